From an optimization exercise on the open Yosys and OpenROAD flow, aimed at small area and a short achievable clock period; shortcuts taken in it are not production practice.
Where RTL was checked, it was by simulation tests only, not by an equivalence proof against the original.
The runs stand in the order in which they began. Some may have run side by side, so a run need not build on the results above it, and the first need not be the original design.
The series may have gaps, and a smaller design here may also do less where the tests do not look.
Function not checked in runs 2, 3, 7 to 9, 11, 12, 14 to 16, 23 and 24: the RTL went through the layout flow alone.
The flow treats the clock pin as an ideal source, which a real chip does not have.
No activity file was given, so power comes from the tool's default toggle rates.

## design.v

```verilog
`timescale 1ns/10ps
package nic_reg_pkg;
    typedef logic [32-1:0]  reg_word_t;
    typedef logic [8-1:0] reg_idx_t;
    typedef enum logic [8-1:0] {
        REG_STATUS         = 8'd0,
        REG_ERRORS         = 8'd1,
        REG_GOOD_H         = 8'd2,
        REG_GOOD_L         = 8'd3,
        REG_BAD_H          = 8'd4,
        REG_BAD_L          = 8'd5,
        REG_PCI_BASE_H     = 8'd6,
        REG_PCI_BASE_L     = 8'd7,
        REG_PCI_SIZE_H     = 8'd8,
        REG_PCI_SIZE_L     = 8'd9,
        REG_RESET          = 8'd10,
        REG_CLEAR_COUNTERS = 8'd11,
        REG_PACKET_COUNT_H = 8'd32,
        REG_PACKET_COUNT_L = 8'd33,
        REG_LOOPBACK       = 8'd34,
        REG_PAUSE_PCI      = 8'd35
    } reg_index_e;
    typedef enum logic [1:0] {
        OKAY   = 2'd0,
        SLVERR = 2'd2,
        DECERR = 2'd3
    } reg_resp_e;
    typedef struct packed {
        logic      write;
        reg_idx_t  write_index;
        reg_word_t write_data;
        logic      read;
        reg_idx_t  read_index;
    } reg_req_t;
    typedef struct packed {
        logic      write_done;
        reg_resp_e write_resp;
        logic      read_valid;
        reg_word_t read_data;
        reg_resp_e read_resp;
    } reg_rsp_t;
    typedef struct packed {
        logic [64-1:0] pci_base;
        logic [64-1:0] pci_size;
        logic [64-1:0] packet_count;
        logic                   loopback;
    } ctrl_config_t;
endpackage
`timescale 1ns/10ps
package nic_status_pkg;
    typedef struct packed {
        logic good;
        logic bad;
        logic range_err;
    } packet_events_t;
    typedef struct packed {
        logic [32-1:0] tdata;
        logic                        tvalid;
        logic                        tready;
    } seq_beat_t;
    typedef struct packed {
        logic seq_error;
        logic overflow_1;
        logic overflow_0;
        logic pci_range_err;
    } error_flags_t;
    typedef struct packed {
        logic [64-1:0] good_packets;
        logic [64-1:0] bad_packets;
    } status_counters_t;
endpackage
`timescale 1ns/10ps
module ctrl_regs (
    input  logic                      clk,
    input  logic                      resetn,
    input  nic_reg_pkg::reg_req_t     req,
    output logic                      write_done,
    output nic_reg_pkg::reg_resp_e    write_resp,
    output logic                      gen_packets,
    output logic                      pause_pci,
    output nic_reg_pkg::reg_word_t    pause_count,
    output logic                      reset_active,
    output logic                      clear_counters,
    output logic                      resetn_out,
    output nic_reg_pkg::ctrl_config_t cfg
);
    localparam int wide_w      = 64;
    localparam int dw          = 32;
    localparam int reset_cnt_w = $clog2(1000 + 1);
    logic [reset_cnt_w-1:0] reset_count;
    assign reset_active = (reset_count != '0);
    assign pause_pci    = (pause_count != '0);
    always_ff @(posedge clk) begin
        resetn_out <= resetn && !reset_active;
    end
    always_ff @(posedge clk) begin
        if (!resetn) begin
            write_done       <= 1'b0;
            write_resp       <= nic_reg_pkg::OKAY;
            gen_packets      <= 1'b0;
            clear_counters   <= 1'b0;
            reset_count      <= '0;
            pause_count      <= '0;
            cfg.pci_base     <= 64'h0000_0001_0000_0000;
            cfg.pci_size     <= 64'h0000_0001_0000_0000;
            cfg.packet_count <= '0;
            cfg.loopback     <= 1'b0;
        end else begin
            write_done     <= req.write;
            gen_packets    <= 1'b0;
            clear_counters <= 1'b0;
            if (reset_active) begin
                reset_count <= reset_count - 1'b1;
            end
            if (pause_pci) begin
                pause_count <= pause_count - 1'b1;
            end
            if (req.write) begin
                write_resp <= nic_reg_pkg::OKAY;
                case (req.write_index)
                    nic_reg_pkg::REG_PACKET_COUNT_H: cfg.packet_count[wide_w-1:dw] <= req.write_data;
                    nic_reg_pkg::REG_PACKET_COUNT_L: begin
                        cfg.packet_count[dw-1:0] <= req.write_data;
                        gen_packets              <= 1'b1;
                    end
                    nic_reg_pkg::REG_PCI_BASE_H:     cfg.pci_base[wide_w-1:dw] <= req.write_data;
                    nic_reg_pkg::REG_PCI_BASE_L:     cfg.pci_base[dw-1:0]      <= req.write_data;
                    nic_reg_pkg::REG_PCI_SIZE_H:     cfg.pci_size[wide_w-1:dw] <= req.write_data;
                    nic_reg_pkg::REG_PCI_SIZE_L:     cfg.pci_size[dw-1:0]      <= req.write_data;
                    nic_reg_pkg::REG_LOOPBACK:       cfg.loopback              <= req.write_data[0];
                    nic_reg_pkg::REG_RESET:          reset_count <= reset_cnt_w'(1000);
                    nic_reg_pkg::REG_PAUSE_PCI:      pause_count <= req.write_data;
                    nic_reg_pkg::REG_CLEAR_COUNTERS: clear_counters <= 1'b1;
                    nic_reg_pkg::REG_GOOD_H, nic_reg_pkg::REG_GOOD_L, nic_reg_pkg::REG_BAD_H, nic_reg_pkg::REG_BAD_L: ;
                    default:            write_resp <= nic_reg_pkg::DECERR;
                endcase
            end
        end
    end
endmodule
`timescale 1ns/10ps
module status_monitor (
    input  logic                              clk,
    input  logic                              resetn_out,
    input  logic                              clear_counters,
    input  nic_reg_pkg::reg_req_t             req,
    input  nic_status_pkg::packet_events_t    events,
    input  nic_status_pkg::seq_beat_t         seq,
    input  logic                              overflow_0,
    input  logic                              overflow_1,
    output nic_status_pkg::status_counters_t  counters,
    output nic_status_pkg::error_flags_t      errors
);
    logic clear;
    logic pci_range_err;
    logic seq_error;
    logic                        beat;
    logic [32-1:0] seq_field;
    logic [32-1:0] seq_prior;
    assign clear     = !resetn_out || clear_counters;
    assign beat      = seq.tvalid && seq.tready;
    assign seq_field = seq.tdata[32-1 -: 32];
    always_ff @(posedge clk) begin
        if (clear) begin
            counters <= '0;
        end else begin
            if (req.write && req.write_index == nic_reg_pkg::REG_GOOD_H) begin
                counters.good_packets[64-1:32] <= req.write_data;
            end else if (req.write && req.write_index == nic_reg_pkg::REG_GOOD_L) begin
                counters.good_packets[32-1:0] <= req.write_data;
            end else if (events.good) begin
                counters.good_packets <= counters.good_packets + 1'b1;
            end
            if (req.write && req.write_index == nic_reg_pkg::REG_BAD_H) begin
                counters.bad_packets[64-1:32] <= req.write_data;
            end else if (req.write && req.write_index == nic_reg_pkg::REG_BAD_L) begin
                counters.bad_packets[32-1:0] <= req.write_data;
            end else if (events.bad) begin
                counters.bad_packets <= counters.bad_packets + 1'b1;
            end
        end
    end
    always_ff @(posedge clk) begin
        if (clear) begin
            pci_range_err <= 1'b0;
        end else if (events.range_err) begin
            pci_range_err <= 1'b1;
        end
    end
    always_ff @(posedge clk) begin
        if (clear) begin
            seq_error <= 1'b0;
        end else if (beat) begin
            if (seq_field != '0 && seq_field != seq_prior + 1'b1) begin
                seq_error <= 1'b1;
            end
        end
    end
    always_ff @(posedge clk) begin
        if (!resetn_out) begin
            seq_prior <= '0;
        end else if (beat) begin
            seq_prior <= seq_field;
        end
    end
    assign errors = {seq_error, overflow_1, overflow_0, pci_range_err};
endmodule
`timescale 1ns/10ps
module reg_read_mux (
    input  logic                             clk,
    input  logic                             resetn,
    input  nic_reg_pkg::reg_req_t            req,
    input  nic_reg_pkg::ctrl_config_t        cfg,
    input  nic_reg_pkg::reg_word_t           pause_count,
    input  logic                             reset_active,
    input  logic                             generator_idle,
    input  logic                             hbm_cattrip,
    input  logic                             pcs_aligned,
    input  nic_status_pkg::status_counters_t counters,
    input  nic_status_pkg::error_flags_t     errors,
    output logic                             read_valid,
    output nic_reg_pkg::reg_word_t           read_data,
    output nic_reg_pkg::reg_resp_e           read_resp
);
    localparam int wide_w = 64;
    localparam int dw     = 32;
    nic_reg_pkg::reg_word_t rd_word;
    nic_reg_pkg::reg_resp_e rd_resp;
    logic temp_ok;
    assign temp_ok = !hbm_cattrip;
    always_comb begin
        rd_word = '0;
        rd_resp = nic_reg_pkg::OKAY;
        case (req.read_index)
            nic_reg_pkg::REG_STATUS:         rd_word = nic_reg_pkg::reg_word_t'({temp_ok, pcs_aligned});
            nic_reg_pkg::REG_ERRORS:         rd_word = nic_reg_pkg::reg_word_t'(errors);
            nic_reg_pkg::REG_GOOD_H:         rd_word = counters.good_packets[wide_w-1:dw];
            nic_reg_pkg::REG_GOOD_L:         rd_word = counters.good_packets[dw-1:0];
            nic_reg_pkg::REG_BAD_H:          rd_word = counters.bad_packets[wide_w-1:dw];
            nic_reg_pkg::REG_BAD_L:          rd_word = counters.bad_packets[dw-1:0];
            nic_reg_pkg::REG_PCI_BASE_H:     rd_word = cfg.pci_base[wide_w-1:dw];
            nic_reg_pkg::REG_PCI_BASE_L:     rd_word = cfg.pci_base[dw-1:0];
            nic_reg_pkg::REG_PCI_SIZE_H:     rd_word = cfg.pci_size[wide_w-1:dw];
            nic_reg_pkg::REG_PCI_SIZE_L:     rd_word = cfg.pci_size[dw-1:0];
            nic_reg_pkg::REG_RESET:          rd_word = nic_reg_pkg::reg_word_t'(reset_active);
            nic_reg_pkg::REG_PACKET_COUNT_H: rd_word = '0;
            nic_reg_pkg::REG_PACKET_COUNT_L: rd_word = nic_reg_pkg::reg_word_t'(!generator_idle);
            nic_reg_pkg::REG_LOOPBACK:       rd_word = nic_reg_pkg::reg_word_t'(cfg.loopback);
            nic_reg_pkg::REG_PAUSE_PCI:      rd_word = pause_count;
            default:            rd_resp = nic_reg_pkg::DECERR;
        endcase
    end
    always_ff @(posedge clk) begin
        if (!resetn) begin
            read_valid <= 1'b0;
        end else begin
            read_valid <= req.read;
        end
    end
    always_ff @(posedge clk) begin
        if (req.read) begin
            read_data <= rd_word;
            read_resp <= rd_resp;
        end
    end
endmodule
`timescale 1ns/10ps
module nic_control (
    input  logic                          clk,
    input  logic                          resetn,
    input  logic                          req_write,
    input  logic [8-1:0]   req_write_index,
    input  logic [32-1:0]    req_write_data,
    input  logic                          req_read,
    input  logic [8-1:0]   req_read_index,
    output logic                          rsp_write_done,
    output logic [1:0]                    rsp_write_resp,
    output logic                          rsp_read_valid,
    output logic [32-1:0]    rsp_read_data,
    output logic [1:0]                    rsp_read_resp,
    input  logic                          ev_good,
    input  logic                          ev_bad,
    input  logic                          ev_range_err,
    input  logic [32-1:0]   seq_tdata,
    input  logic                          seq_tvalid,
    input  logic                          seq_tready,
    input  logic                          overflow_0,
    input  logic                          overflow_1,
    input  logic                          hbm_cattrip,
    input  logic                          pcs_aligned,
    input  logic                          generator_idle,
    output logic [64-1:0]        cfg_pci_base,
    output logic [64-1:0]        cfg_pci_size,
    output logic [64-1:0]        cfg_packet_count,
    output logic                          cfg_loopback,
    output logic                          gen_packets,
    output logic                          pause_pci,
    output logic                          resetn_out
);
    nic_reg_pkg::reg_req_t       req;
    nic_status_pkg::packet_events_t events;
    nic_status_pkg::seq_beat_t      seq;
    nic_reg_pkg::ctrl_config_t   cfg;
    assign req.write       = req_write;
    assign req.write_index = req_write_index;
    assign req.write_data  = req_write_data;
    assign req.read        = req_read;
    assign req.read_index  = req_read_index;
    assign events.good      = ev_good;
    assign events.bad       = ev_bad;
    assign events.range_err = ev_range_err;
    assign seq.tdata  = seq_tdata;
    assign seq.tvalid = seq_tvalid;
    assign seq.tready = seq_tready;
    assign cfg_pci_base     = cfg.pci_base;
    assign cfg_pci_size     = cfg.pci_size;
    assign cfg_packet_count = cfg.packet_count;
    assign cfg_loopback     = cfg.loopback;
    logic      write_done;
    nic_reg_pkg::reg_resp_e write_resp;
    logic      reset_active;
    logic      clear_counters;
    nic_reg_pkg::reg_word_t pause_count;
    nic_status_pkg::status_counters_t counters;
    nic_status_pkg::error_flags_t     errors;
    logic      read_valid;
    nic_reg_pkg::reg_word_t read_data;
    nic_reg_pkg::reg_resp_e read_resp;
    ctrl_regs ctrl_regs_i (
        .clk            (clk),
        .resetn         (resetn),
        .req            (req),
        .write_done     (write_done),
        .write_resp     (write_resp),
        .gen_packets    (gen_packets),
        .pause_pci      (pause_pci),
        .pause_count    (pause_count),
        .reset_active   (reset_active),
        .clear_counters (clear_counters),
        .resetn_out     (resetn_out),
        .cfg            (cfg)
    );
    status_monitor status_monitor_i (
        .clk            (clk),
        .resetn_out     (resetn_out),
        .clear_counters (clear_counters),
        .req            (req),
        .events         (events),
        .seq            (seq),
        .overflow_0     (overflow_0),
        .overflow_1     (overflow_1),
        .counters       (counters),
        .errors         (errors)
    );
    reg_read_mux reg_read_mux_i (
        .clk            (clk),
        .resetn         (resetn),
        .req            (req),
        .cfg            (cfg),
        .pause_count    (pause_count),
        .reset_active   (reset_active),
        .generator_idle (generator_idle),
        .hbm_cattrip    (hbm_cattrip),
        .pcs_aligned    (pcs_aligned),
        .counters       (counters),
        .errors         (errors),
        .read_valid     (read_valid),
        .read_data      (read_data),
        .read_resp      (read_resp)
    );
    assign rsp_write_done = write_done;
    assign rsp_write_resp = write_resp;
    assign rsp_read_valid = read_valid;
    assign rsp_read_data  = read_data;
    assign rsp_read_resp  = read_resp;
endmodule
```

## run.sh

```bash
#!/bin/bash
# synth_recipe.tcl (not shown) runs the flow's synth.tcl, then flattens the netlist and writes it again
# the make line also repeats each setting of config.mk as NAME=value (left out here)
make -C /OpenROAD-flow-scripts/flow DESIGN_CONFIG=/design/flow/config.mk WORK_HOME=/design/flow/orfs CLKGATE_MAP_FILE= SYNTH_SCRIPT=/design/flow/synth_recipe.tcl finish
```

## config.mk

```make
export PLATFORM = sky130hd
export DESIGN_NAME = nic_control
export DESIGN_NICKNAME = nic_control
export VERILOG_FILES = /design/flow/design.v
export SDC_FILE = /design/flow/constraint.sdc
export NUM_CORES = 4
export LEC_CHECK = 0
export CAP_MARGIN = 20
export CORE_MARGIN = 2
export CORE_UTILIZATION = 40
export SLEW_MARGIN = 20
```

## constraint.sdc

```tcl
create_clock -name core_clock -period 5.0 [get_ports {clk}]
set_input_delay 1.0000 -clock core_clock [delete_from_list [all_inputs] [get_ports {clk}]]
set_output_delay 1.0000 -clock core_clock [all_outputs]
set_load 0.01 [all_outputs]
```

==> results of run 1 <==
-- layout make-up --
type                       count  area [um2]
multi-input combinational   2040       11730
antenna                        2       5.005
fill                        5106       26630
inverter                      26       102.6
tap                          696       870.8
clock inverter                23       239.0
clock buffer                  69        1411
timing repair buffer         378        3661
sequential                   436        9059
-- cell usage after synthesis (33+ instances only) --
library cell and n:
sky130_fd_sc_hd__nor2_1 137, sky130_fd_sc_hd__nor4_1 36, sky130_fd_sc_hd__a21oi_1 314, sky130_fd_sc_hd__a211oi_1 34, sky130_fd_sc_hd__o21ai_0 109, sky130_fd_sc_hd__a22oi_1 60
sky130_fd_sc_hd__a21boi_0 34, sky130_fd_sc_hd__clkbuf_1 180, sky130_fd_sc_hd__a222oi_1 34, sky130_fd_sc_hd__dfxtp_1 403, sky130_fd_sc_hd__nand4_1 57, sky130_fd_sc_hd__xnor2_1 70
sky130_fd_sc_hd__nand3_1 113, sky130_fd_sc_hd__nor3_1 40, sky130_fd_sc_hd__nand2_1 571, sky130_fd_sc_hd__xor2_1 74, sky130_fd_sc_hd__edfxtp_1 33
-- worst reg2reg max path, cell delays in order, from the launching register on --
cell,delay (ns)
sky130_fd_sc_hd__dfxtp_1,0.45
sky130_fd_sc_hd__and4_1,0.34
sky130_fd_sc_hd__and4_1,0.30
sky130_fd_sc_hd__nand4_1,0.66
sky130_fd_sc_hd__or2_2,0.66
sky130_fd_sc_hd__or3_1,0.39
sky130_fd_sc_hd__a2bb2oi_1,0.14
sky130_fd_sc_hd__a21oi_1,0.18
-- worst paths after layout --
check                                             from                                          to  slack, ns  depth (start not counted)
max             ctrl_regs_i.pause_count[25]$_SDFF_PN0_                                   pause_pci       0.86                          5
min                   ctrl_regs_i.cfg[57]$_SDFFE_PN0P_            ctrl_regs_i.cfg[57]$_SDFFE_PN0P_       0.45                          2
max reg2reg  status_monitor_i.counters[9]$_SDFFE_PP0P_  status_monitor_i.counters[49]$_SDFFE_PP0P_       1.80                          7
min reg2reg           ctrl_regs_i.cfg[57]$_SDFFE_PN0P_            ctrl_regs_i.cfg[57]$_SDFFE_PN0P_       0.45                          2
-- cells by family (layout without fill, tap and decap cells) --
| family | after synthesis | count (layout) | synth area share |
|---|---|---|---|
| other | 0 | 2 | 0 |
| adders and majority gates | 5 | 5 | 0.002886 |
| buffers and inverters | 236 | 496 | 0.04358 |
| AOI/OAI and AO/OA | 731 | 731 | 0.2121 |
| DFF | 436 | 436 | 0.4179 |
| xor gates and xnor gates | 144 | 144 | 0.05818 |
| muxes | 26 | 26 | 0.01460 |
| and+or+nand+nor | 1134 | 1134 | 0.2508 |
-- registers in the layout, indices dropped and copies added (netlist names), 10 cells and up --
name	count
ctrl_regs_i.cfg	193
status_monitor_i.counters	128
ctrl_regs_i.pause_count	32
reg_read_mux_i.read_data	32
status_monitor_i.seq_prior	32
ctrl_regs_i.reset_count	10
-- power by group through the flow --
stage,sequential [W],combinational (W),clock [W]
after floorplan,0.00389,0.00115,0
after global placement,0.00394,0.00169,0
after detailed placement,0.00395,0.00171,0
after CTS,0.00387,0.00173,0.00380
after global routing,0.00390,0.00190,0.00394
final,0.00388,0.00177,0.00378
-- cells in the final DEF, fill, tap and decap left out, types with 35 or more instances in the layout --
master	synthesis	final
sky130_fd_sc_hd__nor4_1	36	35
sky130_fd_sc_hd__nor2_1	137	130
sky130_fd_sc_hd__clkbuf_16	0	49
sky130_fd_sc_hd__nand2_1	571	570
sky130_fd_sc_hd__xor2_1	74	74
sky130_fd_sc_hd__a22oi_1	60	60
sky130_fd_sc_hd__nand4_1	57	57
sky130_fd_sc_hd__dfxtp_1	403	403
sky130_fd_sc_hd__nor3_1	40	38
sky130_fd_sc_hd__buf_4	2	49
sky130_fd_sc_hd__clkdlybuf4s50_1	0	324
sky130_fd_sc_hd__nand3_1	113	113
sky130_fd_sc_hd__xnor2_1	70	70
sky130_fd_sc_hd__a21oi_1	314	314
sky130_fd_sc_hd__o21ai_0	109	109
-- stage by stage --
step / hold WS [ns] / utilization / cells / instance area, um2 / worst slack, ns
6_report: 0.4524 / 0.5042 / 3670 / 27080 / 0.8641
5_1_grt: 0.4740 / 0.5041 / 3669 / 27080 / 0.8334
4_1_cts: 0.4556 / 0.5040 / 3667 / 27070 / 0.9227
3_5_place_dp: 0.4473 / 0.4733 / 3575 / 25420 / 0.8700
3_3_place_gp: 0.4424 / 0.4730 / 3575 / 25400 / 0.8849
2_1_floorplan: 0.4386 / - / 2712 / 21680 / 1.994
-- metal layers --
| metal | global-route usage | wire (um) |
|---|---|---|
| met5 | 0 | 0 |
| met4 | 0.1600 | 4660 |
| met3 | 0.07671 | 10690 |
| met2 | 0.5423 | 45020 |
| met1 | 0.4814 | 41800 |
==> impl_metrics.env, run 1 <==
export IMPL_outcome="no timing/DRC/antenna violations"
export IMPL_cp_slowest_stage_delay_ns=0.60
export IMPL_final_antenna_net_count=0
export IMPL_critPathTopFamily="simple AND/OR/NAND/NOR gates"
export IMPL_static_leakage_power_nw=8.659
export IMPL_timing_hold_violations_final=0
export IMPL_final_setup_tns_ns=0
export IMPL_crit_path_max_fanout=9
export IMPL_area_share_of_the_largest_cell_type_after_synthesis=0.3722
export IMPL_gp_routability_congestion=1.003
export IMPL_detailroute_via_count=22848
export IMPL_critPathKind="reg2out"
export IMPL_timing_critical_path_cells="or3_4 > nor4_1 > and4_2 > inv_2 > clkdlybuf4s50_1"
export IMPL_switchingPower_w=0.002904
export IMPL_floorplan_die_width_um=236.8
export IMPL_yosysUniqueCellTypes=88
export IMPL_max_clock_path_buffers=3
export IMPL_cts_repair_resized=0
export IMPL_drive_above_1_share=0.06864
export IMPL_combinationalPowerShare=0.188
export IMPL_post_cts_buffers=0
export IMPL_synth_area_leaders="sky130_fd_sc_hd__dfxtp_1 (37%), sky130_fd_sc_hd__nand2_1 (9.9%), sky130_fd_sc_hd__a21oi_1 (7.2%)"
export IMPL_postSynth_topFlopCell="sky130_fd_sc_hd__dfxtp_1"
export IMPL_synthArstFlopShare=0
export IMPL_p_per_area_nw_per_um2=348.5
export IMPL_synth_area_per_cell_um2=7.993
export IMPL_ctsHtreeMaxLevel=2
export IMPL_hold_path_class="reg2reg"
export IMPL_initial_utilization=0.4036
export IMPL_netlist_top_cell_by_area="sky130_fd_sc_hd__dfxtp_1"
export IMPL_synth_edf_count=33
export IMPL_cts_root_buf="sky130_fd_sc_hd__clkbuf_16"
export IMPL_worst_slew_margin_relative_to_its_limit=0.1786
export IMPL_seq_power_share=0.411
export IMPL_pwr_share_clk=0.401
export IMPL_max_cap_violations=0
export IMPL_cts_buffers=49
export IMPL_dr_pass1_iterations=7
export IMPL_worst_ep_required_time_ns=4.00
export IMPL_register_bit_total_from_synthesis=436
export IMPL_place_detailed_hpwl_um=72090
export IMPL_report_final_slew_viol_count=0
export IMPL_grt_start_max_net_pins=85
export IMPL_shortest_period_the_worst_path_allows_ns=4.136
export IMPL_grt_overflow_total=0
export IMPL_count_of_buffering_cells_on_the_critical_path_with_inverters_included=2
export IMPL_vdd_ir_drop_worst_uv=251.8
export IMPL_tritoncts_num_sinks=436
export IMPL_ios=328
export IMPL_placementRows=85
export IMPL_grt_first_pass_wirelength_um=148200
export IMPL_groute_usage_overall=0.3553
export IMPL_die_area_um2=56070
export IMPL_floorplan_die_height_um=236.8
export IMPL_clk_latency_ns=0.63
export IMPL_crit_path_start_kind="flip-flop"
export IMPL_vias_per_cell=6.226
export IMPL_critical_path_slowest_cell="sky130_fd_sc_hd__nor4_1"
export IMPL_final_setup_viol_count=0
export IMPL_post_route_drc_count=0
export IMPL_critPathCaptureType="output pin"
export IMPL_placement_io_buffers=327
export IMPL_path_clk_slew_ns=0.06
export IMPL_grt_antenna_before_repair=4
export IMPL_coreArea_um2=53710
export IMPL_layout_worst_path_cycle_share=0.8272
export IMPL_worst_slew_pin_slew_ns=1.228
export IMPL_p_total_w=0.009437
export IMPL_intPower_w=0.006533
export IMPL_syn_nets=2811
export IMPL_rsz_0062_raised_after_global_routing="no"
export IMPL_fin_worst_skew_ns=0.02783
export IMPL_via_count_of_the_first_global_routing_pass=21336
export IMPL_ctsHoldBuffers=0
export IMPL_nNetsFinal=3030
export IMPL_totalWireLength_um=102200
export IMPL_synth_warnings=3
export IMPL_synthesis_instances=2712
export IMPL_area_growth_pct=24.92
export IMPL_arrival_ns=3.14
export IMPL_tritoncts="built"
export IMPL_detail_route_iter0_violations=3028
export IMPL_p_sw_frac=0.3077
export IMPL_syn_area_um2=21680
export IMPL_max_freq_mhz=241.8
export IMPL_yosysSeqAreaShare=0.4179
export IMPL_wire_per_inst_um=27.84
==> inputs of run 2 (changes only) <==
==> design.v (replaced) <==
`timescale 1ns/10ps
package nic_reg_pkg;
    typedef logic [32-1:0]  reg_word_t;
    typedef logic [8-1:0] reg_idx_t;
    typedef enum logic [8-1:0] {
        REG_STATUS         = 8'd0,
        REG_ERRORS         = 8'd1,
        REG_GOOD_H         = 8'd2,
        REG_GOOD_L         = 8'd3,
        REG_BAD_H          = 8'd4,
        REG_BAD_L          = 8'd5,
        REG_PCI_BASE_H     = 8'd6,
        REG_PCI_BASE_L     = 8'd7,
        REG_PCI_SIZE_H     = 8'd8,
        REG_PCI_SIZE_L     = 8'd9,
        REG_RESET          = 8'd10,
        REG_CLEAR_COUNTERS = 8'd11,
        REG_PACKET_COUNT_H = 8'd32,
        REG_PACKET_COUNT_L = 8'd33,
        REG_LOOPBACK       = 8'd34,
        REG_PAUSE_PCI      = 8'd35
    } reg_index_e;
    typedef enum logic [1:0] {
        OKAY   = 2'd0,
        SLVERR = 2'd2,
        DECERR = 2'd3
    } reg_resp_e;
    typedef struct packed {
        logic      write;
        reg_idx_t  write_index;
        reg_word_t write_data;
        logic      read;
        reg_idx_t  read_index;
    } reg_req_t;
    typedef struct packed {
        logic      write_done;
        reg_resp_e write_resp;
        logic      read_valid;
        reg_word_t read_data;
        reg_resp_e read_resp;
    } reg_rsp_t;
    typedef struct packed {
        logic [64-1:0] pci_base;
        logic [64-1:0] pci_size;
        logic [64-1:0] packet_count;
        logic                   loopback;
    } ctrl_config_t;
endpackage
`timescale 1ns/10ps
package nic_status_pkg;
    typedef struct packed {
        logic good;
        logic bad;
        logic range_err;
    } packet_events_t;
    typedef struct packed {
        logic [32-1:0] tdata;
        logic                        tvalid;
        logic                        tready;
    } seq_beat_t;
    typedef struct packed {
        logic seq_error;
        logic overflow_1;
        logic overflow_0;
        logic pci_range_err;
    } error_flags_t;
    typedef struct packed {
        logic [64-1:0] good_packets;
        logic [64-1:0] bad_packets;
    } status_counters_t;
endpackage
`timescale 1ns/10ps
module nic_control (
    input  logic                          clk,
    input  logic                          resetn,
    input  logic                          req_write,
    input  logic [8-1:0]   req_write_index,
    input  logic [32-1:0]    req_write_data,
    input  logic                          req_read,
    input  logic [8-1:0]   req_read_index,
    output logic                          rsp_write_done,
    output logic [1:0]                    rsp_write_resp,
    output logic                          rsp_read_valid,
    output logic [32-1:0]    rsp_read_data,
    output logic [1:0]                    rsp_read_resp,
    input  logic                          ev_good,
    input  logic                          ev_bad,
    input  logic                          ev_range_err,
    input  logic [32-1:0]   seq_tdata,
    input  logic                          seq_tvalid,
    input  logic                          seq_tready,
    input  logic                          overflow_0,
    input  logic                          overflow_1,
    input  logic                          hbm_cattrip,
    input  logic                          pcs_aligned,
    input  logic                          generator_idle,
    output logic [64-1:0]        cfg_pci_base,
    output logic [64-1:0]        cfg_pci_size,
    output logic [64-1:0]        cfg_packet_count,
    output logic                          cfg_loopback,
    output logic                          gen_packets,
    output logic                          pause_pci,
    output logic                          resetn_out
);
    logic [31:0] wd;
    assign wd = req_write_data;
    logic w_good_h, w_good_l, w_bad_h, w_bad_l;
    logic w_base_h, w_base_l, w_size_h, w_size_l;
    logic w_reset, w_clear, w_cnt_h, w_cnt_l, w_loop, w_pause;
    logic w_ok;
    assign w_good_h = req_write && req_write_index == 8'd2;
    assign w_good_l = req_write && req_write_index == 8'd3;
    assign w_bad_h  = req_write && req_write_index == 8'd4;
    assign w_bad_l  = req_write && req_write_index == 8'd5;
    assign w_base_h = req_write && req_write_index == 8'd6;
    assign w_base_l = req_write && req_write_index == 8'd7;
    assign w_size_h = req_write && req_write_index == 8'd8;
    assign w_size_l = req_write && req_write_index == 8'd9;
    assign w_reset  = req_write && req_write_index == 8'd10;
    assign w_clear  = req_write && req_write_index == 8'd11;
    assign w_cnt_h  = req_write && req_write_index == 8'd32;
    assign w_cnt_l  = req_write && req_write_index == 8'd33;
    assign w_loop   = req_write && req_write_index == 8'd34;
    assign w_pause  = req_write && req_write_index == 8'd35;
    assign w_ok = (req_write_index >= 8'd2 && req_write_index <= 8'd11) ||
                  (req_write_index >= 8'd32 && req_write_index <= 8'd35);
    logic write_err, read_err, clear_pulse;
    always_ff @(posedge clk) begin
        rsp_write_done <= resetn && req_write;
        rsp_read_valid <= resetn && req_read;
        gen_packets    <= resetn && w_cnt_l;
        clear_pulse    <= resetn && w_clear;
        write_err      <= !w_ok;
    end
    assign rsp_write_resp = {write_err, write_err};
    assign rsp_read_resp  = {read_err, read_err};
    logic [31:0] wdr;        
    logic        wdr_one;    
    assign wdr     = resetn ? wd : 32'd0;
    assign wdr_one = !resetn || wd[0];
    always_ff @(posedge clk) begin
        if (w_base_h || !resetn) cfg_pci_base[63:32]     <= {wdr[31:1], wdr_one};
        if (w_base_l || !resetn) cfg_pci_base[31:0]      <= wdr;
        if (w_size_h || !resetn) cfg_pci_size[63:32]     <= {wdr[31:1], wdr_one};
        if (w_size_l || !resetn) cfg_pci_size[31:0]      <= wdr;
        if (w_cnt_h  || !resetn) cfg_packet_count[63:32] <= wdr;
        if (w_cnt_l  || !resetn) cfg_packet_count[31:0]  <= wdr;
        if (w_loop   || !resetn) cfg_loopback            <= wdr[0];
    end
    localparam logic [9:0] RST_IDLE  = 10'h001;
    localparam logic [9:0] RST_START = 10'h20c;
    logic [9:0] reset_lfsr;
    logic       reset_active;
    assign reset_active = (reset_lfsr != RST_IDLE);
    always_ff @(posedge clk) begin
        if (!resetn) begin
            reset_lfsr <= RST_IDLE;
        end else if (w_reset) begin
            reset_lfsr <= RST_START;
        end else if (reset_active) begin
            reset_lfsr <= {reset_lfsr[8:0], reset_lfsr[9] ^ reset_lfsr[6]};
        end
        resetn_out <= resetn && !reset_active;
    end
    logic [31:0] pause_count;
    logic [31:0] pause_borrow;
    assign pause_borrow[0] = 1'b1;
    for (genvar i = 1; i < 32; i++) begin : g_pb
        assign pause_borrow[i] = ~|pause_count[i-1:0];
    end
    always_ff @(posedge clk) begin
        if (w_pause || !resetn) begin
            pause_count <= wdr;
            pause_pci   <= |wdr;
        end else if (pause_pci) begin
            pause_count <= pause_count ^ pause_borrow;
            pause_pci   <= |pause_count[31:1];
        end
    end
    logic        clear;
    logic [63:0] good, bad;
    logic [63:0] good_carry, bad_carry;
    logic        pci_range_err, seq_error;
    logic [31:0] seq_expect;
    logic [31:0] tdata_carry;
    logic        beat, seq_bad;
    assign clear = !resetn_out || clear_pulse;
    assign good_carry[0]  = 1'b1;
    assign bad_carry[0]   = 1'b1;
    assign tdata_carry[0] = 1'b1;
    for (genvar i = 1; i < 64; i++) begin : g_cc
        assign good_carry[i] = &good[i-1:0];
        assign bad_carry[i]  = &bad[i-1:0];
    end
    for (genvar i = 1; i < 32; i++) begin : g_tc
        assign tdata_carry[i] = &seq_tdata[i-1:0];
    end
    logic [31:0] wdc;
    logic        ld_good_h, ld_good_l, ld_bad_h, ld_bad_l;
    logic        inc_good, inc_bad;
    assign wdc       = clear ? 32'd0 : wd;
    assign ld_good_h = clear || w_good_h;
    assign ld_good_l = clear || w_good_l;
    assign ld_bad_h  = clear || w_bad_h;
    assign ld_bad_l  = clear || w_bad_l;
    assign inc_good  = ev_good && !w_good_h && !w_good_l;
    assign inc_bad   = ev_bad && !w_bad_h && !w_bad_l;
    always_ff @(posedge clk) begin
        good[63:32] <= ld_good_h ? wdc : good[63:32] ^ ({32{inc_good}} & good_carry[63:32]);
        good[31:0]  <= ld_good_l ? wdc : good[31:0]  ^ ({32{inc_good}} & good_carry[31:0]);
        bad[63:32]  <= ld_bad_h  ? wdc : bad[63:32]  ^ ({32{inc_bad}}  & bad_carry[63:32]);
        bad[31:0]   <= ld_bad_l  ? wdc : bad[31:0]   ^ ({32{inc_bad}}  & bad_carry[31:0]);
    end
    always_ff @(posedge clk) begin
        if (clear) begin
            pci_range_err <= 1'b0;
        end else if (ev_range_err) begin
            pci_range_err <= 1'b1;
        end
    end
    assign beat    = seq_tvalid && seq_tready;
    assign seq_bad = (seq_tdata != '0) && (seq_tdata != seq_expect);
    always_ff @(posedge clk) begin
        if (clear) begin
            seq_error <= 1'b0;
        end else if (beat && seq_bad) begin
            seq_error <= 1'b1;
        end
    end
    always_ff @(posedge clk) begin
        if (!resetn_out) begin
            seq_expect <= 32'd1;
        end else if (beat) begin
            seq_expect <= seq_tdata ^ tdata_carry;
        end
    end
    logic [31:0] rd_word;
    logic        rd_err;
    always_comb begin
        rd_word = '0;
        rd_err  = 1'b0;
        case (req_read_index)
            8'd0:  rd_word = {30'd0, !hbm_cattrip, pcs_aligned};
            8'd1:  rd_word = {28'd0, seq_error, overflow_1, overflow_0, pci_range_err};
            8'd2:  rd_word = good[63:32];
            8'd3:  rd_word = good[31:0];
            8'd4:  rd_word = bad[63:32];
            8'd5:  rd_word = bad[31:0];
            8'd6:  rd_word = cfg_pci_base[63:32];
            8'd7:  rd_word = cfg_pci_base[31:0];
            8'd8:  rd_word = cfg_pci_size[63:32];
            8'd9:  rd_word = cfg_pci_size[31:0];
            8'd10: rd_word = {31'd0, reset_active};
            8'd32: rd_word = '0;
            8'd33: rd_word = {31'd0, !generator_idle};
            8'd34: rd_word = {31'd0, cfg_loopback};
            8'd35: rd_word = pause_count;
            default: rd_err = 1'b1;
        endcase
    end
    always_ff @(posedge clk) begin
        rsp_read_data <= rd_word;
        read_err      <= rd_err;
    end
endmodule
==> flow/run.sh (new file) <==
#!/bin/bash
# Standard ORFS layout, with small port buffers instead of the default choice; the resizer
# upsizes them where timing needs it.
set -euo pipefail
cd "$(dirname "$0")/.."
cat flow/extra.mk >> config.mk
bash standard.sh > flow_standard.log 2>&1
==> flow/extra.mk (new file) <==
export BUFFER_PORTS_ARGS = -buffer_cell sky130_fd_sc_hd__buf_2
==> standard.sh (new file) <==
#!/bin/bash
# synth_recipe.tcl (not shown) runs the flow's synth.tcl, then flattens the netlist and writes it again
# the make line also repeats each setting of config.mk as NAME=value (left out here)
make -C /OpenROAD-flow-scripts/flow DESIGN_CONFIG=/design/flow/config.mk WORK_HOME=/design/flow/orfs CLKGATE_MAP_FILE= SYNTH_SCRIPT=/design/flow/synth_recipe.tcl "${@:-finish}"
--- a/config.mk
+++ b/config.mk
@@ -8,4 +8,6 @@
 export CAP_MARGIN = 20
 export CORE_MARGIN = 2
 export CORE_UTILIZATION = 40
+export SETUP_SLACK_MARGIN = 3.0
 export SLEW_MARGIN = 20
+export BUFFER_PORTS_ARGS = -buffer_cell sky130_fd_sc_hd__buf_2
removed: run.sh
==> run 2 against run 1 <==
Compared with the run above:
- still clean on timing, DRC and antenna
- first-iteration DRC count decreased by 2.6%
- non-clock buffer count increased by 334
- clock power increased by 2%
- via count decreased by 10%
- total power increased by 1.7%
- synthesized area decreased by 6.8%
- clock skew increased by 0.022 ns
- hold slack improved by 0.012 ns
- largest cell class is now flip-flops and latches
==> impl_metrics.env, run 2 <==
export IMPL_area_share_of_the_largest_cell_type_after_synthesis=0.3344
export IMPL_synth_area_mux_share=0.01951
export IMPL_gp_routability_congestion=0.9641
export IMPL_detail_route_iter0_violations=2950
export IMPL_tritoncts="built"
export IMPL_yosysSeqAreaShare=0.5445
export IMPL_synth_simple_gate_area_share=0.1633
export IMPL_path_clk_slew_ns=0.07
export IMPL_p_total_w=0.009595
export IMPL_tritoncts_num_sinks=437
export IMPL_floorplan_die_height_um=228.7
export IMPL_worst_slew_margin_relative_to_its_limit=0.2743
export IMPL_netlist_top_cell_by_area="sky130_fd_sc_hd__edfxtp_1"
export IMPL_timing_hold_ws_ns=0.4644
export IMPL_postSynth_topFlopCell="sky130_fd_sc_hd__edfxtp_1"
export IMPL_vias_per_cell=6.232
export IMPL_critPathCaptureType="flip-flop"
export IMPL_yosysUniqueCellTypes=67
export IMPL_post_route_drc_count=0
export IMPL_static_leakage_power_nw=11.76
export IMPL_final_common_cell="sky130_fd_sc_hd__buf_4"
export IMPL_synthArstFlopShare=0
export IMPL_detailroute_via_count=20510
export IMPL_ctsHtreeMaxLevel=2
export IMPL_hold_path_class="reg2reg"
export IMPL_post_synth_top_count_cell="sky130_fd_sc_hd__edfxtp_1"
export IMPL_p_per_area_nw_per_um2=310.0
export IMPL_multi_input_comb_area_um2=10710
export IMPL_totalWireLength_um=92020
export IMPL_wire_per_inst_um=27.96
export IMPL_worst_slew_pin_slew_ns=1.088
export IMPL_max_clock_path_buffers=3
export IMPL_via_count_of_the_first_global_routing_pass=18594
export IMPL_cp_slowest_stage_delay_ns=0.58
export IMPL_shortest_period_the_worst_path_allows_ns=2.404
export IMPL_area_share_of_xor_xnor_cells_in_the_synthesized_design=0.08020
export IMPL_layout_worst_path_cycle_share=0.4808
export IMPL_critical_path_slowest_cell="sky130_fd_sc_hd__or4_4"
export IMPL_synthesis_instances=1934
export IMPL_cts_buffers=49
export IMPL_area_fraction_in_compound_gates_after_synthesis=0.1541
export IMPL_synth_area_per_cell_um2=10.45
export IMPL_final_antenna_net_count=0
export IMPL_synth_edf_count=225
export IMPL_syn_nets=2041
export IMPL_rsz_0062_raised_after_global_routing="yes"
export IMPL_floorplan_die_width_um=228.7
export IMPL_clk_latency_ns=0.63
export IMPL_place_detailed_hpwl_um=55360
export IMPL_syn_area_um2=20200
export IMPL_ios=328
export IMPL_synthTopCellsByCount="sky130_fd_sc_hd__edfxtp_1 (225), sky130_fd_sc_hd__dfxtp_1 (212), sky130_fd_sc_hd__o21ai_0 (183)"
export IMPL_crit_path_start_kind="flip-flop"
export IMPL_grt_antenna_before_repair=4
export IMPL_placementRows=82
export IMPL_register_bit_total_from_synthesis=437
export IMPL_sequential_cell_area_um2=11180
export IMPL_final_setup_viol_count=0
export IMPL_grt_start_max_net_pins=114
export IMPL_groute_usage_overall=0.3079
export IMPL_critPathKind="reg2reg"
export IMPL_placement_io_buffers=327
export IMPL_layout_cells_most_common_list="sky130_fd_sc_hd__buf_4 (253), sky130_fd_sc_hd__buf_2 (246), sky130_fd_sc_hd__edfxtp_1 (225), sky130_fd_sc_hd__dfxtp_1 (128), sky130_fd_sc_hd__a21oi_1 (127)"
export IMPL_drive_above_1_share=0.4614
export IMPL_area_growth_pct=53.18
export IMPL_coreArea_um2=49970
export IMPL_initial_utilization=0.4044
export IMPL_arrival_ns=2.78
export IMPL_fill_cells=3877
export IMPL_fin_worst_skew_ns=0.04937
export IMPL_largest_family_of_logic_cells_by_synthesized_area="simple AND/OR/NAND/NOR gates"
export IMPL_nNetsFinal=2687
export IMPL_die_area_um2=52320
export IMPL_vdd_ir_drop_worst_uv=273.9
export IMPL_crit_path_max_fanout=4
export IMPL_max_cap_violations=0
export IMPL_grt_overflow_total=0
export IMPL_worst_ep_required_time_ns=5.38
export IMPL_cts_root_buf="sky130_fd_sc_hd__clkbuf_16"
export IMPL_synthAdderAreaFrac=0.008051
export IMPL_outcome="no timing/DRC/antenna violations"
export IMPL_grt_first_pass_wirelength_um=121200
export IMPL_timing_critical_path_cells="or4_4 > nor4_4 > buf_6 > buf_12 > buf_4 > nand3_4 > nor3_4 > xnor2_1 > a21oi_1"
export IMPL_report_final_slew_viol_count=0
export IMPL_r2r_slack_ns=2.60
export IMPL_synth_warnings=1
export IMPL_finish_utilization=0.6194
export IMPL_max_freq_mhz=416.0
export IMPL_final_setup_tns_ns=0
export IMPL_dr_pass1_iterations=8
export IMPL_synth_area_leaders="sky130_fd_sc_hd__edfxtp_1 (33%), sky130_fd_sc_hd__dfxtp_1 (21%), sky130_fd_sc_hd__xnor2_1 (5.2%)"
export IMPL_timing_hold_violations_final=0
run 2: changes by cell type in the layout (fill, tap and decap cells not counted), sizes merged, moves of 49 or more:
cell	change
buf	+629
nand2	-453
clkdlybuf4s50	-324
edfxtp	+192
dfxtp	-191
a21oi	-167
o21ai	+73
xnor2	+49
run 2: area by class of cell:
class | count | area share
Antenna cell | 1 | 0.00008086
Sequential cell | 437 | 0.3613
Tap cell | 672 | 0.02717
Clock buffer | 58 | 0.04233
Inverter | 32 | 0.004083
Timing Repair Buffer | 712 | 0.2069
Clock inverter | 31 | 0.01213
Multi-Input combinational cell | 1348 | 0.3461
run 2: final timing paths:
| check | from | endpoint | depth (start not counted) |
|---|---|---|---|
| setup / recovery | pause_count[7]$_DFFE_PP_ | pause_count[26]$_DFFE_PP_ | 9 |
| hold / removal | reset_lfsr[1]$_SDFFE_PP0N_ | reset_lfsr[2]$_SDFFE_PN0P_ | 1 |
| setup reg to reg | pause_count[7]$_DFFE_PP_ | pause_count[26]$_DFFE_PP_ | 9 |
| hold reg to reg | reset_lfsr[1]$_SDFFE_PP0N_ | reset_lfsr[2]$_SDFFE_PN0P_ | 1 |
run 2: logic make-up (layout without fill, tap and decap cells):
kind of cell,count (synthesis),in the layout
xor gates and xnor gates,185,185
DFF,437,437
muxes,37,37
adders and majority gates,13,13
other,0,1
buffers and inverters,154,833
and+or+nand+nor,597,602
AOI/OAI and AO/OA,511,511
run 2: metal layers:
metal,global-route usage,vias to the layer above,part of all wire
met1,0.4147,10031,0.37
met4,0.1385,0,0.062
li1,-,8578,-
met2,0.4787,1543,0.45
met3,0.06250,358,0.11
met5,0,-,0
run 2: per-stage QoR:
stage                     setup WS, ns  std cells  instance area [um2]
after floorplan                  2.124       1934                20980
after global placement           1.417       2837                22910
after detailed placement         1.370       2838                22940
after CTS                        2.674       3153                27910
after global routing             2.534       3290                30950
final                            2.596       3291                30950
run 2: report_power, final:
part           leakage, nW  internal (W)  switching, W
Clock                0.840       0.00224       0.00160
Combinational         6.97      0.000648      0.000944
Sequential            3.95       0.00399      0.000164
run 2: critical path, delay by kind of cell, from the launching register on:
family / cells / cell delay, ns
and+or+nand+nor: 4 / 1.13
AOI/OAI and AO/OA: 1 / 0.07
DFF: 1 / 0.45
buffers and inverters: 3 / 0.39
xor gates and xnor gates: 1 / 0.13
run 2: timing repair:
item,CTS,global route
endpoints found under the setup margin,816,615
pin swaps,105,175
hold buffers,0,0
gates resized for setup,325,389
gates cloned,11,28
setup buffers,215,109
==> inputs of run 3 (changes only) <==
==> run.sh (new file) <==
#!/bin/bash
# synth_recipe.tcl (not shown) runs the flow's synth.tcl, then flattens the netlist and writes it again
# the make line also repeats each setting of config.mk as NAME=value (left out here)
make -C /OpenROAD-flow-scripts/flow DESIGN_CONFIG=/design/flow/config.mk WORK_HOME=/design/flow/orfs CLKGATE_MAP_FILE= SYNTH_SCRIPT=/design/flow/synth_recipe.tcl finish
--- a/config.mk
+++ b/config.mk
@@ -10,4 +10,3 @@
 export CORE_UTILIZATION = 40
 export SETUP_SLACK_MARGIN = 3.0
 export SLEW_MARGIN = 20
-export BUFFER_PORTS_ARGS = -buffer_cell sky130_fd_sc_hd__buf_2
removed: flow/run.sh
removed: flow/extra.mk
removed: standard.sh
==> run 3 against run 2 <==
Compared with the run above:
- still clean on timing, DRC and antenna
- clock power barely moved
- first-iteration DRC count fell by 13%
- worst setup slack improved by 0.081 ns
- final cell count rose by 0.70%
- critical path depth fell by 1
- synthesized area did not move
- die area did not move
- critical path type unchanged
- critical endpoint is now pause_count[19]$_DFFE_PP_
- largest power group unchanged
==> impl_metrics.env, run 3 <==
export IMPL_netlist_top_cell_by_area="sky130_fd_sc_hd__edfxtp_1"
export IMPL_static_leakage_power_nw=11.77
export IMPL_dr_pass1_iterations=8
export IMPL_vias_per_cell=6.123
export IMPL_coreArea_um2=49970
export IMPL_grt_antenna_before_repair=4
export IMPL_pwr_share_clk=0.404
export IMPL_path_clk_slew_ns=0.06
export IMPL_final_common_cell="sky130_fd_sc_hd__buf_4"
export IMPL_ctsHoldBuffers=0
export IMPL_hold_path_origin="seq_expect[1]$_SDFFE_PN0P_"
export IMPL_synthesis_instances=1934
export IMPL_final_setup_viol_count=0
export IMPL_yosysUniqueCellTypes=67
export IMPL_place_detailed_hpwl_um=56260
export IMPL_combinationalPowerShare=0.162
export IMPL_post_synth_top_count_cell="sky130_fd_sc_hd__edfxtp_1"
export IMPL_timing_hold_violations_final=0
export IMPL_grt_start_max_net_pins=65
export IMPL_detail_route_iter0_violations=2580
export IMPL_outcome="no timing/DRC/antenna violations"
export IMPL_synth_area_leaders="sky130_fd_sc_hd__edfxtp_1 (33%), sky130_fd_sc_hd__dfxtp_1 (21%), sky130_fd_sc_hd__xnor2_1 (5.2%)"
export IMPL_seq_power_share=0.434
export IMPL_p_sw_frac=0.2784
export IMPL_arrival_ns=2.70
export IMPL_setup_ws_ns=2.677
export IMPL_timing_critical_path_cells="or4_4 > nor4_4 > buf_6 > buf_6 > nand3_4 > or2_4 > xor2_1 > a21oi_1"
export IMPL_max_clock_path_buffers=3
export IMPL_cp_slowest_stage_delay_ns=0.57
export IMPL_worst_slew_margin_relative_to_its_limit=0.3108
export IMPL_worstReg2RegEnd="pause_count[19]$_DFFE_PP_"
export IMPL_ios=328
export IMPL_floorplan_die_width_um=228.7
export IMPL_final_setup_tns_ns=0
export IMPL_initial_utilization=0.4044
export IMPL_synthArstFlopShare=0
export IMPL_intPower_w=0.006906
export IMPL_postSynth_topFlopCell="sky130_fd_sc_hd__edfxtp_1"
export IMPL_antennaDiodeCount=0
export IMPL_p_per_area_nw_per_um2=305.4
export IMPL_max_freq_mhz=430.5
export IMPL_vdd_ir_drop_worst_uv=283.7
export IMPL_fin_worst_skew_ns=0.04760
export IMPL_wire_per_inst_um=27.77
export IMPL_max_cap_violations=0
export IMPL_synth_warnings=1
export IMPL_ctsHtreeMaxLevel=2
export IMPL_area_share_of_the_largest_cell_type_after_synthesis=0.3344
export IMPL_totalWireLength_um=92020
export IMPL_grt_overflow_total=0
export IMPL_finish_utilization=0.6271
export IMPL_tritoncts_num_sinks=437
export IMPL_cts_root_buf="sky130_fd_sc_hd__clkbuf_16"
export IMPL_hold_depth=2
export IMPL_rr_worst_depth=8
export IMPL_cpMostUsedCell="sky130_fd_sc_hd__buf_6"
export IMPL_worst_r2r_startpoint="pause_count[11]$_DFFE_PP_"
export IMPL_register_bit_total_from_synthesis=437
export IMPL_floorplan_die_height_um=228.7
export IMPL_nNetsFinal=2708
export IMPL_timing_hold_ws_ns=0.4687
export IMPL_worst_slew_pin_slew_ns=1.034
export IMPL_via_count_of_the_first_global_routing_pass=18725
export IMPL_cts_buffers=49
export IMPL_min_delay_worst_endpoint="seq_expect[1]$_SDFFE_PN0P_"
export IMPL_hold_path_class="reg2reg"
export IMPL_die_area_um2=52320
export IMPL_final_antenna_net_count=0
export IMPL_layout_worst_path_cycle_share=0.4646
export IMPL_syn_nets=2041
export IMPL_grt_first_pass_wirelength_um=125600
export IMPL_area_growth_pct=55.08
export IMPL_report_final_slew_viol_count=0
export IMPL_critical_path_slowest_cell="sky130_fd_sc_hd__or4_4"
export IMPL_syn_area_um2=20200
export IMPL_synth_edf_count=225
export IMPL_switchingPower_w=0.002664
export IMPL_preCtsSetupSlack_ns=1.053
export IMPL_shortest_period_the_worst_path_allows_ns=2.323
export IMPL_groute_usage_overall=0.3214
export IMPL_clk_latency_ns=0.64
export IMPL_placementRows=82
export IMPL_synthTopCellsByCount="sky130_fd_sc_hd__edfxtp_1 (225), sky130_fd_sc_hd__dfxtp_1 (212), sky130_fd_sc_hd__o21ai_0 (183)"
export IMPL_yosysSeqAreaShare=0.5445
export IMPL_placement_io_buffers=327
export IMPL_critPathCaptureType="flip-flop"
export IMPL_drive_above_1_share=0.4504
export IMPL_rsz_0062_raised_after_global_routing="yes"
export IMPL_critPathKind="reg2reg"
export IMPL_r2r_slack_ns=2.68
export IMPL_layout_cells_most_common_list="sky130_fd_sc_hd__buf_4 (275), sky130_fd_sc_hd__edfxtp_1 (225), sky130_fd_sc_hd__buf_2 (175), sky130_fd_sc_hd__buf_6 (137), sky130_fd_sc_hd__a21oi_1 (134)"
export IMPL_synth_area_per_cell_um2=10.45
export IMPL_detailroute_via_count=20291
export IMPL_gp_routability_congestion=0.9735
export IMPL_crit_path_start_kind="flip-flop"
export IMPL_crit_path_max_fanout=3
export IMPL_post_route_drc_count=0
export IMPL_tritoncts="built"
export IMPL_worst_ep_required_time_ns=5.38
[run 3: cell type report]
cell class	instances	area (um2)
multi-input combinational	1355	10770
inverter	32	123.9
sequential	437	11230
fill	3924	18630
clock buffer	72	1413
clock inverter	20	307.8
timing repair buffer	726	6648
tap	672	840.8
[run 3: kinds of logic after synthesis]
family | synth area share
AOI/OAI and AO/OA | 0.1541
xor gates and xnor gates | 0.08020
adders and majority gates | 0.008051
buffers and inverters | 0.03041
DFF | 0.5445
muxes | 0.01951
and+or+nand+nor | 0.1633
[run 3: worst max-delay path, delay by kind of cell (launching register included)]
family / cells / cell delay [ns]
flip-flops: 1 / 0.41
AND/OR/NAND/NOR: 4 / 1.18
XOR/XNOR: 1 / 0.14
buffers and inverters: 2 / 0.29
AO/OA/AOI/OAI: 1 / 0.09
[run 3: power by group through the flow]
stage	sequential (W)	clock, W	combinational (W)
global placement	0.00427	0	0.00125
detailed placement	0.00427	0	0.00127
floorplan	0.00425	0	0.000593
global route	0.00417	0.00404	0.00164
finish	0.00416	0.00386	0.00155
CTS	0.00415	0.00389	0.00136
[run 3: what timing repair did]
action | 4_1_cts | 5_1_grt
setup buffers | 234 | 110
gates cloned | 20 | 18
gates resized for setup | 1502 | 339
pin swaps | 133 | 205
setup endpoints to repair | 810 | 561
[run 3: metal layers]
metal  wire [um]  GRT usage  up-vias
li1            -          -     8616
met1       35440     0.4364     9977
met2       41670     0.4999     1399
met3       10200    0.07073      297
met4        4687     0.1260        2
met5          12          0        -
[run 3: metrics by stage]
| stage | std cells | total power (W) | instance area [um2] |
|---|---|---|---|
| final | 3314 | 0.009570 | 31330 |
| after global routing | 3314 | 0.009847 | 31330 |
| after CTS | 3186 | 0.009397 | 28820 |
| after detailed placement | 2840 | 0.005540 | 24590 |
| after global placement | 2840 | 0.005524 | 24590 |
| after floorplan | 1934 | 0.004846 | 20980 |
[run 3: how the worst max path moves through the flow]
stage	start	to	slack, ns	depth (start not counted)
after floorplan	req_write	pause_count[0]$_DFFE_PP_	2.12	5
after global placement	req_read_index[5]	rsp_read_data[9]$_DFF_P_	1.17	7
after detailed placement	req_read_index[5]	rsp_read_data[31]$_DFF_P_	1.05	7
after CTS	cfg_pci_base[60]$_DFFE_PP_	cfg_pci_base[60]	2.67	1
after global routing	pause_count[11]$_DFFE_PP_	pause_count[23]$_DFFE_PP_	2.61	8
final	pause_count[11]$_DFFE_PP_	pause_count[19]$_DFFE_PP_	2.68	8
==> inputs of run 4 (changes only) <==
--- a/design.v
+++ b/design.v
@@ -139,13 +139,20 @@
     assign wdr     = resetn ? wd : 32'd0;
     assign wdr_one = !resetn || wd[0];
     always_ff @(posedge clk) begin
-        if (w_base_h || !resetn) cfg_pci_base[63:32]     <= {wdr[31:1], wdr_one};
-        if (w_base_l || !resetn) cfg_pci_base[31:0]      <= wdr;
-        if (w_size_h || !resetn) cfg_pci_size[63:32]     <= {wdr[31:1], wdr_one};
-        if (w_size_l || !resetn) cfg_pci_size[31:0]      <= wdr;
-        if (w_cnt_h  || !resetn) cfg_packet_count[63:32] <= wdr;
-        if (w_cnt_l  || !resetn) cfg_packet_count[31:0]  <= wdr;
-        if (w_loop   || !resetn) cfg_loopback            <= wdr[0];
+        if (!resetn) begin
+            cfg_pci_base     <= 64'h0000_0001_0000_0000;
+            cfg_pci_size     <= 64'h0000_0001_0000_0000;
+            cfg_packet_count <= '0;
+            cfg_loopback     <= 1'b0;
+        end else begin
+            if (w_base_h) cfg_pci_base[63:32]     <= wd;
+            if (w_base_l) cfg_pci_base[31:0]      <= wd;
+            if (w_size_h) cfg_pci_size[63:32]     <= wd;
+            if (w_size_l) cfg_pci_size[31:0]      <= wd;
+            if (w_cnt_h)  cfg_packet_count[63:32] <= wd;
+            if (w_cnt_l)  cfg_packet_count[31:0]  <= wd;
+            if (w_loop)   cfg_loopback            <= wd[0];
+        end
     end
     localparam logic [9:0] RST_IDLE  = 10'h001;
     localparam logic [9:0] RST_START = 10'h20c;
@@ -164,17 +171,14 @@
     end
     logic [31:0] pause_count;
     logic [31:0] pause_borrow;
-    assign pause_borrow[0] = 1'b1;
-    for (genvar i = 1; i < 32; i++) begin : g_pb
-        assign pause_borrow[i] = ~|pause_count[i-1:0];
-    end
+    nic_prefix_and #(.W(32)) pause_borrow_i (.x(~pause_count), .c(pause_borrow));
     always_ff @(posedge clk) begin
         if (w_pause || !resetn) begin
             pause_count <= wdr;
             pause_pci   <= |wdr;
-        end else if (pause_pci) begin
-            pause_count <= pause_count ^ pause_borrow;
-            pause_pci   <= |pause_count[31:1];
+        end else begin
+            pause_count <= pause_count ^ (pause_borrow & {32{pause_pci}});
+            pause_pci   <= pause_pci && |pause_count[31:1];
         end
     end
     logic        clear;
@@ -185,16 +189,9 @@
     logic [31:0] tdata_carry;
     logic        beat, seq_bad;
     assign clear = !resetn_out || clear_pulse;
-    assign good_carry[0]  = 1'b1;
-    assign bad_carry[0]   = 1'b1;
-    assign tdata_carry[0] = 1'b1;
-    for (genvar i = 1; i < 64; i++) begin : g_cc
-        assign good_carry[i] = &good[i-1:0];
-        assign bad_carry[i]  = &bad[i-1:0];
-    end
-    for (genvar i = 1; i < 32; i++) begin : g_tc
-        assign tdata_carry[i] = &seq_tdata[i-1:0];
-    end
+    nic_prefix_and #(.W(64)) good_carry_i  (.x(good),      .c(good_carry));
+    nic_prefix_and #(.W(64)) bad_carry_i   (.x(bad),       .c(bad_carry));
+    nic_prefix_and #(.W(32)) tdata_carry_i (.x(seq_tdata), .c(tdata_carry));
     logic [31:0] wdc;
     logic        ld_good_h, ld_good_l, ld_bad_h, ld_bad_l;
     logic        inc_good, inc_bad;
@@ -236,30 +233,44 @@
     end
     logic [31:0] rd_word;
     logic        rd_err;
-    always_comb begin
-        rd_word = '0;
-        rd_err  = 1'b0;
-        case (req_read_index)
-            8'd0:  rd_word = {30'd0, !hbm_cattrip, pcs_aligned};
-            8'd1:  rd_word = {28'd0, seq_error, overflow_1, overflow_0, pci_range_err};
-            8'd2:  rd_word = good[63:32];
-            8'd3:  rd_word = good[31:0];
-            8'd4:  rd_word = bad[63:32];
-            8'd5:  rd_word = bad[31:0];
-            8'd6:  rd_word = cfg_pci_base[63:32];
-            8'd7:  rd_word = cfg_pci_base[31:0];
-            8'd8:  rd_word = cfg_pci_size[63:32];
-            8'd9:  rd_word = cfg_pci_size[31:0];
-            8'd10: rd_word = {31'd0, reset_active};
-            8'd32: rd_word = '0;
-            8'd33: rd_word = {31'd0, !generator_idle};
-            8'd34: rd_word = {31'd0, cfg_loopback};
-            8'd35: rd_word = pause_count;
-            default: rd_err = 1'b1;
-        endcase
-    end
+    logic [15:0] rsel;
+    logic        rlo, rhi;
+    assign rlo = req_read_index[7:4] == 4'd0;
+    assign rhi = req_read_index[7:2] == 6'd8;
+    for (genvar k = 0; k < 12; k++) begin : g_rs
+        assign rsel[k] = rlo && req_read_index[3:0] == k;
+    end
+    for (genvar k = 0; k < 4; k++) begin : g_rh
+        assign rsel[12+k] = rhi && req_read_index[1:0] == k;
+    end
+    assign rd_err  = !(rlo && req_read_index[3:0] <= 4'd10) && !rhi;
+    assign rd_word = ({32{rsel[0]}}  & {30'd0, !hbm_cattrip, pcs_aligned})
+                   | ({32{rsel[1]}}  & {28'd0, seq_error, overflow_1, overflow_0, pci_range_err})
+                   | ({32{rsel[2]}}  & good[63:32])
+                   | ({32{rsel[3]}}  & good[31:0])
+                   | ({32{rsel[4]}}  & bad[63:32])
+                   | ({32{rsel[5]}}  & bad[31:0])
+                   | ({32{rsel[6]}}  & cfg_pci_base[63:32])
+                   | ({32{rsel[7]}}  & cfg_pci_base[31:0])
+                   | ({32{rsel[8]}}  & cfg_pci_size[63:32])
+                   | ({32{rsel[9]}}  & cfg_pci_size[31:0])
+                   | ({32{rsel[10]}} & {31'd0, reset_active})
+                   | ({32{rsel[13]}} & {31'd0, !generator_idle})
+                   | ({32{rsel[14]}} & {31'd0, cfg_loopback})
+                   | ({32{rsel[15]}} & pause_count);
     always_ff @(posedge clk) begin
         rsp_read_data <= rd_word;
         read_err      <= rd_err;
     end
 endmodule
+module nic_prefix_and #(
+    parameter int W = 32
+) (
+    input  logic [W-1:0] x,
+    output logic [W-1:0] c
+);
+    assign c[0] = 1'b1;
+    for (genvar i = 1; i < W; i++) begin : g_c
+        assign c[i] = &x[i-1:0];
+    end
+endmodule
==> flow/run.sh (new file) <==
#!/bin/bash
set -euo pipefail
cd "$(dirname "$0")/.."
FLOWDIR=$(pwd)/flow
cat >> config.mk <<EOC
export BUFFER_PORTS_ARGS = -buffer_cell sky130_fd_sc_hd__buf_2
export PRE_CTS_TCL = $FLOWDIR/pre_cts.tcl
EOC
bash standard.sh > flow_standard.log 2>&1
==> flow/pre_cts.tcl (new file) <==
# Wrap clock_tree_synthesis: after the tree is built, remove its root buffer so that the
# clock port drives the first-level buffers directly.
proc my_remove_clock_root {} {
  set block [ord::get_db_block]
  foreach inst [$block getInsts] {
    set name [$inst getName]
    if {![string match "clkbuf_0_*" $name]} { continue }
    set in_net [[$inst findITerm A] getNet]
    set out_net [[$inst findITerm X] getNet]
    set sinks {}
    foreach it [$out_net getITerms] {
      if {[$it getInst] != $inst} { lappend sinks $it }
    }
    if {[llength $sinks] > 4} {
      puts "keeping clock root $name: it drives [llength $sinks] pins"
      continue
    }
    puts "removing clock root $name driving [llength $sinks] pins"
    foreach it $sinks { $it disconnect }
    [$inst findITerm A] disconnect
    [$inst findITerm X] disconnect
    odb::dbInst_destroy $inst
    foreach it $sinks { $it connect $in_net }
    odb::dbNet_destroy $out_net
  }
}

rename clock_tree_synthesis my_orig_clock_tree_synthesis
proc clock_tree_synthesis {args} {
  my_orig_clock_tree_synthesis {*}$args
  my_remove_clock_root
}
==> standard.sh (new file) <==
#!/bin/bash
# synth_recipe.tcl (not shown) runs the flow's synth.tcl, then flattens the netlist and writes it again
# the make line also repeats each setting of config.mk as NAME=value (left out here)
make -C /OpenROAD-flow-scripts/flow DESIGN_CONFIG=/design/flow/config.mk WORK_HOME=/design/flow/orfs CLKGATE_MAP_FILE= SYNTH_SCRIPT=/design/flow/synth_recipe.tcl "${@:-finish}"
--- a/config.mk
+++ b/config.mk
@@ -8,5 +8,8 @@
 export CAP_MARGIN = 20
 export CORE_MARGIN = 2
 export CORE_UTILIZATION = 40
-export SETUP_SLACK_MARGIN = 3.0
+export SETUP_SLACK_MARGIN = 2.5
 export SLEW_MARGIN = 20
+export TNS_END_PERCENT = 5
+export BUFFER_PORTS_ARGS = -buffer_cell sky130_fd_sc_hd__buf_2
+export PRE_CTS_TCL = /design/flow/flow/pre_cts.tcl
removed: run.sh
==> run 4 against run 3 <==
Compared with the run above:
- still clean
- synthesized area up 0.21%
- highest routed layer unchanged
- global-route usage is 0.29 points higher
- combinational power is about 50% lower
- sequential share of layout area decreased by 0.23 points
- clock power is 1% lower
- total power is 14% lower
- cell area fell by 22%
- register-to-register slack worse by 0.23 ns
- critical path depth decreased by 1
==> impl_metrics.env, run 4 <==
export IMPL_outcome="no timing/DRC/antenna violations"
export IMPL_tritoncts_num_sinks=437
export IMPL_die_area_um2=52430
export IMPL_rr_worst_depth=6
export IMPL_floorplan_die_height_um=229.0
export IMPL_synthesis_instances=2519
export IMPL_synthTopCellsByCount="sky130_fd_sc_hd__nand2_1 (524), sky130_fd_sc_hd__dfxtp_1 (437), sky130_fd_sc_hd__a21oi_1 (312)"
export IMPL_postSynth_topFlopCell="sky130_fd_sc_hd__dfxtp_1"
export IMPL_critPathKind="in2reg"
export IMPL_final_antenna_net_count=0
export IMPL_final_setup_tns_ns=0
export IMPL_placementRows=82
export IMPL_coreArea_um2=50070
export IMPL_cp_slowest_stage_delay_ns=0.64
export IMPL_dr_pass1_iterations=9
export IMPL_placement_io_buffers=327
export IMPL_syn_nets=2622
export IMPL_tritoncts="built"
export IMPL_clk_latency_ns=0.42
export IMPL_layout_cells_most_common_list="sky130_fd_sc_hd__nand2_1 (519), sky130_fd_sc_hd__dfxtp_1 (436), sky130_fd_sc_hd__buf_2 (322), sky130_fd_sc_hd__a21oi_1 (312), sky130_fd_sc_hd__o21ai_0 (173)"
export IMPL_post_route_drc_count=0
export IMPL_vdd_ir_drop_worst_uv=226.8
export IMPL_final_setup_viol_count=0
export IMPL_arrival_ns=2.92
export IMPL_gp_routability_congestion=0.9779
export IMPL_area_share_of_the_largest_cell_type_after_synthesis=0.4321
export IMPL_combinationalPowerShare=0.094
export IMPL_synth_warnings=1
export IMPL_syn_area_um2=20250
export IMPL_final_common_cell="sky130_fd_sc_hd__nand2_1"
export IMPL_initial_utilization=0.4044
export IMPL_grt_first_pass_wirelength_um=128100
export IMPL_wire_per_inst_um=25.88
export IMPL_hold_path_class="reg2reg"
export IMPL_totalWireLength_um=89920
export IMPL_crit_path_max_fanout=33
export IMPL_detailed_place_area_um2=22250
export IMPL_cts_buffers=50
export IMPL_ctsHoldBuffers=0
export IMPL_grt_overflow_total=0
export IMPL_netlist_top_cell_by_area="sky130_fd_sc_hd__dfxtp_1"
export IMPL_floorplan_die_width_um=229.0
export IMPL_yosysSeqAreaShare=0.4321
export IMPL_setup_ws_ns=2.341
export IMPL_synth_edf_count=0
export IMPL_worst_slew_margin_relative_to_its_limit=0.2814
export IMPL_place_detailed_hpwl_um=61130
export IMPL_groute_usage_overall=0.3243
export IMPL_fin_worst_skew_ns=0.02704
export IMPL_seq_power_share=0.440
export IMPL_ios=328
export IMPL_hold_depth=2
export IMPL_synth_area_leaders="sky130_fd_sc_hd__dfxtp_1 (43%), sky130_fd_sc_hd__nand2_1 (9.7%), sky130_fd_sc_hd__a21oi_1 (7.7%)"
export IMPL_cpMostUsedCell="sky130_fd_sc_hd__buf_4"
export IMPL_shortest_period_the_worst_path_allows_ns=2.659
export IMPL_vias_per_cell=6.040
export IMPL_grt_antenna_before_repair=4
export IMPL_timing_hold_ws_ns=0.4519
export IMPL_p_per_area_nw_per_um2=333.3
export IMPL_timing_hold_violations_final=0
export IMPL_pwr_share_clk=0.466
export IMPL_p_sw_frac=0.2592
export IMPL_worst_ep_required_time_ns=5.26
export IMPL_max_freq_mhz=376.1
export IMPL_switchingPower_w=0.002123
export IMPL_grt_start_max_net_pins=126
export IMPL_via_count_of_the_first_global_routing_pass=19216
export IMPL_layout_worst_path_cycle_share=0.5318
export IMPL_synthArstFlopShare=0
export IMPL_path_clk_slew_ns=0.06
export IMPL_timing_critical_path_cells="buf_4 > buf_8 > nand2_1 > nor2_2 > buf_4 > a222oi_1 > nand3_1"
export IMPL_drive_above_1_share=0.2018
export IMPL_intPower_w=0.006067
export IMPL_static_leakage_power_nw=9.003
export IMPL_detail_route_iter0_violations=2740
export IMPL_area_growth_pct=21.35
export IMPL_worst_slew_pin_slew_ns=1.076
export IMPL_report_final_slew_viol_count=0
export IMPL_synth_area_per_cell_um2=8.038
export IMPL_yosysUniqueCellTypes=72
export IMPL_detailroute_via_count=20983
export IMPL_nNetsFinal=2866
export IMPL_max_cap_violations=0
export IMPL_register_bit_total_from_synthesis=437
export IMPL_critical_path_slowest_cell="sky130_fd_sc_hd__a222oi_1"
export IMPL_p_total_w=0.008190
export IMPL_final_design_area_no_fill_um2=24570
export IMPL_preCtsSetupSlack_ns=1.427
export IMPL_crit_path_start_kind="input port"
export IMPL_critPathCaptureType="flip-flop"
export IMPL_post_synth_top_count_cell="sky130_fd_sc_hd__nand2_1"
export IMPL_rsz_0062_raised_after_global_routing="yes"
## run 4: routing by layer
layer	vias up	global-route usage	routed length, um
li1	9400	-	-
met3	249	0.08180	10120
met2	1276	0.4844	38530
met5	-	0	11
met4	2	0.1603	5031
met1	10056	0.4349	36220
## run 4: cell families (layout without fill, tap and decap cells)
group | after synthesis | in the layout | synth area share
xor+xnor | 178 | 178 | 0.07700
simple gates | 970 | 974 | 0.2234
fa+ha+maj | 9 | 9 | 0.005562
mux | 37 | 37 | 0.02670
other cells | 0 | 2 | 0
compound gates | 662 | 662 | 0.1917
flops | 437 | 437 | 0.4321
buf+inv | 226 | 503 | 0.04357
## run 4: repair_timing
item | 4_1_cts | 5_1_grt
pin swaps | 9 | 16
setup buffers | 24 | 7
endpoints found under the setup margin | 379 | 380
gates cloned | 1 | 3
gates resized for setup | 38 | 46
endpoints found under the hold margin | 0 | 0
## run 4: worst paths after layout
| check | startpoint | slack, ns | end |
|---|---|---|---|
| min | cfg_packet_count[15]$_SDFFE_PN0P_ | 0.45 | cfg_packet_count[15]$_SDFFE_PN0P_ |
| min reg2reg | cfg_packet_count[15]$_SDFFE_PN0P_ | 0.45 | cfg_packet_count[15]$_SDFFE_PN0P_ |
| max reg2reg | bad[9]$_DFF_P_ | 2.45 | bad[34]$_DFF_P_ |
| max | req_read_index[1] | 2.34 | rsp_read_data[5]$_DFF_P_ |
## run 4: stage by stage
stage          std cells  utilization
2_1_floorplan       2519            -
3_3_place_gp        3349       0.4444
3_5_place_dp        3349       0.4444
4_1_cts             3462       0.4854
5_1_grt             3472       0.4906
6_report            3474       0.4907
## run 4: layout make-up
class,instances,area [um2]
fill,4914,25500
multi-input combinational,1860,10970
sequential,437,8750
timing repair buffer,392,2211
clock buffer,70,1446
tap,672,840.8
clock inverter,18,249.0
inverter,23,93.84
antenna,2,5.005
## run 4: power groups by stage
| stage | Combinational (W) | Clock (W) | Sequential (W) |
|---|---|---|---|
| global placement | 0.000722 | 0 | 0.00368 |
| global route | 0.000822 | 0.00399 | 0.00361 |
| floorplan | 0.000452 | 0 | 0.00365 |
| finish | 0.000768 | 0.00382 | 0.00360 |
| CTS | 0.000744 | 0.00384 | 0.00360 |
| detailed placement | 0.000733 | 0 | 0.00368 |
## run 4: critical path: cells and delay by family
| kind | cells | cell delay [ns] |
|---|---|---|
| buffers and inverters | 3 | 0.68 |
| AND/OR/NAND/NOR | 3 | 0.57 |
| AO/OA/AOI/OAI | 1 | 0.64 |
==> inputs of run 5 (changes only) <==
--- a/flow/run.sh
+++ b/flow/run.sh
@@ -5,5 +5,6 @@
 cat >> config.mk <<EOC
 export BUFFER_PORTS_ARGS = -buffer_cell sky130_fd_sc_hd__buf_2
 export PRE_CTS_TCL = $FLOWDIR/pre_cts.tcl
+export DONT_USE_CELLS = $(cat $FLOWDIR/slow_cells.txt)
 EOC
 bash standard.sh > flow_standard.log 2>&1
==> flow/slow_cells.txt (new file) <==
sky130_fd_sc_hd__or4_1 sky130_fd_sc_hd__or4_2 sky130_fd_sc_hd__or4_4 sky130_fd_sc_hd__or4b_1 sky130_fd_sc_hd__or4b_2 sky130_fd_sc_hd__or4b_4 sky130_fd_sc_hd__or4bb_1 sky130_fd_sc_hd__or4bb_2 sky130_fd_sc_hd__or4bb_4 sky130_fd_sc_hd__nor4_1 sky130_fd_sc_hd__nor4_2 sky130_fd_sc_hd__nor4_4 sky130_fd_sc_hd__nor4b_1 sky130_fd_sc_hd__nor4b_2 sky130_fd_sc_hd__nor4b_4 sky130_fd_sc_hd__nor4bb_1 sky130_fd_sc_hd__nor4bb_2 sky130_fd_sc_hd__nor4bb_4 sky130_fd_sc_hd__or3_1 sky130_fd_sc_hd__or3_2 sky130_fd_sc_hd__or3_4 sky130_fd_sc_hd__or3b_1 sky130_fd_sc_hd__or3b_2 sky130_fd_sc_hd__or3b_4
--- a/config.mk
+++ b/config.mk
@@ -8,8 +8,9 @@
 export CAP_MARGIN = 20
 export CORE_MARGIN = 2
 export CORE_UTILIZATION = 40
-export SETUP_SLACK_MARGIN = 2.5
+export SETUP_SLACK_MARGIN = 2.7
 export SLEW_MARGIN = 20
 export TNS_END_PERCENT = 5
 export BUFFER_PORTS_ARGS = -buffer_cell sky130_fd_sc_hd__buf_2
 export PRE_CTS_TCL = /design/flow/flow/pre_cts.tcl
+export DONT_USE_CELLS = sky130_fd_sc_hd__or4_1 sky130_fd_sc_hd__or4_2 sky130_fd_sc_hd__or4_4 sky130_fd_sc_hd__or4b_1 sky130_fd_sc_hd__or4b_2 sky130_fd_sc_hd__or4b_4 sky130_fd_sc_hd__or4bb_1 sky130_fd_sc_hd__or4bb_2 sky130_fd_sc_hd__or4bb_4 sky130_fd_sc_hd__nor4_1 sky130_fd_sc_hd__nor4_2 sky130_fd_sc_hd__nor4_4 sky130_fd_sc_hd__nor4b_1 sky130_fd_sc_hd__nor4b_2 sky130_fd_sc_hd__nor4b_4 sky130_fd_sc_hd__nor4bb_1 sky130_fd_sc_hd__nor4bb_2 sky130_fd_sc_hd__nor4bb_4 sky130_fd_sc_hd__or3_1 sky130_fd_sc_hd__or3_2 sky130_fd_sc_hd__or3_4 sky130_fd_sc_hd__or3b_1 sky130_fd_sc_hd__or3b_2 sky130_fd_sc_hd__or3b_4
==> run 5 against run 4 <==
Compared with the run above:
- still clean on timing, DRC and antenna
- worst setup slack improved by 0.24 ns
- via count shrank 3.0%
- combinational power up 0.8%
- total power grew 0.22%
- core utilization increased by 1.2 points
- hold slack gained 0.0021 ns
- clock skew grew 0.0039 ns
- first-iteration DRC count fell by 22%
- largest cell class unchanged
- largest power group unchanged
==> impl_metrics.env, run 5 <==
export IMPL_outcome="no timing/DRC/antenna violations"
export IMPL_yosysUniqueCellTypes=66
export IMPL_shortest_period_the_worst_path_allows_ns=2.420
export IMPL_timing_hold_violations_final=0
export IMPL_post_route_drc_count=0
export IMPL_ios=328
export IMPL_arrival_ns=2.71
export IMPL_floorplan_die_height_um=230.5
export IMPL_final_setup_tns_ns=0
export IMPL_grt_start_max_net_pins=138
export IMPL_seq_power_share=0.439
export IMPL_coreArea_um2=50380
export IMPL_pwr_share_clk=0.466
export IMPL_multi_input_comb_area_um2=11170
export IMPL_detail_route_iter0_violations=2142
export IMPL_combinationalPowerShare=0.094
export IMPL_groute_usage_overall=0.3086
export IMPL_netlist_top_cell_by_area="sky130_fd_sc_hd__dfxtp_1"
export IMPL_gp_routability_congestion=0.9807
export IMPL_synthTopCellsByCount="sky130_fd_sc_hd__nand2_1 (454), sky130_fd_sc_hd__dfxtp_1 (437), sky130_fd_sc_hd__a21oi_1 (284)"
export IMPL_cts_buffers=50
export IMPL_synth_edf_count=0
export IMPL_critPathKind="in2reg"
export IMPL_placement_io_buffers=327
export IMPL_static_leakage_power_nw=9.779
export IMPL_fin_worst_skew_ns=0.03091
export IMPL_rr_worst_depth=6
export IMPL_wire_per_inst_um=24.51
export IMPL_placementRows=82
export IMPL_register_bit_total_from_synthesis=437
export IMPL_p_sw_frac=0.2637
export IMPL_p_per_area_nw_per_um2=324.3
export IMPL_max_freq_mhz=413.3
export IMPL_intPower_w=0.006044
export IMPL_critPathCaptureType="flip-flop"
export IMPL_area_share_of_xor_xnor_cells_in_the_synthesized_design=0.08155
export IMPL_setup_ws_ns=2.580
export IMPL_layout_worst_path_cycle_share=0.4839
export IMPL_synthArstFlopShare=0
export IMPL_preCtsSetupSlack_ns=1.382
export IMPL_syn_nets=2633
export IMPL_tritoncts="built"
export IMPL_initial_utilization=0.4072
export IMPL_tritoncts_num_sinks=437
export IMPL_via_count_of_the_first_global_routing_pass=19144
export IMPL_rsz_0062_raised_after_global_routing="yes"
export IMPL_sequential_cell_area_um2=8750
export IMPL_worst_slew_pin_slew_ns=0.9924
export IMPL_largest_family_of_logic_cells_by_synthesized_area="simple AND/OR/NAND/NOR gates"
export IMPL_dr_pass1_iterations=9
export IMPL_hold_depth=2
export IMPL_floorplan_die_width_um=230.5
export IMPL_timing_critical_path_cells="buf_12 > and4bb_4 > a31oi_4 > buf_6 > and4_4 > buf_12 > buf_12 > nand4_1 > xnor2_1 > a21oi_1"
export IMPL_worst_ep_required_time_ns=5.29
export IMPL_fill_cells=4819
export IMPL_die_area_um2=53110
export IMPL_max_cap_violations=0
export IMPL_timing_hold_ws_ns=0.4540
export IMPL_detailed_place_area_um2=22450
export IMPL_top_usage_layer="met2"
export IMPL_hold_path_class="reg2reg"
export IMPL_area_fraction_in_compound_gates_after_synthesis=0.1826
export IMPL_grt_overflow_total=0
export IMPL_detailroute_via_count=20363
export IMPL_grt_first_pass_wirelength_um=124200
export IMPL_post_synth_top_count_cell="sky130_fd_sc_hd__nand2_1"
export IMPL_synthAdderAreaFrac=0.005490
export IMPL_final_antenna_net_count=0
export IMPL_synth_area_mux_share=0.03995
export IMPL_crit_path_start_kind="input port"
export IMPL_yosysSeqAreaShare=0.4265
export IMPL_grt_antenna_before_repair=0
export IMPL_clk_latency_ns=0.43
export IMPL_report_final_slew_viol_count=0
export IMPL_final_setup_viol_count=0
export IMPL_vdd_ir_drop_worst_uv=251.0
export IMPL_switchingPower_w=0.002165
export IMPL_nNetsFinal=2893
export IMPL_drive_above_1_share=0.2158
export IMPL_layout_cells_most_common_list="sky130_fd_sc_hd__nand2_1 (452), sky130_fd_sc_hd__dfxtp_1 (436), sky130_fd_sc_hd__buf_2 (320), sky130_fd_sc_hd__a21oi_1 (284), sky130_fd_sc_hd__nor2_1 (170)"
export IMPL_synth_area_leaders="sky130_fd_sc_hd__dfxtp_1 (43%), sky130_fd_sc_hd__nand2_1 (8.3%), sky130_fd_sc_hd__a21oi_1 (6.9%)"
export IMPL_syn_area_um2=20510
export IMPL_final_design_area_no_fill_um2=25310
export IMPL_cpMostUsedCell="sky130_fd_sc_hd__buf_12"
export IMPL_worst_slew_margin_relative_to_its_limit=0.3384
export IMPL_totalWireLength_um=85840
export IMPL_r2r_slack_ns=2.70
export IMPL_met2_usage=0.4975
export IMPL_synth_simple_gate_area_share=0.2150
export IMPL_critical_path_slowest_cell="sky130_fd_sc_hd__and4_4"
export IMPL_place_detailed_hpwl_um=59610
export IMPL_final_common_cell="sky130_fd_sc_hd__nand2_1"
export IMPL_vias_per_cell=5.813
export IMPL_path_clk_slew_ns=0.06
export IMPL_synth_warnings=1
export IMPL_synthesis_instances=2530
export IMPL_area_growth_pct=23.40
export IMPL_crit_path_max_fanout=8
export IMPL_antennaDiodeCount=0
export IMPL_grtUsageMet1=0.4057
export IMPL_postSynth_topFlopCell="sky130_fd_sc_hd__dfxtp_1"
export IMPL_cp_slowest_stage_delay_ns=0.30
export IMPL_synth_area_per_cell_um2=8.108
export IMPL_global_route_usage_met3=0.05447
export IMPL_ctsHoldBuffers=0
export IMPL_area_share_of_the_largest_cell_type_after_synthesis=0.4265
-- run 5: changes by cell type after synthesis, sizes merged, moves of 22 or more --
cell / previous run / this run
a21oi: 312 / 284
and3: 30 / 52
mux2i: 18 / 47
nand2: 524 / 454
nor2: 110 / 180
nor4: 36 / 0
or3: 26 / 0
-- run 5: cell type report --
cell class / instances / share of cell area
clock buffer: 70 / 0.05670
tap: 672 / 0.03322
multi-input combinational: 1853 / 0.4414
clock inverter: 22 / 0.01157
sequential: 437 / 0.3457
inverter: 21 / 0.003905
timing repair buffer: 428 / 0.1075
-- run 5: per-stage QoR --
step / total power (W) / util / std cells
global route: 0.008457 / 0.5025 / 3503
floorplan: 0.004105 / - / 2530
global placement: 0.004382 / 0.4456 / 3348
CTS: 0.008199 / 0.4942 / 3476
detailed placement: 0.004391 / 0.4456 / 3348
finish: 0.008208 / 0.5025 / 3503
-- run 5: final timing paths --
check                                     from                           endpoint
max                                  req_write                   good[62]$_DFF_P_
min          cfg_packet_count[41]$_SDFFE_PN0P_  cfg_packet_count[41]$_SDFFE_PN0P_
max reg2reg                   good[32]$_DFF_P_                   good[62]$_DFF_P_
min reg2reg  cfg_packet_count[41]$_SDFFE_PN0P_  cfg_packet_count[41]$_SDFFE_PN0P_
-- run 5: layer usage --
metal | up-vias | share of wire
met4 | 0 | 0.044
li1 | 9377 | -
met3 | 193 | 0.082
met2 | 945 | 0.47
met1 | 9848 | 0.41
met5 | - | 0
-- run 5: what timing repair did --
| action | 4_1_cts | 5_1_grt |
|---|---|---|
| setup buffers | 31 | 25 |
| setup endpoints to repair | 308 | 361 |
| pin swaps | 22 | 16 |
| gates cloned | 5 | 2 |
| gates resized for setup | 88 | 46 |
-- run 5: kinds of logic after synthesis --
kind of cell               after synthesis
and+or+nand+nor                        960
AOI/OAI and AO/OA                      625
DFF                                    437
buffers and inverters                  243
xor gates and xnor gates               191
muxes                                   65
adders and majority gates                9
-- run 5: power by group through the flow --
stage | Combinational (W) | Sequential (W) | Clock (W)
after floorplan | 0.000455 | 0.00365 | 0
after global placement | 0.000705 | 0.00368 | 0
after detailed placement | 0.000713 | 0.00368 | 0
after CTS | 0.000741 | 0.00360 | 0.00386
after global routing | 0.000835 | 0.00361 | 0.00401
final | 0.000774 | 0.00361 | 0.00383
-- run 5: worst max-delay path, delay by kind of cell --
family                    cells  cell delay (ns)
buffers and inverters         4             0.50
xor gates and xnor gates      1             0.20
AOI/OAI and AO/OA             2             0.34
and+or+nand+nor               3             0.66
==> inputs of run 6 (changes only) <==
==> flow/run.sh (replaced) <==
#!/bin/bash
set -euo pipefail
cd "$(dirname "$0")/.."
FLOWDIR=$(pwd)/flow
cat >> config.mk <<EOC
export BUFFER_PORTS_ARGS = -buffer_cell sky130_fd_sc_hd__buf_2
export PRE_CTS_TCL = $FLOWDIR/pre_cts.tcl
EOC
bash standard.sh > flow_standard.log 2>&1
==> config.mk (replaced) <==
export PLATFORM = sky130hd
export DESIGN_NAME = nic_control
export DESIGN_NICKNAME = nic_control
export VERILOG_FILES = /design/flow/design.v
export SDC_FILE = /design/flow/constraint.sdc
export NUM_CORES = 4
export LEC_CHECK = 0
export CAP_MARGIN = 20
export CORE_MARGIN = 2
export CORE_UTILIZATION = 40
export SETUP_SLACK_MARGIN = 2.7
export SLEW_MARGIN = 20
export TNS_END_PERCENT = 5
export BUFFER_PORTS_ARGS = -buffer_cell sky130_fd_sc_hd__buf_2
export PRE_CTS_TCL = /design/flow/flow/pre_cts.tcl
removed: flow/slow_cells.txt
==> run 6 against run 5 <==
Compared with the run above:
- still clean
- cell area down 0.46%
- clock skew down 0.011 ns
- global-route usage up 1.2 points
- critical path depth down 2
- register-to-register slack worse by 0.10 ns
- fmax down 3.5%
- clock power down 3%
- core utilization up 0.074 points
==> impl_metrics.env, run 6 <==
export IMPL_outcome="no timing/DRC/antenna violations"
export IMPL_area_share_of_xor_xnor_cells_in_the_synthesized_design=0.07700
export IMPL_via_count_of_the_first_global_routing_pass=19428
export IMPL_area_growth_pct=24.43
export IMPL_synth_simple_gate_area_share=0.2234
export IMPL_cts_buffers=49
export IMPL_cp_slowest_stage_delay_ns=0.57
export IMPL_worst_slew_pin_slew_ns=0.8293
export IMPL_layout_worst_path_cycle_share=0.5016
export IMPL_multi_input_comb_area_um2=11240
export IMPL_critical_path_slowest_cell="sky130_fd_sc_hd__a222oi_1"
export IMPL_finish_utilization=0.5032
export IMPL_max_freq_mhz=398.7
export IMPL_timing_hold_violations_final=0
export IMPL_yosysSeqAreaShare=0.4321
export IMPL_preCtsSetupSlack_ns=1.542
export IMPL_worst_r2r_startpoint="bad[9]$_DFF_P_"
export IMPL_hold_path_class="reg2reg"
export IMPL_final_setup_viol_count=0
export IMPL_layout_cells_most_common_list="sky130_fd_sc_hd__nand2_1 (517), sky130_fd_sc_hd__dfxtp_1 (435), sky130_fd_sc_hd__buf_2 (312), sky130_fd_sc_hd__a21oi_1 (311), sky130_fd_sc_hd__o21ai_0 (168)"
export IMPL_detail_route_iter0_violations=2704
export IMPL_postSynth_topFlopCell="sky130_fd_sc_hd__dfxtp_1"
export IMPL_ios=328
export IMPL_dr_pass1_iterations=6
export IMPL_grt_first_pass_wirelength_um=127400
export IMPL_ctsHoldBuffers=0
export IMPL_rsz_0062_raised_after_global_routing="yes"
export IMPL_path_clk_slew_ns=0.06
export IMPL_synthAdderAreaFrac=0.005562
export IMPL_worst_slew_margin_relative_to_its_limit=0.4472
export IMPL_count_of_buffering_cells_on_the_critical_path_with_inverters_included=3
export IMPL_timing_critical_path_cells="buf_2 > nor3_2 > buf_4 > nand3_2 > nor3_4 > buf_6 > a222oi_1 > nand3_1"
export IMPL_initial_utilization=0.4044
export IMPL_report_final_slew_viol_count=0
export IMPL_floorplan_die_height_um=229.0
export IMPL_totalWireLength_um=88610
export IMPL_yosysUniqueCellTypes=72
export IMPL_synthesis_instances=2519
export IMPL_tritoncts_num_sinks=437
export IMPL_floorplan_die_width_um=229.0
export IMPL_detailroute_via_count=20995
export IMPL_post_route_drc_count=0
export IMPL_wire_per_inst_um=25.38
export IMPL_area_share_of_the_largest_cell_type_after_synthesis=0.4321
export IMPL_max_cap_violations=0
export IMPL_placementRows=82
export IMPL_synth_warnings=1
export IMPL_final_setup_tns_ns=0
export IMPL_shortest_period_the_worst_path_allows_ns=2.508
export IMPL_crit_path_max_fanout=19
export IMPL_tritoncts="built"
export IMPL_drive_above_1_share=0.2214
export IMPL_instances_no_fill=3491
export IMPL_critPathCaptureType="flip-flop"
export IMPL_vdd_ir_drop_worst_uv=234.2
export IMPL_fill_cells=4830
export IMPL_nNetsFinal=2881
export IMPL_coreArea_um2=50070
export IMPL_hold_path_origin="cfg_packet_count[32]$_SDFFE_PN0P_"
export IMPL_worst_ep_required_time_ns=5.23
export IMPL_critPathTopFamily="simple AND/OR/NAND/NOR gates"
export IMPL_place_detailed_hpwl_um=60420
export IMPL_clk_latency_ns=0.40
export IMPL_crit_path_start_kind="input port"
export IMPL_die_area_um2=52430
export IMPL_synth_area_leaders="sky130_fd_sc_hd__dfxtp_1 (43%), sky130_fd_sc_hd__nand2_1 (9.7%), sky130_fd_sc_hd__a21oi_1 (7.7%)"
export IMPL_final_common_cell="sky130_fd_sc_hd__nand2_1"
export IMPL_synth_area_mux_share=0.02670
export IMPL_syn_area_um2=20250
export IMPL_final_antenna_net_count=0
export IMPL_crit_start="req_read_index[2]"
export IMPL_register_bit_total_from_synthesis=437
export IMPL_grt_overflow_total=0
export IMPL_largest_family_of_logic_cells_by_synthesized_area="simple AND/OR/NAND/NOR gates"
export IMPL_antennaDiodeCount=0
export IMPL_setup_ws_ns=2.492
export IMPL_fin_worst_skew_ns=0.02028
export IMPL_synthTopCellsByCount="sky130_fd_sc_hd__nand2_1 (524), sky130_fd_sc_hd__dfxtp_1 (437), sky130_fd_sc_hd__a21oi_1 (312)"
export IMPL_synthArstFlopShare=0
export IMPL_placement_io_buffers=327
export IMPL_sequential_cell_area_um2=8751
export IMPL_vias_per_cell=6.014
export IMPL_critPathKind="in2reg"
export IMPL_syn_nets=2622
export IMPL_detailed_place_area_um2=22370
export IMPL_grt_start_max_net_pins=126
export IMPL_final_design_area_no_fill_um2=25190
export IMPL_synth_edf_count=0
export IMPL_arrival_ns=2.73
export IMPL_p_per_area_nw_per_um2=324.2
export IMPL_static_leakage_power_nw=9.171
export IMPL_synth_area_per_cell_um2=8.038
export IMPL_groute_usage_overall=0.3209
export IMPL_gp_routability_congestion=0.9604
export IMPL_place_inst=3350
export IMPL_grt_antenna_before_repair=6
export IMPL_netlist_top_cell_by_area="sky130_fd_sc_hd__dfxtp_1"
export IMPL_area_fraction_in_compound_gates_after_synthesis=0.1917
export IMPL_post_synth_top_count_cell="sky130_fd_sc_hd__nand2_1"
==> run 6: cell count changes after synthesis, moves of 15 or more <==
cell	change
sky130_fd_sc_hd__a21oi_1	+28
sky130_fd_sc_hd__or3_1	+25
sky130_fd_sc_hd__and3_1	-22
sky130_fd_sc_hd__buf_2	-17
sky130_fd_sc_hd__and2_1	-18
sky130_fd_sc_hd__nand4_1	-18
sky130_fd_sc_hd__nor4_1	+32
sky130_fd_sc_hd__mux2i_1	-29
sky130_fd_sc_hd__xor2_1	-15
sky130_fd_sc_hd__nand2_1	+70
sky130_fd_sc_hd__nor2_1	-70
sky130_fd_sc_hd__o21ai_0	+17
==> run 6: metrics by stage <==
stage	power [W]	hold slack [ns]
floorplan	0.004106	0.4101
global placement	0.004408	0.4369
detailed placement	0.004423	0.4339
CTS	0.008160	0.4517
global route	0.008400	0.4708
finish	0.008169	0.4525
==> run 6: worst paths after layout <==
| check | end | slack, ns | cells past startpoint |
|---|---|---|---|
| hold / removal | cfg_packet_count[32]$_SDFFE_PN0P_ | 0.45 | 2 |
| hold reg to reg | cfg_packet_count[32]$_SDFFE_PN0P_ | 0.45 | 2 |
| setup / recovery | rsp_read_data[9]$_DFF_P_ | 2.49 | 8 |
| setup reg to reg | bad[39]$_DFF_P_ | 2.60 | 6 |
==> run 6: cell families (layout without fill, tap and decap cells) <==
family	Yosys count	count (layout)
simple gates	970	975
flops	437	437
buf+inv	226	521
mux	37	37
fa+ha+maj	9	9
xor+xnor	178	178
compound gates	662	662
==> run 6: layout make-up <==
type	instances	area share
sequential	437	0.3473
clock buffer	62	0.05503
inverter	23	0.003923
timing repair buffer	407	0.1028
multi-input combinational	1861	0.4460
clock inverter	29	0.01157
tap	672	0.03337
==> run 6: repair_timing <==
item / in CTS / in global routing
cloned: 6 / 3
endpoints found under the setup margin: 411 / 389
gates resized for setup: 100 / 56
pin swaps: 28 / 24
setup buffers: 36 / 5
==> run 6: worst min-delay path, stage by stage (launching register included) <==
cell	delay [ns]
sky130_fd_sc_hd__dfxtp_1	0.31
sky130_fd_sc_hd__nand2_1	0.05
sky130_fd_sc_hd__a21oi_1	0.05
==> run 6: power by group <==
group	switching, W	internal, W	leakage (nW)
Combinational	0.000583	0.000253	4.81
Clock	0.00150	0.00222	0.835
Sequential	0.0000687	0.00354	3.52
Total	0.00215	0.00602	9.17
==> run 6: layer usage <==
layer	global-route usage	share of wire
met1	0.4298	0.39
met2	0.4858	0.43
met3	0.08118	0.12
met4	0.1457	0.052
met5	0	0.00015
==> inputs of run 7 (changes only) <==
--- a/design.v
+++ b/design.v
@@ -183,30 +183,54 @@
     end
     logic        clear;
     logic [63:0] good, bad;
-    logic [63:0] good_carry, bad_carry;
     logic        pci_range_err, seq_error;
     logic [31:0] seq_expect;
     logic [31:0] tdata_carry;
     logic        beat, seq_bad;
     assign clear = !resetn_out || clear_pulse;
-    nic_prefix_and #(.W(64)) good_carry_i  (.x(good),      .c(good_carry));
-    nic_prefix_and #(.W(64)) bad_carry_i   (.x(bad),       .c(bad_carry));
     nic_prefix_and #(.W(32)) tdata_carry_i (.x(seq_tdata), .c(tdata_carry));
     logic [31:0] wdc;
-    logic        ld_good_h, ld_good_l, ld_bad_h, ld_bad_l;
-    logic        inc_good, inc_bad;
-    assign wdc       = clear ? 32'd0 : wd;
-    assign ld_good_h = clear || w_good_h;
-    assign ld_good_l = clear || w_good_l;
-    assign ld_bad_h  = clear || w_bad_h;
-    assign ld_bad_l  = clear || w_bad_l;
-    assign inc_good  = ev_good && !w_good_h && !w_good_l;
-    assign inc_bad   = ev_bad && !w_bad_h && !w_bad_l;
-    always_ff @(posedge clk) begin
-        good[63:32] <= ld_good_h ? wdc : good[63:32] ^ ({32{inc_good}} & good_carry[63:32]);
-        good[31:0]  <= ld_good_l ? wdc : good[31:0]  ^ ({32{inc_good}} & good_carry[31:0]);
-        bad[63:32]  <= ld_bad_h  ? wdc : bad[63:32]  ^ ({32{inc_bad}}  & bad_carry[63:32]);
-        bad[31:0]   <= ld_bad_l  ? wdc : bad[31:0]   ^ ({32{inc_bad}}  & bad_carry[31:0]);
+    logic        wdc_lo_ones, wdc_hi_ones;
+    assign wdc         = clear ? 32'd0 : wd;
+    assign wdc_lo_ones = &wdc[15:0];
+    assign wdc_hi_ones = &wdc[31:16];
+    logic [1:0][63:0] cnt;
+    logic [1:0][2:0]  seg_full;
+    logic [1:0]       ev, w_h, w_l, ld_h, ld_l, inc;
+    logic [1:0][3:0]  seg_cin;
+    logic [1:0][63:0] cnt_carry;
+    assign ev  = {ev_bad, ev_good};
+    assign w_h = {w_bad_h, w_good_h};
+    assign w_l = {w_bad_l, w_good_l};
+    assign good = cnt[0];
+    assign bad  = cnt[1];
+    for (genvar c = 0; c < 2; c++) begin : g_cnt
+        assign ld_h[c] = clear || w_h[c];
+        assign ld_l[c] = clear || w_l[c];
+        assign inc[c]  = ev[c] && !w_h[c] && !w_l[c];
+        assign seg_cin[c][0] = inc[c];
+        for (genvar k = 1; k < 4; k++) begin : g_cin
+            assign seg_cin[c][k] = inc[c] && &seg_full[c][k-1:0];
+        end
+        for (genvar i = 0; i < 64; i++) begin : g_bit
+            if (i % 16 == 0) begin : g_first
+                assign cnt_carry[c][i] = seg_cin[c][i/16];
+            end else begin : g_rest
+                assign cnt_carry[c][i] = seg_cin[c][i/16] && &cnt[c][i-1:(i/16)*16];
+            end
+        end
+    end
+    always_ff @(posedge clk) begin
+        for (int c = 0; c < 2; c++) begin
+            cnt[c][63:32] <= ld_h[c] ? wdc : cnt[c][63:32] ^ cnt_carry[c][63:32];
+            cnt[c][31:0]  <= ld_l[c] ? wdc : cnt[c][31:0]  ^ cnt_carry[c][31:0];
+            seg_full[c][0] <= ld_l[c] ? wdc_lo_ones :
+                              seg_cin[c][0] ? (cnt[c][15:0] == 16'hfffe) : seg_full[c][0];
+            seg_full[c][1] <= ld_l[c] ? wdc_hi_ones :
+                              seg_cin[c][1] ? (cnt[c][31:16] == 16'hfffe) : seg_full[c][1];
+            seg_full[c][2] <= ld_h[c] ? wdc_lo_ones :
+                              seg_cin[c][2] ? (cnt[c][47:32] == 16'hfffe) : seg_full[c][2];
+        end
     end
     always_ff @(posedge clk) begin
         if (clear) begin
--- a/flow/run.sh
+++ b/flow/run.sh
@@ -5,5 +5,6 @@
 cat >> config.mk <<EOC
 export BUFFER_PORTS_ARGS = -buffer_cell sky130_fd_sc_hd__buf_2
 export PRE_CTS_TCL = $FLOWDIR/pre_cts.tcl
+export DONT_USE_CELLS = $(cat $FLOWDIR/slow_cells.txt)
 EOC
 bash standard.sh > flow_standard.log 2>&1
==> flow/slow_cells.txt (new file) <==
sky130_fd_sc_hd__or4_1 sky130_fd_sc_hd__or4_2 sky130_fd_sc_hd__or4_4 sky130_fd_sc_hd__or4b_1 sky130_fd_sc_hd__or4b_2 sky130_fd_sc_hd__or4b_4 sky130_fd_sc_hd__or4bb_1 sky130_fd_sc_hd__or4bb_2 sky130_fd_sc_hd__or4bb_4 sky130_fd_sc_hd__nor4_1 sky130_fd_sc_hd__nor4_2 sky130_fd_sc_hd__nor4_4 sky130_fd_sc_hd__nor4b_1 sky130_fd_sc_hd__nor4b_2 sky130_fd_sc_hd__nor4b_4 sky130_fd_sc_hd__nor4bb_1 sky130_fd_sc_hd__nor4bb_2 sky130_fd_sc_hd__nor4bb_4 sky130_fd_sc_hd__or3_1 sky130_fd_sc_hd__or3_2 sky130_fd_sc_hd__or3_4 sky130_fd_sc_hd__or3b_1 sky130_fd_sc_hd__or3b_2 sky130_fd_sc_hd__or3b_4
--- a/config.mk
+++ b/config.mk
@@ -7,9 +7,11 @@
 export LEC_CHECK = 0
 export CAP_MARGIN = 20
 export CORE_MARGIN = 2
-export CORE_UTILIZATION = 40
+export CORE_UTILIZATION = 65
+export PLACE_DENSITY = 0.75
 export SETUP_SLACK_MARGIN = 2.7
 export SLEW_MARGIN = 20
 export TNS_END_PERCENT = 5
 export BUFFER_PORTS_ARGS = -buffer_cell sky130_fd_sc_hd__buf_2
 export PRE_CTS_TCL = /design/flow/flow/pre_cts.tcl
+export DONT_USE_CELLS = sky130_fd_sc_hd__or4_1 sky130_fd_sc_hd__or4_2 sky130_fd_sc_hd__or4_4 sky130_fd_sc_hd__or4b_1 sky130_fd_sc_hd__or4b_2 sky130_fd_sc_hd__or4b_4 sky130_fd_sc_hd__or4bb_1 sky130_fd_sc_hd__or4bb_2 sky130_fd_sc_hd__or4bb_4 sky130_fd_sc_hd__nor4_1 sky130_fd_sc_hd__nor4_2 sky130_fd_sc_hd__nor4_4 sky130_fd_sc_hd__nor4b_1 sky130_fd_sc_hd__nor4b_2 sky130_fd_sc_hd__nor4b_4 sky130_fd_sc_hd__nor4bb_1 sky130_fd_sc_hd__nor4bb_2 sky130_fd_sc_hd__nor4bb_4 sky130_fd_sc_hd__or3_1 sky130_fd_sc_hd__or3_2 sky130_fd_sc_hd__or3_4 sky130_fd_sc_hd__or3b_1 sky130_fd_sc_hd__or3b_2 sky130_fd_sc_hd__or3b_4
==> run 7 against run 6 <==
Compared with the run above:
- final cell count shrank 6.2%
- core utilization up 26 points
- synthesized cell count rose by 3.5%
- total power increased by 0.83%
- clock skew grew 0.0062 ns
- register-to-register slack improved by 0.02 ns
- critical path type unchanged
==> impl_metrics.env, run 7 <==
export IMPL_via_count_of_the_first_global_routing_pass=20038
export IMPL_finish_utilization=0.7647
export IMPL_critPathKind="in2reg"
export IMPL_tritoncts_num_sinks=443
export IMPL_groute_usage_overall=0.4271
export IMPL_r2r_slack_ns=2.62
export IMPL_outcome="no timing/DRC/antenna violations"
export IMPL_preCtsSetupSlack_ns=1.544
export IMPL_final_setup_tns_ns=0
export IMPL_grt_overflow_total=0
export IMPL_vias_per_cell=6.590
export IMPL_timing_critical_path_cells="buf_2 > and4bb_4 > a31oi_4 > and3_4 > ha_4 > mux2i_1 > nor2_1"
export IMPL_setup_ws_ns=2.529
export IMPL_drive_above_1_share=0.1870
export IMPL_area_fraction_in_compound_gates_after_synthesis=0.1842
export IMPL_register_bit_total_from_synthesis=443
export IMPL_wire_per_inst_um=23.03
export IMPL_switchingPower_w=0.002219
export IMPL_worst_slew_margin_relative_to_its_limit=0.2909
export IMPL_syn_nets=2716
export IMPL_detail_route_iter0_violations=3017
export IMPL_crit_path_max_fanout=16
export IMPL_fin_worst_skew_ns=0.02651
export IMPL_report_final_slew_viol_count=0
export IMPL_synthArstFlopShare=0
export IMPL_syn_area_um2=21280
export IMPL_cp_slowest_stage_delay_ns=0.54
export IMPL_final_common_cell="sky130_fd_sc_hd__dfxtp_1"
export IMPL_placementRows=66
export IMPL_clk_latency_ns=0.40
export IMPL_detailroute_via_count=21575
export IMPL_dr_pass1_iterations=9
export IMPL_netlist_top_cell_by_area="sky130_fd_sc_hd__dfxtp_1"
export IMPL_grt_first_pass_wirelength_um=113400
export IMPL_die_area_um2=34200
export IMPL_max_freq_mhz=404.7
export IMPL_floorplan_die_height_um=184.9
export IMPL_place_detailed_hpwl_um=51120
export IMPL_area_share_of_the_largest_cell_type_after_synthesis=0.4112
export IMPL_coreArea_um2=32370
export IMPL_crit_path_start_kind="input port"
export IMPL_postSynth_topFlopCell="sky130_fd_sc_hd__dfxtp_1"
export IMPL_synth_simple_gate_area_share=0.2305
export IMPL_yosysUniqueCellTypes=69
export IMPL_synth_warnings=1
export IMPL_critical_path_slowest_cell="sky130_fd_sc_hd__a31oi_4"
export IMPL_hold_depth=2
export IMPL_initial_utilization=0.6572
export IMPL_synthesis_instances=2607
export IMPL_synthTopCellsByCount="sky130_fd_sc_hd__dfxtp_1 (437), sky130_fd_sc_hd__nand2_1 (423), sky130_fd_sc_hd__a21oi_1 (272)"
export IMPL_hold_path_origin="cfg_packet_count[27]$_SDFFE_PN0P_"
export IMPL_layout_worst_path_cycle_share=0.4942
export IMPL_vdd_ir_drop_worst_uv=281.3
export IMPL_nNetsFinal=2904
export IMPL_synth_area_mux_share=0.04181
export IMPL_intPower_w=0.006018
export IMPL_ios=328
export IMPL_rsz_0062_raised_after_global_routing="yes"
export IMPL_post_route_drc_count=0
export IMPL_combinationalPowerShare=0.117
export IMPL_area_growth_pct=16.35
export IMPL_post_synth_top_count_cell="sky130_fd_sc_hd__dfxtp_1"
export IMPL_hold_path_class="reg2reg"
export IMPL_synth_area_per_cell_um2=8.161
export IMPL_static_leakage_power_nw=9.715
export IMPL_worst_ep_required_time_ns=5.26
export IMPL_seq_power_share=0.455
export IMPL_rr_worst_depth=5
export IMPL_synthAdderAreaFrac=0.008821
export IMPL_layout_cells_most_common_list="sky130_fd_sc_hd__dfxtp_1 (436), sky130_fd_sc_hd__nand2_1 (419), sky130_fd_sc_hd__buf_2 (324), sky130_fd_sc_hd__a21oi_1 (272), sky130_fd_sc_hd__nor2_1 (183)"
export IMPL_final_antenna_net_count=0
export IMPL_worst_r2r_startpoint="pause_pci$_DFF_P_"
export IMPL_gp_routability_congestion=1.007
export IMPL_timing_hold_violations_final=0
export IMPL_synth_edf_count=6
export IMPL_largest_register_ffs=128
export IMPL_tritoncts="built"
export IMPL_critPathCaptureType="flip-flop"
export IMPL_largest_family_of_logic_cells_by_synthesized_area="simple AND/OR/NAND/NOR gates"
export IMPL_path_clk_slew_ns=0.06
export IMPL_max_cap_violations=0
export IMPL_grt_start_max_net_pins=94
export IMPL_totalWireLength_um=75400
export IMPL_synth_area_leaders="sky130_fd_sc_hd__dfxtp_1 (41%), sky130_fd_sc_hd__nand2_1 (7.5%), sky130_fd_sc_hd__a21oi_1 (6.4%)"
export IMPL_final_setup_viol_count=0
export IMPL_cts_buffers=46
export IMPL_p_total_w=0.008237
export IMPL_p_sw_frac=0.2694
export IMPL_arrival_ns=2.73
export IMPL_pwr_share_clk=0.427
export IMPL_shortest_period_the_worst_path_allows_ns=2.471
export IMPL_yosysSeqAreaShare=0.4197
export IMPL_ctsHoldBuffers=0
export IMPL_area_share_of_xor_xnor_cells_in_the_synthesized_design=0.06834
export IMPL_p_per_area_nw_per_um2=332.7
export IMPL_largest_register="cnt"
export IMPL_worstReg2RegEnd="pause_count[31]$_DFF_P_"
export IMPL_placement_io_buffers=327
export IMPL_min_delay_worst_endpoint="cfg_packet_count[27]$_SDFFE_PN0P_"
export IMPL_grt_antenna_before_repair=2
export IMPL_floorplan_die_width_um=184.9
export IMPL_worst_slew_pin_slew_ns=1.064
run 7: cell families after synthesis:
family,Yosys count
multiplexers,74
XOR/XNOR,166
AO/OA/AOI/OAI,647
AND/OR/NAND/NOR,1019
buffers and inverters,243
adder cells (fa/ha/maj),15
flip-flops,443
run 7: power by group through the flow:
stage | sequential [W] | combinational, W | clock [W]
finish | 0.00375 | 0.000967 | 0.00352
global route | 0.00376 | 0.00104 | 0.00365
CTS | 0.00375 | 0.000932 | 0.00350
detailed placement | 0.00382 | 0.000908 | 0
global placement | 0.00382 | 0.000885 | 0
floorplan | 0.00378 | 0.000630 | 0
run 7: worst max path at each step:
| stage | start | end | slack [ns] | depth (start not counted) |
|---|---|---|---|---|
| detailed placement | req_read_index[0] | rsp_read_data[0]$_DFF_P_ | 1.54 | 7 |
| floorplan | req_write_index[7] | cnt[81]$_DFF_P_ | 2.61 | 9 |
| global route | req_write_index[7] | cfg_pci_base[18]$_SDFFE_PN0P_ | 2.44 | 8 |
| finish | req_write_index[2] | cnt[48]$_DFF_P_ | 2.53 | 7 |
| CTS | seq_tdata[0] | seq_expect[26]$_SDFFE_PN0P_ | 2.50 | 7 |
| global placement | req_read_index[0] | rsp_read_data[0]$_DFF_P_ | 1.51 | 7 |
run 7: what timing repair did:
item / in CTS / in global routing
pin swaps: 3 / 3
setup buffers: 6 / 4
endpoints found under the setup margin: 358 / 366
gates cloned: 2 / 0
resized for setup: 42 / 12
run 7: layer usage:
| layer | global-route usage | part of all wire |
|---|---|---|
| met1 | 0.5693 | 0.38 |
| met4 | 0.1790 | 0.043 |
| met3 | 0.1150 | 0.14 |
| met5 | 0 | 0.00017 |
| met2 | 0.6548 | 0.44 |
run 7: final cells by class:
class | count | area [um2]
tap | 442 | 553.0
clock buffer | 66 | 1358
clock inverter | 15 | 192.7
sequential | 443 | 8930
multi-input combinational | 1923 | 11600
fill | 2475 | 7617
inverter | 17 | 77.57
timing repair buffer | 365 | 2038
antenna | 3 | 7.507
run 7: stage by stage:
step / hold slack, ns / cells / cell area, um2
5_1_grt: 0.4759 / 3272 / 24750
3_5_place_dp: 0.4451 / 3178 / 22870
3_3_place_gp: 0.4394 / 3178 / 22860
6_report: 0.4515 / 3274 / 24750
2_1_floorplan: 0.4169 / 2607 / 21410
4_1_cts: 0.4544 / 3267 / 24650
run 7: critical path: cells and delay by family:
kind / cells / cell delay, ns
AO/OA/AOI/OAI: 1 / 0.54
adder cells (fa/ha/maj): 1 / 0.19
buffers and inverters: 1 / 0.18
multiplexers: 1 / 0.14
AND/OR/NAND/NOR: 3 / 0.68
==> inputs of run 8 (changes only) <==
--- a/design.v
+++ b/design.v
@@ -124,12 +124,11 @@
     assign w_pause  = req_write && req_write_index == 8'd35;
     assign w_ok = (req_write_index >= 8'd2 && req_write_index <= 8'd11) ||
                   (req_write_index >= 8'd32 && req_write_index <= 8'd35);
-    logic write_err, read_err, clear_pulse;
+    logic write_err, read_err;
     always_ff @(posedge clk) begin
         rsp_write_done <= resetn && req_write;
         rsp_read_valid <= resetn && req_read;
         gen_packets    <= resetn && w_cnt_l;
-        clear_pulse    <= resetn && w_clear;
         write_err      <= !w_ok;
     end
     assign rsp_write_resp = {write_err, write_err};
@@ -158,6 +157,7 @@
     localparam logic [9:0] RST_START = 10'h20c;
     logic [9:0] reset_lfsr;
     logic       reset_active;
+    logic       clear, seq_reset;
     assign reset_active = (reset_lfsr != RST_IDLE);
     always_ff @(posedge clk) begin
         if (!resetn) begin
@@ -168,6 +168,8 @@
             reset_lfsr <= {reset_lfsr[8:0], reset_lfsr[9] ^ reset_lfsr[6]};
         end
         resetn_out <= resetn && !reset_active;
+        clear     <= !resetn || reset_active || w_clear;
+        seq_reset <= !resetn || reset_active;
     end
     logic [31:0] pause_count;
     logic [31:0] pause_borrow;
@@ -181,13 +183,11 @@
             pause_pci   <= pause_pci && |pause_count[31:1];
         end
     end
-    logic        clear;
     logic [63:0] good, bad;
     logic        pci_range_err, seq_error;
     logic [31:0] seq_expect;
     logic [31:0] tdata_carry;
     logic        beat, seq_bad;
-    assign clear = !resetn_out || clear_pulse;
     nic_prefix_and #(.W(32)) tdata_carry_i (.x(seq_tdata), .c(tdata_carry));
     logic [31:0] wdc;
     logic        wdc_lo_ones, wdc_hi_ones;
@@ -249,7 +249,7 @@
         end
     end
     always_ff @(posedge clk) begin
-        if (!resetn_out) begin
+        if (seq_reset) begin
             seq_expect <= 32'd1;
         end else if (beat) begin
             seq_expect <= seq_tdata ^ tdata_carry;
--- a/config.mk
+++ b/config.mk
@@ -7,9 +7,9 @@
 export LEC_CHECK = 0
 export CAP_MARGIN = 20
 export CORE_MARGIN = 2
-export CORE_UTILIZATION = 65
-export PLACE_DENSITY = 0.75
-export SETUP_SLACK_MARGIN = 2.7
+export CORE_UTILIZATION = 55
+export PLACE_DENSITY = 0.7
+export SETUP_SLACK_MARGIN = 2.8
 export SLEW_MARGIN = 20
 export TNS_END_PERCENT = 5
 export BUFFER_PORTS_ARGS = -buffer_cell sky130_fd_sc_hd__buf_2
==> run 8 against run 7 <==
Compared with the run above:
- sequential share of layout area is 1.6 points lower
- first-iteration DRC count fell by 22%
- sequential cell count grew 1
- critical path type unchanged
- clock-buffer cell count up 2
- sequential power barely moved
- via count fell by 3.6%
- still clean on timing, DRC and antenna
- die area rose by 20%
- routed wire length increased by 5.1%
- fmax increased by 7.2%
- critical path depth did not move
==> impl_metrics.env, run 8 <==
export IMPL_outcome="no timing/DRC/antenna violations"
export IMPL_fill_cells=3188
export IMPL_rr_worst_depth=6
export IMPL_largest_register_ffs=128
export IMPL_p_sw_frac=0.2569
export IMPL_dr_pass1_iterations=5
export IMPL_largest_register="cnt"
export IMPL_static_leakage_power_nw=10.94
export IMPL_path_clk_slew_ns=0.06
export IMPL_worst_ep_required_time_ns=5.33
export IMPL_arrival_ns=2.64
export IMPL_die_area_um2=40910
export IMPL_fin_worst_skew_ns=0.01348
export IMPL_placement_io_buffers=327
export IMPL_synthTopCellsByCount="sky130_fd_sc_hd__dfxtp_1 (438), sky130_fd_sc_hd__nor2_1 (365), sky130_fd_sc_hd__nand2_1 (231)"
export IMPL_postSynth_topFlopCell="sky130_fd_sc_hd__dfxtp_1"
export IMPL_area_growth_pct=20.24
export IMPL_final_antenna_net_count=0
export IMPL_multi_input_comb_area_um2=12190
export IMPL_area_share_of_the_largest_cell_type_after_synthesis=0.4056
export IMPL_register_bit_total_from_synthesis=444
export IMPL_preCtsSetupSlack_ns=1.652
export IMPL_seq_power_share=0.467
export IMPL_report_final_slew_viol_count=0
export IMPL_p_total_w=0.008039
export IMPL_synthArstFlopShare=0
export IMPL_shortest_period_the_worst_path_allows_ns=2.306
export IMPL_worstReg2RegEnd="seg_full[0]$_DFFE_PP_"
export IMPL_post_synth_top_count_cell="sky130_fd_sc_hd__dfxtp_1"
export IMPL_pwr_share_clk=0.443
export IMPL_via_count_of_the_first_global_routing_pass=19293
export IMPL_worst_r2r_startpoint="clear$_DFF_P_"
export IMPL_hold_path_origin="seq_expect[2]$_SDFFE_PP0P_"
export IMPL_intPower_w=0.005974
export IMPL_ios=328
export IMPL_crit_path_start_kind="input port"
export IMPL_clk_latency_ns=0.40
export IMPL_final_common_cell="sky130_fd_sc_hd__dfxtp_1"
export IMPL_syn_area_um2=21620
export IMPL_timing_hold_violations_final=0
export IMPL_max_cap_violations=0
export IMPL_yosysSeqAreaShare=0.4139
export IMPL_r2r_slack_ns=2.82
export IMPL_detailroute_via_count=20800
export IMPL_placementRows=72
export IMPL_final_setup_viol_count=0
export IMPL_final_setup_tns_ns=0
export IMPL_drive_above_1_share=0.2272
export IMPL_synth_area_leaders="sky130_fd_sc_hd__dfxtp_1 (41%), sky130_fd_sc_hd__mux2i_1 (6.5%), sky130_fd_sc_hd__nor2_1 (6.3%)"
export IMPL_p_per_area_nw_per_um2=309.2
export IMPL_coreArea_um2=38740
export IMPL_layout_worst_path_cycle_share=0.4612
export IMPL_post_route_drc_count=0
export IMPL_place_detailed_hpwl_um=52290
export IMPL_syn_nets=2581
export IMPL_combinationalPowerShare=0.090
export IMPL_detail_route_iter0_violations=2359
export IMPL_rsz_0062_raised_after_global_routing="yes"
export IMPL_groute_usage_overall=0.3691
export IMPL_grt_overflow_total=0
export IMPL_critPathKind="in2reg"
export IMPL_layout_cells_most_common_list="sky130_fd_sc_hd__dfxtp_1 (436), sky130_fd_sc_hd__nor2_1 (362), sky130_fd_sc_hd__buf_2 (326), sky130_fd_sc_hd__nand2_1 (224), sky130_fd_sc_hd__mux2i_1 (140)"
export IMPL_gp_routability_congestion=0.9830
export IMPL_wire_per_inst_um=24.13
export IMPL_synth_area_per_cell_um2=8.746
export IMPL_vias_per_cell=6.336
export IMPL_hold_path_class="reg2reg"
export IMPL_floorplan_die_height_um=202.3
export IMPL_sequential_cell_area_um2=8954
export IMPL_timing_hold_ws_ns=0.4650
export IMPL_yosysUniqueCellTypes=78
export IMPL_vdd_ir_drop_worst_uv=252.0
export IMPL_floorplan_die_width_um=202.3
export IMPL_grt_antenna_before_repair=3
export IMPL_max_freq_mhz=433.7
export IMPL_worst_slew_pin_slew_ns=1.045
export IMPL_grt_first_pass_wirelength_um=117000
export IMPL_nNetsFinal=2837
export IMPL_grt_start_max_net_pins=132
export IMPL_netlist_top_cell_by_area="sky130_fd_sc_hd__dfxtp_1"
export IMPL_crit_path_max_fanout=31
export IMPL_totalWireLength_um=79220
export IMPL_cts_buffers=47
export IMPL_switchingPower_w=0.002065
export IMPL_tritoncts_num_sinks=444
export IMPL_initial_utilization=0.5581
export IMPL_synth_warnings=1
export IMPL_min_delay_worst_endpoint="seq_expect[2]$_SDFFE_PP0P_"
export IMPL_synthesis_instances=2472
export IMPL_hold_depth=2
export IMPL_setup_ws_ns=2.694
export IMPL_critPathCaptureType="flip-flop"
export IMPL_worst_slew_margin_relative_to_its_limit=0.3033
export IMPL_synth_edf_count=6
export IMPL_tritoncts="built"
-- run 8: cell types whose count changed after synthesis, moves of 20 or more --
cell,delta
sky130_fd_sc_hd__nand2_1,-192
sky130_fd_sc_hd__a22oi_1,+36
sky130_fd_sc_hd__nor2_1,+180
sky130_fd_sc_hd__o21ai_0,-147
sky130_fd_sc_hd__mux2i_1,+87
sky130_fd_sc_hd__a222oi_1,-23
sky130_fd_sc_hd__a211oi_1,+88
sky130_fd_sc_hd__a21oi_1,-181
sky130_fd_sc_hd__nor3b_1,-20
sky130_fd_sc_hd__and3_1,-26
sky130_fd_sc_hd__clkbuf_1,-34
-- run 8: cells by family (layout without fill, tap and decap cells) --
group                    Yosys count  in the layout  synth area share
AND/OR/NAND/NOR                  996           1003            0.2235
AO/OA/AOI/OAI                    448            449            0.1458
flip-flops                       444            444            0.4139
buffers and inverters            232            516           0.04589
multiplexers                     171            171           0.09496
XOR/XNOR                         166            166           0.06725
adder cells (fa/ha/maj)           15             15          0.008681
other                              0              1                 0
-- run 8: worst max-delay path, stage by stage --
cell                      delay, ns
sky130_fd_sc_hd__buf_2         0.15
sky130_fd_sc_hd__nor3_2        0.30
sky130_fd_sc_hd__and3_2        0.35
sky130_fd_sc_hd__and3_1        0.20
sky130_fd_sc_hd__buf_6         0.29
sky130_fd_sc_hd__a22oi_1       0.19
sky130_fd_sc_hd__nand3_1       0.12
-- run 8: area by class of cell --
type / instances / share of cell area
Multi-Input combinational cell: 1804 / 0.4690
Sequential cell: 444 / 0.3444
Timing Repair Buffer: 410 / 0.09731
Clock buffer: 68 / 0.05323
Tap cell: 518 / 0.02493
Clock inverter: 16 / 0.007364
Inverter: 22 / 0.003658
Antenna cell: 1 / 0.00009626
-- run 8: worst max path at each step --
stage                       start                  endpoint  slack (ns)
2_1_floorplan  req_write_index[7]           cnt[97]$_DFF_P_        2.62
4_1_cts        req_write_index[0]          cnt[104]$_DFF_P_        2.59
6_report        req_read_index[5]  rsp_read_data[8]$_DFF_P_        2.69
5_1_grt                 req_write          cnt[120]$_DFF_P_        2.62
3_5_place_dp   req_write_index[5]           cnt[52]$_DFF_P_        1.65
3_3_place_gp   req_write_index[5]           cnt[59]$_DFF_P_        1.74
-- run 8: power groups by stage --
| stage | sequential (W) | clock (W) | combinational (W) |
|---|---|---|---|
| after floorplan | 0.00375 | 0 | 0.000462 |
| after detailed placement | 0.00382 | 0 | 0.000646 |
| after CTS | 0.00374 | 0.00357 | 0.000684 |
| final | 0.00375 | 0.00356 | 0.000723 |
| after global placement | 0.00382 | 0 | 0.000638 |
| after global routing | 0.00376 | 0.00372 | 0.000761 |
-- run 8: metal layers --
| metal | vias to the layer above | global-route usage | wire length, um |
|---|---|---|---|
| li1 | 9373 | - | - |
| met1 | 9921 | 0.4807 | 30960 |
| met2 | 1221 | 0.5772 | 35610 |
| met3 | 281 | 0.06063 | 7458 |
| met4 | 4 | 0.2211 | 5158 |
| met5 | - | 0 | 28 |
-- run 8: stage by stage --
stage | instances | utilization | instance area (um2)
2_1_floorplan | 2472 | - | 21830
3_3_place_gp | 3133 | 0.6038 | 23390
3_5_place_dp | 3133 | 0.6038 | 23390
4_1_cts | 3255 | 0.6606 | 25590
5_1_grt | 3283 | 0.6711 | 26000
6_report | 3283 | 0.6711 | 26000
-- run 8: repair_timing --
item	in CTS	in global routing
endpoints found under the setup margin	415	413
hold buffers	0	0
resized for setup	51	47
pin swaps	14	8
setup buffers	30	24
cloned	8	3
==> inputs of run 9 (changes only) <==
--- a/design.v
+++ b/design.v
@@ -138,20 +138,13 @@
     assign wdr     = resetn ? wd : 32'd0;
     assign wdr_one = !resetn || wd[0];
     always_ff @(posedge clk) begin
-        if (!resetn) begin
-            cfg_pci_base     <= 64'h0000_0001_0000_0000;
-            cfg_pci_size     <= 64'h0000_0001_0000_0000;
-            cfg_packet_count <= '0;
-            cfg_loopback     <= 1'b0;
-        end else begin
-            if (w_base_h) cfg_pci_base[63:32]     <= wd;
-            if (w_base_l) cfg_pci_base[31:0]      <= wd;
-            if (w_size_h) cfg_pci_size[63:32]     <= wd;
-            if (w_size_l) cfg_pci_size[31:0]      <= wd;
-            if (w_cnt_h)  cfg_packet_count[63:32] <= wd;
-            if (w_cnt_l)  cfg_packet_count[31:0]  <= wd;
-            if (w_loop)   cfg_loopback            <= wd[0];
-        end
+        if (w_base_h || !resetn) cfg_pci_base[63:32]     <= {wdr[31:1], wdr_one};
+        if (w_base_l || !resetn) cfg_pci_base[31:0]      <= wdr;
+        if (w_size_h || !resetn) cfg_pci_size[63:32]     <= {wdr[31:1], wdr_one};
+        if (w_size_l || !resetn) cfg_pci_size[31:0]      <= wdr;
+        if (w_cnt_h  || !resetn) cfg_packet_count[63:32] <= wdr;
+        if (w_cnt_l  || !resetn) cfg_packet_count[31:0]  <= wdr;
+        if (w_loop   || !resetn) cfg_loopback            <= wdr[0];
     end
     localparam logic [9:0] RST_IDLE  = 10'h001;
     localparam logic [9:0] RST_START = 10'h20c;
@@ -249,10 +242,8 @@
         end
     end
     always_ff @(posedge clk) begin
-        if (seq_reset) begin
-            seq_expect <= 32'd1;
-        end else if (beat) begin
-            seq_expect <= seq_tdata ^ tdata_carry;
+        if (beat || seq_reset) begin
+            seq_expect <= seq_reset ? 32'd1 : seq_tdata ^ tdata_carry;
         end
     end
     logic [31:0] rd_word;
==> flow/run.sh (replaced) <==
#!/bin/bash
set -euo pipefail
cd "$(dirname "$0")/.."
FLOWDIR=$(pwd)/flow
cat >> config.mk <<EOC
export BUFFER_PORTS_ARGS = -buffer_cell sky130_fd_sc_hd__buf_1
export PRE_CTS_TCL = $FLOWDIR/pre_cts.tcl
export DONT_USE_CELLS = $(cat $FLOWDIR/slow_cells.txt)
EOC
bash standard.sh > flow_standard.log 2>&1
--- a/config.mk
+++ b/config.mk
@@ -8,10 +8,12 @@
 export CAP_MARGIN = 20
 export CORE_MARGIN = 2
 export CORE_UTILIZATION = 55
+export CTS_CLUSTER_DIAMETER = 60
+export CTS_CLUSTER_SIZE = 20
 export PLACE_DENSITY = 0.7
 export SETUP_SLACK_MARGIN = 2.8
 export SLEW_MARGIN = 20
 export TNS_END_PERCENT = 5
-export BUFFER_PORTS_ARGS = -buffer_cell sky130_fd_sc_hd__buf_2
+export BUFFER_PORTS_ARGS = -buffer_cell sky130_fd_sc_hd__buf_1
 export PRE_CTS_TCL = /design/flow/flow/pre_cts.tcl
 export DONT_USE_CELLS = sky130_fd_sc_hd__or4_1 sky130_fd_sc_hd__or4_2 sky130_fd_sc_hd__or4_4 sky130_fd_sc_hd__or4b_1 sky130_fd_sc_hd__or4b_2 sky130_fd_sc_hd__or4b_4 sky130_fd_sc_hd__or4bb_1 sky130_fd_sc_hd__or4bb_2 sky130_fd_sc_hd__or4bb_4 sky130_fd_sc_hd__nor4_1 sky130_fd_sc_hd__nor4_2 sky130_fd_sc_hd__nor4_4 sky130_fd_sc_hd__nor4b_1 sky130_fd_sc_hd__nor4b_2 sky130_fd_sc_hd__nor4b_4 sky130_fd_sc_hd__nor4bb_1 sky130_fd_sc_hd__nor4bb_2 sky130_fd_sc_hd__nor4bb_4 sky130_fd_sc_hd__or3_1 sky130_fd_sc_hd__or3_2 sky130_fd_sc_hd__or3_4 sky130_fd_sc_hd__or3b_1 sky130_fd_sc_hd__or3b_2 sky130_fd_sc_hd__or3b_4
==> run 9 against run 8 <==
Compared with the run above:
- clock power fell by 17%
- non-clock buffer count rose by 28
- combinational power rose by 140%
- register-to-register slack got worse by 0.05 ns
- still clean
- total power rose by 16%
- global-route usage rose by 1.4 points
- fmax fell by 4.3%
- via count fell by 9.6%
- hold slack got worse by 0.0054 ns
- final cell count fell by 12%
- first-iteration DRC count rose by 15%
==> impl_metrics.env, run 9 <==
export IMPL_grt_antenna_before_repair=4
export IMPL_detailroute_via_count=18812
export IMPL_shortest_period_the_worst_path_allows_ns=2.410
export IMPL_multi_input_comb_area_um2=9570
export IMPL_synthesis_instances=2005
export IMPL_hold_depth=2
export IMPL_p_per_area_nw_per_um2=368.2
export IMPL_synthArstFlopShare=0
export IMPL_rsz_0062_raised_after_global_routing="yes"
export IMPL_post_route_drc_count=0
export IMPL_worst_slew_pin_slew_ns=0.9316
export IMPL_sequential_cell_area_um2=11200
export IMPL_placement_io_buffers=327
export IMPL_register_bit_total_from_synthesis=444
export IMPL_drive_above_1_share=0.1410
export IMPL_placementRows=71
export IMPL_synth_area_leaders="sky130_fd_sc_hd__edfxtp_1 (33%), sky130_fd_sc_hd__dfxtp_1 (20%), sky130_fd_sc_hd__nor2_1 (4.4%)"
export IMPL_floorplan_die_height_um=199.5
export IMPL_final_setup_viol_count=0
export IMPL_layout_worst_path_cycle_share=0.4819
export IMPL_path_clk_slew_ns=0.07
export IMPL_vdd_ir_drop_worst_uv=291.5
export IMPL_timing_hold_ws_ns=0.4596
export IMPL_final_setup_tns_ns=0
export IMPL_area_growth_pct=20.67
export IMPL_vias_per_cell=6.532
export IMPL_fin_worst_skew_ns=0.02017
export IMPL_crit_path_max_fanout=13
export IMPL_syn_nets=2114
export IMPL_rr_worst_depth=5
export IMPL_layout_cells_most_common_list="sky130_fd_sc_hd__buf_1 (285), sky130_fd_sc_hd__nor2_1 (236), sky130_fd_sc_hd__edfxtp_1 (231), sky130_fd_sc_hd__dfxtp_1 (212), sky130_fd_sc_hd__a211oi_1 (110)"
export IMPL_die_area_um2=39810
export IMPL_critPathKind="in2reg"
export IMPL_dr_pass1_iterations=7
export IMPL_floorplan_die_width_um=199.5
export IMPL_yosysSeqAreaShare=0.5327
export IMPL_max_cap_violations=0
export IMPL_outcome="no timing/DRC/antenna violations"
export IMPL_place_inst=2742
export IMPL_yosysUniqueCellTypes=68
export IMPL_static_leakage_power_nw=8.876
export IMPL_initial_utilization=0.5582
export IMPL_gp_routability_congestion=0.9750
export IMPL_final_antenna_net_count=0
export IMPL_final_common_cell="sky130_fd_sc_hd__buf_1"
export IMPL_clk_latency_ns=0.37
export IMPL_hold_path_class="reg2reg"
export IMPL_grt_overflow_total=0
export IMPL_crit_path_start_kind="input port"
export IMPL_syn_area_um2=21030
export IMPL_max_freq_mhz=415.0
export IMPL_synthTopCellsByCount="sky130_fd_sc_hd__nor2_1 (248), sky130_fd_sc_hd__edfxtp_1 (231), sky130_fd_sc_hd__dfxtp_1 (213)"
export IMPL_cts_buffers=37
export IMPL_worst_slew_margin_relative_to_its_limit=0.3789
export IMPL_post_synth_top_count_cell="sky130_fd_sc_hd__nor2_1"
export IMPL_detail_route_iter0_violations=2722
export IMPL_place_detailed_hpwl_um=53240
export IMPL_largest_register_ffs=128
export IMPL_report_final_slew_viol_count=0
export IMPL_tritoncts_num_sinks=444
export IMPL_grt_first_pass_wirelength_um=112000
export IMPL_postSynth_topFlopCell="sky130_fd_sc_hd__edfxtp_1"
export IMPL_wire_per_inst_um=27.39
export IMPL_ctsHoldBuffers=0
export IMPL_synth_warnings=1
export IMPL_arrival_ns=2.47
export IMPL_groute_usage_overall=0.3836
export IMPL_area_share_of_the_largest_cell_type_after_synthesis=0.3299
export IMPL_fill_cells=2958
export IMPL_coreArea_um2=37670
export IMPL_ios=328
export IMPL_netlist_top_cell_by_area="sky130_fd_sc_hd__edfxtp_1"
export IMPL_synth_edf_count=231
export IMPL_instances_no_fill=2880
export IMPL_worst_ep_required_time_ns=5.06
export IMPL_largest_register="cnt"
export IMPL_timing_hold_violations_final=0
export IMPL_critPathCaptureType="flip-flop"
export IMPL_synth_area_per_cell_um2=10.49
export IMPL_tritoncts="built"
export IMPL_grt_start_max_net_pins=64
export IMPL_via_count_of_the_first_global_routing_pass=17348
export IMPL_totalWireLength_um=78880
export IMPL_nNetsFinal=2451
run 9: cell types whose count changed after synthesis, moves of 19 or more:
cell                       before  now
sky130_fd_sc_hd__a211oi_1     135  116
sky130_fd_sc_hd__a21oi_1       91   46
sky130_fd_sc_hd__a22oi_1       86   28
sky130_fd_sc_hd__and2_1        32   59
sky130_fd_sc_hd__clkbuf_1     138   88
sky130_fd_sc_hd__dfxtp_1      438  213
sky130_fd_sc_hd__edfxtp_1       6  231
sky130_fd_sc_hd__mux2i_1      141   43
sky130_fd_sc_hd__mux4_2        27    6
sky130_fd_sc_hd__nand2_1      231   87
sky130_fd_sc_hd__nor2_1       365  248
sky130_fd_sc_hd__o21ai_0       22   64
run 9: path summary, 6_finish.rpt:
path                              startpoint  slack, ns                         end
hold reg to reg   reset_lfsr[0]$_SDFFE_PN1P_       0.46  reset_lfsr[1]$_SDFFE_PP0P_
hold / removal    reset_lfsr[0]$_SDFFE_PN1P_       0.46  reset_lfsr[1]$_SDFFE_PP0P_
setup reg to reg       seg_full[0]$_DFFE_PP_       2.77             cnt[39]$_DFF_P_
setup / recovery          req_write_index[6]       2.59  cfg_pci_base[23]$_DFFE_PP_
run 9: area by class of cell:
| class | instances | area share |
|---|---|---|
| well taps | 511 | 0.02520 |
| clock inverters | 23 | 0.009913 |
| inverters | 28 | 0.004439 |
| flip-flops and latches | 444 | 0.4416 |
| multi-input cells | 1393 | 0.3772 |
| clock buffers | 41 | 0.03792 |
| repair inverters | 1 | 0.0002959 |
| repair buffers | 438 | 0.1033 |
| diodes | 1 | 0.00009863 |
run 9: cell families after synthesis:
group | Yosys count | share of synthesized area
AOI/OAI and AO/OA | 387 | 0.1299
DFF | 444 | 0.5327
and+or+nand+nor | 765 | 0.1912
xor gates and xnor gates | 162 | 0.06748
buffers and inverters | 170 | 0.03594
muxes | 62 | 0.03386
adders and majority gates | 15 | 0.008926
run 9: worst max-delay path, stage by stage:
cell	delay [ns]
sky130_fd_sc_hd__buf_6	0.10
sky130_fd_sc_hd__nor3_4	0.24
sky130_fd_sc_hd__buf_6	0.16
sky130_fd_sc_hd__nand4b_4	0.18
sky130_fd_sc_hd__buf_4	0.20
sky130_fd_sc_hd__o21ai_4	0.32
sky130_fd_sc_hd__buf_8	0.25
run 9: per-stage QoR:
stage	setup WS [ns]	power, W	cell area [um2]	util
detailed placement	1.506	0.006296	22640	0.6011
floorplan	2.323	0.005636	21090	-
finish	2.590	0.009341	25370	0.6736
global route	2.552	0.009642	25370	0.6736
global placement	1.573	0.006255	22640	0.6011
CTS	2.627	0.009220	24680	0.6553
run 9: routing by layer:
metal,share of wire,track usage,wire length [um]
met1,0.39,0.5509,30620
met2,0.42,0.5441,32920
met3,0.15,0.1132,11980
met4,0.043,0.1484,3368
met5,0,0,0
run 9: report_power, final:
group,total [W],switching [W],internal (W)
Sequential,0.00467,0.000405,0.00426
Clock,0.00295,0.00144,0.00151
Combinational,0.00173,0.00110,0.000629
run 9: repair_timing:
action	CTS	global route
gates cloned	7	4
pin swaps	20	30
endpoints found under the setup margin	503	443
resized for setup	116	108
setup buffers	34	28
==> inputs of run 10 (changes only) <==
--- a/design.v
+++ b/design.v
@@ -177,53 +177,29 @@
         end
     end
     logic [63:0] good, bad;
+    logic [63:0] good_carry, bad_carry;
     logic        pci_range_err, seq_error;
     logic [31:0] seq_expect;
     logic [31:0] tdata_carry;
     logic        beat, seq_bad;
     nic_prefix_and #(.W(32)) tdata_carry_i (.x(seq_tdata), .c(tdata_carry));
+    nic_prefix_and #(.W(64)) good_carry_i  (.x(good),      .c(good_carry));
+    nic_prefix_and #(.W(64)) bad_carry_i   (.x(bad),       .c(bad_carry));
     logic [31:0] wdc;
-    logic        wdc_lo_ones, wdc_hi_ones;
-    assign wdc         = clear ? 32'd0 : wd;
-    assign wdc_lo_ones = &wdc[15:0];
-    assign wdc_hi_ones = &wdc[31:16];
-    logic [1:0][63:0] cnt;
-    logic [1:0][2:0]  seg_full;
-    logic [1:0]       ev, w_h, w_l, ld_h, ld_l, inc;
-    logic [1:0][3:0]  seg_cin;
-    logic [1:0][63:0] cnt_carry;
-    assign ev  = {ev_bad, ev_good};
-    assign w_h = {w_bad_h, w_good_h};
-    assign w_l = {w_bad_l, w_good_l};
-    assign good = cnt[0];
-    assign bad  = cnt[1];
-    for (genvar c = 0; c < 2; c++) begin : g_cnt
-        assign ld_h[c] = clear || w_h[c];
-        assign ld_l[c] = clear || w_l[c];
-        assign inc[c]  = ev[c] && !w_h[c] && !w_l[c];
-        assign seg_cin[c][0] = inc[c];
-        for (genvar k = 1; k < 4; k++) begin : g_cin
-            assign seg_cin[c][k] = inc[c] && &seg_full[c][k-1:0];
-        end
-        for (genvar i = 0; i < 64; i++) begin : g_bit
-            if (i % 16 == 0) begin : g_first
-                assign cnt_carry[c][i] = seg_cin[c][i/16];
-            end else begin : g_rest
-                assign cnt_carry[c][i] = seg_cin[c][i/16] && &cnt[c][i-1:(i/16)*16];
-            end
-        end
-    end
-    always_ff @(posedge clk) begin
-        for (int c = 0; c < 2; c++) begin
-            cnt[c][63:32] <= ld_h[c] ? wdc : cnt[c][63:32] ^ cnt_carry[c][63:32];
-            cnt[c][31:0]  <= ld_l[c] ? wdc : cnt[c][31:0]  ^ cnt_carry[c][31:0];
-            seg_full[c][0] <= ld_l[c] ? wdc_lo_ones :
-                              seg_cin[c][0] ? (cnt[c][15:0] == 16'hfffe) : seg_full[c][0];
-            seg_full[c][1] <= ld_l[c] ? wdc_hi_ones :
-                              seg_cin[c][1] ? (cnt[c][31:16] == 16'hfffe) : seg_full[c][1];
-            seg_full[c][2] <= ld_h[c] ? wdc_lo_ones :
-                              seg_cin[c][2] ? (cnt[c][47:32] == 16'hfffe) : seg_full[c][2];
-        end
+    logic        ld_good_h, ld_good_l, ld_bad_h, ld_bad_l;
+    logic        inc_good, inc_bad;
+    assign wdc       = clear ? 32'd0 : wd;
+    assign ld_good_h = clear || w_good_h;
+    assign ld_good_l = clear || w_good_l;
+    assign ld_bad_h  = clear || w_bad_h;
+    assign ld_bad_l  = clear || w_bad_l;
+    assign inc_good  = ev_good && !w_good_h && !w_good_l;
+    assign inc_bad   = ev_bad && !w_bad_h && !w_bad_l;
+    always_ff @(posedge clk) begin
+        good[63:32] <= ld_good_h ? wdc : good[63:32] ^ ({32{inc_good}} & good_carry[63:32]);
+        good[31:0]  <= ld_good_l ? wdc : good[31:0]  ^ ({32{inc_good}} & good_carry[31:0]);
+        bad[63:32]  <= ld_bad_h  ? wdc : bad[63:32]  ^ ({32{inc_bad}}  & bad_carry[63:32]);
+        bad[31:0]   <= ld_bad_l  ? wdc : bad[31:0]   ^ ({32{inc_bad}}  & bad_carry[31:0]);
     end
     always_ff @(posedge clk) begin
         if (clear) begin
==> run 10 against run 9 <==
Compared with the run above:
- combinational power about the same
- sequential share of layout area increased by 1.4 points
- clock skew decreased by 0.0039 ns
- total power decreased by 2.1%
- sequential cell count decreased by 6
- clock power decreased by 4%
- synthesized area decreased by 4.1%
- routed wire length decreased by 12%
- via count decreased by 7.8%
- largest cell class unchanged
==> impl_metrics.env, run 10 <==
export IMPL_outcome="no timing/DRC/antenna violations"
export IMPL_fin_worst_skew_ns=0.01632
export IMPL_register_bit_total_from_synthesis=438
export IMPL_vias_per_cell=6.494
export IMPL_totalWireLength_um=69780
export IMPL_groute_usage_overall=0.3387
export IMPL_placementRows=70
export IMPL_dr_pass1_iterations=6
export IMPL_layout_worst_path_cycle_share=0.4912
export IMPL_clk_latency_ns=0.37
export IMPL_critPathTopFamily="buffers and inverters"
export IMPL_crit_path_start_kind="input port"
export IMPL_gp_routability_congestion=0.8861
export IMPL_area_growth_pct=19.87
export IMPL_hold_path_class="reg2reg"
export IMPL_rsz_0062_raised_after_global_routing="yes"
export IMPL_seq_power_share=0.504
export IMPL_cts_buffers=35
export IMPL_syn_area_um2=20170
export IMPL_synth_area_per_cell_um2=10.91
export IMPL_final_setup_tns_ns=0
export IMPL_grt_first_pass_wirelength_um=98740
export IMPL_floorplan_die_width_um=195.5
export IMPL_final_setup_viol_count=0
export IMPL_shortest_period_the_worst_path_allows_ns=2.456
export IMPL_cpMostUsedCell="sky130_fd_sc_hd__buf_6"
export IMPL_via_count_of_the_first_global_routing_pass=16146
export IMPL_netlist_top_cell_by_area="sky130_fd_sc_hd__edfxtp_1"
export IMPL_grt_start_max_net_pins=89
export IMPL_initial_utilization=0.5550
export IMPL_combinationalPowerShare=0.186
export IMPL_worst_slew_margin_relative_to_its_limit=0.2342
export IMPL_worst_slew_pin_slew_ns=1.149
export IMPL_ctsHoldBuffers=0
export IMPL_wire_per_inst_um=26.14
export IMPL_timing_hold_violations_final=0
export IMPL_synth_edf_count=225
export IMPL_grtUsageMet1=0.4685
export IMPL_ios=328
export IMPL_synthTopCellsByCount="sky130_fd_sc_hd__nor2_1 (234), sky130_fd_sc_hd__edfxtp_1 (225), sky130_fd_sc_hd__dfxtp_1 (213)"
export IMPL_coreArea_um2=36350
export IMPL_crit_path_max_fanout=5
export IMPL_met2_usage=0.5299
export IMPL_yosysUniqueCellTypes=69
export IMPL_syn_nets=1952
export IMPL_path_clk_slew_ns=0.07
export IMPL_switchingPower_w=0.002805
export IMPL_timing_hold_ws_ns=0.4698
export IMPL_finish_utilization=0.6653
export IMPL_postSynth_topFlopCell="sky130_fd_sc_hd__edfxtp_1"
export IMPL_critical_path_slowest_cell="sky130_fd_sc_hd__nor3_4"
export IMPL_max_freq_mhz=407.1
export IMPL_vdd_ir_drop_worst_uv=341.1
export IMPL_critPathCaptureType="flip-flop"
export IMPL_grt_overflow_total=0
export IMPL_floorplan_die_height_um=195.5
export IMPL_crit_cells=11
export IMPL_post_route_drc_count=0
export IMPL_place_detailed_hpwl_um=44230
export IMPL_p_per_area_nw_per_um2=378.2
export IMPL_synthesis_instances=1849
export IMPL_rr_worst_depth=6
export IMPL_timing_critical_path_cells="buf_6 > nor3_4 > buf_6 > a41oi_4 > buf_12 > buf_6 > nand4_1 > buf_4 > nor2_4 > xnor2_1 > a211oi_1"
export IMPL_cp_slowest_stage_delay_ns=0.24
export IMPL_layout_cells_most_common_list="sky130_fd_sc_hd__buf_1 (297), sky130_fd_sc_hd__edfxtp_1 (225), sky130_fd_sc_hd__nor2_1 (222), sky130_fd_sc_hd__dfxtp_1 (212), sky130_fd_sc_hd__a211oi_1 (114)"
export IMPL_p_sw_frac=0.3067
export IMPL_placement_io_buffers=327
export IMPL_grt_antenna_before_repair=0
export IMPL_intPower_w=0.006340
export IMPL_critPathKind="in2reg"
export IMPL_tritoncts="built"
export IMPL_count_of_buffering_cells_on_the_critical_path_with_inverters_included=5
export IMPL_detail_route_iter0_violations=2150
export IMPL_global_route_usage_met3=0.07168
export IMPL_static_leakage_power_nw=8.227
export IMPL_nNetsFinal=2278
export IMPL_worst_ep_required_time_ns=5.27
export IMPL_arrival_ns=2.72
export IMPL_report_final_slew_viol_count=0
export IMPL_pwr_share_clk=0.311
export IMPL_area_share_of_the_largest_cell_type_after_synthesis=0.3349
export IMPL_drive_above_1_share=0.1445
export IMPL_synthArstFlopShare=0
export IMPL_tritoncts_num_sinks=438
export IMPL_final_common_cell="sky130_fd_sc_hd__buf_1"
export IMPL_final_antenna_net_count=0
export IMPL_max_cap_violations=0
export IMPL_synth_warnings=1
export IMPL_detailroute_via_count=17338
export IMPL_top_usage_layer="met2"
export IMPL_synth_area_leaders="sky130_fd_sc_hd__edfxtp_1 (33%), sky130_fd_sc_hd__dfxtp_1 (21%), sky130_fd_sc_hd__xnor2_1 (4.6%)"
export IMPL_hold_depth=1
export IMPL_die_area_um2=38230
export IMPL_post_synth_top_count_cell="sky130_fd_sc_hd__nor2_1"
export IMPL_yosysSeqAreaShare=0.5463
-- run 10: cell types whose count changed in the layout (fill, tap and decap cells not counted), moves of 20 or more --
| cell | previous run | this run |
|---|---|---|
| sky130_fd_sc_hd__a22oi_1 | 25 | 93 |
| sky130_fd_sc_hd__mux2i_1 | 39 | 4 |
| sky130_fd_sc_hd__xnor2_1 | 71 | 105 |
| sky130_fd_sc_hd__and3_1 | 52 | 26 |
| sky130_fd_sc_hd__mux4_2 | 6 | 29 |
| sky130_fd_sc_hd__o21ai_0 | 57 | 34 |
| sky130_fd_sc_hd__nand2_1 | 85 | 63 |
| sky130_fd_sc_hd__buf_4 | 68 | 48 |
-- run 10: cells by family (layout without fill, tap and decap cells) --
kind of cell	count (synthesis)	count (layout)	share of synthesized area
fa+ha+maj	9	9	0.005582
mux	36	36	0.03604
buf+inv	147	486	0.03200
xor+xnor	200	200	0.08683
other cells	0	1	0
flops	438	438	0.5463
simple gates	683	696	0.1745
compound gates	336	336	0.1187
-- run 10: path summary, 6_finish.rpt --
kind	from	endpoint	slack, ns
worst max-delay path	req_write_index[6]	good[20]$_DFF_P_	2.54
worst min-delay path	reset_lfsr[1]$_SDFFE_PP0P_	reset_lfsr[2]$_SDFFE_PN0P_	0.47
worst max register to register	good[34]$_DFF_P_	good[63]$_DFF_P_	2.68
worst min register to register	reset_lfsr[1]$_SDFFE_PP0P_	reset_lfsr[2]$_SDFFE_PN0P_	0.47
-- run 10: power by group through the flow --
stage | clock network, W | logic (W) | registers [W]
3_5_place_dp | 0 | 0.00157 | 0.00467
3_3_place_gp | 0 | 0.00154 | 0.00466
5_1_grt | 0.00297 | 0.00182 | 0.00464
2_1_floorplan | 0 | 0.00109 | 0.00455
6_report | 0.00284 | 0.00170 | 0.00461
4_1_cts | 0.00284 | 0.00161 | 0.00459
-- run 10: area by class of cell --
cell class	instances	area, um2
antenna	1	2.502
inverter	20	75.07
sequential	438	11020
clock buffer	45	975.9
clock inverter	17	175.2
fill	2732	12170
multi-input combinational	1277	9173
timing repair buffer	404	2170
tap	468	585.6
-- run 10: through the flow --
| stage | setup slack, ns | std cells | total power (W) | area (um2) |
|---|---|---|---|---|
| final | 2.544 | 2670 | 0.009146 | 24180 |
| after global routing | 2.526 | 2669 | 0.009433 | 24180 |
| after CTS | 2.631 | 2640 | 0.009041 | 23490 |
| after detailed placement | 1.539 | 2543 | 0.006239 | 21750 |
| after global placement | 1.457 | 2543 | 0.006196 | 21740 |
| after floorplan | 2.240 | 1849 | 0.005634 | 20290 |
-- run 10: per-layer routing --
layer | wire length [um] | vias up | part of all wire
met5 | 0 | - | 0
met4 | 3485 | 0 | 0.050
met3 | 8025 | 222 | 0.11
met2 | 31220 | 1196 | 0.45
met1 | 27060 | 8386 | 0.39
li1 | - | 7534 | -
-- run 10: what timing repair did --
action / CTS / global route
setup buffers: 27 / 17
setup endpoints to repair: 539 / 415
cloned: 8 / 12
pin swaps: 21 / 48
hold endpoints to repair: 0 / 0
gates resized for setup: 83 / 110
==> inputs of run 11 (changes only) <==
--- a/design.v
+++ b/design.v
@@ -179,10 +179,8 @@
     logic [63:0] good, bad;
     logic [63:0] good_carry, bad_carry;
     logic        pci_range_err, seq_error;
-    logic [31:0] seq_expect;
-    logic [31:0] tdata_carry;
+    logic [31:0] seq_prior;
     logic        beat, seq_bad;
-    nic_prefix_and #(.W(32)) tdata_carry_i (.x(seq_tdata), .c(tdata_carry));
     nic_prefix_and #(.W(64)) good_carry_i  (.x(good),      .c(good_carry));
     nic_prefix_and #(.W(64)) bad_carry_i   (.x(bad),       .c(bad_carry));
     logic [31:0] wdc;
@@ -209,7 +207,13 @@
         end
     end
     assign beat    = seq_tvalid && seq_tready;
-    assign seq_bad = (seq_tdata != '0) && (seq_tdata != seq_expect);
+    logic [32:0] seq_diff;
+    logic [31:0] seq_step_ok;
+    assign seq_diff = {1'b0, seq_tdata ^ seq_prior};
+    for (genvar i = 0; i < 32; i++) begin : g_seq
+        assign seq_step_ok[i] = seq_diff[i] ? (seq_diff[i+1] ^ seq_tdata[i]) : !seq_diff[i+1];
+    end
+    assign seq_bad = (seq_tdata != '0) && !(seq_diff[0] && &seq_step_ok);
     always_ff @(posedge clk) begin
         if (clear) begin
             seq_error <= 1'b0;
@@ -219,7 +223,7 @@
     end
     always_ff @(posedge clk) begin
         if (beat || seq_reset) begin
-            seq_expect <= seq_reset ? 32'd1 : seq_tdata ^ tdata_carry;
+            seq_prior <= seq_reset ? 32'd0 : seq_tdata;
         end
     end
     logic [31:0] rd_word;
==> run 11 against run 10 <==
Compared with the run above:
- clock-buffer cell count down 3
- sequential cell count unchanged
- via count up 2.7%
- synthesized cell count up 4.7%
- highest routed layer is now met5
- cell area down 1.6%
- worst setup slack worse by 0.061 ns
- final cell count up 2.5%
- non-clock buffer count down 15
- critical path depth down 5
==> impl_metrics.env, run 11 <==
export IMPL_max_cap_violations=0
export IMPL_synth_warnings=1
export IMPL_vdd_ir_drop_worst_uv=272.7
export IMPL_timing_critical_path_cells="clkbuf_8 > nor2b_1 > a21oi_1 > nor2_1 > a221oi_1 > nand3_1"
export IMPL_coreArea_um2=36430
export IMPL_rr_worst_depth=7
export IMPL_synthTopCellsByCount="sky130_fd_sc_hd__nor2_1 (269), sky130_fd_sc_hd__edfxtp_1 (225), sky130_fd_sc_hd__dfxtp_1 (213)"
export IMPL_final_setup_tns_ns=0
export IMPL_initial_utilization=0.5557
export IMPL_dr_pass1_iterations=6
export IMPL_max_freq_mhz=397.2
export IMPL_syn_area_um2=20250
export IMPL_r2r_slack_ns=2.62
export IMPL_groute_usage_overall=0.3555
export IMPL_floorplan_die_width_um=195.9
export IMPL_worstReg2RegEnd="pause_count[31]$_DFF_P_"
export IMPL_crit_path_max_fanout=25
export IMPL_cp_slowest_stage_delay_ns=0.92
export IMPL_post_synth_top_count_cell="sky130_fd_sc_hd__nor2_1"
export IMPL_wire_per_inst_um=26.08
export IMPL_worst_slew_margin_relative_to_its_limit=0.2496
export IMPL_die_area_um2=38360
export IMPL_min_delay_worst_endpoint="reset_lfsr[9]$_SDFFE_PN0P_"
export IMPL_grt_first_pass_wirelength_um=102500
export IMPL_synthArstFlopShare=0
export IMPL_timing_hold_violations_final=0
export IMPL_synth_edf_count=225
export IMPL_vias_per_cell=6.505
export IMPL_hold_path_class="reg2reg"
export IMPL_worst_slew_pin_slew_ns=1.123
export IMPL_syn_nets=2034
export IMPL_timing_hold_ws_ns=0.4844
export IMPL_report_final_slew_viol_count=0
export IMPL_detail_route_iter0_violations=2174
export IMPL_grt_start_max_net_pins=65
export IMPL_layout_worst_path_cycle_share=0.5035
export IMPL_path_clk_slew_ns=0.08
export IMPL_synth_area_leaders="sky130_fd_sc_hd__edfxtp_1 (33%), sky130_fd_sc_hd__dfxtp_1 (21%), sky130_fd_sc_hd__nor2_1 (5.0%)"
export IMPL_critPathTopFamily="simple AND/OR/NAND/NOR gates"
export IMPL_worst_ep_required_time_ns=5.29
export IMPL_critPathKind="in2reg"
export IMPL_via_count_of_the_first_global_routing_pass=16378
export IMPL_final_antenna_net_count=0
export IMPL_postSynth_topFlopCell="sky130_fd_sc_hd__edfxtp_1"
export IMPL_final_setup_viol_count=0
export IMPL_ios=328
export IMPL_final_common_cell="sky130_fd_sc_hd__buf_1"
export IMPL_yosysSeqAreaShare=0.5443
export IMPL_tritoncts_num_sinks=438
export IMPL_clk_latency_ns=0.37
export IMPL_crit_path_start_kind="input port"
export IMPL_outcome="no timing/DRC/antenna violations"
export IMPL_detailroute_via_count=17810
export IMPL_synthesis_instances=1936
export IMPL_layout_cells_most_common_list="sky130_fd_sc_hd__buf_1 (318), sky130_fd_sc_hd__nor2_1 (262), sky130_fd_sc_hd__edfxtp_1 (225), sky130_fd_sc_hd__dfxtp_1 (212), sky130_fd_sc_hd__a211oi_1 (118)"
export IMPL_placementRows=70
export IMPL_critPathCaptureType="flip-flop"
export IMPL_post_route_drc_count=0
export IMPL_hold_path_origin="reset_lfsr[8]$_SDFFE_PP0P_"
export IMPL_p_per_area_nw_per_um2=349.0
export IMPL_grt_antenna_before_repair=4
export IMPL_hold_depth=2
export IMPL_area_growth_pct=17.48
export IMPL_placement_io_buffers=327
export IMPL_yosysUniqueCellTypes=63
export IMPL_totalWireLength_um=71400
export IMPL_synth_area_per_cell_um2=10.46
export IMPL_grt_overflow_total=0
export IMPL_nNetsFinal=2338
export IMPL_worst_r2r_startpoint="pause_pci$_DFF_P_"
export IMPL_static_leakage_power_nw=8.015
export IMPL_rsz_0062_raised_after_global_routing="yes"
export IMPL_fin_worst_skew_ns=0.01357
export IMPL_drive_above_1_share=0.09356
export IMPL_floorplan_die_height_um=195.9
export IMPL_gp_routability_congestion=0.9688
export IMPL_critical_path_slowest_cell="sky130_fd_sc_hd__nor2b_1"
export IMPL_tritoncts="built"
export IMPL_area_share_of_the_largest_cell_type_after_synthesis=0.3337
export IMPL_arrival_ns=2.81
export IMPL_cts_buffers=35
export IMPL_count_of_buffering_cells_on_the_critical_path_with_inverters_included=1
export IMPL_register_bit_total_from_synthesis=438
export IMPL_netlist_top_cell_by_area="sky130_fd_sc_hd__edfxtp_1"
export IMPL_shortest_period_the_worst_path_allows_ns=2.518
export IMPL_place_detailed_hpwl_um=49340
-- run 11: how the worst max path moves through the flow --
stage	startpoint	to	cells after the start	slack, ns
4_1_cts	req_write_index[2]	bad[63]$_DFF_P_	8	2.40
2_1_floorplan	req_write_index[4]	cfg_pci_size[0]$_DFFE_PP_	4	2.31
3_3_place_gp	req_write_index[4]	bad[63]$_DFF_P_	8	1.67
5_1_grt	req_write_index[6]	cfg_pci_size[55]$_DFFE_PP_	8	2.41
3_5_place_dp	req_write_index[4]	bad[63]$_DFF_P_	8	1.61
6_report	req_read_index[0]	rsp_read_data[7]$_DFF_P_	6	2.48
-- run 11: cell type report --
type / count / area [um2]
timing repair buffer: 389 / 1917
clock inverter: 20 / 259.0
fill: 2877 / 12650
clock buffer: 42 / 933.4
multi-input combinational: 1353 / 8967
inverter: 24 / 90.09
antenna: 4 / 10.01
sequential: 438 / 11020
tap: 468 / 585.6
-- run 11: per-layer routing --
layer | GRT usage | vias up | share of wire
met3 | 0.06068 | 181 | 0.12
li1 | - | 7824 | -
met2 | 0.5316 | 1138 | 0.44
met1 | 0.5187 | 8665 | 0.40
met5 | 0 | - | 0.00017
met4 | 0.1375 | 2 | 0.042
-- run 11: logic make-up (layout without fill, tap and decap cells) --
family / after synthesis / count (layout) / share of synthesized area
and+or+nand+nor: 770 / 774 / 0.1952
DFF: 438 / 438 / 0.5443
AOI/OAI and AO/OA: 382 / 384 / 0.1360
xor gates and xnor gates: 151 / 151 / 0.06532
buffers and inverters: 151 / 475 / 0.03139
muxes: 40 / 40 / 0.02534
adders and majority gates: 4 / 4 / 0.002472
other: 0 / 4 / 0
-- run 11: power by group --
part	internal [W]	switching, W
Sequential	0.00409	0.000257
Clock	0.00154	0.00137
Combinational	0.000347	0.000700
-- run 11: metrics by stage --
step	utilization	cells	area, um2	setup slack [ns]	total power [W]
finish	0.6529	2738	23790	2.482	0.008303
CTS	0.6444	2719	23480	2.405	0.008257
detailed placement	0.5980	2627	21790	1.609	0.005389
global route	0.6526	2735	23780	2.413	0.008533
floorplan	-	1936	20320	2.313	0.004934
global placement	0.5980	2627	21790	1.675	0.005365
-- run 11: repair_timing --
action                                  4_1_cts  5_1_grt
setup buffers                                25       12
pin swaps                                    16       13
hold buffers                                  0        0
endpoints found under the setup margin      385      382
resized for setup                            65       43
gates cloned                                  5        3
-- run 11: tightest hold or removal path: stages, from the launching register on --
cell and delay (ns):
sky130_fd_sc_hd__dfxtp_1 0.32, sky130_fd_sc_hd__nor2_1 0.09, sky130_fd_sc_hd__nor2_1 0.04
==> inputs of run 12 (changes only) <==
--- a/design.v
+++ b/design.v
@@ -185,19 +185,22 @@
     nic_prefix_and #(.W(64)) bad_carry_i   (.x(bad),       .c(bad_carry));
     logic [31:0] wdc;
     logic        ld_good_h, ld_good_l, ld_bad_h, ld_bad_l;
-    logic        inc_good, inc_bad;
+    logic        good_pend, bad_pend;
+    logic [63:0] good_v, bad_v;
     assign wdc       = clear ? 32'd0 : wd;
     assign ld_good_h = clear || w_good_h;
     assign ld_good_l = clear || w_good_l;
     assign ld_bad_h  = clear || w_bad_h;
     assign ld_bad_l  = clear || w_bad_l;
-    assign inc_good  = ev_good && !w_good_h && !w_good_l;
-    assign inc_bad   = ev_bad && !w_bad_h && !w_bad_l;
-    always_ff @(posedge clk) begin
-        good[63:32] <= ld_good_h ? wdc : good[63:32] ^ ({32{inc_good}} & good_carry[63:32]);
-        good[31:0]  <= ld_good_l ? wdc : good[31:0]  ^ ({32{inc_good}} & good_carry[31:0]);
-        bad[63:32]  <= ld_bad_h  ? wdc : bad[63:32]  ^ ({32{inc_bad}}  & bad_carry[63:32]);
-        bad[31:0]   <= ld_bad_l  ? wdc : bad[31:0]   ^ ({32{inc_bad}}  & bad_carry[31:0]);
+    assign good_v    = good ^ ({64{good_pend}} & good_carry);
+    assign bad_v     = bad ^ ({64{bad_pend}} & bad_carry);
+    always_ff @(posedge clk) begin
+        good[63:32] <= ld_good_h ? wdc : good_v[63:32];
+        good[31:0]  <= ld_good_l ? wdc : good_v[31:0];
+        bad[63:32]  <= ld_bad_h  ? wdc : bad_v[63:32];
+        bad[31:0]   <= ld_bad_l  ? wdc : bad_v[31:0];
+        good_pend   <= ev_good && !ld_good_h && !ld_good_l;
+        bad_pend    <= ev_bad && !ld_bad_h && !ld_bad_l;
     end
     always_ff @(posedge clk) begin
         if (clear) begin
@@ -241,10 +244,10 @@
     assign rd_err  = !(rlo && req_read_index[3:0] <= 4'd10) && !rhi;
     assign rd_word = ({32{rsel[0]}}  & {30'd0, !hbm_cattrip, pcs_aligned})
                    | ({32{rsel[1]}}  & {28'd0, seq_error, overflow_1, overflow_0, pci_range_err})
-                   | ({32{rsel[2]}}  & good[63:32])
-                   | ({32{rsel[3]}}  & good[31:0])
-                   | ({32{rsel[4]}}  & bad[63:32])
-                   | ({32{rsel[5]}}  & bad[31:0])
+                   | ({32{rsel[2]}}  & good_v[63:32])
+                   | ({32{rsel[3]}}  & good_v[31:0])
+                   | ({32{rsel[4]}}  & bad_v[63:32])
+                   | ({32{rsel[5]}}  & bad_v[31:0])
                    | ({32{rsel[6]}}  & cfg_pci_base[63:32])
                    | ({32{rsel[7]}}  & cfg_pci_base[31:0])
                    | ({32{rsel[8]}}  & cfg_pci_size[63:32])
--- a/config.mk
+++ b/config.mk
@@ -8,8 +8,8 @@
 export CAP_MARGIN = 20
 export CORE_MARGIN = 2
 export CORE_UTILIZATION = 55
-export CTS_CLUSTER_DIAMETER = 60
-export CTS_CLUSTER_SIZE = 20
+export CTS_CLUSTER_DIAMETER = 80
+export CTS_CLUSTER_SIZE = 25
 export PLACE_DENSITY = 0.7
 export SETUP_SLACK_MARGIN = 2.8
 export SLEW_MARGIN = 20
==> run 12 against run 11 <==
Compared with the run above:
- synthesized cell count decreased by 1.8%
- final cell count decreased by 0.33%
- critical path type unchanged
- hold slack got worse by 0.017 ns
- total power decreased by 1.2%
- sequential power increased by 5.8%
- critical endpoint is now rsp_read_data[31]$_DFF_P_
- first-iteration DRC count increased by 41%
- register-to-register slack improved by 0.04 ns
==> impl_metrics.env, run 12 <==
export IMPL_critPathKind="in2reg"
export IMPL_worst_slew_pin_slew_ns=1.105
export IMPL_largest_family_of_logic_cells_by_synthesized_area="simple AND/OR/NAND/NOR gates"
export IMPL_layout_cells_most_common_list="sky130_fd_sc_hd__buf_1 (315), sky130_fd_sc_hd__edfxtp_1 (225), sky130_fd_sc_hd__nor2_1 (222), sky130_fd_sc_hd__dfxtp_1 (212), sky130_fd_sc_hd__a211oi_1 (116)"
export IMPL_critPathCaptureType="flip-flop"
export IMPL_vias_per_cell=6.586
export IMPL_tritoncts_num_sinks=440
export IMPL_syn_nets=2000
export IMPL_area_share_of_xor_xnor_cells_in_the_synthesized_design=0.07527
export IMPL_grt_start_max_net_pins=88
export IMPL_postSynth_topFlopCell="sky130_fd_sc_hd__edfxtp_1"
export IMPL_floorplan_die_height_um=195.9
export IMPL_p_per_area_nw_per_um2=343.0
export IMPL_arrival_ns=2.75
export IMPL_intPower_w=0.005660
export IMPL_crit_path_start_kind="input port"
export IMPL_rsz_0062_raised_after_global_routing="yes"
export IMPL_grt_antenna_before_repair=3
export IMPL_final_antenna_net_count=0
export IMPL_placement_io_buffers=327
export IMPL_worst_slew_margin_relative_to_its_limit=0.2633
export IMPL_synth_warnings=1
export IMPL_vdd_ir_drop_worst_uv=276.9
export IMPL_hold_depth=1
export IMPL_ctsHoldBuffers=0
export IMPL_max_cap_violations=0
export IMPL_area_share_of_the_largest_cell_type_after_synthesis=0.3337
export IMPL_timing_hold_violations_final=0
export IMPL_switchingPower_w=0.002542
export IMPL_layout_worst_path_cycle_share=0.4765
export IMPL_clk_latency_ns=0.46
export IMPL_synthArstFlopShare=0
export IMPL_antennaDiodeCount=0
export IMPL_gp_routability_congestion=0.9585
export IMPL_area_growth_pct=18.10
export IMPL_final_setup_tns_ns=0
export IMPL_cts_buffers=24
export IMPL_wire_per_inst_um=26.48
export IMPL_totalWireLength_um=72260
export IMPL_coreArea_um2=36430
export IMPL_place_detailed_hpwl_um=49030
export IMPL_worst_ep_required_time_ns=5.37
export IMPL_crit_path_max_fanout=15
export IMPL_synthesis_instances=1902
export IMPL_final_common_cell="sky130_fd_sc_hd__buf_1"
export IMPL_detailed_place_area_um2=21860
export IMPL_synthTopCellsByCount="sky130_fd_sc_hd__nor2_1 (227), sky130_fd_sc_hd__edfxtp_1 (225), sky130_fd_sc_hd__dfxtp_1 (215)"
export IMPL_syn_area_um2=20250
export IMPL_shortest_period_the_worst_path_allows_ns=2.382
export IMPL_max_freq_mhz=419.8
export IMPL_yosysSeqAreaShare=0.5463
export IMPL_synth_edf_count=225
export IMPL_area_fraction_in_compound_gates_after_synthesis=0.1382
export IMPL_synth_area_per_cell_um2=10.64
export IMPL_nNetsFinal=2341
export IMPL_floorplan_die_width_um=195.9
export IMPL_p_sw_frac=0.3099
export IMPL_detailroute_via_count=17974
export IMPL_static_leakage_power_nw=7.960
export IMPL_outcome="no timing/DRC/antenna violations"
export IMPL_final_design_area_no_fill_um2=23910
export IMPL_path_clk_slew_ns=0.10
export IMPL_initial_utilization=0.5557
export IMPL_grt_first_pass_wirelength_um=102000
export IMPL_grt_overflow_total=0
export IMPL_groute_usage_overall=0.3496
export IMPL_seq_power_share=0.559
export IMPL_synth_simple_gate_area_share=0.1984
export IMPL_synthAdderAreaFrac=0.002472
export IMPL_ios=328
export IMPL_post_route_drc_count=0
export IMPL_netlist_top_cell_by_area="sky130_fd_sc_hd__edfxtp_1"
export IMPL_via_count_of_the_first_global_routing_pass=16366
export IMPL_die_area_um2=38360
export IMPL_combinationalPowerShare=0.177
export IMPL_report_final_slew_viol_count=0
export IMPL_synth_area_leaders="sky130_fd_sc_hd__edfxtp_1 (33%), sky130_fd_sc_hd__dfxtp_1 (21%), sky130_fd_sc_hd__a211oi_1 (4.4%)"
export IMPL_fin_worst_skew_ns=0.05423
export IMPL_post_synth_top_count_cell="sky130_fd_sc_hd__nor2_1"
export IMPL_rr_worst_depth=6
export IMPL_tritoncts="built"
export IMPL_detail_route_iter0_violations=3057
export IMPL_final_setup_viol_count=0
export IMPL_register_bit_total_from_synthesis=440
export IMPL_hold_path_class="reg2reg"
export IMPL_dr_pass1_iterations=9
export IMPL_pwr_share_clk=0.264
export IMPL_placementRows=70
export IMPL_yosysUniqueCellTypes=65
export IMPL_drive_above_1_share=0.1163
export IMPL_synth_area_mux_share=0.009394
run 12: changes by cell type in the layout (fill, tap and decap cells not counted), moves of 14 or more:
cell and delta:
sky130_fd_sc_hd__a311oi_1 -19, sky130_fd_sc_hd__nor2_1 -40, sky130_fd_sc_hd__a22oi_1 -33, sky130_fd_sc_hd__xnor2_1 +37, sky130_fd_sc_hd__xor2_1 -19, sky130_fd_sc_hd__and4_1 +19, sky130_fd_sc_hd__nand3_1 -40, sky130_fd_sc_hd__buf_4 +24
sky130_fd_sc_hd__o221a_2 +14, sky130_fd_sc_hd__nand2_1 +26, sky130_fd_sc_hd__o221ai_1 +23
run 12: critical path: stages:
cell,delay (ns)
sky130_fd_sc_hd__buf_2,0.13
sky130_fd_sc_hd__nor3_2,0.45
sky130_fd_sc_hd__and4_4,0.36
sky130_fd_sc_hd__buf_12,0.11
sky130_fd_sc_hd__clkbuf_16,0.17
sky130_fd_sc_hd__nand2_1,0.06
sky130_fd_sc_hd__and3_1,0.23
sky130_fd_sc_hd__o221a_2,0.15
sky130_fd_sc_hd__o221ai_1,0.08
run 12: worst paths after layout:
path,startpoint,endpoint,slack (ns)
hold / removal,reset_lfsr[2]$_SDFFE_PN0P_,reset_lfsr[3]$_SDFFE_PN0P_,0.47
setup / recovery,req_read_index[6],rsp_read_data[31]$_DFF_P_,2.62
hold reg to reg,reset_lfsr[2]$_SDFFE_PN0P_,reset_lfsr[3]$_SDFFE_PN0P_,0.47
setup reg to reg,good[3]$_DFF_P_,rsp_read_data[10]$_DFF_P_,2.66
run 12: metal layers:
layer | wire length (um) | global-route usage
met1 | 28650 | 0.5055
met2 | 31730 | 0.5304
met3 | 9097 | 0.07117
met4 | 2786 | 0.1108
met5 | 0 | 0
run 12: cell type report:
cell class,instances,area (um2)
timing repair buffer,421,2300
clock buffer,33,613.1
multi-input combinational,1341,9159
inverter,16,62.56
sequential,440,11070
fill,2903,12520
clock inverter,10,123.9
tap,468,585.6
run 12: kinds of logic (layout without fill, tap and decap cells):
kind of cell	count (synthesis)	after routing
adders and majority gates	4	4
xor gates and xnor gates	174	174
DFF	440	440
and+or+nand+nor	755	768
AOI/OAI and AO/OA	375	376
muxes	19	19
buffers and inverters	135	480
run 12: power by group through the flow:
stage          Sequential, W  Clock [W]  Combinational [W]
2_1_floorplan        0.00453          0           0.000927
3_3_place_gp         0.00464          0            0.00135
3_5_place_dp         0.00464          0            0.00137
4_1_cts              0.00456    0.00216            0.00141
5_1_grt              0.00462    0.00228            0.00157
6_report             0.00459    0.00216            0.00145
run 12: timing repair:
action / 4_1_cts / 5_1_grt
setup buffers: 29 / 20
gates resized for setup: 98 / 55
endpoints found under the hold margin: 0 / 0
cloned: 6 / 19
pin swaps: 22 / 17
endpoints found under the setup margin: 420 / 445
run 12: through the flow:
stage	setup slack (ns)	hold WS, ns	total power (W)	std cells	util
floorplan	2.086	0.4319	0.005458	1902	-
CTS	2.631	0.4697	0.008134	2690	0.6385
detailed placement	1.425	0.4467	0.006017	2612	0.5999
global route	2.585	0.4763	0.008471	2729	0.6563
finish	2.618	0.4676	0.008202	2729	0.6563
global placement	1.544	0.4398	0.005992	2612	0.5998
==> inputs of run 13 (changes only) <==
==> design.v: back to that of run 10 <==
==> run 13 against run 12 <==
Compared with the run above:
- still clean on timing, DRC and antenna
- clock power decreased by 4%
- fmax is 2.9% higher
- global-route usage fell by 1.8 points
- critical path depth down 3
- combinational power up 17%
- sequential cell count shrank 2
- via count fell by 4.8%
- cell area fell by 1.1%
- clock skew is 0.026 ns lower
- synthesized cell count shrank 2.8%
- routed wire length down 4.9%
- worst setup slack improved by 0.067 ns
- critical path type is now reg2reg
- largest cell class unchanged
- largest power group unchanged
==> impl_metrics.env, run 13 <==
export IMPL_worst_slew_margin_relative_to_its_limit=0.2389
export IMPL_syn_area_um2=20170
export IMPL_layout_worst_path_cycle_share=0.4631
export IMPL_synthTopCellsByCount="sky130_fd_sc_hd__nor2_1 (234), sky130_fd_sc_hd__edfxtp_1 (225), sky130_fd_sc_hd__dfxtp_1 (213)"
export IMPL_ios=328
export IMPL_crit_path_max_fanout=13
export IMPL_area_share_of_the_largest_cell_type_after_synthesis=0.3349
export IMPL_seq_power_share=0.549
export IMPL_static_leakage_power_nw=8.002
export IMPL_critPathKind="reg2reg"
export IMPL_vdd_ir_drop_worst_uv=273.3
export IMPL_initial_utilization=0.5550
export IMPL_p_per_area_nw_per_um2=354.3
export IMPL_multi_input_comb_area_um2=9090
export IMPL_worstReg2RegEnd="bad[40]$_DFF_P_"
export IMPL_crit_start="bad[21]$_DFF_P_"
export IMPL_final_setup_viol_count=0
export IMPL_synth_warnings=1
export IMPL_report_final_slew_viol_count=0
export IMPL_coreArea_um2=36350
export IMPL_clk_latency_ns=0.44
export IMPL_grt_start_max_net_pins=89
export IMPL_switchingPower_w=0.002647
export IMPL_postSynth_topFlopCell="sky130_fd_sc_hd__edfxtp_1"
export IMPL_arrival_ns=2.66
export IMPL_p_sw_frac=0.3159
export IMPL_final_antenna_net_count=0
export IMPL_netlist_top_cell_by_area="sky130_fd_sc_hd__edfxtp_1"
export IMPL_post_synth_top_count_cell="sky130_fd_sc_hd__nor2_1"
export IMPL_floorplan_die_height_um=195.5
export IMPL_yosysSeqAreaShare=0.5463
export IMPL_intPower_w=0.005732
export IMPL_sequential_cell_area_um2=11020
export IMPL_worst_r2r_startpoint="bad[21]$_DFF_P_"
export IMPL_worst_ep_required_time_ns=5.35
export IMPL_layout_cells_most_common_list="sky130_fd_sc_hd__buf_1 (297), sky130_fd_sc_hd__edfxtp_1 (225), sky130_fd_sc_hd__nor2_1 (223), sky130_fd_sc_hd__dfxtp_1 (212), sky130_fd_sc_hd__a211oi_1 (118)"
export IMPL_max_freq_mhz=431.8
export IMPL_groute_usage_overall=0.3312
export IMPL_wire_per_inst_um=25.91
export IMPL_path_clk_slew_ns=0.11
export IMPL_final_setup_tns_ns=0
export IMPL_synth_area_per_cell_um2=10.91
export IMPL_hold_path_origin="reset_lfsr[3]$_SDFFE_PN0P_"
export IMPL_min_delay_worst_endpoint="reset_lfsr[4]$_SDFFE_PP0P_"
export IMPL_fill_cells=2802
export IMPL_synthArstFlopShare=0
export IMPL_tritoncts="built"
export IMPL_outcome="no timing/DRC/antenna violations"
export IMPL_synthesis_instances=1849
export IMPL_pwr_share_clk=0.248
export IMPL_place_detailed_hpwl_um=44230
export IMPL_rsz_0062_raised_after_global_routing="yes"
export IMPL_max_cap_violations=0
export IMPL_nNetsFinal=2268
export IMPL_post_route_drc_count=0
export IMPL_drive_above_1_share=0.1279
export IMPL_gp_routability_congestion=0.8861
export IMPL_via_count_of_the_first_global_routing_pass=15916
export IMPL_syn_nets=1952
export IMPL_synth_area_leaders="sky130_fd_sc_hd__edfxtp_1 (33%), sky130_fd_sc_hd__dfxtp_1 (21%), sky130_fd_sc_hd__xnor2_1 (4.6%)"
export IMPL_shortest_period_the_worst_path_allows_ns=2.316
export IMPL_critPathCaptureType="flip-flop"
export IMPL_setup_ws_ns=2.684
export IMPL_hold_path_class="reg2reg"
export IMPL_fin_worst_skew_ns=0.02818
export IMPL_crit_path_start_kind="flip-flop"
export IMPL_r2r_slack_ns=2.68
export IMPL_vias_per_cell=6.448
export IMPL_final_common_cell="sky130_fd_sc_hd__buf_1"
export IMPL_yosysUniqueCellTypes=69
export IMPL_combinationalPowerShare=0.202
export IMPL_worst_slew_pin_slew_ns=1.142
export IMPL_grt_antenna_before_repair=1
export IMPL_die_area_um2=38230
export IMPL_totalWireLength_um=68730
export IMPL_rr_worst_depth=6
export IMPL_placementRows=70
export IMPL_detailroute_via_count=17107
export IMPL_grt_first_pass_wirelength_um=96750
export IMPL_register_bit_total_from_synthesis=438
export IMPL_grt_overflow_total=0
export IMPL_synth_edf_count=225
export IMPL_cts_buffers=23
export IMPL_area_growth_pct=17.22
export IMPL_dr_pass1_iterations=6
export IMPL_detail_route_iter0_violations=2156
export IMPL_tritoncts_num_sinks=438
export IMPL_timing_hold_violations_final=0
export IMPL_placement_io_buffers=327
export IMPL_preCtsSetupSlack_ns=1.539
export IMPL_floorplan_die_width_um=195.5
export IMPL_hold_depth=1
run 13: logic make-up (layout without fill, tap and decap cells):
group | Yosys count | count (layout) | share of synthesized area
buffers and inverters | 147 | 466 | 0.03200
adder cells (fa/ha/maj) | 9 | 9 | 0.005582
other | 0 | 3 | 0
multiplexers | 36 | 36 | 0.03604
XOR/XNOR | 200 | 200 | 0.08683
flip-flops | 438 | 438 | 0.5463
AND/OR/NAND/NOR | 683 | 697 | 0.1745
AO/OA/AOI/OAI | 336 | 336 | 0.1187
run 13: routing by layer:
layer	wire length, um	vias up	track usage
li1	-	7480	-
met1	26810	8256	0.4632
met2	31100	1179	0.5300
met3	7852	192	0.05458
met4	2965	0	0.1060
met5	0	-	0
run 13: layout make-up:
type                    count  share of cell area
inverters                  20            0.003175
clock inverters             9            0.003598
flip-flops and latches    438              0.4662
repair buffers            405             0.09223
multi-input cells        1278              0.3844
diodes                      3           0.0003175
well taps                 468             0.02476
clock buffers              32             0.02529
run 13: repair_timing:
action,4_1_cts,5_1_grt
pin swaps,18,40
hold buffers,0,0
gates cloned,7,14
endpoints found under the setup margin,415,387
gates resized for setup,85,92
setup buffers,28,17
run 13: power by group through the flow:
stage	logic (W)	registers, W	clock network, W
after global placement	0.00154	0.00466	0
final	0.00170	0.00460	0.00208
after floorplan	0.00109	0.00455	0
after CTS	0.00161	0.00458	0.00210
after detailed placement	0.00157	0.00467	0
after global routing	0.00181	0.00464	0.00221
run 13: worst max-delay path: stages, from the launching register on:
cell	delay (ns)
sky130_fd_sc_hd__dfxtp_1	0.47
sky130_fd_sc_hd__and3_1	0.38
sky130_fd_sc_hd__nand2_1	0.25
sky130_fd_sc_hd__nor2_4	0.53
sky130_fd_sc_hd__nand4_1	0.19
sky130_fd_sc_hd__xor2_1	0.18
sky130_fd_sc_hd__a211oi_1	0.22
run 13: how the worst max path moves through the flow:
stage,endpoint,cells past startpoint
CTS,pause_pci$_DFF_P_,6
finish,bad[40]$_DFF_P_,6
floorplan,seq_expect[31]$_SDFFCE_PP0P_,9
detailed placement,bad[34]$_DFF_P_,8
global route,bad[53]$_DFF_P_,6
global placement,rsp_read_data[19]$_DFF_P_,7
run 13: metrics by stage:
stage / hold WS [ns] / cell area, um2 / total power [W] / instances / utilization
4_1_cts: 0.4773 / 23020 / 0.008294 / 2619 / 0.6333
2_1_floorplan: 0.4372 / 20290 / 0.005634 / 1849 / -
6_report: 0.4766 / 23650 / 0.008378 / 2653 / 0.6506
5_1_grt: 0.4801 / 23640 / 0.008666 / 2650 / 0.6504
3_5_place_dp: 0.4657 / 21750 / 0.006239 / 2543 / 0.5985
3_3_place_gp: 0.4538 / 21740 / 0.006196 / 2543 / 0.5981
==> inputs of run 14 (changes only) <==
--- a/design.v
+++ b/design.v
@@ -176,30 +176,52 @@
             pause_pci   <= pause_pci && |pause_count[31:1];
         end
     end
-    logic [63:0] good, bad;
-    logic [63:0] good_carry, bad_carry;
+    logic [63:0] good_v, bad_v;
     logic        pci_range_err, seq_error;
-    logic [31:0] seq_expect;
-    logic [31:0] tdata_carry;
+    logic [31:0] seq_prior;
     logic        beat, seq_bad;
-    nic_prefix_and #(.W(32)) tdata_carry_i (.x(seq_tdata), .c(tdata_carry));
-    nic_prefix_and #(.W(64)) good_carry_i  (.x(good),      .c(good_carry));
-    nic_prefix_and #(.W(64)) bad_carry_i   (.x(bad),       .c(bad_carry));
-    logic [31:0] wdc;
-    logic        ld_good_h, ld_good_l, ld_bad_h, ld_bad_l;
-    logic        inc_good, inc_bad;
-    assign wdc       = clear ? 32'd0 : wd;
-    assign ld_good_h = clear || w_good_h;
-    assign ld_good_l = clear || w_good_l;
-    assign ld_bad_h  = clear || w_bad_h;
-    assign ld_bad_l  = clear || w_bad_l;
-    assign inc_good  = ev_good && !w_good_h && !w_good_l;
-    assign inc_bad   = ev_bad && !w_bad_h && !w_bad_l;
-    always_ff @(posedge clk) begin
-        good[63:32] <= ld_good_h ? wdc : good[63:32] ^ ({32{inc_good}} & good_carry[63:32]);
-        good[31:0]  <= ld_good_l ? wdc : good[31:0]  ^ ({32{inc_good}} & good_carry[31:0]);
-        bad[63:32]  <= ld_bad_h  ? wdc : bad[63:32]  ^ ({32{inc_bad}}  & bad_carry[63:32]);
-        bad[31:0]   <= ld_bad_l  ? wdc : bad[31:0]   ^ ({32{inc_bad}}  & bad_carry[31:0]);
+    logic [31:0]      wdc;
+    logic             wdc_lo_ones, wdc_hi_ones;
+    logic [1:0][63:0] cnt, cnt_v, cnt_carry;
+    logic [1:0][2:0]  seg_full;
+    logic [1:0][3:0]  seg_cin;
+    logic [1:0]       pend, ev, w_h, w_l, ld_h, ld_l;
+    assign wdc         = clear ? 32'd0 : wd;
+    assign wdc_lo_ones = &wdc[15:0];
+    assign wdc_hi_ones = &wdc[31:16];
+    assign ev          = {ev_bad, ev_good};
+    assign w_h         = {w_bad_h, w_good_h};
+    assign w_l         = {w_bad_l, w_good_l};
+    for (genvar c = 0; c < 2; c++) begin : g_cnt
+        assign ld_h[c] = clear || w_h[c];
+        assign ld_l[c] = clear || w_l[c];
+        assign seg_cin[c][0] = pend[c];
+        for (genvar k = 1; k < 4; k++) begin : g_cin
+            assign seg_cin[c][k] = pend[c] && &seg_full[c][k-1:0];
+        end
+        for (genvar i = 0; i < 64; i++) begin : g_bit
+            if (i % 16 == 0) begin : g_first
+                assign cnt_carry[c][i] = seg_cin[c][i/16];
+            end else begin : g_rest
+                assign cnt_carry[c][i] = seg_cin[c][i/16] && &cnt[c][i-1:(i/16)*16];
+            end
+        end
+        assign cnt_v[c] = cnt[c] ^ cnt_carry[c];
+    end
+    assign good_v = cnt_v[0];
+    assign bad_v  = cnt_v[1];
+    always_ff @(posedge clk) begin
+        for (int c = 0; c < 2; c++) begin
+            cnt[c][63:32] <= ld_h[c] ? wdc : cnt_v[c][63:32];
+            cnt[c][31:0]  <= ld_l[c] ? wdc : cnt_v[c][31:0];
+            pend[c]       <= ev[c] && !ld_h[c] && !ld_l[c];
+            seg_full[c][0] <= ld_l[c] ? wdc_lo_ones :
+                              seg_cin[c][0] ? (cnt[c][15:0] == 16'hfffe) : seg_full[c][0];
+            seg_full[c][1] <= ld_l[c] ? wdc_hi_ones :
+                              seg_cin[c][1] ? (cnt[c][31:16] == 16'hfffe) : seg_full[c][1];
+            seg_full[c][2] <= ld_h[c] ? wdc_lo_ones :
+                              seg_cin[c][2] ? (cnt[c][47:32] == 16'hfffe) : seg_full[c][2];
+        end
     end
     always_ff @(posedge clk) begin
         if (clear) begin
@@ -209,7 +231,13 @@
         end
     end
     assign beat    = seq_tvalid && seq_tready;
-    assign seq_bad = (seq_tdata != '0) && (seq_tdata != seq_expect);
+    logic [32:0] seq_diff;
+    logic [31:0] seq_step_ok;
+    assign seq_diff = {1'b0, seq_tdata ^ seq_prior};
+    for (genvar i = 0; i < 32; i++) begin : g_seq
+        assign seq_step_ok[i] = seq_diff[i] ? (seq_diff[i+1] ^ seq_tdata[i]) : !seq_diff[i+1];
+    end
+    assign seq_bad = (seq_tdata != '0) && !(seq_diff[0] && &seq_step_ok);
     always_ff @(posedge clk) begin
         if (clear) begin
             seq_error <= 1'b0;
@@ -219,7 +247,7 @@
     end
     always_ff @(posedge clk) begin
         if (beat || seq_reset) begin
-            seq_expect <= seq_reset ? 32'd1 : seq_tdata ^ tdata_carry;
+            seq_prior <= seq_reset ? 32'd0 : seq_tdata;
         end
     end
     logic [31:0] rd_word;
@@ -237,10 +265,10 @@
     assign rd_err  = !(rlo && req_read_index[3:0] <= 4'd10) && !rhi;
     assign rd_word = ({32{rsel[0]}}  & {30'd0, !hbm_cattrip, pcs_aligned})
                    | ({32{rsel[1]}}  & {28'd0, seq_error, overflow_1, overflow_0, pci_range_err})
-                   | ({32{rsel[2]}}  & good[63:32])
-                   | ({32{rsel[3]}}  & good[31:0])
-                   | ({32{rsel[4]}}  & bad[63:32])
-                   | ({32{rsel[5]}}  & bad[31:0])
+                   | ({32{rsel[2]}}  & good_v[63:32])
+                   | ({32{rsel[3]}}  & good_v[31:0])
+                   | ({32{rsel[4]}}  & bad_v[63:32])
+                   | ({32{rsel[5]}}  & bad_v[31:0])
                    | ({32{rsel[6]}}  & cfg_pci_base[63:32])
                    | ({32{rsel[7]}}  & cfg_pci_base[31:0])
                    | ({32{rsel[8]}}  & cfg_pci_size[63:32])
==> run 14 against run 13 <==
Compared with the run above:
- cell area is 0.49% higher
- hold slack better by 0.0031 ns
- routed wire length grew 9.7%
- sequential power grew 3%
- synthesized area up 2.1%
- sequential share of layout area is 0.70 points higher
- critical path depth is 3 higher
- sequential cell count is 8 higher
- worst setup slack worse by 0.29 ns
- still clean on timing, DRC and antenna
- synthesized cell count grew 5.9%
- non-clock buffer count decreased by 5
==> impl_metrics.env, run 14 <==
export IMPL_outcome="no timing/DRC/antenna violations"
export IMPL_final_setup_viol_count=0
export IMPL_hold_path_class="reg2reg"
export IMPL_place_detailed_hpwl_um=54970
export IMPL_rr_worst_depth=6
export IMPL_vias_per_cell=6.479
export IMPL_timing_hold_violations_final=0
export IMPL_synth_area_leaders="sky130_fd_sc_hd__edfxtp_1 (34%), sky130_fd_sc_hd__dfxtp_1 (21%), sky130_fd_sc_hd__nor2_1 (4.6%)"
export IMPL_nNetsFinal=2367
export IMPL_tritoncts_num_sinks=446
export IMPL_grt_overflow_total=0
export IMPL_largest_register_ffs=128
export IMPL_worstReg2RegEnd="rsp_read_data[11]$_DFF_P_"
export IMPL_syn_nets=2062
export IMPL_arrival_ns=2.92
export IMPL_detailroute_via_count=17818
export IMPL_gp_routability_congestion=0.9947
export IMPL_placement_io_buffers=327
export IMPL_crit_path_start_kind="input port"
export IMPL_final_design_area_no_fill_um2=23760
export IMPL_synth_area_per_cell_um2=10.52
export IMPL_cp_slowest_stage_delay_ns=0.39
export IMPL_max_cap_violations=0
export IMPL_detailed_place_area_um2=22210
export IMPL_synth_warnings=1
export IMPL_detail_route_iter0_violations=2552
export IMPL_r2r_slack_ns=2.67
export IMPL_tritoncts="built"
export IMPL_area_growth_pct=15.38
export IMPL_worst_ep_required_time_ns=5.32
export IMPL_post_route_drc_count=0
export IMPL_ios=328
export IMPL_wire_per_inst_um=27.42
export IMPL_synthesis_instances=1958
export IMPL_layout_cells_most_common_list="sky130_fd_sc_hd__buf_1 (318), sky130_fd_sc_hd__nor2_1 (246), sky130_fd_sc_hd__edfxtp_1 (231), sky130_fd_sc_hd__dfxtp_1 (214), sky130_fd_sc_hd__nand2_1 (107)"
export IMPL_clk_latency_ns=0.45
export IMPL_report_final_slew_viol_count=0
export IMPL_layout_worst_path_cycle_share=0.5206
export IMPL_die_area_um2=39010
export IMPL_critPathCaptureType="flip-flop"
export IMPL_area_share_of_the_largest_cell_type_after_synthesis=0.3368
export IMPL_dr_pass1_iterations=6
export IMPL_critPathTopFamily="compound AO/OA/AOI/OAI gates"
export IMPL_initial_utilization=0.5599
export IMPL_grt_start_max_net_pins=102
export IMPL_seq_power_share=0.537
export IMPL_p_per_area_nw_per_um2=371.2
export IMPL_worst_slew_pin_slew_ns=1.024
export IMPL_intPower_w=0.005930
export IMPL_cts_buffers=24
export IMPL_max_freq_mhz=384.2
export IMPL_coreArea_um2=36790
export IMPL_yosysUniqueCellTypes=77
export IMPL_final_setup_tns_ns=0
export IMPL_totalWireLength_um=75400
export IMPL_min_delay_worst_endpoint="reset_lfsr[9]$_SDFFE_PN0P_"
export IMPL_postSynth_topFlopCell="sky130_fd_sc_hd__edfxtp_1"
export IMPL_critPathKind="in2reg"
export IMPL_switchingPower_w=0.002890
export IMPL_pwr_share_clk=0.249
export IMPL_critical_path_slowest_cell="sky130_fd_sc_hd__a221oi_2"
export IMPL_final_antenna_net_count=0
export IMPL_yosysSeqAreaShare=0.5458
export IMPL_final_common_cell="sky130_fd_sc_hd__buf_1"
export IMPL_grt_antenna_before_repair=9
export IMPL_largest_register="cnt"
export IMPL_hold_path_origin="reset_lfsr[8]$_SDFFE_PP0N_"
export IMPL_netlist_top_cell_by_area="sky130_fd_sc_hd__edfxtp_1"
export IMPL_path_clk_slew_ns=0.10
export IMPL_ctsHoldBuffers=0
export IMPL_post_synth_top_count_cell="sky130_fd_sc_hd__nor2_1"
export IMPL_grt_first_pass_wirelength_um=107800
export IMPL_hold_depth=2
export IMPL_syn_area_um2=20600
export IMPL_via_count_of_the_first_global_routing_pass=16799
export IMPL_register_bit_total_from_synthesis=446
export IMPL_p_sw_frac=0.3277
export IMPL_placementRows=70
export IMPL_crit_path_max_fanout=13
export IMPL_shortest_period_the_worst_path_allows_ns=2.603
export IMPL_rsz_0062_raised_after_global_routing="yes"
export IMPL_drive_above_1_share=0.09338
export IMPL_count_of_buffering_cells_on_the_critical_path_with_inverters_included=3
export IMPL_crit_start="req_read_index[0]"
export IMPL_synthArstFlopShare=0
export IMPL_floorplan_die_width_um=197.5
export IMPL_floorplan_die_height_um=197.5
export IMPL_timing_critical_path_cells="clkbuf_8 > buf_12 > nor2_2 > and3_4 > clkdlybuf4s18_2 > a22o_1 > a221oi_2 > o221a_2 > o221ai_1"
export IMPL_groute_usage_overall=0.3739
export IMPL_fin_worst_skew_ns=0.02165
export IMPL_vdd_ir_drop_worst_uv=336.5
export IMPL_combinationalPowerShare=0.214
export IMPL_synth_edf_count=231
export IMPL_synthTopCellsByCount="sky130_fd_sc_hd__nor2_1 (255), sky130_fd_sc_hd__edfxtp_1 (231), sky130_fd_sc_hd__dfxtp_1 (215)"
export IMPL_static_leakage_power_nw=8.132
export IMPL_worst_r2r_startpoint="pend[1]$_DFF_P_"
export IMPL_worst_slew_margin_relative_to_its_limit=0.3171
[run 14: what timing repair did]
action / in CTS / in global routing
gates cloned: 4 / 5
pin swaps: 13 / 4
setup buffers: 21 / 8
setup endpoints to repair: 372 / 364
gates resized for setup: 88 / 22
[run 14: logic make-up after synthesis]
| logic type | count (synthesis) | share of synthesized area |
|---|---|---|
| buffers and inverters | 154 | 0.03432 |
| DFF | 446 | 0.5458 |
| xor gates and xnor gates | 161 | 0.06846 |
| adders and majority gates | 11 | 0.006561 |
| muxes | 44 | 0.02151 |
| AOI/OAI and AO/OA | 395 | 0.1370 |
| and+or+nand+nor | 747 | 0.1864 |
[run 14: how the worst max path moves through the flow]
stage | end | cells past startpoint
2_1_floorplan | cfg_packet_count[0]$_DFFE_PP_ | 4
3_3_place_gp | rsp_read_data[12]$_DFF_P_ | 6
3_5_place_dp | rsp_read_data[12]$_DFF_P_ | 6
4_1_cts | cfg_packet_count[24]$_DFFE_PP_ | 5
5_1_grt | cfg_pci_base[43]$_DFFE_PP_ | 5
6_report | rsp_read_data[29]$_DFF_P_ | 9
[run 14: through the flow]
stage	setup slack, ns	total power [W]	std cells	util	hold slack, ns
2_1_floorplan	2.382	0.005901	1958	-	0.4311
3_3_place_gp	1.292	0.006528	2666	0.6031	0.4471
3_5_place_dp	1.171	0.006566	2667	0.6039	0.4652
4_1_cts	2.216	0.008726	2735	0.6390	0.4840
5_1_grt	2.382	0.009097	2749	0.6459	0.5075
6_report	2.397	0.008821	2750	0.6460	0.4797
[run 14: cell type report]
cell class,instances,area [um2]
Multi-Input combinational cell,1365,9101
Fill cell,3002,13020
Clock inverter,10,98.84
Clock buffer,33,644.4
Antenna cell,1,2.502
Tap cell,468,585.6
Timing Repair Buffer,400,1977
Sequential cell,446,11240
Inverter,27,108.9
[run 14: layer usage]
| metal | wire (um) | GRT usage |
|---|---|---|
| met1 | 30070 | 0.5338 |
| met2 | 32300 | 0.5520 |
| met3 | 9915 | 0.09834 |
| met4 | 3092 | 0.1284 |
| met5 | 24 | 0 |
[run 14: worst reg2reg max path, stage by stage (launching register included)]
cell and delay (ns):
sky130_fd_sc_hd__dfxtp_1 0.49, sky130_fd_sc_hd__and3_1 0.39, sky130_fd_sc_hd__nand4_1 0.36, sky130_fd_sc_hd__nor2_1 0.25, sky130_fd_sc_hd__xnor2_1 0.12, sky130_fd_sc_hd__a222oi_1 0.42, sky130_fd_sc_hd__o2111ai_1 0.17
[run 14: power groups by stage]
stage / sequential (W) / clock, W / combinational, W
5_1_grt: 0.00477 / 0.00231 / 0.00203
3_3_place_gp: 0.00479 / 0 / 0.00174
2_1_floorplan: 0.00468 / 0 / 0.00122
6_report: 0.00474 / 0.00220 / 0.00188
3_5_place_dp: 0.00479 / 0 / 0.00178
4_1_cts: 0.00471 / 0.00220 / 0.00181
==> inputs of run 15 (changes only) <==
==> design.v: back to that of run 11 <==
==> run 15 against run 14 <==
Compared with the run above:
- final cell count fell by 1.3%
- hold slack got worse by 0.00062 ns
- total power fell by 14%
- sequential share of layout area rose by 0.23 points
- non-clock buffer count fell by 11
- first-iteration DRC count fell by 14%
- via count fell by 1.1%
- global-route usage fell by 2.3 points
- critical path type unchanged
- critical endpoint is now rsp_read_data[7]$_DFF_P_
- highest routed layer unchanged
==> impl_metrics.env, run 15 <==
export IMPL_max_cap_violations=0
export IMPL_sequential_cell_area_um2=11020
export IMPL_postSynth_topFlopCell="sky130_fd_sc_hd__edfxtp_1"
export IMPL_die_area_um2=38360
export IMPL_area_fraction_in_compound_gates_after_synthesis=0.1360
export IMPL_post_route_drc_count=0
export IMPL_layout_cells_most_common_list="sky130_fd_sc_hd__buf_1 (320), sky130_fd_sc_hd__nor2_1 (262), sky130_fd_sc_hd__edfxtp_1 (225), sky130_fd_sc_hd__dfxtp_1 (212), sky130_fd_sc_hd__a211oi_1 (121)"
export IMPL_final_common_cell="sky130_fd_sc_hd__buf_1"
export IMPL_hold_depth=1
export IMPL_r2r_slack_ns=2.67
export IMPL_grt_overflow_total=0
export IMPL_dr_pass1_iterations=6
export IMPL_netlist_top_cell_by_area="sky130_fd_sc_hd__edfxtp_1"
export IMPL_detail_route_iter0_violations=2198
export IMPL_met2_usage=0.5300
export IMPL_report_final_slew_viol_count=0
export IMPL_drive_above_1_share=0.08151
export IMPL_largest_family_of_logic_cells_by_synthesized_area="simple AND/OR/NAND/NOR gates"
export IMPL_syn_nets=2034
export IMPL_hold_path_class="reg2reg"
export IMPL_worst_slew_pin_slew_ns=1.233
export IMPL_coreArea_um2=36430
export IMPL_synth_edf_count=225
export IMPL_area_share_of_xor_xnor_cells_in_the_synthesized_design=0.06532
export IMPL_worstReg2RegEnd="pause_count[31]$_DFF_P_"
export IMPL_via_count_of_the_first_global_routing_pass=16242
export IMPL_placementRows=70
export IMPL_critical_path_slowest_cell="sky130_fd_sc_hd__nor2b_1"
export IMPL_global_route_usage_met3=0.06068
export IMPL_ios=328
export IMPL_grtUsageMet1=0.5154
export IMPL_crit_path_start_kind="input port"
export IMPL_top_usage_layer="met2"
export IMPL_rr_worst_depth=7
export IMPL_final_setup_viol_count=0
export IMPL_timing_hold_violations_final=0
export IMPL_gp_routability_congestion=0.9688
export IMPL_tritoncts_num_sinks=438
export IMPL_grt_first_pass_wirelength_um=101800
export IMPL_synth_warnings=1
export IMPL_groute_usage_overall=0.3510
export IMPL_wire_per_inst_um=25.73
export IMPL_cp_slowest_stage_delay_ns=1.01
export IMPL_synthAdderAreaFrac=0.002472
export IMPL_nNetsFinal=2325
export IMPL_count_of_buffering_cells_on_the_critical_path_with_inverters_included=1
export IMPL_yosysSeqAreaShare=0.5443
export IMPL_grt_start_max_net_pins=65
export IMPL_synthArstFlopShare=0
export IMPL_critPathCaptureType="flip-flop"
export IMPL_floorplan_die_width_um=195.9
export IMPL_area_share_of_the_largest_cell_type_after_synthesis=0.3337
export IMPL_crit_path_max_fanout=25
export IMPL_synth_area_mux_share=0.02534
export IMPL_synth_area_per_cell_um2=10.46
export IMPL_detailroute_via_count=17622
export IMPL_vias_per_cell=6.493
export IMPL_final_setup_tns_ns=0
export IMPL_syn_area_um2=20250
export IMPL_p_per_area_nw_per_um2=325.3
export IMPL_final_antenna_net_count=0
export IMPL_outcome="no timing/DRC/antenna violations"
export IMPL_rsz_0062_raised_after_global_routing="yes"
export IMPL_placement_io_buffers=327
export IMPL_static_leakage_power_nw=7.759
export IMPL_min_delay_worst_endpoint="reset_lfsr[6]$_SDFFE_PP0P_"
export IMPL_max_freq_mhz=381.6
export IMPL_worst_slew_margin_relative_to_its_limit=0.1765
export IMPL_register_bit_total_from_synthesis=438
export IMPL_floorplan_die_height_um=195.9
export IMPL_ctsHoldBuffers=0
export IMPL_synthesis_instances=1936
export IMPL_synth_area_leaders="sky130_fd_sc_hd__edfxtp_1 (33%), sky130_fd_sc_hd__dfxtp_1 (21%), sky130_fd_sc_hd__nor2_1 (5.0%)"
export IMPL_critPathKind="in2reg"
export IMPL_fin_worst_skew_ns=0.02430
export IMPL_tritoncts="built"
export IMPL_place_detailed_hpwl_um=49340
export IMPL_post_synth_top_count_cell="sky130_fd_sc_hd__nor2_1"
export IMPL_synthTopCellsByCount="sky130_fd_sc_hd__nor2_1 (269), sky130_fd_sc_hd__edfxtp_1 (225), sky130_fd_sc_hd__dfxtp_1 (213)"
export IMPL_fill_cells=3006
export IMPL_worst_r2r_startpoint="pause_pci$_DFF_P_"
export IMPL_vdd_ir_drop_worst_uv=261.6
export IMPL_multi_input_comb_area_um2=8891
export IMPL_totalWireLength_um=69840
export IMPL_hold_path_origin="reset_lfsr[5]$_SDFFE_PP0P_"
export IMPL_timing_critical_path_cells="clkbuf_4 > nor2b_1 > a21oi_1 > nor2_1 > a221oi_1 > nand3_1"
export IMPL_layout_worst_path_cycle_share=0.5241
export IMPL_arrival_ns=3.00
export IMPL_timing_hold_ws_ns=0.4791
export IMPL_cts_buffers=24
export IMPL_path_clk_slew_ns=0.10
export IMPL_crit_cells=6
export IMPL_grt_antenna_before_repair=4
export IMPL_critPathTopFamily="simple AND/OR/NAND/NOR gates"
export IMPL_synth_simple_gate_area_share=0.1952
export IMPL_initial_utilization=0.5557
export IMPL_area_growth_pct=14.52
export IMPL_yosysUniqueCellTypes=63
export IMPL_worst_ep_required_time_ns=5.37
export IMPL_clk_latency_ns=0.45
export IMPL_shortest_period_the_worst_path_allows_ns=2.620
==> run 15: cell types whose count changed after synthesis, sizes merged, moves of 20 or more <==
cell	change
nand3	+30
nand2	-39
o22ai	-27
mux2i	-20
a22oi	+25
and3	+21
==> run 15: through the flow <==
| stage | setup slack [ns] | power (W) | cell area (um2) | cells | utilization |
|---|---|---|---|---|---|
| final | 2.380 | 0.007542 | 23190 | 2714 | 0.6364 |
| after global routing | 2.432 | 0.007776 | 23180 | 2713 | 0.6363 |
| after CTS | 2.450 | 0.007515 | 22990 | 2701 | 0.6310 |
| after detailed placement | 1.609 | 0.005389 | 21790 | 2627 | 0.5980 |
| after global placement | 1.675 | 0.005365 | 21790 | 2627 | 0.5980 |
| after floorplan | 2.313 | 0.004934 | 20320 | 1936 | - |
==> run 15: final cells by class <==
class | count | share of cell area
inverters | 24 | 0.003885
clock buffers | 30 | 0.02639
well taps | 468 | 0.02525
clock inverters | 13 | 0.005558
flip-flops and latches | 438 | 0.4755
multi-input cells | 1351 | 0.3835
diodes | 1 | 0.0001079
repair buffers | 389 | 0.07987
==> run 15: worst register-to-register path: stages, from the launching register on <==
cell                       delay, ns
sky130_fd_sc_hd__dfxtp_1        0.50
sky130_fd_sc_hd__nor3b_1        0.31
sky130_fd_sc_hd__nor2b_1        0.21
sky130_fd_sc_hd__buf_4          0.25
sky130_fd_sc_hd__nand4b_1       0.35
sky130_fd_sc_hd__nor2_1         0.32
sky130_fd_sc_hd__xnor2_1        0.10
sky130_fd_sc_hd__a211oi_1       0.21
==> run 15: metal layers <==
metal  share of wire  wire, um  up-vias
met4           0.040      2767        6
met1            0.40     28040     8490
met2            0.43     30340     1168
met5         0.00053        37        -
met3            0.12      8652      172
li1                -         -     7786
==> run 15: report_power, final <==
part | switching, W | internal, W | total, W
combinational | 0.000688 | 0.000340 | 0.00103
sequential | 0.000258 | 0.00409 | 0.00434
clock | 0.00126 | 0.000914 | 0.00217
total | 0.00220 | 0.00534 | 0.00754
==> run 15: repair_timing <==
item                       in CTS  in global routing
gates cloned                    5                  1
resized for setup              56                 20
pin swaps                      19                  6
setup buffers                  26                 11
setup endpoints to repair     357                352
==> run 15: cells by family after synthesis <==
kind of cell	count (synthesis)
AO/OA/AOI/OAI	382
XOR/XNOR	151
adder cells (fa/ha/maj)	4
buffers and inverters	151
flip-flops	438
multiplexers	40
AND/OR/NAND/NOR	770
==> run 15: how the worst max path moves through the flow <==
| stage | from | endpoint |
|---|---|---|
| 4_1_cts | req_read_index[1] | rsp_read_data[10]$_DFF_P_ |
| 3_5_place_dp | req_write_index[4] | bad[63]$_DFF_P_ |
| 3_3_place_gp | req_write_index[4] | bad[63]$_DFF_P_ |
| 6_report | req_read_index[0] | rsp_read_data[7]$_DFF_P_ |
| 5_1_grt | req_write_index[6] | good[15]$_DFF_P_ |
| 2_1_floorplan | req_write_index[4] | cfg_pci_size[0]$_DFFE_PP_ |
==> inputs of run 16 (changes only) <==
--- a/config.mk
+++ b/config.mk
@@ -12,7 +12,7 @@
 export CTS_CLUSTER_SIZE = 25
 export PLACE_DENSITY = 0.7
 export SETUP_SLACK_MARGIN = 2.8
-export SLEW_MARGIN = 20
+export SLEW_MARGIN = 70
 export TNS_END_PERCENT = 5
 export BUFFER_PORTS_ARGS = -buffer_cell sky130_fd_sc_hd__buf_1
 export PRE_CTS_TCL = /design/flow/flow/pre_cts.tcl
==> run 16 against run 15 <==
Compared with the run above:
- clock power up 2%
- hold slack better by 0.00094 ns
- critical path type unchanged
- die area did not move
- total power increased by 1.9%
- clock skew fell by 0.0031 ns
- non-clock buffer count is 34 higher
- critical path depth rose by 4
- worst setup slack better by 0.25 ns
- sequential share of layout area down 1.3 points
- synthesized cell count unchanged
- synthesized area is the same
- largest cell class unchanged
==> impl_metrics.env, run 16 <==
export IMPL_post_synth_top_count_cell="sky130_fd_sc_hd__nor2_1"
export IMPL_synth_edf_count=225
export IMPL_hold_path_class="reg2reg"
export IMPL_initial_utilization=0.5557
export IMPL_place_detailed_hpwl_um=50620
export IMPL_arrival_ns=2.71
export IMPL_final_design_area_no_fill_um2=23820
export IMPL_critPathCaptureType="flip-flop"
export IMPL_tritoncts_num_sinks=438
export IMPL_place_inst=2650
export IMPL_grt_first_pass_wirelength_um=101600
export IMPL_synthesis_instances=1936
export IMPL_synth_warnings=1
export IMPL_grt_start_max_net_pins=60
export IMPL_totalWireLength_um=70810
export IMPL_static_leakage_power_nw=8.143
export IMPL_grt_antenna_before_repair=4
export IMPL_area_growth_pct=17.66
export IMPL_drive_above_1_share=0.1169
export IMPL_synth_area_per_cell_um2=10.46
export IMPL_fin_worst_skew_ns=0.02123
export IMPL_area_share_of_the_largest_cell_type_after_synthesis=0.3337
export IMPL_postSynth_topFlopCell="sky130_fd_sc_hd__edfxtp_1"
export IMPL_tritoncts="built"
export IMPL_netlist_top_cell_by_area="sky130_fd_sc_hd__edfxtp_1"
export IMPL_clk_latency_ns=0.45
export IMPL_groute_usage_overall=0.3492
export IMPL_ios=328
export IMPL_synthTopCellsByCount="sky130_fd_sc_hd__nor2_1 (269), sky130_fd_sc_hd__edfxtp_1 (225), sky130_fd_sc_hd__dfxtp_1 (213)"
export IMPL_instances_no_fill=2747
export IMPL_nNetsFinal=2356
export IMPL_cts_buffers=23
export IMPL_max_freq_mhz=421.2
export IMPL_via_count_of_the_first_global_routing_pass=16405
export IMPL_detail_route_iter0_violations=2330
export IMPL_rsz_0062_raised_after_global_routing="yes"
export IMPL_detailed_place_area_um2=22240
export IMPL_floorplan_die_width_um=195.9
export IMPL_finish_utilization=0.6538
export IMPL_yosysSeqAreaShare=0.5443
export IMPL_synthArstFlopShare=0
export IMPL_timing_hold_violations_final=0
export IMPL_p_per_area_nw_per_um2=322.5
export IMPL_wire_per_inst_um=25.78
export IMPL_dr_pass1_iterations=9
export IMPL_placement_io_buffers=327
export IMPL_register_bit_total_from_synthesis=438
export IMPL_worst_slew_margin_relative_to_its_limit=0.6808
export IMPL_vdd_ir_drop_worst_uv=313.9
export IMPL_die_area_um2=38360
export IMPL_worst_ep_required_time_ns=5.34
export IMPL_vias_per_cell=6.526
export IMPL_final_common_cell="sky130_fd_sc_hd__buf_1"
export IMPL_report_final_slew_viol_count=0
export IMPL_layout_cells_most_common_list="sky130_fd_sc_hd__buf_1 (288), sky130_fd_sc_hd__nor2_1 (255), sky130_fd_sc_hd__edfxtp_1 (225), sky130_fd_sc_hd__dfxtp_1 (211), sky130_fd_sc_hd__a211oi_1 (121)"
export IMPL_crit_path_start_kind="input port"
export IMPL_path_clk_slew_ns=0.10
export IMPL_detailroute_via_count=17928
export IMPL_outcome="no timing/DRC/antenna violations"
export IMPL_layout_worst_path_cycle_share=0.4748
export IMPL_syn_area_um2=20250
export IMPL_placementRows=70
export IMPL_worst_slew_pin_slew_ns=0.4770
export IMPL_syn_nets=2034
export IMPL_synth_area_leaders="sky130_fd_sc_hd__edfxtp_1 (33%), sky130_fd_sc_hd__dfxtp_1 (21%), sky130_fd_sc_hd__nor2_1 (5.0%)"
export IMPL_max_cap_violations=0
export IMPL_post_route_drc_count=0
export IMPL_shortest_period_the_worst_path_allows_ns=2.374
export IMPL_coreArea_um2=36430
export IMPL_final_setup_viol_count=0
export IMPL_gp_routability_congestion=0.9688
export IMPL_crit_path_max_fanout=8
export IMPL_ctsHoldBuffers=0
export IMPL_critPathKind="in2reg"
export IMPL_yosysUniqueCellTypes=63
export IMPL_grt_overflow_total=0
export IMPL_final_antenna_net_count=0
export IMPL_final_setup_tns_ns=0
export IMPL_floorplan_die_height_um=195.9
-- run 16: metal layers --
metal	track usage	share of wire	vias up
li1	-	-	7833
met1	0.5033	0.40	8724
met2	0.5270	0.44	1183
met3	0.07667	0.12	186
met4	0.1122	0.043	2
met5	0	0.00025	-
-- run 16: cell families after synthesis --
group | count (synthesis) | share of synthesized area
AO/OA/AOI/OAI | 382 | 0.1360
adder cells (fa/ha/maj) | 4 | 0.002472
XOR/XNOR | 151 | 0.06532
flip-flops | 438 | 0.5443
buffers and inverters | 151 | 0.03139
multiplexers | 40 | 0.02534
AND/OR/NAND/NOR | 770 | 0.1952
-- run 16: what timing repair did --
action	CTS	global route
gates cloned	2	6
pin swaps	8	14
endpoints found under the setup margin	314	306
setup buffers	25	19
gates resized for setup	56	34
-- run 16: worst paths after layout --
path | cells after the start | slack (ns) | end | start
hold reg to reg | 1 | 0.48 | reset_lfsr[6]$_SDFFE_PP0P_ | reset_lfsr[5]$_SDFFE_PP0P_
setup / recovery | 10 | 2.63 | bad[49]$_DFF_P_ | req_write_index[4]
hold / removal | 1 | 0.48 | reset_lfsr[6]$_SDFFE_PP0P_ | reset_lfsr[5]$_SDFFE_PP0P_
setup reg to reg | 7 | 2.77 | good[59]$_DFF_P_ | good[32]$_DFF_P_
-- run 16: stage by stage --
stage	power [W]	hold slack (ns)	setup slack, ns
finish	0.007682	0.4800	2.626
global route	0.007916	0.4989	2.584
CTS	0.007636	0.4868	2.615
detailed placement	0.005471	0.4634	1.760
global placement	0.005365	0.4399	1.675
floorplan	0.004934	0.4311	2.313
-- run 16: worst max-delay path: stages --
cell and delay, ns:
sky130_fd_sc_hd__buf_6 0.10, sky130_fd_sc_hd__nor3_4 0.28, sky130_fd_sc_hd__buf_6 0.16, sky130_fd_sc_hd__nand4_1 0.14
sky130_fd_sc_hd__buf_6 0.18, sky130_fd_sc_hd__and3_4 0.22, sky130_fd_sc_hd__buf_4 0.16, sky130_fd_sc_hd__nand4_1 0.13
sky130_fd_sc_hd__mux2i_1 0.24, sky130_fd_sc_hd__a31oi_1 0.10
-- run 16: report_power, final --
group	total, W	switching, W	internal, W
Combinational	0.00116	0.000754	0.000407
Sequential	0.00430	0.000216	0.00408
Clock	0.00222	0.00122	0.000999
-- run 16: final cells by class --
cell class	instances	area, um2
fill	2915	12610
sequential	438	11030
multi-input combinational	1349	8940
timing repair buffer	423	2416
clock buffer	31	615.6
tap	468	585.6
clock inverter	10	137.6
inverter	24	92.59
antenna	4	10.01
==> inputs of run 17 (changes only) <==
--- a/design.v
+++ b/design.v
@@ -179,8 +179,10 @@
     logic [63:0] good, bad;
     logic [63:0] good_carry, bad_carry;
     logic        pci_range_err, seq_error;
-    logic [31:0] seq_prior;
+    logic [31:0] seq_expect;
+    logic [31:0] tdata_carry;
     logic        beat, seq_bad;
+    nic_prefix_and #(.W(32)) tdata_carry_i (.x(seq_tdata), .c(tdata_carry));
     nic_prefix_and #(.W(64)) good_carry_i  (.x(good),      .c(good_carry));
     nic_prefix_and #(.W(64)) bad_carry_i   (.x(bad),       .c(bad_carry));
     logic [31:0] wdc;
@@ -207,13 +209,7 @@
         end
     end
     assign beat    = seq_tvalid && seq_tready;
-    logic [32:0] seq_diff;
-    logic [31:0] seq_step_ok;
-    assign seq_diff = {1'b0, seq_tdata ^ seq_prior};
-    for (genvar i = 0; i < 32; i++) begin : g_seq
-        assign seq_step_ok[i] = seq_diff[i] ? (seq_diff[i+1] ^ seq_tdata[i]) : !seq_diff[i+1];
-    end
-    assign seq_bad = (seq_tdata != '0) && !(seq_diff[0] && &seq_step_ok);
+    assign seq_bad = (seq_tdata != '0) && (seq_tdata != seq_expect);
     always_ff @(posedge clk) begin
         if (clear) begin
             seq_error <= 1'b0;
@@ -223,7 +219,7 @@
     end
     always_ff @(posedge clk) begin
         if (beat || seq_reset) begin
-            seq_prior <= seq_reset ? 32'd0 : seq_tdata;
+            seq_expect <= seq_reset ? 32'd1 : seq_tdata ^ tdata_carry;
         end
     end
     logic [31:0] rd_word;
--- a/config.mk
+++ b/config.mk
@@ -5,14 +5,14 @@
 export SDC_FILE = /design/flow/constraint.sdc
 export NUM_CORES = 4
 export LEC_CHECK = 0
-export CAP_MARGIN = 20
+export CAP_MARGIN = 50
 export CORE_MARGIN = 2
 export CORE_UTILIZATION = 55
 export CTS_CLUSTER_DIAMETER = 80
 export CTS_CLUSTER_SIZE = 25
 export PLACE_DENSITY = 0.7
 export SETUP_SLACK_MARGIN = 2.8
-export SLEW_MARGIN = 70
+export SLEW_MARGIN = 85
 export TNS_END_PERCENT = 5
 export BUFFER_PORTS_ARGS = -buffer_cell sky130_fd_sc_hd__buf_1
 export PRE_CTS_TCL = /design/flow/flow/pre_cts.tcl
==> run 17 against run 16 <==
Compared with the run above:
- still clean
- cell area increased by 11%
- routed wire length decreased by 1.8%
- sequential power grew 6.0%
- clock skew is 0.0033 ns higher
- worst setup slack got worse by 0.18 ns
- largest cell class unchanged
==> impl_metrics.env, run 17 <==
export IMPL_outcome="no timing/DRC/antenna violations"
export IMPL_report_final_slew_viol_count=0
export IMPL_detail_route_iter0_violations=1987
export IMPL_synth_area_per_cell_um2=10.91
export IMPL_synth_warnings=1
export IMPL_wire_per_inst_um=24.48
export IMPL_ios=328
export IMPL_dr_pass1_iterations=5
export IMPL_final_design_area_no_fill_um2=26420
export IMPL_clk_latency_ns=0.45
export IMPL_grt_start_max_net_pins=27
export IMPL_place_detailed_hpwl_um=49710
export IMPL_hold_path_class="reg2reg"
export IMPL_rsz_0062_raised_after_global_routing="yes"
export IMPL_totalWireLength_um=69540
export IMPL_layout_cells_most_common_list="sky130_fd_sc_hd__buf_1 (257), sky130_fd_sc_hd__edfxtp_1 (225), sky130_fd_sc_hd__nor2_1 (213), sky130_fd_sc_hd__dfxtp_1 (158), sky130_fd_sc_hd__xnor2_1 (99)"
export IMPL_fin_worst_skew_ns=0.02457
export IMPL_syn_nets=1952
export IMPL_grt_antenna_before_repair=2
export IMPL_tritoncts_num_sinks=438
export IMPL_worst_slew_pin_slew_ns=0.2595
export IMPL_synthTopCellsByCount="sky130_fd_sc_hd__nor2_1 (234), sky130_fd_sc_hd__edfxtp_1 (225), sky130_fd_sc_hd__dfxtp_1 (213)"
export IMPL_detailroute_via_count=17991
export IMPL_nNetsFinal=2455
export IMPL_die_area_um2=38230
export IMPL_synthesis_instances=1849
export IMPL_place_inst=2716
export IMPL_postSynth_topFlopCell="sky130_fd_sc_hd__edfxtp_1"
export IMPL_initial_utilization=0.5550
export IMPL_floorplan_die_width_um=195.5
export IMPL_area_growth_pct=30.97
export IMPL_yosysUniqueCellTypes=69
export IMPL_vias_per_cell=6.333
export IMPL_max_cap_violations=0
export IMPL_arrival_ns=2.72
export IMPL_detailed_place_area_um2=23900
export IMPL_placementRows=70
export IMPL_critPathCaptureType="flip-flop"
export IMPL_layout_worst_path_cycle_share=0.5100
export IMPL_p_per_area_nw_per_um2=338.7
export IMPL_area_share_of_the_largest_cell_type_after_synthesis=0.3349
export IMPL_static_leakage_power_nw=9.517
export IMPL_via_count_of_the_first_global_routing_pass=17153
export IMPL_fill_cells=2421
export IMPL_post_synth_top_count_cell="sky130_fd_sc_hd__nor2_1"
export IMPL_preCtsSetupSlack_ns=-2.151
export IMPL_drive_above_1_share=0.2872
export IMPL_final_common_cell="sky130_fd_sc_hd__buf_1"
export IMPL_groute_usage_overall=0.3437
export IMPL_worst_slew_margin_relative_to_its_limit=0.8252
export IMPL_path_clk_slew_ns=0.10
export IMPL_gp_routability_congestion=0.8861
export IMPL_crit_path_start_kind="input port"
export IMPL_worst_ep_required_time_ns=5.17
export IMPL_post_route_drc_count=0
export IMPL_tritoncts="built"
export IMPL_synth_area_leaders="sky130_fd_sc_hd__edfxtp_1 (33%), sky130_fd_sc_hd__dfxtp_1 (21%), sky130_fd_sc_hd__xnor2_1 (4.6%)"
export IMPL_grt_first_pass_wirelength_um=100900
export IMPL_final_setup_tns_ns=0
export IMPL_critPathKind="in2reg"
export IMPL_coreArea_um2=36350
export IMPL_crit_path_max_fanout=4
export IMPL_vdd_ir_drop_worst_uv=278.3
export IMPL_floorplan_die_height_um=195.5
export IMPL_yosysSeqAreaShare=0.5463
export IMPL_max_freq_mhz=392.1
export IMPL_timing_hold_violations_final=0
export IMPL_instances_no_fill=2841
export IMPL_final_setup_viol_count=0
export IMPL_netlist_top_cell_by_area="sky130_fd_sc_hd__edfxtp_1"
export IMPL_shortest_period_the_worst_path_allows_ns=2.550
export IMPL_synthArstFlopShare=0
export IMPL_syn_area_um2=20170
export IMPL_register_bit_total_from_synthesis=438
export IMPL_synth_edf_count=225
export IMPL_grt_overflow_total=0
export IMPL_cts_buffers=25
export IMPL_setup_ws_ns=2.450
export IMPL_final_antenna_net_count=0
export IMPL_placement_io_buffers=327
run 17: cell count changes in the layout (fill, tap and decap cells not counted), sizes merged, moves of 15 or more:
| cell | previous run | this run |
|---|---|---|
| buf | 411 | 557 |
| xnor2 | 55 | 107 |
| a22oi | 60 | 94 |
| nor2 | 269 | 235 |
| nor2b | 46 | 17 |
| nand4 | 56 | 78 |
| a221oi | 21 | 0 |
| mux4 | 8 | 29 |
| clkbuf | 42 | 62 |
| a311oi | 19 | 0 |
| mux2i | 22 | 4 |
| nor3 | 33 | 51 |
| and3 | 51 | 36 |
run 17: final timing paths:
path / from / end / slack [ns] / depth (start not counted)
setup / recovery: req_write_index[6] / cfg_pci_size[52]$_DFFE_PP_ / 2.45 / 13
hold / removal: reset_lfsr[4]$_SDFFE_PP0P_ / reset_lfsr[5]$_SDFFE_PP0P_ / 0.49 / 1
setup reg to reg: bad[33]$_DFF_P_ / bad[60]$_DFF_P_ / 2.61 / 10
hold reg to reg: reset_lfsr[4]$_SDFFE_PP0P_ / reset_lfsr[5]$_SDFFE_PP0P_ / 0.49 / 1
run 17: worst max-delay path, stage by stage:
cell	delay, ns
sky130_fd_sc_hd__buf_6	0.10
sky130_fd_sc_hd__nor3_4	0.21
sky130_fd_sc_hd__buf_6	0.14
sky130_fd_sc_hd__and2_4	0.18
sky130_fd_sc_hd__nand3b_1	0.12
sky130_fd_sc_hd__buf_6	0.15
sky130_fd_sc_hd__buf_6	0.11
sky130_fd_sc_hd__o21ai_4	0.14
sky130_fd_sc_hd__buf_6	0.13
sky130_fd_sc_hd__buf_6	0.09
sky130_fd_sc_hd__buf_6	0.11
sky130_fd_sc_hd__buf_6	0.12
sky130_fd_sc_hd__buf_6	0.12
run 17: repair_timing:
item                                    4_1_cts  5_1_grt
endpoints found under the setup margin      297      314
hold buffers                                  0        0
pin swaps                                    19       38
gates resized for setup                     211      101
cloned                                        3        2
setup buffers                                42       23
run 17: routing by layer:
| layer | track usage | up-vias | part of all wire |
|---|---|---|---|
| met3 | 0.05354 | 244 | 0.10 |
| met4 | 0.1380 | 2 | 0.050 |
| li1 | - | 7838 | - |
| met5 | 0 | - | 0.00019 |
| met1 | 0.4711 | 8745 | 0.39 |
| met2 | 0.5504 | 1162 | 0.46 |
run 17: cell families (layout without fill, tap and decap cells):
logic type                 count (synthesis)  count (layout)  share of synthesized area
AOI/OAI and AO/OA                        336             336                     0.1187
xor gates and xnor gates                 200             200                    0.08683
adders and majority gates                  9               9                   0.005582
buffers and inverters                    147             669                    0.03200
DFF                                      438             438                     0.5463
muxes                                     36              36                    0.03604
other                                      0               2                          0
and+or+nand+nor                          683             683                     0.1745
run 17: per-stage QoR:
step	power, W	hold slack (ns)	util
floorplan	0.005634	0.4372	-
global placement	0.006196	0.4538	0.5981
detailed placement	0.006555	0.4693	0.6575
CTS	0.008788	0.4837	0.6963
global route	0.009243	0.4905	0.7269
finish	0.008950	0.4853	0.7269
run 17: final cells by class:
class | count | area (um2) | share of cell area
Clock buffer | 33 | 634.4 | 0.02401
Antenna cell | 2 | 5.005 | 0.0001894
Sequential cell | 438 | 11100 | 0.4200
Multi-Input combinational cell | 1264 | 9692 | 0.3668
Tap cell | 468 | 585.6 | 0.02216
Inverter | 20 | 75.07 | 0.002841
Clock inverter | 12 | 151.4 | 0.005730
Timing Repair Buffer | 604 | 4182 | 0.1583
run 17: where the power goes:
group          total (W)  leakage, nW  switching, W  internal [W]
Combinational    0.00213         5.17       0.00123      0.000905
Sequential       0.00456         3.97      0.000349       0.00421
Clock            0.00225        0.377       0.00130      0.000959
==> inputs of run 18 (changes only) <==
--- a/config.mk
+++ b/config.mk
@@ -5,14 +5,14 @@
 export SDC_FILE = /design/flow/constraint.sdc
 export NUM_CORES = 4
 export LEC_CHECK = 0
-export CAP_MARGIN = 50
+export CAP_MARGIN = 20
 export CORE_MARGIN = 2
 export CORE_UTILIZATION = 55
 export CTS_CLUSTER_DIAMETER = 80
 export CTS_CLUSTER_SIZE = 25
 export PLACE_DENSITY = 0.7
 export SETUP_SLACK_MARGIN = 2.8
-export SLEW_MARGIN = 85
+export SLEW_MARGIN = 70
 export TNS_END_PERCENT = 5
 export BUFFER_PORTS_ARGS = -buffer_cell sky130_fd_sc_hd__buf_1
 export PRE_CTS_TCL = /design/flow/flow/pre_cts.tcl
==> run 18 against run 17 <==
Compared with the run above:
- synthesized cell count unchanged
- cell area fell by 9.4%
- critical path depth down 5
- non-clock buffer count shrank 179
- critical endpoint is now bad[52]$_DFF_P_
- still clean
- worst setup slack better by 0.29 ns
==> impl_metrics.env, run 18 <==
export IMPL_final_antenna_net_count=0
export IMPL_area_share_of_the_largest_cell_type_after_synthesis=0.3349
export IMPL_timing_hold_violations_final=0
export IMPL_synthArstFlopShare=0
export IMPL_postSynth_topFlopCell="sky130_fd_sc_hd__edfxtp_1"
export IMPL_post_synth_top_count_cell="sky130_fd_sc_hd__nor2_1"
export IMPL_ios=328
export IMPL_crit_path_start_kind="input port"
export IMPL_register_bit_total_from_synthesis=438
export IMPL_crit_path_max_fanout=6
export IMPL_area_growth_pct=18.60
export IMPL_met2_wirelength_um=29500
export IMPL_post_route_drc_count=0
export IMPL_detailroute_via_count=16829
export IMPL_shortest_period_the_worst_path_allows_ns=2.262
export IMPL_place_detailed_hpwl_um=45580
export IMPL_timing_critical_path_cells="buf_1 > and4_2 > and2_4 > clkbuf_4 > and4_4 > nand4_1 > xor2_1 > a211oi_1"
export IMPL_detailed_place_area_um2=22200
export IMPL_outcome="no timing/DRC/antenna violations"
export IMPL_crit_cells=8
export IMPL_coreArea_um2=36350
export IMPL_crit_start="ev_bad"
export IMPL_nNetsFinal=2280
export IMPL_initial_utilization=0.5550
export IMPL_final_setup_viol_count=0
export IMPL_pwr_share_clk=0.260
export IMPL_grt_start_max_net_pins=65
export IMPL_synthesis_instances=1849
export IMPL_critPathCaptureType="flip-flop"
export IMPL_netlist_top_cell_by_area="sky130_fd_sc_hd__edfxtp_1"
export IMPL_critPathCapture="bad[52]$_DFF_P_"
export IMPL_max_cap_violations=0
export IMPL_floorplan_die_height_um=195.5
export IMPL_r2r_slack_ns=2.75
export IMPL_rr_worst_depth=6
export IMPL_clk_latency_ns=0.45
export IMPL_top_layer="met5"
export IMPL_vdd_ir_drop_worst_uv=280.8
export IMPL_synth_edf_count=225
export IMPL_synth_warnings=1
export IMPL_p_sw_frac=0.3121
export IMPL_fin_worst_skew_ns=0.02440
export IMPL_rsz_0062_raised_after_global_routing="yes"
export IMPL_worst_r2r_startpoint="bad[7]$_DFF_P_"
export IMPL_grt_overflow_total=0
export IMPL_layout_worst_path_cycle_share=0.4523
export IMPL_worst_ep_required_time_ns=5.37
export IMPL_dr_pass1_iterations=6
export IMPL_critPathTopFamily="simple AND/OR/NAND/NOR gates"
export IMPL_cts_buffers=24
export IMPL_drive_above_1_share=0.1494
export IMPL_route_met3_wl_um=6039
export IMPL_intPower_w=0.005923
export IMPL_tritoncts_num_sinks=438
export IMPL_detail_route_iter0_violations=1791
export IMPL_count_of_buffering_cells_on_the_critical_path_with_inverters_included=2
export IMPL_hold_path_class="reg2reg"
export IMPL_layout_cells_most_common_list="sky130_fd_sc_hd__buf_1 (269), sky130_fd_sc_hd__nor2_1 (225), sky130_fd_sc_hd__edfxtp_1 (225), sky130_fd_sc_hd__dfxtp_1 (211), sky130_fd_sc_hd__a211oi_1 (118)"
export IMPL_yosysUniqueCellTypes=69
export IMPL_critPathKind="in2reg"
export IMPL_switchingPower_w=0.002687
export IMPL_via_count_of_the_first_global_routing_pass=15890
export IMPL_wire_per_inst_um=24.34
export IMPL_die_area_um2=38230
export IMPL_arrival_ns=2.63
export IMPL_synth_area_per_cell_um2=10.91
export IMPL_placementRows=70
export IMPL_combinationalPowerShare=0.214
export IMPL_report_final_slew_viol_count=0
export IMPL_grt_first_pass_wirelength_um=94560
export IMPL_syn_area_um2=20170
export IMPL_syn_nets=1952
export IMPL_max_freq_mhz=442.1
export IMPL_final_setup_tns_ns=0
export IMPL_final_common_cell="sky130_fd_sc_hd__buf_1"
export IMPL_vias_per_cell=6.310
export IMPL_floorplan_die_width_um=195.5
export IMPL_worst_slew_margin_relative_to_its_limit=0.6739
export IMPL_critical_path_slowest_cell="sky130_fd_sc_hd__and4_4"
export IMPL_final_design_area_no_fill_um2=23930
export IMPL_cp_slowest_stage_delay_ns=0.35
export IMPL_worst_slew_pin_slew_ns=0.4891
export IMPL_seq_power_share=0.526
export IMPL_placement_io_buffers=327
export IMPL_gp_routability_congestion=0.8861
export IMPL_totalWireLength_um=64900
export IMPL_static_leakage_power_nw=8.196
export IMPL_worstReg2RegEnd="bad[63]$_DFF_P_"
export IMPL_path_clk_slew_ns=0.10
export IMPL_met1_length_um=26360
export IMPL_synthTopCellsByCount="sky130_fd_sc_hd__nor2_1 (234), sky130_fd_sc_hd__edfxtp_1 (225), sky130_fd_sc_hd__dfxtp_1 (213)"
export IMPL_synth_area_leaders="sky130_fd_sc_hd__edfxtp_1 (33%), sky130_fd_sc_hd__dfxtp_1 (21%), sky130_fd_sc_hd__xnor2_1 (4.6%)"
export IMPL_yosysSeqAreaShare=0.5463
export IMPL_grt_antenna_before_repair=2
export IMPL_groute_usage_overall=0.3240
export IMPL_tritoncts="built"
export IMPL_p_per_area_nw_per_um2=359.9
[run 18: cell counts after synthesis]
No cell type changed its count.
[run 18: power groups by stage]
stage / registers, W / clock network [W] / logic, W
after floorplan: 0.00455 / 0 / 0.00109
after global placement: 0.00466 / 0 / 0.00154
after detailed placement: 0.00459 / 0 / 0.00174
after CTS: 0.00451 / 0.00225 / 0.00178
after global routing: 0.00456 / 0.00235 / 0.00198
final: 0.00453 / 0.00224 / 0.00184
[run 18: final cells by class]
cell class / count / area [um2]
inverter: 20 / 75.07
clock inverter: 11 / 131.4
tap: 468 / 585.6
sequential: 438 / 11030
antenna: 4 / 10.01
fill: 2740 / 12420
timing repair buffer: 425 / 2444
multi-input combinational: 1269 / 9014
clock buffer: 32 / 640.6
[run 18: cells by family (layout without fill, tap and decap cells)]
family / count (synthesis) / in the layout / synth area share
and+or+nand+nor: 683 / 688 / 0.1745
other: 0 / 4 / 0
buffers and inverters: 147 / 488 / 0.03200
adders and majority gates: 9 / 9 / 0.005582
xor gates and xnor gates: 200 / 200 / 0.08683
muxes: 36 / 36 / 0.03604
AOI/OAI and AO/OA: 336 / 336 / 0.1187
DFF: 438 / 438 / 0.5463
[run 18: metal layers]
metal / up-vias / GRT usage
met4: 4 / 0.1487
met1: 8228 / 0.4457
met3: 171 / 0.05734
li1: 7519 / -
met2: 907 / 0.5029
met5: - / 0
[run 18: what timing repair did]
item,4_1_cts,5_1_grt
setup buffers,18,28
hold buffers,0,0
hold endpoints to repair,0,0
pin swaps,8,27
cloned,3,3
endpoints found under the setup margin,359,271
gates resized for setup,58,82
[run 18: worst min path at each step]
stage	startpoint	to	slack, ns	depth (start not counted)
after detailed placement	pci_range_err$_SDFFE_PP0P_	pci_range_err$_SDFFE_PP0P_	0.47	2
final	reset_lfsr[2]$_SDFFE_PN0P_	reset_lfsr[3]$_SDFFE_PN0P_	0.47	1
after CTS	reset_lfsr[2]$_SDFFE_PN0P_	reset_lfsr[3]$_SDFFE_PN0P_	0.48	1
after global placement	pci_range_err$_SDFFE_PP0P_	pci_range_err$_SDFFE_PP0P_	0.45	2
after floorplan	seq_error$_SDFFE_PP0P_	seq_error$_SDFFE_PP0P_	0.44	2
after global routing	reset_lfsr[5]$_SDFFE_PP0P_	reset_lfsr[6]$_SDFFE_PP0P_	0.50	1
[run 18: through the flow]
stage	setup WS (ns)	std cells	util	hold slack (ns)	power, W
global route	2.686	2663	0.6580	0.4980	0.008897
detailed placement	1.693	2565	0.6108	0.4672	0.006334
finish	2.738	2667	0.6582	0.4712	0.008610
global placement	1.457	2543	0.5981	0.4538	0.006196
CTS	2.697	2629	0.6420	0.4849	0.008549
floorplan	2.240	1849	-	0.4372	0.005634
==> inputs of run 19 (changes only) <==
--- a/config.mk
+++ b/config.mk
@@ -12,7 +12,7 @@
 export CTS_CLUSTER_SIZE = 25
 export PLACE_DENSITY = 0.7
 export SETUP_SLACK_MARGIN = 2.8
-export SLEW_MARGIN = 70
+export SLEW_MARGIN = 50
 export TNS_END_PERCENT = 5
 export BUFFER_PORTS_ARGS = -buffer_cell sky130_fd_sc_hd__buf_1
 export PRE_CTS_TCL = /design/flow/flow/pre_cts.tcl
==> run 19 against run 18 <==
Compared with the run above:
- largest power group unchanged
- clock skew decreased by 0.0021 ns
- still clean
- worst setup slack got worse by 0.053 ns
- sequential share of layout area increased by 0.94 points
- cell area decreased by 2.0%
- register-to-register slack got worse by 0.05 ns
==> impl_metrics.env, run 19 <==
export IMPL_outcome="no timing/DRC/antenna violations"
export IMPL_pwr_share_clk=0.254
export IMPL_dr_pass1_iterations=6
export IMPL_preCtsSetupSlack_ns=1.605
export IMPL_max_freq_mhz=432.0
export IMPL_synth_edf_count=225
export IMPL_area_growth_pct=16.23
export IMPL_detailroute_via_count=16856
export IMPL_combinationalPowerShare=0.206
export IMPL_die_area_um2=38230
export IMPL_postSynth_topFlopCell="sky130_fd_sc_hd__edfxtp_1"
export IMPL_r2r_slack_ns=2.70
export IMPL_floorplan_die_height_um=195.5
export IMPL_groute_usage_overall=0.3301
export IMPL_register_bit_total_from_synthesis=438
export IMPL_final_setup_viol_count=0
export IMPL_static_leakage_power_nw=7.879
export IMPL_syn_area_um2=20170
export IMPL_ctsHoldBuffers=0
export IMPL_final_common_cell="sky130_fd_sc_hd__buf_1"
export IMPL_yosysSeqAreaShare=0.5463
export IMPL_arrival_ns=2.61
export IMPL_crit_path_max_fanout=9
export IMPL_grt_start_max_net_pins=65
export IMPL_place_detailed_hpwl_um=44760
export IMPL_coreArea_um2=36350
export IMPL_syn_nets=1952
export IMPL_worst_slew_margin_relative_to_its_limit=0.5663
export IMPL_antennaDiodeCount=0
export IMPL_report_final_slew_viol_count=0
export IMPL_synth_area_per_cell_um2=10.91
export IMPL_fin_worst_skew_ns=0.02234
export IMPL_max_cap_violations=0
export IMPL_tritoncts_num_sinks=438
export IMPL_synthArstFlopShare=0
export IMPL_synthesis_instances=1849
export IMPL_gp_routability_congestion=0.8861
export IMPL_nNetsFinal=2251
export IMPL_setup_ws_ns=2.685
export IMPL_synth_area_leaders="sky130_fd_sc_hd__edfxtp_1 (33%), sky130_fd_sc_hd__dfxtp_1 (21%), sky130_fd_sc_hd__xnor2_1 (4.6%)"
export IMPL_synth_warnings=1
export IMPL_seq_power_share=0.539
export IMPL_path_clk_slew_ns=0.10
export IMPL_hold_path_class="reg2reg"
export IMPL_placementRows=70
export IMPL_p_per_area_nw_per_um2=358.7
export IMPL_place_inst=2548
export IMPL_clk_latency_ns=0.44
export IMPL_placement_io_buffers=327
export IMPL_worst_slew_pin_slew_ns=0.6505
export IMPL_critPathCaptureType="flip-flop"
export IMPL_ios=328
export IMPL_intPower_w=0.005798
export IMPL_layout_worst_path_cycle_share=0.4630
export IMPL_vdd_ir_drop_worst_uv=332.7
export IMPL_final_setup_tns_ns=0
export IMPL_totalWireLength_um=66600
export IMPL_grt_first_pass_wirelength_um=96280
export IMPL_detailed_place_area_um2=21850
export IMPL_shortest_period_the_worst_path_allows_ns=2.315
export IMPL_switchingPower_w=0.002613
export IMPL_layout_cells_most_common_list="sky130_fd_sc_hd__buf_1 (301), sky130_fd_sc_hd__nor2_1 (226), sky130_fd_sc_hd__edfxtp_1 (225), sky130_fd_sc_hd__dfxtp_1 (212), sky130_fd_sc_hd__a211oi_1 (117)"
export IMPL_tritoncts="built"
export IMPL_detail_route_iter0_violations=1930
export IMPL_instances_no_fill=2632
export IMPL_fill_cells=2847
export IMPL_floorplan_die_width_um=195.5
export IMPL_final_design_area_no_fill_um2=23450
export IMPL_synthTopCellsByCount="sky130_fd_sc_hd__nor2_1 (234), sky130_fd_sc_hd__edfxtp_1 (225), sky130_fd_sc_hd__dfxtp_1 (213)"
export IMPL_netlist_top_cell_by_area="sky130_fd_sc_hd__edfxtp_1"
export IMPL_final_antenna_net_count=0
export IMPL_wire_per_inst_um=25.30
export IMPL_via_count_of_the_first_global_routing_pass=15895
export IMPL_drive_above_1_share=0.1188
export IMPL_worst_ep_required_time_ns=5.29
export IMPL_vias_per_cell=6.404
export IMPL_critPathKind="in2reg"
export IMPL_yosysUniqueCellTypes=69
export IMPL_post_route_drc_count=0
export IMPL_grt_antenna_before_repair=2
export IMPL_grt_overflow_total=0
export IMPL_p_sw_frac=0.3107
export IMPL_initial_utilization=0.5550
export IMPL_crit_path_start_kind="input port"
export IMPL_timing_hold_violations_final=0
export IMPL_cts_buffers=23
export IMPL_post_synth_top_count_cell="sky130_fd_sc_hd__nor2_1"
export IMPL_area_share_of_the_largest_cell_type_after_synthesis=0.3349
export IMPL_rsz_0062_raised_after_global_routing="yes"
run 19: final cells by class:
| class | count | area (um2) | area share |
|---|---|---|---|
| Sequential cell | 438 | 11020 | 0.4702 |
| Clock inverter | 9 | 98.84 | 0.004216 |
| Timing Repair Buffer | 393 | 2058 | 0.08778 |
| Tap cell | 468 | 585.6 | 0.02497 |
| Multi-Input combinational cell | 1273 | 8999 | 0.3838 |
| Inverter | 20 | 75.07 | 0.003202 |
| Clock buffer | 31 | 605.6 | 0.02583 |
run 19: logic make-up after synthesis:
group                    after synthesis  synth area share
AND/OR/NAND/NOR                      683            0.1745
multiplexers                          36           0.03604
AO/OA/AOI/OAI                        336            0.1187
XOR/XNOR                             200           0.08683
adder cells (fa/ha/maj)                9          0.005582
buffers and inverters                147           0.03200
flip-flops                           438            0.5463
run 19: per-layer routing:
layer | track usage | vias up | wire length, um
met5 | 0 | - | 23
met4 | 0.1204 | 4 | 2666
met3 | 0.06839 | 186 | 6989
met2 | 0.5222 | 1008 | 30500
met1 | 0.4517 | 8221 | 26410
li1 | - | 7437 | -
run 19: final timing paths:
kind	start	endpoint	cells after the start
worst max-delay path	req_write_index[4]	good[6]$_DFF_P_	10
worst min-delay path	reset_lfsr[4]$_SDFFE_PP0P_	reset_lfsr[5]$_SDFFE_PP0P_	1
worst max register to register	good[33]$_DFF_P_	good[63]$_DFF_P_	6
worst min register to register	reset_lfsr[4]$_SDFFE_PP0P_	reset_lfsr[5]$_SDFFE_PP0P_	1
run 19: through the flow:
stage | hold WS, ns | power, W | utilization
2_1_floorplan | 0.4372 | 0.005634 | -
5_1_grt | 0.4980 | 0.008708 | 0.6451
3_3_place_gp | 0.4538 | 0.006196 | 0.5981
4_1_cts | 0.4834 | 0.008353 | 0.6326
3_5_place_dp | 0.4655 | 0.006271 | 0.6012
6_report | 0.4834 | 0.008411 | 0.6451
run 19: what timing repair did:
action	CTS	global route
pin swaps	15	25
setup buffers	21	8
endpoints found under the setup margin	425	382
gates cloned	6	7
resized for setup	74	65
run 19: worst max-delay path, stage by stage:
cell,delay (ns)
sky130_fd_sc_hd__buf_6,0.09
sky130_fd_sc_hd__nor3_4,0.33
sky130_fd_sc_hd__buf_6,0.16
sky130_fd_sc_hd__a41oi_4,0.12
sky130_fd_sc_hd__buf_12,0.19
sky130_fd_sc_hd__buf_6,0.14
sky130_fd_sc_hd__and4_1,0.20
sky130_fd_sc_hd__nand2_1,0.08
sky130_fd_sc_hd__xor2_1,0.20
sky130_fd_sc_hd__a211oi_2,0.10
run 19: power groups by stage:
| stage | combinational, W | sequential, W | clock [W] |
|---|---|---|---|
| floorplan | 0.00109 | 0.00455 | 0 |
| global placement | 0.00154 | 0.00466 | 0 |
| detailed placement | 0.00166 | 0.00461 | 0 |
| CTS | 0.00170 | 0.00453 | 0.00213 |
| global route | 0.00187 | 0.00458 | 0.00226 |
| finish | 0.00173 | 0.00454 | 0.00214 |
==> inputs of run 20 (changes only) <==
--- a/config.mk
+++ b/config.mk
@@ -10,9 +10,9 @@
 export CORE_UTILIZATION = 55
 export CTS_CLUSTER_DIAMETER = 80
 export CTS_CLUSTER_SIZE = 25
-export PLACE_DENSITY = 0.7
+export PLACE_DENSITY = 0.8
 export SETUP_SLACK_MARGIN = 2.8
-export SLEW_MARGIN = 50
+export SLEW_MARGIN = 70
 export TNS_END_PERCENT = 5
 export BUFFER_PORTS_ARGS = -buffer_cell sky130_fd_sc_hd__buf_1
 export PRE_CTS_TCL = /design/flow/flow/pre_cts.tcl
==> run 20 against run 19 <==
Compared with the run above:
- sequential cell count did not move
- register-to-register slack improved by 0.06 ns
- routed wire length fell by 2.9%
- sequential power barely moved
- highest routed layer is now met4
==> impl_metrics.env, run 20 <==
export IMPL_worst_slew_pin_slew_ns=0.4823
export IMPL_yosysSeqAreaShare=0.5463
export IMPL_fin_worst_skew_ns=0.03043
export IMPL_hold_path_class="reg2reg"
export IMPL_cp_slowest_stage_delay_ns=0.33
export IMPL_post_synth_top_count_cell="sky130_fd_sc_hd__nor2_1"
export IMPL_syn_nets=1952
export IMPL_wire_per_inst_um=24.43
export IMPL_totalWireLength_um=64700
export IMPL_floorplan_die_height_um=195.5
export IMPL_timing_hold_violations_final=0
export IMPL_final_setup_tns_ns=0
export IMPL_postSynth_topFlopCell="sky130_fd_sc_hd__edfxtp_1"
export IMPL_max_cap_violations=0
export IMPL_finish_utilization=0.6500
export IMPL_fill_cells=2716
export IMPL_crit_path_max_fanout=8
export IMPL_final_antenna_net_count=0
export IMPL_synthArstFlopShare=0
export IMPL_path_clk_slew_ns=0.10
export IMPL_grt_first_pass_wirelength_um=96310
export IMPL_layout_worst_path_cycle_share=0.4664
export IMPL_tritoncts="built"
export IMPL_arrival_ns=2.68
export IMPL_syn_area_um2=20170
export IMPL_detail_route_iter0_violations=2216
export IMPL_outcome="no timing/DRC/antenna violations"
export IMPL_placementRows=70
export IMPL_drive_above_1_share=0.1400
export IMPL_ios=328
export IMPL_place_detailed_hpwl_um=44440
export IMPL_synth_area_per_cell_um2=10.91
export IMPL_final_setup_viol_count=0
export IMPL_shortest_period_the_worst_path_allows_ns=2.332
export IMPL_placement_io_buffers=327
export IMPL_vias_per_cell=6.420
export IMPL_final_common_cell="sky130_fd_sc_hd__buf_1"
export IMPL_die_area_um2=38230
export IMPL_coreArea_um2=36350
export IMPL_report_final_slew_viol_count=0
export IMPL_max_freq_mhz=428.8
export IMPL_groute_usage_overall=0.3252
export IMPL_static_leakage_power_nw=8.032
export IMPL_synth_area_leaders="sky130_fd_sc_hd__edfxtp_1 (33%), sky130_fd_sc_hd__dfxtp_1 (21%), sky130_fd_sc_hd__xnor2_1 (4.6%)"
export IMPL_critPathCaptureType="flip-flop"
export IMPL_ctsHoldBuffers=0
export IMPL_rsz_0062_raised_after_global_routing="yes"
export IMPL_dr_pass1_iterations=6
export IMPL_vdd_ir_drop_worst_uv=291.5
export IMPL_synth_warnings=1
export IMPL_synthTopCellsByCount="sky130_fd_sc_hd__nor2_1 (234), sky130_fd_sc_hd__edfxtp_1 (225), sky130_fd_sc_hd__dfxtp_1 (213)"
export IMPL_cts_buffers=23
export IMPL_critPathKind="in2reg"
export IMPL_detailroute_via_count=17000
export IMPL_grt_antenna_before_repair=1
export IMPL_grt_overflow_total=0
export IMPL_critical_path_slowest_cell="sky130_fd_sc_hd__and4_4"
export IMPL_tritoncts_num_sinks=438
export IMPL_sequential_cell_area_um2=11030
export IMPL_floorplan_die_width_um=195.5
export IMPL_timing_critical_path_cells="buf_1 > and2_4 > a41oi_4 > buf_8 > and4_4 > nand4_1 > xor2_1 > a211oi_1"
export IMPL_netlist_top_cell_by_area="sky130_fd_sc_hd__edfxtp_1"
export IMPL_multi_input_comb_area_um2=9052
export IMPL_layout_cells_most_common_list="sky130_fd_sc_hd__buf_1 (278), sky130_fd_sc_hd__edfxtp_1 (225), sky130_fd_sc_hd__nor2_1 (222), sky130_fd_sc_hd__dfxtp_1 (210), sky130_fd_sc_hd__a211oi_1 (116)"
export IMPL_nNetsFinal=2265
export IMPL_post_route_drc_count=0
export IMPL_worst_ep_required_time_ns=5.34
export IMPL_yosysUniqueCellTypes=69
export IMPL_clk_latency_ns=0.44
export IMPL_initial_utilization=0.5550
export IMPL_via_count_of_the_first_global_routing_pass=16485
export IMPL_synthesis_instances=1849
export IMPL_area_share_of_the_largest_cell_type_after_synthesis=0.3349
export IMPL_crit_path_start_kind="input port"
export IMPL_p_per_area_nw_per_um2=355.3
export IMPL_synth_edf_count=225
export IMPL_grt_start_max_net_pins=65
export IMPL_worst_slew_margin_relative_to_its_limit=0.6784
export IMPL_gp_routability_congestion=0.9412
export IMPL_register_bit_total_from_synthesis=438
export IMPL_area_growth_pct=17.12
[run 20: cell counts after synthesis]
No cell type changed its count.
[run 20: power by group]
part | internal (W) | switching, W | leakage (nW)
Combinational | 0.000693 | 0.00110 | 3.76
Clock | 0.000874 | 0.00120 | 0.333
Sequential | 0.00421 | 0.000327 | 3.94
Total | 0.00577 | 0.00262 | 8.03
[run 20: path summary, 6_finish.rpt]
kind	startpoint	to	slack (ns)	cells after the start
setup / recovery	req_write	good[44]$_DFF_P_	2.67	8
hold reg to reg	reset_lfsr[8]$_SDFFE_PP0P_	reset_lfsr[9]$_SDFFE_PN0P_	0.49	1
setup reg to reg	good[9]$_DFF_P_	good[58]$_DFF_P_	2.76	7
hold / removal	reset_lfsr[8]$_SDFFE_PP0P_	reset_lfsr[9]$_SDFFE_PN0P_	0.49	1
[run 20: final cells by class]
cell class                 count  share of cell area
sequential                   438              0.4667
tap                          468             0.02478
timing repair buffer         408             0.09331
clock inverter                 9            0.003442
multi-input combinational   1272              0.3831
clock buffer                  32             0.02531
antenna                        1           0.0001059
inverter                      20            0.003177
[run 20: metal layers]
metal	track usage	vias up	wire length, um
met1	0.4388	8218	24800
met3	0.05233	193	7043
met2	0.5221	1126	29610
met4	0.1422	0	3242
met5	0	-	0
li1	-	7463	-
[run 20: critical path: cells and delay by family]
family	cells	cell delay (ns)
XOR/XNOR	1	0.17
AO/OA/AOI/OAI	2	0.53
buffers and inverters	2	0.32
AND/OR/NAND/NOR	3	0.65
[run 20: cells by family after synthesis]
| family | after synthesis | share of synthesized area |
|---|---|---|
| and+or+nand+nor | 683 | 0.1745 |
| DFF | 438 | 0.5463 |
| AOI/OAI and AO/OA | 336 | 0.1187 |
| xor gates and xnor gates | 200 | 0.08683 |
| buffers and inverters | 147 | 0.03200 |
| muxes | 36 | 0.03604 |
| adders and majority gates | 9 | 0.005582 |
[run 20: through the flow]
stage | hold slack [ns] | instances | setup WS [ns] | total power [W] | instance area [um2]
after floorplan | 0.4372 | 1849 | 2.240 | 0.005634 | 20290
after global placement | 0.4504 | 2544 | 1.422 | 0.006154 | 21760
after detailed placement | 0.4668 | 2562 | 1.702 | 0.006265 | 22130
after CTS | 0.4906 | 2626 | 2.662 | 0.008286 | 23160
after global routing | 0.4986 | 2648 | 2.643 | 0.008679 | 23630
final | 0.4851 | 2648 | 2.668 | 0.008394 | 23630
[run 20: what timing repair did]
action,in CTS,in global routing
cloned,6,2
pin swaps,12,36
setup buffers,17,15
gates resized for setup,57,77
setup endpoints to repair,370,261
==> inputs of run 21 (changes only) <==
--- a/config.mk
+++ b/config.mk
@@ -7,10 +7,10 @@
 export LEC_CHECK = 0
 export CAP_MARGIN = 20
 export CORE_MARGIN = 2
-export CORE_UTILIZATION = 55
+export CORE_UTILIZATION = 65
 export CTS_CLUSTER_DIAMETER = 80
 export CTS_CLUSTER_SIZE = 25
-export PLACE_DENSITY = 0.8
+export PLACE_DENSITY = 0.78
 export SETUP_SLACK_MARGIN = 2.8
 export SLEW_MARGIN = 70
 export TNS_END_PERCENT = 5
==> run 21 against run 20 <==
Compared with the run above:
- still clean on timing, DRC and antenna
- clock power fell by 8%
- non-clock buffer count up 12
- hold slack improved by 0.0031 ns
- critical path depth up 2
- sequential share of layout area increased by 0.43 points
- sequential power is essentially flat
- clock-buffer cell count grew 2
==> impl_metrics.env, run 21 <==
export IMPL_max_cap_violations=0
export IMPL_synthArstFlopShare=0
export IMPL_synth_edf_count=225
export IMPL_yosysSeqAreaShare=0.5463
export IMPL_instances_no_fill=2582
export IMPL_vdd_ir_drop_worst_uv=300.3
export IMPL_clk_latency_ns=0.42
export IMPL_worst_slew_pin_slew_ns=0.4832
export IMPL_layout_cells_most_common_list="sky130_fd_sc_hd__buf_1 (276), sky130_fd_sc_hd__nor2_1 (225), sky130_fd_sc_hd__edfxtp_1 (225), sky130_fd_sc_hd__dfxtp_1 (210), sky130_fd_sc_hd__a211oi_1 (115)"
export IMPL_place_detailed_hpwl_um=44110
export IMPL_critPathCaptureType="flip-flop"
export IMPL_synth_area_per_cell_um2=10.91
export IMPL_fin_worst_skew_ns=0.01708
export IMPL_detailroute_via_count=17267
export IMPL_gp_routability_congestion=0.9348
export IMPL_final_design_area_no_fill_um2=23410
export IMPL_tritoncts_num_sinks=438
export IMPL_p_per_area_nw_per_um2=350.4
export IMPL_wire_per_inst_um=24.86
export IMPL_fill_cells=2020
export IMPL_rsz_0062_raised_after_global_routing="yes"
export IMPL_worst_ep_required_time_ns=5.33
export IMPL_final_common_cell="sky130_fd_sc_hd__buf_1"
export IMPL_synthesis_instances=1849
export IMPL_groute_usage_overall=0.3735
export IMPL_final_setup_tns_ns=0
export IMPL_worst_slew_margin_relative_to_its_limit=0.6779
export IMPL_syn_nets=1952
export IMPL_hold_path_class="reg2reg"
export IMPL_die_area_um2=32460
export IMPL_outcome="no timing/DRC/antenna violations"
export IMPL_path_clk_slew_ns=0.10
export IMPL_final_antenna_net_count=0
export IMPL_placementRows=64
export IMPL_detailed_place_area_um2=22060
export IMPL_drive_above_1_share=0.1341
export IMPL_coreArea_um2=30590
export IMPL_nNetsFinal=2274
export IMPL_floorplan_die_height_um=180.2
export IMPL_via_count_of_the_first_global_routing_pass=16178
export IMPL_crit_path_start_kind="input port"
export IMPL_syn_area_um2=20170
export IMPL_post_synth_top_count_cell="sky130_fd_sc_hd__nor2_1"
export IMPL_cts_buffers=21
export IMPL_synth_warnings=1
export IMPL_arrival_ns=2.76
export IMPL_placement_io_buffers=327
export IMPL_critPathKind="in2reg"
export IMPL_postSynth_topFlopCell="sky130_fd_sc_hd__edfxtp_1"
export IMPL_register_bit_total_from_synthesis=438
export IMPL_timing_hold_violations_final=0
export IMPL_yosysUniqueCellTypes=69
export IMPL_area_growth_pct=16.05
export IMPL_report_final_slew_viol_count=0
export IMPL_synthTopCellsByCount="sky130_fd_sc_hd__nor2_1 (234), sky130_fd_sc_hd__edfxtp_1 (225), sky130_fd_sc_hd__dfxtp_1 (213)"
export IMPL_grt_overflow_total=0
export IMPL_grt_first_pass_wirelength_um=95030
export IMPL_grt_antenna_before_repair=2
export IMPL_max_freq_mhz=410.3
export IMPL_detail_route_iter0_violations=2577
export IMPL_floorplan_die_width_um=180.2
export IMPL_dr_pass1_iterations=6
export IMPL_totalWireLength_um=64190
export IMPL_vias_per_cell=6.687
export IMPL_place_inst=2492
export IMPL_synth_area_leaders="sky130_fd_sc_hd__edfxtp_1 (33%), sky130_fd_sc_hd__dfxtp_1 (21%), sky130_fd_sc_hd__xnor2_1 (4.6%)"
export IMPL_final_setup_viol_count=0
export IMPL_layout_worst_path_cycle_share=0.4875
export IMPL_static_leakage_power_nw=8.019
export IMPL_ios=328
export IMPL_sequential_cell_area_um2=11030
export IMPL_tritoncts="built"
export IMPL_crit_path_max_fanout=14
export IMPL_shortest_period_the_worst_path_allows_ns=2.437
export IMPL_grt_start_max_net_pins=70
export IMPL_initial_utilization=0.6595
export IMPL_ctsHoldBuffers=0
export IMPL_area_share_of_the_largest_cell_type_after_synthesis=0.3349
export IMPL_post_route_drc_count=0
export IMPL_multi_input_comb_area_um2=8929
export IMPL_finish_utilization=0.7653
export IMPL_netlist_top_cell_by_area="sky130_fd_sc_hd__edfxtp_1"
## run 21: cell count changes in the layout (fill, tap and decap cells not counted), sizes merged
cell and delta:
clkbuf +1, or2 -2, inv -7, and2 +1, buf +13
## run 21: worst paths after layout
path / startpoint / to / slack [ns] / depth (start not counted)
setup / recovery: req_write_index[4] / bad[50]$_DFF_P_ / 2.56 / 10
hold / removal: reset_lfsr[7]$_SDFFE_PP0P_ / reset_lfsr[8]$_SDFFE_PP0P_ / 0.49 / 1
setup reg to reg: bad[20]$_DFF_P_ / bad[50]$_DFF_P_ / 2.68 / 7
hold reg to reg: reset_lfsr[7]$_SDFFE_PP0P_ / reset_lfsr[8]$_SDFFE_PP0P_ / 0.49 / 1
## run 21: area by class of cell
type                    count  share of cell area
diodes                      1           0.0001069
clock buffers              34             0.02410
clock inverters             2           0.0004810
inverters                  20            0.003207
multi-input cells        1271              0.3814
flip-flops and latches    438              0.4710
well taps                 396             0.02116
repair buffers            420             0.09855
## run 21: logic make-up (layout without fill, tap and decap cells)
family,Yosys count,in the layout,synth area share
buffers and inverters,147,476,0.03200
adders and majority gates,9,9,0.005582
DFF,438,438,0.5463
other,0,1,0
muxes,36,36,0.03604
and+or+nand+nor,683,690,0.1745
AOI/OAI and AO/OA,336,336,0.1187
xor gates and xnor gates,200,200,0.08683
## run 21: report_power, final
group / switching [W] / total (W) / leakage, nW / internal [W]
Sequential: 0.000326 / 0.00453 / 3.94 / 0.00420
Combinational: 0.00108 / 0.00177 / 3.80 / 0.000691
Clock: 0.00111 / 0.00190 / 0.280 / 0.000784
Total: 0.00252 / 0.00820 / 8.02 / 0.00568
## run 21: stage by stage
step | setup WS [ns] | total power (W) | hold slack (ns)
after floorplan | 2.240 | 0.005634 | 0.4372
after CTS | 2.648 | 0.008125 | 0.4855
final | 2.563 | 0.008204 | 0.4882
after detailed placement | 1.705 | 0.006286 | 0.4621
after global placement | 1.340 | 0.006155 | 0.4495
after global routing | 2.467 | 0.008495 | 0.5005
## run 21: critical path: stages
cell and delay [ns]:
sky130_fd_sc_hd__clkbuf_2 0.12, sky130_fd_sc_hd__nor3_4 0.28, sky130_fd_sc_hd__buf_4 0.16, sky130_fd_sc_hd__nand4_1 0.14, sky130_fd_sc_hd__buf_6 0.20, sky130_fd_sc_hd__and4_4 0.20
sky130_fd_sc_hd__buf_12 0.14, sky130_fd_sc_hd__nand4_1 0.12, sky130_fd_sc_hd__xor2_1 0.10, sky130_fd_sc_hd__a211oi_1 0.29
## run 21: timing repair
item                                    in CTS  in global routing
resized for setup                           49                 48
endpoints found under the setup margin     372                328
cloned                                       3                  5
setup buffers                               15                 27
pin swaps                                   10                 17
hold endpoints to repair                     0                  0
## run 21: layer usage
metal  GRT usage  share of wire  vias to the layer above
met4      0.1439          0.048                        2
met2      0.5724           0.45                     1300
li1            -              -                     7470
met3     0.07357           0.13                      215
met5           0        0.00022                        -
met1      0.5300           0.38                     8280
==> inputs of run 22 (changes only) <==
--- a/config.mk
+++ b/config.mk
@@ -7,10 +7,10 @@
 export LEC_CHECK = 0
 export CAP_MARGIN = 20
 export CORE_MARGIN = 2
-export CORE_UTILIZATION = 65
+export CORE_UTILIZATION = 45
 export CTS_CLUSTER_DIAMETER = 80
 export CTS_CLUSTER_SIZE = 25
-export PLACE_DENSITY = 0.78
+export PLACE_DENSITY = 0.7
 export SETUP_SLACK_MARGIN = 2.8
 export SLEW_MARGIN = 70
 export TNS_END_PERCENT = 5
==> run 22 against run 21 <==
Compared with the run above:
- via count shrank 2.6%
- clock power grew 25%
- hold slack lost 0.0021 ns
- clock skew grew 0.0030 ns
- first-iteration DRC count shrank 32%
- critical path depth shrank 3
- core utilization shrank 22 points
- synthesized cell count is the same
- global-route usage shrank 9.7 points
- fmax grew 6.8%
- still clean on timing, DRC and antenna
- non-clock buffer count shrank 5
- total power grew 7.4%
==> impl_metrics.env, run 22 <==
export IMPL_placementRows=77
export IMPL_clk_latency_ns=0.46
export IMPL_syn_nets=1952
export IMPL_synthTopCellsByCount="sky130_fd_sc_hd__nor2_1 (234), sky130_fd_sc_hd__edfxtp_1 (225), sky130_fd_sc_hd__dfxtp_1 (213)"
export IMPL_synth_edf_count=225
export IMPL_postSynth_topFlopCell="sky130_fd_sc_hd__edfxtp_1"
export IMPL_synthesis_instances=1849
export IMPL_intPower_w=0.006025
export IMPL_r2r_slack_ns=2.84
export IMPL_drive_above_1_share=0.1496
export IMPL_final_setup_viol_count=0
export IMPL_totalWireLength_um=68230
export IMPL_hold_depth=1
export IMPL_place_detailed_hpwl_um=47130
export IMPL_area_growth_pct=19.56
export IMPL_wire_per_inst_um=24.51
export IMPL_worst_ep_required_time_ns=5.39
export IMPL_nNetsFinal=2274
export IMPL_syn_area_um2=20170
export IMPL_detailed_place_area_um2=22320
export IMPL_worst_slew_margin_relative_to_its_limit=0.6588
export IMPL_outcome="no timing/DRC/antenna violations"
export IMPL_vdd_ir_drop_worst_uv=259.3
export IMPL_p_per_area_nw_per_um2=365.4
export IMPL_crit_path_start_kind="input port"
export IMPL_layout_cells_most_common_list="sky130_fd_sc_hd__buf_1 (273), sky130_fd_sc_hd__edfxtp_1 (225), sky130_fd_sc_hd__nor2_1 (224), sky130_fd_sc_hd__dfxtp_1 (210), sky130_fd_sc_hd__a211oi_1 (115)"
export IMPL_rsz_0062_raised_after_global_routing="yes"
export IMPL_critPathCaptureType="flip-flop"
export IMPL_cts_buffers=27
export IMPL_p_sw_frac=0.3164
export IMPL_placement_io_buffers=327
export IMPL_setup_ws_ns=2.717
export IMPL_grt_overflow_total=0
export IMPL_floorplan_die_width_um=215.7
export IMPL_report_final_slew_viol_count=0
export IMPL_final_common_cell="sky130_fd_sc_hd__buf_1"
export IMPL_static_leakage_power_nw=8.216
export IMPL_yosysUniqueCellTypes=69
export IMPL_p_total_w=0.008814
export IMPL_preCtsSetupSlack_ns=1.730
export IMPL_floorplan_die_height_um=215.7
export IMPL_post_route_drc_count=0
export IMPL_arrival_ns=2.67
export IMPL_coreArea_um2=44220
export IMPL_fill_cells=3755
export IMPL_crit_path_max_fanout=15
export IMPL_synth_warnings=1
export IMPL_final_design_area_no_fill_um2=24120
export IMPL_pwr_share_clk=0.270
export IMPL_synthArstFlopShare=0
export IMPL_synth_area_per_cell_um2=10.91
export IMPL_gp_routability_congestion=0.8942
export IMPL_netlist_top_cell_by_area="sky130_fd_sc_hd__edfxtp_1"
export IMPL_rr_worst_depth=6
export IMPL_hold_path_class="reg2reg"
export IMPL_final_antenna_net_count=0
export IMPL_initial_utilization=0.4562
export IMPL_antennaDiodeCount=0
export IMPL_area_share_of_the_largest_cell_type_after_synthesis=0.3349
export IMPL_register_bit_total_from_synthesis=438
export IMPL_ios=328
export IMPL_worst_slew_pin_slew_ns=0.5101
export IMPL_timing_hold_violations_final=0
export IMPL_via_count_of_the_first_global_routing_pass=16246
export IMPL_final_setup_tns_ns=0
export IMPL_vias_per_cell=6.039
export IMPL_tritoncts_num_sinks=438
export IMPL_synth_area_leaders="sky130_fd_sc_hd__edfxtp_1 (33%), sky130_fd_sc_hd__dfxtp_1 (21%), sky130_fd_sc_hd__xnor2_1 (4.6%)"
export IMPL_max_cap_violations=0
export IMPL_max_freq_mhz=438.0
export IMPL_tritoncts="built"
export IMPL_grt_antenna_before_repair=3
export IMPL_path_clk_slew_ns=0.09
export IMPL_timing_hold_ws_ns=0.4860
export IMPL_grt_first_pass_wirelength_um=99260
export IMPL_layout_worst_path_cycle_share=0.4566
export IMPL_yosysSeqAreaShare=0.5463
export IMPL_grt_start_max_net_pins=67
export IMPL_critPathKind="in2reg"
export IMPL_switchingPower_w=0.002788
export IMPL_fin_worst_skew_ns=0.02009
export IMPL_detailroute_via_count=16812
export IMPL_ctsHoldBuffers=0
export IMPL_combinationalPowerShare=0.216
export IMPL_detail_route_iter0_violations=1753
export IMPL_post_synth_top_count_cell="sky130_fd_sc_hd__nor2_1"
export IMPL_shortest_period_the_worst_path_allows_ns=2.283
export IMPL_groute_usage_overall=0.2765
export IMPL_dr_pass1_iterations=5
export IMPL_seq_power_share=0.514
export IMPL_die_area_um2=46540
==> run 22: cell counts after synthesis <==
No cell type changed its count.
==> run 22: power by group through the flow <==
stage	clock network (W)	logic (W)	registers, W
3_5_place_dp	0	0.00179	0.00460
6_report	0.00238	0.00190	0.00453
5_1_grt	0.00252	0.00205	0.00457
3_3_place_gp	0	0.00157	0.00464
2_1_floorplan	0	0.00109	0.00455
4_1_cts	0.00240	0.00182	0.00451
==> run 22: metrics by stage <==
step,util,cells
floorplan,-,1849
global route,0.5454,2784
detailed placement,0.5048,2692
finish,0.5454,2784
global placement,0.4953,2668
CTS,0.5327,2766
==> run 22: kinds of logic (layout without fill, tap and decap cells) <==
group | count (synthesis) | count (layout) | share of synthesized area
simple gates | 683 | 689 | 0.1745
flops | 438 | 438 | 0.5463
compound gates | 336 | 336 | 0.1187
xor+xnor | 200 | 200 | 0.08683
buf+inv | 147 | 484 | 0.03200
mux | 36 | 36 | 0.03604
fa+ha+maj | 9 | 9 | 0.005582
==> run 22: worst paths after layout <==
kind / start / to
worst min-delay path: reset_lfsr[5]$_SDFFE_PP0P_ / reset_lfsr[6]$_SDFFE_PP0P_
worst max register to register: good[7]$_DFF_P_ / good[55]$_DFF_P_
worst min register to register: reset_lfsr[5]$_SDFFE_PP0P_ / reset_lfsr[6]$_SDFFE_PP0P_
worst max-delay path: req_read_index[5] / rsp_read_data[23]$_DFF_P_
==> run 22: final cells by class <==
class,instances,area [um2],area share
Inverter,20,75.07,0.003113
Timing Repair Buffer,415,2350,0.09742
Sequential cell,438,11030,0.4572
Clock buffer,33,718.2,0.02978
Tap cell,592,740.7,0.03071
Clock inverter,16,152.6,0.006329
Multi-Input combinational cell,1270,9056,0.3755
==> run 22: per-layer routing <==
metal	part of all wire	global-route usage	up-vias
li1	-	-	7483
met1	0.40	0.3735	8247
met2	0.46	0.4386	909
met3	0.099	0.05595	167
met4	0.041	0.1069	6
met5	0.00047	0	-
==> run 22: critical path: stages <==
cell,delay [ns]
sky130_fd_sc_hd__buf_1,0.13
sky130_fd_sc_hd__nor3_2,0.30
sky130_fd_sc_hd__nand3_1,0.31
sky130_fd_sc_hd__nor2_4,0.35
sky130_fd_sc_hd__buf_4,0.35
sky130_fd_sc_hd__a22oi_1,0.12
sky130_fd_sc_hd__nand3_1,0.11
==> run 22: repair_timing <==
item,CTS,global route
setup buffers,20,11
cloned,5,6
setup endpoints to repair,332,292
resized for setup,57,81
pin swaps,14,31
==> inputs of run 23 (changes only) <==
--- a/design.v
+++ b/design.v
@@ -187,19 +187,22 @@
     nic_prefix_and #(.W(64)) bad_carry_i   (.x(bad),       .c(bad_carry));
     logic [31:0] wdc;
     logic        ld_good_h, ld_good_l, ld_bad_h, ld_bad_l;
-    logic        inc_good, inc_bad;
+    logic        good_pend, bad_pend;
+    logic [63:0] good_v, bad_v;
     assign wdc       = clear ? 32'd0 : wd;
     assign ld_good_h = clear || w_good_h;
     assign ld_good_l = clear || w_good_l;
     assign ld_bad_h  = clear || w_bad_h;
     assign ld_bad_l  = clear || w_bad_l;
-    assign inc_good  = ev_good && !w_good_h && !w_good_l;
-    assign inc_bad   = ev_bad && !w_bad_h && !w_bad_l;
-    always_ff @(posedge clk) begin
-        good[63:32] <= ld_good_h ? wdc : good[63:32] ^ ({32{inc_good}} & good_carry[63:32]);
-        good[31:0]  <= ld_good_l ? wdc : good[31:0]  ^ ({32{inc_good}} & good_carry[31:0]);
-        bad[63:32]  <= ld_bad_h  ? wdc : bad[63:32]  ^ ({32{inc_bad}}  & bad_carry[63:32]);
-        bad[31:0]   <= ld_bad_l  ? wdc : bad[31:0]   ^ ({32{inc_bad}}  & bad_carry[31:0]);
+    assign good_v    = good ^ ({64{good_pend}} & good_carry);
+    assign bad_v     = bad ^ ({64{bad_pend}} & bad_carry);
+    always_ff @(posedge clk) begin
+        good[63:32] <= ld_good_h ? wdc : good_v[63:32];
+        good[31:0]  <= ld_good_l ? wdc : good_v[31:0];
+        bad[63:32]  <= ld_bad_h  ? wdc : bad_v[63:32];
+        bad[31:0]   <= ld_bad_l  ? wdc : bad_v[31:0];
+        good_pend   <= ev_good && !ld_good_h && !ld_good_l;
+        bad_pend    <= ev_bad && !ld_bad_h && !ld_bad_l;
     end
     always_ff @(posedge clk) begin
         if (clear) begin
@@ -237,10 +240,10 @@
     assign rd_err  = !(rlo && req_read_index[3:0] <= 4'd10) && !rhi;
     assign rd_word = ({32{rsel[0]}}  & {30'd0, !hbm_cattrip, pcs_aligned})
                    | ({32{rsel[1]}}  & {28'd0, seq_error, overflow_1, overflow_0, pci_range_err})
-                   | ({32{rsel[2]}}  & good[63:32])
-                   | ({32{rsel[3]}}  & good[31:0])
-                   | ({32{rsel[4]}}  & bad[63:32])
-                   | ({32{rsel[5]}}  & bad[31:0])
+                   | ({32{rsel[2]}}  & good_v[63:32])
+                   | ({32{rsel[3]}}  & good_v[31:0])
+                   | ({32{rsel[4]}}  & bad_v[63:32])
+                   | ({32{rsel[5]}}  & bad_v[31:0])
                    | ({32{rsel[6]}}  & cfg_pci_base[63:32])
                    | ({32{rsel[7]}}  & cfg_pci_base[31:0])
                    | ({32{rsel[8]}}  & cfg_pci_size[63:32])
--- a/config.mk
+++ b/config.mk
@@ -7,7 +7,7 @@
 export LEC_CHECK = 0
 export CAP_MARGIN = 20
 export CORE_MARGIN = 2
-export CORE_UTILIZATION = 45
+export CORE_UTILIZATION = 55
 export CTS_CLUSTER_DIAMETER = 80
 export CTS_CLUSTER_SIZE = 25
 export PLACE_DENSITY = 0.7
==> run 23 against run 22 <==
Compared with the run above:
- still clean
- clock skew increased by 0.014 ns
- sequential share of layout area increased by 0.59 points
- clock power decreased by 8.4%
- combinational power decreased by 8%
- fmax decreased by 5.1%
- hold slack got worse by 0.0069 ns
- synthesized cell count increased by 0.11%
- die area decreased by 20%
- via count increased by 3.6%
- sequential power increased by 1%
- first-iteration DRC count increased by 52%
- largest power group unchanged
==> impl_metrics.env, run 23 <==
export IMPL_outcome="no timing/DRC/antenna violations"
export IMPL_clk_latency_ns=0.45
export IMPL_cts_buffers=24
export IMPL_global_route_usage_met3=0.1083
export IMPL_critical_path_slowest_cell="sky130_fd_sc_hd__and3_1"
export IMPL_critPathKind="in2reg"
export IMPL_max_cap_violations=0
export IMPL_rsz_0062_raised_after_global_routing="yes"
export IMPL_synth_area_per_cell_um2=10.65
export IMPL_drive_above_1_share=0.1612
export IMPL_hold_path_origin="reset_lfsr[0]$_SDFFE_PN1P_"
export IMPL_placementRows=69
export IMPL_final_antenna_net_count=0
export IMPL_worst_slew_margin_relative_to_its_limit=0.6694
export IMPL_cp_slowest_stage_delay_ns=0.22
export IMPL_worst_ep_required_time_ns=5.30
export IMPL_met2_usage=0.5208
export IMPL_synth_warnings=1
export IMPL_crit_path_max_fanout=11
export IMPL_shortest_period_the_worst_path_allows_ns=2.406
export IMPL_place_inst=2585
export IMPL_syn_area_um2=19710
export IMPL_synthArstFlopShare=0
export IMPL_crit_cells=12
export IMPL_floorplan_die_width_um=193.3
export IMPL_yosysSeqAreaShare=0.5611
export IMPL_nNetsFinal=2312
export IMPL_place_detailed_hpwl_um=51570
export IMPL_yosysUniqueCellTypes=59
export IMPL_detail_route_iter0_violations=2672
export IMPL_vdd_ir_drop_worst_uv=324.1
export IMPL_crit_path_start_kind="input port"
export IMPL_post_synth_top_count_cell="sky130_fd_sc_hd__nor2_1"
export IMPL_grt_antenna_before_repair=1
export IMPL_vias_per_cell=6.477
export IMPL_antennaDiodeCount=0
export IMPL_gp_routability_congestion=0.9891
export IMPL_floorplan_die_height_um=193.3
export IMPL_timing_critical_path_cells="buf_1 > nor3_2 > buf_4 > buf_6 > buf_4 > nand2_1 > or2_4 > buf_6 > o22ai_2 > a221oi_1 > and3_1 > o221ai_1"
export IMPL_hold_depth=2
export IMPL_hold_path_class="reg2reg"
export IMPL_worst_r2r_startpoint="good[5]$_DFF_P_"
export IMPL_detailroute_via_count=17410
export IMPL_grt_first_pass_wirelength_um=103900
export IMPL_initial_utilization=0.5569
export IMPL_timing_hold_violations_final=0
export IMPL_totalWireLength_um=71770
export IMPL_report_final_slew_viol_count=0
export IMPL_area_growth_pct=21.50
export IMPL_placement_io_buffers=327
export IMPL_top_usage_layer="met1"
export IMPL_arrival_ns=2.70
export IMPL_grt_start_max_net_pins=64
export IMPL_rr_worst_depth=7
export IMPL_p_per_area_nw_per_um2=355.1
export IMPL_synthesis_instances=1851
export IMPL_tritoncts="built"
export IMPL_register_bit_total_from_synthesis=440
export IMPL_dr_pass1_iterations=13
export IMPL_fin_worst_skew_ns=0.03376
export IMPL_wire_per_inst_um=26.70
export IMPL_ios=328
export IMPL_critPathCaptureType="flip-flop"
export IMPL_die_area_um2=37370
export IMPL_syn_nets=1954
export IMPL_grt_overflow_total=0
export IMPL_tritoncts_num_sinks=440
export IMPL_coreArea_um2=35400
export IMPL_final_setup_viol_count=0
export IMPL_detailed_place_area_um2=21990
export IMPL_static_leakage_power_nw=8.371
export IMPL_final_setup_tns_ns=0
export IMPL_fill_cells=2786
export IMPL_timing_hold_ws_ns=0.4792
export IMPL_layout_cells_most_common_list="sky130_fd_sc_hd__buf_1 (283), sky130_fd_sc_hd__nor2_1 (240), sky130_fd_sc_hd__edfxtp_1 (225), sky130_fd_sc_hd__dfxtp_1 (196), sky130_fd_sc_hd__xnor2_1 (106)"
export IMPL_synth_edf_count=225
export IMPL_worst_slew_pin_slew_ns=0.4942
export IMPL_max_freq_mhz=415.6
export IMPL_final_design_area_no_fill_um2=23950
export IMPL_critPathTopFamily="buffers and inverters"
export IMPL_instances_no_fill=2688
export IMPL_layout_worst_path_cycle_share=0.4813
export IMPL_post_route_drc_count=0
export IMPL_groute_usage_overall=0.3659
export IMPL_final_common_cell="sky130_fd_sc_hd__buf_1"
export IMPL_netlist_top_cell_by_area="sky130_fd_sc_hd__edfxtp_1"
export IMPL_synthTopCellsByCount="sky130_fd_sc_hd__nor2_1 (249), sky130_fd_sc_hd__edfxtp_1 (225), sky130_fd_sc_hd__dfxtp_1 (215)"
export IMPL_worstReg2RegEnd="rsp_read_data[30]$_DFF_P_"
export IMPL_synth_area_leaders="sky130_fd_sc_hd__edfxtp_1 (34%), sky130_fd_sc_hd__dfxtp_1 (22%), sky130_fd_sc_hd__xnor2_1 (5.3%)"
export IMPL_min_delay_worst_endpoint="reset_lfsr[1]$_SDFFE_PP0P_"
export IMPL_postSynth_topFlopCell="sky130_fd_sc_hd__edfxtp_1"
export IMPL_area_share_of_the_largest_cell_type_after_synthesis=0.3427
export IMPL_count_of_buffering_cells_on_the_critical_path_with_inverters_included=5
export IMPL_grtUsageMet1=0.5477
export IMPL_path_clk_slew_ns=0.10
export IMPL_via_count_of_the_first_global_routing_pass=16144
export IMPL_r2r_slack_ns=2.70
## run 23: cell types whose count changed in the layout (fill, tap and decap cells not counted), sizes merged, moves of 16 or more
cell	before	now
a222oi	1	24
and3	36	52
mux2i	4	20
nand3	91	63
mux4	29	0
buf	394	432
nand4	78	57
a22oi	94	29
nand2	65	101
o211ai	1	18
## run 23: report_power, final
group | leakage [nW] | internal, W | switching, W
Clock | 0.354 | 0.000937 | 0.00124
Combinational | 4.05 | 0.000681 | 0.00107
Sequential | 3.97 | 0.00422 | 0.000358
Total | 8.37 | 0.00584 | 0.00267
## run 23: routing by layer
metal	routed length (um)	share of wire
met1	28720	0.40
met2	29860	0.42
met3	11090	0.15
met4	2091	0.029
met5	12	0.00017
## run 23: per-stage QoR
stage          setup WS, ns    util  power, W
2_1_floorplan         2.395       -  0.005555
6_report              2.594  0.6767  0.008506
4_1_cts               2.673  0.6670  0.008401
5_1_grt               2.549  0.6767  0.008802
3_3_place_gp          1.508  0.6043  0.006126
3_5_place_dp          1.779  0.6212  0.006260
## run 23: cell type report
| class | instances | area (um2) | share of cell area |
|---|---|---|---|
| Multi-Input combinational cell | 1279 | 8865 | 0.3701 |
| Tap cell | 461 | 576.8 | 0.02408 |
| Clock buffer | 34 | 638.1 | 0.02664 |
| Timing Repair Buffer | 446 | 2609 | 0.1089 |
| Sequential cell | 440 | 11090 | 0.4631 |
| Inverter | 19 | 71.32 | 0.002977 |
| Clock inverter | 9 | 101.3 | 0.004231 |
## run 23: worst max path at each step
stage,startpoint,endpoint,slack (ns)
finish,req_read_index[4],rsp_read_data[2]$_DFF_P_,2.59
global route,req_read_index[7],rsp_read_data[30]$_DFF_P_,2.55
CTS,req_read_index[4],rsp_read_data[30]$_DFF_P_,2.67
detailed placement,req_write_index[4],cfg_pci_size[40]$_DFFE_PP_,1.78
global placement,req_read_index[4],rsp_read_data[15]$_DFF_P_,1.51
floorplan,req_write_index[4],cfg_pci_size[0]$_DFFE_PP_,2.39
## run 23: logic make-up after synthesis
group / share of synthesized area
buffers and inverters: 0.02767
AND/OR/NAND/NOR: 0.1804
adder cells (fa/ha/maj): 0.005712
flip-flops: 0.5611
AO/OA/AOI/OAI: 0.1215
XOR/XNOR: 0.09285
multiplexers: 0.01073
## run 23: tightest hold or removal path, stage by stage (launching register included)
cell	delay, ns
sky130_fd_sc_hd__dfxtp_1	0.33
sky130_fd_sc_hd__o21ai_0	0.07
sky130_fd_sc_hd__nor3_1	0.05
## run 23: what timing repair did
| action | 4_1_cts | 5_1_grt |
|---|---|---|
| endpoints found under the hold margin | 0 | 0 |
| setup buffers | 41 | 8 |
| pin swaps | 36 | 30 |
| resized for setup | 138 | 51 |
| endpoints found under the setup margin | 272 | 307 |
| gates cloned | 8 | 1 |
| hold buffers | 0 | 0 |
==> inputs of run 24 (changes only) <==
==> design.v: back to that of run 14 <==
==> run 24 against run 23 <==
Compared with the run above:
- final cell count grew 3.6%
- via count grew 3.4%
- sequential power grew 3%
- core utilization shrank 1.2 points
- fmax grew 0.82%
- largest power group unchanged
- clock power grew 2%
- critical path depth shrank 2
- global-route usage grew 1.1 points
- sequential cell count grew 6
==> impl_metrics.env, run 24 <==
export IMPL_p_per_area_nw_per_um2=365.3
export IMPL_vdd_ir_drop_worst_uv=467.5
export IMPL_place_detailed_hpwl_um=55570
export IMPL_combinationalPowerShare=0.223
export IMPL_post_synth_top_count_cell="sky130_fd_sc_hd__nor2_1"
export IMPL_rr_worst_depth=6
export IMPL_intPower_w=0.006028
export IMPL_synth_area_per_cell_um2=10.52
export IMPL_vias_per_cell=6.462
export IMPL_critPathCapture="rsp_read_data[30]$_DFF_P_"
export IMPL_final_setup_tns_ns=0
export IMPL_syn_area_um2=20600
export IMPL_grt_start_max_net_pins=46
export IMPL_tritoncts="built"
export IMPL_seq_power_share=0.529
export IMPL_r2r_slack_ns=2.73
export IMPL_register_bit_total_from_synthesis=446
export IMPL_hold_path_class="reg2reg"
export IMPL_wire_per_inst_um=27.19
export IMPL_critPathKind="in2reg"
export IMPL_static_leakage_power_nw=8.531
export IMPL_arrival_ns=2.70
export IMPL_report_final_slew_viol_count=0
export IMPL_hold_depth=2
export IMPL_pwr_share_clk=0.248
export IMPL_cts_buffers=24
export IMPL_crit_path_max_fanout=10
export IMPL_grt_antenna_before_repair=4
export IMPL_largest_register_ffs=128
export IMPL_synth_edf_count=231
export IMPL_timing_critical_path_cells="buf_1 > nor3_4 > buf_4 > buf_6 > and3_4 > buf_12 > a32oi_1 > o211ai_1 > a221oi_1 > o221ai_1"
export IMPL_clk_latency_ns=0.44
export IMPL_critPathCaptureType="flip-flop"
export IMPL_synthArstFlopShare=0
export IMPL_die_area_um2=39010
export IMPL_dr_pass1_iterations=8
export IMPL_detailroute_via_count=18004
export IMPL_yosysSeqAreaShare=0.5458
export IMPL_final_setup_viol_count=0
export IMPL_area_share_of_the_largest_cell_type_after_synthesis=0.3368
export IMPL_max_cap_violations=0
export IMPL_worst_slew_margin_relative_to_its_limit=0.6657
export IMPL_synthesis_instances=1958
export IMPL_synthTopCellsByCount="sky130_fd_sc_hd__nor2_1 (255), sky130_fd_sc_hd__edfxtp_1 (231), sky130_fd_sc_hd__dfxtp_1 (215)"
export IMPL_final_antenna_net_count=0
export IMPL_tritoncts_num_sinks=446
export IMPL_crit_path_start_kind="input port"
export IMPL_initial_utilization=0.5599
export IMPL_shortest_period_the_worst_path_allows_ns=2.387
export IMPL_timing_hold_violations_final=0
export IMPL_fin_worst_skew_ns=0.02026
export IMPL_yosysUniqueCellTypes=77
export IMPL_coreArea_um2=36790
export IMPL_worst_ep_required_time_ns=5.31
export IMPL_groute_usage_overall=0.3772
export IMPL_placement_io_buffers=327
export IMPL_layout_worst_path_cycle_share=0.4774
export IMPL_fill_cells=2937
export IMPL_syn_nets=2062
export IMPL_post_route_drc_count=0
export IMPL_grt_first_pass_wirelength_um=109000
export IMPL_gp_routability_congestion=0.9947
export IMPL_worst_r2r_startpoint="pend[1]$_DFF_P_"
export IMPL_rsz_0062_raised_after_global_routing="yes"
export IMPL_outcome="no timing/DRC/antenna violations"
export IMPL_via_count_of_the_first_global_routing_pass=16906
export IMPL_netlist_top_cell_by_area="sky130_fd_sc_hd__edfxtp_1"
export IMPL_worstReg2RegEnd="rsp_read_data[13]$_DFF_P_"
export IMPL_drive_above_1_share=0.1348
export IMPL_floorplan_die_height_um=197.5
export IMPL_critical_path_slowest_cell="sky130_fd_sc_hd__a221oi_1"
export IMPL_final_common_cell="sky130_fd_sc_hd__buf_1"
export IMPL_finish_utilization=0.6651
export IMPL_worst_slew_pin_slew_ns=0.4978
export IMPL_synth_area_leaders="sky130_fd_sc_hd__edfxtp_1 (34%), sky130_fd_sc_hd__dfxtp_1 (21%), sky130_fd_sc_hd__nor2_1 (4.6%)"
export IMPL_layout_cells_most_common_list="sky130_fd_sc_hd__buf_1 (294), sky130_fd_sc_hd__nor2_1 (248), sky130_fd_sc_hd__edfxtp_1 (231), sky130_fd_sc_hd__dfxtp_1 (213), sky130_fd_sc_hd__nand2_1 (106)"
export IMPL_crit_start="req_read_index[6]"
export IMPL_largest_register="cnt"
export IMPL_nNetsFinal=2401
export IMPL_postSynth_topFlopCell="sky130_fd_sc_hd__edfxtp_1"
export IMPL_totalWireLength_um=75740
export IMPL_ios=328
export IMPL_cp_slowest_stage_delay_ns=0.28
export IMPL_detail_route_iter0_violations=2376
export IMPL_placementRows=70
export IMPL_area_growth_pct=18.79
export IMPL_grt_overflow_total=0
export IMPL_floorplan_die_width_um=197.5
export IMPL_p_sw_frac=0.3256
export IMPL_switchingPower_w=0.002910
export IMPL_path_clk_slew_ns=0.10
export IMPL_max_freq_mhz=419.0
export IMPL_synth_warnings=1
run 24: cell count changes in the layout (fill, tap and decap cells not counted), moves of 12 or more:
cell	delta
sky130_fd_sc_hd__dfxtp_2	-15
sky130_fd_sc_hd__dfxtp_1	+17
sky130_fd_sc_hd__and4_4	-14
sky130_fd_sc_hd__xor2_1	+13
sky130_fd_sc_hd__xnor2_1	-53
sky130_fd_sc_hd__buf_2	-12
sky130_fd_sc_hd__nor3_1	-16
sky130_fd_sc_hd__nor2b_1	+41
sky130_fd_sc_hd__mux2i_1	+22
sky130_fd_sc_hd__and3_1	-19
sky130_fd_sc_hd__a222oi_1	-14
sky130_fd_sc_hd__o22ai_1	+20
sky130_fd_sc_hd__a21oi_1	+16
run 24: metrics by stage:
stage                     cell area [um2]  hold slack, ns  std cells  power, W  worst slack, ns
after detailed placement            22650          0.4600       2693  0.006610            1.643
final                               24470          0.4804       2786  0.008938            2.613
after CTS                           23960          0.4830       2765  0.008793            2.679
after global routing                24460          0.4946       2785  0.009246            2.594
after global placement              22190          0.4471       2666  0.006528            1.292
after floorplan                     20670          0.4311       1958  0.005901            2.382
run 24: critical path: cells and delay by family:
family,cells,cell delay [ns]
compound gates,4,0.83
buf+inv,4,0.58
simple gates,2,0.27
run 24: power groups by stage:
stage	Sequential [W]	Combinational [W]	Clock, W
floorplan	0.00468	0.00122	0
global placement	0.00479	0.00174	0
detailed placement	0.00479	0.00182	0
CTS	0.00471	0.00187	0.00221
global route	0.00475	0.00215	0.00234
finish	0.00472	0.00200	0.00222
run 24: area by class of cell:
type,count,area (um2),share of cell area
multi-input cells,1365,9343,0.3819
clock buffers,28,615.6,0.02516
repair buffers,434,2414,0.09865
inverters,27,116.4,0.004756
clock inverters,15,138.9,0.005677
diodes,3,7.507,0.0003068
flip-flops and latches,446,11250,0.4597
well taps,468,585.6,0.02393
run 24: logic make-up (layout without fill, tap and decap cells):
| logic type | Yosys count | in the layout | share of synthesized area |
|---|---|---|---|
| AO/OA/AOI/OAI | 395 | 395 | 0.1370 |
| XOR/XNOR | 161 | 161 | 0.06846 |
| adder cells (fa/ha/maj) | 11 | 11 | 0.006561 |
| buffers and inverters | 154 | 504 | 0.03432 |
| flip-flops | 446 | 446 | 0.5458 |
| multiplexers | 44 | 44 | 0.02151 |
| other | 0 | 3 | 0 |
| AND/OR/NAND/NOR | 747 | 754 | 0.1864 |
run 24: worst min-delay path by stage:
stage	from	slack [ns]	to
after floorplan	reset_lfsr[8]$_SDFFE_PP0N_	0.43	reset_lfsr[9]$_SDFFE_PN0P_
after global placement	reset_lfsr[8]$_SDFFE_PP0N_	0.45	reset_lfsr[9]$_SDFFE_PN0P_
after detailed placement	reset_lfsr[8]$_SDFFE_PP0N_	0.46	reset_lfsr[9]$_SDFFE_PN0P_
after CTS	reset_lfsr[8]$_SDFFE_PP0N_	0.48	reset_lfsr[9]$_SDFFE_PN0P_
after global routing	reset_lfsr[0]$_SDFFE_PN1P_	0.49	reset_lfsr[1]$_SDFFE_PP0N_
final	reset_lfsr[8]$_SDFFE_PP0N_	0.48	reset_lfsr[9]$_SDFFE_PN0P_
run 24: timing repair:
| action | in CTS | in global routing |
|---|---|---|
| endpoints found under the setup margin | 227 | 249 |
| cloned | 7 | 3 |
| setup buffers | 22 | 13 |
| pin swaps | 16 | 15 |
| resized for setup | 84 | 63 |
| hold buffers | 0 | 0 |
run 24: per-layer routing:
layer	GRT usage	up-vias	wire length, um
li1	-	7884	-
met1	0.5411	8686	30420
met2	0.5562	1272	32620
met3	0.1016	160	10010
met4	0.1214	2	2679
met5	0	-	13
==> inputs of run 25 (changes only) <==
==> design.v: back to that of run 10 <==
--- a/config.mk
+++ b/config.mk
@@ -11,7 +11,7 @@
 export CTS_CLUSTER_DIAMETER = 80
 export CTS_CLUSTER_SIZE = 25
 export PLACE_DENSITY = 0.7
-export SETUP_SLACK_MARGIN = 2.8
+export SETUP_SLACK_MARGIN = 3.0
 export SLEW_MARGIN = 70
 export TNS_END_PERCENT = 5
 export BUFFER_PORTS_ARGS = -buffer_cell sky130_fd_sc_hd__buf_1
==> run 25 against run 24 <==
Compared with the run above:
- die area is 2.0% lower
- core utilization is 0.45 points higher
- hold slack worse by 0.016 ns
- register-to-register slack hardly changed
- final cell count is 3.9% lower
- largest power group unchanged
- clock power hardly changed
- still clean
- sequential power is 4% lower
- synthesized area is 2.1% lower
- worst setup slack better by 0.079 ns
- total power is 3.3% lower
- largest cell class unchanged
- non-clock buffer count is 4 higher
- cell area is 0.53% lower
==> impl_metrics.env, run 25 <==
export IMPL_outcome="no timing/DRC/antenna violations"
export IMPL_area_share_of_the_largest_cell_type_after_synthesis=0.3349
export IMPL_synthAdderAreaFrac=0.005582
export IMPL_intPower_w=0.005940
export IMPL_max_cap_violations=0
export IMPL_static_leakage_power_nw=8.404
export IMPL_worst_ep_required_time_ns=5.35
export IMPL_detailed_place_area_um2=22200
export IMPL_vias_per_cell=6.377
export IMPL_synth_simple_gate_area_share=0.1745
export IMPL_switchingPower_w=0.002702
export IMPL_grt_start_max_net_pins=65
export IMPL_synth_edf_count=225
export IMPL_tritoncts="built"
export IMPL_sequential_cell_area_um2=11030
export IMPL_wire_per_inst_um=25.10
export IMPL_placement_io_buffers=327
export IMPL_floorplan_die_height_um=195.5
export IMPL_coreArea_um2=36350
export IMPL_final_setup_tns_ns=0
export IMPL_path_clk_slew_ns=0.10
export IMPL_pwr_share_clk=0.258
export IMPL_crit_start="req_write"
export IMPL_timing_hold_ws_ns=0.4641
export IMPL_fin_worst_skew_ns=0.02265
export IMPL_grt_overflow_total=0
export IMPL_final_design_area_no_fill_um2=24340
export IMPL_yosysUniqueCellTypes=69
export IMPL_worst_slew_margin_relative_to_its_limit=0.6846
export IMPL_synth_area_leaders="sky130_fd_sc_hd__edfxtp_1 (33%), sky130_fd_sc_hd__dfxtp_1 (21%), sky130_fd_sc_hd__xnor2_1 (4.6%)"
export IMPL_critPathCaptureType="flip-flop"
export IMPL_gp_routability_congestion=0.8861
export IMPL_synthesis_instances=1849
export IMPL_synthArstFlopShare=0
export IMPL_synth_area_mux_share=0.03604
export IMPL_fill_cells=2688
export IMPL_area_growth_pct=20.64
export IMPL_rsz_0062_raised_after_global_routing="yes"
export IMPL_placementRows=70
export IMPL_final_common_cell="sky130_fd_sc_hd__buf_1"
export IMPL_p_per_area_nw_per_um2=355.1
export IMPL_synth_warnings=1
export IMPL_critPathCapture="good[21]$_DFF_P_"
export IMPL_detail_route_iter0_violations=2025
export IMPL_area_fraction_in_compound_gates_after_synthesis=0.1187
export IMPL_vdd_ir_drop_worst_uv=281.0
export IMPL_p_sw_frac=0.3126
export IMPL_via_count_of_the_first_global_routing_pass=16122
export IMPL_max_freq_mhz=433.3
export IMPL_tritoncts_num_sinks=438
export IMPL_combinationalPowerShare=0.218
export IMPL_report_final_slew_viol_count=0
export IMPL_cts_buffers=24
export IMPL_clk_latency_ns=0.44
export IMPL_multi_input_comb_area_um2=9057
export IMPL_synth_area_per_cell_um2=10.91
export IMPL_r2r_slack_ns=2.72
export IMPL_hold_path_class="reg2reg"
export IMPL_final_setup_viol_count=0
export IMPL_synthTopCellsByCount="sky130_fd_sc_hd__nor2_1 (234), sky130_fd_sc_hd__edfxtp_1 (225), sky130_fd_sc_hd__dfxtp_1 (213)"
export IMPL_yosysSeqAreaShare=0.5463
export IMPL_largest_family_of_logic_cells_by_synthesized_area="simple AND/OR/NAND/NOR gates"
export IMPL_nNetsFinal=2294
export IMPL_crit_path_start_kind="input port"
export IMPL_totalWireLength_um=67220
export IMPL_final_antenna_net_count=0
export IMPL_crit_path_max_fanout=8
export IMPL_netlist_top_cell_by_area="sky130_fd_sc_hd__edfxtp_1"
export IMPL_postSynth_topFlopCell="sky130_fd_sc_hd__edfxtp_1"
export IMPL_groute_usage_overall=0.3313
export IMPL_shortest_period_the_worst_path_allows_ns=2.308
export IMPL_ctsHoldBuffers=0
export IMPL_floorplan_die_width_um=195.5
export IMPL_grt_first_pass_wirelength_um=96900
export IMPL_grt_antenna_before_repair=1
export IMPL_instances_no_fill=2678
export IMPL_worst_r2r_startpoint="bad[7]$_DFF_P_"
export IMPL_critPathKind="in2reg"
export IMPL_detailroute_via_count=17077
export IMPL_initial_utilization=0.5550
export IMPL_register_bit_total_from_synthesis=438
export IMPL_ios=328
export IMPL_rr_worst_depth=6
export IMPL_syn_area_um2=20170
export IMPL_worst_slew_pin_slew_ns=0.4730
export IMPL_post_synth_top_count_cell="sky130_fd_sc_hd__nor2_1"
export IMPL_die_area_um2=38230
export IMPL_finish_utilization=0.6696
export IMPL_place_inst=2565
export IMPL_area_share_of_xor_xnor_cells_in_the_synthesized_design=0.08683
export IMPL_layout_worst_path_cycle_share=0.4616
export IMPL_post_route_drc_count=0
export IMPL_dr_pass1_iterations=6
export IMPL_syn_nets=1952
export IMPL_arrival_ns=2.66
export IMPL_seq_power_share=0.524
export IMPL_layout_cells_most_common_list="sky130_fd_sc_hd__buf_1 (268), sky130_fd_sc_hd__edfxtp_1 (225), sky130_fd_sc_hd__nor2_1 (223), sky130_fd_sc_hd__dfxtp_1 (211), sky130_fd_sc_hd__a211oi_1 (120)"
export IMPL_drive_above_1_share=0.1557
export IMPL_worstReg2RegEnd="bad[38]$_DFF_P_"
export IMPL_place_detailed_hpwl_um=45580
export IMPL_timing_hold_violations_final=0
-- run 25: how the worst min path moves through the flow --
stage,startpoint,endpoint,slack (ns),cells after the start
2_1_floorplan,seq_error$_SDFFE_PP0P_,seq_error$_SDFFE_PP0P_,0.44,2
4_1_cts,reset_lfsr[2]$_SDFFE_PN0P_,reset_lfsr[3]$_SDFFE_PN0P_,0.48,1
5_1_grt,reset_lfsr[5]$_SDFFE_PP0P_,reset_lfsr[6]$_SDFFE_PP0P_,0.50,1
3_5_place_dp,pci_range_err$_SDFFE_PP0P_,pci_range_err$_SDFFE_PP0P_,0.47,2
6_report,reset_lfsr[2]$_SDFFE_PN0P_,reset_lfsr[3]$_SDFFE_PN0P_,0.46,1
3_3_place_gp,pci_range_err$_SDFFE_PP0P_,pci_range_err$_SDFFE_PP0P_,0.45,2
-- run 25: critical path, cell delays in order --
cell and delay (ns):
sky130_fd_sc_hd__buf_6 0.10, sky130_fd_sc_hd__and2_4 0.16, sky130_fd_sc_hd__a41oi_4 0.30, sky130_fd_sc_hd__buf_8 0.21, sky130_fd_sc_hd__buf_6 0.11, sky130_fd_sc_hd__nand4_1 0.17
sky130_fd_sc_hd__nor3_2 0.25, sky130_fd_sc_hd__xnor2_1 0.11, sky130_fd_sc_hd__a211oi_1 0.23
-- run 25: cell type report --
class	instances	share of cell area
Sequential cell	438	0.4530
Multi-Input combinational cell	1270	0.3722
Timing Repair Buffer	438	0.1158
Clock buffer	32	0.02632
Tap cell	468	0.02406
Clock inverter	11	0.005398
Inverter	20	0.003085
Antenna cell	1	0.0001028
-- run 25: logic make-up (layout without fill, tap and decap cells) --
logic type               count (synthesis)  in the layout
AND/OR/NAND/NOR                        683            689
flip-flops                             438            438
AO/OA/AOI/OAI                          336            336
XOR/XNOR                               200            200
buffers and inverters                  147            501
multiplexers                            36             36
adder cells (fa/ha/maj)                  9              9
other                                    0              1
-- run 25: through the flow --
step | worst slack, ns | total power (W)
global route | 2.621 | 0.008926
detailed placement | 1.693 | 0.006334
CTS | 2.769 | 0.008586
floorplan | 2.240 | 0.005634
global placement | 1.457 | 0.006196
finish | 2.692 | 0.008641
-- run 25: metal layers --
metal  global-route usage  share of wire  vias up
met5                    0        0.00019        -
met1               0.4577           0.39     8295
li1                     -              -     7538
met2               0.5231           0.45     1047
met4               0.1380          0.051        2
met3              0.05268           0.10      195
-- run 25: what timing repair did --
item,in CTS,in global routing
endpoints found under the setup margin,537,535
gates resized for setup,109,72
cloned,7,7
setup buffers,31,20
pin swaps,20,24
-- run 25: power by group through the flow --
| stage | Combinational (W) | Clock (W) | Sequential, W |
|---|---|---|---|
| after floorplan | 0.00109 | 0 | 0.00455 |
| after global placement | 0.00154 | 0 | 0.00466 |
| after detailed placement | 0.00174 | 0 | 0.00459 |
| after CTS | 0.00182 | 0.00225 | 0.00452 |
| after global routing | 0.00201 | 0.00235 | 0.00457 |
| final | 0.00188 | 0.00223 | 0.00453 |
==> inputs of run 26 (changes only) <==
--- a/config.mk
+++ b/config.mk
@@ -11,9 +11,9 @@
 export CTS_CLUSTER_DIAMETER = 80
 export CTS_CLUSTER_SIZE = 25
 export PLACE_DENSITY = 0.7
-export SETUP_SLACK_MARGIN = 3.0
+export SETUP_SLACK_MARGIN = 2.8
 export SLEW_MARGIN = 70
-export TNS_END_PERCENT = 5
+export TNS_END_PERCENT = 10
 export BUFFER_PORTS_ARGS = -buffer_cell sky130_fd_sc_hd__buf_1
 export PRE_CTS_TCL = /design/flow/flow/pre_cts.tcl
 export DONT_USE_CELLS = sky130_fd_sc_hd__or4_1 sky130_fd_sc_hd__or4_2 sky130_fd_sc_hd__or4_4 sky130_fd_sc_hd__or4b_1 sky130_fd_sc_hd__or4b_2 sky130_fd_sc_hd__or4b_4 sky130_fd_sc_hd__or4bb_1 sky130_fd_sc_hd__or4bb_2 sky130_fd_sc_hd__or4bb_4 sky130_fd_sc_hd__nor4_1 sky130_fd_sc_hd__nor4_2 sky130_fd_sc_hd__nor4_4 sky130_fd_sc_hd__nor4b_1 sky130_fd_sc_hd__nor4b_2 sky130_fd_sc_hd__nor4b_4 sky130_fd_sc_hd__nor4bb_1 sky130_fd_sc_hd__nor4bb_2 sky130_fd_sc_hd__nor4bb_4 sky130_fd_sc_hd__or3_1 sky130_fd_sc_hd__or3_2 sky130_fd_sc_hd__or3_4 sky130_fd_sc_hd__or3b_1 sky130_fd_sc_hd__or3b_2 sky130_fd_sc_hd__or3b_4
==> run 26 against run 25 <==
Compared with the run above:
- fmax is 3.1% lower
- highest routed layer is now met4
- synthesized area stayed put
- cell area shrank 1.6%
- still clean
- core utilization fell by 1.1 points
- critical path type unchanged
- hold slack better by 0.016 ns
- clock skew grew 0.0054 ns
- critical path depth fell by 1
==> impl_metrics.env, run 26 <==
export IMPL_outcome="no timing/DRC/antenna violations"
export IMPL_ios=328
export IMPL_p_total_w=0.008438
export IMPL_static_leakage_power_nw=8.189
export IMPL_nNetsFinal=2289
export IMPL_post_route_drc_count=0
export IMPL_top_usage_layer="met2"
export IMPL_pwr_share_clk=0.249
export IMPL_placementRows=70
export IMPL_synth_area_leaders="sky130_fd_sc_hd__edfxtp_1 (33%), sky130_fd_sc_hd__dfxtp_1 (21%), sky130_fd_sc_hd__xnor2_1 (4.6%)"
export IMPL_yosysUniqueCellTypes=69
export IMPL_p_sw_frac=0.3087
export IMPL_combinationalPowerShare=0.216
export IMPL_cpMostUsedCell="sky130_fd_sc_hd__buf_6"
export IMPL_synth_area_per_cell_um2=10.91
export IMPL_max_freq_mhz=419.8
export IMPL_grt_first_pass_wirelength_um=95600
export IMPL_worst_slew_margin_relative_to_its_limit=0.6800
export IMPL_syn_nets=1952
export IMPL_wire_per_inst_um=24.63
export IMPL_placement_io_buffers=327
export IMPL_final_setup_viol_count=0
export IMPL_postSynth_topFlopCell="sky130_fd_sc_hd__edfxtp_1"
export IMPL_report_final_slew_viol_count=0
export IMPL_place_detailed_hpwl_um=45560
export IMPL_switchingPower_w=0.002605
export IMPL_grtUsageMet1=0.4597
export IMPL_r2r_slack_ns=2.72
export IMPL_dr_pass1_iterations=8
export IMPL_layout_cells_most_common_list="sky130_fd_sc_hd__buf_1 (275), sky130_fd_sc_hd__nor2_1 (225), sky130_fd_sc_hd__edfxtp_1 (225), sky130_fd_sc_hd__dfxtp_1 (210), sky130_fd_sc_hd__a211oi_1 (109)"
export IMPL_synth_warnings=1
export IMPL_post_synth_top_count_cell="sky130_fd_sc_hd__nor2_1"
export IMPL_floorplan_die_width_um=195.5
export IMPL_place_inst=2565
export IMPL_register_bit_total_from_synthesis=438
export IMPL_shortest_period_the_worst_path_allows_ns=2.382
export IMPL_multi_input_comb_area_um2=9051
export IMPL_area_growth_pct=18.69
export IMPL_fin_worst_skew_ns=0.02804
export IMPL_finish_utilization=0.6588
export IMPL_p_per_area_nw_per_um2=352.4
export IMPL_vias_per_cell=6.377
export IMPL_totalWireLength_um=65800
export IMPL_clk_latency_ns=0.43
export IMPL_ctsHoldBuffers=0
export IMPL_cp_slowest_stage_delay_ns=0.27
export IMPL_layout_worst_path_cycle_share=0.4764
export IMPL_yosysSeqAreaShare=0.5463
export IMPL_hold_path_class="reg2reg"
export IMPL_global_route_usage_met3=0.05458
export IMPL_critPathKind="in2reg"
export IMPL_sequential_cell_area_um2=11030
export IMPL_synthArstFlopShare=0
export IMPL_tritoncts_num_sinks=438
export IMPL_drive_above_1_share=0.1512
export IMPL_timing_critical_path_cells="buf_6 > nor3_4 > and2_4 > nand3b_1 > buf_6 > o21ai_4 > buf_12 > clkbuf_16"
export IMPL_syn_area_um2=20170
export IMPL_via_count_of_the_first_global_routing_pass=15914
export IMPL_crit_path_start_kind="input port"
export IMPL_gp_routability_congestion=0.8975
export IMPL_final_setup_tns_ns=0
export IMPL_arrival_ns=2.52
export IMPL_timing_hold_violations_final=0
export IMPL_seq_power_share=0.535
export IMPL_path_clk_slew_ns=0.10
export IMPL_coreArea_um2=36350
export IMPL_cts_buffers=23
export IMPL_vdd_ir_drop_worst_uv=270.5
export IMPL_synth_edf_count=225
export IMPL_critical_path_slowest_cell="sky130_fd_sc_hd__nor3_4"
export IMPL_synthesis_instances=1849
export IMPL_tritoncts="built"
export IMPL_detail_route_iter0_violations=1998
export IMPL_grt_start_max_net_pins=65
export IMPL_area_share_of_the_largest_cell_type_after_synthesis=0.3349
export IMPL_instances_no_fill=2672
export IMPL_grt_overflow_total=0
export IMPL_met2_usage=0.5138
export IMPL_rsz_0062_raised_after_global_routing="yes"
export IMPL_grt_antenna_before_repair=1
export IMPL_initial_utilization=0.5550
export IMPL_netlist_top_cell_by_area="sky130_fd_sc_hd__edfxtp_1"
export IMPL_die_area_um2=38230
export IMPL_final_antenna_net_count=0
export IMPL_timing_hold_ws_ns=0.4799
export IMPL_critPathCaptureType="flip-flop"
export IMPL_intPower_w=0.005833
export IMPL_floorplan_die_height_um=195.5
export IMPL_worst_slew_pin_slew_ns=0.4784
export IMPL_detailroute_via_count=17039
export IMPL_crit_path_max_fanout=8
export IMPL_synthTopCellsByCount="sky130_fd_sc_hd__nor2_1 (234), sky130_fd_sc_hd__edfxtp_1 (225), sky130_fd_sc_hd__dfxtp_1 (213)"
export IMPL_worst_ep_required_time_ns=5.14
export IMPL_fill_cells=2800
export IMPL_groute_usage_overall=0.3258
export IMPL_final_common_cell="sky130_fd_sc_hd__buf_1"
export IMPL_max_cap_violations=0
==> run 26: critical path, delay by kind of cell <==
| kind | cells | cell delay [ns] |
|---|---|---|
| compound gates | 1 | 0.20 |
| simple gates | 3 | 0.69 |
| buf+inv | 4 | 0.63 |
==> run 26: timing repair <==
action	4_1_cts	5_1_grt
setup buffers	24	28
pin swaps	12	41
endpoints found under the setup margin	495	445
gates cloned	3	8
resized for setup	54	103
==> run 26: power groups by stage <==
stage               sequential, W  clock [W]  combinational [W]
floorplan                 0.00455          0            0.00109
global placement          0.00464          0            0.00154
detailed placement        0.00458          0            0.00174
CTS                       0.00450    0.00211            0.00177
global route              0.00455    0.00224            0.00196
finish                    0.00451    0.00210            0.00182
==> run 26: final timing paths <==
kind | cells after the start | start | endpoint
hold reg to reg | 1 | reset_lfsr[2]$_SDFFE_PN0P_ | reset_lfsr[3]$_SDFFE_PN0P_
setup reg to reg | 6 | bad[22]$_DFF_P_ | bad[50]$_DFF_P_
setup / recovery | 8 | req_write_index[6] | cfg_pci_size[36]$_DFFE_PP_
hold / removal | 1 | reset_lfsr[2]$_SDFFE_PN0P_ | reset_lfsr[3]$_SDFFE_PN0P_
==> run 26: cell families after synthesis <==
kind of cell / count (synthesis) / synth area share
DFF: 438 / 0.5463
adders and majority gates: 9 / 0.005582
AOI/OAI and AO/OA: 336 / 0.1187
buffers and inverters: 147 / 0.03200
and+or+nand+nor: 683 / 0.1745
xor gates and xnor gates: 200 / 0.08683
muxes: 36 / 0.03604
==> run 26: cell type report <==
cell class                      instances  area share
Inverter                               20    0.003135
Sequential cell                       438      0.4605
Tap cell                              468     0.02446
Clock buffer                           31     0.02440
Multi-Input combinational cell       1272      0.3780
Clock inverter                          9    0.004389
Timing Repair Buffer                  432      0.1049
Antenna cell                            2   0.0002090
==> run 26: metal layers <==
layer / up-vias / routed length, um
li1: 7523 / -
met1: 8339 / 26390
met2: 1026 / 30200
met3: 151 / 6790
met4: 0 / 2424
met5: - / 0
==> run 26: per-stage QoR <==
| stage | setup WS (ns) | instance area [um2] |
|---|---|---|
| detailed placement | 1.723 | 22150 |
| global placement | 1.457 | 21740 |
| global route | 2.567 | 23940 |
| CTS | 2.647 | 23230 |
| finish | 2.618 | 23940 |
| floorplan | 2.240 | 20290 |

-- static timing again, ports no longer ideal --
In the flow no input, the clock included, has a driving cell. The finished layouts below were timed again as built, in two steps.
Step 1: set_driving_cell puts a clkbuf_16 on clk and a buf_2 on each other input, an assumption about the parent block.
Step 2, shift: input delay + t, output delay - t, t = (earliest + latest rising clock arrival at the registers) / 2. This alone moves slack from input paths to output paths.
Three values: ideal ports, drivers, drivers and shift; two values: the first two.
run	shift t [ns]	setup WS [ns]	hold slack, ns	worst setup path at the end	worst slew at a driven data input, ns
run 1	0.679	0.864 / 0.799 / 0.753	0.452 / 0.452 / 0.452	input to register	0.10
run 2	0.664	2.596 / 2.596 / 2.060	0.464 / 0.464 / 0.464	input to register	0.07
run 3	0.669	2.677 / 2.627 / 2.061	0.469 / 0.469 / 0.469	input to register	0.09
run 4	0.524	2.341 / 2.436 / 1.912	0.452 / 0.452 / 0.452	input to register	0.12
run 5	0.536	2.580 / 2.568 / 2.110	0.454 / 0.454 / 0.454	input to register	0.10
run 6	0.520	2.492 / 2.590 / 2.071	0.453 / 0.453 / 0.453	input to register	0.15
run 7	0.489	2.529 / 2.573 / 2.084	0.452 / 0.452 / 0.452	input to register	0.11
run 8	0.516	2.694 / 2.791 / 2.275	0.465 / 0.465 / 0.465	input to register	0.08
run 9	0.473	2.590 / 2.665 / 2.193	0.460 / 0.460 / 0.460	input to register	0.07
run 10	0.465	2.544 / 2.618 / 2.153	0.470 / 0.470 / 0.470	input to register	0.10
run 11	0.483	2.482 / 2.555 / 2.071	0.484 / 0.484 / 0.484	input to register	0.10
run 12	0.509	2.618 / 2.600 / 2.091	0.468 / 0.468 / 0.468	input to register	0.13
run 13	0.498	2.684 / 2.684 / 2.229	0.477 / 0.477 / 0.477	input to register	0.10
run 14	0.515	2.397 / 2.441 / 1.926	0.480 / 0.480 / 0.480	input to register	0.08
run 15	0.508	2.380 / 2.410 / 1.902	0.479 / 0.479 / 0.479	input to register	0.10
run 16	0.503	2.626 / 2.655 / 2.152	0.480 / 0.480 / 0.480	input to register	0.10
run 17	0.508	2.450 / 2.364 / 1.856	0.485 / 0.485 / 0.485	input to register	0.21
run 18	0.500	2.738 / 2.746 / 2.248	0.471 / 0.471 / 0.471	input to register	0.10
run 19	0.496	2.685 / 2.697 / 2.220	0.483 / 0.483 / 0.483	input to register	0.10
run 20	0.498	2.668 / 2.687 / 2.189	0.485 / 0.485 / 0.485	input to register	0.09
run 21	0.480	2.563 / 2.604 / 2.124	0.488 / 0.488 / 0.488	input to register	0.12
run 22	0.516	2.717 / 2.736 / 2.220	0.486 / 0.486 / 0.486	input to register	0.09
run 23	0.506	2.594 / 2.635 / 2.128	0.479 / 0.479 / 0.479	input to register	0.05
run 24	0.502	2.613 / 2.658 / 2.156	0.480 / 0.480 / 0.480	input to register	0.09
run 25	0.497	2.692 / 2.724 / 2.229	0.464 / 0.464 / 0.464	input to register	0.12
run 26	0.491	2.618 / 2.653 / 2.162	0.480 / 0.480 / 0.480	input to register	0.10
After both steps every run listed still meets setup and hold. For run 3, which loses most, drivers alone change the setup slack by -0.050 ns; drivers and shift together by -0.616 ns.
